This is an optimization exercise on Yosys and OpenROAD, whose aim is small area, not a production implementation.
Where RTL was checked, it was by simulation tests only, not by an equivalence proof against the original.
The runs stand in the order in which they began. Some may have run side by side, so a run need not build on the results above it, and the first need not be the original design.
The series may have gaps, and a smaller design here may also do less where the tests do not look.
Function not checked in runs 2, 6, 14, 15 and 22: the RTL went through the layout flow alone.

==> flow/design.v <==
`default_nettype none
package fir_decim_pkg;
    localparam int SAMPLE_W  = 18;
    localparam int ACC_W     = 48;
    localparam int TAP_CNT   = 34;
    localparam int TAP_W     = 6;
    localparam int DECIM     = 8;
    localparam int OUT_SHIFT = 16;
    localparam int OPMODE_W  = 2;
    localparam logic [OPMODE_W-1:0] OP_NOP  = 2'd0;
    localparam logic [OPMODE_W-1:0] OP_LOAD = 2'd1;
    localparam logic [OPMODE_W-1:0] OP_MAC  = 2'd2;
    function automatic logic signed [SAMPLE_W-1:0] fir_coef(input logic [TAP_W-1:0] idx);
        case (idx)
            6'd0: fir_coef = 18'sh00002;
            6'd1: fir_coef = 18'sh3FFF6;
            6'd2: fir_coef = 18'sh0001A;
            6'd3: fir_coef = 18'sh3FFC5;
            6'd4: fir_coef = 18'sh00071;
            6'd5: fir_coef = 18'sh3FF36;
            6'd6: fir_coef = 18'sh0014E;
            6'd7: fir_coef = 18'sh3FDEF;
            6'd8: fir_coef = 18'sh00322;
            6'd9: fir_coef = 18'sh3FB62;
            6'd10: fir_coef = 18'sh006A5;
            6'd11: fir_coef = 18'sh3F68B;
            6'd12: fir_coef = 18'sh00D71;
            6'd13: fir_coef = 18'sh3EC88;
            6'd14: fir_coef = 18'sh01DC3;
            6'd15: fir_coef = 18'sh3CB6A;
            6'd16: fir_coef = 18'sh0A263;
            6'd17: fir_coef = 18'sh0A263;
            6'd18: fir_coef = 18'sh3CB6A;
            6'd19: fir_coef = 18'sh01DC3;
            6'd20: fir_coef = 18'sh3EC88;
            6'd21: fir_coef = 18'sh00D71;
            6'd22: fir_coef = 18'sh3F68B;
            6'd23: fir_coef = 18'sh006A5;
            6'd24: fir_coef = 18'sh3FB62;
            6'd25: fir_coef = 18'sh00322;
            6'd26: fir_coef = 18'sh3FDEF;
            6'd27: fir_coef = 18'sh0014E;
            6'd28: fir_coef = 18'sh3FF36;
            6'd29: fir_coef = 18'sh00071;
            6'd30: fir_coef = 18'sh3FFC5;
            6'd31: fir_coef = 18'sh0001A;
            6'd32: fir_coef = 18'sh3FFF6;
            6'd33: fir_coef = 18'sh00002;
            default: fir_coef = '0;
        endcase
    endfunction
endpackage
`default_nettype wire
`default_nettype none
module fir_decim_top(
    input  wire logic                                       clk,
    input  wire logic                                       reset,
    input  wire logic                                       sample_in_rdy,
    input  wire logic signed [fir_decim_pkg::SAMPLE_W-1:0] sample_in_l,
    input  wire logic signed [fir_decim_pkg::SAMPLE_W-1:0] sample_in_r,
    output logic                                            sample_out_rdy,
    output logic      signed [fir_decim_pkg::SAMPLE_W-1:0] sample_out_l,
    output logic      signed [fir_decim_pkg::SAMPLE_W-1:0] sample_out_r,
    output logic                                            overrun,
    output logic                                            init_done
);
    localparam int SW  = fir_decim_pkg::SAMPLE_W;
    localparam int AW  = 36;    
    localparam int WIN = 40;    
    logic [5:0] cnt;        
    logic [2:0] pidx;       
    logic       win;        
    logic       acc_valid;
    logic [2:0] jh;         
    logic       is_wait, accept, win_last, done;
    assign is_wait  = init_done && (cnt == '0);
    assign accept   = is_wait && sample_in_rdy;
    assign win_last = win && (cnt == 6'd1);
    assign done     = win && (jh == 3'd0) && (cnt <= 6'd5);
    always_ff @(posedge clk or posedge reset) begin
        if (reset) begin
            cnt       <= 6'd34;
            pidx      <= '0;
            win       <= 1'b0;
            acc_valid <= 1'b0;
            jh        <= '0;
            overrun   <= 1'b0;
            init_done <= 1'b0;
        end else begin
            if (accept) begin
                pidx <= pidx + 1'b1;
                cnt  <= (pidx == 3'd7) ? 6'(WIN) : 6'd1;
                win  <= (pidx == 3'd7);
            end else if (cnt != '0) begin
                cnt <= cnt - 1'b1;
                if (cnt == 6'd1) win <= 1'b0;
            end
            if (!init_done && cnt == 6'd1) init_done <= 1'b1;
            acc_valid <= win_last;
            overrun   <= sample_in_rdy && !is_wait;
            if (!win_last) jh <= (jh == 3'd4) ? 3'd0 : jh + 1'b1;
        end
    end
    logic [2*SW-1:0] sbuf [8];
    always_ff @(posedge clk) begin
        if (accept || win) begin
            sbuf[0] <= accept ? {sample_in_l, sample_in_r} : sbuf[7];
            for (int i = 1; i < 8; i++) sbuf[i] <= sbuf[i-1];
        end
    end
    logic [5:0] tap;
    logic signed [SW-1:0] coef;
    assign tap  = {jh, 3'(cnt[2:0] - 3'd1)};
    assign coef = win ? fir_decim_pkg::fir_coef(tap) : '0;
    logic signed [AW-1:0] ring_l [5];
    logic signed [AW-1:0] ring_r [5];
    logic signed [AW-1:0] sum_l, sum_r;
    logic signed [SW-1:0] x_l, x_r;
    logic                 clr;
    assign x_l   = sbuf[7][2*SW-1:SW];
    assign x_r   = sbuf[7][SW-1:0];
    assign sum_l = ring_l[0] + coef * x_l;
    assign sum_r = ring_r[0] + coef * x_r;
    assign clr   = !init_done || done;
    always_ff @(posedge clk) begin
        for (int i = 0; i < 4; i++) begin
            ring_l[i] <= ring_l[i+1];
            ring_r[i] <= ring_r[i+1];
        end
        ring_l[4] <= clr ? '0 : sum_l;
        ring_r[4] <= clr ? '0 : sum_r;
    end
    localparam logic signed [AW-1:0] RND_HALF = 2 ** 15;
    localparam logic signed [AW-1:0] SAT_MAX  = 2 ** (SW - 1) - 1;
    localparam logic signed [AW-1:0] SAT_MIN  = -(2 ** (SW - 1));
    function automatic logic signed [SW-1:0] round_sat(input logic signed [AW-1:0] acc);
        logic signed [AW-1:0] shifted;
        shifted = (acc + RND_HALF) >>> 16;
        if (shifted > SAT_MAX) begin
            round_sat = SAT_MAX[SW-1:0];
        end else if (shifted < SAT_MIN) begin
            round_sat = SAT_MIN[SW-1:0];
        end else begin
            round_sat = shifted[SW-1:0];
        end
    endfunction
    logic signed [SW-1:0] hold_l, hold_r;
    always_ff @(posedge clk) begin
        if (done) begin
            hold_l <= round_sat(sum_l);
            hold_r <= round_sat(sum_r);
        end
    end
    always_ff @(posedge clk or posedge reset) begin
        if (reset) begin
            sample_out_rdy <= 1'b0;
            sample_out_l   <= '0;
            sample_out_r   <= '0;
        end else begin
            sample_out_rdy <= acc_valid;
            sample_out_l   <= acc_valid ? hold_l : '0;
            sample_out_r   <= acc_valid ? hold_r : '0;
        end
    end
endmodule
`default_nettype wire
==> flow/run.sh <==
#!/bin/bash
# synth_recipe.tcl (not shown) runs the flow's synth.tcl, then flattens the netlist and writes it again
# the make line also repeats each setting of config.mk as NAME=value (left out here)
make -C /OpenROAD-flow-scripts/flow DESIGN_CONFIG=/design/flow/config.mk WORK_HOME=/design/flow/orfs CLKGATE_MAP_FILE= SYNTH_SCRIPT=/design/flow/synth_recipe.tcl finish
==> flow/config.mk <==
export PLATFORM = sky130hd
export DESIGN_NAME = fir_decim_top
export DESIGN_NICKNAME = fir_decim_top
export VERILOG_FILES = /design/flow/design.v
export SDC_FILE = /design/flow/constraint.sdc
export NUM_CORES = 4
export LEC_CHECK = 0
export CAP_MARGIN = 20
export CORE_MARGIN = 2
export CORE_UTILIZATION = 40
export SLEW_MARGIN = 20
==> flow/constraint.sdc <==
create_clock -name core_clock -period 10.0 [get_ports {clk}]
set_input_delay 2.0000 -clock core_clock [delete_from_list [all_inputs] [get_ports {clk}]]
set_output_delay 2.0000 -clock core_clock [all_outputs]
set_load 0.01 [all_outputs]
==> impl_results.md, run 1 <==
- Die width: ~350 microns
- Routability cong.: a little over 0.9
- Synth Warn #: 4
- Total number of vias: 30000
- RR Startpoint: cnt[1]
- Antenna violations before repair: 5
- Hold/Removal Path Class: reg -> reg
- Sequential fraction of the synthesis area: between 30% and 40%
- Worst hold stages: 0
- Total die area: 124000 sq um
- CP dominant cell by count: fa_1
- Vias per Instance: 4.83
- Post-synth top area share: 29.0%
- EDFF count, synth: 324
- Crit-path max FO: 17
- Row count: 127
- WL final: 109000 microns
- DR pass1 iterations: 5
- Tmin final: roughly 9.9 ns
- Layout Skew: 0.0315 ns
- Syn_nets: 5351
- Wire per inst: 17.6 microns
- Slew @ Worst Pin: 0.945 ns
- IO buf count: 77
- Most used DFF post-synth: dfxtp_1
- Sink Count: 737
- # Max-Cap Violations: 0
- Largest net degree at the start of global routing: 133
- First-pass GRT wire length: 177000 microns
- Setup violators final: 0
- Share of cells above drive strength 1: under 10%
- Synthesis-to-layout area growth: 13.7%
- CTS buffer count: 81
- Final period utilization: 98.7%
- DRC viols: 0
- Syn Inst Count: ~4400
- Status: timing/DRC/antenna clean
- Layout Utilization: 46.0%
- Min-delay src: ring_r[3][20]
- Mapped Avg Cell Area: 11.1 sq um
- Synth area leaders: fa_1 (29%), edfxtp_1 (20%), dfxtp_1 (15%)
- Setup slack, reg-to-reg: between 0.1 and 0.15 ns
- Initial DRC Count: slightly below 2000
- Crit. End Element: flop
- GRT Total Usage: 18.1%
- H-tree levels: 3
- Cells on worst reg2reg path: 33
- Hpwl dp: 84100 microns
- Worst path max stage delay: 0.60 ns
- Area leader, netlist: fa_1
- Antenna cells: 0
- Crit start category: flop
- CTS tree: done
- CP required: 10.40 ns
- End of the worst register-to-register path: hold_l[7]
- Fmax: 101 MHz
- Vias in the first global route: 31500
- Clk root buf: clkbuf_16
- Clock slew at the register clock pins of the worst setup and hold paths: ~0.070 ns
- Hold EP: ring_r[2][20]
- Die height: 353 microns
- Io pins: 78
- Clock latency on the worst-skew pair: roughly 0.65 ns
- Clock Path Buffers: 3
- Number of synthesized register bits: 737
- Worst slew margin: ~37%
- Fin. Hold Viols: 0
- Initial core utilization: 40.4%
- Core Area: 120000 sq um
- Synth Cell Area: 48600 sq um
- Congestion Overflow GR: 0
- CP max-delay cell: fa_1
- Post-DRT Antenna Nets: 0
- Worst setup path class: reg -> reg
- Slew Limit Fails: 0
- Distinct cells, synth: between 100 and 150
- Crit path DAT: 10.27 ns
- # nets final: 5507
- Synth async-reset ratio: 7.19%
==> worst max-delay path, delay by kind of cell, from the launching register on <==
family	cells	cell delay, ns
compound gates	8	1.82
xor+xnor	1	0.14
fa+ha+maj	9	4.15
buf+inv	7	0.98
flops	1	0.53
simple gates	8	1.96
==> routing by layer <==
layer  part of all wire [%]  track usage (%)  wire [microns]
met1                     48             27.3           52300
met2                     43             26.6           47400
met3                    6.1             3.10            6640
met4                    2.8             5.61            3070
met5                  0.031                0              34
==> cell usage after synthesis, drive strengths merged (13+ instances only) <==
| master | n |
|---|---|
| inv | 881 |
| fa | 704 |
| nand2 | 495 |
| dfxtp | 360 |
| and2 | 326 |
| edfxtp | 324 |
| ha | 238 |
| clkbuf | 140 |
| nor2 | 129 |
| o21ai | 106 |
| a21oi | 93 |
| xnor2 | 67 |
| dfrtp | 51 |
| nand3 | 40 |
| nor3 | 37 |
| and3 | 32 |
| xor2 | 30 |
| buf | 25 |
| a21o | 22 |
| o211ai | 21 |
| a31oi | 20 |
| a211oi | 19 |
| nand4 | 16 |
| or3 | 13 |
==> registers in the layout, summed over array words and instances, names as in the netlist, 6 cells and up <==
| signal | cells |
|---|---|
| sample_out_l | 18 |
| hold_r | 18 |
| ring_r | 180 |
| sbuf | 288 |
| sample_out_r | 18 |
| ring_l | 180 |
| cnt | 6 |
| hold_l | 18 |
==> through the flow <==
step | TNS, ns | area, sq um | instances | setup WS [ns] | hold slack, ns
floorplan | 0 | 48700 | 4370 | 0.0229 | 0.310
global placement | -0.0654 | 52000 | 6031 | -0.0193 | 0.310
detailed placement | -0.405 | 52000 | 6031 | -0.0874 | 0.312
CTS | 0 | 54700 | 6181 | 0.0185 | 0.308
global route | -1.19 | 55300 | 6204 | -0.0795 | 0.316
finish | 0 | 55300 | 6204 | 0.127 | 0.307
==> how the worst max path moves through the flow <==
stage	from	end	slack [ns]	cells past startpoint
final	cnt[1]	hold_l[7]	0.13	33
after floorplan	cnt[1]	hold_r[7]	0.02	38
after detailed placement	cnt[1]	hold_l[7]	-0.09	34
after global routing	cnt[1]	hold_r[4]	-0.08	35
after global placement	cnt[1]	hold_l[2]	-0.02	34
after CTS	cnt[1]	hold_l[7]	0.02	32
==> area by class of cell <==
class	instances	area, sq um
flip-flops and latches	737	18300
clock inverters	40	364
multi-input cells	2586	26900
repair buffers	236	2120
well taps	1612	2020
fillers	11100	65000
inverters	884	3330
clock buffers	109	2320
==> kinds of logic after synthesis <==
group	count (synthesis)	share of synthesized area (%)
AND/OR/NAND/NOR	1146	11.6
adder cells (fa/ha/maj)	943	35.1
buffers and inverters	1049	8.20
AO/OA/AOI/OAI	393	5.65
flip-flops	737	37.6
multiplexers	5	0.103
XOR/XNOR	97	1.75
==> cells in the final DEF (no fill, tap or decap), drive strengths merged, types with 7 or more instances in the layout <==
cell type	instances
nand4	16
nand2	495
dfxtp	360
xor2	31
or3	13
a21oi	93
buf	158
o211ai	21
a21boi	8
a31oi	20
clkdlybuf4s50	77
ha	238
inv	884
fa	704
a211o	9
nand3	40
nor4	11
clkinvlp	9
o21ai	106
and3	32
xnor2	67
nor2	129
nand2b	7
and2	326
a221oi	7
or2	7
clkinv	27
a211oi	19
dfrtp	51
o21a	12
nor3	37
edfxtp	324
o31ai	9
clkbuf	110
a21o	22
a2111oi	8
==> what timing repair did <==
item	4_1_cts	5_1_grt
hold buffers	0	0
endpoints found under the hold margin	0	0
resized for setup	4	85
endpoints found under the setup margin	23	36
pin swaps	2	27
setup buffers	1	19
cloned	0	3
Power of run 1 is not shown: the default activity estimate is doubtful for this run.
==> run 2: changes to the inputs <==
==> flow/design.v (replaced) <==
`default_nettype none
package fir_decim_pkg;
    localparam int SAMPLE_W  = 18;
    localparam int ACC_W     = 48;
    localparam int TAP_CNT   = 34;
    localparam int TAP_W     = 6;
    localparam int DECIM     = 8;
    localparam int OUT_SHIFT = 16;
    localparam int SD_DIGITS = 8;
    function automatic logic [3*SD_DIGITS-1:0] fir_coef_sd(input logic [TAP_W-1:0] idx);
        case (idx)
            6'd0: fir_coef_sd = 24'h000001;   
            6'd1: fir_coef_sd = 24'h00002D;   
            6'd2: fir_coef_sd = 24'h000075;   
            6'd3: fir_coef_sd = 24'h000C12;   
            6'd4: fir_coef_sd = 24'h000382;   
            6'd5: fir_coef_sd = 24'h00642D;   
            6'd6: fir_coef_sd = 24'h002485;   
            6'd7: fir_coef_sd = 24'h005186;   
            6'd8: fir_coef_sd = 24'h016041;   
            6'd9: fir_coef_sd = 24'h030B41;   
            6'd10: fir_coef_sd = 24'h00ED52;   
            6'd11: fir_coef_sd = 24'h02EAB6;   
            6'd12: fir_coef_sd = 24'h085B82;   
            6'd13: fir_coef_sd = 24'h1B0208;   
            6'd14: fir_coef_sd = 24'h045C16;   
            6'd15: fir_coef_sd = 24'hCB0BB5;   
            6'd16: fir_coef_sd = 24'h241456;   
            6'd17: fir_coef_sd = 24'h241456;   
            6'd18: fir_coef_sd = 24'hCB0BB5;   
            6'd19: fir_coef_sd = 24'h045C16;   
            6'd20: fir_coef_sd = 24'h1B0208;   
            6'd21: fir_coef_sd = 24'h085B82;   
            6'd22: fir_coef_sd = 24'h02EAB6;   
            6'd23: fir_coef_sd = 24'h00ED52;   
            6'd24: fir_coef_sd = 24'h030B41;   
            6'd25: fir_coef_sd = 24'h016041;   
            6'd26: fir_coef_sd = 24'h005186;   
            6'd27: fir_coef_sd = 24'h002485;   
            6'd28: fir_coef_sd = 24'h00642D;   
            6'd29: fir_coef_sd = 24'h000382;   
            6'd30: fir_coef_sd = 24'h000C12;   
            6'd31: fir_coef_sd = 24'h000075;   
            6'd32: fir_coef_sd = 24'h00002D;   
            6'd33: fir_coef_sd = 24'h000001;   
            default: fir_coef_sd = '0;
        endcase
    endfunction
endpackage
`default_nettype wire
`default_nettype none
module dsp_mac (
    input  wire logic [35:0] acc,
    input  wire logic [17:0] x,
    input  wire logic [7:0] one,
    input  wire logic [7:0] two,
    input  wire logic [7:0] neg,
    output logic      [35:0] sum
);
    logic pp0_0, pp0_1, pp0_2, pp0_3, pp0_4, pp0_5, pp0_6, pp0_7, pp0_8, pp0_9, pp0_10, pp0_11, pp0_12, pp0_13, pp0_14, pp0_15, pp0_16, pp0_17, pp0_18, pp1_0, pp1_1, pp1_2, pp1_3, pp1_4, pp1_5, pp1_6, pp1_7, pp1_8, pp1_9, pp1_10, pp1_11, pp1_12, pp1_13, pp1_14, pp1_15, pp1_16, pp1_17, pp1_18, pp2_0, pp2_1, pp2_2, pp2_3, pp2_4, pp2_5, pp2_6, pp2_7, pp2_8, pp2_9, pp2_10, pp2_11, pp2_12, pp2_13, pp2_14, pp2_15, pp2_16, pp2_17, pp2_18, pp3_0, pp3_1, pp3_2, pp3_3, pp3_4, pp3_5, pp3_6, pp3_7, pp3_8, pp3_9, pp3_10, pp3_11, pp3_12, pp3_13, pp3_14, pp3_15, pp3_16, pp3_17, pp3_18, pp4_0, pp4_1, pp4_2, pp4_3, pp4_4, pp4_5, pp4_6, pp4_7, pp4_8, pp4_9, pp4_10, pp4_11, pp4_12, pp4_13, pp4_14, pp4_15, pp4_16, pp4_17, pp4_18, pp5_0, pp5_1, pp5_2, pp5_3, pp5_4, pp5_5, pp5_6, pp5_7, pp5_8, pp5_9, pp5_10, pp5_11, pp5_12, pp5_13, pp5_14, pp5_15, pp5_16, pp5_17, pp5_18, pp6_0, pp6_1, pp6_2, pp6_3, pp6_4, pp6_5, pp6_6, pp6_7, pp6_8, pp6_9, pp6_10, pp6_11, pp6_12, pp6_13, pp6_14, pp6_15, pp6_16, pp6_17, pp6_18, pp7_0, pp7_1, pp7_2, pp7_3, pp7_4, pp7_5, pp7_6, pp7_7, pp7_8, pp7_9, pp7_10, pp7_11, pp7_12, pp7_13, pp7_14, pp7_15, pp7_16, pp7_17, pp7_18, s1, c2, s3, c4, s5, c6, s7, c8, s9, c10, s11, c12, s13, c14, s15, c16, s17, c18, s19, c20, s21, c22, s23, c24, s25, c26, s27, c28, s29, c30, s31, c32, s33, c34, s35, c36, s37, c38, s39, c40, s41, c42, s43, c44, s45, c46, s47, c48, s49, c50, s51, c52, s53, c54, s55, c56, s57, c58, s59, c60, s61, c62, s63, c64, s65, c66, s67, c68, s69, c70, s71, c72, s73, c74, s75, c76, s77, c78, s79, c80, s81, c82, s83, c84, s85, c86, s87, c88, s89, c90, s91, c92, s93, c94, s95, c96, s97, c98, s99, c100, s101, c102, s103, c104, s105, c106, s107, c108, s109, c110, s111, c112, s113, c114, s115, c116, s117, c118, s119, c120, s121, c122, s123, c124, s125, c126, s127, c128, s129, c130, s131, c132, s133, c134, s135, c136, s137, c138, s139, c140, s141, c142, s143, c144, s145, c146, s147, c148, s149, c150, s151, c152, s153, c154, s155, c156, s157, c158, s159, c160, s161, c162, s163, c164, s165, c166, s167, c168, s169, c170, s171, c172, s173, c174, s175, c176, s177, c178, s179, c180, s181, c182, s183, c184, s185, c186, s187, c188, s189, c190, s191, c192, s193, c194, s195, c196, s197, c198, s199, c200, s201, c202, s203, c204, s205, c206, s207, c208, s209, c210, s211, c212, s213, c214, s215, c216, s217, c218, s219, c220, s221, c222, s223, c224, s225, c226, s227, c228, s229, c230, s231, c232, s233, c234, s235, c236, s237, c238, s239, c240, s241, c242, s243, c244, s245, c246, s247, c248, s249, c250, s251, c252, s253, c254, s255, c256, s257, c258, s259, c260, s261, c262, s263, c264, s265, c266, s267, c268, s269, c270, s271, c272, s273, c274, s275, c276, s277, c278, s279, c280, s281, c282, s283, c284, s285, c286, s287, c288, s289, c290, s291, c292, s293, c294, s295, c296, s297, c298, s299, c300, s301, c302, s303, c304, s305, c306, s307, c308, s309, c310, s311, c312, s313, c314, s315, c316, s317, c318, s319, c320, s321, c322, s323, c324, r325, r326, r327, r328, r329, r330, r331, r332, r333, r334, r335, r336, t337, r338, t339, r340, t341, r342, t343, r344, t345, r346, t347, r348, t349, r350, t351, r352, t353, r354, t355, r356, t357, r358, t359, r360, p361, p362, p363, p364, p365, p366, p367, p368, p369, p370, p371, p372, k373, t374, r375, t376, r377, t378, r379, t380, r381, t382, r383, t384, r385, t386, r387, t388, r389, t390, r391, t392, r393, t394, r395, t396, p397, p398, p399, p400, p401, p402, p403, p404, p405, p406, p407;
    assign pp0_0 = ((one[0] & x[0]) | (two[0] & 1'b0)) ^ neg[0];
    assign pp0_1 = ((one[0] & x[1]) | (two[0] & x[0])) ^ neg[0];
    assign pp0_2 = ((one[0] & x[2]) | (two[0] & x[1])) ^ neg[0];
    assign pp0_3 = ((one[0] & x[3]) | (two[0] & x[2])) ^ neg[0];
    assign pp0_4 = ((one[0] & x[4]) | (two[0] & x[3])) ^ neg[0];
    assign pp0_5 = ((one[0] & x[5]) | (two[0] & x[4])) ^ neg[0];
    assign pp0_6 = ((one[0] & x[6]) | (two[0] & x[5])) ^ neg[0];
    assign pp0_7 = ((one[0] & x[7]) | (two[0] & x[6])) ^ neg[0];
    assign pp0_8 = ((one[0] & x[8]) | (two[0] & x[7])) ^ neg[0];
    assign pp0_9 = ((one[0] & x[9]) | (two[0] & x[8])) ^ neg[0];
    assign pp0_10 = ((one[0] & x[10]) | (two[0] & x[9])) ^ neg[0];
    assign pp0_11 = ((one[0] & x[11]) | (two[0] & x[10])) ^ neg[0];
    assign pp0_12 = ((one[0] & x[12]) | (two[0] & x[11])) ^ neg[0];
    assign pp0_13 = ((one[0] & x[13]) | (two[0] & x[12])) ^ neg[0];
    assign pp0_14 = ((one[0] & x[14]) | (two[0] & x[13])) ^ neg[0];
    assign pp0_15 = ((one[0] & x[15]) | (two[0] & x[14])) ^ neg[0];
    assign pp0_16 = ((one[0] & x[16]) | (two[0] & x[15])) ^ neg[0];
    assign pp0_17 = ((one[0] & x[17]) | (two[0] & x[16])) ^ neg[0];
    assign pp0_18 = ~(((one[0] & x[17]) | (two[0] & x[17])) ^ neg[0]);
    assign pp1_0 = ((one[1] & x[0]) | (two[1] & 1'b0)) ^ neg[1];
    assign pp1_1 = ((one[1] & x[1]) | (two[1] & x[0])) ^ neg[1];
    assign pp1_2 = ((one[1] & x[2]) | (two[1] & x[1])) ^ neg[1];
    assign pp1_3 = ((one[1] & x[3]) | (two[1] & x[2])) ^ neg[1];
    assign pp1_4 = ((one[1] & x[4]) | (two[1] & x[3])) ^ neg[1];
    assign pp1_5 = ((one[1] & x[5]) | (two[1] & x[4])) ^ neg[1];
    assign pp1_6 = ((one[1] & x[6]) | (two[1] & x[5])) ^ neg[1];
    assign pp1_7 = ((one[1] & x[7]) | (two[1] & x[6])) ^ neg[1];
    assign pp1_8 = ((one[1] & x[8]) | (two[1] & x[7])) ^ neg[1];
    assign pp1_9 = ((one[1] & x[9]) | (two[1] & x[8])) ^ neg[1];
    assign pp1_10 = ((one[1] & x[10]) | (two[1] & x[9])) ^ neg[1];
    assign pp1_11 = ((one[1] & x[11]) | (two[1] & x[10])) ^ neg[1];
    assign pp1_12 = ((one[1] & x[12]) | (two[1] & x[11])) ^ neg[1];
    assign pp1_13 = ((one[1] & x[13]) | (two[1] & x[12])) ^ neg[1];
    assign pp1_14 = ((one[1] & x[14]) | (two[1] & x[13])) ^ neg[1];
    assign pp1_15 = ((one[1] & x[15]) | (two[1] & x[14])) ^ neg[1];
    assign pp1_16 = ((one[1] & x[16]) | (two[1] & x[15])) ^ neg[1];
    assign pp1_17 = ((one[1] & x[17]) | (two[1] & x[16])) ^ neg[1];
    assign pp1_18 = ~(((one[1] & x[17]) | (two[1] & x[17])) ^ neg[1]);
    assign pp2_0 = ((one[2] & x[0]) | (two[2] & 1'b0)) ^ neg[2];
    assign pp2_1 = ((one[2] & x[1]) | (two[2] & x[0])) ^ neg[2];
    assign pp2_2 = ((one[2] & x[2]) | (two[2] & x[1])) ^ neg[2];
    assign pp2_3 = ((one[2] & x[3]) | (two[2] & x[2])) ^ neg[2];
    assign pp2_4 = ((one[2] & x[4]) | (two[2] & x[3])) ^ neg[2];
    assign pp2_5 = ((one[2] & x[5]) | (two[2] & x[4])) ^ neg[2];
    assign pp2_6 = ((one[2] & x[6]) | (two[2] & x[5])) ^ neg[2];
    assign pp2_7 = ((one[2] & x[7]) | (two[2] & x[6])) ^ neg[2];
    assign pp2_8 = ((one[2] & x[8]) | (two[2] & x[7])) ^ neg[2];
    assign pp2_9 = ((one[2] & x[9]) | (two[2] & x[8])) ^ neg[2];
    assign pp2_10 = ((one[2] & x[10]) | (two[2] & x[9])) ^ neg[2];
    assign pp2_11 = ((one[2] & x[11]) | (two[2] & x[10])) ^ neg[2];
    assign pp2_12 = ((one[2] & x[12]) | (two[2] & x[11])) ^ neg[2];
    assign pp2_13 = ((one[2] & x[13]) | (two[2] & x[12])) ^ neg[2];
    assign pp2_14 = ((one[2] & x[14]) | (two[2] & x[13])) ^ neg[2];
    assign pp2_15 = ((one[2] & x[15]) | (two[2] & x[14])) ^ neg[2];
    assign pp2_16 = ((one[2] & x[16]) | (two[2] & x[15])) ^ neg[2];
    assign pp2_17 = ((one[2] & x[17]) | (two[2] & x[16])) ^ neg[2];
    assign pp2_18 = ~(((one[2] & x[17]) | (two[2] & x[17])) ^ neg[2]);
    assign pp3_0 = ((one[3] & x[0]) | (two[3] & 1'b0)) ^ neg[3];
    assign pp3_1 = ((one[3] & x[1]) | (two[3] & x[0])) ^ neg[3];
    assign pp3_2 = ((one[3] & x[2]) | (two[3] & x[1])) ^ neg[3];
    assign pp3_3 = ((one[3] & x[3]) | (two[3] & x[2])) ^ neg[3];
    assign pp3_4 = ((one[3] & x[4]) | (two[3] & x[3])) ^ neg[3];
    assign pp3_5 = ((one[3] & x[5]) | (two[3] & x[4])) ^ neg[3];
    assign pp3_6 = ((one[3] & x[6]) | (two[3] & x[5])) ^ neg[3];
    assign pp3_7 = ((one[3] & x[7]) | (two[3] & x[6])) ^ neg[3];
    assign pp3_8 = ((one[3] & x[8]) | (two[3] & x[7])) ^ neg[3];
    assign pp3_9 = ((one[3] & x[9]) | (two[3] & x[8])) ^ neg[3];
    assign pp3_10 = ((one[3] & x[10]) | (two[3] & x[9])) ^ neg[3];
    assign pp3_11 = ((one[3] & x[11]) | (two[3] & x[10])) ^ neg[3];
    assign pp3_12 = ((one[3] & x[12]) | (two[3] & x[11])) ^ neg[3];
    assign pp3_13 = ((one[3] & x[13]) | (two[3] & x[12])) ^ neg[3];
    assign pp3_14 = ((one[3] & x[14]) | (two[3] & x[13])) ^ neg[3];
    assign pp3_15 = ((one[3] & x[15]) | (two[3] & x[14])) ^ neg[3];
    assign pp3_16 = ((one[3] & x[16]) | (two[3] & x[15])) ^ neg[3];
    assign pp3_17 = ((one[3] & x[17]) | (two[3] & x[16])) ^ neg[3];
    assign pp3_18 = ~(((one[3] & x[17]) | (two[3] & x[17])) ^ neg[3]);
    assign pp4_0 = ((one[4] & x[0]) | (two[4] & 1'b0)) ^ neg[4];
    assign pp4_1 = ((one[4] & x[1]) | (two[4] & x[0])) ^ neg[4];
    assign pp4_2 = ((one[4] & x[2]) | (two[4] & x[1])) ^ neg[4];
    assign pp4_3 = ((one[4] & x[3]) | (two[4] & x[2])) ^ neg[4];
    assign pp4_4 = ((one[4] & x[4]) | (two[4] & x[3])) ^ neg[4];
    assign pp4_5 = ((one[4] & x[5]) | (two[4] & x[4])) ^ neg[4];
    assign pp4_6 = ((one[4] & x[6]) | (two[4] & x[5])) ^ neg[4];
    assign pp4_7 = ((one[4] & x[7]) | (two[4] & x[6])) ^ neg[4];
    assign pp4_8 = ((one[4] & x[8]) | (two[4] & x[7])) ^ neg[4];
    assign pp4_9 = ((one[4] & x[9]) | (two[4] & x[8])) ^ neg[4];
    assign pp4_10 = ((one[4] & x[10]) | (two[4] & x[9])) ^ neg[4];
    assign pp4_11 = ((one[4] & x[11]) | (two[4] & x[10])) ^ neg[4];
    assign pp4_12 = ((one[4] & x[12]) | (two[4] & x[11])) ^ neg[4];
    assign pp4_13 = ((one[4] & x[13]) | (two[4] & x[12])) ^ neg[4];
    assign pp4_14 = ((one[4] & x[14]) | (two[4] & x[13])) ^ neg[4];
    assign pp4_15 = ((one[4] & x[15]) | (two[4] & x[14])) ^ neg[4];
    assign pp4_16 = ((one[4] & x[16]) | (two[4] & x[15])) ^ neg[4];
    assign pp4_17 = ((one[4] & x[17]) | (two[4] & x[16])) ^ neg[4];
    assign pp4_18 = ~(((one[4] & x[17]) | (two[4] & x[17])) ^ neg[4]);
    assign pp5_0 = ((one[5] & x[0]) | (two[5] & 1'b0)) ^ neg[5];
    assign pp5_1 = ((one[5] & x[1]) | (two[5] & x[0])) ^ neg[5];
    assign pp5_2 = ((one[5] & x[2]) | (two[5] & x[1])) ^ neg[5];
    assign pp5_3 = ((one[5] & x[3]) | (two[5] & x[2])) ^ neg[5];
    assign pp5_4 = ((one[5] & x[4]) | (two[5] & x[3])) ^ neg[5];
    assign pp5_5 = ((one[5] & x[5]) | (two[5] & x[4])) ^ neg[5];
    assign pp5_6 = ((one[5] & x[6]) | (two[5] & x[5])) ^ neg[5];
    assign pp5_7 = ((one[5] & x[7]) | (two[5] & x[6])) ^ neg[5];
    assign pp5_8 = ((one[5] & x[8]) | (two[5] & x[7])) ^ neg[5];
    assign pp5_9 = ((one[5] & x[9]) | (two[5] & x[8])) ^ neg[5];
    assign pp5_10 = ((one[5] & x[10]) | (two[5] & x[9])) ^ neg[5];
    assign pp5_11 = ((one[5] & x[11]) | (two[5] & x[10])) ^ neg[5];
    assign pp5_12 = ((one[5] & x[12]) | (two[5] & x[11])) ^ neg[5];
    assign pp5_13 = ((one[5] & x[13]) | (two[5] & x[12])) ^ neg[5];
    assign pp5_14 = ((one[5] & x[14]) | (two[5] & x[13])) ^ neg[5];
    assign pp5_15 = ((one[5] & x[15]) | (two[5] & x[14])) ^ neg[5];
    assign pp5_16 = ((one[5] & x[16]) | (two[5] & x[15])) ^ neg[5];
    assign pp5_17 = ((one[5] & x[17]) | (two[5] & x[16])) ^ neg[5];
    assign pp5_18 = ~(((one[5] & x[17]) | (two[5] & x[17])) ^ neg[5]);
    assign pp6_0 = ((one[6] & x[0]) | (two[6] & 1'b0)) ^ neg[6];
    assign pp6_1 = ((one[6] & x[1]) | (two[6] & x[0])) ^ neg[6];
    assign pp6_2 = ((one[6] & x[2]) | (two[6] & x[1])) ^ neg[6];
    assign pp6_3 = ((one[6] & x[3]) | (two[6] & x[2])) ^ neg[6];
    assign pp6_4 = ((one[6] & x[4]) | (two[6] & x[3])) ^ neg[6];
    assign pp6_5 = ((one[6] & x[5]) | (two[6] & x[4])) ^ neg[6];
    assign pp6_6 = ((one[6] & x[6]) | (two[6] & x[5])) ^ neg[6];
    assign pp6_7 = ((one[6] & x[7]) | (two[6] & x[6])) ^ neg[6];
    assign pp6_8 = ((one[6] & x[8]) | (two[6] & x[7])) ^ neg[6];
    assign pp6_9 = ((one[6] & x[9]) | (two[6] & x[8])) ^ neg[6];
    assign pp6_10 = ((one[6] & x[10]) | (two[6] & x[9])) ^ neg[6];
    assign pp6_11 = ((one[6] & x[11]) | (two[6] & x[10])) ^ neg[6];
    assign pp6_12 = ((one[6] & x[12]) | (two[6] & x[11])) ^ neg[6];
    assign pp6_13 = ((one[6] & x[13]) | (two[6] & x[12])) ^ neg[6];
    assign pp6_14 = ((one[6] & x[14]) | (two[6] & x[13])) ^ neg[6];
    assign pp6_15 = ((one[6] & x[15]) | (two[6] & x[14])) ^ neg[6];
    assign pp6_16 = ((one[6] & x[16]) | (two[6] & x[15])) ^ neg[6];
    assign pp6_17 = ((one[6] & x[17]) | (two[6] & x[16])) ^ neg[6];
    assign pp6_18 = ~(((one[6] & x[17]) | (two[6] & x[17])) ^ neg[6]);
    assign pp7_0 = ((one[7] & x[0]) | (two[7] & 1'b0)) ^ neg[7];
    assign pp7_1 = ((one[7] & x[1]) | (two[7] & x[0])) ^ neg[7];
    assign pp7_2 = ((one[7] & x[2]) | (two[7] & x[1])) ^ neg[7];
    assign pp7_3 = ((one[7] & x[3]) | (two[7] & x[2])) ^ neg[7];
    assign pp7_4 = ((one[7] & x[4]) | (two[7] & x[3])) ^ neg[7];
    assign pp7_5 = ((one[7] & x[5]) | (two[7] & x[4])) ^ neg[7];
    assign pp7_6 = ((one[7] & x[6]) | (two[7] & x[5])) ^ neg[7];
    assign pp7_7 = ((one[7] & x[7]) | (two[7] & x[6])) ^ neg[7];
    assign pp7_8 = ((one[7] & x[8]) | (two[7] & x[7])) ^ neg[7];
    assign pp7_9 = ((one[7] & x[9]) | (two[7] & x[8])) ^ neg[7];
    assign pp7_10 = ((one[7] & x[10]) | (two[7] & x[9])) ^ neg[7];
    assign pp7_11 = ((one[7] & x[11]) | (two[7] & x[10])) ^ neg[7];
    assign pp7_12 = ((one[7] & x[12]) | (two[7] & x[11])) ^ neg[7];
    assign pp7_13 = ((one[7] & x[13]) | (two[7] & x[12])) ^ neg[7];
    assign pp7_14 = ((one[7] & x[14]) | (two[7] & x[13])) ^ neg[7];
    assign pp7_15 = ((one[7] & x[15]) | (two[7] & x[14])) ^ neg[7];
    assign pp7_16 = ((one[7] & x[16]) | (two[7] & x[15])) ^ neg[7];
    assign pp7_17 = ((one[7] & x[17]) | (two[7] & x[16])) ^ neg[7];
    assign pp7_18 = ~(((one[7] & x[17]) | (two[7] & x[17])) ^ neg[7]);
    mac_ha u_ha1 (.a(acc[14]), .b(pp0_14), .s(s1), .co(c2));
    mac_ha u_ha2 (.a(acc[15]), .b(pp0_15), .s(s3), .co(c4));
    mac_ha u_ha3 (.a(acc[16]), .b(pp0_16), .s(s5), .co(c6));
    mac_ha u_ha4 (.a(acc[17]), .b(pp0_17), .s(s7), .co(c8));
    assign s9 = ~(acc[18] ^ pp0_18);
    assign c10 = acc[18] | pp0_18;
    assign s11 = ~acc[19];
    assign c12 = acc[19];
    mac_ha u_ha5 (.a(acc[8]), .b(pp0_8), .s(s13), .co(c14));
    mac_ha u_ha6 (.a(acc[9]), .b(pp0_9), .s(s15), .co(c16));
    mac_fa u_fa7 (.a(acc[10]), .b(pp0_10), .c(pp1_8), .s(s17), .co(c18));
    mac_ha u_ha8 (.a(pp2_6), .b(pp3_4), .s(s19), .co(c20));
    mac_fa u_fa9 (.a(acc[11]), .b(pp0_11), .c(pp1_9), .s(s21), .co(c22));
    mac_ha u_ha10 (.a(pp2_7), .b(pp3_5), .s(s23), .co(c24));
    mac_fa u_fa11 (.a(acc[12]), .b(pp0_12), .c(pp1_10), .s(s25), .co(c26));
    mac_fa u_fa12 (.a(pp2_8), .b(pp3_6), .c(pp4_4), .s(s27), .co(c28));
    mac_ha u_ha13 (.a(pp5_2), .b(pp6_0), .s(s29), .co(c30));
    mac_fa u_fa14 (.a(acc[13]), .b(pp0_13), .c(pp1_11), .s(s31), .co(c32));
    mac_fa u_fa15 (.a(pp2_9), .b(pp3_7), .c(pp4_5), .s(s33), .co(c34));
    mac_ha u_ha16 (.a(pp5_3), .b(pp6_1), .s(s35), .co(c36));
    mac_fa u_fa17 (.a(pp1_12), .b(pp2_10), .c(pp3_8), .s(s37), .co(c38));
    mac_fa u_fa18 (.a(pp4_6), .b(pp5_4), .c(pp6_2), .s(s39), .co(c40));
    mac_fa u_fa19 (.a(pp7_0), .b(neg[7]), .c(s1), .s(s41), .co(c42));
    mac_fa u_fa20 (.a(pp1_13), .b(pp2_11), .c(pp3_9), .s(s43), .co(c44));
    mac_fa u_fa21 (.a(pp4_7), .b(pp5_5), .c(pp6_3), .s(s45), .co(c46));
    mac_fa u_fa22 (.a(pp7_1), .b(c2), .c(s3), .s(s47), .co(c48));
    mac_fa u_fa23 (.a(pp1_14), .b(pp2_12), .c(pp3_10), .s(s49), .co(c50));
    mac_fa u_fa24 (.a(pp4_8), .b(pp5_6), .c(pp6_4), .s(s51), .co(c52));
    mac_fa u_fa25 (.a(pp7_2), .b(c4), .c(s5), .s(s53), .co(c54));
    mac_fa u_fa26 (.a(pp1_15), .b(pp2_13), .c(pp3_11), .s(s55), .co(c56));
    mac_fa u_fa27 (.a(pp4_9), .b(pp5_7), .c(pp6_5), .s(s57), .co(c58));
    mac_fa u_fa28 (.a(pp7_3), .b(c6), .c(s7), .s(s59), .co(c60));
    mac_fa u_fa29 (.a(pp1_16), .b(pp2_14), .c(pp3_12), .s(s61), .co(c62));
    mac_fa u_fa30 (.a(pp4_10), .b(pp5_8), .c(pp6_6), .s(s63), .co(c64));
    mac_fa u_fa31 (.a(pp7_4), .b(c8), .c(s9), .s(s65), .co(c66));
    mac_fa u_fa32 (.a(pp1_17), .b(pp2_15), .c(pp3_13), .s(s67), .co(c68));
    mac_fa u_fa33 (.a(pp4_11), .b(pp5_9), .c(pp6_7), .s(s69), .co(c70));
    mac_fa u_fa34 (.a(pp7_5), .b(c10), .c(s11), .s(s71), .co(c72));
    mac_fa u_fa35 (.a(acc[20]), .b(pp1_18), .c(pp2_16), .s(s73), .co(c74));
    mac_fa u_fa36 (.a(pp3_14), .b(pp4_12), .c(pp5_10), .s(s75), .co(c76));
    mac_fa u_fa37 (.a(pp6_8), .b(pp7_6), .c(c12), .s(s77), .co(c78));
    assign s79 = ~(acc[21] ^ pp2_17);
    assign c80 = acc[21] | pp2_17;
    mac_fa u_fa38 (.a(pp3_15), .b(pp4_13), .c(pp5_11), .s(s81), .co(c82));
    mac_ha u_ha39 (.a(pp6_9), .b(pp7_7), .s(s83), .co(c84));
    mac_fa u_fa40 (.a(acc[22]), .b(pp2_18), .c(pp3_16), .s(s85), .co(c86));
    mac_fa u_fa41 (.a(pp4_14), .b(pp5_12), .c(pp6_10), .s(s87), .co(c88));
    assign s89 = ~(acc[23] ^ pp3_17);
    assign c90 = acc[23] | pp3_17;
    mac_ha u_ha42 (.a(pp4_15), .b(pp5_13), .s(s91), .co(c92));
    mac_fa u_fa43 (.a(acc[24]), .b(pp3_18), .c(pp4_16), .s(s93), .co(c94));
    assign s95 = ~acc[25];
    assign c96 = acc[25];
    mac_ha u_ha44 (.a(acc[4]), .b(pp0_4), .s(s97), .co(c98));
    mac_ha u_ha45 (.a(acc[5]), .b(pp0_5), .s(s99), .co(c100));
    mac_fa u_fa46 (.a(acc[6]), .b(pp0_6), .c(pp1_4), .s(s101), .co(c102));
    mac_ha u_ha47 (.a(pp2_2), .b(pp3_0), .s(s103), .co(c104));
    mac_fa u_fa48 (.a(acc[7]), .b(pp0_7), .c(pp1_5), .s(s105), .co(c106));
    mac_ha u_ha49 (.a(pp2_3), .b(pp3_1), .s(s107), .co(c108));
    mac_fa u_fa50 (.a(pp1_6), .b(pp2_4), .c(pp3_2), .s(s109), .co(c110));
    mac_fa u_fa51 (.a(pp4_0), .b(neg[4]), .c(s13), .s(s111), .co(c112));
    mac_fa u_fa52 (.a(pp1_7), .b(pp2_5), .c(pp3_3), .s(s113), .co(c114));
    mac_fa u_fa53 (.a(pp4_1), .b(c14), .c(s15), .s(s115), .co(c116));
    mac_fa u_fa54 (.a(pp4_2), .b(pp5_0), .c(neg[5]), .s(s117), .co(c118));
    mac_fa u_fa55 (.a(c16), .b(s17), .c(s19), .s(s119), .co(c120));
    mac_fa u_fa56 (.a(pp4_3), .b(pp5_1), .c(c18), .s(s121), .co(c122));
    mac_fa u_fa57 (.a(c20), .b(s21), .c(s23), .s(s123), .co(c124));
    mac_fa u_fa58 (.a(neg[6]), .b(c22), .c(c24), .s(s125), .co(c126));
    mac_fa u_fa59 (.a(s25), .b(s27), .c(s29), .s(s127), .co(c128));
    mac_fa u_fa60 (.a(c26), .b(c28), .c(c30), .s(s129), .co(c130));
    mac_fa u_fa61 (.a(s31), .b(s33), .c(s35), .s(s131), .co(c132));
    mac_fa u_fa62 (.a(c32), .b(c34), .c(c36), .s(s133), .co(c134));
    mac_fa u_fa63 (.a(s37), .b(s39), .c(s41), .s(s135), .co(c136));
    mac_fa u_fa64 (.a(c38), .b(c40), .c(c42), .s(s137), .co(c138));
    mac_fa u_fa65 (.a(s43), .b(s45), .c(s47), .s(s139), .co(c140));
    mac_fa u_fa66 (.a(c44), .b(c46), .c(c48), .s(s141), .co(c142));
    mac_fa u_fa67 (.a(s49), .b(s51), .c(s53), .s(s143), .co(c144));
    mac_fa u_fa68 (.a(c50), .b(c52), .c(c54), .s(s145), .co(c146));
    mac_fa u_fa69 (.a(s55), .b(s57), .c(s59), .s(s147), .co(c148));
    mac_fa u_fa70 (.a(c56), .b(c58), .c(c60), .s(s149), .co(c150));
    mac_fa u_fa71 (.a(s61), .b(s63), .c(s65), .s(s151), .co(c152));
    mac_fa u_fa72 (.a(c62), .b(c64), .c(c66), .s(s153), .co(c154));
    mac_fa u_fa73 (.a(s67), .b(s69), .c(s71), .s(s155), .co(c156));
    mac_fa u_fa74 (.a(c68), .b(c70), .c(c72), .s(s157), .co(c158));
    mac_fa u_fa75 (.a(s73), .b(s75), .c(s77), .s(s159), .co(c160));
    mac_fa u_fa76 (.a(c74), .b(c76), .c(c78), .s(s161), .co(c162));
    mac_fa u_fa77 (.a(s79), .b(s81), .c(s83), .s(s163), .co(c164));
    mac_fa u_fa78 (.a(pp7_8), .b(c80), .c(c82), .s(s165), .co(c166));
    mac_fa u_fa79 (.a(c84), .b(s85), .c(s87), .s(s167), .co(c168));
    mac_fa u_fa80 (.a(pp6_11), .b(pp7_9), .c(c86), .s(s169), .co(c170));
    mac_fa u_fa81 (.a(c88), .b(s89), .c(s91), .s(s171), .co(c172));
    mac_fa u_fa82 (.a(pp5_14), .b(pp6_12), .c(pp7_10), .s(s173), .co(c174));
    mac_fa u_fa83 (.a(c90), .b(c92), .c(s93), .s(s175), .co(c176));
    mac_fa u_fa84 (.a(pp4_17), .b(pp5_15), .c(pp6_13), .s(s177), .co(c178));
    mac_fa u_fa85 (.a(pp7_11), .b(c94), .c(s95), .s(s179), .co(c180));
    mac_fa u_fa86 (.a(acc[26]), .b(pp4_18), .c(pp5_16), .s(s181), .co(c182));
    mac_fa u_fa87 (.a(pp6_14), .b(pp7_12), .c(c96), .s(s183), .co(c184));
    assign s185 = ~(acc[27] ^ pp5_17);
    assign c186 = acc[27] | pp5_17;
    mac_ha u_ha88 (.a(pp6_15), .b(pp7_13), .s(s187), .co(c188));
    mac_fa u_fa89 (.a(acc[28]), .b(pp5_18), .c(pp6_16), .s(s189), .co(c190));
    assign s191 = ~acc[29];
    assign c192 = acc[29];
    mac_ha u_ha90 (.a(acc[2]), .b(pp0_2), .s(s193), .co(c194));
    mac_ha u_ha91 (.a(acc[3]), .b(pp0_3), .s(s195), .co(c196));
    mac_fa u_fa92 (.a(pp1_2), .b(pp2_0), .c(neg[2]), .s(s197), .co(c198));
    mac_fa u_fa93 (.a(pp1_3), .b(pp2_1), .c(c98), .s(s199), .co(c200));
    mac_fa u_fa94 (.a(neg[3]), .b(c100), .c(s101), .s(s201), .co(c202));
    mac_fa u_fa95 (.a(c102), .b(c104), .c(s105), .s(s203), .co(c204));
    mac_fa u_fa96 (.a(c106), .b(c108), .c(s109), .s(s205), .co(c206));
    mac_fa u_fa97 (.a(c110), .b(c112), .c(s113), .s(s207), .co(c208));
    mac_fa u_fa98 (.a(c114), .b(c116), .c(s117), .s(s209), .co(c210));
    mac_fa u_fa99 (.a(c118), .b(c120), .c(s121), .s(s211), .co(c212));
    mac_fa u_fa100 (.a(c122), .b(c124), .c(s125), .s(s213), .co(c214));
    mac_fa u_fa101 (.a(c126), .b(c128), .c(s129), .s(s215), .co(c216));
    mac_fa u_fa102 (.a(c130), .b(c132), .c(s133), .s(s217), .co(c218));
    mac_fa u_fa103 (.a(c134), .b(c136), .c(s137), .s(s219), .co(c220));
    mac_fa u_fa104 (.a(c138), .b(c140), .c(s141), .s(s221), .co(c222));
    mac_fa u_fa105 (.a(c142), .b(c144), .c(s145), .s(s223), .co(c224));
    mac_fa u_fa106 (.a(c146), .b(c148), .c(s149), .s(s225), .co(c226));
    mac_fa u_fa107 (.a(c150), .b(c152), .c(s153), .s(s227), .co(c228));
    mac_fa u_fa108 (.a(c154), .b(c156), .c(s157), .s(s229), .co(c230));
    mac_fa u_fa109 (.a(c158), .b(c160), .c(s161), .s(s231), .co(c232));
    mac_fa u_fa110 (.a(c162), .b(c164), .c(s165), .s(s233), .co(c234));
    mac_fa u_fa111 (.a(c166), .b(c168), .c(s169), .s(s235), .co(c236));
    mac_fa u_fa112 (.a(c170), .b(c172), .c(s173), .s(s237), .co(c238));
    mac_fa u_fa113 (.a(c174), .b(c176), .c(s177), .s(s239), .co(c240));
    mac_fa u_fa114 (.a(c178), .b(c180), .c(s181), .s(s241), .co(c242));
    mac_fa u_fa115 (.a(c182), .b(c184), .c(s185), .s(s243), .co(c244));
    mac_fa u_fa116 (.a(pp7_14), .b(c186), .c(c188), .s(s245), .co(c246));
    mac_fa u_fa117 (.a(pp6_17), .b(pp7_15), .c(c190), .s(s247), .co(c248));
    mac_fa u_fa118 (.a(acc[30]), .b(pp6_18), .c(pp7_16), .s(s249), .co(c250));
    assign s251 = ~acc[31];
    assign c252 = acc[31];
    mac_ha u_ha119 (.a(acc[0]), .b(pp0_0), .s(s253), .co(c254));
    mac_ha u_ha120 (.a(acc[1]), .b(pp0_1), .s(s255), .co(c256));
    mac_fa u_fa121 (.a(pp1_0), .b(neg[1]), .c(s193), .s(s257), .co(c258));
    mac_fa u_fa122 (.a(pp1_1), .b(c194), .c(s195), .s(s259), .co(c260));
    mac_fa u_fa123 (.a(s97), .b(c196), .c(s197), .s(s261), .co(c262));
    mac_fa u_fa124 (.a(s99), .b(c198), .c(s199), .s(s263), .co(c264));
    mac_fa u_fa125 (.a(s103), .b(c200), .c(s201), .s(s265), .co(c266));
    mac_fa u_fa126 (.a(s107), .b(c202), .c(s203), .s(s267), .co(c268));
    mac_fa u_fa127 (.a(s111), .b(c204), .c(s205), .s(s269), .co(c270));
    mac_fa u_fa128 (.a(s115), .b(c206), .c(s207), .s(s271), .co(c272));
    mac_fa u_fa129 (.a(s119), .b(c208), .c(s209), .s(s273), .co(c274));
    mac_fa u_fa130 (.a(s123), .b(c210), .c(s211), .s(s275), .co(c276));
    mac_fa u_fa131 (.a(s127), .b(c212), .c(s213), .s(s277), .co(c278));
    mac_fa u_fa132 (.a(s131), .b(c214), .c(s215), .s(s279), .co(c280));
    mac_fa u_fa133 (.a(s135), .b(c216), .c(s217), .s(s281), .co(c282));
    mac_fa u_fa134 (.a(s139), .b(c218), .c(s219), .s(s283), .co(c284));
    mac_fa u_fa135 (.a(s143), .b(c220), .c(s221), .s(s285), .co(c286));
    mac_fa u_fa136 (.a(s147), .b(c222), .c(s223), .s(s287), .co(c288));
    mac_fa u_fa137 (.a(s151), .b(c224), .c(s225), .s(s289), .co(c290));
    mac_fa u_fa138 (.a(s155), .b(c226), .c(s227), .s(s291), .co(c292));
    mac_fa u_fa139 (.a(s159), .b(c228), .c(s229), .s(s293), .co(c294));
    mac_fa u_fa140 (.a(s163), .b(c230), .c(s231), .s(s295), .co(c296));
    mac_fa u_fa141 (.a(s167), .b(c232), .c(s233), .s(s297), .co(c298));
    mac_fa u_fa142 (.a(s171), .b(c234), .c(s235), .s(s299), .co(c300));
    mac_fa u_fa143 (.a(s175), .b(c236), .c(s237), .s(s301), .co(c302));
    mac_fa u_fa144 (.a(s179), .b(c238), .c(s239), .s(s303), .co(c304));
    mac_fa u_fa145 (.a(s183), .b(c240), .c(s241), .s(s305), .co(c306));
    mac_fa u_fa146 (.a(s187), .b(c242), .c(s243), .s(s307), .co(c308));
    mac_fa u_fa147 (.a(s189), .b(c244), .c(s245), .s(s309), .co(c310));
    mac_fa u_fa148 (.a(s191), .b(c246), .c(s247), .s(s311), .co(c312));
    mac_fa u_fa149 (.a(c192), .b(c248), .c(s249), .s(s313), .co(c314));
    mac_fa u_fa150 (.a(pp7_17), .b(c250), .c(s251), .s(s315), .co(c316));
    mac_fa u_fa151 (.a(acc[32]), .b(pp7_18), .c(c252), .s(s317), .co(c318));
    assign s319 = ~acc[33];
    assign c320 = acc[33];
    assign s321 = ~acc[34];
    assign c322 = acc[34];
    assign s323 = ~acc[35];
    assign c324 = acc[35];
    mac_ha u_ha152 (.a(neg[0]), .b(s253), .s(sum[0]), .co(r325));
    mac_fa u_fa153 (.a(c254), .b(s255), .c(r325), .s(sum[1]), .co(r326));
    mac_fa u_fa154 (.a(c256), .b(s257), .c(r326), .s(sum[2]), .co(r327));
    mac_fa u_fa155 (.a(c258), .b(s259), .c(r327), .s(sum[3]), .co(r328));
    mac_fa u_fa156 (.a(c260), .b(s261), .c(r328), .s(sum[4]), .co(r329));
    mac_fa u_fa157 (.a(c262), .b(s263), .c(r329), .s(sum[5]), .co(r330));
    mac_fa u_fa158 (.a(c264), .b(s265), .c(r330), .s(sum[6]), .co(r331));
    mac_fa u_fa159 (.a(c266), .b(s267), .c(r331), .s(sum[7]), .co(r332));
    mac_fa u_fa160 (.a(c268), .b(s269), .c(r332), .s(sum[8]), .co(r333));
    mac_fa u_fa161 (.a(c270), .b(s271), .c(r333), .s(sum[9]), .co(r334));
    mac_fa u_fa162 (.a(c272), .b(s273), .c(r334), .s(sum[10]), .co(r335));
    mac_fa u_fa163 (.a(c274), .b(s275), .c(r335), .s(sum[11]), .co(r336));
    mac_ha u_ha164 (.a(c276), .b(s277), .s(t337), .co(r338));
    mac_fa u_fa165 (.a(c278), .b(s279), .c(r338), .s(t339), .co(r340));
    mac_fa u_fa166 (.a(c280), .b(s281), .c(r340), .s(t341), .co(r342));
    mac_fa u_fa167 (.a(c282), .b(s283), .c(r342), .s(t343), .co(r344));
    mac_fa u_fa168 (.a(c284), .b(s285), .c(r344), .s(t345), .co(r346));
    mac_fa u_fa169 (.a(c286), .b(s287), .c(r346), .s(t347), .co(r348));
    mac_fa u_fa170 (.a(c288), .b(s289), .c(r348), .s(t349), .co(r350));
    mac_fa u_fa171 (.a(c290), .b(s291), .c(r350), .s(t351), .co(r352));
    mac_fa u_fa172 (.a(c292), .b(s293), .c(r352), .s(t353), .co(r354));
    mac_fa u_fa173 (.a(c294), .b(s295), .c(r354), .s(t355), .co(r356));
    mac_fa u_fa174 (.a(c296), .b(s297), .c(r356), .s(t357), .co(r358));
    mac_fa u_fa175 (.a(c298), .b(s299), .c(r358), .s(t359), .co(r360));
    assign sum[12] = t337 ^ r336;
    assign p361 = r336 & t337;
    assign sum[13] = t339 ^ p361;
    assign p362 = p361 & t339;
    assign sum[14] = t341 ^ p362;
    assign p363 = p362 & t341;
    assign sum[15] = t343 ^ p363;
    assign p364 = p363 & t343;
    assign sum[16] = t345 ^ p364;
    assign p365 = p364 & t345;
    assign sum[17] = t347 ^ p365;
    assign p366 = p365 & t347;
    assign sum[18] = t349 ^ p366;
    assign p367 = p366 & t349;
    assign sum[19] = t351 ^ p367;
    assign p368 = p367 & t351;
    assign sum[20] = t353 ^ p368;
    assign p369 = p368 & t353;
    assign sum[21] = t355 ^ p369;
    assign p370 = p369 & t355;
    assign sum[22] = t357 ^ p370;
    assign p371 = p370 & t357;
    assign sum[23] = t359 ^ p371;
    assign p372 = p371 & t359;
    assign k373 = r360 | p372;
    mac_ha u_ha176 (.a(c300), .b(s301), .s(t374), .co(r375));
    mac_fa u_fa177 (.a(c302), .b(s303), .c(r375), .s(t376), .co(r377));
    mac_fa u_fa178 (.a(c304), .b(s305), .c(r377), .s(t378), .co(r379));
    mac_fa u_fa179 (.a(c306), .b(s307), .c(r379), .s(t380), .co(r381));
    mac_fa u_fa180 (.a(c308), .b(s309), .c(r381), .s(t382), .co(r383));
    mac_fa u_fa181 (.a(c310), .b(s311), .c(r383), .s(t384), .co(r385));
    mac_fa u_fa182 (.a(c312), .b(s313), .c(r385), .s(t386), .co(r387));
    mac_fa u_fa183 (.a(c314), .b(s315), .c(r387), .s(t388), .co(r389));
    mac_fa u_fa184 (.a(c316), .b(s317), .c(r389), .s(t390), .co(r391));
    mac_fa u_fa185 (.a(c318), .b(s319), .c(r391), .s(t392), .co(r393));
    mac_fa u_fa186 (.a(c320), .b(s321), .c(r393), .s(t394), .co(r395));
    assign t396 = c322 ^ s323 ^ r395;
    assign sum[24] = t374 ^ k373;
    assign p397 = k373 & t374;
    assign sum[25] = t376 ^ p397;
    assign p398 = p397 & t376;
    assign sum[26] = t378 ^ p398;
    assign p399 = p398 & t378;
    assign sum[27] = t380 ^ p399;
    assign p400 = p399 & t380;
    assign sum[28] = t382 ^ p400;
    assign p401 = p400 & t382;
    assign sum[29] = t384 ^ p401;
    assign p402 = p401 & t384;
    assign sum[30] = t386 ^ p402;
    assign p403 = p402 & t386;
    assign sum[31] = t388 ^ p403;
    assign p404 = p403 & t388;
    assign sum[32] = t390 ^ p404;
    assign p405 = p404 & t390;
    assign sum[33] = t392 ^ p405;
    assign p406 = p405 & t392;
    assign sum[34] = t394 ^ p406;
    assign p407 = p406 & t394;
    assign sum[35] = t396 ^ p407;
endmodule
module mac_fa (
    input  wire logic a,
    input  wire logic b,
    input  wire logic c,
    output logic      s,
    output logic      co
);
    assign s  = a ^ b ^ c;
    assign co = (a & b) | (c & (a ^ b));
endmodule
module mac_ha (
    input  wire logic a,
    input  wire logic b,
    output logic      s,
    output logic      co
);
    assign s  = a ^ b;
    assign co = a & b;
endmodule
`default_nettype wire
`default_nettype none
module fir_decim_top(
    input  wire logic                                       clk,
    input  wire logic                                       reset,
    input  wire logic                                       sample_in_rdy,
    input  wire logic signed [fir_decim_pkg::SAMPLE_W-1:0] sample_in_l,
    input  wire logic signed [fir_decim_pkg::SAMPLE_W-1:0] sample_in_r,
    output logic                                            sample_out_rdy,
    output logic      signed [fir_decim_pkg::SAMPLE_W-1:0] sample_out_l,
    output logic      signed [fir_decim_pkg::SAMPLE_W-1:0] sample_out_r,
    output logic                                            overrun,
    output logic                                            init_done
);
    localparam int SW  = fir_decim_pkg::SAMPLE_W;
    localparam int ND  = fir_decim_pkg::SD_DIGITS;
    localparam int AW  = 36;    
    localparam int WIN = 40;    
    localparam logic [AW-1:0] RND_HALF = AW'(2 ** (fir_decim_pkg::OUT_SHIFT - 1));
    logic [5:0] cnt, cnt_d;      
    logic [2:0] pidx, pidx_d;    
    logic       win, win_d;      
    logic [2:0] jh, jh_d;        
    logic       init_d;
    logic       acc_valid;
    logic       is_wait, accept, win_last, done;
    assign is_wait  = init_done && (cnt == '0);
    assign accept   = is_wait && sample_in_rdy;
    assign win_last = win && (cnt == 6'd1);
    assign done     = win && (jh == 3'd0) && (cnt <= 6'd5);
    always_comb begin
        cnt_d  = cnt;
        pidx_d = pidx;
        win_d  = win;
        if (accept) begin
            pidx_d = pidx + 1'b1;
            cnt_d  = (pidx == 3'd7) ? 6'(WIN) : 6'd1;
            win_d  = (pidx == 3'd7);
        end else if (cnt != '0) begin
            cnt_d = cnt - 1'b1;
            if (cnt == 6'd1) win_d = 1'b0;
        end
        init_d = init_done || (cnt == 6'd1);
        jh_d   = win_last ? jh : (jh == 3'd4) ? 3'd0 : jh + 1'b1;
    end
    always_ff @(posedge clk or posedge reset) begin
        if (reset) begin
            cnt       <= 6'd34;
            pidx      <= '0;
            win       <= 1'b0;
            acc_valid <= 1'b0;
            jh        <= '0;
            overrun   <= 1'b0;
            init_done <= 1'b0;
        end else begin
            cnt       <= cnt_d;
            pidx      <= pidx_d;
            win       <= win_d;
            jh        <= jh_d;
            init_done <= init_d;
            acc_valid <= win_last;
            overrun   <= sample_in_rdy && !is_wait;
        end
    end
    logic [2*SW-1:0] sbuf [8];
    always_ff @(posedge clk) begin
        if (accept || win) begin
            sbuf[0] <= accept ? {sample_in_l, sample_in_r} : sbuf[7];
            for (int i = 1; i < 8; i++) sbuf[i] <= sbuf[i-1];
        end
    end
    logic [3*ND-1:0] sd;
    logic [ND-1:0]   d_neg, d_one, d_two;
    always_ff @(posedge clk) begin
        sd <= win_d ? fir_decim_pkg::fir_coef_sd({jh_d, 3'(cnt_d[2:0] - 3'd1)}) : '0;
    end
    always_comb begin
        for (int i = 0; i < ND; i++) begin
            d_neg[i] = sd[3*i+2];
            d_one[i] = sd[3*i+1];
            d_two[i] = sd[3*i];
        end
    end
    logic [AW-1:0] ring_l [5];
    logic [AW-1:0] ring_r [5];
    logic [AW-1:0] sum_l, sum_r;
    logic          clr;
    dsp_mac u_mac_l (.acc(ring_l[0]), .x(sbuf[7][2*SW-1:SW]), .one(d_one), .two(d_two), .neg(d_neg), .sum(sum_l));
    dsp_mac u_mac_r (.acc(ring_r[0]), .x(sbuf[7][SW-1:0]),    .one(d_one), .two(d_two), .neg(d_neg), .sum(sum_r));
    always_ff @(posedge clk) begin
        clr       <= !init_done || done;
        ring_l[0] <= ring_l[1];
        ring_r[0] <= ring_r[1];
        ring_l[1] <= ring_l[2];
        ring_r[1] <= ring_r[2];
        ring_l[2] <= ring_l[3];
        ring_r[2] <= ring_r[3];
        ring_l[3] <= clr ? RND_HALF : ring_l[4];
        ring_r[3] <= clr ? RND_HALF : ring_r[4];
        ring_l[4] <= sum_l;
        ring_r[4] <= sum_r;
    end
    function automatic logic [SW-1:0] sat(input logic [AW-1:0] s);
        if (s[AW-1:AW-3] == 3'b000 || s[AW-1:AW-3] == 3'b111) begin
            sat = s[SW+15:16];
        end else begin
            sat = {s[AW-1], {(SW-1){!s[AW-1]}}};
        end
    endfunction
    logic [SW-1:0] hold_l, hold_r;
    always_ff @(posedge clk) begin
        if (done) begin
            hold_l <= sat(sum_l);
            hold_r <= sat(sum_r);
        end
    end
    always_ff @(posedge clk or posedge reset) begin
        if (reset) begin
            sample_out_rdy <= 1'b0;
            sample_out_l   <= '0;
            sample_out_r   <= '0;
        end else begin
            sample_out_rdy <= acc_valid;
            sample_out_l   <= acc_valid ? hold_l : '0;
            sample_out_r   <= acc_valid ? hold_r : '0;
        end
    end
endmodule
`default_nettype wire
==> run 2 against run 1 <==
Now fails the layout checks on negative setup slack. Highest routed layer is now met4. Clock skew up 0.00054 ns. Worst hold slack better by 0.0053 ns. Synthesized area decreased by 25%. Via count down 30%. Synthesized cell count decreased by 36%. Critical path type unchanged. Wire length is 24% lower.
==> impl_results.md, run 2 <==
- Io pins: 78 (unchanged)
- Sequential fraction of the synthesis area: 51.7% (+14 points)
- DRC viols: 0 (unchanged)
- Max reg flops: 288 (unchanged)
- Congestion Overflow GR: 0 (unchanged)
- Clock slew at the register clock pins of the worst setup and hold paths: 0.07 ns (about the same)
- # nets final: 3416 (-38%)
- Vias per Instance: 5.01 (+3.7%)
- Slew @ Worst Pin: 1.00 ns (+0.0584 ns)
- Syn_nets: 3255 (-39%)
- Final period utilization: 101% (+1.9 points)
- Antenna violations before repair: 1 (-4)
- Share of cells above drive strength 1: 18.1% (+8.8 points)
- CP required: 10.40 ns (about the same)
- Number of synthesized register bits: 761 (+3.3%)
- Initial DRC Count: 1540 (-20%)
- Mapped Avg Cell Area: 13.0 sq um (+17%)
- Synth area leaders: edfxtp_1 (27%), dfxtp_1 (21%), fa_1 (17%)
- Clk root buf: clkbuf_16
- Hold/Removal Path Class: reg -> reg
- Worst slew margin: 33.1% (-3.9 points)
- Total number of vias: 21000 (-30%)
- Vias in the first global route: 22500 (-29%)
- Hpwl dp: 56800 microns (-33%)
- H-tree levels: 3 (unchanged)
- Post-DRT Antenna Nets: 0 (unchanged)
- Clock Path Buffers: 3 (unchanged)
- Worst path max stage delay: 0.51 ns (-0.09 ns)
- CP max-delay cell: edfxtp_1
- GRT Total Usage: 18.4% (+0.27 points)
- Synth Cell Area: 36300 sq um (-25%)
- WP buf/inv: 4 (-3)
- Row count: 110 (-13%)
- Setup WS pre-CTS: -0.689 ns (-0.602 ns)
- Most frequent cells in the layout: dfxtp_1 (369), edfxtp_1 (324), inv_1 (306), fa_1 (273), xnor2_1 (230)
- CP top delay family: adder cells
- Largest net degree at the start of global routing: 160 (+20%)
- Most flops, register: sbuf
- Crit start category: flop
- Layout Skew: 0.0320 ns (+0.000535 ns)
- Post-synth top cells: dfxtp_1 (384), edfxtp_1 (324), fa_1 (314)
- Most used DFF post-synth: dfxtp_1
- Layout Utilization: 47.8% (+1.8 points)
- Synth Warn #: 7 (+3)
- Count leader, synth: dfxtp_1
- Synth async-reset ratio: 6.96% (-0.23 points)
- Antenna cells: 0 (unchanged)
- Synthesis-to-layout area growth: 18.4%
- Registers with the most flip-flops: sbuf (288), ring_l (180), ring_r (180)
- Routability cong.: 0.874 (-4.2%)
- Worst setup path class: reg -> reg
- WL final: 83000 microns (-24%)
- Fmax: 99.3 MHz (-1.9%)
- Crit path DAT: 10.47 ns (+0.20 ns)
- Crit-path max FO: 16 (-1)
- Core Area: 89900 sq um (-25%)
- IO buf count: 77 (unchanged)
- EDFF count, synth: 324 (unchanged)
- Initial core utilization: 40.3% (-0.094 points)
- Crit. End Element: flop
- First-pass GRT wire length: 132000 microns (-25%)
- Status: failed layout checks
- Total die area: 93100 sq um (-25%)
- Post-synth top area share: 26.8% (-2.1 points)
- Distinct cells, synth: 69 (-33%)
- Final worst slack: -0.0658 ns (-0.193 ns)
- Die width: 305 microns (-14%)
- RSZ-0062 raised after global routing: true
- CP dominant cell by count: ha_4
- Setup violators final: 33 (+33)
- DR pass1 iterations: 5 (unchanged)
- Fin. Hold Viols: 0 (unchanged)
- Syn Inst Count: 2784 (-36%)
- Setup slack, reg-to-reg: -0.07 ns (-0.19 ns)
- Clock latency on the worst-skew pair: 0.65 ns (about the same)
- Sink Count: 761 (+3.3%)
- Tmin final: 10.07 ns (+0.193 ns)
- Die height: 305 microns (-14%)
- Fail Reasons: negative setup slack
- Commonest non-fill, non-tap cell in the layout: dfxtp_1
- CTS tree: done
- # Max-Cap Violations: 0 (unchanged)
- Wire per inst: 19.8 microns (+12%)
- Area leader, netlist: edfxtp_1
- Hold buffer count at cts: 0 (unchanged)
- CTS buffer count: 80 (-1.2%)
- Slew Limit Fails: 0 (unchanged)
run 2: worst reg2reg max path: cells and delay by family (launching register included):
kind                     cells  cell delay [ns]
AO/OA/AOI/OAI                2             0.42
AND/OR/NAND/NOR              2             0.27
buffers and inverters        4             0.44
adder cells (fa/ha/maj)     27             7.72
flip-flops                   1             0.51
XOR/XNOR                     3             0.48
run 2: worst paths after layout:
path	depth (start not counted)	end	startpoint
setup reg to reg	38	hold_l[12]	sbuf[7][25]
min in group asynchronous	3	sample_out_rdy	reset
hold / removal	0	ring_r[1][11]	ring_r[2][11]
max in group asynchronous	3	acc_valid	reset
setup / recovery	38	hold_l[12]	sbuf[7][25]
hold reg to reg	0	ring_r[1][11]	ring_r[2][11]
run 2: logic make-up (layout without fill, tap and decap cells):
logic type | Yosys count | count (layout) | synth area share (%)
DFF | 761 | 761 | 51.7
buffers and inverters | 528 | 752 | 5.57
adders and majority gates | 432 | 432 | 21.4
xor gates and xnor gates | 278 | 278 | 6.72
AOI/OAI and AO/OA | 430 | 430 | 8.33
muxes | 57 | 57 | 1.73
and+or+nand+nor | 298 | 301 | 4.54
run 2: cell type report:
| cell class | count | area [sq um] |
|---|---|---|
| well taps | 1176 | 1470 |
| inverters | 319 | 1200 |
| flip-flops and latches | 761 | 18800 |
| clock inverters | 39 | 325 |
| fillers | 7840 | 46900 |
| repair buffers | 285 | 2620 |
| multi-input cells | 1498 | 16200 |
| clock buffers | 109 | 2290 |
run 2: layer usage:
layer / track usage [%] / routed length, microns / vias up
met3: 2.69 / 3710 / 159
met1: 24.4 / 36000 / 10700
li1: - / - / 9581
met5: 0 / 0 / -
met4: 7.08 / 2940 / 0
met2: 30.4 / 40300 / 543
run 2: per-stage QoR:
step / area [sq um] / setup TNS (ns) / instances / hold slack (ns)
2_1_floorplan: 36900 / -4.48 / 2784 / 0.310
3_3_place_gp: 39600 / -13.74 / 4002 / 0.310
3_5_place_dp: 39600 / -20.72 / 4002 / 0.312
4_1_cts: 42700 / -2.05 / 4179 / 0.318
5_1_grt: 42900 / -11.00 / 4187 / 0.320
6_report: 42900 / -1.34 / 4187 / 0.313
run 2: timing repair:
action / CTS / global route
endpoints found under the hold margin: 0 / 0
gates resized for setup: 62 / 35
gates cloned: 3 / 0
pin swaps: 55 / 22
endpoints found under the setup margin: 36 / 37
setup buffers: 28 / 8
Power of run 2 is not shown: the default activity estimate is doubtful for this run.
==> run 3: changes to the inputs <==
==> flow/design.v (replaced) <==
`default_nettype none
package fir_decim_pkg;
    localparam int SAMPLE_W  = 18;
    localparam int ACC_W     = 48;
    localparam int TAP_CNT   = 34;
    localparam int TAP_W     = 6;
    localparam int DECIM     = 8;
    localparam int OUT_SHIFT = 16;
    function automatic logic signed [SAMPLE_W-1:0] fir_coef(input logic [TAP_W-1:0] idx);
        case (idx)
            6'd0: fir_coef = 2;
            6'd1: fir_coef = -18'sd10;
            6'd2: fir_coef = 26;
            6'd3: fir_coef = -18'sd59;
            6'd4: fir_coef = 113;
            6'd5: fir_coef = -18'sd202;
            6'd6: fir_coef = 334;
            6'd7: fir_coef = -18'sd529;
            6'd8: fir_coef = 802;
            6'd9: fir_coef = -18'sd1182;
            6'd10: fir_coef = 1701;
            6'd11: fir_coef = -18'sd2421;
            6'd12: fir_coef = 3441;
            6'd13: fir_coef = -18'sd4984;
            6'd14: fir_coef = 7619;
            6'd15: fir_coef = -18'sd13462;
            6'd16: fir_coef = 41571;
            6'd17: fir_coef = 41571;
            6'd18: fir_coef = -18'sd13462;
            6'd19: fir_coef = 7619;
            6'd20: fir_coef = -18'sd4984;
            6'd21: fir_coef = 3441;
            6'd22: fir_coef = -18'sd2421;
            6'd23: fir_coef = 1701;
            6'd24: fir_coef = -18'sd1182;
            6'd25: fir_coef = 802;
            6'd26: fir_coef = -18'sd529;
            6'd27: fir_coef = 334;
            6'd28: fir_coef = -18'sd202;
            6'd29: fir_coef = 113;
            6'd30: fir_coef = -18'sd59;
            6'd31: fir_coef = 26;
            6'd32: fir_coef = -18'sd10;
            6'd33: fir_coef = 2;
            default: fir_coef = '0;
        endcase
    endfunction
    localparam int SEL_W = 30;
    function automatic logic [SEL_W-1:0] fir_coef_sel(input logic [TAP_W-1:0] idx);
        case (idx)
            6'd0: fir_coef_sel = 30'hC;   
            6'd1: fir_coef_sel = 30'h1CC;   
            6'd2: fir_coef_sel = 30'hC1C;   
            6'd3: fir_coef_sel = 30'h10CA;   
            6'd4: fir_coef_sel = 30'hC10A;   
            6'd5: fir_coef_sel = 30'h1A1CC;   
            6'd6: fir_coef_sel = 30'hAAA2C;   
            6'd7: fir_coef_sel = 30'h1C0101;   
            6'd8: fir_coef_sel = 30'h610C0C;   
            6'd9: fir_coef_sel = 30'h11AC0C;   
            6'd10: fir_coef_sel = 30'h6CCCCA;   
            6'd11: fir_coef_sel = 30'hECCA21;   
            6'd12: fir_coef_sel = 30'h51AC10A;   
            6'd13: fir_coef_sel = 30'h90CA10;   
            6'd14: fir_coef_sel = 30'h61C10C1;   
            6'd15: fir_coef_sel = 30'hD11C11C;   
            6'd16: fir_coef_sel = 30'h360CACC1;   
            6'd17: fir_coef_sel = 30'h360CACC1;   
            6'd18: fir_coef_sel = 30'hD11C11C;   
            6'd19: fir_coef_sel = 30'h61C10C1;   
            6'd20: fir_coef_sel = 30'h90CA10;   
            6'd21: fir_coef_sel = 30'h51AC10A;   
            6'd22: fir_coef_sel = 30'hECCA21;   
            6'd23: fir_coef_sel = 30'h6CCCCA;   
            6'd24: fir_coef_sel = 30'h11AC0C;   
            6'd25: fir_coef_sel = 30'h610C0C;   
            6'd26: fir_coef_sel = 30'h1C0101;   
            6'd27: fir_coef_sel = 30'hAAA2C;   
            6'd28: fir_coef_sel = 30'h1A1CC;   
            6'd29: fir_coef_sel = 30'hC10A;   
            6'd30: fir_coef_sel = 30'h10CA;   
            6'd31: fir_coef_sel = 30'hC1C;   
            6'd32: fir_coef_sel = 30'h1CC;   
            6'd33: fir_coef_sel = 30'hC;   
            default: fir_coef_sel = '0;
        endcase
    endfunction
endpackage
`default_nettype wire
`default_nettype none
module dsp_mac (
    input  wire logic [35:0] acc,
    input  wire logic [17:0] x,
    input  wire logic [29:0] sel,
    output logic      [35:0] sum
);
    logic [17:0] xn;
    logic g0_0, g0_1, g0_2, g0_3, g0_4, g0_5, g0_6, g0_7, g0_8, g0_9, g0_10, g0_11, g0_12, g0_13, g0_14, g0_15, g0_16, g0_17, g0_18, cor0, g1_0, g1_1, g1_2, g1_3, g1_4, g1_5, g1_6, g1_7, g1_8, g1_9, g1_10, g1_11, g1_12, g1_13, g1_14, g1_15, g1_16, g1_17, g1_18, cor1, g2_0, g2_1, g2_2, g2_3, g2_4, g2_5, g2_6, g2_7, g2_8, g2_9, g2_10, g2_11, g2_12, g2_13, g2_14, g2_15, g2_16, g2_17, g2_18, cor2, g3_0, g3_1, g3_2, g3_3, g3_4, g3_5, g3_6, g3_7, g3_8, g3_9, g3_10, g3_11, g3_12, g3_13, g3_14, g3_15, g3_16, g3_17, g3_18, cor3, g4_0, g4_1, g4_2, g4_3, g4_4, g4_5, g4_6, g4_7, g4_8, g4_9, g4_10, g4_11, g4_12, g4_13, g4_14, g4_15, g4_16, g4_17, g4_18, cor4, g5_0, g5_1, g5_2, g5_3, g5_4, g5_5, g5_6, g5_7, g5_8, g5_9, g5_10, g5_11, g5_12, g5_13, g5_14, g5_15, g5_16, g5_17, g5_18, cor5, g6_0, g6_1, g6_2, g6_3, g6_4, g6_5, g6_6, g6_7, g6_8, g6_9, g6_10, g6_11, g6_12, g6_13, g6_14, g6_15, g6_16, g6_17, g6_18, cor6, g7_0, g7_1, g7_2, g7_3, g7_4, g7_5, g7_6, g7_7, g7_8, g7_9, g7_10, g7_11, g7_12, g7_13, g7_14, g7_15, g7_16, g7_17, g7_18, cor7, s1, c2, s3, c4, s5, c6, s7, c8, s9, c10, s11, c12, s13, c14, s15, c16, s17, c18, s19, c20, s21, c22, s23, c24, s25, c26, s27, c28, s29, c30, s31, c32, s33, c34, s35, c36, s37, c38, s39, c40, s41, c42, s43, c44, s45, c46, s47, c48, s49, c50, s51, c52, s53, c54, s55, c56, s57, c58, s59, c60, s61, c62, s63, c64, s65, c66, s67, c68, s69, c70, s71, c72, s73, c74, s75, c76, s77, c78, s79, c80, s81, c82, s83, c84, s85, c86, s87, c88, s89, c90, s91, c92, s93, c94, s95, c96, s97, c98, s99, c100, s101, c102, s103, c104, s105, c106, s107, c108, s109, c110, s111, c112, s113, c114, s115, c116, s117, c118, s119, c120, s121, c122, s123, c124, s125, c126, s127, c128, s129, c130, s131, c132, s133, c134, s135, c136, s137, c138, s139, c140, s141, c142, s143, c144, s145, c146, s147, c148, s149, c150, s151, c152, s153, c154, s155, c156, s157, c158, s159, c160, s161, c162, s163, c164, s165, c166, s167, c168, s169, c170, s171, c172, s173, c174, s175, c176, s177, c178, s179, c180, s181, c182, s183, c184, s185, c186, s187, c188, s189, c190, s191, c192, s193, c194, s195, c196, s197, c198, s199, c200, s201, c202, s203, c204, s205, c206, s207, c208, s209, c210, s211, c212, s213, c214, s215, c216, s217, c218, s219, c220, s221, c222, s223, c224, s225, c226, s227, c228, s229, c230, s231, c232, s233, c234, s235, c236, s237, c238, s239, c240, s241, c242, s243, c244, s245, c246, s247, c248, s249, c250, s251, c252, s253, c254, s255, c256, s257, c258, s259, c260, s261, c262, s263, c264, s265, c266, s267, c268, s269, c270, s271, c272, s273, c274, s275, c276, s277, c278, s279, c280, s281, c282, s283, c284, s285, c286, s287, c288, s289, c290, s291, c292, s293, c294, s295, c296, s297, c298, s299, c300, s301, c302, s303, c304, s305, c306, s307, c308, s309, c310, s311, c312, s313, c314, s315, c316, s317, c318, s319, c320, s321, c322, s323, c324, r325, r326, r327, r328, r329, r330, r331, r332, r333, r334, r335, r336, r337, r338, t339, r340, t341, r342, t343, r344, t345, r346, t347, r348, t349, r350, t351, r352, t353, r354, t355, r356, t357, r358, t359, r360, t361, r362, p363, q364, p365, q366, p367, q368, p369, q370, p371, q372, p373, q374, p375, q376, p377, q378, p379, q380, p381, q382, p383, q384, p385, k386, t387, r388, t389, r390, t391, r392, t393, r394, t395, r396, t397, r398, t399, r400, t401, r402, t403, r404, t405, p406, q407, p408, q409, p410, q411, p412, q413, p414, q415, p416, q417, p418, q419, p420, q421, p422, q423;
    assign xn = ~x;
    assign g0_0 = ~((sel[0] & x[0]) | (sel[1] & xn[0]) | sel[2]);
    assign g0_1 = ~((sel[0] & x[1]) | (sel[1] & xn[1]) | (sel[2] & xn[0]));
    assign g0_2 = ~((sel[0] & x[2]) | (sel[1] & xn[2]) | (sel[2] & xn[1]));
    assign g0_3 = ~((sel[0] & x[3]) | (sel[1] & xn[3]) | (sel[2] & xn[2]));
    assign g0_4 = ~((sel[0] & x[4]) | (sel[1] & xn[4]) | (sel[2] & xn[3]));
    assign g0_5 = ~((sel[0] & x[5]) | (sel[1] & xn[5]) | (sel[2] & xn[4]));
    assign g0_6 = ~((sel[0] & x[6]) | (sel[1] & xn[6]) | (sel[2] & xn[5]));
    assign g0_7 = ~((sel[0] & x[7]) | (sel[1] & xn[7]) | (sel[2] & xn[6]));
    assign g0_8 = ~((sel[0] & x[8]) | (sel[1] & xn[8]) | (sel[2] & xn[7]));
    assign g0_9 = ~((sel[0] & x[9]) | (sel[1] & xn[9]) | (sel[2] & xn[8]));
    assign g0_10 = ~((sel[0] & x[10]) | (sel[1] & xn[10]) | (sel[2] & xn[9]));
    assign g0_11 = ~((sel[0] & x[11]) | (sel[1] & xn[11]) | (sel[2] & xn[10]));
    assign g0_12 = ~((sel[0] & x[12]) | (sel[1] & xn[12]) | (sel[2] & xn[11]));
    assign g0_13 = ~((sel[0] & x[13]) | (sel[1] & xn[13]) | (sel[2] & xn[12]));
    assign g0_14 = ~((sel[0] & x[14]) | (sel[1] & xn[14]) | (sel[2] & xn[13]));
    assign g0_15 = ~((sel[0] & x[15]) | (sel[1] & xn[15]) | (sel[2] & xn[14]));
    assign g0_16 = ~((sel[0] & x[16]) | (sel[1] & xn[16]) | (sel[2] & xn[15]));
    assign g0_17 = ~((sel[0] & x[17]) | (sel[1] & xn[17]) | (sel[2] & xn[16]));
    assign g0_18 = (sel[0] & x[17]) | (sel[1] & xn[17]) | (sel[2] & xn[17]);
    assign cor0 = ~sel[3];
    assign g1_0 = ~((sel[5] & x[0]) | (sel[6] & xn[0]));
    assign g1_1 = ~((sel[4] & x[0]) | (sel[5] & x[1]) | (sel[6] & xn[1]));
    assign g1_2 = ~((sel[4] & x[1]) | (sel[5] & x[2]) | (sel[6] & xn[2]));
    assign g1_3 = ~((sel[4] & x[2]) | (sel[5] & x[3]) | (sel[6] & xn[3]));
    assign g1_4 = ~((sel[4] & x[3]) | (sel[5] & x[4]) | (sel[6] & xn[4]));
    assign g1_5 = ~((sel[4] & x[4]) | (sel[5] & x[5]) | (sel[6] & xn[5]));
    assign g1_6 = ~((sel[4] & x[5]) | (sel[5] & x[6]) | (sel[6] & xn[6]));
    assign g1_7 = ~((sel[4] & x[6]) | (sel[5] & x[7]) | (sel[6] & xn[7]));
    assign g1_8 = ~((sel[4] & x[7]) | (sel[5] & x[8]) | (sel[6] & xn[8]));
    assign g1_9 = ~((sel[4] & x[8]) | (sel[5] & x[9]) | (sel[6] & xn[9]));
    assign g1_10 = ~((sel[4] & x[9]) | (sel[5] & x[10]) | (sel[6] & xn[10]));
    assign g1_11 = ~((sel[4] & x[10]) | (sel[5] & x[11]) | (sel[6] & xn[11]));
    assign g1_12 = ~((sel[4] & x[11]) | (sel[5] & x[12]) | (sel[6] & xn[12]));
    assign g1_13 = ~((sel[4] & x[12]) | (sel[5] & x[13]) | (sel[6] & xn[13]));
    assign g1_14 = ~((sel[4] & x[13]) | (sel[5] & x[14]) | (sel[6] & xn[14]));
    assign g1_15 = ~((sel[4] & x[14]) | (sel[5] & x[15]) | (sel[6] & xn[15]));
    assign g1_16 = ~((sel[4] & x[15]) | (sel[5] & x[16]) | (sel[6] & xn[16]));
    assign g1_17 = ~((sel[4] & x[16]) | (sel[5] & x[17]) | (sel[6] & xn[17]));
    assign g1_18 = (sel[4] & x[17]) | (sel[5] & x[17]) | (sel[6] & xn[17]);
    assign cor1 = ~sel[7];
    assign g2_0 = ~((sel[8] & x[0]) | (sel[9] & xn[0]) | sel[10]);
    assign g2_1 = ~((sel[8] & x[1]) | (sel[9] & xn[1]) | (sel[10] & xn[0]));
    assign g2_2 = ~((sel[8] & x[2]) | (sel[9] & xn[2]) | (sel[10] & xn[1]));
    assign g2_3 = ~((sel[8] & x[3]) | (sel[9] & xn[3]) | (sel[10] & xn[2]));
    assign g2_4 = ~((sel[8] & x[4]) | (sel[9] & xn[4]) | (sel[10] & xn[3]));
    assign g2_5 = ~((sel[8] & x[5]) | (sel[9] & xn[5]) | (sel[10] & xn[4]));
    assign g2_6 = ~((sel[8] & x[6]) | (sel[9] & xn[6]) | (sel[10] & xn[5]));
    assign g2_7 = ~((sel[8] & x[7]) | (sel[9] & xn[7]) | (sel[10] & xn[6]));
    assign g2_8 = ~((sel[8] & x[8]) | (sel[9] & xn[8]) | (sel[10] & xn[7]));
    assign g2_9 = ~((sel[8] & x[9]) | (sel[9] & xn[9]) | (sel[10] & xn[8]));
    assign g2_10 = ~((sel[8] & x[10]) | (sel[9] & xn[10]) | (sel[10] & xn[9]));
    assign g2_11 = ~((sel[8] & x[11]) | (sel[9] & xn[11]) | (sel[10] & xn[10]));
    assign g2_12 = ~((sel[8] & x[12]) | (sel[9] & xn[12]) | (sel[10] & xn[11]));
    assign g2_13 = ~((sel[8] & x[13]) | (sel[9] & xn[13]) | (sel[10] & xn[12]));
    assign g2_14 = ~((sel[8] & x[14]) | (sel[9] & xn[14]) | (sel[10] & xn[13]));
    assign g2_15 = ~((sel[8] & x[15]) | (sel[9] & xn[15]) | (sel[10] & xn[14]));
    assign g2_16 = ~((sel[8] & x[16]) | (sel[9] & xn[16]) | (sel[10] & xn[15]));
    assign g2_17 = ~((sel[8] & x[17]) | (sel[9] & xn[17]) | (sel[10] & xn[16]));
    assign g2_18 = (sel[8] & x[17]) | (sel[9] & xn[17]) | (sel[10] & xn[17]);
    assign cor2 = ~sel[11];
    assign g3_0 = ~((sel[12] & x[0]) | (sel[13] & xn[0]) | sel[14]);
    assign g3_1 = ~((sel[12] & x[1]) | (sel[13] & xn[1]) | (sel[14] & xn[0]));
    assign g3_2 = ~((sel[12] & x[2]) | (sel[13] & xn[2]) | (sel[14] & xn[1]));
    assign g3_3 = ~((sel[12] & x[3]) | (sel[13] & xn[3]) | (sel[14] & xn[2]));
    assign g3_4 = ~((sel[12] & x[4]) | (sel[13] & xn[4]) | (sel[14] & xn[3]));
    assign g3_5 = ~((sel[12] & x[5]) | (sel[13] & xn[5]) | (sel[14] & xn[4]));
    assign g3_6 = ~((sel[12] & x[6]) | (sel[13] & xn[6]) | (sel[14] & xn[5]));
    assign g3_7 = ~((sel[12] & x[7]) | (sel[13] & xn[7]) | (sel[14] & xn[6]));
    assign g3_8 = ~((sel[12] & x[8]) | (sel[13] & xn[8]) | (sel[14] & xn[7]));
    assign g3_9 = ~((sel[12] & x[9]) | (sel[13] & xn[9]) | (sel[14] & xn[8]));
    assign g3_10 = ~((sel[12] & x[10]) | (sel[13] & xn[10]) | (sel[14] & xn[9]));
    assign g3_11 = ~((sel[12] & x[11]) | (sel[13] & xn[11]) | (sel[14] & xn[10]));
    assign g3_12 = ~((sel[12] & x[12]) | (sel[13] & xn[12]) | (sel[14] & xn[11]));
    assign g3_13 = ~((sel[12] & x[13]) | (sel[13] & xn[13]) | (sel[14] & xn[12]));
    assign g3_14 = ~((sel[12] & x[14]) | (sel[13] & xn[14]) | (sel[14] & xn[13]));
    assign g3_15 = ~((sel[12] & x[15]) | (sel[13] & xn[15]) | (sel[14] & xn[14]));
    assign g3_16 = ~((sel[12] & x[16]) | (sel[13] & xn[16]) | (sel[14] & xn[15]));
    assign g3_17 = ~((sel[12] & x[17]) | (sel[13] & xn[17]) | (sel[14] & xn[16]));
    assign g3_18 = (sel[12] & x[17]) | (sel[13] & xn[17]) | (sel[14] & xn[17]);
    assign cor3 = ~sel[15];
    assign g4_0 = ~((sel[16] & x[0]) | (sel[17] & xn[0]) | sel[18]);
    assign g4_1 = ~((sel[16] & x[1]) | (sel[17] & xn[1]) | (sel[18] & xn[0]));
    assign g4_2 = ~((sel[16] & x[2]) | (sel[17] & xn[2]) | (sel[18] & xn[1]));
    assign g4_3 = ~((sel[16] & x[3]) | (sel[17] & xn[3]) | (sel[18] & xn[2]));
    assign g4_4 = ~((sel[16] & x[4]) | (sel[17] & xn[4]) | (sel[18] & xn[3]));
    assign g4_5 = ~((sel[16] & x[5]) | (sel[17] & xn[5]) | (sel[18] & xn[4]));
    assign g4_6 = ~((sel[16] & x[6]) | (sel[17] & xn[6]) | (sel[18] & xn[5]));
    assign g4_7 = ~((sel[16] & x[7]) | (sel[17] & xn[7]) | (sel[18] & xn[6]));
    assign g4_8 = ~((sel[16] & x[8]) | (sel[17] & xn[8]) | (sel[18] & xn[7]));
    assign g4_9 = ~((sel[16] & x[9]) | (sel[17] & xn[9]) | (sel[18] & xn[8]));
    assign g4_10 = ~((sel[16] & x[10]) | (sel[17] & xn[10]) | (sel[18] & xn[9]));
    assign g4_11 = ~((sel[16] & x[11]) | (sel[17] & xn[11]) | (sel[18] & xn[10]));
    assign g4_12 = ~((sel[16] & x[12]) | (sel[17] & xn[12]) | (sel[18] & xn[11]));
    assign g4_13 = ~((sel[16] & x[13]) | (sel[17] & xn[13]) | (sel[18] & xn[12]));
    assign g4_14 = ~((sel[16] & x[14]) | (sel[17] & xn[14]) | (sel[18] & xn[13]));
    assign g4_15 = ~((sel[16] & x[15]) | (sel[17] & xn[15]) | (sel[18] & xn[14]));
    assign g4_16 = ~((sel[16] & x[16]) | (sel[17] & xn[16]) | (sel[18] & xn[15]));
    assign g4_17 = ~((sel[16] & x[17]) | (sel[17] & xn[17]) | (sel[18] & xn[16]));
    assign g4_18 = (sel[16] & x[17]) | (sel[17] & xn[17]) | (sel[18] & xn[17]);
    assign cor4 = ~sel[19];
    assign g5_0 = ~((sel[20] & x[0]) | (sel[21] & xn[0]));
    assign g5_1 = ~((sel[20] & x[1]) | (sel[21] & xn[1]));
    assign g5_2 = ~((sel[20] & x[2]) | (sel[21] & xn[2]));
    assign g5_3 = ~((sel[20] & x[3]) | (sel[21] & xn[3]));
    assign g5_4 = ~((sel[20] & x[4]) | (sel[21] & xn[4]));
    assign g5_5 = ~((sel[20] & x[5]) | (sel[21] & xn[5]));
    assign g5_6 = ~((sel[20] & x[6]) | (sel[21] & xn[6]));
    assign g5_7 = ~((sel[20] & x[7]) | (sel[21] & xn[7]));
    assign g5_8 = ~((sel[20] & x[8]) | (sel[21] & xn[8]));
    assign g5_9 = ~((sel[20] & x[9]) | (sel[21] & xn[9]));
    assign g5_10 = ~((sel[20] & x[10]) | (sel[21] & xn[10]));
    assign g5_11 = ~((sel[20] & x[11]) | (sel[21] & xn[11]));
    assign g5_12 = ~((sel[20] & x[12]) | (sel[21] & xn[12]));
    assign g5_13 = ~((sel[20] & x[13]) | (sel[21] & xn[13]));
    assign g5_14 = ~((sel[20] & x[14]) | (sel[21] & xn[14]));
    assign g5_15 = ~((sel[20] & x[15]) | (sel[21] & xn[15]));
    assign g5_16 = ~((sel[20] & x[16]) | (sel[21] & xn[16]));
    assign g5_17 = ~((sel[20] & x[17]) | (sel[21] & xn[17]));
    assign g5_18 = (sel[20] & x[17]) | (sel[21] & xn[17]);
    assign cor5 = ~sel[22];
    assign g6_0 = ~((sel[23] & x[0]) | (sel[24] & xn[0]) | sel[25]);
    assign g6_1 = ~((sel[23] & x[1]) | (sel[24] & xn[1]) | (sel[25] & xn[0]));
    assign g6_2 = ~((sel[23] & x[2]) | (sel[24] & xn[2]) | (sel[25] & xn[1]));
    assign g6_3 = ~((sel[23] & x[3]) | (sel[24] & xn[3]) | (sel[25] & xn[2]));
    assign g6_4 = ~((sel[23] & x[4]) | (sel[24] & xn[4]) | (sel[25] & xn[3]));
    assign g6_5 = ~((sel[23] & x[5]) | (sel[24] & xn[5]) | (sel[25] & xn[4]));
    assign g6_6 = ~((sel[23] & x[6]) | (sel[24] & xn[6]) | (sel[25] & xn[5]));
    assign g6_7 = ~((sel[23] & x[7]) | (sel[24] & xn[7]) | (sel[25] & xn[6]));
    assign g6_8 = ~((sel[23] & x[8]) | (sel[24] & xn[8]) | (sel[25] & xn[7]));
    assign g6_9 = ~((sel[23] & x[9]) | (sel[24] & xn[9]) | (sel[25] & xn[8]));
    assign g6_10 = ~((sel[23] & x[10]) | (sel[24] & xn[10]) | (sel[25] & xn[9]));
    assign g6_11 = ~((sel[23] & x[11]) | (sel[24] & xn[11]) | (sel[25] & xn[10]));
    assign g6_12 = ~((sel[23] & x[12]) | (sel[24] & xn[12]) | (sel[25] & xn[11]));
    assign g6_13 = ~((sel[23] & x[13]) | (sel[24] & xn[13]) | (sel[25] & xn[12]));
    assign g6_14 = ~((sel[23] & x[14]) | (sel[24] & xn[14]) | (sel[25] & xn[13]));
    assign g6_15 = ~((sel[23] & x[15]) | (sel[24] & xn[15]) | (sel[25] & xn[14]));
    assign g6_16 = ~((sel[23] & x[16]) | (sel[24] & xn[16]) | (sel[25] & xn[15]));
    assign g6_17 = ~((sel[23] & x[17]) | (sel[24] & xn[17]) | (sel[25] & xn[16]));
    assign g6_18 = (sel[23] & x[17]) | (sel[24] & xn[17]) | (sel[25] & xn[17]);
    assign cor6 = ~sel[26];
    assign g7_0 = ~((sel[27] & x[0]) | sel[28]);
    assign g7_1 = ~((sel[27] & x[1]) | (sel[28] & xn[0]));
    assign g7_2 = ~((sel[27] & x[2]) | (sel[28] & xn[1]));
    assign g7_3 = ~((sel[27] & x[3]) | (sel[28] & xn[2]));
    assign g7_4 = ~((sel[27] & x[4]) | (sel[28] & xn[3]));
    assign g7_5 = ~((sel[27] & x[5]) | (sel[28] & xn[4]));
    assign g7_6 = ~((sel[27] & x[6]) | (sel[28] & xn[5]));
    assign g7_7 = ~((sel[27] & x[7]) | (sel[28] & xn[6]));
    assign g7_8 = ~((sel[27] & x[8]) | (sel[28] & xn[7]));
    assign g7_9 = ~((sel[27] & x[9]) | (sel[28] & xn[8]));
    assign g7_10 = ~((sel[27] & x[10]) | (sel[28] & xn[9]));
    assign g7_11 = ~((sel[27] & x[11]) | (sel[28] & xn[10]));
    assign g7_12 = ~((sel[27] & x[12]) | (sel[28] & xn[11]));
    assign g7_13 = ~((sel[27] & x[13]) | (sel[28] & xn[12]));
    assign g7_14 = ~((sel[27] & x[14]) | (sel[28] & xn[13]));
    assign g7_15 = ~((sel[27] & x[15]) | (sel[28] & xn[14]));
    assign g7_16 = ~((sel[27] & x[16]) | (sel[28] & xn[15]));
    assign g7_17 = ~((sel[27] & x[17]) | (sel[28] & xn[16]));
    assign g7_18 = (sel[27] & x[17]) | (sel[28] & xn[17]);
    assign cor7 = ~sel[29];
    mac_ha u_ha1 (.a(acc[14]), .b(g0_14), .s(s1), .co(c2));
    mac_ha u_ha2 (.a(acc[15]), .b(g0_15), .s(s3), .co(c4));
    mac_ha u_ha3 (.a(acc[16]), .b(g0_16), .s(s5), .co(c6));
    mac_ha u_ha4 (.a(acc[17]), .b(g0_17), .s(s7), .co(c8));
    assign s9 = ~(acc[18] ^ g0_18);
    assign c10 = acc[18] | g0_18;
    assign s11 = ~acc[19];
    assign c12 = acc[19];
    mac_ha u_ha5 (.a(acc[8]), .b(g0_8), .s(s13), .co(c14));
    mac_ha u_ha6 (.a(acc[9]), .b(g0_9), .s(s15), .co(c16));
    mac_fa u_fa7 (.a(acc[10]), .b(g0_10), .c(g1_8), .s(s17), .co(c18));
    mac_ha u_ha8 (.a(g2_6), .b(g3_4), .s(s19), .co(c20));
    mac_fa u_fa9 (.a(acc[11]), .b(g0_11), .c(g1_9), .s(s21), .co(c22));
    mac_ha u_ha10 (.a(g2_7), .b(g3_5), .s(s23), .co(c24));
    mac_fa u_fa11 (.a(acc[12]), .b(g0_12), .c(g1_10), .s(s25), .co(c26));
    mac_fa u_fa12 (.a(g2_8), .b(g3_6), .c(g4_4), .s(s27), .co(c28));
    mac_ha u_ha13 (.a(g5_2), .b(g6_0), .s(s29), .co(c30));
    mac_fa u_fa14 (.a(acc[13]), .b(g0_13), .c(g1_11), .s(s31), .co(c32));
    mac_fa u_fa15 (.a(g2_9), .b(g3_7), .c(g4_5), .s(s33), .co(c34));
    mac_ha u_ha16 (.a(g5_3), .b(g6_1), .s(s35), .co(c36));
    mac_fa u_fa17 (.a(g1_12), .b(g2_10), .c(g3_8), .s(s37), .co(c38));
    mac_fa u_fa18 (.a(g4_6), .b(g5_4), .c(g6_2), .s(s39), .co(c40));
    mac_fa u_fa19 (.a(g7_0), .b(cor7), .c(s1), .s(s41), .co(c42));
    mac_fa u_fa20 (.a(g1_13), .b(g2_11), .c(g3_9), .s(s43), .co(c44));
    mac_fa u_fa21 (.a(g4_7), .b(g5_5), .c(g6_3), .s(s45), .co(c46));
    mac_fa u_fa22 (.a(g7_1), .b(c2), .c(s3), .s(s47), .co(c48));
    mac_fa u_fa23 (.a(g1_14), .b(g2_12), .c(g3_10), .s(s49), .co(c50));
    mac_fa u_fa24 (.a(g4_8), .b(g5_6), .c(g6_4), .s(s51), .co(c52));
    mac_fa u_fa25 (.a(g7_2), .b(c4), .c(s5), .s(s53), .co(c54));
    mac_fa u_fa26 (.a(g1_15), .b(g2_13), .c(g3_11), .s(s55), .co(c56));
    mac_fa u_fa27 (.a(g4_9), .b(g5_7), .c(g6_5), .s(s57), .co(c58));
    mac_fa u_fa28 (.a(g7_3), .b(c6), .c(s7), .s(s59), .co(c60));
    mac_fa u_fa29 (.a(g1_16), .b(g2_14), .c(g3_12), .s(s61), .co(c62));
    mac_fa u_fa30 (.a(g4_10), .b(g5_8), .c(g6_6), .s(s63), .co(c64));
    mac_fa u_fa31 (.a(g7_4), .b(c8), .c(s9), .s(s65), .co(c66));
    mac_fa u_fa32 (.a(g1_17), .b(g2_15), .c(g3_13), .s(s67), .co(c68));
    mac_fa u_fa33 (.a(g4_11), .b(g5_9), .c(g6_7), .s(s69), .co(c70));
    mac_fa u_fa34 (.a(g7_5), .b(c10), .c(s11), .s(s71), .co(c72));
    mac_fa u_fa35 (.a(acc[20]), .b(g1_18), .c(g2_16), .s(s73), .co(c74));
    mac_fa u_fa36 (.a(g3_14), .b(g4_12), .c(g5_10), .s(s75), .co(c76));
    mac_fa u_fa37 (.a(g6_8), .b(g7_6), .c(c12), .s(s77), .co(c78));
    assign s79 = ~(acc[21] ^ g2_17);
    assign c80 = acc[21] | g2_17;
    mac_fa u_fa38 (.a(g3_15), .b(g4_13), .c(g5_11), .s(s81), .co(c82));
    mac_ha u_ha39 (.a(g6_9), .b(g7_7), .s(s83), .co(c84));
    mac_fa u_fa40 (.a(acc[22]), .b(g2_18), .c(g3_16), .s(s85), .co(c86));
    mac_fa u_fa41 (.a(g4_14), .b(g5_12), .c(g6_10), .s(s87), .co(c88));
    assign s89 = ~(acc[23] ^ g3_17);
    assign c90 = acc[23] | g3_17;
    mac_ha u_ha42 (.a(g4_15), .b(g5_13), .s(s91), .co(c92));
    mac_fa u_fa43 (.a(acc[24]), .b(g3_18), .c(g4_16), .s(s93), .co(c94));
    assign s95 = ~acc[25];
    assign c96 = acc[25];
    mac_ha u_ha44 (.a(acc[4]), .b(g0_4), .s(s97), .co(c98));
    mac_ha u_ha45 (.a(acc[5]), .b(g0_5), .s(s99), .co(c100));
    mac_fa u_fa46 (.a(acc[6]), .b(g0_6), .c(g1_4), .s(s101), .co(c102));
    mac_ha u_ha47 (.a(g2_2), .b(g3_0), .s(s103), .co(c104));
    mac_fa u_fa48 (.a(acc[7]), .b(g0_7), .c(g1_5), .s(s105), .co(c106));
    mac_ha u_ha49 (.a(g2_3), .b(g3_1), .s(s107), .co(c108));
    mac_fa u_fa50 (.a(g1_6), .b(g2_4), .c(g3_2), .s(s109), .co(c110));
    mac_fa u_fa51 (.a(g4_0), .b(cor4), .c(s13), .s(s111), .co(c112));
    mac_fa u_fa52 (.a(g1_7), .b(g2_5), .c(g3_3), .s(s113), .co(c114));
    mac_fa u_fa53 (.a(g4_1), .b(c14), .c(s15), .s(s115), .co(c116));
    mac_fa u_fa54 (.a(g4_2), .b(g5_0), .c(cor5), .s(s117), .co(c118));
    mac_fa u_fa55 (.a(c16), .b(s17), .c(s19), .s(s119), .co(c120));
    mac_fa u_fa56 (.a(g4_3), .b(g5_1), .c(c18), .s(s121), .co(c122));
    mac_fa u_fa57 (.a(c20), .b(s21), .c(s23), .s(s123), .co(c124));
    mac_fa u_fa58 (.a(cor6), .b(c22), .c(c24), .s(s125), .co(c126));
    mac_fa u_fa59 (.a(s25), .b(s27), .c(s29), .s(s127), .co(c128));
    mac_fa u_fa60 (.a(c26), .b(c28), .c(c30), .s(s129), .co(c130));
    mac_fa u_fa61 (.a(s31), .b(s33), .c(s35), .s(s131), .co(c132));
    mac_fa u_fa62 (.a(c32), .b(c34), .c(c36), .s(s133), .co(c134));
    mac_fa u_fa63 (.a(s37), .b(s39), .c(s41), .s(s135), .co(c136));
    mac_fa u_fa64 (.a(c38), .b(c40), .c(c42), .s(s137), .co(c138));
    mac_fa u_fa65 (.a(s43), .b(s45), .c(s47), .s(s139), .co(c140));
    mac_fa u_fa66 (.a(c44), .b(c46), .c(c48), .s(s141), .co(c142));
    mac_fa u_fa67 (.a(s49), .b(s51), .c(s53), .s(s143), .co(c144));
    mac_fa u_fa68 (.a(c50), .b(c52), .c(c54), .s(s145), .co(c146));
    mac_fa u_fa69 (.a(s55), .b(s57), .c(s59), .s(s147), .co(c148));
    mac_fa u_fa70 (.a(c56), .b(c58), .c(c60), .s(s149), .co(c150));
    mac_fa u_fa71 (.a(s61), .b(s63), .c(s65), .s(s151), .co(c152));
    mac_fa u_fa72 (.a(c62), .b(c64), .c(c66), .s(s153), .co(c154));
    mac_fa u_fa73 (.a(s67), .b(s69), .c(s71), .s(s155), .co(c156));
    mac_fa u_fa74 (.a(c68), .b(c70), .c(c72), .s(s157), .co(c158));
    mac_fa u_fa75 (.a(s73), .b(s75), .c(s77), .s(s159), .co(c160));
    mac_fa u_fa76 (.a(c74), .b(c76), .c(c78), .s(s161), .co(c162));
    mac_fa u_fa77 (.a(s79), .b(s81), .c(s83), .s(s163), .co(c164));
    mac_fa u_fa78 (.a(g7_8), .b(c80), .c(c82), .s(s165), .co(c166));
    mac_fa u_fa79 (.a(c84), .b(s85), .c(s87), .s(s167), .co(c168));
    mac_fa u_fa80 (.a(g6_11), .b(g7_9), .c(c86), .s(s169), .co(c170));
    mac_fa u_fa81 (.a(c88), .b(s89), .c(s91), .s(s171), .co(c172));
    mac_fa u_fa82 (.a(g5_14), .b(g6_12), .c(g7_10), .s(s173), .co(c174));
    mac_fa u_fa83 (.a(c90), .b(c92), .c(s93), .s(s175), .co(c176));
    mac_fa u_fa84 (.a(g4_17), .b(g5_15), .c(g6_13), .s(s177), .co(c178));
    mac_fa u_fa85 (.a(g7_11), .b(c94), .c(s95), .s(s179), .co(c180));
    mac_fa u_fa86 (.a(acc[26]), .b(g4_18), .c(g5_16), .s(s181), .co(c182));
    mac_fa u_fa87 (.a(g6_14), .b(g7_12), .c(c96), .s(s183), .co(c184));
    assign s185 = ~(acc[27] ^ g5_17);
    assign c186 = acc[27] | g5_17;
    mac_ha u_ha88 (.a(g6_15), .b(g7_13), .s(s187), .co(c188));
    mac_fa u_fa89 (.a(acc[28]), .b(g5_18), .c(g6_16), .s(s189), .co(c190));
    assign s191 = ~acc[29];
    assign c192 = acc[29];
    mac_ha u_ha90 (.a(acc[2]), .b(g0_2), .s(s193), .co(c194));
    mac_ha u_ha91 (.a(acc[3]), .b(g0_3), .s(s195), .co(c196));
    mac_fa u_fa92 (.a(g1_2), .b(g2_0), .c(cor2), .s(s197), .co(c198));
    mac_fa u_fa93 (.a(g1_3), .b(g2_1), .c(c98), .s(s199), .co(c200));
    mac_fa u_fa94 (.a(cor3), .b(c100), .c(s101), .s(s201), .co(c202));
    mac_fa u_fa95 (.a(c102), .b(c104), .c(s105), .s(s203), .co(c204));
    mac_fa u_fa96 (.a(c106), .b(c108), .c(s109), .s(s205), .co(c206));
    mac_fa u_fa97 (.a(c110), .b(c112), .c(s113), .s(s207), .co(c208));
    mac_fa u_fa98 (.a(c114), .b(c116), .c(s117), .s(s209), .co(c210));
    mac_fa u_fa99 (.a(c118), .b(c120), .c(s121), .s(s211), .co(c212));
    mac_fa u_fa100 (.a(c122), .b(c124), .c(s125), .s(s213), .co(c214));
    mac_fa u_fa101 (.a(c126), .b(c128), .c(s129), .s(s215), .co(c216));
    mac_fa u_fa102 (.a(c130), .b(c132), .c(s133), .s(s217), .co(c218));
    mac_fa u_fa103 (.a(c134), .b(c136), .c(s137), .s(s219), .co(c220));
    mac_fa u_fa104 (.a(c138), .b(c140), .c(s141), .s(s221), .co(c222));
    mac_fa u_fa105 (.a(c142), .b(c144), .c(s145), .s(s223), .co(c224));
    mac_fa u_fa106 (.a(c146), .b(c148), .c(s149), .s(s225), .co(c226));
    mac_fa u_fa107 (.a(c150), .b(c152), .c(s153), .s(s227), .co(c228));
    mac_fa u_fa108 (.a(c154), .b(c156), .c(s157), .s(s229), .co(c230));
    mac_fa u_fa109 (.a(c158), .b(c160), .c(s161), .s(s231), .co(c232));
    mac_fa u_fa110 (.a(c162), .b(c164), .c(s165), .s(s233), .co(c234));
    mac_fa u_fa111 (.a(c166), .b(c168), .c(s169), .s(s235), .co(c236));
    mac_fa u_fa112 (.a(c170), .b(c172), .c(s173), .s(s237), .co(c238));
    mac_fa u_fa113 (.a(c174), .b(c176), .c(s177), .s(s239), .co(c240));
    mac_fa u_fa114 (.a(c178), .b(c180), .c(s181), .s(s241), .co(c242));
    mac_fa u_fa115 (.a(c182), .b(c184), .c(s185), .s(s243), .co(c244));
    mac_fa u_fa116 (.a(g7_14), .b(c186), .c(c188), .s(s245), .co(c246));
    mac_fa u_fa117 (.a(g6_17), .b(g7_15), .c(c190), .s(s247), .co(c248));
    mac_fa u_fa118 (.a(acc[30]), .b(g6_18), .c(g7_16), .s(s249), .co(c250));
    assign s251 = ~acc[31];
    assign c252 = acc[31];
    mac_ha u_ha119 (.a(acc[0]), .b(g0_0), .s(s253), .co(c254));
    mac_ha u_ha120 (.a(acc[1]), .b(g0_1), .s(s255), .co(c256));
    mac_fa u_fa121 (.a(g1_0), .b(cor1), .c(s193), .s(s257), .co(c258));
    mac_fa u_fa122 (.a(g1_1), .b(c194), .c(s195), .s(s259), .co(c260));
    mac_fa u_fa123 (.a(s97), .b(c196), .c(s197), .s(s261), .co(c262));
    mac_fa u_fa124 (.a(s99), .b(c198), .c(s199), .s(s263), .co(c264));
    mac_fa u_fa125 (.a(s103), .b(c200), .c(s201), .s(s265), .co(c266));
    mac_fa u_fa126 (.a(s107), .b(c202), .c(s203), .s(s267), .co(c268));
    mac_fa u_fa127 (.a(s111), .b(c204), .c(s205), .s(s269), .co(c270));
    mac_fa u_fa128 (.a(s115), .b(c206), .c(s207), .s(s271), .co(c272));
    mac_fa u_fa129 (.a(s119), .b(c208), .c(s209), .s(s273), .co(c274));
    mac_fa u_fa130 (.a(s123), .b(c210), .c(s211), .s(s275), .co(c276));
    mac_fa u_fa131 (.a(s127), .b(c212), .c(s213), .s(s277), .co(c278));
    mac_fa u_fa132 (.a(s131), .b(c214), .c(s215), .s(s279), .co(c280));
    mac_fa u_fa133 (.a(s135), .b(c216), .c(s217), .s(s281), .co(c282));
    mac_fa u_fa134 (.a(s139), .b(c218), .c(s219), .s(s283), .co(c284));
    mac_fa u_fa135 (.a(s143), .b(c220), .c(s221), .s(s285), .co(c286));
    mac_fa u_fa136 (.a(s147), .b(c222), .c(s223), .s(s287), .co(c288));
    mac_fa u_fa137 (.a(s151), .b(c224), .c(s225), .s(s289), .co(c290));
    mac_fa u_fa138 (.a(s155), .b(c226), .c(s227), .s(s291), .co(c292));
    mac_fa u_fa139 (.a(s159), .b(c228), .c(s229), .s(s293), .co(c294));
    mac_fa u_fa140 (.a(s163), .b(c230), .c(s231), .s(s295), .co(c296));
    mac_fa u_fa141 (.a(s167), .b(c232), .c(s233), .s(s297), .co(c298));
    mac_fa u_fa142 (.a(s171), .b(c234), .c(s235), .s(s299), .co(c300));
    mac_fa u_fa143 (.a(s175), .b(c236), .c(s237), .s(s301), .co(c302));
    mac_fa u_fa144 (.a(s179), .b(c238), .c(s239), .s(s303), .co(c304));
    mac_fa u_fa145 (.a(s183), .b(c240), .c(s241), .s(s305), .co(c306));
    mac_fa u_fa146 (.a(s187), .b(c242), .c(s243), .s(s307), .co(c308));
    mac_fa u_fa147 (.a(s189), .b(c244), .c(s245), .s(s309), .co(c310));
    mac_fa u_fa148 (.a(s191), .b(c246), .c(s247), .s(s311), .co(c312));
    mac_fa u_fa149 (.a(c192), .b(c248), .c(s249), .s(s313), .co(c314));
    mac_fa u_fa150 (.a(g7_17), .b(c250), .c(s251), .s(s315), .co(c316));
    mac_fa u_fa151 (.a(acc[32]), .b(g7_18), .c(c252), .s(s317), .co(c318));
    assign s319 = ~acc[33];
    assign c320 = acc[33];
    assign s321 = ~acc[34];
    assign c322 = acc[34];
    assign s323 = ~acc[35];
    assign c324 = acc[35];
    mac_ha u_ha152 (.a(cor0), .b(s253), .s(sum[0]), .co(r325));
    mac_fa u_fa153 (.a(c254), .b(s255), .c(r325), .s(sum[1]), .co(r326));
    mac_fa u_fa154 (.a(c256), .b(s257), .c(r326), .s(sum[2]), .co(r327));
    mac_fa u_fa155 (.a(c258), .b(s259), .c(r327), .s(sum[3]), .co(r328));
    mac_fa u_fa156 (.a(c260), .b(s261), .c(r328), .s(sum[4]), .co(r329));
    mac_fa u_fa157 (.a(c262), .b(s263), .c(r329), .s(sum[5]), .co(r330));
    mac_fa u_fa158 (.a(c264), .b(s265), .c(r330), .s(sum[6]), .co(r331));
    mac_fa u_fa159 (.a(c266), .b(s267), .c(r331), .s(sum[7]), .co(r332));
    mac_fa u_fa160 (.a(c268), .b(s269), .c(r332), .s(sum[8]), .co(r333));
    mac_fa u_fa161 (.a(c270), .b(s271), .c(r333), .s(sum[9]), .co(r334));
    mac_fa u_fa162 (.a(c272), .b(s273), .c(r334), .s(sum[10]), .co(r335));
    mac_fa u_fa163 (.a(c274), .b(s275), .c(r335), .s(sum[11]), .co(r336));
    mac_fa u_fa164 (.a(c276), .b(s277), .c(r336), .s(sum[12]), .co(r337));
    mac_fa u_fa165 (.a(c278), .b(s279), .c(r337), .s(sum[13]), .co(r338));
    mac_ha u_ha166 (.a(c280), .b(s281), .s(t339), .co(r340));
    mac_fa u_fa167 (.a(c282), .b(s283), .c(r340), .s(t341), .co(r342));
    mac_fa u_fa168 (.a(c284), .b(s285), .c(r342), .s(t343), .co(r344));
    mac_fa u_fa169 (.a(c286), .b(s287), .c(r344), .s(t345), .co(r346));
    mac_fa u_fa170 (.a(c288), .b(s289), .c(r346), .s(t347), .co(r348));
    mac_fa u_fa171 (.a(c290), .b(s291), .c(r348), .s(t349), .co(r350));
    mac_fa u_fa172 (.a(c292), .b(s293), .c(r350), .s(t351), .co(r352));
    mac_fa u_fa173 (.a(c294), .b(s295), .c(r352), .s(t353), .co(r354));
    mac_fa u_fa174 (.a(c296), .b(s297), .c(r354), .s(t355), .co(r356));
    mac_fa u_fa175 (.a(c298), .b(s299), .c(r356), .s(t357), .co(r358));
    mac_fa u_fa176 (.a(c300), .b(s301), .c(r358), .s(t359), .co(r360));
    mac_fa u_fa177 (.a(c302), .b(s303), .c(r360), .s(t361), .co(r362));
    assign sum[14] = t339 ^ r338;
    assign p363 = t339;
    assign q364 = r338 & p363;
    assign sum[15] = t341 ^ q364;
    assign p365 = p363 & t341;
    assign q366 = r338 & p365;
    assign sum[16] = t343 ^ q366;
    assign p367 = p365 & t343;
    assign q368 = r338 & p367;
    assign sum[17] = t345 ^ q368;
    assign p369 = p367 & t345;
    assign q370 = r338 & p369;
    assign sum[18] = t347 ^ q370;
    assign p371 = p369 & t347;
    assign q372 = r338 & p371;
    assign sum[19] = t349 ^ q372;
    assign p373 = p371 & t349;
    assign q374 = r338 & p373;
    assign sum[20] = t351 ^ q374;
    assign p375 = p373 & t351;
    assign q376 = r338 & p375;
    assign sum[21] = t353 ^ q376;
    assign p377 = p375 & t353;
    assign q378 = r338 & p377;
    assign sum[22] = t355 ^ q378;
    assign p379 = p377 & t355;
    assign q380 = r338 & p379;
    assign sum[23] = t357 ^ q380;
    assign p381 = p379 & t357;
    assign q382 = r338 & p381;
    assign sum[24] = t359 ^ q382;
    assign p383 = p381 & t359;
    assign q384 = r338 & p383;
    assign sum[25] = t361 ^ q384;
    assign p385 = p383 & t361;
    assign k386 = r362 | (r338 & p385);
    mac_ha u_ha178 (.a(c304), .b(s305), .s(t387), .co(r388));
    mac_fa u_fa179 (.a(c306), .b(s307), .c(r388), .s(t389), .co(r390));
    mac_fa u_fa180 (.a(c308), .b(s309), .c(r390), .s(t391), .co(r392));
    mac_fa u_fa181 (.a(c310), .b(s311), .c(r392), .s(t393), .co(r394));
    mac_fa u_fa182 (.a(c312), .b(s313), .c(r394), .s(t395), .co(r396));
    mac_fa u_fa183 (.a(c314), .b(s315), .c(r396), .s(t397), .co(r398));
    mac_fa u_fa184 (.a(c316), .b(s317), .c(r398), .s(t399), .co(r400));
    mac_fa u_fa185 (.a(c318), .b(s319), .c(r400), .s(t401), .co(r402));
    mac_fa u_fa186 (.a(c320), .b(s321), .c(r402), .s(t403), .co(r404));
    assign t405 = c322 ^ s323 ^ r404;
    assign sum[26] = t387 ^ k386;
    assign p406 = t387;
    assign q407 = k386 & p406;
    assign sum[27] = t389 ^ q407;
    assign p408 = p406 & t389;
    assign q409 = k386 & p408;
    assign sum[28] = t391 ^ q409;
    assign p410 = p408 & t391;
    assign q411 = k386 & p410;
    assign sum[29] = t393 ^ q411;
    assign p412 = p410 & t393;
    assign q413 = k386 & p412;
    assign sum[30] = t395 ^ q413;
    assign p414 = p412 & t395;
    assign q415 = k386 & p414;
    assign sum[31] = t397 ^ q415;
    assign p416 = p414 & t397;
    assign q417 = k386 & p416;
    assign sum[32] = t399 ^ q417;
    assign p418 = p416 & t399;
    assign q419 = k386 & p418;
    assign sum[33] = t401 ^ q419;
    assign p420 = p418 & t401;
    assign q421 = k386 & p420;
    assign sum[34] = t403 ^ q421;
    assign p422 = p420 & t403;
    assign q423 = k386 & p422;
    assign sum[35] = t405 ^ q423;
endmodule
module mac_fa (
    input  wire logic a,
    input  wire logic b,
    input  wire logic c,
    output logic      s,
    output logic      co
);
    assign s  = a ^ b ^ c;
    assign co = (a & b) | (c & (a ^ b));
endmodule
module mac_ha (
    input  wire logic a,
    input  wire logic b,
    output logic      s,
    output logic      co
);
    assign s  = a ^ b;
    assign co = a & b;
endmodule
`default_nettype wire
`default_nettype none
module fir_decim_top(
    input  wire logic                                       clk,
    input  wire logic                                       reset,
    input  wire logic                                       sample_in_rdy,
    input  wire logic signed [fir_decim_pkg::SAMPLE_W-1:0] sample_in_l,
    input  wire logic signed [fir_decim_pkg::SAMPLE_W-1:0] sample_in_r,
    output logic                                            sample_out_rdy,
    output logic      signed [fir_decim_pkg::SAMPLE_W-1:0] sample_out_l,
    output logic      signed [fir_decim_pkg::SAMPLE_W-1:0] sample_out_r,
    output logic                                            overrun,
    output logic                                            init_done
);
    localparam int SW  = fir_decim_pkg::SAMPLE_W;
    localparam int SLW = fir_decim_pkg::SEL_W;
    localparam int AW  = 36;    
    localparam int WIN = 40;    
    localparam logic [AW-1:0] RND_HALF = AW'(2 ** (fir_decim_pkg::OUT_SHIFT - 1));
    logic [5:0] cnt, cnt_d;      
    logic [2:0] pidx, pidx_d;    
    logic       win, win_d;      
    logic [2:0] jh, jh_d;        
    logic       init_d;
    logic       acc_valid;
    logic       is_wait, accept, win_last, done;
    assign is_wait  = init_done && (cnt == '0);
    assign accept   = is_wait && sample_in_rdy;
    assign win_last = win && (cnt == 6'd1);
    assign done     = win && (jh == 3'd0) && (cnt <= 6'd5);
    always_comb begin
        cnt_d  = cnt;
        pidx_d = pidx;
        win_d  = win;
        if (accept) begin
            pidx_d = pidx + 1'b1;
            cnt_d  = (pidx == 3'd7) ? 6'(WIN) : 6'd1;
            win_d  = (pidx == 3'd7);
        end else if (cnt != '0) begin
            cnt_d = cnt - 1'b1;
            if (cnt == 6'd1) win_d = 1'b0;
        end
        init_d = init_done || (cnt == 6'd1);
        jh_d   = win_last ? jh : (jh == 3'd4) ? 3'd0 : jh + 1'b1;
    end
    always_ff @(posedge clk or posedge reset) begin
        if (reset) begin
            cnt       <= 6'd34;
            pidx      <= '0;
            win       <= 1'b0;
            acc_valid <= 1'b0;
            jh        <= '0;
            overrun   <= 1'b0;
            init_done <= 1'b0;
        end else begin
            cnt       <= cnt_d;
            pidx      <= pidx_d;
            win       <= win_d;
            jh        <= jh_d;
            init_done <= init_d;
            acc_valid <= win_last;
            overrun   <= sample_in_rdy && !is_wait;
        end
    end
    logic [2*SW-1:0] sbuf [8];
    always_ff @(posedge clk) begin
        if (accept || win) begin
            sbuf[0] <= accept ? {sample_in_l, sample_in_r} : sbuf[7];
            for (int i = 1; i < 8; i++) sbuf[i] <= sbuf[i-1];
        end
    end
    logic [SLW-1:0] sel;
    always_ff @(posedge clk) begin
        sel <= win_d ? fir_decim_pkg::fir_coef_sel({jh_d, 3'(cnt_d[2:0] - 3'd1)}) : '0;
    end
    logic [AW-1:0] ring_l [5];
    logic [AW-1:0] ring_r [5];
    logic [AW-1:0] sum_l, sum_r;
    logic          clr;
    dsp_mac u_mac_l (.acc(ring_l[0]), .x(sbuf[7][2*SW-1:SW]), .sel(sel), .sum(sum_l));
    dsp_mac u_mac_r (.acc(ring_r[0]), .x(sbuf[7][SW-1:0]),    .sel(sel), .sum(sum_r));
    always_ff @(posedge clk) begin
        clr       <= !init_done || done;
        ring_l[0] <= ring_l[1];
        ring_r[0] <= ring_r[1];
        ring_l[1] <= ring_l[2];
        ring_r[1] <= ring_r[2];
        ring_l[2] <= ring_l[3];
        ring_r[2] <= ring_r[3];
        ring_l[3] <= clr ? RND_HALF : ring_l[4];
        ring_r[3] <= clr ? RND_HALF : ring_r[4];
        ring_l[4] <= sum_l;
        ring_r[4] <= sum_r;
    end
    localparam int HW = AW - fir_decim_pkg::OUT_SHIFT;    
    function automatic logic [SW-1:0] sat(input logic [HW-1:0] s);
        if (s[HW-1:SW-1] == '0 || s[HW-1:SW-1] == '1) begin
            sat = s[SW-1:0];
        end else begin
            sat = {s[HW-1], {(SW-1){!s[HW-1]}}};
        end
    endfunction
    logic [HW-1:0] hold_l, hold_r;
    always_ff @(posedge clk) begin
        if (done) begin
            hold_l <= sum_l[AW-1:AW-HW];
            hold_r <= sum_r[AW-1:AW-HW];
        end
    end
    always_ff @(posedge clk or posedge reset) begin
        if (reset) begin
            sample_out_rdy <= 1'b0;
            sample_out_l   <= '0;
            sample_out_r   <= '0;
        end else begin
            sample_out_rdy <= acc_valid;
            sample_out_l   <= acc_valid ? sat(hold_l) : '0;
            sample_out_r   <= acc_valid ? sat(hold_r) : '0;
        end
    end
endmodule
`default_nettype wire
==> run 3 against run 2 <==
Synthesized cell count hardly changed. Count of clock-buffer cells in the layout stayed put. Critical endpoint is now hold_l[18]. The run now finishes clean. Core utilization is 1.9 points lower. Non-clock buffer count is 118 lower. Worst hold slack worse by 0.020 ns.
==> impl_results.md, run 3 <==
- Hold/Removal Path Class: reg -> reg
- Synth async-reset ratio: 6.89% (-0.072 points)
- Synth Cell Area: 35400 sq um (-2.3%)
- Registers with the most flip-flops: sbuf (288), ring_l (180), ring_r (180)
- Initial core utilization: 40.2% (-0.14 points)
- Most flops, register: sbuf
- Crit start category: flop
- Most frequent cells in the layout: dfxtp_1 (387), inv_1 (364), edfxtp_1 (328), fa_1 (322), nor2b_1 (130)
- Status: timing/DRC/antenna clean
- Setup violators final: 0 (-100%)
- Simple-Gate Fraction of Synth Area: 6.25% (+1.7 points)
- Hold buffer count at cts: 0 (unchanged)
- Synthesis-to-layout area growth: 14.0%
- Crit. End Element: flop
- Initial DRC Count: 1976 (+28%)
- Hpwl dp: 60700 microns (+6.8%)
- WL final: 85500 microns (+3.0%)
- Sequential fraction of the synthesis area: 53.5% (+1.8 points)
- Synthesized-area fraction occupied by adder cells: 21.0% (-0.38 points)
- Slew @ Worst Pin: 1.03 ns (+0.0262 ns)
- Worst setup path class: reg -> reg
- Post-synth top cells: dfxtp_1 (388), inv_1 (365), edfxtp_1 (328)
- Synth Warn #: 7 (unchanged)
- Cells on worst reg2reg path: 27 (-29%)
- Clock Path Buffers: 3 (unchanged)
- Layout Skew: 0.0359 ns (+0.00389 ns)
- Io pins: 78 (unchanged)
- Core Area: 88100 sq um (-2.0%)
- Distinct cells, synth: 72 (+4.3%)
- Largest net degree at the start of global routing: 146 (-8.8%)
- Antenna cells: 0 (unchanged)
- RR Startpoint: sbuf[7][29]
- Synth area leaders: edfxtp_1 (28%), dfxtp_1 (22%), fa_1 (18%)
- Post-CTS setup buffers: 0 (-100%)
- Post-synth top area share: 27.8% (+0.97 points)
- Fin. Hold Viols: 0 (unchanged)
- Area leader, netlist: edfxtp_1
- Slew Limit Fails: 0 (unchanged)
- Worst slew margin: 31.4% (-1.7 points)
- Max reg flops: 288 (unchanged)
- Post-synthesis xor/xnor area fraction: 1.04% (-5.7 points)
- Most used DFF post-synth: dfxtp_1
- Largest family of logic cells by synthesized area: adder cells
- DR pass1 iterations: 8 (+3)
- Vias per Instance: 5.11 (+2.1%)
- Die height: 302 microns (-1.1%)
- Post-synthesis compound-gate area fraction: 8.92% (+0.59 points)
- Congestion Overflow GR: 0 (unchanged)
- Sink Count: 769 (+1.1%)
- RSZ-0062 raised after global routing: false
- Fin Setup TNS: 0 ns (+1.34 ns)
- Mapped Avg Cell Area: 12.7 sq um (-2.3%)
- # Max-Cap Violations: 0 (unchanged)
- Fmax: 106 MHz (+6.9%)
- Commonest non-fill, non-tap cell in the layout: dfxtp_1
- First-pass GRT wire length: 133000 microns (+0.33%)
- H-tree levels: 3 (unchanged)
- Routability cong.: 0.937 (+7.2%)
- Crit-path max FO: 15 (-1)
- # nets final: 3296 (-3.5%)
- Number of synthesized register bits: 769 (+1.1%)
- Die width: 302 microns (-1.1%)
- CP required: 10.39 ns (about the same)
- Tmin final: 9.41 ns (-0.651 ns)
- Wire per inst: 20.9 microns (+5.5%)
- CTS tree: done
- Fillers: 7952 (+1.4%)
- Mux cell area share after synthesis: 3.39% (+1.7 points)
- Vias in the first global route: 22000 (-2.2%)
- Setup slack, reg-to-reg: 0.59 ns (+0.65 ns)
- Antenna violations before repair: 0 (-1)
- CTS buffer count: 80 (unchanged)
- Total die area: 90900 sq um (-2.3%)
- Post-cts sizing count: 0 (-100%)
- End of the worst register-to-register path: hold_l[18]
- Row count: 109 (-0.91%)
- Crit path DAT: 9.80 ns (-0.67 ns)
- Clock slew at the register clock pins of the worst setup and hold paths: 0.06 ns (about the same)
- Syn_nets: 3226 (-0.89%)
- IO buf count: 77 (unchanged)
- Final period utilization: 94.1% (-6.5 points)
- Post-DRT Antenna Nets: 0 (unchanged)
- Min-delay src: ring_l[3][10]
- EDFF count, synth: 328 (+1.2%)
- Clock latency on the worst-skew pair: 0.66 ns (about the same)
- Syn Inst Count: 2785 (+0.036%)
- Worst hold stages: 0 (unchanged)
- Clk root buf: clkbuf_16
- Count leader, synth: dfxtp_1
- Total number of vias: 20900 (-0.35%)
- Hold EP: ring_l[2][10]
- DRC viols: 0 (unchanged)
- Share of cells above drive strength 1: 9.92% (-8.2 points)
- GRT Total Usage: 19.2% (+0.85 points)
==> run 3: area by class of cell <==
cell class	instances	area (sq um)	share of cell area, %
clock buffer	109	2260	5.59
clock inverter	41	452	1.12
inverter	372	1400	3.46
multi-input combinational	1465	14400	35.7
sequential	769	18900	46.9
tap	1165	1460	3.61
timing repair buffer	167	1460	3.61
==> run 3: cells by family (layout without fill, tap and decap cells) <==
kind of cell	after synthesis	in the layout
adder cells (fa/ha/maj)	402	402
AO/OA/AOI/OAI	471	471
buffers and inverters	551	689
flip-flops	769	769
multiplexers	115	115
AND/OR/NAND/NOR	435	435
XOR/XNOR	42	42
==> run 3: layer usage <==
metal	part of all wire, %	routed length [microns]	GRT usage (%)	vias to the layer above
li1	-	-	-	9436
met1	44	37500	26.2	10600
met2	47	39900	30.6	704
met3	5.4	4650	3.21	198
met4	4.0	3410	8.02	0
met5	0	0	0	-
==> run 3: per-stage QoR <==
step                hold WS (ns)  setup WS (ns)  area, sq um  std cells  util [%]
floorplan                  0.310          0.373        35400       2785         -
global placement           0.310          0.570        37700       3938      42.8
detailed placement         0.312          0.525        37700       3938      42.8
CTS                        0.291          0.530        40400       4088      45.8
global route               0.290          0.179        40400       4088      45.8
finish                     0.293          0.585        40400       4088      45.8
==> run 3: how the worst max path moves through the flow <==
stage                  start    endpoint  slack (ns)
2_1_floorplan  sample_in_rdy  sbuf[0][0]        0.37
3_3_place_gp     sbuf[7][29]  hold_l[18]        0.57
3_5_place_dp     sbuf[7][29]  hold_l[18]        0.53
4_1_cts          sbuf[7][29]  hold_l[18]        0.53
5_1_grt          sbuf[7][29]  hold_l[18]        0.18
6_report         sbuf[7][29]  hold_l[18]        0.59
==> run 3: worst max-delay path: stages (launching register included) <==
cell      delay (ns)
edfxtp_1        0.77
a22oi_1         0.17
o21ai_0         0.16
fa_1            0.49
fa_1            0.47
fa_1            0.54
fa_1            0.42
inv_1           0.07
ha_1            0.13
inv_1           0.05
fa_1            0.37
fa_1            0.39
fa_1            0.42
fa_1            0.40
fa_1            0.39
fa_1            0.41
fa_1            0.39
fa_1            0.39
fa_1            0.39
fa_1            0.38
inv_1           0.09
fa_1            0.20
nor4b_1         0.25
a41oi_1         0.22
or3_1           0.49
or4_4           0.45
nor3_2          0.16
xor2_1          0.11
Power of run 3 is not shown: the default activity estimate is doubtful for this run.
==> run 4: changes to the inputs <==
--- a/flow/config.mk
+++ b/flow/config.mk
@@ -10,2 +10,4 @@
 export CORE_UTILIZATION = 40
 export SLEW_MARGIN = 20
+export SYNTH_HIERARCHICAL = 1
+export SYNTH_MINIMUM_KEEP_SIZE = 0
==> run 4 against run 3 <==
Critical path depth decreased by 5. Core utilization increased by 0.41 points. Cell count decreased by 5.6%. Via count decreased by 2.5%. Highest routed layer unchanged. Sequential cell count unchanged. Fmax increased by 0.47%. Sequential share of layout area increased by 0.53 points. Wire length increased by 2.5%. Global-route usage increased by 0.73 points. Non-clock buffer count decreased by 9. Still clean on timing, DRC and antenna. Worst hold slack improved by 0.022 ns.
==> impl_results.md, run 4 <==
- Status: timing/DRC/antenna clean
- DRC viols: 0 (unchanged)
- DP Area: 37000 sq um (-1.8%)
- Worst slew margin: 27.8% (-3.5 points)
- Die height: 299 microns (-1.0%)
- Fin Setup TNS: 0 ns (unchanged)
- Post-synth top area share: 28.4% (+0.58 points)
- Crit start category: flop
- Vias in the first global route: 21500 (-2.2%)
- First-pass GRT wire length: 135000 microns (+1.7%)
- Antenna violations before repair: 1 (+1)
- Synth async-reset ratio: 6.89% (unchanged)
- Fillers: 7619 (-4.2%)
- Syn Inst Count: 2545 (-8.6%)
- Synth Warn #: 13 (+6)
- Tmin final: 9.37 ns (-0.0439 ns)
- WL final: 87600 microns (+2.5%)
- # Max-Cap Violations: 0 (unchanged)
- Distinct cells, synth: 79 (+9.7%)
- Registers with the most flip-flops: sbuf (288), ring_l (180), ring_r (180)
- Setup WS pre-CTS: 0.646 ns (+0.121 ns)
- Syn_nets: 2982 (-7.6%)
- CP required: 10.39 ns (about the same)
- Slew @ Worst Pin: 1.07 ns (+0.0449 ns)
- DR pass1 iterations: 6 (-2)
- Synth area leaders: edfxtp_1 (28%), dfxtp_1 (22%), fa_1 (19%)
- Crit. End Element: flop
- Clock Path Buffers: 3 (unchanged)
- Initial DRC Count: 1792 (-9.3%)
- Crit path DAT: 9.76 ns (-0.04 ns)
- Count leader, synth: dfxtp_1
- Hold buffer count at cts: 0 (unchanged)
- Die width: 299 microns (-1.0%)
- Final worst slack: 0.629 ns (+0.0439 ns)
- Fin. Hold Viols: 0 (unchanged)
- Clk root buf: clkbuf_16
- Congestion Overflow GR: 0 (unchanged)
- Post-DRT Antenna Nets: 0 (unchanged)
- Total number of vias: 20400 (-2.5%)
- Max reg flops: 288 (unchanged)
- Post-cts sizing count: 0 (unchanged)
- EDFF count, synth: 328 (unchanged)
- Hpwl dp: 60400 microns (-0.38%)
- Hold/Removal Path Class: reg -> reg
- WHS: 0.315 ns (+0.0217 ns)
- Clock slew at the register clock pins of the worst setup and hold paths: 0.07 ns (about the same)
- Antenna cells: 0 (unchanged)
- Total die area: 89100 sq um (-2.0%)
- Most flops, register: sbuf
- RSZ-0062 raised after global routing: false
- Setup violators final: 0 (unchanged)
- Row count: 108 (-0.92%)
- Wire per inst: 22.7 microns (+8.6%)
- Io pins: 78 (unchanged)
- Mapped Avg Cell Area: 13.6 sq um (+7.2%)
- Vias per Instance: 5.28 (+3.2%)
- Clock latency on the worst-skew pair: 0.64 ns (-0.02 ns)
- CTS tree: done
- Synth Cell Area: 34700 sq um (-2.0%)
- H-tree levels: 3 (unchanged)
- Slew Limit Fails: 0 (unchanged)
- Most used DFF post-synth: dfxtp_1
- Routability cong.: 0.926 (-1.2%)
- Core Area: 86300 sq um (-2.0%)
- Synthesis-to-layout area growth: 15.1%
- Post-CTS setup buffers: 0 (unchanged)
- Sink Count: 769 (unchanged)
- # nets final: 3070 (-6.9%)
- Fmax: 107 MHz (+0.47%)
- Commonest non-fill, non-tap cell in the layout: dfxtp_1
- GRT Total Usage: 20.0% (+0.73 points)
- Number of synthesized register bits: 769 (unchanged)
- Share of cells above drive strength 1: 11.1% (+1.2 points)
- Largest net degree at the start of global routing: 183 (+25%)
- Final period utilization: 93.7% (-0.44 points)
- Sequential fraction of the synthesis area: 54.6% (+1.1 points)
- Crit-path max FO: 15 (unchanged)
- Most frequent cells in the layout: dfxtp_1 (385), edfxtp_1 (328), fa_1 (324), nor2b_1 (150), a221oi_1 (142)
- IO buf count: 77 (unchanged)
- Initial core utilization: 40.2% (about the same)
- Worst setup path class: reg -> reg
- Fin area: 39900 sq um (-1.1%)
- Area leader, netlist: edfxtp_1
- Post-synth top cells: dfxtp_1 (388), edfxtp_1 (328), fa_1 (324)
- Layout Skew: 0.0275 ns (-0.00846 ns)
- CTS buffer count: 83 (+3.8%)
==> run 4: worst paths after layout <==
check / startpoint / end / slack [ns] / cells after the start
min: ring_l[1][24] / ring_l[0][24] / 0.31 / 0
min reg2reg: ring_l[1][24] / ring_l[0][24] / 0.31 / 0
max reg2reg: sbuf[7][10] / hold_r[10] / 0.63 / 22
max: sbuf[7][10] / hold_r[10] / 0.63 / 22
max in group asynchronous: reset / sample_out_r[3] / 7.62 / 3
min in group asynchronous: reset / cnt[3] / 1.89 / 3
==> run 4: modules after synthesis, one instance, submodules excluded <==
module / cells inside / times used
mac_ha: 1 / 48
fir_decim_top: 1249 / 1
mac_fa: 1 / 324
dsp_mac: 462 / 2
==> run 4: routing by layer <==
layer  vias up  global-route usage, %  wire length [microns]
li1       9099                      -                      -
met1     10500                   26.9                  38000
met2       656                   32.8                  42400
met3       160                   3.59                   4570
met4         0                   6.45                   2610
met5         -                      0                      0
==> run 4: stage by stage <==
stage / cells / utilization [%]
2_1_floorplan: 2545 / -
3_3_place_gp: 3701 / 42.8
4_1_cts: 3859 / 46.2
6_report: 3859 / 46.3
5_1_grt: 3859 / 46.3
3_5_place_dp: 3703 / 42.8
==> run 4: area by class of cell <==
| class | instances | area [sq um] | area share, % |
|---|---|---|---|
| Inverter | 113 | 427 | 1.07 |
| Multi-Input combinational cell | 1508 | 14700 | 36.9 |
| Clock inverter | 51 | 582 | 1.46 |
| Sequential cell | 769 | 18900 | 47.4 |
| Tap cell | 1155 | 1450 | 3.62 |
| Timing Repair Buffer | 158 | 1430 | 3.58 |
| Clock buffer | 105 | 2360 | 5.91 |
==> run 4: worst max-delay path: stages, from the launching register on <==
cell and delay, ns:
edfxtp_1 0.70, inv_1 0.29, a221oi_1 0.63, fa_1 0.55, fa_1 0.43, fa_1 0.45, fa_1 0.41, ha_1 0.22
fa_1 0.42, fa_1 0.41, fa_1 0.40, fa_1 0.41, fa_1 0.40, fa_1 0.41, fa_1 0.40, fa_1 0.39
fa_1 0.40, fa_1 0.39, fa_1 0.52, nand2_1 0.09, nor4_4 0.38, or2_2 0.20, ha_1 0.23
==> run 4: cells by family (layout without fill, tap and decap cells) <==
family / Yosys count / count (layout) / synth area share, %
AO/OA/AOI/OAI: 458 / 458 / 9.23
XOR/XNOR: 50 / 50 / 1.26
adder cells (fa/ha/maj): 398 / 398 / 21.4
buffers and inverters: 268 / 427 / 2.98
flip-flops: 769 / 769 / 54.6
multiplexers: 81 / 81 / 2.56
AND/OR/NAND/NOR: 521 / 521 / 8.02
Power of run 4 is not shown: the default activity estimate is doubtful for this run.
==> run 5: changes to the inputs <==
--- a/flow/config.mk
+++ b/flow/config.mk
@@ -9,4 +9,5 @@
 export CORE_MARGIN = 2
 export CORE_UTILIZATION = 40
+export CTS_BUF_LIST = sky130_fd_sc_hd__clkbuf_4
 export SLEW_MARGIN = 20
 export SYNTH_HIERARCHICAL = 1
==> run 5 against run 4 <==
Worst setup slack improved by 0.025 ns. Count of clock-buffer cells in the layout increased by 203. Worst hold slack worse by 0.057 ns. Via count rose by 3.7%. Final area is 0.56% lower. Non-clock buffer count unchanged. First-iteration DRC count up 0.39%. Core utilization decreased by 0.26 points. Clock skew is 0.068 ns higher. Register-to-register slack gained 0.02 ns.
==> impl_results.md, run 5 <==
- Status: timing/DRC/antenna clean
- Worst-path cell chain: inv_1 > a221oi_1 > fa_1 > fa_1 > fa_1 > fa_1 > ha_1 > fa_1 > fa_1 > fa_1 > fa_1 > fa_1 > fa_1 > fa_1 > fa_1 > fa_1 > fa_1 > fa_1 > nand2_1 > nor4_4 > or2_2 > ha_1
- Mapped Avg Cell Area: 13.6 sq um (unchanged)
- Largest family of logic cells by synthesized area: adder cells
- Mux cell area share after synthesis: 2.56% (unchanged)
- Simple-Gate Fraction of Synth Area: 8.02% (unchanged)
- Syn Inst Count: 2545 (unchanged)
- Clock latency on the worst-skew pair: 1.09 ns (+0.45 ns)
- Crit-path max FO: 15 (unchanged)
- Wire per inst: 21.8 microns (-4.2%)
- Synth area leaders: edfxtp_1 (28%), dfxtp_1 (22%), fa_1 (19%)
- Post-cts sizing count: 0 (unchanged)
- Clk root buf: clkbuf_4
- IO buf count: 77 (unchanged)
- Hold/Removal Path Class: reg -> reg
- Most flops, register: sbuf
- Share of cells above drive strength 1: 17.1% (+6.0 points)
- Number of synthesized register bits: 769 (unchanged)
- Synth Cell Area: 34700 sq um (unchanged)
- Hpwl dp: 60400 microns (unchanged)
- Initial core utilization: 40.2% (unchanged)
- Distinct cells, synth: 79 (unchanged)
- Die height: 299 microns (unchanged)
- Commonest non-fill, non-tap cell in the layout: dfxtp_1
- Crit path DAT: 10.15 ns (+0.39 ns)
- Hold buffer count at cts: 0 (unchanged)
- Post-DRT Antenna Nets: 0 (unchanged)
- Fin Setup TNS: 0 ns (unchanged)
- Fin. Hold Viols: 0 (unchanged)
- Critical path depth: 22 (unchanged)
- Slew Limit Fails: 0 (unchanged)
- M1 wire length: 38500 microns (+1.3%)
- Vias per Instance: 5.17 (-2.0%)
- Initial DRC Count: 1799 (+0.39%)
- Vias in the first global route: 22600 (+4.8%)
- Max reg flops: 288 (unchanged)
- EDFF count, synth: 328 (unchanged)
- Post-synthesis compound-gate area fraction: 9.23% (unchanged)
- Most frequent cells in the layout: dfxtp_1 (385), edfxtp_1 (328), fa_1 (324), clkbuf_4 (308), nor2b_1 (150)
- Congestion Overflow GR: 0 (unchanged)
- Largest net degree at the start of global routing: 183 (unchanged)
- Syn_nets: 2982 (unchanged)
- WL met3: 4780 microns (+4.5%)
- Post-synthesis xor/xnor area fraction: 1.26% (unchanged)
- GRT Total Usage: 20.4% (+0.39 points)
- Core Area: 86300 sq um (unchanged)
- Worst hold stages: 0 (unchanged)
- Layout Utilization: 46.0% (-0.26 points)
- Sequential fraction of the synthesis area: 54.6% (unchanged)
- Post-synth top cells: dfxtp_1 (388), edfxtp_1 (328), fa_1 (324)
- Total die area: 89100 sq um (unchanged)
- # Max-Cap Violations: 0 (unchanged)
- Slew @ Worst Pin: 1.08 ns (+0.00307 ns)
- Final period utilization: 93.5% (-0.25 points)
- Count leader, synth: dfxtp_1
- Synth Warn #: 13 (unchanged)
- Cells on worst reg2reg path: 22 (unchanged)
- Synthesis-to-layout area growth: 14.5%
- Row count: 108 (unchanged)
- DRC viols: 0 (unchanged)
- Post-CTS setup buffers: 0 (unchanged)
- Met2 wire length: 43200 microns (+1.8%)
- Sink Count: 769 (unchanged)
- WL final: 88900 microns (+1.4%)
- CP dominant cell by count: fa_1
- CTS buffer count: 199 (+140%)
- Registers with the most flip-flops: sbuf (288), ring_l (180), ring_r (180)
- Routability cong.: 0.926 (unchanged)
- H-tree levels: 4 (+1)
- Fmax: 107 MHz (+0.26%)
- Worst slew margin: 27.6% (-0.21 points)
- Setup violators final: 0 (unchanged)
- DR pass1 iterations: 7 (+1)
- CP top delay family: adder cells
- Clock slew at the register clock pins of the worst setup and hold paths: 0.06 ns (about the same)
- First-pass GRT wire length: 137000 microns (+1.5%)
- Tmin final: 9.35 ns (-0.0245 ns)
- Worst path max stage delay: 0.70 ns (about the same)
- Crit. End Element: flop
- Layout Skew: 0.0958 ns (+0.0683 ns)
- Antenna violations before repair: 3 (+2)
- CP max-delay cell: edfxtp_1
- Synth async-reset ratio: 6.89% (unchanged)
- Io pins: 78 (unchanged)
- Max Used Layer: met4
- Worst setup path class: reg -> reg
- Most used DFF post-synth: dfxtp_1
- Clock Path Buffers: 3 (unchanged)
- Crit start category: flop
- Total number of vias: 21100 (+3.7%)
- Post-synth top area share: 28.4% (unchanged)
- # nets final: 3186 (+3.8%)
- CP required: 10.80 ns (+0.41 ns)
- Die width: 299 microns (unchanged)
- CTS tree: done
- Synthesized-area fraction occupied by adder cells: 21.4% (unchanged)
- RSZ-0062 raised after global routing: false
- Area leader, netlist: edfxtp_1
- WP buf/inv: 1 (unchanged)
-- run 5: cell counts after synthesis --
Identical to the previous run, type by type.
-- run 5: kinds of logic (layout without fill, tap and decap cells) --
| family | Yosys count | count (layout) |
|---|---|---|
| buffers and inverters | 268 | 647 |
| AOI/OAI and AO/OA | 458 | 458 |
| and+or+nand+nor | 521 | 521 |
| adders and majority gates | 398 | 398 |
| muxes | 81 | 81 |
| DFF | 769 | 769 |
| xor gates and xnor gates | 50 | 50 |
| other | 0 | 6 |
-- run 5: modules after synthesis, one instance, submodules excluded --
module / cell area, sq um / flip-flops and latches
mac_ha: 12.5 / 0
dsp_mac: 2820 / 0
mac_fa: 20.0 / 0
fir_decim_top: 22000 / 769
-- run 5: final timing paths --
path                          startpoint              end  slack [ns]
max                          sbuf[7][10]       hold_r[10]        0.65
max in group asynchronous          reset  sample_out_r[3]        7.99
max reg2reg                  sbuf[7][10]       hold_r[10]        0.65
min in group asynchronous          reset            jh[0]        1.45
min reg2reg                ring_r[2][24]    ring_r[1][24]        0.26
min                        ring_r[2][24]    ring_r[1][24]        0.26
-- run 5: per-stage QoR --
stage	area [sq um]	cells	hold WS [ns]	setup WS, ns
after floorplan	34700	2545	0.310	0.373
after global placement	37000	3701	0.310	0.671
after detailed placement	37000	3703	0.312	0.646
after CTS	39700	4079	0.257	0.643
after global routing	39700	4084	0.270	0.221
final	39700	4085	0.258	0.654
-- run 5: area by class of cell --
cell class | instances | area [sq um]
inverter | 113 | 427
clock inverter | 68 | 390
multi-input combinational | 1508 | 14700
timing repair buffer | 158 | 1430
clock buffer | 308 | 2310
antenna | 6 | 15.0
fill | 7812 | 46600
sequential | 769 | 18900
tap | 1155 | 1450
-- run 5: layer usage --
layer	GRT usage, %	up-vias
met4	7.54	0
li1	-	9501
met1	26.8	10800
met2	33.1	690
met5	0	-
met3	4.48	148
Power of run 5 is not shown: the default activity estimate is doubtful for this run.
==> run 6: changes to the inputs <==
--- a/flow/design.v
+++ b/flow/design.v
@@ -46,41 +46,40 @@
         endcase
     endfunction
-    localparam int SEL_W = 30;
+    localparam int SEL_W = 31;
     function automatic logic [SEL_W-1:0] fir_coef_sel(input logic [TAP_W-1:0] idx);
         case (idx)
-            6'd0: fir_coef_sel = 30'hC;   
-            6'd1: fir_coef_sel = 30'h1CC;   
-            6'd2: fir_coef_sel = 30'hC1C;   
-            6'd3: fir_coef_sel = 30'h10CA;   
-            6'd4: fir_coef_sel = 30'hC10A;   
-            6'd5: fir_coef_sel = 30'h1A1CC;   
-            6'd6: fir_coef_sel = 30'hAAA2C;   
-            6'd7: fir_coef_sel = 30'h1C0101;   
-            6'd8: fir_coef_sel = 30'h610C0C;   
-            6'd9: fir_coef_sel = 30'h11AC0C;   
-            6'd10: fir_coef_sel = 30'h6CCCCA;   
-            6'd11: fir_coef_sel = 30'hECCA21;   
-            6'd12: fir_coef_sel = 30'h51AC10A;   
-            6'd13: fir_coef_sel = 30'h90CA10;   
-            6'd14: fir_coef_sel = 30'h61C10C1;   
-            6'd15: fir_coef_sel = 30'hD11C11C;   
-            6'd16: fir_coef_sel = 30'h360CACC1;   
-            6'd17: fir_coef_sel = 30'h360CACC1;   
-            6'd18: fir_coef_sel = 30'hD11C11C;   
-            6'd19: fir_coef_sel = 30'h61C10C1;   
-            6'd20: fir_coef_sel = 30'h90CA10;   
-            6'd21: fir_coef_sel = 30'h51AC10A;   
-            6'd22: fir_coef_sel = 30'hECCA21;   
-            6'd23: fir_coef_sel = 30'h6CCCCA;   
-            6'd24: fir_coef_sel = 30'h11AC0C;   
-            6'd25: fir_coef_sel = 30'h610C0C;   
-            6'd26: fir_coef_sel = 30'h1C0101;   
-            6'd27: fir_coef_sel = 30'hAAA2C;   
-            6'd28: fir_coef_sel = 30'h1A1CC;   
-            6'd29: fir_coef_sel = 30'hC10A;   
-            6'd30: fir_coef_sel = 30'h10CA;   
-            6'd31: fir_coef_sel = 30'hC1C;   
-            6'd32: fir_coef_sel = 30'h1CC;   
-            6'd33: fir_coef_sel = 30'hC;   
+            6'd0: fir_coef_sel = 31'h4000000C;   
+            6'd1: fir_coef_sel = 31'h1CC;   
+            6'd2: fir_coef_sel = 31'hC1C;   
+            6'd3: fir_coef_sel = 31'h10CA;   
+            6'd4: fir_coef_sel = 31'hC10A;   
+            6'd5: fir_coef_sel = 31'h1A1CC;   
+            6'd6: fir_coef_sel = 31'hAAA2C;   
+            6'd7: fir_coef_sel = 31'h1C0101;   
+            6'd8: fir_coef_sel = 31'h610C0C;   
+            6'd9: fir_coef_sel = 31'h11AC0C;   
+            6'd10: fir_coef_sel = 31'h6CCCCA;   
+            6'd11: fir_coef_sel = 31'hECCA21;   
+            6'd12: fir_coef_sel = 31'h51AC10A;   
+            6'd13: fir_coef_sel = 31'h90CA10;   
+            6'd14: fir_coef_sel = 31'h61C10C1;   
+            6'd15: fir_coef_sel = 31'hD11C11C;   
+            6'd16: fir_coef_sel = 31'h360CACC1;   
+            6'd17: fir_coef_sel = 31'h360CACC1;   
+            6'd18: fir_coef_sel = 31'hD11C11C;   
+            6'd19: fir_coef_sel = 31'h61C10C1;   
+            6'd20: fir_coef_sel = 31'h90CA10;   
+            6'd21: fir_coef_sel = 31'h51AC10A;   
+            6'd22: fir_coef_sel = 31'hECCA21;   
+            6'd23: fir_coef_sel = 31'h6CCCCA;   
+            6'd24: fir_coef_sel = 31'h11AC0C;   
+            6'd25: fir_coef_sel = 31'h610C0C;   
+            6'd26: fir_coef_sel = 31'h1C0101;   
+            6'd27: fir_coef_sel = 31'hAAA2C;   
+            6'd28: fir_coef_sel = 31'h1A1CC;   
+            6'd29: fir_coef_sel = 31'hC10A;   
+            6'd30: fir_coef_sel = 31'h10CA;   
+            6'd31: fir_coef_sel = 31'hC1C;   
+            6'd32: fir_coef_sel = 31'h1CC;   
             default: fir_coef_sel = '0;
         endcase
@@ -92,5 +91,5 @@
     input  wire logic [35:0] acc,
     input  wire logic [17:0] x,
-    input  wire logic [29:0] sel,
+    input  wire logic [30:0] sel,
     output logic      [35:0] sum
 );
@@ -259,5 +258,5 @@
     assign cor7 = ~sel[29];
     mac_ha u_ha1 (.a(acc[14]), .b(g0_14), .s(s1), .co(c2));
-    mac_ha u_ha2 (.a(acc[15]), .b(g0_15), .s(s3), .co(c4));
+    mac_fa u_fa2 (.a(sel[30]), .b(acc[15]), .c(g0_15), .s(s3), .co(c4));
     mac_ha u_ha3 (.a(acc[16]), .b(g0_16), .s(s5), .co(c6));
     mac_ha u_ha4 (.a(acc[17]), .b(g0_17), .s(s7), .co(c8));
@@ -569,9 +568,7 @@
     localparam int AW  = 36;    
     localparam int WIN = 40;    
-    localparam logic [AW-1:0] RND_HALF = AW'(2 ** (fir_decim_pkg::OUT_SHIFT - 1));
     logic [5:0] cnt, cnt_d;      
     logic [2:0] pidx, pidx_d;    
     logic       win, win_d;      
-    logic [2:0] jh, jh_d;        
     logic       init_d;
     logic       acc_valid;
@@ -580,5 +577,4 @@
     assign accept   = is_wait && sample_in_rdy;
     assign win_last = win && (cnt == 6'd1);
-    assign done     = win && (jh == 3'd0) && (cnt <= 6'd5);
     always_comb begin
         cnt_d  = cnt;
@@ -594,5 +590,4 @@
         end
         init_d = init_done || (cnt == 6'd1);
-        jh_d   = win_last ? jh : (jh == 3'd4) ? 3'd0 : jh + 1'b1;
     end
     always_ff @(posedge clk or posedge reset) begin
@@ -602,5 +597,4 @@
             win       <= 1'b0;
             acc_valid <= 1'b0;
-            jh        <= '0;
             overrun   <= 1'b0;
             init_done <= 1'b0;
@@ -609,5 +603,4 @@
             pidx      <= pidx_d;
             win       <= win_d;
-            jh        <= jh_d;
             init_done <= init_d;
             acc_valid <= win_last;
@@ -615,33 +608,99 @@
         end
     end
-    logic [2*SW-1:0] sbuf [8];
+    localparam int QD = 4;
+    logic [2*SW-1:0] q [QD];
+    logic [QD-1:0]   qv;           
+    logic [QD-1:0]   qmv;          
+    logic [2*SW-1:0] xr;
+    logic [2:0]      xc, xc_d;     
+    logic [2:0]      xp, xp_d;     
+    logic            ext, ext_d;   
+    logic            late, late_d; 
+    logic            x_free, x_load, q_push, rebase, tap32;
+    assign x_free = (xc <= 3'd1) && !ext && !(xc == 3'd1 && xp == 3'd7);
+    assign x_load = x_free && (qv[QD-1] || (accept && qv == '0));
+    assign q_push = accept && !(x_load && !qv[QD-1]);
+    logic [QD-1:0] qlv;
+    always_comb begin
+        qlv[QD-1] = x_load && qv[QD-1];
+        qmv[QD-1] = qv[QD-2] && (!qv[QD-1] || qlv[QD-1]);
+        for (int i = QD - 2; i >= 1; i--) begin
+            qlv[i] = qmv[i+1];
+            qmv[i] = qv[i-1] && (!qv[i] || qlv[i]);
+        end
+        qlv[0] = qmv[1];
+        qmv[0] = q_push;
+    end
+    assign tap32 = ext && late && (jh == 2'd3);
+    always_comb begin
+        xc_d   = x_load ? 3'd4 : (xc != '0) ? xc - 1'b1 : xc;
+        xp_d   = x_load ? xp + 1'b1 : xp;
+        ext_d  = (xc == 3'd1 && xp == 3'd7) || (ext && !tap32);
+        late_d = !x_load && (late || done);
+    end
+    assign rebase = done;
+    always_ff @(posedge clk or posedge reset) begin
+        if (reset) begin
+            qv <= '0;
+            xc <= '0;
+            xp <= 3'd7;
+            ext  <= 1'b0;
+            late <= 1'b0;
+        end else begin
+            qv <= qmv | (qv & ~qlv);
+            xc <= xc_d;
+            xp <= xp_d;
+            ext  <= ext_d;
+            late <= late_d;
+        end
+    end
     always_ff @(posedge clk) begin
-        if (accept || win) begin
-            sbuf[0] <= accept ? {sample_in_l, sample_in_r} : sbuf[7];
-            for (int i = 1; i < 8; i++) sbuf[i] <= sbuf[i-1];
+        if (q_push) q[0] <= {sample_in_l, sample_in_r};
+        for (int i = 1; i < QD; i++) begin
+            if (qmv[i]) q[i] <= q[i-1];
+        end
+        if (x_load) xr <= qv[QD-1] ? q[QD-1] : {sample_in_l, sample_in_r};
+    end
+    logic [1:0] jh, jh_d;
+    assign jh_d = rebase ? jh : jh + 1'b1;
+    always_ff @(posedge clk or posedge reset) begin
+        if (reset) begin
+            jh <= '0;
+        end else begin
+            jh <= jh_d;
         end
     end
+    assign done = (xc != '0) && (xp == 3'd7) && (jh == 2'd0) && !late;
     logic [SLW-1:0] sel;
+    logic           tap_on_d;
+    logic [2:0]     tap_j_d;
+    assign tap_on_d = (xc_d != '0) || (ext_d && late_d && jh_d == 2'd3);
+    assign tap_j_d  = {1'b0, jh_d} + {2'b0, late_d};
+    always_ff @(posedge clk) begin
+        sel <= tap_on_d ? fir_decim_pkg::fir_coef_sel({tap_j_d, ~xp_d}) : '0;
+    end
+    logic [AW-1:0]   ring_l [4];
+    logic [AW-1:0]   ring_r [4];
+    logic [AW-1:0]   sum_l, sum_r, rst_l, rst_r;
+    logic [2*SW-1:0] y6;
+    logic            clr, clr_y6;
     always_ff @(posedge clk) begin
-        sel <= win_d ? fir_decim_pkg::fir_coef_sel({jh_d, 3'(cnt_d[2:0] - 3'd1)}) : '0;
+        if (x_load && xp == 3'd6) y6 <= xr;
     end
-    logic [AW-1:0] ring_l [5];
-    logic [AW-1:0] ring_r [5];
-    logic [AW-1:0] sum_l, sum_r;
-    logic          clr;
-    dsp_mac u_mac_l (.acc(ring_l[0]), .x(sbuf[7][2*SW-1:SW]), .sel(sel), .sum(sum_l));
-    dsp_mac u_mac_r (.acc(ring_r[0]), .x(sbuf[7][SW-1:0]),    .sel(sel), .sum(sum_r));
+    assign rst_l = clr_y6 ? {{(AW-SW-1){y6[2*SW-1]}}, y6[2*SW-1:SW], 1'b0} : '0;
+    assign rst_r = clr_y6 ? {{(AW-SW-1){y6[SW-1]}},   y6[SW-1:0],    1'b0} : '0;
+    dsp_mac u_mac_l (.acc(ring_l[0]), .x(xr[2*SW-1:SW]), .sel(sel), .sum(sum_l));
+    dsp_mac u_mac_r (.acc(ring_r[0]), .x(xr[SW-1:0]),    .sel(sel), .sum(sum_r));
     always_ff @(posedge clk) begin
         clr       <= !init_done || done;
+        clr_y6    <= done;
         ring_l[0] <= ring_l[1];
         ring_r[0] <= ring_r[1];
         ring_l[1] <= ring_l[2];
         ring_r[1] <= ring_r[2];
-        ring_l[2] <= ring_l[3];
-        ring_r[2] <= ring_r[3];
-        ring_l[3] <= clr ? RND_HALF : ring_l[4];
-        ring_r[3] <= clr ? RND_HALF : ring_r[4];
-        ring_l[4] <= sum_l;
-        ring_r[4] <= sum_r;
+        ring_l[2] <= clr ? rst_l : ring_l[3];
+        ring_r[2] <= clr ? rst_r : ring_r[3];
+        ring_l[3] <= sum_l;
+        ring_r[3] <= sum_r;
     end
     localparam int HW = AW - fir_decim_pkg::OUT_SHIFT;    
--- a/flow/config.mk
+++ b/flow/config.mk
@@ -9,5 +9,7 @@
 export CORE_MARGIN = 2
 export CORE_UTILIZATION = 40
-export CTS_BUF_LIST = sky130_fd_sc_hd__clkbuf_4
+export CTS_BUF_LIST = sky130_fd_sc_hd__clkbuf_16
+export CTS_CLUSTER_DIAMETER = 100
+export CTS_CLUSTER_SIZE = 28
 export SLEW_MARGIN = 20
 export SYNTH_HIERARCHICAL = 1
==> run 6 against run 5 <==
Still clean on timing, DRC and antenna. Synthesized area decreased by 7.9%. Register-to-register slack got worse by 0.13 ns. Clock skew decreased by 0.042 ns. Core utilization decreased by 1.5 points. Wire length decreased by 10%. Via count decreased by 7.6%. Cell count decreased by 11%. Critical endpoint is now hold_r[17]. Largest cell class unchanged.
==> impl_results.md, run 6 <==
- Hold/Removal Path Class: reg -> reg
- Crit-path max FO: 15 (unchanged)
- WL final: 79900 microns (-10%)
- Share of cells above drive strength 1: 7.69% (-9.4 points)
- Post-synthesis compound-gate area fraction: 10.8% (+1.6 points)
- Area leader, netlist: edfxtp_1
- Registers with the most flip-flops: q (144), ring_l (144), ring_r (144)
- Worst setup path class: reg -> reg
- Footprint of the multi-input gates: 15000 sq um (+1.4%)
- Distinct cells, synth: 71 (-10%)
- Syn Inst Count: 2554 (+0.35%)
- Register area: 15700 sq um (-17%)
- Antenna cells: 0 (-6)
- Crit. End Element: flop
- Mux cell area share after synthesis: 2.73% (+0.17 points)
- CTS tree: done
- Antenna violations before repair: 5 (+2)
- Clock slew at the register clock pins of the worst setup and hold paths: 0.12 ns (+0.06 ns)
- # Max-Cap Violations: 0 (unchanged)
- GRT Total Usage: 19.9% (-0.46 points)
- Slew Limit Fails: 0 (unchanged)
- Synth Warn #: 13 (unchanged)
- Total number of vias: 19500 (-7.6%)
- Commonest non-fill, non-tap cell in the layout: fa_1
- CP required: 10.41 ns (-0.39 ns)
- Clock Path Buffers: 3 (unchanged)
- H-tree levels: 2 (-2)
- Total die area: 82200 sq um (-7.8%)
- Fillers: 7198 (-7.9%)
- Syn_nets: 3005 (+0.77%)
- Fmax: 105 MHz (-1.4%)
- Setup violators final: 0 (unchanged)
- Slew @ Worst Pin: 1.02 ns (-0.0606 ns)
- Largest family of logic cells by synthesized area: adder cells
- Clk root buf: clkbuf_16
- Simple-Gate Fraction of Synth Area: 7.95% (-0.066 points)
- Layout Skew: 0.0536 ns (-0.0422 ns)
- Routability cong.: 0.903 (-2.4%)
- Hold buffer count at cts: 0 (unchanged)
- Fin Setup TNS: 0 ns (unchanged)
- CTS buffer count: 34 (-83%)
- Io pins: 78 (unchanged)
- Synthesis-to-layout area growth: 10.0%
- Wire per inst: 21.9 microns (+0.55%)
- First-pass GRT wire length: 125000 microns (-8.6%)
- Status: timing/DRC/antenna clean
- Post-synth top area share: 24.1% (-4.3 points)
- Crit start category: flop
- DRC viols: 0 (unchanged)
- # nets final: 3027 (-5.0%)
- Vias in the first global route: 20500 (-9.3%)
- Synth area leaders: edfxtp_1 (24%), fa_1 (20%), dfxtp_1 (20%)
- Post-synthesis xor/xnor area fraction: 1.48% (+0.21 points)
- Tmin final: 9.48 ns (+0.134 ns)
- EDFF count, synth: 256 (-22%)
- Synthesized-area fraction occupied by adder cells: 23.8% (+2.4 points)
- Initial DRC Count: 1824 (+1.4%)
- Synth Cell Area: 32000 sq um (-7.9%)
- Row count: 103 (-4.6%)
- Die width: 287 microns (-4.0%)
- RSZ-0062 raised after global routing: false
- Post-CTS setup buffers: 0 (unchanged)
- Final period utilization: 94.8% (+1.3 points)
- Synth async-reset ratio: 10.0% (+3.1 points)
- Most frequent cells in the layout: fa_1 (326), dfxtp_1 (316), edfxtp_1 (256), inv_1 (198), o21ai_0 (167)
- Vias per Instance: 5.35 (+3.3%)
- Count leader, synth: fa_1
- DR pass1 iterations: 5 (-2)
- Core Area: 79000 sq um (-8.5%)
- Crit path DAT: 9.89 ns (-0.26 ns)
- Sink Count: 638 (-17%)
- Fin. Hold Viols: 0 (unchanged)
- Mapped Avg Cell Area: 12.5 sq um (-8.2%)
- Die height: 287 microns (-4.0%)
- Number of synthesized register bits: 638 (-17%)
- Post-cts sizing count: 0 (unchanged)
- Initial core utilization: 40.4% (+0.26 points)
- Worst slew margin: 32.2% (+4.6 points)
- Clock latency on the worst-skew pair: 0.61 ns (-0.48 ns)
- IO buf count: 77 (unchanged)
- Most used DFF post-synth: dfxtp_1
- Post-DRT Antenna Nets: 0 (unchanged)
- Post-synth top cells: fa_1 (326), dfxtp_1 (318), edfxtp_1 (256)
- Hpwl dp: 58900 microns (-2.5%)
- Sequential fraction of the synthesis area: 49.0% (-5.6 points)
- Congestion Overflow GR: 0 (unchanged)
- Largest net degree at the start of global routing: 65 (-64%)
-- run 6: cell count changes after synthesis, moves of 10 or more --
cell / previous run / this run
inv_1: 110 / 187
edfxtp_1: 328 / 256
dfxtp_1: 388 / 318
o21ai_0: 100 / 167
nor2b_1: 150 / 84
nand2_1: 112 / 155
ha_1: 74 / 86
nor3_1: 11 / 21
-- run 6: through the flow --
stage | area, sq um | hold slack (ns) | worst slack [ns] | utilization [%] | instances
floorplan | 32000 | 0.310 | 1.53 | - | 2554
global placement | 33900 | 0.310 | 0.719 | 43.0 | 3590
detailed placement | 33900 | 0.312 | 0.539 | 43.0 | 3590
CTS | 35200 | 0.331 | 0.541 | 44.5 | 3652
global route | 35200 | 0.330 | 0.0698 | 44.5 | 3652
finish | 35200 | 0.320 | 0.520 | 44.5 | 3652
-- run 6: modules after synthesis, one instance, submodules excluded --
module	copies in the design	cells inside	flops+latches	area, sq um
mac_ha	46	1	0	12.5
fir_decim_top	1	1258	638	19200
mac_fa	326	1	0	20.0
dsp_mac	2	462	0	2810
-- run 6: routing by layer --
metal	wire length (microns)	global-route usage (%)	part of all wire [%]
met1	36700	28.8	46
met2	36100	30.6	45
met3	4380	3.11	5.5
met4	2710	6.58	3.4
met5	27	0	0.034
-- run 6: critical path: stages, from the launching register on --
cell      delay (ns)
edfxtp_1        0.79
inv_1           0.38
a221oi_1        0.47
fa_1            0.50
fa_1            0.51
fa_1            0.44
fa_1            0.51
fa_1            0.43
fa_1            0.39
fa_1            0.40
fa_1            0.39
fa_1            0.41
fa_1            0.39
fa_1            0.39
fa_1            0.38
fa_1            0.40
fa_1            0.41
fa_1            0.59
nand4_1         0.16
nor4_4          0.49
o21ai_0         0.19
xnor2_1         0.27
-- run 6: final timing paths --
check,start,slack [ns],depth (start not counted),to
hold / removal,ring_l[1][5],0.32,0,ring_l[0][5]
setup / recovery,xr[14],0.52,21,hold_r[17]
setup reg to reg,xr[14],0.52,21,hold_r[17]
min in group asynchronous,reset,1.99,3,sample_out_l[9]
hold reg to reg,ring_l[1][5],0.32,0,ring_l[0][5]
max in group asynchronous,reset,7.34,3,qv[3]
-- run 6: cell families (layout without fill, tap and decap cells) --
group | after synthesis | in the layout
buffers and inverters | 349 | 397
xor gates and xnor gates | 53 | 53
muxes | 82 | 82
adders and majority gates | 412 | 412
DFF | 638 | 638
and+or+nand+nor | 510 | 510
AOI/OAI and AO/OA | 510 | 510
-- run 6: final cells by class --
| class | instances | area share [%] |
|---|---|---|
| Clock buffer | 37 | 2.63 |
| Clock inverter | 25 | 0.822 |
| Inverter | 191 | 2.05 |
| Multi-Input combinational cell | 1567 | 42.5 |
| Sequential cell | 638 | 44.6 |
| Tap cell | 1050 | 3.74 |
| Timing Repair Buffer | 144 | 3.66 |
Power of run 6 is not shown: default switching activity piles up to over one toggle a cycle in this logic, so the estimate is an artifact.
==> run 7: changes to the inputs <==
--- a/flow/design.v
+++ b/flow/design.v
@@ -657,7 +657,8 @@
     always_ff @(posedge clk) begin
         if (q_push) q[0] <= {sample_in_l, sample_in_r};
-        for (int i = 1; i < QD; i++) begin
+        for (int i = 1; i < QD - 1; i++) begin
             if (qmv[i]) q[i] <= q[i-1];
         end
+        if (qmv[QD-1] || x_load && xp == 3'd6) q[QD-1] <= qmv[QD-1] ? q[QD-2] : xr;
         if (x_load) xr <= qv[QD-1] ? q[QD-1] : {sample_in_l, sample_in_r};
     end
@@ -684,8 +685,6 @@
     logic [AW-1:0]   sum_l, sum_r, rst_l, rst_r;
     logic [2*SW-1:0] y6;
+    assign y6 = q[QD-1];
     logic            clr, clr_y6;
-    always_ff @(posedge clk) begin
-        if (x_load && xp == 3'd6) y6 <= xr;
-    end
     assign rst_l = clr_y6 ? {{(AW-SW-1){y6[2*SW-1]}}, y6[2*SW-1:SW], 1'b0} : '0;
     assign rst_r = clr_y6 ? {{(AW-SW-1){y6[SW-1]}},   y6[SW-1:0],    1'b0} : '0;
==> run 7 against run 6 <==
Critical path depth grew 2. Via count rose by 1.5%. Global-route usage grew 1.1 points. Synthesized cell count down 0.23%. Sequential cell count decreased by 36. Critical path type unchanged. Clock skew is 0.0025 ns higher. Non-clock buffer count rose by 20. Core utilization down 0.065 points. Fmax rose by 0.20%. Register-to-register slack better by 0.02 ns. Final area is 2.4% lower.
==> impl_results.md, run 7 <==
- Status: timing/DRC/antenna clean
- Hold EP: ring_r[1][24]
- CP max-delay cell: dfxtp_1
- RSZ-0062 raised after global routing: false
- DP Area: 33300 sq um (-1.9%)
- CP startpoint: sel[8]
- Slew @ Worst Pin: 1.12 ns (+0.105 ns)
- H-tree levels: 1 (-1)
- Number of synthesized register bits: 602 (-5.6%)
- Worst setup path class: reg -> reg
- CTS tree: done
- RR Startpoint: sel[8]
- Worst slew margin: 25.1% (-7.1 points)
- Registers with the most flip-flops: q (144), ring_l (144), ring_r (144)
- Vias per Instance: 5.44 (+1.7%)
- WL final: 84500 microns (+5.7%)
- Clock slew at the register clock pins of the worst setup and hold paths: 0.10 ns (-0.02 ns)
- Routability cong.: 0.916 (+1.4%)
- Crit. End Element: flop
- First-pass GRT wire length: 130000 microns (+3.9%)
- Initial DRC Count: 1992 (+9.2%)
- Clock latency on the worst-skew pair: 0.64 ns (+0.03 ns)
- Die height: 283 microns (-1.3%)
- CP dominant cell by count: fa_1
- Congestion Overflow GR: 0 (unchanged)
- Fmax: 106 MHz (+0.20%)
- Hold/Removal Path Class: reg -> reg
- Layout Cells excl Fill: 3646 (-0.16%)
- Syn Inst Count: 2548 (-0.23%)
- DRC viols: 0 (unchanged)
- Most frequent cells in the layout: fa_1 (326), dfxtp_1 (315), edfxtp_1 (220), inv_1 (201), o21ai_0 (173)
- CP top delay family: adder cells
- Post-synth top area share: 21.2% (-2.8 points)
- Fin. Hold Viols: 0 (unchanged)
- Syn_nets: 2999 (-0.20%)
- Worst path max stage delay: 0.97 ns (+0.18 ns)
- Core Area: 77200 sq um (-2.3%)
- DP Cell Count: 3589 (-0.028%)
- Post-CTS setup buffers: 0 (unchanged)
- IO buf count: 77 (unchanged)
- GRT Total Usage: 21.0% (+1.1 points)
- Hold buffer count at cts: 0 (unchanged)
- DR pass1 iterations: 5 (unchanged)
- Crit path DAT: 9.82 ns (-0.07 ns)
- Slew Limit Fails: 0 (unchanged)
- Initial core utilization: 40.3% (-0.11 points)
- Setup slack, reg-to-reg: 0.54 ns (+0.02 ns)
- Antenna violations before repair: 2 (-3)
- Clk root buf: clkbuf_16
- EDFF count, synth: 220 (-14%)
- Synth Warn #: 13 (unchanged)
- Hpwl dp: 61100 microns (+3.6%)
- CTS buffer count: 30 (-12%)
- Crit-path max FO: 20 (+5)
- Worst hold stages: 0 (unchanged)
- Io pins: 78 (unchanged)
- Layout Skew: 0.0561 ns (+0.00252 ns)
- # Max-Cap Violations: 0 (unchanged)
- Tmin final: 9.46 ns (-0.0192 ns)
- Vias in the first global route: 20500 (+0.27%)
- # nets final: 3032 (+0.17%)
- Cells on worst reg2reg path: 23 (+9.5%)
- Post-cts sizing count: 0 (unchanged)
- Post-DRT Antenna Nets: 0 (unchanged)
- Total number of vias: 19800 (+1.5%)
- Min-delay src: ring_r[2][24]
- Commonest non-fill, non-tap cell in the layout: fa_1
- Crit start category: flop
- Sink Count: 602 (-5.6%)
- Sequential fraction of the synthesis area: 46.8% (-2.2 points)
- Share of cells above drive strength 1: 9.17% (+1.5 points)
- WP buf/inv: 1 (unchanged)
- Layout Utilization: 44.4% (-0.065 points)
- Synth Cell Area: 31100 sq um (-2.5%)
- Wire per inst: 23.2 microns (+5.9%)
- Area leader, netlist: edfxtp_1
- Final period utilization: 94.6% (-0.19 points)
- Fin Setup TNS: 0 ns (unchanged)
- Die width: 283 microns (-1.3%)
- Register area: 14600 sq um (-6.9%)
- Count leader, synth: fa_1
- Clock Path Buffers: 3 (unchanged)
- Synth area leaders: edfxtp_1 (21%), fa_1 (21%), dfxtp_1 (20%)
- Most used DFF post-synth: dfxtp_1
- Row count: 102 (-0.97%)
- Largest net degree at the start of global routing: 73 (+12%)
- Post-synth top cells: fa_1 (326), dfxtp_1 (318), edfxtp_1 (220)
- End of the worst register-to-register path: hold_l[19]
- Mapped Avg Cell Area: 12.2 sq um (-2.3%)
- Setup violators final: 0 (unchanged)
- Distinct cells, synth: 65 (-8.5%)
- Footprint of the multi-input gates: 15300 sq um (+2.1%)
- Worst-path cell chain: buf_4 > nand2_1 > o21ai_0 > a21oi_1 > fa_1 > fa_1 > fa_1 > fa_1 > fa_1 > fa_1 > fa_1 > fa_1 > fa_1 > fa_1 > fa_1 > fa_1 > fa_1 > fa_1 > fa_1 > nand4_1 > nor4_4 > o2111ai_1 > xnor2_1
- Fin area: 34300 sq um (-2.4%)
- Fillers: 7050 (-2.1%)
- Synthesis-to-layout area growth: 10.2%
- CP required: 10.36 ns (-0.05 ns)
- Total die area: 80100 sq um (-2.5%)
- Synth async-reset ratio: 10.6% (+0.60 points)
run 7: cell types whose count changed in the layout (fill, tap and decap cells not counted), moves of 6 or more:
cell | before | now
a311oi_1 | 0 | 7
nor3_1 | 21 | 15
o21ai_0 | 167 | 173
clkbuf_16 | 37 | 31
edfxtp_1 | 256 | 220
mux2_2 | 42 | 81
buf_4 | 66 | 86
run 7: final cells by class:
type,count,area share [%]
multi-input combinational,1594,44.5
sequential,602,42.5
tap,1040,3.79
clock inverter,25,0.675
clock buffer,31,2.26
timing repair buffer,164,4.19
inverter,189,2.07
antenna,1,0.00729
run 7: cells by family (layout without fill, tap and decap cells):
group           after synthesis  after routing  synth area share (%)
xor+xnor                     53             53                  1.49
compound gates              504            504                  10.8
flops                       602            602                  46.8
buf+inv                     352            409                  4.26
simple gates                505            505                  8.09
fa+ha+maj                   412            412                  24.4
mux                         120            120                  4.18
other cells                   0              1                     0
run 7: metal layers:
metal / wire length [microns] / share of wire (%) / vias to the layer above / GRT usage (%)
met5: 0 / 0 / - / 0
met4: 1720 / 2.0 / 0 / 4.24
met3: 5050 / 6.0 / 103 / 2.93
met2: 37900 / 45 / 709 / 32.4
met1: 39800 / 47 / 10200 / 31.6
li1: - / - / 8830 / -
run 7: how the worst max path moves through the flow:
stage	slack, ns	cells past startpoint	end
2_1_floorplan	1.53	25	hold_l[19]
3_3_place_gp	0.55	22	hold_l[13]
3_5_place_dp	0.61	21	hold_l[19]
4_1_cts	0.56	21	hold_l[19]
5_1_grt	0.25	21	hold_r[13]
6_report	0.54	23	hold_l[19]
run 7: through the flow:
| step | hold WS (ns) | worst slack, ns |
|---|---|---|
| 2_1_floorplan | 0.310 | 1.53 |
| 3_3_place_gp | 0.310 | 0.552 |
| 3_5_place_dp | 0.312 | 0.607 |
| 4_1_cts | 0.308 | 0.555 |
| 5_1_grt | 0.303 | 0.254 |
| 6_report | 0.309 | 0.539 |
run 7: per-module statistics from Yosys (local to each module, per instance):
module | copies in the design | cells | flops+latches
fir_decim_top | 1 | 1252 | 602
mac_ha | 46 | 1 | 0
mac_fa | 326 | 1 | 0
dsp_mac | 2 | 462 | 0
Power of run 7 is left out for the same reason.
==> run 8: changes to the inputs <==
--- a/flow/config.mk
+++ b/flow/config.mk
@@ -8,8 +8,9 @@
 export CAP_MARGIN = 20
 export CORE_MARGIN = 2
-export CORE_UTILIZATION = 40
+export CORE_UTILIZATION = 60
 export CTS_BUF_LIST = sky130_fd_sc_hd__clkbuf_16
 export CTS_CLUSTER_DIAMETER = 100
 export CTS_CLUSTER_SIZE = 28
+export PLACE_DENSITY = 0.72
 export SLEW_MARGIN = 20
 export SYNTH_HIERARCHICAL = 1
==> run 8 against run 7 <==
Still clean on timing, DRC and antenna. Worst setup slack worse by 0.15 ns. Core utilization is 21 points higher. First-iteration DRC count is 7.1% higher. Synthesized area stayed put. Synthesized cell count stayed put. Critical path depth is 1 lower. Register-to-register slack worse by 0.15 ns. Fmax is 1.5% lower. Sequential cell count stayed put. Count of clock-buffer cells in the layout is 1 lower. Critical endpoint is now hold_r[17]. Largest cell class unchanged. Highest routed layer unchanged.
==> impl_results.md, run 8 <==
- Status: timing/DRC/antenna clean
- IO buf count: 77 (unchanged)
- Initial DRC Count: 2134 (+7.1%)
- # nets final: 3028 (-0.13%)
- Fillers: 3831 (-46%)
- Synth Warn #: 13 (unchanged)
- Share of cells above drive strength 1: 9.00% (-0.17 points)
- DR pass1 iterations: 6 (+1)
- Die width: 232 microns (-18%)
- Post-synth top cells: fa_1 (326), dfxtp_1 (318), edfxtp_1 (220)
- Vias per Instance: 6.17 (+13%)
- # Max-Cap Violations: 0 (unchanged)
- Synthesis-to-layout area growth: 8.54%
- Vias in the first global route: 20700 (+1.0%)
- Mapped Avg Cell Area: 12.2 sq um (unchanged)
- Number of synthesized register bits: 602 (unchanged)
- Worst setup path class: reg -> reg
- WP buf/inv: 1 (unchanged)
- Setup violators final: 0 (unchanged)
- Post-DRT Antenna Nets: 0 (unchanged)
- Synth async-reset ratio: 10.6% (unchanged)
- Crit. End Element: flop
- WL final: 85000 microns (+0.59%)
- Antenna violations before repair: 0 (-2)
- Post-CTS setup buffers: 0 (unchanged)
- RSZ-0062 raised after global routing: false
- EDFF count, synth: 220 (unchanged)
- First-pass GRT wire length: 130000 microns (-0.28%)
- DRC viols: 0 (unchanged)
- Registers with the most flip-flops: q (144), ring_l (144), ring_r (144)
- Clock latency on the worst-skew pair: 0.63 ns (about the same)
- Post-synth top area share: 21.2% (unchanged)
- CP top delay family: adder cells
- Io pins: 78 (unchanged)
- Largest net degree at the start of global routing: 65 (-11%)
- Hold buffer count at cts: 0 (unchanged)
- Die height: 232 microns (-18%)
- CP required: 10.36 ns (about the same)
- Row count: 83 (-19%)
- Worst slew margin: 20.0% (-5.1 points)
- CP max-delay cell: edfxtp_1
- Clk root buf: clkbuf_16
- Hold/Removal Path Class: reg -> reg
- Crit start category: flop
- Layout Utilization: 65.9% (+21 points)
- Post-cts sizing count: 0 (unchanged)
- Crit-path max FO: 15 (-25%)
- Syn_nets: 2999 (unchanged)
- GRT Total Usage: 32.4% (+11 points)
- Slew Limit Fails: 0 (unchanged)
- Wire per inst: 25.9 microns (+12%)
- Synth area leaders: edfxtp_1 (21%), fa_1 (21%), dfxtp_1 (20%)
- Fin Setup TNS: 0 ns (unchanged)
- Initial core utilization: 60.7% (+20 points)
- Count leader, synth: fa_1
- Syn Inst Count: 2548 (unchanged)
- CTS buffer count: 29 (-3.3%)
- Sink Count: 602 (unchanged)
- Slew @ Worst Pin: 1.20 ns (+0.0770 ns)
- Most frequent cells in the layout: fa_1 (326), dfxtp_1 (315), edfxtp_1 (220), inv_1 (200), o21ai_0 (173)
- Sequential fraction of the synthesis area: 46.8% (unchanged)
- H-tree levels: 1 (unchanged)
- Hpwl dp: 59400 microns (-2.7%)
- Tmin final: 9.61 ns (+0.146 ns)
- Total number of vias: 20200 (+2.1%)
- Routability cong.: 0.973 (+6.2%)
- Commonest non-fill, non-tap cell in the layout: fa_1
- Fmax: 104 MHz (-1.5%)
- Worst-path cell chain: inv_1 > a221oi_1 > ha_1 > fa_1 > fa_1 > fa_1 > fa_1 > fa_1 > fa_1 > fa_1 > fa_1 > fa_1 > fa_1 > fa_1 > fa_1 > fa_1 > fa_1 > fa_1 > nand4_1 > nor4_4 > o21ai_0 > xnor2_1
- CTS tree: done
- Area leader, netlist: edfxtp_1
- Fin. Hold Viols: 0 (unchanged)
- Distinct cells, synth: 65 (unchanged)
- Synth Cell Area: 31100 sq um (unchanged)
- Total die area: 53700 sq um (-33%)
- Clock Path Buffers: 3 (unchanged)
- Worst path max stage delay: 0.74 ns (-0.23 ns)
- Crit path DAT: 9.97 ns (+0.15 ns)
- Layout Skew: 0.0482 ns (-0.00796 ns)
- Congestion Overflow GR: 0 (unchanged)
- Final period utilization: 96.1% (+1.5 points)
- Most used DFF post-synth: dfxtp_1
- CP dominant cell by count: fa_1
- Clock slew at the register clock pins of the worst setup and hold paths: 0.11 ns (about the same)
- Core Area: 51300 sq um (-34%)
==> run 8: cell counts after synthesis <==
Identical to the previous run, type by type.
==> run 8: final timing paths <==
path,start,endpoint,slack (ns),cells past startpoint
setup / recovery,xr[13],hold_r[17],0.39,22
hold / removal,ring_r[2][3],ring_r[1][3],0.32,0
setup reg to reg,xr[13],hold_r[17],0.39,22
hold reg to reg,ring_r[2][3],ring_r[1][3],0.32,0
max in group asynchronous,reset,xp[2],7.64,4
min in group asynchronous,reset,xc[1],1.74,3
==> run 8: cell type report <==
| class | instances | area (sq um) | share of cell area [%] |
|---|---|---|---|
| multi-input combinational | 1594 | 15300 | 45.2 |
| clock inverter | 24 | 208 | 0.614 |
| inverter | 189 | 711 | 2.10 |
| antenna | 1 | 2.50 | 0.00740 |
| timing repair buffer | 161 | 1430 | 4.24 |
| sequential | 602 | 14600 | 43.1 |
| clock buffer | 30 | 751 | 2.22 |
| tap | 680 | 851 | 2.52 |
==> run 8: logic make-up after synthesis <==
| family | share of synthesized area [%] |
|---|---|
| AO/OA/AOI/OAI | 10.8 |
| XOR/XNOR | 1.49 |
| adder cells (fa/ha/maj) | 24.4 |
| buffers and inverters | 4.26 |
| flip-flops | 46.8 |
| multiplexers | 4.18 |
| AND/OR/NAND/NOR | 8.09 |
==> run 8: modules after synthesis, one instance, submodules excluded <==
| module | cell area, sq um | flops+latches | times used |
|---|---|---|---|
| dsp_mac | 2810 | 0 | 2 |
| mac_ha | 12.5 | 0 | 46 |
| mac_fa | 20.0 | 0 | 326 |
| fir_decim_top | 18400 | 602 | 1 |
==> run 8: per-stage QoR <==
stage / hold slack, ns / cell area [sq um] / setup WS [ns] / cells
floorplan: 0.310 / 31100 / 1.53 / 2548
global placement: 0.310 / 32800 / 0.414 / 3225
detailed placement: 0.312 / 32800 / 0.510 / 3225
CTS: 0.334 / 33800 / 0.510 / 3279
global route: 0.334 / 33800 / 0.142 / 3280
finish: 0.323 / 33800 / 0.393 / 3281
==> run 8: layer usage <==
metal | up-vias | wire (microns) | GRT usage (%)
li1 | 8815 | - | -
met1 | 10300 | 37100 | 48.1
met2 | 936 | 38500 | 49.7
met3 | 140 | 6810 | 5.61
met4 | 0 | 2530 | 8.75
met5 | - | 0 | 0
Power of run 8 is left out for the same reason.
==> run 9: changes to the inputs <==
--- a/flow/config.mk
+++ b/flow/config.mk
@@ -6,12 +6,11 @@
 export NUM_CORES = 4
 export LEC_CHECK = 0
-export CAP_MARGIN = 20
+export CAP_MARGIN = 5
 export CORE_MARGIN = 2
-export CORE_UTILIZATION = 60
+export CORE_UTILIZATION = 40
 export CTS_BUF_LIST = sky130_fd_sc_hd__clkbuf_16
 export CTS_CLUSTER_DIAMETER = 100
 export CTS_CLUSTER_SIZE = 28
-export PLACE_DENSITY = 0.72
-export SLEW_MARGIN = 20
+export SLEW_MARGIN = 5
 export SYNTH_HIERARCHICAL = 1
 export SYNTH_MINIMUM_KEEP_SIZE = 0
==> run 9 against run 8 <==
Still clean on timing, DRC and antenna. Synthesized cell count did not move. Wire length down 0.59%. Count of clock-buffer cells in the layout unchanged. Fmax decreased by 0.71%. Worst setup slack worse by 0.068 ns. First-iteration DRC count fell by 17%. Cell count is 11% higher. Non-clock buffer count increased by 3. Worst hold slack worse by 0.017 ns. Sequential share of layout area decreased by 0.55 points. Largest cell class unchanged. Highest routed layer unchanged.
==> impl_results.md, run 9 <==
- Antenna violations before repair: 1 (+1)
- WL final: 84500 microns (-0.59%)
- # nets final: 3031 (+0.099%)
- Post-CTS setup buffers: 0 (unchanged)
- DRC viols: 0 (unchanged)
- Setup violators final: 0 (unchanged)
- Slew @ Worst Pin: 1.31 ns (+0.114 ns)
- Synthesis-to-layout area growth: 9.93%
- Setup slack, reg-to-reg: 0.32 ns (-0.07 ns)
- Post-synth top cells: fa_1 (326), dfxtp_1 (318), edfxtp_1 (220)
- Most frequent cells in the layout: fa_1 (326), dfxtp_1 (317), edfxtp_1 (220), inv_1 (201), o21ai_0 (173)
- Crit start category: flop
- Vias per Instance: 5.42 (-12%)
- Cells on worst reg2reg path: 22 (unchanged)
- EDFF count, synth: 220 (unchanged)
- Worst hold stages: 0 (unchanged)
- Crit path DAT: 10.03 ns (+0.06 ns)
- Status: timing/DRC/antenna clean
- Number of synthesized register bits: 602 (unchanged)
- Clock Path Buffers: 3 (unchanged)
- Synth area leaders: edfxtp_1 (21%), fa_1 (21%), dfxtp_1 (20%)
- Core Area: 77200 sq um (+51%)
- Initial core utilization: 40.3% (-20 points)
- Hold buffer count at cts: 0 (unchanged)
- Synth Warn #: 13 (unchanged)
- Hold EP: ring_r[1][24]
- Routability cong.: 0.916 (-5.8%)
- Mapped Avg Cell Area: 12.2 sq um (unchanged)
- Wire per inst: 23.2 microns (-10%)
- Register area: 14600 sq um (unchanged)
- Clock latency on the worst-skew pair: 0.65 ns (+0.02 ns)
- Most used DFF post-synth: dfxtp_1
- DR pass1 iterations: 5 (-1)
- Final period utilization: 96.8% (+0.68 points)
- Fin. Hold Viols: 0 (unchanged)
- Sequential fraction of the synthesis area: 46.8% (unchanged)
- Die height: 283 microns (+22%)
- Layout Utilization: 44.3% (-22 points)
- Fmax: 103 MHz (-0.71%)
- Crit-path max FO: 29 (+14)
- End of the worst register-to-register path: hold_l[19]
- Post-synth top area share: 21.2% (unchanged)
- Min-delay src: ring_r[2][24]
- RSZ-0062 raised after global routing: false
- Layout Skew: 0.0593 ns (+0.0112 ns)
- Hpwl dp: 61100 microns (+2.8%)
- Worst setup path class: reg -> reg
- Hold/Removal Path Class: reg -> reg
- RR Startpoint: sel[1]
- Fin Setup TNS: 0 ns (unchanged)
- Synth async-reset ratio: 10.6% (unchanged)
- First-pass GRT wire length: 131000 microns (+0.53%)
- Commonest non-fill, non-tap cell in the layout: fa_1
- Slew Limit Fails: 0 (unchanged)
- Antenna cells: 0 (-1)
- Post-cts sizing count: 0 (unchanged)
- Total number of vias: 19700 (-2.4%)
- Congestion Overflow GR: 0 (unchanged)
- Syn Inst Count: 2548 (unchanged)
- Die width: 283 microns (+22%)
- Registers with the most flip-flops: q (144), ring_l (144), ring_r (144)
- # Max-Cap Violations: 0 (unchanged)
- Tmin final: 9.68 ns (+0.0684 ns)
- Fillers: 7068 (+84%)
- Footprint of the multi-input gates: 15300 sq um (about the same)
- Syn_nets: 2999 (unchanged)
- Synth Cell Area: 31100 sq um (unchanged)
- Distinct cells, synth: 65 (unchanged)
- Initial DRC Count: 1778 (-17%)
- Sink Count: 602 (unchanged)
- GRT Total Usage: 21.1% (-11 points)
- H-tree levels: 1 (unchanged)
- DP Area: 33300 sq um (+1.4%)
- Post-DRT Antenna Nets: 0 (unchanged)
- Clk root buf: clkbuf_16
- Share of cells above drive strength 1: 8.95% (-0.049 points)
- Total die area: 80100 sq um (+49%)
- IO buf count: 77 (unchanged)
- Area leader, netlist: edfxtp_1
- Count leader, synth: fa_1
- Crit. End Element: flop
- Worst slew margin: 12.3% (-7.6 points)
- Vias in the first global route: 20600 (-0.82%)
- Clock slew at the register clock pins of the worst setup and hold paths: 0.10 ns (about the same)
- Fin area: 34200 sq um (+1.3%)
- Row count: 102 (+23%)
- CP required: 10.36 ns (about the same)
- CTS tree: done
- Largest net degree at the start of global routing: 73 (+12%)
- Io pins: 78 (unchanged)
- CTS buffer count: 29 (unchanged)
-- run 9: cell types whose count changed in the layout (fill, tap and decap cells not counted), moves of 2 or more --
cell,previous run,this run
dfxtp_2,3,0
buf_4,82,86
dfxtp_1,315,317
inv_12,3,5
-- run 9: layout make-up --
type | count | share of cell area, %
timing repair buffer | 164 | 4.19
inverter | 189 | 2.07
multi-input combinational | 1594 | 44.5
tap | 1040 | 3.80
sequential | 602 | 42.6
clock buffer | 30 | 2.19
clock inverter | 24 | 0.599
-- run 9: per-module statistics from Yosys (local to each module, per instance) --
module,cells,cell area [sq um],copies in the design
mac_ha,1,12.5,46
mac_fa,1,20.0,326
dsp_mac,462,2810,2
fir_decim_top,1252,18400,1
-- run 9: worst max-delay path by stage --
stage	from	endpoint	slack, ns	cells after the start
2_1_floorplan	sel[8]	hold_l[19]	1.53	25
3_3_place_gp	sel[1]	hold_l[13]	0.55	22
3_5_place_dp	sel[1]	hold_l[19]	0.46	22
4_1_cts	sel[1]	hold_l[19]	0.36	22
5_1_grt	sel[1]	hold_r[13]	0.04	22
6_report	sel[1]	hold_l[19]	0.32	22
-- run 9: through the flow --
step	std cells	hold WS, ns	worst slack [ns]
after floorplan	2548	0.310	1.53
after detailed placement	3589	0.312	0.465
after CTS	3643	0.307	0.362
after global placement	3589	0.310	0.552
after global routing	3643	0.304	0.0357
final	3643	0.306	0.325
-- run 9: layer usage --
layer  global-route usage [%]  vias to the layer above  part of all wire, %
met5                        0                        -                    0
met4                     4.53                        0                  2.2
met3                     3.15                      105                  6.0
met2                     32.3                      705                   45
met1                     31.6                    10100                   47
li1                         -                     8814                    -
-- run 9: logic make-up (layout without fill, tap and decap cells) --
family          count (synthesis)  in the layout  share of synthesized area, %
compound gates                504            504                          10.8
xor+xnor                       53             53                          1.49
fa+ha+maj                     412            412                          24.4
buf+inv                       352            407                          4.26
flops                         602            602                          46.8
mux                           120            120                          4.18
simple gates                  505            505                          8.09
-- run 9: worst max-delay path, cell delays in order, from the launching register on --
cell and delay (ns):
dfxtp_1 1.21, nor2b_1 0.23, a221oi_1 0.06, ha_1 0.35, fa_1 0.46, fa_1 0.41, fa_1 0.55, fa_1 0.45
fa_1 0.43, fa_1 0.44, fa_1 0.41, fa_1 0.40, fa_1 0.45, fa_1 0.41, fa_1 0.40, fa_1 0.39
fa_1 0.39, fa_1 0.39, fa_1 0.55, nand4_1 0.16, nor4_4 0.47, o2111ai_1 0.19, xnor2_1 0.17
Power of run 9 is left out for the same reason.
==> run 10: changes to the inputs <==
--- a/flow/design.v
+++ b/flow/design.v
@@ -568,4 +568,5 @@
     localparam int AW  = 36;    
     localparam int WIN = 40;    
+    localparam int HW  = AW - fir_decim_pkg::OUT_SHIFT;    
     logic [5:0] cnt, cnt_d;      
     logic [2:0] pidx, pidx_d;    
@@ -656,6 +657,9 @@
     end
     always_ff @(posedge clk) begin
-        if (q_push) q[0] <= {sample_in_l, sample_in_r};
-        for (int i = 1; i < QD - 1; i++) begin
+        if (q_push) q[0][2*SW-1:HW] <= sample_in_l[SW-1:HW-SW];
+        if (q_push || done) q[0][HW-1:0] <= done ? sum_l[AW-1:AW-HW] : {sample_in_l[HW-SW-1:0], sample_in_r};
+        if (qmv[1]) q[1][2*SW-1:HW] <= q[0][2*SW-1:HW];
+        if (qmv[1] || done) q[1][HW-1:0] <= done ? sum_r[AW-1:AW-HW] : q[0][HW-1:0];
+        for (int i = 2; i < QD - 1; i++) begin
             if (qmv[i]) q[i] <= q[i-1];
         end
@@ -703,5 +707,4 @@
         ring_r[3] <= sum_r;
     end
-    localparam int HW = AW - fir_decim_pkg::OUT_SHIFT;    
     function automatic logic [SW-1:0] sat(input logic [HW-1:0] s);
         if (s[HW-1:SW-1] == '0 || s[HW-1:SW-1] == '1) begin
@@ -712,10 +715,6 @@
     endfunction
     logic [HW-1:0] hold_l, hold_r;
-    always_ff @(posedge clk) begin
-        if (done) begin
-            hold_l <= sum_l[AW-1:AW-HW];
-            hold_r <= sum_r[AW-1:AW-HW];
-        end
-    end
+    assign hold_l = q[0][HW-1:0];
+    assign hold_r = q[1][HW-1:0];
     always_ff @(posedge clk or posedge reset) begin
         if (reset) begin
==> flow/flow/run.sh (new file) <==
#!/bin/bash
# The standard layout (standard.sh, synthesis included), except that
# the port buffers are the smallest buffer, sky130_fd_sc_hd__buf_1.
# All of make's output (every tool's log) goes to standard.log here; ORFS
# also keeps each step's own log under orfs/logs.
set -euo pipefail
export BUFFER_PORTS_ARGS="-buffer_cell sky130_fd_sc_hd__buf_1"
bash standard.sh > standard.log 2>&1
==> flow/standard.sh (new file) <==
#!/bin/bash
# synth_recipe.tcl (not shown) runs the flow's synth.tcl, then flattens the netlist and writes it again
# the make line also repeats each setting of config.mk as NAME=value (left out here)
make -C /OpenROAD-flow-scripts/flow DESIGN_CONFIG=/design/flow/config.mk WORK_HOME=/design/flow/orfs CLKGATE_MAP_FILE= SYNTH_SCRIPT=/design/flow/synth_recipe.tcl "${@:-finish}"
--- a/flow/config.mk
+++ b/flow/config.mk
@@ -6,5 +6,5 @@
 export NUM_CORES = 4
 export LEC_CHECK = 0
-export CAP_MARGIN = 5
+export CAP_MARGIN = 20
 export CORE_MARGIN = 2
 export CORE_UTILIZATION = 40
@@ -12,5 +12,5 @@
 export CTS_CLUSTER_DIAMETER = 100
 export CTS_CLUSTER_SIZE = 28
-export SLEW_MARGIN = 5
+export SLEW_MARGIN = 20
 export SYNTH_HIERARCHICAL = 1
 export SYNTH_MINIMUM_KEEP_SIZE = 0
removed: flow/run.sh
==> run 10 against run 9 <==
Still clean on timing, DRC and antenna. Synthesized cell count increased by 0.39%. Sequential share of layout area decreased by 2.1 points. Sequential cell count decreased by 40. Register-to-register slack improved by 0.04 ns. Critical path depth increased by 1. Critical endpoint is now q[1][19].
==> impl_results.md, run 10 <==
- Post-cts sizing count: 0 (unchanged)
- Congestion Overflow GR: 0 (unchanged)
- Clk root buf: clkbuf_16
- Die height: 281 microns (-0.88%)
- Hold/Removal Path Class: reg -> reg
- Layout Skew: 0.0641 ns (+0.00471 ns)
- RSZ-0062 raised after global routing: false
- Sequential fraction of the synthesis area: 43.7% (-3.1 points)
- Worst slew margin: 29.3% (+17 points)
- EDFF count, synth: 180 (-18%)
- Largest net degree at the start of global routing: 65 (-11%)
- Area leader, netlist: fa_1
- Post-synth top cells: fa_1 (326), dfxtp_1 (318), inv_1 (186)
- Mapped Avg Cell Area: 12.0 sq um (-2.2%)
- # nets final: 3044 (+0.43%)
- Registers with the most flip-flops: q (144), ring_l (144), ring_r (144)
- Post-synth top area share: 21.3% (+0.12 points)
- Clock latency on the worst-skew pair: 0.65 ns (about the same)
- H-tree levels: 1 (unchanged)
- Most frequent cells in the layout: fa_1 (326), dfxtp_1 (317), inv_1 (199), edfxtp_1 (180), o21ai_0 (166)
- Initial DRC Count: 1888 (+6.2%)
- Crit-path max FO: 15 (-48%)
- DRC viols: 0 (unchanged)
- Routability cong.: 0.939 (+2.5%)
- Max Used Layer: met5
- Clock slew at the register clock pins of the worst setup and hold paths: 0.11 ns (about the same)
- Row count: 101 (-0.98%)
- Fin. Hold Viols: 0 (unchanged)
- Vias per Instance: 5.66 (+4.5%)
- IO buf count: 77 (unchanged)
- Setup slack, reg-to-reg: 0.37 ns (+0.04 ns)
- Crit start category: flop
- Vias in the first global route: 21300 (+3.4%)
- Setup violators final: 0 (unchanged)
- Commonest non-fill, non-tap cell in the layout: fa_1
- Fillers: 7131 (+0.89%)
- Slew Limit Fails: 0 (unchanged)
- Slew @ Worst Pin: 1.06 ns (-0.254 ns)
- Synth async-reset ratio: 11.4% (+0.76 points)
- Tmin final: 9.63 ns (-0.0432 ns)
- # Max-Cap Violations: 0 (unchanged)
- Post-DRT Antenna Nets: 0 (unchanged)
- Final period utilization: 96.3% (-0.43 points)
- Hold buffer count at cts: 0 (unchanged)
- Crit. End Element: flop
- First-pass GRT wire length: 142000 microns (+9.0%)
- Distinct cells, synth: 69 (+6.2%)
- Worst setup path class: reg -> reg
- Die width: 281 microns (-0.88%)
- Post-CTS setup buffers: 0 (unchanged)
- Antenna violations before repair: 3 (+2)
- Share of cells above drive strength 1: 10.8% (+1.9 points)
- Core Area: 75800 sq um (-1.8%)
- Number of synthesized register bits: 562 (-6.6%)
- Synth Warn #: 13 (unchanged)
- Antenna cells: 0 (unchanged)
- CTS tree: done
- Io pins: 78 (unchanged)
- CTS buffer count: 25 (-14%)
- Synthesis-to-layout area growth: 7.91%
- Synth Cell Area: 30600 sq um (-1.8%)
- Syn_nets: 3009 (+0.33%)
- DR pass1 iterations: 7 (+2)
- Total die area: 78700 sq um (-1.8%)
- Fin Setup TNS: 0 ns (unchanged)
- Synth area leaders: fa_1 (21%), dfxtp_1 (21%), edfxtp_1 (18%)
- Crit path DAT: 10.04 ns (about the same)
- Hpwl dp: 70400 microns (+15%)
- WL final: 95200 microns (+13%)
- M1 wire length: 42500 microns (+6.7%)
- GRT Total Usage: 24.5% (+3.5 points)
- Met2 wire length: 42600 microns (+13%)
- Sink Count: 562 (-6.6%)
- Count leader, synth: fa_1
- Clock Path Buffers: 3 (unchanged)
- WL met3: 5850 microns (+16%)
- Syn Inst Count: 2558 (+0.39%)
- Status: timing/DRC/antenna clean
- Total number of vias: 20300 (+2.9%)
- Most used DFF post-synth: dfxtp_1
- Fmax: 104 MHz (+0.45%)
- Wire per inst: 26.5 microns (+14%)
- Initial core utilization: 40.3% (about the same)
- CP required: 10.41 ns (+0.05 ns)
==> run 10: cell count changes after synthesis, sizes merged, moves of 5 or more <==
cell and delta:
buf +5, nand2 +10, edfxtp -40, mux2 +39
==> run 10: final timing paths <==
kind,start,to,cells past startpoint
min,ring_l[1][29],ring_l[0][29],0
max in group asynchronous,reset,qv[3],3
min reg2reg,ring_l[1][29],ring_l[0][29],0
max,xr[5],q[1][19],23
min in group asynchronous,reset,sample_out_l[1],3
max reg2reg,xr[5],q[1][19],23
==> run 10: kinds of logic (layout without fill, tap and decap cells) <==
group | after synthesis | count (layout) | synth area share [%]
buffers and inverters | 354 | 408 | 4.52
flip-flops | 562 | 562 | 43.7
adder cells (fa/ha/maj) | 412 | 412 | 24.9
AND/OR/NAND/NOR | 504 | 504 | 8.24
XOR/XNOR | 53 | 53 | 1.58
AO/OA/AOI/OAI | 512 | 512 | 11.3
multiplexers | 161 | 161 | 5.76
==> run 10: modules after synthesis, one instance, submodules excluded <==
module,flip-flops and latches,copies in the design
fir_decim_top,562,1
mac_fa,0,326
dsp_mac,0,2
mac_ha,0,46
==> run 10: metal layers <==
| metal | vias to the layer above | global-route usage [%] |
|---|---|---|
| met4 | 2 | 9.57 |
| met1 | 10500 | 34.7 |
| met2 | 820 | 38.1 |
| met3 | 173 | 3.56 |
| li1 | 8858 | - |
| met5 | - | 0 |
==> run 10: final cells by class <==
class,instances,area [sq um],area share [%]
Clock buffer,25,626,1.90
Clock inverter,21,143,0.432
Inverter,188,711,2.15
Multi-Input combinational cell,1642,15900,48.0
Sequential cell,562,13400,40.5
Tap cell,978,1220,3.71
Timing Repair Buffer,174,1070,3.23
==> run 10: through the flow <==
step | std cells | worst slack (ns) | instance area, sq um | utilization [%] | hold slack, ns
after CTS | 3590 | 0.407 | 33000 | 43.5 | 0.305
after floorplan | 2558 | 1.28 | 30600 | - | 0.310
final | 3590 | 0.368 | 33000 | 43.5 | 0.299
after detailed placement | 3544 | 0.378 | 32200 | 42.5 | 0.312
after global routing | 3590 | 0.00500 | 33000 | 43.5 | 0.324
after global placement | 3544 | 0.549 | 32200 | 42.5 | 0.310
==> run 10: critical path, stage by stage, from the launching register on <==
cell and delay, ns:
edfxtp_1 0.71, inv_1 0.28, a221oi_1 0.43, fa_1 0.51, fa_1 0.43, fa_1 0.55
fa_1 0.42, ha_1 0.20, fa_1 0.37, fa_1 0.40, fa_1 0.40, fa_1 0.39
fa_1 0.41, fa_1 0.40, fa_1 0.39, fa_1 0.39, fa_1 0.39, fa_1 0.39
fa_1 0.57, nand4_1 0.16, nor4_4 0.52, o2111ai_1 0.21, xnor2_1 0.18, mux2_2 0.27
Power of run 10 is left out for the same reason.
==> run 11: changes to the inputs <==
==> flow/run.sh (new file) <==
#!/bin/bash
# synth_recipe.tcl (not shown) runs the flow's synth.tcl, then flattens the netlist and writes it again
# the make line also repeats each setting of config.mk as NAME=value (left out here)
make -C /OpenROAD-flow-scripts/flow DESIGN_CONFIG=/design/flow/config.mk WORK_HOME=/design/flow/orfs CLKGATE_MAP_FILE= SYNTH_SCRIPT=/design/flow/synth_recipe.tcl finish
removed: flow/flow/run.sh
removed: flow/standard.sh
==> run 11 against run 10 <==
Cell count rose by 0.14%. Core utilization increased by 0.82 points. Critical endpoint is now q[1][17]. Count of clock-buffer cells in the layout increased by 2. First-iteration DRC count down 5.6%. Wire length increased by 1.9%. Critical path depth is the same. Worst hold slack better by 0.012 ns. Final area grew 1.9%. Die area unchanged.
==> impl_results.md, run 11 <==
- Met2 Use GR: 39.2% (+1.2 points)
- Hold buffer count at cts: 0 (unchanged)
- EDFF count, synth: 180 (unchanged)
- Largest net degree at the start of global routing: 65 (unchanged)
- CTS buffer count: 26 (+4.0%)
- Slew @ Worst Pin: 0.968 ns (-0.0910 ns)
- Post-CTS setup buffers: 0 (unchanged)
- Die height: 281 microns (unchanged)
- Initial core utilization: 40.3% (unchanged)
- Crit-path max FO: 8 (-7)
- GRT busiest layer: met2
- Registers with the most flip-flops: q (144), ring_l (144), ring_r (144)
- Layout Utilization: 44.4% (+0.82 points)
- Crit start category: flop
- Vias per Instance: 5.70 (+0.72%)
- Syn Inst Count: 2558 (unchanged)
- Clock Path Buffers: 3 (unchanged)
- Most frequent cells in the layout: fa_1 (326), dfxtp_1 (317), inv_1 (195), edfxtp_1 (180), o21ai_0 (166)
- Synth Warn #: 13 (unchanged)
- Hold/Removal Path Class: reg -> reg
- Post-cts sizing count: 0 (unchanged)
- Cells on worst reg2reg path: 23 (unchanged)
- CP dominant cell by count: fa_1
- Synth Cell Area: 30600 sq um (unchanged)
- RSZ-0062 raised after global routing: false
- Fin. Hold Viols: 0 (unchanged)
- Crit. End Element: flop
- Worst-path cell chain: inv_1 > a221oi_1 > fa_1 > fa_1 > fa_1 > fa_1 > ha_1 > fa_1 > fa_1 > fa_1 > fa_1 > fa_1 > fa_1 > fa_1 > fa_1 > fa_1 > fa_1 > fa_1 > nand4_1 > nor4_4 > o21ai_0 > xnor2_1 > mux2_2
- Synth area leaders: fa_1 (21%), dfxtp_1 (21%), edfxtp_1 (18%)
- Core Area: 75800 sq um (unchanged)
- Fin Setup TNS: 0 ns (unchanged)
- Worst path max stage delay: 0.59 ns (-0.12 ns)
- Post-synth top area share: 21.3% (unchanged)
- Wire per inst: 27.0 microns (+1.8%)
- CP top delay family: adder cells
- WP buf/inv: 1 (unchanged)
- WL final: 97000 microns (+1.9%)
- Share of cells above drive strength 1: 11.1% (+0.28 points)
- Sequential fraction of the synthesis area: 43.7% (unchanged)
- Fillers: 6944 (-2.6%)
- # Max-Cap Violations: 0 (unchanged)
- # nets final: 3048 (+0.13%)
- Synthesis-to-layout area growth: 9.93%
- Clock latency on the worst-skew pair: 0.64 ns (about the same)
- Antenna violations before repair: 1 (-2)
- Setup WS pre-CTS: 0.217 ns (-0.161 ns)
- Global Route met3 Usage: 3.51% (-0.042 points)
- Slew Limit Fails: 0 (unchanged)
- Setup violators final: 0 (unchanged)
- Initial DRC Count: 1782 (-5.6%)
- Final worst slack: 0.339 ns (-0.0290 ns)
- Tmin final: 9.66 ns (+0.0290 ns)
- Status: timing/DRC/antenna clean
- Met1 usage: 36.0% (+1.3 points)
- Hpwl dp: 71200 microns (+1.1%)
- Worst slew margin: 35.3% (+5.9 points)
- Crit path DAT: 10.06 ns (+0.02 ns)
- Routability cong.: 0.931 (-0.82%)
- CP max-delay cell: edfxtp_1
- GRT Total Usage: 24.9% (+0.40 points)
- DR pass1 iterations: 7 (unchanged)
- Die width: 281 microns (unchanged)
- Sink Count: 562 (unchanged)
- Clock slew at the register clock pins of the worst setup and hold paths: 0.11 ns (about the same)
- Area leader, netlist: fa_1
- H-tree levels: 1 (unchanged)
- IO buf count: 77 (unchanged)
- Post-DRT Antenna Nets: 0 (unchanged)
- Mapped Avg Cell Area: 12.0 sq um (unchanged)
- Worst hold stages: 0 (unchanged)
- Io pins: 78 (unchanged)
- DP Cell Count: 3542 (-0.056%)
- Final period utilization: 96.6% (+0.29 points)
- Count leader, synth: fa_1
- Most used DFF post-synth: dfxtp_1
- Number of synthesized register bits: 562 (unchanged)
- Post-synth top cells: fa_1 (326), dfxtp_1 (318), inv_1 (186)
- Row count: 101 (unchanged)
- Layout Skew: 0.0385 ns (-0.0256 ns)
- Total die area: 78700 sq um (unchanged)
- Antenna cells: 0 (unchanged)
- CTS tree: done
- Total number of vias: 20500 (+0.86%)
- Critical path depth: 23 (unchanged)
- Distinct cells, synth: 69 (unchanged)
- Fmax: 104 MHz (-0.30%)
- Congestion Overflow GR: 0 (unchanged)
- Clk root buf: clkbuf_16
- First-pass GRT wire length: 144000 microns (+1.4%)
- Worst setup path class: reg -> reg
- CP required: 10.40 ns (about the same)
- Vias in the first global route: 21100 (-0.79%)
- Syn_nets: 3009 (unchanged)
- Layout Cells excl Fill: 3595 (+0.14%)
- DRC viols: 0 (unchanged)
- Commonest non-fill, non-tap cell in the layout: fa_1
- Synth async-reset ratio: 11.4% (unchanged)
[run 11: cell counts after synthesis]
No cell type changed its count.
[run 11: kinds of logic (layout without fill, tap and decap cells)]
logic type               Yosys count  in the layout  share of synthesized area (%)
adder cells (fa/ha/maj)          412            412                           24.9
buffers and inverters            354            413                           4.52
AND/OR/NAND/NOR                  504            504                           8.24
flip-flops                       562            562                           43.7
AO/OA/AOI/OAI                    512            512                           11.3
XOR/XNOR                          53             53                           1.58
multiplexers                     161            161                           5.76
[run 11: cell type report]
class,count,area [sq um],share of cell area [%]
clock buffer,27,676,2.01
inverter,188,711,2.11
tap,978,1220,3.64
timing repair buffer,177,1600,4.75
multi-input combinational,1642,15900,47.2
sequential,562,13400,39.8
clock inverter,21,181,0.539
[run 11: worst reg2reg max path: stages (launching register included)]
cell	delay, ns
edfxtp_1	0.59
inv_1	0.33
a221oi_1	0.58
fa_1	0.53
fa_1	0.43
fa_1	0.53
fa_1	0.42
ha_1	0.21
fa_1	0.42
fa_1	0.40
fa_1	0.40
fa_1	0.40
fa_1	0.41
fa_1	0.39
fa_1	0.39
fa_1	0.39
fa_1	0.39
fa_1	0.39
fa_1	0.56
nand4_1	0.17
nor4_4	0.46
o21ai_0	0.20
xnor2_1	0.18
mux2_2	0.27
[run 11: path summary, 6_finish.rpt]
path | from | endpoint | slack (ns)
min in group asynchronous | reset | sample_out_r[12] | 1.95
max in group asynchronous | reset | qv[3] | 7.44
worst max register to register | xr[5] | q[1][17] | 0.34
worst min-delay path | ring_r[1][0] | ring_r[0][0] | 0.31
worst max-delay path | xr[5] | q[1][17] | 0.34
worst min register to register | ring_r[1][0] | ring_r[0][0] | 0.31
[run 11: layer usage]
metal | wire length, microns | vias up
met1 | 43400 | 10700
met3 | 6220 | 150
li1 | - | 8865
met4 | 2940 | 0
met5 | 0 | -
met2 | 44400 | 828
[run 11: per-module statistics from Yosys (local to each module, per instance)]
| module | cell area [sq um] | cells inside | copies in the design |
|---|---|---|---|
| dsp_mac | 2810 | 462 | 2 |
| fir_decim_top | 17900 | 1262 | 1 |
| mac_fa | 20.0 | 1 | 326 |
| mac_ha | 12.5 | 1 | 46 |
[run 11: through the flow]
stage               hold slack (ns)  cell area (sq um)
floorplan                     0.310              30600
global placement              0.310              32700
detailed placement            0.312              32700
CTS                           0.314              33600
global route                  0.313              33600
finish                        0.311              33600
Power of run 11 is left out for the same reason.
==> run 12: changes to the inputs <==
--- a/flow/config.mk
+++ b/flow/config.mk
@@ -12,4 +12,5 @@
 export CTS_CLUSTER_DIAMETER = 100
 export CTS_CLUSTER_SIZE = 28
+export GPL_TIMING_DRIVEN = 0
 export SLEW_MARGIN = 20
 export SYNTH_HIERARCHICAL = 1
==> run 12 against run 11 <==
Global-route usage up 0.39 points. Die area stayed put. Final area rose by 0.33%. Wire length up 1.2%. Critical path type unchanged. Critical endpoint is now q[1][16].
==> impl_results.md, run 12 <==
- IO buf count: 77 (unchanged)
- Antenna violations before repair: 1 (unchanged)
- Synth Cell Area: 30600 sq um (unchanged)
- Crit-path max FO: 10 (+2)
- Number of synthesized register bits: 562 (unchanged)
- DRC viols: 0 (unchanged)
- Crit. End Element: flop
- Vias per Instance: 5.61 (-1.5%)
- Slew Limit Fails: 0 (unchanged)
- EDFF count, synth: 180 (unchanged)
- Commonest non-fill, non-tap cell in the layout: fa_1
- Synth async-reset ratio: 11.4% (unchanged)
- Status: timing/DRC/antenna clean
- Layout Cells excl Fill: 3670 (+2.1%)
- Fillers: 6995 (+0.73%)
- CTS tree: done
- Antenna cells: 0 (unchanged)
- Clock Path Buffers: 3 (unchanged)
- Core Area: 75800 sq um (unchanged)
- Sequential fraction of the synthesis area: 43.7% (unchanged)
- Synth Warn #: 13 (unchanged)
- H-tree levels: 1 (unchanged)
- First-pass GRT wire length: 146000 microns (+1.4%)
- Count leader, synth: fa_1
- RSZ-0062 raised after global routing: false
- Vias in the first global route: 21300 (+0.94%)
- Die height: 281 microns (unchanged)
- GRT Total Usage: 25.3% (+0.39 points)
- # nets final: 3121 (+2.4%)
- Distinct cells, synth: 69 (unchanged)
- Slew @ Worst Pin: 1.06 ns (+0.0969 ns)
- Row count: 101 (unchanged)
- Clock latency on the worst-skew pair: 0.65 ns (about the same)
- DR pass1 iterations: 10 (+3)
- Mapped Avg Cell Area: 12.0 sq um (unchanged)
- Tmin final: 9.71 ns (+0.0454 ns)
- Largest net degree at the start of global routing: 46 (-29%)
- # Max-Cap Violations: 0 (unchanged)
- Total number of vias: 20600 (+0.51%)
- Fin area: 33700 sq um (+0.33%)
- Post-synth top cells: fa_1 (326), dfxtp_1 (318), inv_1 (186)
- Share of cells above drive strength 1: 8.88% (-2.2 points)
- Hpwl dp: 76000 microns (+6.7%)
- Hold/Removal Path Class: reg -> reg
- Sink Count: 562 (unchanged)
- Initial DRC Count: 2242 (+26%)
- Hold buffer count at cts: 0 (unchanged)
- CP required: 10.52 ns (+0.12 ns)
- Post-synth top area share: 21.3% (unchanged)
- Area leader, netlist: fa_1
- Clock slew at the register clock pins of the worst setup and hold paths: 0.11 ns (about the same)
- Io pins: 78 (unchanged)
- Crit path DAT: 10.23 ns (+0.17 ns)
- Most used DFF post-synth: dfxtp_1
- Initial core utilization: 40.3% (unchanged)
- Setup violators final: 0 (unchanged)
- Fmax: 103 MHz (-0.47%)
- Die width: 281 microns (unchanged)
- Layout Skew: 0.0395 ns (+0.00107 ns)
- Clk root buf: clkbuf_16
- Post-DRT Antenna Nets: 0 (unchanged)
- DP Cell Count: 3616 (+2.1%)
- Wire per inst: 26.7 microns (-0.88%)
- Worst setup path class: reg -> reg
- Registers with the most flip-flops: q (144), ring_l (144), ring_r (144)
- Most frequent cells in the layout: fa_1 (326), dfxtp_1 (314), inv_1 (197), edfxtp_1 (180), o21ai_0 (166)
- Crit start category: flop
- Routability cong.: 0.958 (+2.9%)
- Worst slew margin: 29.0% (-6.2 points)
- Synthesis-to-layout area growth: 10.3%
- Congestion Overflow GR: 0 (unchanged)
- Syn_nets: 3009 (unchanged)
- Fin. Hold Viols: 0 (unchanged)
- WL final: 98100 microns (+1.2%)
- Total die area: 78700 sq um (unchanged)
- CTS buffer count: 29 (+12%)
- Synth area leaders: fa_1 (21%), dfxtp_1 (21%), edfxtp_1 (18%)
- Final period utilization: 97.1% (+0.45 points)
- Syn Inst Count: 2558 (unchanged)
- DP Area: 32700 sq um (-0.23%)
## run 12: cell counts after synthesis
No cell type changed its count.
## run 12: worst max-delay path, cell delays in order, from the launching register on
cell	delay, ns
dfxtp_1	0.53
clkbuf_1	0.56
buf_2	0.41
a221oi_1	0.16
fa_1	0.49
fa_1	0.44
fa_1	0.53
fa_1	0.42
ha_1	0.20
fa_1	0.38
fa_1	0.40
fa_1	0.40
fa_1	0.39
fa_1	0.39
fa_1	0.39
fa_1	0.39
fa_1	0.40
fa_1	0.39
fa_1	0.39
fa_1	0.56
nand4_1	0.17
nor4_4	0.16
buf_4	0.20
o211ai_1	0.11
xnor2_1	0.44
mux2_2	0.25
## run 12: cells by family (layout without fill, tap and decap cells)
logic type / count (synthesis) / count (layout) / synth area share [%]
AOI/OAI and AO/OA: 512 / 512 / 11.3
xor gates and xnor gates: 53 / 53 / 1.58
adders and majority gates: 412 / 412 / 24.9
buffers and inverters: 354 / 488 / 4.52
DFF: 562 / 562 / 43.7
muxes: 161 / 161 / 5.76
and+or+nand+nor: 504 / 504 / 8.24
## run 12: cell type report
cell class / count / area [sq um] / area share, %
Multi-Input combinational cell: 1642 / 15900 / 47.0
Buffer: 165 / 698 / 2.07
Clock buffer: 29 / 726 / 2.15
Inverter: 188 / 713 / 2.11
Sequential cell: 562 / 13400 / 39.7
Timing Repair Buffer: 82 / 845 / 2.50
Tap cell: 978 / 1220 / 3.63
Clock inverter: 24 / 278 / 0.823
## run 12: Yosys stat by module, one instance, submodules excluded
| module | flip-flops and latches | times used | area (sq um) | cells inside |
|---|---|---|---|---|
| mac_ha | 0 | 46 | 12.5 | 1 |
| fir_decim_top | 562 | 1 | 17900 | 1262 |
| dsp_mac | 0 | 2 | 2810 | 462 |
| mac_fa | 0 | 326 | 20.0 | 1 |
## run 12: per-layer routing
metal	GRT usage [%]	part of all wire, %	vias up
met5	0	0	-
met4	7.73	3.4	0
met3	2.83	6.1	125
met2	37.8	43	789
met1	38.5	47	10700
li1	-	-	9020
## run 12: path summary, 6_finish.rpt
check,slack [ns],cells after the start,from,end
worst max-delay path,0.29,25,sel[17],q[1][16]
worst min-delay path,0.33,0,ring_r[2][26],ring_r[1][26]
worst max register to register,0.29,25,sel[17],q[1][16]
worst min register to register,0.33,0,ring_r[2][26],ring_r[1][26]
max in group asynchronous,7.72,3,reset,sample_out_r[4]
min in group asynchronous,1.68,2,reset,sample_out_rdy
## run 12: timing repair
action,4_1_cts,5_1_grt
setup endpoints to repair,15,26
pin swaps,0,2
resized for setup,9,35
setup buffers,0,2
gates cloned,0,0
## run 12: stage by stage
| step | hold WS (ns) | util, % | TNS [ns] | setup slack [ns] |
|---|---|---|---|---|
| floorplan | 0.310 | - | 0 | 1.28 |
| global placement | 0.310 | 43.0 | -1.04 | -0.164 |
| detailed placement | 0.312 | 43.1 | -1.93 | -0.205 |
| CTS | 0.329 | 44.4 | 0 | 0.00799 |
| global route | 0.331 | 44.5 | 0 | 0.000923 |
| finish | 0.326 | 44.5 | 0 | 0.294 |
Power of run 12 is left out for the same reason.
==> run 13: changes to the inputs <==
==> flow/flow/run.sh (new file) <==
#!/bin/bash
# The standard layout (standard.sh, synthesis included), except that
# - the port buffers are the smallest buffer, sky130_fd_sc_hd__buf_1
# - clock tree synthesis inserts no dummy loads (same clustering and buffer
#   as config.mk's CTS settings otherwise)
# All of make's output (every tool's log) goes to standard.log here; ORFS
# also keeps each step's own log under orfs/logs.
set -euo pipefail
export BUFFER_PORTS_ARGS="-buffer_cell sky130_fd_sc_hd__buf_1"
export CTS_ARGS="-sink_clustering_enable -repair_clock_nets -sink_clustering_size 28 -sink_clustering_max_diameter 100 -buf_list sky130_fd_sc_hd__clkbuf_16 -dont_use_dummy_load"
bash standard.sh > standard.log 2>&1
==> flow/standard.sh (new file) <==
#!/bin/bash
# synth_recipe.tcl (not shown) runs the flow's synth.tcl, then flattens the netlist and writes it again
# the make line also repeats each setting of config.mk as NAME=value (left out here)
make -C /OpenROAD-flow-scripts/flow DESIGN_CONFIG=/design/flow/config.mk WORK_HOME=/design/flow/orfs CLKGATE_MAP_FILE= SYNTH_SCRIPT=/design/flow/synth_recipe.tcl "${@:-finish}"
--- a/flow/config.mk
+++ b/flow/config.mk
@@ -12,5 +12,4 @@
 export CTS_CLUSTER_DIAMETER = 100
 export CTS_CLUSTER_SIZE = 28
-export GPL_TIMING_DRIVEN = 0
 export SLEW_MARGIN = 20
 export SYNTH_HIERARCHICAL = 1
removed: flow/run.sh
==> run 13 against run 12 <==
Still clean. Via count is 2.2% lower. Register-to-register slack gained 0.09 ns. Die area is the same. Wire length decreased by 3.3%. Count of clock-buffer cells in the layout shrank 4. Synthesized area is the same. Non-clock buffer count shrank 73. Critical path depth is 3 lower. Clock skew increased by 0.060 ns. Core utilization is 1.2 points lower. Fmax increased by 0.97%. Sequential share of layout area rose by 1.0 points.
==> impl_results.md, run 13 <==
- Status: timing/DRC/antenna clean
- Routability cong.: 0.939 (-2.0%)
- Final period utilization: 96.1% (-0.93 points)
- Synth Warn #: 13 (unchanged)
- Worst-path cell chain: inv_1 > a221oi_1 > fa_1 > fa_1 > fa_1 > fa_1 > fa_1 > fa_1 > fa_1 > fa_1 > fa_1 > fa_1 > fa_1 > fa_1 > fa_1 > fa_1 > fa_1 > nand4_1 > nor4_4 > o2111ai_1 > xnor2_1 > mux2_2
- Slew Limit Fails: 0 (unchanged)
- WP buf/inv: 1 (-2)
- CP required: 10.33 ns (-0.19 ns)
- Initial core utilization: 40.3% (unchanged)
- # nets final: 3044 (-2.5%)
- DRC viols: 0 (unchanged)
- Io pins: 78 (unchanged)
- Post-cts sizing count: 0 (-9)
- Most frequent cells in the layout: fa_1 (326), dfxtp_1 (317), inv_1 (185), edfxtp_1 (180), o21ai_0 (166)
- Fin. Hold Viols: 0 (unchanged)
- Post-CTS setup buffers: 0 (unchanged)
- GRT Total Usage: 24.5% (-0.81 points)
- Layout Skew: 0.0993 ns (+0.0598 ns)
- CTS tree: done
- Synth area leaders: fa_1 (21%), dfxtp_1 (21%), edfxtp_1 (18%)
- Commonest non-fill, non-tap cell in the layout: fa_1
- Fillers: 7123 (+1.8%)
- Layout Cells excl Fill: 3569 (-2.8%)
- Number of synthesized register bits: 562 (unchanged)
- Area leader, netlist: fa_1
- Antenna violations before repair: 3 (+2)
- CTS buffer count: 25 (-14%)
- Antenna cells: 0 (unchanged)
- Setup violators final: 0 (unchanged)
- Most used DFF post-synth: dfxtp_1
- EDFF count, synth: 180 (unchanged)
- Tmin final: 9.61 ns (-0.0933 ns)
- WHS: 0.261 ns (-0.0649 ns)
- CP max-delay cell: edfxtp_1
- Post-synth top cells: fa_1 (326), dfxtp_1 (318), inv_1 (186)
- Worst path max stage delay: 0.78 ns (+0.22 ns)
- Hold/Removal Path Class: reg -> reg
- Largest net degree at the start of global routing: 65 (+41%)
- Clock Path Buffers: 3 (unchanged)
- Share of cells above drive strength 1: 10.7% (+1.8 points)
- Hpwl dp: 70400 microns (-7.3%)
- Clk root buf: clkbuf_16
- Footprint of the multi-input gates: 15900 sq um (about the same)
- Crit. End Element: flop
- Post-synth top area share: 21.3% (unchanged)
- Synthesis-to-layout area growth: 7.44%
- Vias per Instance: 5.64 (+0.53%)
- Sink Count: 562 (unchanged)
- Clock slew at the register clock pins of the worst setup and hold paths: 0.11 ns (about the same)
- Hold buffer count at cts: 0 (unchanged)
- Initial DRC Count: 1822 (-19%)
- Crit start category: flop
- Slew @ Worst Pin: 1.04 ns (-0.0209 ns)
- CP dominant cell by count: fa_1
- CP top delay family: adder cells
- First-pass GRT wire length: 142000 microns (-2.8%)
- DR pass1 iterations: 6 (-4)
- Synth Cell Area: 30600 sq um (unchanged)
- Syn Inst Count: 2558 (unchanged)
- Core Area: 75800 sq um (unchanged)
- Worst setup path class: reg -> reg
- Fin Setup TNS: 0 ns (unchanged)
- Total die area: 78700 sq um (unchanged)
- Register area: 13400 sq um (about the same)
- Die width: 281 microns (unchanged)
- Registers with the most flip-flops: q (144), ring_l (144), ring_r (144)
- WL final: 94900 microns (-3.3%)
- Post-DRT Antenna Nets: 0 (unchanged)
- Synth async-reset ratio: 11.4% (unchanged)
- RSZ-0062 raised after global routing: false
- Total number of vias: 20100 (-2.2%)
- H-tree levels: 1 (unchanged)
- Vias in the first global route: 21200 (-0.42%)
- IO buf count: 77 (unchanged)
- Crit-path max FO: 15 (+5)
- Worst slew margin: 30.3% (+1.3 points)
- Crit path DAT: 9.94 ns (-0.29 ns)
- Count leader, synth: fa_1
- Sequential fraction of the synthesis area: 43.7% (unchanged)
- # Max-Cap Violations: 0 (unchanged)
- Clock latency on the worst-skew pair: 0.65 ns (about the same)
- DP Cell Count: 3544 (-2.0%)
- Congestion Overflow GR: 0 (unchanged)
- Row count: 101 (unchanged)
- Distinct cells, synth: 69 (unchanged)
- Mapped Avg Cell Area: 12.0 sq um (unchanged)
- Wire per inst: 26.6 microns (-0.54%)
- Die height: 281 microns (unchanged)
- Fmax: 104 MHz (+0.97%)
- Syn_nets: 3009 (unchanged)
==> run 13: cell types whose count changed in the layout (fill, tap and decap cells not counted), moves of 5 or more <==
cell,before,now
a221oi_1,135,140
a221oi_2,5,0
buf_1,10,77
buf_2,10,0
buf_4,2,93
buf_6,5,0
clkbuf_1,120,0
clkbuf_2,20,0
clkdlybuf4s50_1,77,0
inv_1,197,185
==> run 13: area by class of cell <==
| type | count | area share [%] |
|---|---|---|
| multi-input cells | 1642 | 48.3 |
| flip-flops and latches | 562 | 40.7 |
| well taps | 978 | 3.72 |
| repair buffers | 174 | 3.25 |
| inverters | 188 | 2.16 |
| clock buffers | 25 | 1.90 |
==> run 13: cells by family after synthesis <==
| kind of cell | synth area share [%] |
|---|---|
| flip-flops | 43.7 |
| AO/OA/AOI/OAI | 11.3 |
| AND/OR/NAND/NOR | 8.24 |
| adder cells (fa/ha/maj) | 24.9 |
| buffers and inverters | 4.52 |
| multiplexers | 5.76 |
| XOR/XNOR | 1.58 |
==> run 13: per-layer routing <==
metal / track usage [%] / vias to the layer above / wire length (microns)
li1: - / 8827 / -
met1: 34.7 / 10300 / 42300
met2: 38.1 / 796 / 42700
met3: 3.62 / 165 / 5920
met4: 9.13 / 2 / 3930
met5: 0 / - / 12
==> run 13: worst paths after layout <==
check | depth (start not counted) | slack, ns | endpoint | from
setup / recovery | 22 | 0.39 | q[0][19] | xr[32]
hold / removal | 0 | 0.26 | ring_l[0][29] | ring_l[1][29]
setup reg to reg | 22 | 0.39 | q[0][19] | xr[32]
hold reg to reg | 0 | 0.26 | ring_l[0][29] | ring_l[1][29]
max in group asynchronous | 3 | 7.68 | qv[3] | reset
min in group asynchronous | 3 | 1.60 | sample_out_l[1] | reset
==> run 13: per-stage QoR <==
| stage | instance area, sq um | worst slack (ns) | utilization [%] |
|---|---|---|---|
| 2_1_floorplan | 30600 | 1.28 | - |
| 3_3_place_gp | 32200 | 0.549 | 42.5 |
| 3_5_place_dp | 32200 | 0.378 | 42.5 |
| 4_1_cts | 32900 | 0.412 | 43.3 |
| 5_1_grt | 32900 | 0.0543 | 43.3 |
| 6_report | 32900 | 0.387 | 43.3 |
==> run 13: Yosys stat by module (local to each module, per instance) <==
module / copies in the design / cell area, sq um / flops+latches / cells inside
mac_ha: 46 / 12.5 / 0 / 1
mac_fa: 326 / 20.0 / 0 / 1
dsp_mac: 2 / 2810 / 0 / 462
fir_decim_top: 1 / 17900 / 562 / 1262
==> run 13: worst reg2reg max path, cell delays in order (launching register included) <==
cell,delay [ns]
edfxtp_1,0.78
inv_1,0.36
a221oi_1,0.42
fa_1,0.51
fa_1,0.53
fa_1,0.45
fa_1,0.52
fa_1,0.42
fa_1,0.40
fa_1,0.40
fa_1,0.39
fa_1,0.40
fa_1,0.39
fa_1,0.40
fa_1,0.39
fa_1,0.39
fa_1,0.39
fa_1,0.57
nand4_1,0.17
nor4_4,0.47
o2111ai_1,0.20
xnor2_1,0.17
mux2_2,0.27
Power of run 13 is left out for the same reason.
==> run 14: changes to the inputs <==
--- a/flow/design.v
+++ b/flow/design.v
@@ -575,4 +575,5 @@
     logic       acc_valid;
     logic       is_wait, accept, win_last, done;
+    logic [1:0] jh, jh_d;        
     assign is_wait  = init_done && (cnt == '0);
     assign accept   = is_wait && sample_in_rdy;
@@ -610,4 +611,9 @@
     end
     localparam int QD = 4;
+    logic [AW-1:0]   ring_l [4];
+    logic [AW-1:0]   ring_r [4];
+    logic [AW-1:0]   sum_l, sum_r, rst_l, rst_r;
+    logic [2*SW-1:0] y6;
+    logic            clr, clr_y6;
     logic [2*SW-1:0] q [QD];
     logic [QD-1:0]   qv;           
@@ -658,7 +664,7 @@
     always_ff @(posedge clk) begin
         if (q_push) q[0][2*SW-1:HW] <= sample_in_l[SW-1:HW-SW];
-        if (q_push || done) q[0][HW-1:0] <= done ? sum_l[AW-1:AW-HW] : {sample_in_l[HW-SW-1:0], sample_in_r};
+        if (q_push || clr_y6) q[0][HW-1:0] <= clr_y6 ? ring_l[3][AW-1:AW-HW] : {sample_in_l[HW-SW-1:0], sample_in_r};
         if (qmv[1]) q[1][2*SW-1:HW] <= q[0][2*SW-1:HW];
-        if (qmv[1] || done) q[1][HW-1:0] <= done ? sum_r[AW-1:AW-HW] : q[0][HW-1:0];
+        if (qmv[1] || clr_y6) q[1][HW-1:0] <= clr_y6 ? ring_r[3][AW-1:AW-HW] : q[0][HW-1:0];
         for (int i = 2; i < QD - 1; i++) begin
             if (qmv[i]) q[i] <= q[i-1];
@@ -667,5 +673,4 @@
         if (x_load) xr <= qv[QD-1] ? q[QD-1] : {sample_in_l, sample_in_r};
     end
-    logic [1:0] jh, jh_d;
     assign jh_d = rebase ? jh : jh + 1'b1;
     always_ff @(posedge clk or posedge reset) begin
@@ -678,17 +683,8 @@
     assign done = (xc != '0) && (xp == 3'd7) && (jh == 2'd0) && !late;
     logic [SLW-1:0] sel;
-    logic           tap_on_d;
-    logic [2:0]     tap_j_d;
-    assign tap_on_d = (xc_d != '0) || (ext_d && late_d && jh_d == 2'd3);
-    assign tap_j_d  = {1'b0, jh_d} + {2'b0, late_d};
-    always_ff @(posedge clk) begin
-        sel <= tap_on_d ? fir_decim_pkg::fir_coef_sel({tap_j_d, ~xp_d}) : '0;
-    end
-    logic [AW-1:0]   ring_l [4];
-    logic [AW-1:0]   ring_r [4];
-    logic [AW-1:0]   sum_l, sum_r, rst_l, rst_r;
-    logic [2*SW-1:0] y6;
+    logic [2:0]     tap_j;
+    assign tap_j = {1'b0, jh} + {2'b0, late};
+    assign sel   = (xc != '0 || tap32) ? fir_decim_pkg::fir_coef_sel({tap_j, ~xp}) : '0;
     assign y6 = q[QD-1];
-    logic            clr, clr_y6;
     assign rst_l = clr_y6 ? {{(AW-SW-1){y6[2*SW-1]}}, y6[2*SW-1:SW], 1'b0} : '0;
     assign rst_r = clr_y6 ? {{(AW-SW-1){y6[SW-1]}},   y6[SW-1:0],    1'b0} : '0;
==> run 14 against run 13 <==
Via count grew 1.6%. Register-to-register slack worse by 0.11 ns. Final area is 1.7% higher. Clock skew fell by 0.010 ns. Fmax is 1.2% lower. Critical path depth increased by 8. Core utilization rose by 1.6 points. Sequential share of layout area down 2.3 points. Worst hold slack better by 0.044 ns. First-iteration DRC count rose by 15%. Non-clock buffer count up 87. Die area decreased by 2.1%. Highest routed layer is now met4.
==> impl_results.md, run 14 <==
- Io pins: 78 (unchanged)
- Total die area: 77100 sq um (-2.1%)
- Fin. Hold Viols: 0 (unchanged)
- Syn_nets: 2956 (-1.8%)
- # Max-Cap Violations: 0 (unchanged)
- Vias per Instance: 5.68 (+0.74%)
- Post-synth top area share: 21.8% (+0.46 points)
- WL final: 92800 microns (-2.2%)
- Synth async-reset ratio: 12.0% (+0.60 points)
- Fillers: 6838 (-4.0%)
- Register area: 12800 sq um (-4.2%)
- Largest net degree at the start of global routing: 74 (+14%)
- CP required: 10.52 ns (+0.19 ns)
- Worst path max stage delay: 0.55 ns (-0.23 ns)
- Layout Skew: 0.0890 ns (-0.0103 ns)
- Hpwl dp: 68900 microns (-2.1%)
- Crit. End Element: flop
- CP max-delay cell: dfstp_2
- # nets final: 3078 (+1.1%)
- Synthesis-to-layout area growth: 11.6%
- Worst setup path class: reg -> reg
- Tmin final: 9.72 ns (+0.112 ns)
- Hold/Removal Path Class: reg -> reg
- Footprint of the multi-input gates: 16200 sq um (+2.3%)
- Synth area leaders: fa_1 (22%), dfxtp_1 (19%), edfxtp_1 (18%)
- Synthesized-area fraction occupied by adder cells: 25.3% (+0.41 points)
- Distinct cells, synth: 72 (+4.3%)
- Crit start category: flop
- Clock slew at the register clock pins of the worst setup and hold paths: 0.11 ns (about the same)
- Post-synthesis compound-gate area fraction: 11.2% (-0.096 points)
- Post-synth top cells: fa_1 (326), dfxtp_1 (290), inv_1 (182)
- Post-DRT Antenna Nets: 0 (unchanged)
- Crit-path max FO: 12 (-3)
- Layout Utilization: 45.0% (+1.6 points)
- WP buf/inv: 4 (+3)
- Number of synthesized register bits: 534 (-5.0%)
- Antenna violations before repair: 3 (unchanged)
- Worst slew margin: 36.5% (+6.2 points)
- Status: timing/DRC/antenna clean
- DR pass1 iterations: 6 (unchanged)
- CP dominant cell by count: fa_1
- Wire per inst: 25.8 microns (-3.1%)
- Slew Limit Fails: 0 (unchanged)
- Registers with the most flip-flops: q (144), ring_l (144), ring_r (144)
- CTS tree: done
- Congestion Overflow GR: 0 (unchanged)
- Vias in the first global route: 21300 (+0.39%)
- Die width: 278 microns (-1.0%)
- Synth Warn #: 13 (unchanged)
- Area leader, netlist: fa_1
- CTS buffer count: 24 (-4.0%)
- Crit path DAT: 10.24 ns (+0.30 ns)
- Most frequent cells in the layout: fa_1 (314), dfxtp_1 (288), inv_1 (180), edfxtp_1 (180), buf_4 (167)
- Core Area: 74300 sq um (-2.0%)
- Clock Path Buffers: 3 (unchanged)
- Syn Inst Count: 2508 (-2.0%)
- Share of cells above drive strength 1: 16.4% (+5.7 points)
- Sink Count: 534 (-5.0%)
- H-tree levels: 1 (unchanged)
- Most used DFF post-synth: dfxtp_1
- DRC viols: 0 (unchanged)
- Routability cong.: 0.942 (+0.36%)
- Simple-Gate Fraction of Synth Area: 8.43% (+0.19 points)
- Clk root buf: clkbuf_16
- Initial core utilization: 40.3% (-0.049 points)
- Synth Cell Area: 29900 sq um (-2.1%)
- Post-synthesis xor/xnor area fraction: 1.52% (-0.058 points)
- IO buf count: 77 (unchanged)
- Clock latency on the worst-skew pair: 0.62 ns (-0.03 ns)
- CP top delay family: adder cells
- Initial DRC Count: 2096 (+15%)
- Mux cell area share after synthesis: 6.17% (+0.42 points)
- Die height: 278 microns (-1.0%)
- Sequential fraction of the synthesis area: 42.8% (-0.93 points)
- Row count: 100 (-0.99%)
- Count leader, synth: fa_1
- Fmax: 103 MHz (-1.2%)
- First-pass GRT wire length: 139000 microns (-2.4%)
- Commonest non-fill, non-tap cell in the layout: fa_1
- Final period utilization: 97.2% (+1.1 points)
- EDFF count, synth: 180 (unchanged)
- Setup violators final: 0 (unchanged)
- Total number of vias: 20500 (+1.6%)
- Slew @ Worst Pin: 0.952 ns (-0.0914 ns)
- GRT Total Usage: 24.1% (-0.43 points)
- Hold buffer count at cts: 0 (unchanged)
- Mapped Avg Cell Area: 11.9 sq um (-0.15%)
- Largest family of logic cells by synthesized area: adder cells
run 14: cells by family after synthesis:
kind of cell             Yosys count
flip-flops                       534
adder cells (fa/ha/maj)          409
multiplexers                     159
XOR/XNOR                          52
buffers and inverters            348
AO/OA/AOI/OAI                    500
AND/OR/NAND/NOR                  506
run 14: per-layer routing:
layer / track usage (%) / up-vias / routed length, microns
met5: 0 / - / 0
met4: 7.86 / 0 / 3240
met3: 4.57 / 156 / 7410
met2: 37.9 / 887 / 42200
met1: 33.6 / 10600 / 40000
li1: - / 8832 / -
run 14: final timing paths:
check,slack (ns),start,depth (start not counted),end
setup / recovery,0.28,xp[0],30,ring_r[3][35]
hold / removal,0.31,ring_r[2][14],0,ring_r[1][14]
setup reg to reg,0.28,xp[0],30,ring_r[3][35]
hold reg to reg,0.31,ring_r[2][14],0,ring_r[1][14]
max in group asynchronous,7.65,reset,3,qv[3]
min in group asynchronous,1.65,reset,3,sample_out_l[6]
run 14: modules after synthesis, one instance, submodules excluded:
module / copies in the design / cells
mac_fa: 326 / 1
mac_ha: 46 / 1
dsp_mac: 2 / 462
fir_decim_top: 1 / 1212
run 14: what timing repair did:
action,in CTS,in global routing
gates cloned,0,1
setup endpoints to repair,16,18
setup buffers,3,7
pin swaps,1,15
resized for setup,8,69
hold endpoints to repair,0,0
run 14: worst reg2reg max path: cells and delay by family, from the launching register on:
| family | cells | cell delay, ns |
|---|---|---|
| fa+ha+maj | 17 | 6.70 |
| simple gates | 5 | 0.95 |
| compound gates | 3 | 0.74 |
| buf+inv | 4 | 0.57 |
| flops | 1 | 0.55 |
| xor+xnor | 1 | 0.16 |
run 14: final cells by class:
class	instances	area share, %
Antenna cell	3	0.0225
Tap cell	969	3.63
Inverter	183	2.07
Multi-Input combinational cell	1626	48.6
Timing Repair Buffer	261	5.57
Clock buffer	24	1.80
Sequential cell	534	38.4
run 14: stage by stage:
stage | setup TNS, ns | hold slack [ns] | cells | worst slack [ns] | area (sq um)
floorplan | 0 | 0.310 | 2508 | 0.167 | 30000
global placement | -0.0313 | 0.310 | 3562 | -0.0313 | 32400
detailed placement | -2.19 | 0.312 | 3562 | -0.210 | 32400
CTS | 0 | 0.306 | 3589 | 0.0129 | 33000
global route | -0.0295 | 0.319 | 3597 | -0.0255 | 33400
finish | 0 | 0.306 | 3600 | 0.275 | 33400
Power of run 14 is left out for the same reason.
==> run 15: changes to the inputs <==
==> flow/run.sh (new file) <==
#!/bin/bash
# synth_recipe.tcl (not shown) runs the flow's synth.tcl, then flattens the netlist and writes it again
# the make line also repeats each setting of config.mk as NAME=value (left out here)
make -C /OpenROAD-flow-scripts/flow DESIGN_CONFIG=/design/flow/config.mk WORK_HOME=/design/flow/orfs CLKGATE_MAP_FILE= SYNTH_SCRIPT=/design/flow/synth_recipe.tcl finish
removed: flow/flow/run.sh
removed: flow/standard.sh
==> run 15 against run 14 <==
Via count down 0.36%. Worst setup slack worse by 0.011 ns. Cell count increased by 0.78%. Synthesized cell count unchanged. Synthesized area is the same. Still clean on timing, DRC and antenna. Final area up 2.0%. Register-to-register slack about the same. First-iteration DRC count fell by 9.5%. Die area is the same. Clock skew shrank 0.050 ns. Sequential cell count did not move. Fmax fell by 0.11%.
==> impl_results.md, run 15 <==
- Status: timing/DRC/antenna clean
- Most used DFF post-synth: dfxtp_1
- # Max-Cap Violations: 0 (unchanged)
- Synth area leaders: fa_1 (22%), dfxtp_1 (19%), edfxtp_1 (18%)
- Crit start category: flop
- Slew @ Worst Pin: 1.03 ns (+0.0793 ns)
- Hold buffer count at cts: 0 (unchanged)
- CP required: 10.51 ns (about the same)
- Commonest non-fill, non-tap cell in the layout: fa_1
- Total die area: 77100 sq um (unchanged)
- Tmin final: 9.74 ns (+0.0106 ns)
- IO buf count: 77 (unchanged)
- RSZ-0062 raised after global routing: true
- End of the worst register-to-register path: ring_r[3][35]
- Final period utilization: 97.4% (+0.11 points)
- Vias in the first global route: 21700 (+1.8%)
- Number of synthesized register bits: 534 (unchanged)
- Clk root buf: clkbuf_16
- DR pass1 iterations: 8 (+2)
- Setup slack, reg-to-reg: 0.26 ns (about the same)
- Count leader, synth: fa_1
- Cells on worst reg2reg path: 30 (unchanged)
- First-pass GRT wire length: 138000 microns (-0.32%)
- Io pins: 78 (unchanged)
- Row count: 100 (unchanged)
- Antenna violations before repair: 0 (-3)
- Initial core utilization: 40.3% (unchanged)
- Post-DRT Antenna Nets: 0 (unchanged)
- Crit-path max FO: 11 (-1)
- Synthesis-to-layout area growth: 13.9%
- Post-synth top cells: fa_1 (326), dfxtp_1 (290), inv_1 (182)
- Area leader, netlist: fa_1
- CP max-delay cell: dfstp_2
- Layout Skew: 0.0391 ns (-0.0500 ns)
- Sequential fraction of the synthesis area: 42.8% (unchanged)
- GRT Total Usage: 23.9% (-0.20 points)
- RR Startpoint: xp[0]
- H-tree levels: 1 (unchanged)
- Largest net degree at the start of global routing: 65 (-12%)
- Worst slew margin: 31.2% (-5.3 points)
- Die width: 278 microns (unchanged)
- Worst path max stage delay: 0.55 ns (about the same)
- Wire per inst: 25.4 microns (-1.5%)
- DP Cell Count: 3560 (-0.056%)
- Mapped Avg Cell Area: 11.9 sq um (unchanged)
- # nets final: 3086 (+0.26%)
- CP dominant cell by count: fa_1
- Syn_nets: 2956 (unchanged)
- Vias per Instance: 5.62 (-1.1%)
- Min-delay src: ring_l[1][12]
- Hold EP: ring_l[0][12]
- Clock slew at the register clock pins of the worst setup and hold paths: 0.10 ns (about the same)
- Hpwl dp: 68300 microns (-0.88%)
- WL final: 92100 microns (-0.74%)
- Syn Inst Count: 2508 (unchanged)
- Layout Cells excl Fill: 3628 (+0.78%)
- Congestion Overflow GR: 0 (unchanged)
- Die height: 278 microns (unchanged)
- Fmax: 103 MHz (-0.11%)
- Core Area: 74300 sq um (unchanged)
- Total number of vias: 20400 (-0.36%)
- Most frequent cells in the layout: fa_1 (317), dfxtp_1 (288), inv_1 (191), edfxtp_1 (180), buf_4 (175)
- Synth Cell Area: 29900 sq um (unchanged)
- CTS tree: done
- Crit. End Element: flop
- Worst hold stages: 0 (unchanged)
- Crit path DAT: 10.25 ns (about the same)
- DRC viols: 0 (unchanged)
- Worst setup path class: reg -> reg
- Synth async-reset ratio: 12.0% (unchanged)
- Clock Path Buffers: 3 (unchanged)
- Setup violators final: 0 (unchanged)
- Initial DRC Count: 1897 (-9.5%)
- Fillers: 6898 (+0.88%)
- Post-synth top area share: 21.8% (unchanged)
- Hold/Removal Path Class: reg -> reg
- Fin. Hold Viols: 0 (unchanged)
- Synth Warn #: 13 (unchanged)
- Clock latency on the worst-skew pair: 0.61 ns (about the same)
- Routability cong.: 0.936 (-0.65%)
- EDFF count, synth: 180 (unchanged)
- CTS buffer count: 26 (+8.3%)
- Share of cells above drive strength 1: 16.5% (+0.15 points)
- Sink Count: 534 (unchanged)
- Slew Limit Fails: 0 (unchanged)
- Distinct cells, synth: 72 (unchanged)
- Registers with the most flip-flops: q (144), ring_l (144), ring_r (144)
==> run 15: cell types whose count changed in the layout (fill, tap and decap cells not counted), sizes merged <==
cell | previous run | this run
clkbuf | 25 | 26
clkdlybuf4s50 | 0 | 77
inv | 181 | 196
buf | 260 | 189
clkinv | 1 | 7
diode | 3 | 1
clkinvlp | 1 | 3
==> run 15: timing repair <==
action,CTS,global route
cloned,0,1
gates resized for setup,9,50
pin swaps,1,10
setup buffers,3,15
endpoints found under the setup margin,18,20
==> run 15: area by class of cell <==
type	instances	area, sq um	area share (%)
well taps	969	1210	3.55
clock inverters	22	204	0.598
inverters	183	694	2.04
repair inverters	1	5.00	0.0147
multi-input cells	1626	16200	47.4
flip-flops and latches	534	12800	37.6
repair buffers	266	2350	6.88
diodes	1	2.50	0.00734
clock buffers	26	651	1.91
==> run 15: worst max-delay path, delay by kind of cell (launching register included) <==
kind / cells / cell delay, ns
fa+ha+maj: 17 / 6.71
simple gates: 5 / 0.89
flops: 1 / 0.55
buf+inv: 4 / 0.61
compound gates: 3 / 0.75
xor+xnor: 1 / 0.15
==> run 15: cell families after synthesis <==
family                   after synthesis  share of synthesized area (%)
buffers and inverters                348                           4.60
adder cells (fa/ha/maj)              409                           25.3
flip-flops                           534                           42.8
multiplexers                         159                           6.17
XOR/XNOR                              52                           1.52
AND/OR/NAND/NOR                      506                           8.43
AO/OA/AOI/OAI                        500                           11.2
==> run 15: metal layers <==
| metal | GRT usage (%) | routed length, microns | vias up |
|---|---|---|---|
| met5 | 0 | 0 | - |
| met4 | 9.49 | 4080 | 0 |
| met3 | 3.44 | 6020 | 177 |
| met2 | 37.3 | 41700 | 890 |
| met1 | 33.6 | 40300 | 10400 |
| li1 | - | - | 8875 |
==> run 15: worst max path at each step <==
stage	start	endpoint	cells after the start
after CTS	xp[0]	ring_r[3][35]	30
after floorplan	jh[0]	ring_l[3][35]	28
final	xp[0]	ring_r[3][35]	30
after global placement	xp[0]	ring_r[3][35]	30
after detailed placement	xp[0]	ring_r[3][35]	30
after global routing	xp[0]	ring_l[3][35]	29
==> run 15: through the flow <==
stage	worst slack, ns	util, %	hold WS [ns]	cell area [sq um]	TNS, ns
finish	0.264	45.9	0.326	34100	0
global route	-0.0158	45.9	0.333	34100	-0.0527
CTS	0.00108	45.4	0.330	33800	0
detailed placement	-0.342	44.2	0.312	32800	-4.92
global placement	-0.220	44.2	0.311	32800	-2.55
floorplan	0.167	-	0.310	30000	0
==> run 15: per-module statistics from Yosys (local to each module, per instance) <==
module	times used	flops+latches	cells inside	area [sq um]
mac_ha	46	0	1	12.5
fir_decim_top	1	534	1212	17200
mac_fa	326	0	1	20.0
dsp_mac	2	0	462	2810
Power of run 15 is left out for the same reason.
==> run 16: changes to the inputs <==
--- a/flow/design.v
+++ b/flow/design.v
@@ -683,7 +683,11 @@
     assign done = (xc != '0) && (xp == 3'd7) && (jh == 2'd0) && !late;
     logic [SLW-1:0] sel;
-    logic [2:0]     tap_j;
-    assign tap_j = {1'b0, jh} + {2'b0, late};
-    assign sel   = (xc != '0 || tap32) ? fir_decim_pkg::fir_coef_sel({tap_j, ~xp}) : '0;
+    logic           tap_on_d;
+    logic [2:0]     tap_j_d;
+    assign tap_on_d = (xc_d != '0) || (ext_d && late_d && jh_d == 2'd3);
+    assign tap_j_d  = {1'b0, jh_d} + {2'b0, late_d};
+    always_ff @(posedge clk) begin
+        sel <= tap_on_d ? fir_decim_pkg::fir_coef_sel({tap_j_d, ~xp_d}) : '0;
+    end
     assign y6 = q[QD-1];
     assign rst_l = clr_y6 ? {{(AW-SW-1){y6[2*SW-1]}}, y6[2*SW-1:SW], 1'b0} : '0;
==> flow/flow/run.sh (new file) <==
#!/bin/bash
# The standard layout (standard.sh, synthesis included), except that
# - the port buffers are the smallest buffer, sky130_fd_sc_hd__buf_1
# - clock tree synthesis inserts no dummy loads (same clustering and buffer
#   as config.mk's CTS settings otherwise)
# - timing repair also downsizes gates off the critical paths (RECOVER_POWER)
# All of make's output (every tool's log) goes to standard.log here; ORFS
# also keeps each step's own log under orfs/logs.
set -euo pipefail
export BUFFER_PORTS_ARGS="-buffer_cell sky130_fd_sc_hd__buf_1"
export CTS_ARGS="-sink_clustering_enable -repair_clock_nets -sink_clustering_size 28 -sink_clustering_max_diameter 100 -buf_list sky130_fd_sc_hd__clkbuf_16 -dont_use_dummy_load"
export RECOVER_POWER=100
bash standard.sh > standard.log 2>&1
==> flow/standard.sh (new file) <==
#!/bin/bash
# synth_recipe.tcl (not shown) runs the flow's synth.tcl, then flattens the netlist and writes it again
# the make line also repeats each setting of config.mk as NAME=value (left out here)
make -C /OpenROAD-flow-scripts/flow DESIGN_CONFIG=/design/flow/config.mk WORK_HOME=/design/flow/orfs CLKGATE_MAP_FILE= SYNTH_SCRIPT=/design/flow/synth_recipe.tcl "${@:-finish}"
removed: flow/run.sh
==> run 16 against run 15 <==
The layout now fails its checks (max-capacitance violations, max-slew violations). First-iteration DRC count up 21%. Wire length increased by 0.32%. Clock skew is 0.039 ns higher. Non-clock buffer count is 107 lower. Critical path depth is 8 lower. Worst setup slack better by 0.34 ns. Synthesized area grew 1.9%. Register-to-register slack better by 0.34 ns. Final area is 4.5% lower. Die area rose by 1.9%. Critical path type unchanged. Critical endpoint is now ring_r[3][29].
==> impl_results.md, run 16 <==
- Antenna violations before repair: 2 (+2)
- Mapped Avg Cell Area: 11.9 sq um (about the same)
- Area leader, netlist: fa_1
- # nets final: 3029 (-1.8%)
- Distinct cells, synth: 70 (-2.8%)
- Vias in the first global route: 21000 (-3.2%)
- Slew Limit Fails: 398 (+398)
- EDFF count, synth: 180 (unchanged)
- Worst path max stage delay: 0.71 ns (+0.16 ns)
- Status: failed layout checks
- Sink Count: 562 (+5.2%)
- Final worst slack: 0.600 ns (+0.336 ns)
- Most frequent cells in the layout: fa_1 (326), dfxtp_1 (316), inv_1 (184), edfxtp_1 (180), nand2_1 (168)
- First-pass GRT wire length: 139000 microns (+0.15%)
- Clock latency on the worst-skew pair: 0.63 ns (+0.02 ns)
- Setup WS pre-CTS: 0.648 ns (+0.989 ns)
- Die width: 280 microns (+0.94%)
- Most used DFF post-synth: dfxtp_1
- Initial core utilization: 40.3% (about the same)
- Row count: 101 (+1.0%)
- Layout Skew: 0.0780 ns (+0.0390 ns)
- Synth Cell Area: 30500 sq um (+1.9%)
- Wire per inst: 26.0 microns (+2.4%)
- Initial DRC Count: 2297 (+21%)
- Synth area leaders: fa_1 (21%), dfxtp_1 (21%), edfxtp_1 (18%)
- Fin. Hold Viols: 0 (unchanged)
- Tmin final: 9.40 ns (-0.336 ns)
- Crit-path max FO: 15 (+4)
- Setup violators final: 0 (unchanged)
- Synthesis-to-layout area growth: 6.66%
- Largest net degree at the start of global routing: 65 (unchanged)
- Vias per Instance: 5.67 (+0.97%)
- CTS buffer count: 27 (+3.8%)
- CP required: 10.52 ns (about the same)
- Number of synthesized register bits: 562 (+5.2%)
- Syn_nets: 3008 (+1.8%)
- Synth Warn #: 13 (unchanged)
- Core Area: 75700 sq um (+1.9%)
- Commonest non-fill, non-tap cell in the layout: fa_1
- WL final: 92400 microns (+0.32%)
- Post-synth top area share: 21.4% (-0.41 points)
- Fail Reasons: max-capacitance violations, max-slew violations
- H-tree levels: 1 (unchanged)
- Cells on worst reg2reg path: 22 (-27%)
- Congestion Overflow GR: 0 (unchanged)
- Hold/Removal Path Class: reg -> reg
- Crit path DAT: 9.92 ns (-0.33 ns)
- Post-DRT Antenna Nets: 0 (unchanged)
- Fin Setup TNS: 0 ns (unchanged)
- DR pass1 iterations: 6 (-2)
- Share of cells above drive strength 1: 8.97% (-7.5 points)
- CP max-delay cell: nor4_2
- Clock Path Buffers: 3 (unchanged)
- Slew @ Worst Pin: 3.93 ns (+2.89 ns)
- Crit. End Element: flop
- CP dominant cell by count: fa_1
- Total number of vias: 20200 (-1.1%)
- Worst-path cell chain: inv_1 > a221oi_1 > ha_1 > fa_1 > fa_1 > fa_1 > fa_1 > fa_1 > fa_1 > fa_1 > fa_1 > fa_1 > fa_1 > fa_1 > fa_1 > fa_1 > fa_1 > fa_1 > nand4_1 > nor4_2 > o21ai_0 > xnor2_1
- RSZ-0062 raised after global routing: false
- Hold buffer count at cts: 0 (unchanged)
- Routability cong.: 0.940 (+0.42%)
- Total die area: 78500 sq um (+1.9%)
- Sequential fraction of the synthesis area: 43.8% (+1.0 points)
- GRT Total Usage: 23.8% (-0.094 points)
- Count leader, synth: fa_1
- Crit start category: flop
- Clk root buf: clkbuf_16
- CTS tree: done
- Hpwl dp: 67900 microns (-0.58%)
- Clock slew at the register clock pins of the worst setup and hold paths: 0.11 ns (about the same)
- IO buf count: 77 (unchanged)
- Worst setup path class: reg -> reg
- DP Cell Count: 3526 (-0.96%)
- Post-cts sizing count: 0 (-9)
- DRC viols: 0 (unchanged)
- Post-CTS setup buffers: 0 (-3)
- Synth async-reset ratio: 11.4% (-0.60 points)
- Syn Inst Count: 2557 (+2.0%)
- # Max-Cap Violations: 10 (+10)
- Final period utilization: 94.0% (-3.4 points)
- Fmax: 106 MHz (+3.6%)
- Layout Cells excl Fill: 3555 (-2.0%)
- Registers with the most flip-flops: q (144), ring_l (144), ring_r (144)
- Worst hold stages: 0 (unchanged)
- Die height: 280 microns (+0.94%)
- Post-synth top cells: fa_1 (326), dfxtp_1 (318), inv_1 (184)
- Worst slew margin: -162% (-190 points)
- Io pins: 78 (unchanged)
run 16: metrics by stage:
stage	instance area [sq um]	hold slack, ns	util [%]
floorplan	30500	0.310	-
global placement	32000	0.310	42.3
detailed placement	32000	0.312	42.3
CTS	32700	0.292	43.2
global route	32600	0.289	43.0
finish	32600	0.288	43.0
run 16: cells by family (layout without fill, tap and decap cells):
family | Yosys count | after routing | synth area share, %
mux | 158 | 158 | 5.71
compound gates | 497 | 497 | 11.0
xor+xnor | 53 | 53 | 1.55
simple gates | 520 | 520 | 8.59
buf+inv | 355 | 374 | 4.43
other cells | 0 | 1 | 0
flops | 562 | 562 | 43.8
fa+ha+maj | 412 | 412 | 24.9
run 16: layout make-up:
cell class	count	area (sq um)
antenna	1	2.50
clock buffer	27	676
fill	7018	43100
inverter	188	711
multi-input combinational	1640	15700
sequential	562	13400
tap	978	1220
timing repair buffer	159	860
run 16: path summary, 6_finish.rpt:
check | start | endpoint | slack [ns]
worst max-delay path | xr[13] | ring_r[3][29] | 0.60
worst min-delay path | ring_l[1][19] | ring_l[0][19] | 0.29
worst max register to register | xr[13] | ring_r[3][29] | 0.60
worst min register to register | ring_l[1][19] | ring_l[0][19] | 0.29
max in group asynchronous | reset | qv[3] | 4.64
min in group asynchronous | reset | sample_out_l[2] | 2.85
run 16: Yosys stat by module (local to each module, per instance):
module | flops+latches | area (sq um) | copies in the design
fir_decim_top | 562 | 17800 | 1
mac_fa | 0 | 20.0 | 326
dsp_mac | 0 | 2810 | 2
mac_ha | 0 | 12.5 | 46
run 16: critical path: cells and delay by family, from the launching register on:
family	cells	cell delay (ns)
adder cells (fa/ha/maj)	16	6.65
AND/OR/NAND/NOR	2	0.84
flip-flops	1	0.69
AO/OA/AOI/OAI	2	0.64
buffers and inverters	1	0.30
XOR/XNOR	1	0.17
run 16: routing by layer:
metal / GRT usage (%) / vias to the layer above / part of all wire (%)
met5: 0 / - / 0
met4: 7.77 / 0 / 3.6
met3: 4.17 / 151 / 7.3
met2: 37.7 / 898 / 46
met1: 33.1 / 10300 / 43
li1: - / 8811 / -
Power of run 16 is left out for the same reason.
==> run 17: changes to the inputs <==
==> flow/flow/run.sh (replaced) <==
#!/bin/bash
# The standard layout (standard.sh, synthesis included), except that
# - the port buffers are the smallest buffer, sky130_fd_sc_hd__buf_1
# - clock tree synthesis inserts no dummy loads (same clustering and buffer
#   as config.mk's CTS settings otherwise)
# All of make's output (every tool's log) goes to standard.log here; ORFS
# also keeps each step's own log under orfs/logs.
set -euo pipefail
export BUFFER_PORTS_ARGS="-buffer_cell sky130_fd_sc_hd__buf_1"
export CTS_ARGS="-sink_clustering_enable -repair_clock_nets -sink_clustering_size 28 -sink_clustering_max_diameter 100 -buf_list sky130_fd_sc_hd__clkbuf_16 -dont_use_dummy_load"
bash standard.sh > standard.log 2>&1
==> run 17 against run 16 <==
The run now finishes clean. Final area is 0.44% higher. Highest routed layer unchanged. Clock skew rose by 0.0035 ns. Worst hold slack worse by 0.0022 ns. Sequential share of layout area shrank 0.17 points. Largest cell class unchanged. Synthesized area did not move.
==> impl_results.md, run 17 <==
- Status: timing/DRC/antenna clean
- Sequential fraction of the synthesis area: 43.8% (unchanged)
- Post-CTS setup buffers: 0 (unchanged)
- CTS buffer count: 27 (unchanged)
- Vias in the first global route: 21000 (unchanged)
- Layout Skew: 0.0815 ns (+0.00347 ns)
- Met1 usage: 33.1% (unchanged)
- Setup violators final: 0 (unchanged)
- Met2 Use GR: 37.7% (unchanged)
- Total die area: 78500 sq um (unchanged)
- # Max-Cap Violations: 0 (-10)
- Registers with the most flip-flops: q (144), ring_l (144), ring_r (144)
- Total number of vias: 20100 (-0.20%)
- Hpwl dp: 67900 microns (unchanged)
- Final worst slack: 0.646 ns (+0.0455 ns)
- Synth area leaders: fa_1 (21%), dfxtp_1 (21%), edfxtp_1 (18%)
- Fillers: 6990 (-0.40%)
- Slew @ Worst Pin: 1.05 ns (-2.88 ns)
- Congestion Overflow GR: 0 (unchanged)
- DP Area: 32000 sq um (unchanged)
- H-tree levels: 1 (unchanged)
- Initial core utilization: 40.3% (unchanged)
- GRT Total Usage: 23.8% (unchanged)
- WHS: 0.286 ns (-0.00215 ns)
- WP buf/inv: 1 (unchanged)
- Core Area: 75700 sq um (unchanged)
- Most used DFF post-synth: dfxtp_1
- CP required: 10.48 ns (-0.04 ns)
- Post-DRT Antenna Nets: 0 (unchanged)
- Footprint of the multi-input gates: 15800 sq um (+0.58%)
- CP max-delay cell: edfxtp_1
- RSZ-0062 raised after global routing: false
- Fin Setup TNS: 0 ns (unchanged)
- Die height: 280 microns (unchanged)
- Crit-path max FO: 15 (unchanged)
- Crit. End Element: flop
- IO buf count: 77 (unchanged)
- Synth Warn #: 13 (unchanged)
- Number of synthesized register bits: 562 (unchanged)
- Post-synth top cells: fa_1 (326), dfxtp_1 (318), inv_1 (184)
- Clock Path Buffers: 3 (unchanged)
- Global Route met3 Usage: 4.17% (unchanged)
- Count leader, synth: fa_1
- Routability cong.: 0.940 (unchanged)
- Synth Cell Area: 30500 sq um (unchanged)
- Synth async-reset ratio: 11.4% (unchanged)
- Distinct cells, synth: 70 (unchanged)
- Post-cts sizing count: 0 (unchanged)
- WL final: 92400 microns (about the same)
- Row count: 101 (unchanged)
- Wire per inst: 26.0 microns (about the same)
- Largest net degree at the start of global routing: 65 (unchanged)
- # nets final: 3029 (unchanged)
- Register area: 13400 sq um (about the same)
- CP top delay family: adder cells
- DRC viols: 0 (unchanged)
- Antenna violations before repair: 2 (unchanged)
- DR pass1 iterations: 6 (unchanged)
- Worst slew margin: 30.1% (+190 points)
- Hold buffer count at cts: 0 (unchanged)
- Post-synth top area share: 21.4% (unchanged)
- Syn_nets: 3008 (unchanged)
- Most frequent cells in the layout: fa_1 (326), dfxtp_1 (314), inv_1 (183), edfxtp_1 (180)
- Tmin final: 9.35 ns (-0.0455 ns)
- Worst-path cell chain: inv_1 > a221oi_1 > fa_1 > fa_1 > fa_1 > fa_1 > ha_1 > fa_1 > fa_1 > fa_1 > fa_1 > fa_1 > fa_1 > fa_1 > fa_1 > fa_1 > fa_1 > fa_1 > nand4_1 > nor4_4 > o21ai_0 > xnor2_1
- First-pass GRT wire length: 139000 microns (unchanged)
- Area leader, netlist: fa_1
- Syn Inst Count: 2557 (unchanged)
- Mapped Avg Cell Area: 11.9 sq um (unchanged)
- Die width: 280 microns (unchanged)
- Clock slew at the register clock pins of the worst setup and hold paths: 0.11 ns (about the same)
- Crit path DAT: 9.84 ns (-0.08 ns)
- Share of cells above drive strength 1: 10.2% (+1.3 points)
- Sink Count: 562 (unchanged)
- Fmax: 107 MHz (+0.49%)
- Fin area: 32700 sq um (+0.44%)
- Final period utilization: 93.5% (-0.46 points)
- Hold/Removal Path Class: reg -> reg
- Vias per Instance: 5.66 (-0.18%)
- Antenna cells: 0 (-1)
- CTS tree: done
- CP dominant cell by count: fa_1
- Setup WS pre-CTS: 0.648 ns (unchanged)
- Crit start category: flop
- Fin. Hold Viols: 0 (unchanged)
- Initial DRC Count: 2428 (+5.7%)
- Io pins: 78 (unchanged)
- Commonest non-fill, non-tap cell in the layout: fa_1
- Clk root buf: clkbuf_16
- Synthesis-to-layout area growth: 7.14%
- Slew Limit Fails: 0 (-100%)
- EDFF count, synth: 180 (unchanged)
- Clock latency on the worst-skew pair: 0.64 ns (about the same)
- Worst setup path class: reg -> reg
- Worst path max stage delay: 0.71 ns (about the same)
- GRT busiest layer: met2
-- run 17: cell types whose count changed in the layout (fill, tap and decap cells not counted), moves of 2 or more --
cell	before	now
dfxtp_1	316	314
buf_4	70	81
inv_2	1	3
nand4_4	0	2
and2_1	64	70
nor4_4	1	3
mux2_1	7	0
mux2_2	111	118
nand4_1	7	5
buf_1	63	77
clkbuf_1	26	0
and2_0	7	1
nand2_1	168	166
dfxtp_2	2	4
-- run 17: logic make-up after synthesis --
| kind of cell | share of synthesized area [%] |
|---|---|
| flops | 43.8 |
| simple gates | 8.59 |
| compound gates | 11.0 |
| fa+ha+maj | 24.9 |
| buf+inv | 4.43 |
| mux | 5.71 |
| xor+xnor | 1.55 |
-- run 17: path summary, 6_finish.rpt --
kind                                    end  slack [ns]  cells past startpoint     startpoint
min in group asynchronous  sample_out_r[16]        1.61                      3          reset
hold / removal                ring_l[0][19]        0.29                      0  ring_l[1][19]
hold reg to reg               ring_l[0][19]        0.29                      0  ring_l[1][19]
setup reg to reg              ring_l[3][31]        0.65                     22         xr[30]
setup / recovery              ring_l[3][31]        0.65                     22         xr[30]
max in group asynchronous             qv[3]        7.72                      3          reset
-- run 17: cell type report --
class	count	area share, %
well taps	978	3.74
repair buffers	159	2.79
inverters	188	2.17
flip-flops and latches	562	40.9
multi-input cells	1640	48.3
clock buffers	27	2.07
-- run 17: per-stage QoR --
step | util (%) | std cells
floorplan | - | 2557
detailed placement | 42.3 | 3526
finish | 43.2 | 3554
CTS | 43.2 | 3553
global route | 43.2 | 3554
global placement | 42.3 | 3526
-- run 17: per-module statistics from Yosys (local to each module, per instance) --
module | area, sq um | copies in the design | cells
fir_decim_top | 17800 | 1 | 1261
dsp_mac | 2810 | 2 | 462
mac_fa | 20.0 | 326 | 1
mac_ha | 12.5 | 46 | 1
-- run 17: metal layers --
layer	vias to the layer above	part of all wire [%]
met1	10300	43
met5	-	0
met4	0	3.6
met3	171	7.3
li1	8800	-
met2	877	46
Power of run 17 is left out for the same reason.
==> run 18: changes to the inputs <==
--- a/flow/design.v
+++ b/flow/design.v
@@ -95,5 +95,5 @@
 );
     logic [17:0] xn;
-    logic g0_0, g0_1, g0_2, g0_3, g0_4, g0_5, g0_6, g0_7, g0_8, g0_9, g0_10, g0_11, g0_12, g0_13, g0_14, g0_15, g0_16, g0_17, g0_18, cor0, g1_0, g1_1, g1_2, g1_3, g1_4, g1_5, g1_6, g1_7, g1_8, g1_9, g1_10, g1_11, g1_12, g1_13, g1_14, g1_15, g1_16, g1_17, g1_18, cor1, g2_0, g2_1, g2_2, g2_3, g2_4, g2_5, g2_6, g2_7, g2_8, g2_9, g2_10, g2_11, g2_12, g2_13, g2_14, g2_15, g2_16, g2_17, g2_18, cor2, g3_0, g3_1, g3_2, g3_3, g3_4, g3_5, g3_6, g3_7, g3_8, g3_9, g3_10, g3_11, g3_12, g3_13, g3_14, g3_15, g3_16, g3_17, g3_18, cor3, g4_0, g4_1, g4_2, g4_3, g4_4, g4_5, g4_6, g4_7, g4_8, g4_9, g4_10, g4_11, g4_12, g4_13, g4_14, g4_15, g4_16, g4_17, g4_18, cor4, g5_0, g5_1, g5_2, g5_3, g5_4, g5_5, g5_6, g5_7, g5_8, g5_9, g5_10, g5_11, g5_12, g5_13, g5_14, g5_15, g5_16, g5_17, g5_18, cor5, g6_0, g6_1, g6_2, g6_3, g6_4, g6_5, g6_6, g6_7, g6_8, g6_9, g6_10, g6_11, g6_12, g6_13, g6_14, g6_15, g6_16, g6_17, g6_18, cor6, g7_0, g7_1, g7_2, g7_3, g7_4, g7_5, g7_6, g7_7, g7_8, g7_9, g7_10, g7_11, g7_12, g7_13, g7_14, g7_15, g7_16, g7_17, g7_18, cor7, s1, c2, s3, c4, s5, c6, s7, c8, s9, c10, s11, c12, s13, c14, s15, c16, s17, c18, s19, c20, s21, c22, s23, c24, s25, c26, s27, c28, s29, c30, s31, c32, s33, c34, s35, c36, s37, c38, s39, c40, s41, c42, s43, c44, s45, c46, s47, c48, s49, c50, s51, c52, s53, c54, s55, c56, s57, c58, s59, c60, s61, c62, s63, c64, s65, c66, s67, c68, s69, c70, s71, c72, s73, c74, s75, c76, s77, c78, s79, c80, s81, c82, s83, c84, s85, c86, s87, c88, s89, c90, s91, c92, s93, c94, s95, c96, s97, c98, s99, c100, s101, c102, s103, c104, s105, c106, s107, c108, s109, c110, s111, c112, s113, c114, s115, c116, s117, c118, s119, c120, s121, c122, s123, c124, s125, c126, s127, c128, s129, c130, s131, c132, s133, c134, s135, c136, s137, c138, s139, c140, s141, c142, s143, c144, s145, c146, s147, c148, s149, c150, s151, c152, s153, c154, s155, c156, s157, c158, s159, c160, s161, c162, s163, c164, s165, c166, s167, c168, s169, c170, s171, c172, s173, c174, s175, c176, s177, c178, s179, c180, s181, c182, s183, c184, s185, c186, s187, c188, s189, c190, s191, c192, s193, c194, s195, c196, s197, c198, s199, c200, s201, c202, s203, c204, s205, c206, s207, c208, s209, c210, s211, c212, s213, c214, s215, c216, s217, c218, s219, c220, s221, c222, s223, c224, s225, c226, s227, c228, s229, c230, s231, c232, s233, c234, s235, c236, s237, c238, s239, c240, s241, c242, s243, c244, s245, c246, s247, c248, s249, c250, s251, c252, s253, c254, s255, c256, s257, c258, s259, c260, s261, c262, s263, c264, s265, c266, s267, c268, s269, c270, s271, c272, s273, c274, s275, c276, s277, c278, s279, c280, s281, c282, s283, c284, s285, c286, s287, c288, s289, c290, s291, c292, s293, c294, s295, c296, s297, c298, s299, c300, s301, c302, s303, c304, s305, c306, s307, c308, s309, c310, s311, c312, s313, c314, s315, c316, s317, c318, s319, c320, s321, c322, s323, c324, r325, r326, r327, r328, r329, r330, r331, r332, r333, r334, r335, r336, r337, r338, t339, r340, t341, r342, t343, r344, t345, r346, t347, r348, t349, r350, t351, r352, t353, r354, t355, r356, t357, r358, t359, r360, t361, r362, p363, q364, p365, q366, p367, q368, p369, q370, p371, q372, p373, q374, p375, q376, p377, q378, p379, q380, p381, q382, p383, q384, p385, k386, t387, r388, t389, r390, t391, r392, t393, r394, t395, r396, t397, r398, t399, r400, t401, r402, t403, r404, t405, p406, q407, p408, q409, p410, q411, p412, q413, p414, q415, p416, q417, p418, q419, p420, q421, p422, q423;
+    logic g0_0, g0_1, g0_2, g0_3, g0_4, g0_5, g0_6, g0_7, g0_8, g0_9, g0_10, g0_11, g0_12, g0_13, g0_14, g0_15, g0_16, g0_17, g0_18, cor0, g1_0, g1_1, g1_2, g1_3, g1_4, g1_5, g1_6, g1_7, g1_8, g1_9, g1_10, g1_11, g1_12, g1_13, g1_14, g1_15, g1_16, g1_17, g1_18, cor1, g2_0, g2_1, g2_2, g2_3, g2_4, g2_5, g2_6, g2_7, g2_8, g2_9, g2_10, g2_11, g2_12, g2_13, g2_14, g2_15, g2_16, g2_17, g2_18, cor2, g3_0, g3_1, g3_2, g3_3, g3_4, g3_5, g3_6, g3_7, g3_8, g3_9, g3_10, g3_11, g3_12, g3_13, g3_14, g3_15, g3_16, g3_17, g3_18, cor3, g4_0, g4_1, g4_2, g4_3, g4_4, g4_5, g4_6, g4_7, g4_8, g4_9, g4_10, g4_11, g4_12, g4_13, g4_14, g4_15, g4_16, g4_17, g4_18, cor4, g5_0, g5_1, g5_2, g5_3, g5_4, g5_5, g5_6, g5_7, g5_8, g5_9, g5_10, g5_11, g5_12, g5_13, g5_14, g5_15, g5_16, g5_17, g5_18, cor5, g6_0, g6_1, g6_2, g6_3, g6_4, g6_5, g6_6, g6_7, g6_8, g6_9, g6_10, g6_11, g6_12, g6_13, g6_14, g6_15, g6_16, g6_17, g6_18, cor6, g7_0, g7_1, g7_2, g7_3, g7_4, g7_5, g7_6, g7_7, g7_8, g7_9, g7_10, g7_11, g7_12, g7_13, g7_14, g7_15, g7_16, g7_17, g7_18, cor7, s1, c2, s3, c4, s5, c6, s7, c8, s9, c10, s11, c12, s13, c14, s15, c16, s17, c18, s19, c20, s21, c22, s23, c24, s25, c26, s27, c28, s29, c30, s31, c32, s33, c34, s35, c36, s37, c38, s39, c40, s41, c42, s43, c44, s45, c46, s47, c48, s49, c50, s51, c52, s53, c54, s55, c56, s57, c58, s59, c60, s61, c62, s63, c64, s65, c66, s67, c68, s69, c70, s71, c72, s73, c74, s75, c76, s77, c78, s79, c80, s81, c82, s83, c84, s85, c86, s87, c88, s89, c90, s91, c92, s93, c94, s95, c96, s97, c98, s99, c100, s101, c102, s103, c104, s105, c106, s107, c108, s109, c110, s111, c112, s113, c114, s115, c116, s117, c118, s119, c120, s121, c122, s123, c124, s125, c126, s127, c128, s129, c130, s131, c132, s133, c134, s135, c136, s137, c138, s139, c140, s141, c142, s143, c144, s145, c146, s147, c148, s149, c150, s151, c152, s153, c154, s155, c156, s157, c158, s159, c160, s161, c162, s163, c164, s165, c166, s167, c168, s169, c170, s171, c172, s173, c174, s175, c176, s177, c178, s179, c180, s181, c182, s183, c184, s185, c186, s187, c188, s189, c190, s191, c192, s193, c194, s195, c196, s197, c198, s199, c200, s201, c202, s203, c204, s205, c206, s207, c208, s209, c210, s211, c212, s213, c214, s215, c216, s217, c218, s219, c220, s221, c222, s223, c224, s225, c226, s227, c228, s229, c230, s231, c232, s233, c234, s235, c236, s237, c238, s239, c240, s241, c242, s243, c244, s245, c246, s247, c248, s249, c250, s251, c252, s253, c254, s255, c256, s257, c258, s259, c260, s261, c262, s263, c264, s265, c266, s267, c268, s269, c270, s271, c272, s273, c274, s275, c276, s277, c278, s279, c280, s281, c282, s283, c284, s285, c286, s287, c288, s289, c290, s291, c292, s293, c294, s295, c296, s297, c298, s299, c300, s301, c302, s303, c304, s305, c306, s307, c308, s309, c310, s311, c312, s313, c314, s315, c316, s317, c318, s319, c320, s321, c322, s323, c324, r325, r326, r327, r328, r329, r330, r331, r332, r333, r334, r335, r336, r337, r338, r339, r340, t341, r342, t343, r344, t345, r346, t347, r348, t349, r350, t351, r352, t353, r354, t355, r356, t357, r358, t359, r360, t361, r362, t363, r364, p365, q366, p367, q368, p369, q370, p371, q372, p373, q374, p375, q376, p377, q378, p379, q380, p381, q382, p383, q384, p385, q386, p387, k388, t389, r390, t391, r392, t393, r394, t395, r396, t397, r398, t399, r400, t401, r402, t403, p404, q405, p406, q407, p408, q409, p410, q411, p412, q413, p414, q415, p416, q417;
     assign xn = ~x;
     assign g0_0 = ~((sel[0] & x[0]) | (sel[1] & xn[0]) | sel[2]);
@@ -444,90 +444,84 @@
     mac_fa u_fa164 (.a(c276), .b(s277), .c(r336), .s(sum[12]), .co(r337));
     mac_fa u_fa165 (.a(c278), .b(s279), .c(r337), .s(sum[13]), .co(r338));
-    mac_ha u_ha166 (.a(c280), .b(s281), .s(t339), .co(r340));
-    mac_fa u_fa167 (.a(c282), .b(s283), .c(r340), .s(t341), .co(r342));
-    mac_fa u_fa168 (.a(c284), .b(s285), .c(r342), .s(t343), .co(r344));
-    mac_fa u_fa169 (.a(c286), .b(s287), .c(r344), .s(t345), .co(r346));
-    mac_fa u_fa170 (.a(c288), .b(s289), .c(r346), .s(t347), .co(r348));
-    mac_fa u_fa171 (.a(c290), .b(s291), .c(r348), .s(t349), .co(r350));
-    mac_fa u_fa172 (.a(c292), .b(s293), .c(r350), .s(t351), .co(r352));
-    mac_fa u_fa173 (.a(c294), .b(s295), .c(r352), .s(t353), .co(r354));
-    mac_fa u_fa174 (.a(c296), .b(s297), .c(r354), .s(t355), .co(r356));
-    mac_fa u_fa175 (.a(c298), .b(s299), .c(r356), .s(t357), .co(r358));
-    mac_fa u_fa176 (.a(c300), .b(s301), .c(r358), .s(t359), .co(r360));
-    mac_fa u_fa177 (.a(c302), .b(s303), .c(r360), .s(t361), .co(r362));
-    assign sum[14] = t339 ^ r338;
-    assign p363 = t339;
-    assign q364 = r338 & p363;
-    assign sum[15] = t341 ^ q364;
-    assign p365 = p363 & t341;
-    assign q366 = r338 & p365;
-    assign sum[16] = t343 ^ q366;
+    mac_fa u_fa166 (.a(c280), .b(s281), .c(r338), .s(sum[14]), .co(r339));
+    mac_fa u_fa167 (.a(c282), .b(s283), .c(r339), .s(sum[15]), .co(r340));
+    mac_ha u_ha168 (.a(c284), .b(s285), .s(t341), .co(r342));
+    mac_fa u_fa169 (.a(c286), .b(s287), .c(r342), .s(t343), .co(r344));
+    mac_fa u_fa170 (.a(c288), .b(s289), .c(r344), .s(t345), .co(r346));
+    mac_fa u_fa171 (.a(c290), .b(s291), .c(r346), .s(t347), .co(r348));
+    mac_fa u_fa172 (.a(c292), .b(s293), .c(r348), .s(t349), .co(r350));
+    mac_fa u_fa173 (.a(c294), .b(s295), .c(r350), .s(t351), .co(r352));
+    mac_fa u_fa174 (.a(c296), .b(s297), .c(r352), .s(t353), .co(r354));
+    mac_fa u_fa175 (.a(c298), .b(s299), .c(r354), .s(t355), .co(r356));
+    mac_fa u_fa176 (.a(c300), .b(s301), .c(r356), .s(t357), .co(r358));
+    mac_fa u_fa177 (.a(c302), .b(s303), .c(r358), .s(t359), .co(r360));
+    mac_fa u_fa178 (.a(c304), .b(s305), .c(r360), .s(t361), .co(r362));
+    mac_fa u_fa179 (.a(c306), .b(s307), .c(r362), .s(t363), .co(r364));
+    assign sum[16] = t341 ^ r340;
+    assign p365 = t341;
+    assign q366 = r340 & p365;
+    assign sum[17] = t343 ^ q366;
     assign p367 = p365 & t343;
-    assign q368 = r338 & p367;
-    assign sum[17] = t345 ^ q368;
+    assign q368 = r340 & p367;
+    assign sum[18] = t345 ^ q368;
     assign p369 = p367 & t345;
-    assign q370 = r338 & p369;
-    assign sum[18] = t347 ^ q370;
+    assign q370 = r340 & p369;
+    assign sum[19] = t347 ^ q370;
     assign p371 = p369 & t347;
-    assign q372 = r338 & p371;
-    assign sum[19] = t349 ^ q372;
+    assign q372 = r340 & p371;
+    assign sum[20] = t349 ^ q372;
     assign p373 = p371 & t349;
-    assign q374 = r338 & p373;
-    assign sum[20] = t351 ^ q374;
+    assign q374 = r340 & p373;
+    assign sum[21] = t351 ^ q374;
     assign p375 = p373 & t351;
-    assign q376 = r338 & p375;
-    assign sum[21] = t353 ^ q376;
+    assign q376 = r340 & p375;
+    assign sum[22] = t353 ^ q376;
     assign p377 = p375 & t353;
-    assign q378 = r338 & p377;
-    assign sum[22] = t355 ^ q378;
+    assign q378 = r340 & p377;
+    assign sum[23] = t355 ^ q378;
     assign p379 = p377 & t355;
-    assign q380 = r338 & p379;
-    assign sum[23] = t357 ^ q380;
+    assign q380 = r340 & p379;
+    assign sum[24] = t357 ^ q380;
     assign p381 = p379 & t357;
-    assign q382 = r338 & p381;
-    assign sum[24] = t359 ^ q382;
+    assign q382 = r340 & p381;
+    assign sum[25] = t359 ^ q382;
     assign p383 = p381 & t359;
-    assign q384 = r338 & p383;
-    assign sum[25] = t361 ^ q384;
+    assign q384 = r340 & p383;
+    assign sum[26] = t361 ^ q384;
     assign p385 = p383 & t361;
-    assign k386 = r362 | (r338 & p385);
-    mac_ha u_ha178 (.a(c304), .b(s305), .s(t387), .co(r388));
-    mac_fa u_fa179 (.a(c306), .b(s307), .c(r388), .s(t389), .co(r390));
-    mac_fa u_fa180 (.a(c308), .b(s309), .c(r390), .s(t391), .co(r392));
-    mac_fa u_fa181 (.a(c310), .b(s311), .c(r392), .s(t393), .co(r394));
-    mac_fa u_fa182 (.a(c312), .b(s313), .c(r394), .s(t395), .co(r396));
-    mac_fa u_fa183 (.a(c314), .b(s315), .c(r396), .s(t397), .co(r398));
-    mac_fa u_fa184 (.a(c316), .b(s317), .c(r398), .s(t399), .co(r400));
-    mac_fa u_fa185 (.a(c318), .b(s319), .c(r400), .s(t401), .co(r402));
-    mac_fa u_fa186 (.a(c320), .b(s321), .c(r402), .s(t403), .co(r404));
-    assign t405 = c322 ^ s323 ^ r404;
-    assign sum[26] = t387 ^ k386;
-    assign p406 = t387;
-    assign q407 = k386 & p406;
-    assign sum[27] = t389 ^ q407;
-    assign p408 = p406 & t389;
-    assign q409 = k386 & p408;
-    assign sum[28] = t391 ^ q409;
-    assign p410 = p408 & t391;
-    assign q411 = k386 & p410;
-    assign sum[29] = t393 ^ q411;
-    assign p412 = p410 & t393;
-    assign q413 = k386 & p412;
-    assign sum[30] = t395 ^ q413;
-    assign p414 = p412 & t395;
-    assign q415 = k386 & p414;
-    assign sum[31] = t397 ^ q415;
-    assign p416 = p414 & t397;
-    assign q417 = k386 & p416;
-    assign sum[32] = t399 ^ q417;
-    assign p418 = p416 & t399;
-    assign q419 = k386 & p418;
-    assign sum[33] = t401 ^ q419;
-    assign p420 = p418 & t401;
-    assign q421 = k386 & p420;
-    assign sum[34] = t403 ^ q421;
-    assign p422 = p420 & t403;
-    assign q423 = k386 & p422;
-    assign sum[35] = t405 ^ q423;
+    assign q386 = r340 & p385;
+    assign sum[27] = t363 ^ q386;
+    assign p387 = p385 & t363;
+    assign k388 = r364 | (r340 & p387);
+    mac_ha u_ha180 (.a(c308), .b(s309), .s(t389), .co(r390));
+    mac_fa u_fa181 (.a(c310), .b(s311), .c(r390), .s(t391), .co(r392));
+    mac_fa u_fa182 (.a(c312), .b(s313), .c(r392), .s(t393), .co(r394));
+    mac_fa u_fa183 (.a(c314), .b(s315), .c(r394), .s(t395), .co(r396));
+    mac_fa u_fa184 (.a(c316), .b(s317), .c(r396), .s(t397), .co(r398));
+    mac_fa u_fa185 (.a(c318), .b(s319), .c(r398), .s(t399), .co(r400));
+    mac_fa u_fa186 (.a(c320), .b(s321), .c(r400), .s(t401), .co(r402));
+    assign t403 = c322 ^ s323 ^ r402;
+    assign sum[28] = t389 ^ k388;
+    assign p404 = t389;
+    assign q405 = k388 & p404;
+    assign sum[29] = t391 ^ q405;
+    assign p406 = p404 & t391;
+    assign q407 = k388 & p406;
+    assign sum[30] = t393 ^ q407;
+    assign p408 = p406 & t393;
+    assign q409 = k388 & p408;
+    assign sum[31] = t395 ^ q409;
+    assign p410 = p408 & t395;
+    assign q411 = k388 & p410;
+    assign sum[32] = t397 ^ q411;
+    assign p412 = p410 & t397;
+    assign q413 = k388 & p412;
+    assign sum[33] = t399 ^ q413;
+    assign p414 = p412 & t399;
+    assign q415 = k388 & p414;
+    assign sum[34] = t401 ^ q415;
+    assign p416 = p414 & t401;
+    assign q417 = k388 & p416;
+    assign sum[35] = t403 ^ q417;
 endmodule
 module mac_fa (
--- a/flow/flow/run.sh
+++ b/flow/flow/run.sh
@@ -8,4 +8,4 @@
 set -euo pipefail
 export BUFFER_PORTS_ARGS="-buffer_cell sky130_fd_sc_hd__buf_1"
-export CTS_ARGS="-sink_clustering_enable -repair_clock_nets -sink_clustering_size 28 -sink_clustering_max_diameter 100 -buf_list sky130_fd_sc_hd__clkbuf_16 -dont_use_dummy_load"
+export CTS_ARGS="-sink_clustering_enable -repair_clock_nets -sink_clustering_size 30 -sink_clustering_max_diameter 110 -buf_list sky130_fd_sc_hd__clkbuf_16 -dont_use_dummy_load"
 bash standard.sh > standard.log 2>&1
--- a/flow/config.mk
+++ b/flow/config.mk
@@ -10,6 +10,6 @@
 export CORE_UTILIZATION = 40
 export CTS_BUF_LIST = sky130_fd_sc_hd__clkbuf_16
-export CTS_CLUSTER_DIAMETER = 100
-export CTS_CLUSTER_SIZE = 28
+export CTS_CLUSTER_DIAMETER = 110
+export CTS_CLUSTER_SIZE = 30
 export SLEW_MARGIN = 20
 export SYNTH_HIERARCHICAL = 1
==> run 18 against run 17 <==
Cell count fell by 0.45%. Critical endpoint unchanged. Highest routed layer is now met5. Critical path depth grew 1. Die area decreased by 0.32%. Worst hold slack gained 0.028 ns. Still clean on timing, DRC and antenna. Final area fell by 0.43%. Count of clock-buffer cells in the layout is 3 lower. Via count down 1.7%.
==> impl_results.md, run 18 <==
- Core Area: 75600 sq um (-0.17%)
- Routability cong.: 0.942 (+0.24%)
- Synth area leaders: fa_1 (21%), dfxtp_1 (21%), edfxtp_1 (18%)
- Synth Cell Area: 30400 sq um (-0.32%)
- RR Startpoint: xr[31]
- DP Area: 32000 sq um (-0.16%)
- Fin area: 32600 sq um (-0.43%)
- Initial core utilization: 40.3% (-0.062 points)
- RSZ-0062 raised after global routing: false
- Registers with the most flip-flops: q (144), ring_l (144), ring_r (144)
- Synthesis-to-layout area growth: 7.02%
- Fin. Hold Viols: 0 (unchanged)
- Worst setup path class: reg -> reg
- Status: timing/DRC/antenna clean
- Clock latency on the worst-skew pair: 0.63 ns (about the same)
- Post-synth top cells: fa_1 (326), dfxtp_1 (318), inv_1 (188)
- Post-DRT Antenna Nets: 0 (unchanged)
- CP required: 10.53 ns (+0.05 ns)
- Row count: 101 (unchanged)
- Vias in the first global route: 20800 (-0.80%)
- DRC viols: 0 (unchanged)
- CTS tree: done
- Cells on worst reg2reg path: 23 (+4.5%)
- Share of cells above drive strength 1: 10.2% (-0.088 points)
- Sequential fraction of the synthesis area: 44.0% (+0.14 points)
- Fin Setup TNS: 0 ns (unchanged)
- Final period utilization: 91.7% (-1.9 points)
- Most frequent cells in the layout: fa_1 (326), dfxtp_1 (315), inv_1 (187), edfxtp_1 (180), nand2_1 (162)
- Hold buffer count at cts: 0 (unchanged)
- Layout Cells excl Fill: 3538 (-0.45%)
- Crit. End Element: flop
- GRT Total Usage: 23.7% (-0.080 points)
- Total die area: 78300 sq um (-0.32%)
- First-pass GRT wire length: 138000 microns (-0.50%)
- Slew @ Worst Pin: 1.11 ns (+0.0584 ns)
- WL final: 91400 microns (-1.1%)
- Tmin final: 9.17 ns (-0.189 ns)
- # Max-Cap Violations: 0 (unchanged)
- Initial DRC Count: 1821 (-25%)
- # nets final: 3012 (-0.56%)
- Die width: 280 microns (-0.16%)
- CP top delay family: adder cells
- Setup violators final: 0 (unchanged)
- Sink Count: 562 (unchanged)
- CTS buffer count: 24 (-11%)
- Synth async-reset ratio: 11.4% (unchanged)
- Synth Warn #: 13 (unchanged)
- Clock Path Buffers: 3 (unchanged)
- Crit-path max FO: 15 (unchanged)
- Congestion Overflow GR: 0 (unchanged)
- End of the worst register-to-register path: ring_l[3][31]
- EDFF count, synth: 180 (unchanged)
- Fmax: 109 MHz (+2.1%)
- Antenna violations before repair: 2 (unchanged)
- Largest net degree at the start of global routing: 65 (unchanged)
- Commonest non-fill, non-tap cell in the layout: fa_1
- Worst slew margin: 26.3% (-3.8 points)
- Fillers: 7071 (+1.2%)
- Vias per Instance: 5.59 (-1.3%)
- Register area: 13400 sq um (about the same)
- Setup slack, reg-to-reg: 0.83 ns (+0.19 ns)
- WL met3: 5450 microns (-20%)
- WP buf/inv: 1 (unchanged)
- Crit start category: flop
- Worst Setup EP: ring_l[3][31]
- Max Used Layer: met5
- Clk root buf: clkbuf_16
- DR pass1 iterations: 8 (+2)
- Number of synthesized register bits: 562 (unchanged)
- H-tree levels: 1 (unchanged)
- Die height: 280 microns (-0.16%)
- Footprint of the multi-input gates: 15700 sq um (-0.61%)
- Most used DFF post-synth: dfxtp_1
- M1 wire length: 39900 microns (-0.48%)
- Post-CTS setup buffers: 0 (unchanged)
- Post-cts sizing count: 0 (unchanged)
- Worst-path cell chain: inv_1 > a221oi_1 > ha_1 > fa_1 > fa_1 > fa_1 > fa_1 > ha_1 > fa_1 > fa_1 > fa_1 > fa_1 > fa_1 > fa_1 > fa_1 > fa_1 > fa_1 > fa_1 > fa_1 > nand4_1 > o41a_4 > nor3b_2 > xor2_1
- Slew Limit Fails: 0 (unchanged)
- Io pins: 78 (unchanged)
- DP Cell Count: 3513 (-0.37%)
- IO buf count: 77 (unchanged)
- Worst path max stage delay: 0.68 ns (-0.03 ns)
- Post-synth top area share: 21.4% (+0.069 points)
- Syn_nets: 2994 (-0.47%)
- CP startpoint: xr[31]
- Clock slew at the register clock pins of the worst setup and hold paths: 0.12 ns (about the same)
- Distinct cells, synth: 72 (+2.9%)
- Mapped Avg Cell Area: 12.0 sq um (+0.23%)
- Count leader, synth: fa_1
- CP dominant cell by count: fa_1
- WHS: 0.314 ns (+0.0280 ns)
- Crit path DAT: 9.69 ns (-0.15 ns)
- Hold/Removal Path Class: reg -> reg
- Critical path depth: 23 (+4.5%)
- CP max-delay cell: edfxtp_1
- Hpwl dp: 66600 microns (-2.0%)
- Met2 wire length: 43200 microns (+2.2%)
- Syn Inst Count: 2543 (-0.55%)
- Total number of vias: 19800 (-1.7%)
- Area leader, netlist: fa_1
- Layout Skew: 0.0913 ns (+0.00974 ns)
- Wire per inst: 25.8 microns (-0.67%)
==> run 18: final cells by class <==
| type | instances | share of cell area, % |
|---|---|---|
| multi-input combinational | 1624 | 48.2 |
| sequential | 562 | 41.1 |
| tap | 978 | 3.76 |
| timing repair buffer | 157 | 2.85 |
| inverter | 192 | 2.23 |
| clock buffer | 24 | 1.84 |
| antenna | 1 | 0.00768 |
==> run 18: modules after synthesis (local to each module, per instance) <==
module         area, sq um  flip-flops and latches  copies in the design  cells
fir_decim_top        17800                     562                     1   1261
mac_fa                20.0                       0                   326      1
dsp_mac               2760                       0                     2    455
mac_ha                12.5                       0                    46      1
==> run 18: cells by family after synthesis <==
kind of cell | Yosys count | synth area share (%)
adder cells (fa/ha/maj) | 412 | 25.0
XOR/XNOR | 49 | 1.44
AND/OR/NAND/NOR | 522 | 8.61
flip-flops | 562 | 44.0
AO/OA/AOI/OAI | 483 | 10.8
buffers and inverters | 357 | 4.47
multiplexers | 158 | 5.72
==> run 18: worst min-delay path by stage <==
stage	from	to	slack, ns	depth (start not counted)
after floorplan	ring_l[1][0]	ring_l[0][0]	0.31	0
after global placement	ring_r[1][14]	ring_r[0][14]	0.31	0
after detailed placement	ring_l[1][25]	ring_l[0][25]	0.31	0
after CTS	ring_r[1][17]	ring_r[0][17]	0.31	0
after global routing	ring_r[2][14]	ring_r[1][14]	0.32	0
final	ring_r[1][17]	ring_r[0][17]	0.31	0
==> run 18: layer usage <==
| layer | global-route usage, % | up-vias |
|---|---|---|
| li1 | - | 8749 |
| met1 | 33.0 | 10200 |
| met2 | 38.3 | 719 |
| met3 | 3.61 | 143 |
| met4 | 7.20 | 4 |
| met5 | 0 | - |
==> run 18: metrics by stage <==
step	setup WS, ns	utilization, %
after floorplan	1.42	-
after global placement	0.934	42.3
after detailed placement	0.807	42.3
after CTS	0.836	43.1
after global routing	0.426	43.1
final	0.834	43.1
==> run 18: worst reg2reg max path, delay by kind of cell, from the launching register on <==
family / cells / cell delay [ns]
buffers and inverters: 1 / 0.28
DFF: 1 / 0.68
xor gates and xnor gates: 1 / 0.15
and+or+nand+nor: 2 / 0.33
adders and majority gates: 17 / 6.81
AOI/OAI and AO/OA: 2 / 0.86
Power of run 18 is left out for the same reason.
==> run 19: changes to the inputs <==
--- a/flow/config.mk
+++ b/flow/config.mk
@@ -6,4 +6,5 @@
 export NUM_CORES = 4
 export LEC_CHECK = 0
+export ABC_AREA = 1
 export CAP_MARGIN = 20
 export CORE_MARGIN = 2
==> run 19 against run 18 <==
Core utilization hardly changed. Final area is 1.5% lower. Synthesized cell count is 10% higher. Worst hold slack worse by 0.026 ns. Still clean.
==> impl_results.md, run 19 <==
- Crit-path max FO: 19 (+4)
- Vias per Instance: 5.52 (-1.2%)
- # nets final: 3258 (+8.2%)
- Register area: 13400 sq um (about the same)
- DR pass1 iterations: 6 (-2)
- WL final: 91900 microns (+0.61%)
- Hold buffer count at cts: 0 (unchanged)
- Fillers: 7048 (-0.33%)
- Total die area: 77400 sq um (-1.2%)
- Post-CTS setup buffers: 0 (unchanged)
- Largest net degree at the start of global routing: 65 (unchanged)
- Vias in the first global route: 21400 (+2.7%)
- Clk root buf: clkbuf_16
- Crit start category: flop
- Synthesis-to-layout area growth: 6.64%
- Sequential fraction of the synthesis area: 44.5% (+0.53 points)
- # Max-Cap Violations: 0 (unchanged)
- EDFF count, synth: 180 (unchanged)
- Die width: 278 microns (-0.59%)
- WP buf/inv: 2 (+1)
- Worst setup path class: reg -> reg
- Most used DFF post-synth: dfxtp_1
- Congestion Overflow GR: 0 (unchanged)
- CP top delay family: adder cells
- Synth Cell Area: 30100 sq um (-1.2%)
- CP max-delay cell: edfxtp_1
- Clock Path Buffers: 3 (unchanged)
- Fmax: 110 MHz (+0.95%)
- CP required: 10.49 ns (-0.04 ns)
- Critical path depth: 26 (+13%)
- Post-DRT Antenna Nets: 0 (unchanged)
- Distinct cells, synth: 50 (-31%)
- Footprint of the multi-input gates: 14700 sq um (-6.2%)
- Area leader, netlist: fa_1
- Share of cells above drive strength 1: 7.38% (-2.8 points)
- Io pins: 78 (unchanged)
- Number of synthesized register bits: 562 (unchanged)
- CTS buffer count: 24 (unchanged)
- Setup violators final: 0 (unchanged)
- Layout Cells excl Fill: 3776 (+6.7%)
- Worst path max stage delay: 0.91 ns (+0.23 ns)
- Post-synth top area share: 21.7% (+0.26 points)
- Total number of vias: 20900 (+5.4%)
- Synth Warn #: 13 (unchanged)
- Commonest non-fill, non-tap cell in the layout: fa_1
- First-pass GRT wire length: 138000 microns (about the same)
- Sink Count: 562 (unchanged)
- RSZ-0062 raised after global routing: false
- Wire per inst: 24.4 microns (-5.7%)
- IO buf count: 77 (unchanged)
- Worst hold stages: 0 (unchanged)
- Crit. End Element: flop
- Crit path DAT: 9.57 ns (-0.12 ns)
- Initial core utilization: 40.4% (+0.12 points)
- GRT Total Usage: 23.9% (+0.17 points)
- DP Area: 31500 sq um (-1.6%)
- Slew Limit Fails: 0 (unchanged)
- Most frequent cells in the layout: fa_1 (326), nand2_1 (325), dfxtp_1 (316), inv_1 (298), a21oi_1 (247)
- Fin. Hold Viols: 0 (unchanged)
- Fin area: 32100 sq um (-1.5%)
- CP dominant cell by count: fa_1
- Cells on worst reg2reg path: 26 (+13%)
- Syn Inst Count: 2803 (+10%)
- Clock slew at the register clock pins of the worst setup and hold paths: 0.11 ns (about the same)
- Initial DRC Count: 2145 (+18%)
- Hold/Removal Path Class: reg -> reg
- Final period utilization: 90.8% (-0.86 points)
- H-tree levels: 1 (unchanged)
- Antenna violations before repair: 4 (+2)
- Worst slew margin: 23.8% (-2.5 points)
- Fin Setup TNS: 0 ns (unchanged)
- DRC viols: 0 (unchanged)
- Layout Skew: 0.0837 ns (-0.00754 ns)
- Post-cts sizing count: 0 (unchanged)
- Row count: 100 (-0.99%)
- Tmin final: 9.08 ns (-0.0861 ns)
- Syn_nets: 3254 (+8.7%)
- Post-synth top cells: fa_1 (326), nand2_1 (326), dfxtp_1 (318)
- Hpwl dp: 68600 microns (+3.0%)
- CTS tree: done
- Clock latency on the worst-skew pair: 0.62 ns (about the same)
- WHS: 0.288 ns (-0.0264 ns)
- Status: timing/DRC/antenna clean
- Synth async-reset ratio: 11.4% (unchanged)
- DP Cell Count: 3750 (+6.7%)
- Routability cong.: 0.964 (+2.3%)
- Mapped Avg Cell Area: 10.7 sq um (-10%)
- Core Area: 74400 sq um (-1.5%)
- Synth area leaders: fa_1 (22%), dfxtp_1 (21%), edfxtp_1 (18%)
- Die height: 278 microns (-0.59%)
- Registers with the most flip-flops: q (144), ring_l (144), ring_r (144)
- Slew @ Worst Pin: 1.14 ns (+0.0365 ns)
==> run 19: changes by cell type after synthesis, moves of 15 or more <==
cell      previous run  this run
clkinv_1             1        16
xnor2_1             28        10
nand2_1            162       326
and2_1              72         0
a21oi_1             84       248
o21ai_0            160       196
inv_1              188       299
nand3_1             20        49
mux2_2             118        36
mux2i_1             39         0
a221oi_1           139        24
o22ai_1              0       172
nor2b_1             85         0
==> run 19: final cells by class <==
| cell class | count | area share (%) |
|---|---|---|
| repair buffers | 162 | 2.89 |
| inverters | 319 | 3.75 |
| clock buffers | 24 | 1.87 |
| flip-flops and latches | 562 | 41.7 |
| well taps | 969 | 3.78 |
| multi-input cells | 1738 | 45.9 |
| diodes | 2 | 0.0156 |
==> run 19: worst reg2reg max path: cells and delay by family, from the launching register on <==
kind	cells	cell delay, ns
adder cells (fa/ha/maj)	17	6.72
buffers and inverters	2	0.42
XOR/XNOR	1	0.16
AND/OR/NAND/NOR	5	0.41
AO/OA/AOI/OAI	1	0.35
flip-flops	1	0.91
==> run 19: final timing paths <==
path	startpoint	to	slack (ns)
min in group asynchronous	reset	sample_out_rdy	1.64
setup / recovery	xr[18]	ring_l[3][29]	0.92
setup reg to reg	xr[18]	ring_l[3][29]	0.92
hold / removal	ring_r[2][18]	ring_r[1][18]	0.29
hold reg to reg	ring_r[2][18]	ring_r[1][18]	0.29
max in group asynchronous	reset	ext	7.68
==> run 19: Yosys stat by module (local to each module, per instance) <==
module         flops+latches  cells  times used  cell area [sq um]
fir_decim_top            562   1449           1              17800
dsp_mac                    0    491           2               2560
mac_fa                     0      1         326               20.0
mac_ha                     0      1          46               12.5
==> run 19: per-stage QoR <==
stage | worst slack [ns] | util, %
global placement | 1.06 | 42.2
CTS | 0.910 | 43.1
detailed placement | 0.836 | 42.3
floorplan | 1.69 | -
global route | 0.593 | 43.1
finish | 0.921 | 43.1
==> run 19: logic make-up (layout without fill, tap and decap cells) <==
family,after synthesis,in the layout,share of synthesized area [%]
compound gates,705,705,13.2
xor+xnor,32,32,0.957
fa+ha+maj,412,412,25.3
buf+inv,503,505,6.58
flops,562,562,44.5
mux,36,36,1.35
other cells,0,2,0
simple gates,553,553,8.12
==> run 19: routing by layer <==
layer | track usage, % | vias to the layer above | share of wire (%) | routed length (microns)
met4 | 7.33 | 6 | 3.4 | 3080
met1 | 33.8 | 10500 | 44 | 40000
met3 | 4.65 | 159 | 8.3 | 7640
met5 | 0 | - | 0.037 | 34
met2 | 37.1 | 874 | 45 | 41200
li1 | - | 9333 | - | -
Power of run 19 is left out for the same reason.
==> run 20: changes to the inputs <==
--- a/flow/config.mk
+++ b/flow/config.mk
@@ -7,5 +7,5 @@
 export LEC_CHECK = 0
 export ABC_AREA = 1
-export CAP_MARGIN = 20
+export CAP_MARGIN = 10
 export CORE_MARGIN = 2
 export CORE_UTILIZATION = 40
@@ -13,5 +13,5 @@
 export CTS_CLUSTER_DIAMETER = 110
 export CTS_CLUSTER_SIZE = 30
-export SLEW_MARGIN = 20
+export SLEW_MARGIN = 10
 export SYNTH_HIERARCHICAL = 1
 export SYNTH_MINIMUM_KEEP_SIZE = 0
==> run 20 against run 19 <==
Worst setup slack worse by 0.047 ns. Synthesized cell count did not move. First-iteration DRC count shrank 1.5%. Register-to-register slack got worse by 0.05 ns. Clock skew decreased by 0.0019 ns. Non-clock buffer count is the same. Cell count about the same. Sequential cell count unchanged. Wire length fell by 0.25%. Via count barely moved.
==> impl_results.md, run 20 <==
- Worst setup path class: reg -> reg
- Post-synth top area share: 21.7% (unchanged)
- Total die area: 77400 sq um (unchanged)
- Post-DRT Antenna Nets: 0 (unchanged)
- Worst-path cell chain: inv_1 > o22ai_1 > a21oi_1 > fa_1 > fa_1 > fa_1 > fa_1 > fa_1 > ha_1 > fa_1 > fa_1 > fa_1 > fa_1 > fa_1 > fa_1 > fa_1 > fa_1 > fa_1 > fa_1 > fa_1 > nand3_2 > nand2_4 > ha_1 > xor2_1
- Largest net degree at the start of global routing: 65 (unchanged)
- Vias in the first global route: 21500 (+0.41%)
- Antenna cells: 0 (-2)
- Area leader, netlist: fa_1
- Wire per inst: 24.3 microns (-0.19%)
- Hold/Removal Path Class: reg -> reg
- Synth Warn #: 13 (unchanged)
- Antenna violations before repair: 0 (-4)
- Clock Path Buffers: 3 (unchanged)
- DRC viols: 0 (unchanged)
- Setup violators final: 0 (unchanged)
- Fin Setup TNS: 0 ns (unchanged)
- GRT Total Usage: 24.0% (+0.082 points)
- CTS tree: done
- Worst slew margin: 23.4% (-0.36 points)
- CP required: 10.52 ns (+0.03 ns)
- Registers with the most flip-flops: q (144), ring_l (144), ring_r (144)
- Syn_nets: 3254 (unchanged)
- Commonest non-fill, non-tap cell in the layout: fa_1
- Crit-path max FO: 15 (-4)
- Worst path max stage delay: 0.67 ns (-0.24 ns)
- Synthesis-to-layout area growth: 6.63% (about the same)
- EDFF count, synth: 180 (unchanged)
- Io pins: 78 (unchanged)
- Slew Limit Fails: 0 (unchanged)
- Slew @ Worst Pin: 1.15 ns (+0.00536 ns)
- Fillers: 7013 (-0.50%)
- Distinct cells, synth: 50 (unchanged)
- Total number of vias: 20800 (-0.086%)
- Status: timing/DRC/antenna clean
- H-tree levels: 1 (unchanged)
- Hpwl dp: 68500 microns (about the same)
- CP max-delay cell: dfxtp_1
- Syn Inst Count: 2803 (unchanged)
- Layout Skew: 0.0818 ns (-0.00191 ns)
- Sink Count: 562 (unchanged)
- DR pass1 iterations: 6 (unchanged)
- CTS buffer count: 24 (unchanged)
- Initial core utilization: 40.4% (unchanged)
- Core Area: 74400 sq um (unchanged)
- Number of synthesized register bits: 562 (unchanged)
- Vias per Instance: 5.52 (about the same)
- Post-cts sizing count: 0 (unchanged)
- WL final: 91700 microns (-0.25%)
- Row count: 100 (unchanged)
- Routability cong.: 0.964 (unchanged)
- Synth async-reset ratio: 11.4% (unchanged)
- First-pass GRT wire length: 139000 microns (+0.60%)
- Synth Cell Area: 30100 sq um (unchanged)
- Die width: 278 microns (unchanged)
- Post-synth top cells: fa_1 (326), nand2_1 (326), dfxtp_1 (318)
- Crit path DAT: 9.64 ns (+0.07 ns)
- Clk root buf: clkbuf_16
- # Max-Cap Violations: 0 (unchanged)
- CP dominant cell by count: fa_1
- Die height: 278 microns (unchanged)
- Fin. Hold Viols: 0 (unchanged)
- Tmin final: 9.13 ns (+0.0465 ns)
- Post-CTS setup buffers: 0 (unchanged)
- IO buf count: 77 (unchanged)
- Clock latency on the worst-skew pair: 0.62 ns (about the same)
- Mapped Avg Cell Area: 10.7 sq um (unchanged)
- Initial DRC Count: 2113 (-1.5%)
- Fmax: 110 MHz (-0.51%)
- Sequential fraction of the synthesis area: 44.5% (unchanged)
- Crit. End Element: flop
- RSZ-0062 raised after global routing: false
- Congestion Overflow GR: 0 (unchanged)
- # nets final: 3258 (unchanged)
- Share of cells above drive strength 1: 7.38% (unchanged)
- Most used DFF post-synth: dfxtp_1
- Clock slew at the register clock pins of the worst setup and hold paths: 0.12 ns (about the same)
- Hold buffer count at cts: 0 (unchanged)
- Synth area leaders: fa_1 (22%), dfxtp_1 (21%), edfxtp_1 (18%)
- Final period utilization: 91.3% (+0.47 points)
- Most frequent cells in the layout: fa_1 (326), nand2_1 (325), dfxtp_1 (316), inv_1 (298), a21oi_1 (247)
- Crit start category: flop
run 20: worst paths after layout:
check / start / endpoint / slack, ns / depth (start not counted)
max reg2reg: sel[2] / ring_r[3][29] / 0.87 / 24
min reg2reg: ring_l[2][17] / ring_l[1][17] / 0.30 / 0
min in group asynchronous: reset / sample_out_r[17] / 1.65 / 3
max: sel[2] / ring_r[3][29] / 0.87 / 24
min: ring_l[2][17] / ring_l[1][17] / 0.30 / 0
max in group asynchronous: reset / xc[2] / 7.65 / 3
run 20: per-layer routing:
metal  GRT usage, %  up-vias  wire length (microns)
li1               -     9320                      -
met1           34.4    10500                  40400
met2           37.4      865                  41600
met3           4.26      136                   7150
met4           6.44        0                   2620
met5              0        -                      0
run 20: cell families (layout without fill, tap and decap cells):
| family | Yosys count | in the layout | synth area share (%) |
|---|---|---|---|
| multiplexers | 36 | 36 | 1.35 |
| AO/OA/AOI/OAI | 705 | 705 | 13.2 |
| adder cells (fa/ha/maj) | 412 | 412 | 25.3 |
| AND/OR/NAND/NOR | 553 | 553 | 8.12 |
| buffers and inverters | 503 | 505 | 6.58 |
| flip-flops | 562 | 562 | 44.5 |
| XOR/XNOR | 32 | 32 | 0.957 |
run 20: cell type report:
| class | count | area (sq um) | share of cell area, % |
|---|---|---|---|
| well taps | 969 | 1210 | 3.78 |
| repair buffers | 162 | 927 | 2.89 |
| flip-flops and latches | 562 | 13400 | 41.8 |
| multi-input cells | 1738 | 14700 | 46.0 |
| clock buffers | 24 | 601 | 1.87 |
| inverters | 319 | 1200 | 3.75 |
run 20: per-stage QoR:
stage | cell area, sq um | setup WS, ns | utilization [%] | std cells | hold WS (ns)
floorplan | 30100 | 1.69 | - | 2803 | 0.310
CTS | 32000 | 0.850 | 43.0 | 3774 | 0.302
global route | 32100 | 0.571 | 43.1 | 3774 | 0.303
global placement | 31400 | 1.06 | 42.2 | 3750 | 0.310
finish | 32100 | 0.874 | 43.1 | 3774 | 0.303
detailed placement | 31400 | 0.806 | 42.2 | 3750 | 0.312
run 20: critical path, delay by kind of cell, from the launching register on:
family	cells	cell delay, ns
buffers and inverters	1	0.37
DFF	1	0.67
adders and majority gates	18	7.26
xor gates and xnor gates	1	0.15
and+or+nand+nor	2	0.24
AOI/OAI and AO/OA	2	0.32
run 20: modules after synthesis (local to each module, per instance):
module,copies in the design,cell area (sq um)
dsp_mac,2,2560
fir_decim_top,1,17800
mac_fa,326,20.0
mac_ha,46,12.5
Power of run 20 is left out for the same reason.
==> run 21: changes to the inputs <==
--- a/flow/config.mk
+++ b/flow/config.mk
@@ -7,11 +7,12 @@
 export LEC_CHECK = 0
 export ABC_AREA = 1
-export CAP_MARGIN = 10
+export CAP_MARGIN = 20
 export CORE_MARGIN = 2
-export CORE_UTILIZATION = 40
+export CORE_UTILIZATION = 55
 export CTS_BUF_LIST = sky130_fd_sc_hd__clkbuf_16
 export CTS_CLUSTER_DIAMETER = 110
 export CTS_CLUSTER_SIZE = 30
-export SLEW_MARGIN = 10
+export PLACE_DENSITY = 0.7
+export SLEW_MARGIN = 20
 export SYNTH_HIERARCHICAL = 1
 export SYNTH_MINIMUM_KEEP_SIZE = 0
==> run 21 against run 20 <==
Synthesized cell count unchanged. Non-clock buffer count is 7 lower. Critical path depth did not move. Fmax up 1.3%. Synthesized area is the same. Sequential cell count unchanged.
==> impl_results.md, run 21 <==
- Share of cells above drive strength 1: 7.18% (-0.20 points)
- Routability cong.: 1.04 (+7.6%)
- Most frequent cells in the layout: fa_1 (326), nand2_1 (325), dfxtp_1 (316), inv_1 (298), a21oi_1 (247)
- Hold/Removal Path Class: reg -> reg
- Clock slew at the register clock pins of the worst setup and hold paths: 0.11 ns (about the same)
- H-tree levels: 1 (unchanged)
- Clock Path Buffers: 3 (unchanged)
- Vias per Instance: 5.98 (+8.3%)
- WL final: 85900 microns (-6.3%)
- Distinct cells, synth: 50 (unchanged)
- Fin. Hold Viols: 0 (unchanged)
- Core Area: 53900 sq um (-28%)
- Simple-Gate Fraction of Synth Area: 8.12% (unchanged)
- Io pins: 78 (unchanged)
- Syn_nets: 3254 (unchanged)
- Hold buffer count at cts: 0 (unchanged)
- IO buf count: 77 (unchanged)
- Initial core utilization: 55.8% (+15 points)
- Largest family of logic cells by synthesized area: adder cells
- Largest net degree at the start of global routing: 79 (+22%)
- Worst setup path class: reg -> reg
- GRT busiest layer: met2
- # nets final: 3251 (-0.21%)
- Crit path DAT: 9.53 ns (-0.11 ns)
- CTS tree: done
- Final worst slack: 0.995 ns (+0.121 ns)
- DRC viols: 0 (unchanged)
- DR pass1 iterations: 6 (unchanged)
- Post-synth top area share: 21.7% (unchanged)
- Wire per inst: 24.6 microns (+1.2%)
- Clock latency on the worst-skew pair: 0.64 ns (+0.02 ns)
- WHS: 0.311 ns (+0.00826 ns)
- Commonest non-fill, non-tap cell in the layout: fa_1
- Mapped Avg Cell Area: 10.7 sq um (unchanged)
- Post-DRT Antenna Nets: 0 (unchanged)
- Area leader, netlist: fa_1
- Congestion Overflow GR: 0 (unchanged)
- CTS buffer count: 24 (unchanged)
- First-pass GRT wire length: 131000 microns (-5.2%)
- Initial DRC Count: 2468 (+17%)
- Met1 usage: 46.4% (+12 points)
- Antenna cells: 0 (unchanged)
- Antenna violations before repair: 4 (+4)
- Synth area leaders: fa_1 (22%), dfxtp_1 (21%), edfxtp_1 (18%)
- Synthesis-to-layout area growth: 5.37%
- Vias in the first global route: 21200 (-0.96%)
- Registers with the most flip-flops: q (144), ring_l (144), ring_r (144)
- RSZ-0062 raised after global routing: false
- Slew Limit Fails: 0 (unchanged)
- Synth async-reset ratio: 11.4% (unchanged)
- Sequential fraction of the synthesis area: 44.5% (unchanged)
- Clk root buf: clkbuf_16
- Die width: 238 microns (-15%)
- CP top delay family: adder cells
- Post-cts sizing count: 0 (unchanged)
- Die height: 238 microns (-15%)
- CP dominant cell by count: fa_1
- Total number of vias: 20900 (+0.30%)
- Synthesized-area fraction occupied by adder cells: 25.3% (unchanged)
- Crit start category: flop
- Met2 Use GR: 46.9% (+9.5 points)
- Total die area: 56500 sq um (-27%)
- GRT Total Usage: 31.2% (+7.3 points)
- Post-synthesis compound-gate area fraction: 13.2% (unchanged)
- Global Route met3 Usage: 5.64% (+1.4 points)
- Slew @ Worst Pin: 1.16 ns (+0.0158 ns)
- Syn Inst Count: 2803 (unchanged)
- Mux cell area share after synthesis: 1.35% (unchanged)
- # Max-Cap Violations: 0 (unchanged)
- Post-synth top cells: fa_1 (326), nand2_1 (326), dfxtp_1 (318)
- WP buf/inv: 1 (unchanged)
- Fmax: 111 MHz (+1.3%)
- Crit. End Element: flop
- Number of synthesized register bits: 562 (unchanged)
- Synth Warn #: 13 (unchanged)
- Worst slew margin: 22.3% (-1.1 points)
- Post-synthesis xor/xnor area fraction: 0.957% (unchanged)
- EDFF count, synth: 180 (unchanged)
- Layout Skew: 0.104 ns (+0.0225 ns)
- CP required: 10.52 ns (about the same)
- Most used DFF post-synth: dfxtp_1
- Setup WS pre-CTS: 0.864 ns (+0.0587 ns)
- Tmin final: 9.00 ns (-0.121 ns)
- Fin Setup TNS: 0 ns (unchanged)
- Synth Cell Area: 30100 sq um (unchanged)
- Post-CTS setup buffers: 0 (unchanged)
- CP max-delay cell: dfxtp_1
- Status: timing/DRC/antenna clean
- Setup violators final: 0 (unchanged)
- Worst path max stage delay: 0.65 ns (-0.02 ns)
- Row count: 85 (-15%)
- Worst-path cell chain: inv_1 > o22ai_1 > a21oi_1 > fa_1 > fa_1 > fa_1 > fa_1 > fa_1 > ha_1 > fa_1 > fa_1 > fa_1 > fa_1 > fa_1 > fa_1 > fa_1 > fa_1 > fa_1 > fa_1 > fa_1 > nand3_2 > nand2_4 > ha_1 > xor2_1
- Sink Count: 562 (unchanged)
- Layout Utilization: 58.7% (+16 points)
- Crit-path max FO: 15 (unchanged)
- Final period utilization: 90.0% (-1.2 points)
- Hpwl dp: 64600 microns (-5.8%)
## run 21: cell counts after synthesis
No cell type changed its count.
## run 21: final cells by class
| cell class | instances | area, sq um |
|---|---|---|
| tap | 696 | 871 |
| sequential | 562 | 13400 |
| fill | 4502 | 22200 |
| multi-input combinational | 1738 | 14700 |
| clock buffer | 24 | 601 |
| inverter | 319 | 1200 |
| timing repair buffer | 155 | 887 |
## run 21: final timing paths
check                           slack [ns]  cells after the start                to          start
worst max-delay path                   1.0                     24     ring_l[3][29]         sel[2]
worst min-delay path                  0.31                      0     ring_l[0][17]  ring_l[1][17]
worst max register to register         1.0                     24     ring_l[3][29]         sel[2]
worst min register to register        0.31                      0     ring_l[0][17]  ring_l[1][17]
max in group asynchronous             7.79                      3               ext          reset
min in group asynchronous             1.60                      3  sample_out_l[17]          reset
## run 21: Yosys stat by module (local to each module, per instance)
module | times used | flops+latches | cell area, sq um | cells
fir_decim_top | 1 | 562 | 17800 | 1449
dsp_mac | 2 | 0 | 2560 | 491
mac_fa | 326 | 0 | 20.0 | 1
mac_ha | 46 | 0 | 12.5 | 1
## run 21: kinds of logic after synthesis
family	after synthesis
DFF	562
buffers and inverters	503
muxes	36
AOI/OAI and AO/OA	705
and+or+nand+nor	553
xor gates and xnor gates	32
adders and majority gates	412
## run 21: metrics by stage
stage	cells	instance area (sq um)
2_1_floorplan	2803	30100
3_3_place_gp	3470	31100
3_5_place_dp	3470	31100
4_1_cts	3494	31700
5_1_grt	3494	31700
6_report	3494	31700
## run 21: routing by layer
| layer | vias to the layer above | share of wire (%) |
|---|---|---|
| met5 | - | 0.015 |
| met4 | 2 | 3.7 |
| met3 | 148 | 8.8 |
| met2 | 996 | 44 |
| met1 | 10400 | 44 |
| li1 | 9314 | - |
## run 21: worst reg2reg max path: stages, from the launching register on
cell and delay [ns]:
dfxtp_1 0.65, inv_1 0.36, o22ai_1 0.26, a21oi_1 0.11, fa_1 0.57, fa_1 0.43, fa_1 0.40, fa_1 0.54
fa_1 0.42, ha_1 0.20, fa_1 0.40, fa_1 0.40, fa_1 0.38, fa_1 0.39, fa_1 0.40, fa_1 0.39
fa_1 0.39, fa_1 0.40, fa_1 0.39, fa_1 0.39, fa_1 0.50, nand3_2 0.12, nand2_4 0.12, ha_1 0.22
xor2_1 0.15
Power of run 21 is left out for the same reason.
==> run 22: changes to the inputs <==
--- a/flow/design.v
+++ b/flow/design.v
@@ -95,5 +95,5 @@
 );
     logic [17:0] xn;
-    logic g0_0, g0_1, g0_2, g0_3, g0_4, g0_5, g0_6, g0_7, g0_8, g0_9, g0_10, g0_11, g0_12, g0_13, g0_14, g0_15, g0_16, g0_17, g0_18, cor0, g1_0, g1_1, g1_2, g1_3, g1_4, g1_5, g1_6, g1_7, g1_8, g1_9, g1_10, g1_11, g1_12, g1_13, g1_14, g1_15, g1_16, g1_17, g1_18, cor1, g2_0, g2_1, g2_2, g2_3, g2_4, g2_5, g2_6, g2_7, g2_8, g2_9, g2_10, g2_11, g2_12, g2_13, g2_14, g2_15, g2_16, g2_17, g2_18, cor2, g3_0, g3_1, g3_2, g3_3, g3_4, g3_5, g3_6, g3_7, g3_8, g3_9, g3_10, g3_11, g3_12, g3_13, g3_14, g3_15, g3_16, g3_17, g3_18, cor3, g4_0, g4_1, g4_2, g4_3, g4_4, g4_5, g4_6, g4_7, g4_8, g4_9, g4_10, g4_11, g4_12, g4_13, g4_14, g4_15, g4_16, g4_17, g4_18, cor4, g5_0, g5_1, g5_2, g5_3, g5_4, g5_5, g5_6, g5_7, g5_8, g5_9, g5_10, g5_11, g5_12, g5_13, g5_14, g5_15, g5_16, g5_17, g5_18, cor5, g6_0, g6_1, g6_2, g6_3, g6_4, g6_5, g6_6, g6_7, g6_8, g6_9, g6_10, g6_11, g6_12, g6_13, g6_14, g6_15, g6_16, g6_17, g6_18, cor6, g7_0, g7_1, g7_2, g7_3, g7_4, g7_5, g7_6, g7_7, g7_8, g7_9, g7_10, g7_11, g7_12, g7_13, g7_14, g7_15, g7_16, g7_17, g7_18, cor7, s1, c2, s3, c4, s5, c6, s7, c8, s9, c10, s11, c12, s13, c14, s15, c16, s17, c18, s19, c20, s21, c22, s23, c24, s25, c26, s27, c28, s29, c30, s31, c32, s33, c34, s35, c36, s37, c38, s39, c40, s41, c42, s43, c44, s45, c46, s47, c48, s49, c50, s51, c52, s53, c54, s55, c56, s57, c58, s59, c60, s61, c62, s63, c64, s65, c66, s67, c68, s69, c70, s71, c72, s73, c74, s75, c76, s77, c78, s79, c80, s81, c82, s83, c84, s85, c86, s87, c88, s89, c90, s91, c92, s93, c94, s95, c96, s97, c98, s99, c100, s101, c102, s103, c104, s105, c106, s107, c108, s109, c110, s111, c112, s113, c114, s115, c116, s117, c118, s119, c120, s121, c122, s123, c124, s125, c126, s127, c128, s129, c130, s131, c132, s133, c134, s135, c136, s137, c138, s139, c140, s141, c142, s143, c144, s145, c146, s147, c148, s149, c150, s151, c152, s153, c154, s155, c156, s157, c158, s159, c160, s161, c162, s163, c164, s165, c166, s167, c168, s169, c170, s171, c172, s173, c174, s175, c176, s177, c178, s179, c180, s181, c182, s183, c184, s185, c186, s187, c188, s189, c190, s191, c192, s193, c194, s195, c196, s197, c198, s199, c200, s201, c202, s203, c204, s205, c206, s207, c208, s209, c210, s211, c212, s213, c214, s215, c216, s217, c218, s219, c220, s221, c222, s223, c224, s225, c226, s227, c228, s229, c230, s231, c232, s233, c234, s235, c236, s237, c238, s239, c240, s241, c242, s243, c244, s245, c246, s247, c248, s249, c250, s251, c252, s253, c254, s255, c256, s257, c258, s259, c260, s261, c262, s263, c264, s265, c266, s267, c268, s269, c270, s271, c272, s273, c274, s275, c276, s277, c278, s279, c280, s281, c282, s283, c284, s285, c286, s287, c288, s289, c290, s291, c292, s293, c294, s295, c296, s297, c298, s299, c300, s301, c302, s303, c304, s305, c306, s307, c308, s309, c310, s311, c312, s313, c314, s315, c316, s317, c318, s319, c320, s321, c322, s323, c324, r325, r326, r327, r328, r329, r330, r331, r332, r333, r334, r335, r336, r337, r338, r339, r340, t341, r342, t343, r344, t345, r346, t347, r348, t349, r350, t351, r352, t353, r354, t355, r356, t357, r358, t359, r360, t361, r362, t363, r364, p365, q366, p367, q368, p369, q370, p371, q372, p373, q374, p375, q376, p377, q378, p379, q380, p381, q382, p383, q384, p385, q386, p387, k388, t389, r390, t391, r392, t393, r394, t395, r396, t397, r398, t399, r400, t401, r402, t403, p404, q405, p406, q407, p408, q409, p410, q411, p412, q413, p414, q415, p416, q417;
+    logic g0_0, g0_1, g0_2, g0_3, g0_4, g0_5, g0_6, g0_7, g0_8, g0_9, g0_10, g0_11, g0_12, g0_13, g0_14, g0_15, g0_16, g0_17, g0_18, cor0, g1_0, g1_1, g1_2, g1_3, g1_4, g1_5, g1_6, g1_7, g1_8, g1_9, g1_10, g1_11, g1_12, g1_13, g1_14, g1_15, g1_16, g1_17, g1_18, cor1, g2_0, g2_1, g2_2, g2_3, g2_4, g2_5, g2_6, g2_7, g2_8, g2_9, g2_10, g2_11, g2_12, g2_13, g2_14, g2_15, g2_16, g2_17, g2_18, cor2, g3_0, g3_1, g3_2, g3_3, g3_4, g3_5, g3_6, g3_7, g3_8, g3_9, g3_10, g3_11, g3_12, g3_13, g3_14, g3_15, g3_16, g3_17, g3_18, cor3, g4_0, g4_1, g4_2, g4_3, g4_4, g4_5, g4_6, g4_7, g4_8, g4_9, g4_10, g4_11, g4_12, g4_13, g4_14, g4_15, g4_16, g4_17, g4_18, cor4, g5_0, g5_1, g5_2, g5_3, g5_4, g5_5, g5_6, g5_7, g5_8, g5_9, g5_10, g5_11, g5_12, g5_13, g5_14, g5_15, g5_16, g5_17, cor5, g6_0, g6_1, g6_2, g6_3, g6_4, g6_5, g6_6, g6_7, g6_8, g6_9, g6_10, g6_11, g6_12, g6_13, g6_14, g6_15, g6_16, g6_17, g6_18, cor6, g7_0, g7_1, g7_2, g7_3, g7_4, g7_5, g7_6, g7_7, g7_8, g7_9, g7_10, g7_11, g7_12, g7_13, g7_14, g7_15, g7_16, g7_17, g7_18, cor7, s1, c2, s3, c4, s5, c6, s7, c8, s9, c10, s11, c12, s13, c14, s15, c16, s17, c18, s19, c20, s21, c22, s23, c24, s25, c26, s27, c28, s29, c30, s31, c32, s33, c34, s35, c36, s37, c38, s39, c40, s41, c42, s43, c44, s45, c46, s47, c48, s49, c50, s51, c52, s53, c54, s55, c56, s57, c58, s59, c60, s61, c62, s63, c64, s65, c66, s67, c68, s69, c70, s71, c72, s73, c74, s75, c76, s77, c78, s79, c80, s81, c82, s83, c84, s85, c86, s87, c88, s89, c90, s91, c92, s93, c94, s95, c96, s97, c98, s99, c100, s101, c102, s103, c104, s105, c106, s107, c108, s109, c110, s111, c112, s113, c114, s115, c116, s117, c118, s119, c120, s121, c122, s123, c124, s125, c126, s127, c128, s129, c130, s131, c132, s133, c134, s135, c136, s137, c138, s139, c140, s141, c142, s143, c144, s145, c146, s147, c148, s149, c150, s151, c152, s153, c154, s155, c156, s157, c158, s159, c160, s161, c162, s163, c164, s165, c166, s167, c168, s169, c170, s171, c172, s173, c174, s175, c176, s177, c178, s179, c180, s181, c182, s183, c184, s185, c186, s187, c188, s189, c190, s191, c192, s193, c194, s195, c196, s197, c198, s199, c200, s201, c202, s203, c204, s205, c206, s207, c208, s209, c210, s211, c212, s213, c214, s215, c216, s217, c218, s219, c220, s221, c222, s223, c224, s225, c226, s227, c228, s229, c230, s231, c232, s233, c234, s235, c236, s237, c238, s239, c240, s241, c242, s243, c244, s245, c246, s247, c248, s249, c250, s251, c252, s253, c254, s255, c256, s257, c258, s259, c260, s261, c262, s263, c264, s265, c266, s267, c268, s269, c270, s271, c272, s273, c274, s275, c276, s277, c278, s279, c280, s281, c282, s283, c284, s285, c286, s287, c288, s289, c290, s291, c292, s293, c294, s295, c296, s297, c298, s299, c300, s301, c302, s303, c304, s305, c306, s307, c308, s309, c310, s311, c312, s313, c314, s315, c316, s317, c318, s319, c320, s321, c322, r323, r324, r325, r326, r327, r328, r329, r330, r331, r332, r333, r334, r335, r336, r337, r338, r339, t340, r341, t342, r343, t344, r345, t346, r347, t348, r349, t350, r351, t352, r353, t354, r355, t356, r357, t358, r359, t360, r361, t362, r363, p364, q365, p366, q367, p368, q369, p370, q371, p372, q373, p374, q375, p376, q377, p378, q379, p380, q381, p382, q383, p384, q385, p386, k387, t388, r389, t390, r391, t392, r393, t394, r395, t396, r397, t398, r399, t400, p401, q402, p403, q404, p405, q406, p407, q408, p409, q410, p411, q412;
     assign xn = ~x;
     assign g0_0 = ~((sel[0] & x[0]) | (sel[1] & xn[0]) | sel[2]);
@@ -214,6 +214,5 @@
     assign g5_15 = ~((sel[20] & x[15]) | (sel[21] & xn[15]));
     assign g5_16 = ~((sel[20] & x[16]) | (sel[21] & xn[16]));
-    assign g5_17 = ~((sel[20] & x[17]) | (sel[21] & xn[17]));
-    assign g5_18 = (sel[20] & x[17]) | (sel[21] & xn[17]);
+    assign g5_17 = (sel[20] & x[17]) | (sel[21] & xn[17]);
     assign cor5 = ~sel[22];
     assign g6_0 = ~((sel[23] & x[0]) | (sel[24] & xn[0]) | sel[25]);
@@ -354,174 +353,170 @@
     mac_fa u_fa86 (.a(acc[26]), .b(g4_18), .c(g5_16), .s(s181), .co(c182));
     mac_fa u_fa87 (.a(g6_14), .b(g7_12), .c(c96), .s(s183), .co(c184));
-    assign s185 = ~(acc[27] ^ g5_17);
-    assign c186 = acc[27] | g5_17;
-    mac_ha u_ha88 (.a(g6_15), .b(g7_13), .s(s187), .co(c188));
-    mac_fa u_fa89 (.a(acc[28]), .b(g5_18), .c(g6_16), .s(s189), .co(c190));
-    assign s191 = ~acc[29];
-    assign c192 = acc[29];
-    mac_ha u_ha90 (.a(acc[2]), .b(g0_2), .s(s193), .co(c194));
-    mac_ha u_ha91 (.a(acc[3]), .b(g0_3), .s(s195), .co(c196));
-    mac_fa u_fa92 (.a(g1_2), .b(g2_0), .c(cor2), .s(s197), .co(c198));
-    mac_fa u_fa93 (.a(g1_3), .b(g2_1), .c(c98), .s(s199), .co(c200));
-    mac_fa u_fa94 (.a(cor3), .b(c100), .c(s101), .s(s201), .co(c202));
-    mac_fa u_fa95 (.a(c102), .b(c104), .c(s105), .s(s203), .co(c204));
-    mac_fa u_fa96 (.a(c106), .b(c108), .c(s109), .s(s205), .co(c206));
-    mac_fa u_fa97 (.a(c110), .b(c112), .c(s113), .s(s207), .co(c208));
-    mac_fa u_fa98 (.a(c114), .b(c116), .c(s117), .s(s209), .co(c210));
-    mac_fa u_fa99 (.a(c118), .b(c120), .c(s121), .s(s211), .co(c212));
-    mac_fa u_fa100 (.a(c122), .b(c124), .c(s125), .s(s213), .co(c214));
-    mac_fa u_fa101 (.a(c126), .b(c128), .c(s129), .s(s215), .co(c216));
-    mac_fa u_fa102 (.a(c130), .b(c132), .c(s133), .s(s217), .co(c218));
-    mac_fa u_fa103 (.a(c134), .b(c136), .c(s137), .s(s219), .co(c220));
-    mac_fa u_fa104 (.a(c138), .b(c140), .c(s141), .s(s221), .co(c222));
-    mac_fa u_fa105 (.a(c142), .b(c144), .c(s145), .s(s223), .co(c224));
-    mac_fa u_fa106 (.a(c146), .b(c148), .c(s149), .s(s225), .co(c226));
-    mac_fa u_fa107 (.a(c150), .b(c152), .c(s153), .s(s227), .co(c228));
-    mac_fa u_fa108 (.a(c154), .b(c156), .c(s157), .s(s229), .co(c230));
-    mac_fa u_fa109 (.a(c158), .b(c160), .c(s161), .s(s231), .co(c232));
-    mac_fa u_fa110 (.a(c162), .b(c164), .c(s165), .s(s233), .co(c234));
-    mac_fa u_fa111 (.a(c166), .b(c168), .c(s169), .s(s235), .co(c236));
-    mac_fa u_fa112 (.a(c170), .b(c172), .c(s173), .s(s237), .co(c238));
-    mac_fa u_fa113 (.a(c174), .b(c176), .c(s177), .s(s239), .co(c240));
-    mac_fa u_fa114 (.a(c178), .b(c180), .c(s181), .s(s241), .co(c242));
-    mac_fa u_fa115 (.a(c182), .b(c184), .c(s185), .s(s243), .co(c244));
-    mac_fa u_fa116 (.a(g7_14), .b(c186), .c(c188), .s(s245), .co(c246));
-    mac_fa u_fa117 (.a(g6_17), .b(g7_15), .c(c190), .s(s247), .co(c248));
-    mac_fa u_fa118 (.a(acc[30]), .b(g6_18), .c(g7_16), .s(s249), .co(c250));
-    assign s251 = ~acc[31];
-    assign c252 = acc[31];
-    mac_ha u_ha119 (.a(acc[0]), .b(g0_0), .s(s253), .co(c254));
-    mac_ha u_ha120 (.a(acc[1]), .b(g0_1), .s(s255), .co(c256));
-    mac_fa u_fa121 (.a(g1_0), .b(cor1), .c(s193), .s(s257), .co(c258));
-    mac_fa u_fa122 (.a(g1_1), .b(c194), .c(s195), .s(s259), .co(c260));
-    mac_fa u_fa123 (.a(s97), .b(c196), .c(s197), .s(s261), .co(c262));
-    mac_fa u_fa124 (.a(s99), .b(c198), .c(s199), .s(s263), .co(c264));
-    mac_fa u_fa125 (.a(s103), .b(c200), .c(s201), .s(s265), .co(c266));
-    mac_fa u_fa126 (.a(s107), .b(c202), .c(s203), .s(s267), .co(c268));
-    mac_fa u_fa127 (.a(s111), .b(c204), .c(s205), .s(s269), .co(c270));
-    mac_fa u_fa128 (.a(s115), .b(c206), .c(s207), .s(s271), .co(c272));
-    mac_fa u_fa129 (.a(s119), .b(c208), .c(s209), .s(s273), .co(c274));
-    mac_fa u_fa130 (.a(s123), .b(c210), .c(s211), .s(s275), .co(c276));
-    mac_fa u_fa131 (.a(s127), .b(c212), .c(s213), .s(s277), .co(c278));
-    mac_fa u_fa132 (.a(s131), .b(c214), .c(s215), .s(s279), .co(c280));
-    mac_fa u_fa133 (.a(s135), .b(c216), .c(s217), .s(s281), .co(c282));
-    mac_fa u_fa134 (.a(s139), .b(c218), .c(s219), .s(s283), .co(c284));
-    mac_fa u_fa135 (.a(s143), .b(c220), .c(s221), .s(s285), .co(c286));
-    mac_fa u_fa136 (.a(s147), .b(c222), .c(s223), .s(s287), .co(c288));
-    mac_fa u_fa137 (.a(s151), .b(c224), .c(s225), .s(s289), .co(c290));
-    mac_fa u_fa138 (.a(s155), .b(c226), .c(s227), .s(s291), .co(c292));
-    mac_fa u_fa139 (.a(s159), .b(c228), .c(s229), .s(s293), .co(c294));
-    mac_fa u_fa140 (.a(s163), .b(c230), .c(s231), .s(s295), .co(c296));
-    mac_fa u_fa141 (.a(s167), .b(c232), .c(s233), .s(s297), .co(c298));
-    mac_fa u_fa142 (.a(s171), .b(c234), .c(s235), .s(s299), .co(c300));
-    mac_fa u_fa143 (.a(s175), .b(c236), .c(s237), .s(s301), .co(c302));
-    mac_fa u_fa144 (.a(s179), .b(c238), .c(s239), .s(s303), .co(c304));
-    mac_fa u_fa145 (.a(s183), .b(c240), .c(s241), .s(s305), .co(c306));
+    mac_fa u_fa88 (.a(acc[27]), .b(g5_17), .c(g6_15), .s(s185), .co(c186));
+    assign s187 = ~acc[28];
+    assign c188 = acc[28];
+    assign s189 = ~acc[29];
+    assign c190 = acc[29];
+    mac_ha u_ha89 (.a(acc[2]), .b(g0_2), .s(s191), .co(c192));
+    mac_ha u_ha90 (.a(acc[3]), .b(g0_3), .s(s193), .co(c194));
+    mac_fa u_fa91 (.a(g1_2), .b(g2_0), .c(cor2), .s(s195), .co(c196));
+    mac_fa u_fa92 (.a(g1_3), .b(g2_1), .c(c98), .s(s197), .co(c198));
+    mac_fa u_fa93 (.a(cor3), .b(c100), .c(s101), .s(s199), .co(c200));
+    mac_fa u_fa94 (.a(c102), .b(c104), .c(s105), .s(s201), .co(c202));
+    mac_fa u_fa95 (.a(c106), .b(c108), .c(s109), .s(s203), .co(c204));
+    mac_fa u_fa96 (.a(c110), .b(c112), .c(s113), .s(s205), .co(c206));
+    mac_fa u_fa97 (.a(c114), .b(c116), .c(s117), .s(s207), .co(c208));
+    mac_fa u_fa98 (.a(c118), .b(c120), .c(s121), .s(s209), .co(c210));
+    mac_fa u_fa99 (.a(c122), .b(c124), .c(s125), .s(s211), .co(c212));
+    mac_fa u_fa100 (.a(c126), .b(c128), .c(s129), .s(s213), .co(c214));
+    mac_fa u_fa101 (.a(c130), .b(c132), .c(s133), .s(s215), .co(c216));
+    mac_fa u_fa102 (.a(c134), .b(c136), .c(s137), .s(s217), .co(c218));
+    mac_fa u_fa103 (.a(c138), .b(c140), .c(s141), .s(s219), .co(c220));
+    mac_fa u_fa104 (.a(c142), .b(c144), .c(s145), .s(s221), .co(c222));
+    mac_fa u_fa105 (.a(c146), .b(c148), .c(s149), .s(s223), .co(c224));
+    mac_fa u_fa106 (.a(c150), .b(c152), .c(s153), .s(s225), .co(c226));
+    mac_fa u_fa107 (.a(c154), .b(c156), .c(s157), .s(s227), .co(c228));
+    mac_fa u_fa108 (.a(c158), .b(c160), .c(s161), .s(s229), .co(c230));
+    mac_fa u_fa109 (.a(c162), .b(c164), .c(s165), .s(s231), .co(c232));
+    mac_fa u_fa110 (.a(c166), .b(c168), .c(s169), .s(s233), .co(c234));
+    mac_fa u_fa111 (.a(c170), .b(c172), .c(s173), .s(s235), .co(c236));
+    mac_fa u_fa112 (.a(c174), .b(c176), .c(s177), .s(s237), .co(c238));
+    mac_fa u_fa113 (.a(c178), .b(c180), .c(s181), .s(s239), .co(c240));
+    mac_fa u_fa114 (.a(g7_13), .b(c182), .c(c184), .s(s241), .co(c242));
+    mac_fa u_fa115 (.a(g6_16), .b(g7_14), .c(c186), .s(s243), .co(c244));
+    mac_fa u_fa116 (.a(g6_17), .b(g7_15), .c(c188), .s(s245), .co(c246));
+    mac_fa u_fa117 (.a(acc[30]), .b(g6_18), .c(g7_16), .s(s247), .co(c248));
+    assign s249 = ~acc[31];
+    assign c250 = acc[31];
+    mac_ha u_ha118 (.a(acc[0]), .b(g0_0), .s(s251), .co(c252));
+    mac_ha u_ha119 (.a(acc[1]), .b(g0_1), .s(s253), .co(c254));
+    mac_fa u_fa120 (.a(g1_0), .b(cor1), .c(s191), .s(s255), .co(c256));
+    mac_fa u_fa121 (.a(g1_1), .b(c192), .c(s193), .s(s257), .co(c258));
+    mac_fa u_fa122 (.a(s97), .b(c194), .c(s195), .s(s259), .co(c260));
+    mac_fa u_fa123 (.a(s99), .b(c196), .c(s197), .s(s261), .co(c262));
+    mac_fa u_fa124 (.a(s103), .b(c198), .c(s199), .s(s263), .co(c264));
+    mac_fa u_fa125 (.a(s107), .b(c200), .c(s201), .s(s265), .co(c266));
+    mac_fa u_fa126 (.a(s111), .b(c202), .c(s203), .s(s267), .co(c268));
+    mac_fa u_fa127 (.a(s115), .b(c204), .c(s205), .s(s269), .co(c270));
+    mac_fa u_fa128 (.a(s119), .b(c206), .c(s207), .s(s271), .co(c272));
+    mac_fa u_fa129 (.a(s123), .b(c208), .c(s209), .s(s273), .co(c274));
+    mac_fa u_fa130 (.a(s127), .b(c210), .c(s211), .s(s275), .co(c276));
+    mac_fa u_fa131 (.a(s131), .b(c212), .c(s213), .s(s277), .co(c278));
+    mac_fa u_fa132 (.a(s135), .b(c214), .c(s215), .s(s279), .co(c280));
+    mac_fa u_fa133 (.a(s139), .b(c216), .c(s217), .s(s281), .co(c282));
+    mac_fa u_fa134 (.a(s143), .b(c218), .c(s219), .s(s283), .co(c284));
+    mac_fa u_fa135 (.a(s147), .b(c220), .c(s221), .s(s285), .co(c286));
+    mac_fa u_fa136 (.a(s151), .b(c222), .c(s223), .s(s287), .co(c288));
+    mac_fa u_fa137 (.a(s155), .b(c224), .c(s225), .s(s289), .co(c290));
+    mac_fa u_fa138 (.a(s159), .b(c226), .c(s227), .s(s291), .co(c292));
+    mac_fa u_fa139 (.a(s163), .b(c228), .c(s229), .s(s293), .co(c294));
+    mac_fa u_fa140 (.a(s167), .b(c230), .c(s231), .s(s295), .co(c296));
+    mac_fa u_fa141 (.a(s171), .b(c232), .c(s233), .s(s297), .co(c298));
+    mac_fa u_fa142 (.a(s175), .b(c234), .c(s235), .s(s299), .co(c300));
+    mac_fa u_fa143 (.a(s179), .b(c236), .c(s237), .s(s301), .co(c302));
+    mac_fa u_fa144 (.a(s183), .b(c238), .c(s239), .s(s303), .co(c304));
+    mac_fa u_fa145 (.a(s185), .b(c240), .c(s241), .s(s305), .co(c306));
     mac_fa u_fa146 (.a(s187), .b(c242), .c(s243), .s(s307), .co(c308));
     mac_fa u_fa147 (.a(s189), .b(c244), .c(s245), .s(s309), .co(c310));
-    mac_fa u_fa148 (.a(s191), .b(c246), .c(s247), .s(s311), .co(c312));
-    mac_fa u_fa149 (.a(c192), .b(c248), .c(s249), .s(s313), .co(c314));
-    mac_fa u_fa150 (.a(g7_17), .b(c250), .c(s251), .s(s315), .co(c316));
-    mac_fa u_fa151 (.a(acc[32]), .b(g7_18), .c(c252), .s(s317), .co(c318));
-    assign s319 = ~acc[33];
-    assign c320 = acc[33];
-    assign s321 = ~acc[34];
-    assign c322 = acc[34];
-    assign s323 = ~acc[35];
-    assign c324 = acc[35];
-    mac_ha u_ha152 (.a(cor0), .b(s253), .s(sum[0]), .co(r325));
-    mac_fa u_fa153 (.a(c254), .b(s255), .c(r325), .s(sum[1]), .co(r326));
-    mac_fa u_fa154 (.a(c256), .b(s257), .c(r326), .s(sum[2]), .co(r327));
-    mac_fa u_fa155 (.a(c258), .b(s259), .c(r327), .s(sum[3]), .co(r328));
-    mac_fa u_fa156 (.a(c260), .b(s261), .c(r328), .s(sum[4]), .co(r329));
-    mac_fa u_fa157 (.a(c262), .b(s263), .c(r329), .s(sum[5]), .co(r330));
-    mac_fa u_fa158 (.a(c264), .b(s265), .c(r330), .s(sum[6]), .co(r331));
-    mac_fa u_fa159 (.a(c266), .b(s267), .c(r331), .s(sum[7]), .co(r332));
-    mac_fa u_fa160 (.a(c268), .b(s269), .c(r332), .s(sum[8]), .co(r333));
-    mac_fa u_fa161 (.a(c270), .b(s271), .c(r333), .s(sum[9]), .co(r334));
-    mac_fa u_fa162 (.a(c272), .b(s273), .c(r334), .s(sum[10]), .co(r335));
-    mac_fa u_fa163 (.a(c274), .b(s275), .c(r335), .s(sum[11]), .co(r336));
-    mac_fa u_fa164 (.a(c276), .b(s277), .c(r336), .s(sum[12]), .co(r337));
-    mac_fa u_fa165 (.a(c278), .b(s279), .c(r337), .s(sum[13]), .co(r338));
-    mac_fa u_fa166 (.a(c280), .b(s281), .c(r338), .s(sum[14]), .co(r339));
-    mac_fa u_fa167 (.a(c282), .b(s283), .c(r339), .s(sum[15]), .co(r340));
-    mac_ha u_ha168 (.a(c284), .b(s285), .s(t341), .co(r342));
-    mac_fa u_fa169 (.a(c286), .b(s287), .c(r342), .s(t343), .co(r344));
-    mac_fa u_fa170 (.a(c288), .b(s289), .c(r344), .s(t345), .co(r346));
-    mac_fa u_fa171 (.a(c290), .b(s291), .c(r346), .s(t347), .co(r348));
-    mac_fa u_fa172 (.a(c292), .b(s293), .c(r348), .s(t349), .co(r350));
-    mac_fa u_fa173 (.a(c294), .b(s295), .c(r350), .s(t351), .co(r352));
-    mac_fa u_fa174 (.a(c296), .b(s297), .c(r352), .s(t353), .co(r354));
-    mac_fa u_fa175 (.a(c298), .b(s299), .c(r354), .s(t355), .co(r356));
-    mac_fa u_fa176 (.a(c300), .b(s301), .c(r356), .s(t357), .co(r358));
-    mac_fa u_fa177 (.a(c302), .b(s303), .c(r358), .s(t359), .co(r360));
-    mac_fa u_fa178 (.a(c304), .b(s305), .c(r360), .s(t361), .co(r362));
-    mac_fa u_fa179 (.a(c306), .b(s307), .c(r362), .s(t363), .co(r364));
-    assign sum[16] = t341 ^ r340;
-    assign p365 = t341;
-    assign q366 = r340 & p365;
-    assign sum[17] = t343 ^ q366;
-    assign p367 = p365 & t343;
-    assign q368 = r340 & p367;
-    assign sum[18] = t345 ^ q368;
-    assign p369 = p367 & t345;
-    assign q370 = r340 & p369;
-    assign sum[19] = t347 ^ q370;
-    assign p371 = p369 & t347;
-    assign q372 = r340 & p371;
-    assign sum[20] = t349 ^ q372;
-    assign p373 = p371 & t349;
-    assign q374 = r340 & p373;
-    assign sum[21] = t351 ^ q374;
-    assign p375 = p373 & t351;
-    assign q376 = r340 & p375;
-    assign sum[22] = t353 ^ q376;
-    assign p377 = p375 & t353;
-    assign q378 = r340 & p377;
-    assign sum[23] = t355 ^ q378;
-    assign p379 = p377 & t355;
-    assign q380 = r340 & p379;
-    assign sum[24] = t357 ^ q380;
-    assign p381 = p379 & t357;
-    assign q382 = r340 & p381;
-    assign sum[25] = t359 ^ q382;
-    assign p383 = p381 & t359;
-    assign q384 = r340 & p383;
-    assign sum[26] = t361 ^ q384;
-    assign p385 = p383 & t361;
-    assign q386 = r340 & p385;
-    assign sum[27] = t363 ^ q386;
-    assign p387 = p385 & t363;
-    assign k388 = r364 | (r340 & p387);
-    mac_ha u_ha180 (.a(c308), .b(s309), .s(t389), .co(r390));
-    mac_fa u_fa181 (.a(c310), .b(s311), .c(r390), .s(t391), .co(r392));
-    mac_fa u_fa182 (.a(c312), .b(s313), .c(r392), .s(t393), .co(r394));
-    mac_fa u_fa183 (.a(c314), .b(s315), .c(r394), .s(t395), .co(r396));
-    mac_fa u_fa184 (.a(c316), .b(s317), .c(r396), .s(t397), .co(r398));
-    mac_fa u_fa185 (.a(c318), .b(s319), .c(r398), .s(t399), .co(r400));
-    mac_fa u_fa186 (.a(c320), .b(s321), .c(r400), .s(t401), .co(r402));
-    assign t403 = c322 ^ s323 ^ r402;
-    assign sum[28] = t389 ^ k388;
-    assign p404 = t389;
-    assign q405 = k388 & p404;
-    assign sum[29] = t391 ^ q405;
-    assign p406 = p404 & t391;
-    assign q407 = k388 & p406;
-    assign sum[30] = t393 ^ q407;
-    assign p408 = p406 & t393;
-    assign q409 = k388 & p408;
-    assign sum[31] = t395 ^ q409;
-    assign p410 = p408 & t395;
-    assign q411 = k388 & p410;
-    assign sum[32] = t397 ^ q411;
-    assign p412 = p410 & t397;
-    assign q413 = k388 & p412;
-    assign sum[33] = t399 ^ q413;
-    assign p414 = p412 & t399;
-    assign q415 = k388 & p414;
-    assign sum[34] = t401 ^ q415;
-    assign p416 = p414 & t401;
-    assign q417 = k388 & p416;
-    assign sum[35] = t403 ^ q417;
+    mac_fa u_fa148 (.a(c190), .b(c246), .c(s247), .s(s311), .co(c312));
+    mac_fa u_fa149 (.a(g7_17), .b(c248), .c(s249), .s(s313), .co(c314));
+    mac_fa u_fa150 (.a(acc[32]), .b(g7_18), .c(c250), .s(s315), .co(c316));
+    assign s317 = ~acc[33];
+    assign c318 = acc[33];
+    assign s319 = ~acc[34];
+    assign c320 = acc[34];
+    assign s321 = ~acc[35];
+    assign c322 = acc[35];
+    mac_ha u_ha151 (.a(cor0), .b(s251), .s(sum[0]), .co(r323));
+    mac_fa u_fa152 (.a(c252), .b(s253), .c(r323), .s(sum[1]), .co(r324));
+    mac_fa u_fa153 (.a(c254), .b(s255), .c(r324), .s(sum[2]), .co(r325));
+    mac_fa u_fa154 (.a(c256), .b(s257), .c(r325), .s(sum[3]), .co(r326));
+    mac_fa u_fa155 (.a(c258), .b(s259), .c(r326), .s(sum[4]), .co(r327));
+    mac_fa u_fa156 (.a(c260), .b(s261), .c(r327), .s(sum[5]), .co(r328));
+    mac_fa u_fa157 (.a(c262), .b(s263), .c(r328), .s(sum[6]), .co(r329));
+    mac_fa u_fa158 (.a(c264), .b(s265), .c(r329), .s(sum[7]), .co(r330));
+    mac_fa u_fa159 (.a(c266), .b(s267), .c(r330), .s(sum[8]), .co(r331));
+    mac_fa u_fa160 (.a(c268), .b(s269), .c(r331), .s(sum[9]), .co(r332));
+    mac_fa u_fa161 (.a(c270), .b(s271), .c(r332), .s(sum[10]), .co(r333));
+    mac_fa u_fa162 (.a(c272), .b(s273), .c(r333), .s(sum[11]), .co(r334));
+    mac_fa u_fa163 (.a(c274), .b(s275), .c(r334), .s(sum[12]), .co(r335));
+    mac_fa u_fa164 (.a(c276), .b(s277), .c(r335), .s(sum[13]), .co(r336));
+    mac_fa u_fa165 (.a(c278), .b(s279), .c(r336), .s(sum[14]), .co(r337));
+    mac_fa u_fa166 (.a(c280), .b(s281), .c(r337), .s(sum[15]), .co(r338));
+    mac_fa u_fa167 (.a(c282), .b(s283), .c(r338), .s(sum[16]), .co(r339));
+    mac_ha u_ha168 (.a(c284), .b(s285), .s(t340), .co(r341));
+    mac_fa u_fa169 (.a(c286), .b(s287), .c(r341), .s(t342), .co(r343));
+    mac_fa u_fa170 (.a(c288), .b(s289), .c(r343), .s(t344), .co(r345));
+    mac_fa u_fa171 (.a(c290), .b(s291), .c(r345), .s(t346), .co(r347));
+    mac_fa u_fa172 (.a(c292), .b(s293), .c(r347), .s(t348), .co(r349));
+    mac_fa u_fa173 (.a(c294), .b(s295), .c(r349), .s(t350), .co(r351));
+    mac_fa u_fa174 (.a(c296), .b(s297), .c(r351), .s(t352), .co(r353));
+    mac_fa u_fa175 (.a(c298), .b(s299), .c(r353), .s(t354), .co(r355));
+    mac_fa u_fa176 (.a(c300), .b(s301), .c(r355), .s(t356), .co(r357));
+    mac_fa u_fa177 (.a(c302), .b(s303), .c(r357), .s(t358), .co(r359));
+    mac_fa u_fa178 (.a(c304), .b(s305), .c(r359), .s(t360), .co(r361));
+    mac_fa u_fa179 (.a(c306), .b(s307), .c(r361), .s(t362), .co(r363));
+    assign sum[17] = t340 ^ r339;
+    assign p364 = t340;
+    assign q365 = r339 & p364;
+    assign sum[18] = t342 ^ q365;
+    assign p366 = p364 & t342;
+    assign q367 = r339 & p366;
+    assign sum[19] = t344 ^ q367;
+    assign p368 = p366 & t344;
+    assign q369 = r339 & p368;
+    assign sum[20] = t346 ^ q369;
+    assign p370 = p368 & t346;
+    assign q371 = r339 & p370;
+    assign sum[21] = t348 ^ q371;
+    assign p372 = p370 & t348;
+    assign q373 = r339 & p372;
+    assign sum[22] = t350 ^ q373;
+    assign p374 = p372 & t350;
+    assign q375 = r339 & p374;
+    assign sum[23] = t352 ^ q375;
+    assign p376 = p374 & t352;
+    assign q377 = r339 & p376;
+    assign sum[24] = t354 ^ q377;
+    assign p378 = p376 & t354;
+    assign q379 = r339 & p378;
+    assign sum[25] = t356 ^ q379;
+    assign p380 = p378 & t356;
+    assign q381 = r339 & p380;
+    assign sum[26] = t358 ^ q381;
+    assign p382 = p380 & t358;
+    assign q383 = r339 & p382;
+    assign sum[27] = t360 ^ q383;
+    assign p384 = p382 & t360;
+    assign q385 = r339 & p384;
+    assign sum[28] = t362 ^ q385;
+    assign p386 = p384 & t362;
+    assign k387 = r363 | (r339 & p386);
+    mac_ha u_ha180 (.a(c308), .b(s309), .s(t388), .co(r389));
+    mac_fa u_fa181 (.a(c310), .b(s311), .c(r389), .s(t390), .co(r391));
+    mac_fa u_fa182 (.a(c312), .b(s313), .c(r391), .s(t392), .co(r393));
+    mac_fa u_fa183 (.a(c314), .b(s315), .c(r393), .s(t394), .co(r395));
+    mac_fa u_fa184 (.a(c316), .b(s317), .c(r395), .s(t396), .co(r397));
+    mac_fa u_fa185 (.a(c318), .b(s319), .c(r397), .s(t398), .co(r399));
+    assign t400 = c320 ^ s321 ^ r399;
+    assign sum[29] = t388 ^ k387;
+    assign p401 = t388;
+    assign q402 = k387 & p401;
+    assign sum[30] = t390 ^ q402;
+    assign p403 = p401 & t390;
+    assign q404 = k387 & p403;
+    assign sum[31] = t392 ^ q404;
+    assign p405 = p403 & t392;
+    assign q406 = k387 & p405;
+    assign sum[32] = t394 ^ q406;
+    assign p407 = p405 & t394;
+    assign q408 = k387 & p407;
+    assign sum[33] = t396 ^ q408;
+    assign p409 = p407 & t396;
+    assign q410 = k387 & p409;
+    assign sum[34] = t398 ^ q410;
+    assign p411 = p409 & t398;
+    assign q412 = k387 & p411;
+    assign sum[35] = t400 ^ q412;
 endmodule
 module mac_fa (
--- a/flow/config.mk
+++ b/flow/config.mk
@@ -9,9 +9,8 @@
 export CAP_MARGIN = 20
 export CORE_MARGIN = 2
-export CORE_UTILIZATION = 55
+export CORE_UTILIZATION = 40
 export CTS_BUF_LIST = sky130_fd_sc_hd__clkbuf_16
 export CTS_CLUSTER_DIAMETER = 110
 export CTS_CLUSTER_SIZE = 30
-export PLACE_DENSITY = 0.7
 export SLEW_MARGIN = 20
 export SYNTH_HIERARCHICAL = 1
==> run 22 against run 21 <==
Still clean on timing, DRC and antenna. Non-clock buffer count unchanged. First-iteration DRC count down 1.5%. Clock skew shrank 0.040 ns. Critical path depth rose by 3. Die area increased by 36%. Sequential cell count stayed put. Cell count up 7.2%. Largest cell class unchanged. Highest routed layer unchanged.
==> impl_results.md, run 22 <==
- CTS tree: done
- Count leader, synth: fa_1
- H-tree levels: 1 (unchanged)
- Crit-path max FO: 21 (+6)
- RSZ-0062 raised after global routing: false
- Core Area: 74200 sq um (+38%)
- Share of cells above drive strength 1: 7.13% (-0.056 points)
- Sequential fraction of the synthesis area: 44.7% (+0.22 points)
- Worst setup path class: reg -> reg
- Hold EP: ring_r[0][19]
- Initial core utilization: 40.3% (-15 points)
- # nets final: 3227 (-0.74%)
- DR pass1 iterations: 6 (unchanged)
- Layout Skew: 0.0644 ns (-0.0399 ns)
- Setup violators final: 0 (unchanged)
- Post-CTS setup buffers: 0 (unchanged)
- Clk root buf: clkbuf_16
- Layout Utilization: 42.9% (-16 points)
- Synth area leaders: fa_1 (22%), dfxtp_1 (21%), edfxtp_1 (18%)
- Most frequent cells in the layout: fa_1 (326), nand2_1 (323), dfxtp_1 (315), inv_1 (290), a21oi_1 (247)
- Vias in the first global route: 21600 (+1.6%)
- Registers with the most flip-flops: q (144), ring_l (144), ring_r (144)
- CP max-delay cell: edfxtp_1
- Status: timing/DRC/antenna clean
- CTS buffer count: 24 (unchanged)
- Die width: 277 microns (+17%)
- DRC viols: 0 (unchanged)
- CP dominant cell by count: fa_1
- Post-cts sizing count: 0 (unchanged)
- Antenna cells: 0 (unchanged)
- CP startpoint: xr[20]
- Commonest non-fill, non-tap cell in the layout: fa_1
- Synth Cell Area: 29900 sq um (-0.50%)
- Total die area: 77000 sq um (+36%)
- RR Startpoint: xr[20]
- Layout Cells excl Fill: 3747 (+7.2%)
- Wire per inst: 24.0 microns (-2.5%)
- Routability cong.: 0.994 (-4.2%)
- Register area: 13400 sq um (about the same)
- Fmax: 107 MHz (-3.6%)
- Final period utilization: 93.4% (+3.4 points)
- Crit start category: flop
- Crit path DAT: 9.80 ns (+0.27 ns)
- Vias per Instance: 5.55 (-7.2%)
- DP Cell Count: 3723 (+7.3%)
- Antenna violations before repair: 2 (-2)
- Distinct cells, synth: 49 (-2.0%)
- Syn Inst Count: 2785 (-0.64%)
- CP top delay family: adder cells
- Footprint of the multi-input gates: 14600 sq um (-0.85%)
- Number of synthesized register bits: 562 (unchanged)
- WL final: 89900 microns (+4.6%)
- Sink Count: 562 (unchanged)
- Min-delay src: ring_r[1][19]
- # Max-Cap Violations: 0 (unchanged)
- GRT Total Usage: 23.5% (-7.7 points)
- Congestion Overflow GR: 0 (unchanged)
- WP buf/inv: 1 (unchanged)
- Hpwl dp: 66300 microns (+2.7%)
- Post-synth top cells: fa_1 (326), nand2_1 (324), dfxtp_1 (318)
- Slew @ Worst Pin: 1.04 ns (-0.125 ns)
- Hold buffer count at cts: 0 (unchanged)
- EDFF count, synth: 180 (unchanged)
- Total number of vias: 20800 (-0.45%)
- Fillers: 7073 (+57%)
- End of the worst register-to-register path: ring_l[3][30]
- CP required: 10.45 ns (-0.07 ns)
- Area leader, netlist: fa_1
- Hold/Removal Path Class: reg -> reg
- Clock latency on the worst-skew pair: 0.61 ns (-0.03 ns)
- Synth async-reset ratio: 11.4% (unchanged)
- Row count: 100 (+18%)
- Worst hold stages: 0 (unchanged)
- Fin. Hold Viols: 0 (unchanged)
- Worst slew margin: 30.8% (+8.5 points)
- Die height: 277 microns (+17%)
- Worst path max stage delay: 0.85 ns (+0.20 ns)
- Initial DRC Count: 2432 (-1.5%)
- Tmin final: 9.34 ns (+0.339 ns)
- Io pins: 78 (unchanged)
- First-pass GRT wire length: 136000 microns (+3.5%)
- Setup slack, reg-to-reg: 0.66 ns (-0.34 ns)
- IO buf count: 77 (unchanged)
- Syn_nets: 3232 (-0.68%)
- Fin Setup TNS: 0 ns (unchanged)
- Post-DRT Antenna Nets: 0 (unchanged)
- Most used DFF post-synth: dfxtp_1
- Largest net degree at the start of global routing: 65 (-18%)
- Synthesis-to-layout area growth: 6.51%
- Crit. End Element: flop
- Cells on worst reg2reg path: 27 (+13%)
- Clock slew at the register clock pins of the worst setup and hold paths: 0.12 ns (about the same)
- Mapped Avg Cell Area: 10.7 sq um (+0.14%)
- Post-synth top area share: 21.8% (+0.11 points)
- Slew Limit Fails: 0 (unchanged)
- Synth Warn #: 13 (unchanged)
- Clock Path Buffers: 3 (unchanged)
run 22: routing by layer:
metal / global-route usage (%) / vias to the layer above / share of wire, %
met2: 36.8 / 960 / 45
li1: - / 9255 / -
met5: 0 / - / 0.014
met3: 4.25 / 186 / 8.1
met1: 32.6 / 10400 / 43
met4: 8.68 / 2 / 4.2
run 22: through the flow:
step	hold WS [ns]	cell area (sq um)	setup slack [ns]
floorplan	0.310	29900	1.50
global placement	0.310	31300	0.913
detailed placement	0.312	31300	0.797
CTS	0.274	31900	0.726
global route	0.265	31900	0.333
finish	0.269	31900	0.656
run 22: worst max path at each step:
| stage | end | slack, ns | cells past startpoint |
|---|---|---|---|
| 2_1_floorplan | ring_l[3][30] | 1.50 | 30 |
| 3_3_place_gp | ring_l[3][30] | 0.91 | 27 |
| 3_5_place_dp | ring_l[3][30] | 0.80 | 27 |
| 4_1_cts | ring_l[3][30] | 0.73 | 27 |
| 5_1_grt | ring_l[3][30] | 0.33 | 27 |
| 6_report | ring_l[3][30] | 0.66 | 27 |
run 22: per-module statistics from Yosys, one instance, submodules excluded:
module | copies in the design | cells inside | flip-flops and latches | cell area, sq um
mac_ha | 44 | 1 | 0 | 12.5
mac_fa | 326 | 1 | 0 | 20.0
fir_decim_top | 1 | 1449 | 562 | 17800
dsp_mac | 2 | 483 | 0 | 2500
run 22: kinds of logic (layout without fill, tap and decap cells):
family / count (synthesis) / count (layout) / synth area share [%]
AND/OR/NAND/NOR: 539 / 539 / 7.89
adder cells (fa/ha/maj): 408 / 408 / 25.2
AO/OA/AOI/OAI: 709 / 709 / 13.3
flip-flops: 562 / 562 / 44.7
buffers and inverters: 499 / 492 / 6.51
multiplexers: 36 / 36 / 1.36
XOR/XNOR: 32 / 32 / 0.962
run 22: final cells by class:
cell class | instances | area share [%]
Multi-Input combinational cell | 1724 | 45.9
Clock buffer | 24 | 1.89
Tap cell | 969 | 3.81
Inverter | 313 | 3.70
Timing Repair Buffer | 155 | 2.75
Sequential cell | 562 | 42.0
Power of run 22 is left out for the same reason.
==> run 23: changes to the inputs <==
--- a/flow/design.v
+++ b/flow/design.v
@@ -95,5 +95,5 @@
 );
     logic [17:0] xn;
-    logic g0_0, g0_1, g0_2, g0_3, g0_4, g0_5, g0_6, g0_7, g0_8, g0_9, g0_10, g0_11, g0_12, g0_13, g0_14, g0_15, g0_16, g0_17, g0_18, cor0, g1_0, g1_1, g1_2, g1_3, g1_4, g1_5, g1_6, g1_7, g1_8, g1_9, g1_10, g1_11, g1_12, g1_13, g1_14, g1_15, g1_16, g1_17, g1_18, cor1, g2_0, g2_1, g2_2, g2_3, g2_4, g2_5, g2_6, g2_7, g2_8, g2_9, g2_10, g2_11, g2_12, g2_13, g2_14, g2_15, g2_16, g2_17, g2_18, cor2, g3_0, g3_1, g3_2, g3_3, g3_4, g3_5, g3_6, g3_7, g3_8, g3_9, g3_10, g3_11, g3_12, g3_13, g3_14, g3_15, g3_16, g3_17, g3_18, cor3, g4_0, g4_1, g4_2, g4_3, g4_4, g4_5, g4_6, g4_7, g4_8, g4_9, g4_10, g4_11, g4_12, g4_13, g4_14, g4_15, g4_16, g4_17, g4_18, cor4, g5_0, g5_1, g5_2, g5_3, g5_4, g5_5, g5_6, g5_7, g5_8, g5_9, g5_10, g5_11, g5_12, g5_13, g5_14, g5_15, g5_16, g5_17, cor5, g6_0, g6_1, g6_2, g6_3, g6_4, g6_5, g6_6, g6_7, g6_8, g6_9, g6_10, g6_11, g6_12, g6_13, g6_14, g6_15, g6_16, g6_17, g6_18, cor6, g7_0, g7_1, g7_2, g7_3, g7_4, g7_5, g7_6, g7_7, g7_8, g7_9, g7_10, g7_11, g7_12, g7_13, g7_14, g7_15, g7_16, g7_17, g7_18, cor7, s1, c2, s3, c4, s5, c6, s7, c8, s9, c10, s11, c12, s13, c14, s15, c16, s17, c18, s19, c20, s21, c22, s23, c24, s25, c26, s27, c28, s29, c30, s31, c32, s33, c34, s35, c36, s37, c38, s39, c40, s41, c42, s43, c44, s45, c46, s47, c48, s49, c50, s51, c52, s53, c54, s55, c56, s57, c58, s59, c60, s61, c62, s63, c64, s65, c66, s67, c68, s69, c70, s71, c72, s73, c74, s75, c76, s77, c78, s79, c80, s81, c82, s83, c84, s85, c86, s87, c88, s89, c90, s91, c92, s93, c94, s95, c96, s97, c98, s99, c100, s101, c102, s103, c104, s105, c106, s107, c108, s109, c110, s111, c112, s113, c114, s115, c116, s117, c118, s119, c120, s121, c122, s123, c124, s125, c126, s127, c128, s129, c130, s131, c132, s133, c134, s135, c136, s137, c138, s139, c140, s141, c142, s143, c144, s145, c146, s147, c148, s149, c150, s151, c152, s153, c154, s155, c156, s157, c158, s159, c160, s161, c162, s163, c164, s165, c166, s167, c168, s169, c170, s171, c172, s173, c174, s175, c176, s177, c178, s179, c180, s181, c182, s183, c184, s185, c186, s187, c188, s189, c190, s191, c192, s193, c194, s195, c196, s197, c198, s199, c200, s201, c202, s203, c204, s205, c206, s207, c208, s209, c210, s211, c212, s213, c214, s215, c216, s217, c218, s219, c220, s221, c222, s223, c224, s225, c226, s227, c228, s229, c230, s231, c232, s233, c234, s235, c236, s237, c238, s239, c240, s241, c242, s243, c244, s245, c246, s247, c248, s249, c250, s251, c252, s253, c254, s255, c256, s257, c258, s259, c260, s261, c262, s263, c264, s265, c266, s267, c268, s269, c270, s271, c272, s273, c274, s275, c276, s277, c278, s279, c280, s281, c282, s283, c284, s285, c286, s287, c288, s289, c290, s291, c292, s293, c294, s295, c296, s297, c298, s299, c300, s301, c302, s303, c304, s305, c306, s307, c308, s309, c310, s311, c312, s313, c314, s315, c316, s317, c318, s319, c320, s321, c322, r323, r324, r325, r326, r327, r328, r329, r330, r331, r332, r333, r334, r335, r336, r337, r338, r339, t340, r341, t342, r343, t344, r345, t346, r347, t348, r349, t350, r351, t352, r353, t354, r355, t356, r357, t358, r359, t360, r361, t362, r363, p364, q365, p366, q367, p368, q369, p370, q371, p372, q373, p374, q375, p376, q377, p378, q379, p380, q381, p382, q383, p384, q385, p386, k387, t388, r389, t390, r391, t392, r393, t394, r395, t396, r397, t398, r399, t400, p401, q402, p403, q404, p405, q406, p407, q408, p409, q410, p411, q412;
+    logic g0_0, g0_1, g0_2, g0_3, g0_4, g0_5, g0_6, g0_7, g0_8, g0_9, g0_10, g0_11, g0_12, g0_13, g0_14, g0_15, g0_16, g0_17, g0_18, cor0, g1_0, g1_1, g1_2, g1_3, g1_4, g1_5, g1_6, g1_7, g1_8, g1_9, g1_10, g1_11, g1_12, g1_13, g1_14, g1_15, g1_16, g1_17, g1_18, cor1, g2_0, g2_1, g2_2, g2_3, g2_4, g2_5, g2_6, g2_7, g2_8, g2_9, g2_10, g2_11, g2_12, g2_13, g2_14, g2_15, g2_16, g2_17, g2_18, cor2, g3_0, g3_1, g3_2, g3_3, g3_4, g3_5, g3_6, g3_7, g3_8, g3_9, g3_10, g3_11, g3_12, g3_13, g3_14, g3_15, g3_16, g3_17, g3_18, cor3, g4_0, g4_1, g4_2, g4_3, g4_4, g4_5, g4_6, g4_7, g4_8, g4_9, g4_10, g4_11, g4_12, g4_13, g4_14, g4_15, g4_16, g4_17, g4_18, cor4, g5_0, g5_1, g5_2, g5_3, g5_4, g5_5, g5_6, g5_7, g5_8, g5_9, g5_10, g5_11, g5_12, g5_13, g5_14, g5_15, g5_16, g5_17, cor5, g6_0, g6_1, g6_2, g6_3, g6_4, g6_5, g6_6, g6_7, g6_8, g6_9, g6_10, g6_11, g6_12, g6_13, g6_14, g6_15, g6_16, g6_17, g6_18, cor6, g7_0, g7_1, g7_2, g7_3, g7_4, g7_5, g7_6, g7_7, g7_8, g7_9, g7_10, g7_11, g7_12, g7_13, g7_14, g7_15, g7_16, g7_17, g7_18, cor7, s1, c2, s3, c4, s5, c6, s7, c8, s9, c10, s11, c12, s13, c14, s15, c16, s17, c18, s19, c20, s21, c22, s23, c24, s25, c26, s27, c28, s29, c30, s31, c32, s33, c34, s35, c36, s37, c38, s39, c40, s41, c42, s43, c44, s45, c46, s47, c48, s49, c50, s51, c52, s53, c54, s55, c56, s57, c58, s59, c60, s61, c62, s63, c64, s65, c66, s67, c68, s69, c70, s71, c72, s73, c74, s75, c76, s77, c78, s79, c80, s81, c82, s83, c84, s85, c86, s87, c88, s89, c90, s91, c92, s93, c94, s95, c96, s97, c98, s99, c100, s101, c102, s103, c104, s105, c106, s107, c108, s109, c110, s111, c112, s113, c114, s115, c116, s117, c118, s119, c120, s121, c122, s123, c124, s125, c126, s127, c128, s129, c130, s131, c132, s133, c134, s135, c136, s137, c138, s139, c140, s141, c142, s143, c144, s145, c146, s147, c148, s149, c150, s151, c152, s153, c154, s155, c156, s157, c158, s159, c160, s161, c162, s163, c164, s165, c166, s167, c168, s169, c170, s171, c172, s173, c174, s175, c176, s177, c178, s179, c180, s181, c182, s183, c184, s185, c186, s187, c188, s189, c190, s191, c192, s193, c194, s195, c196, s197, c198, s199, c200, s201, c202, s203, c204, s205, c206, s207, c208, s209, c210, s211, c212, s213, c214, s215, c216, s217, c218, s219, c220, s221, c222, s223, c224, s225, c226, s227, c228, s229, c230, s231, c232, s233, c234, s235, c236, s237, c238, s239, c240, s241, c242, s243, c244, s245, c246, s247, c248, s249, c250, s251, c252, s253, c254, s255, c256, s257, c258, s259, c260, s261, c262, s263, c264, s265, c266, s267, c268, s269, c270, s271, c272, s273, c274, s275, c276, s277, c278, s279, c280, s281, c282, s283, c284, s285, c286, s287, c288, s289, c290, s291, c292, s293, c294, s295, c296, s297, c298, s299, c300, s301, c302, s303, c304, s305, c306, s307, c308, s309, c310, s311, c312, s313, c314, s315, c316, s317, c318, s319, c320, s321, c322, r323, r324, r325, r326, r327, r328, r329, r330, r331, r332, r333, r334, r335, r336, r337, r338, t339, r340, t341, r342, t343, r344, t345, r346, t347, r348, t349, r350, t351, r352, t353, r354, t355, r356, t357, r358, t359, r360, t361, r362, p363, q364, p365, q366, p367, q368, p369, q370, p371, q372, p373, q374, p375, q376, p377, q378, p379, q380, p381, q382, p383, q384, p385, k386, t387, r388, t389, r390, t391, r392, t393, r394, t395, r396, t397, r398, t399, r400, t401, p402, q403, p404, q405, p406, q407, p408, q409, p410, q411, p412, q413, p414, q415;
     assign xn = ~x;
     assign g0_0 = ~((sel[0] & x[0]) | (sel[1] & xn[0]) | sel[2]);
@@ -444,79 +444,82 @@
     mac_fa u_fa165 (.a(c278), .b(s279), .c(r336), .s(sum[14]), .co(r337));
     mac_fa u_fa166 (.a(c280), .b(s281), .c(r337), .s(sum[15]), .co(r338));
-    mac_fa u_fa167 (.a(c282), .b(s283), .c(r338), .s(sum[16]), .co(r339));
-    mac_ha u_ha168 (.a(c284), .b(s285), .s(t340), .co(r341));
-    mac_fa u_fa169 (.a(c286), .b(s287), .c(r341), .s(t342), .co(r343));
-    mac_fa u_fa170 (.a(c288), .b(s289), .c(r343), .s(t344), .co(r345));
-    mac_fa u_fa171 (.a(c290), .b(s291), .c(r345), .s(t346), .co(r347));
-    mac_fa u_fa172 (.a(c292), .b(s293), .c(r347), .s(t348), .co(r349));
-    mac_fa u_fa173 (.a(c294), .b(s295), .c(r349), .s(t350), .co(r351));
-    mac_fa u_fa174 (.a(c296), .b(s297), .c(r351), .s(t352), .co(r353));
-    mac_fa u_fa175 (.a(c298), .b(s299), .c(r353), .s(t354), .co(r355));
-    mac_fa u_fa176 (.a(c300), .b(s301), .c(r355), .s(t356), .co(r357));
-    mac_fa u_fa177 (.a(c302), .b(s303), .c(r357), .s(t358), .co(r359));
-    mac_fa u_fa178 (.a(c304), .b(s305), .c(r359), .s(t360), .co(r361));
-    mac_fa u_fa179 (.a(c306), .b(s307), .c(r361), .s(t362), .co(r363));
-    assign sum[17] = t340 ^ r339;
-    assign p364 = t340;
-    assign q365 = r339 & p364;
-    assign sum[18] = t342 ^ q365;
-    assign p366 = p364 & t342;
-    assign q367 = r339 & p366;
-    assign sum[19] = t344 ^ q367;
-    assign p368 = p366 & t344;
-    assign q369 = r339 & p368;
-    assign sum[20] = t346 ^ q369;
-    assign p370 = p368 & t346;
-    assign q371 = r339 & p370;
-    assign sum[21] = t348 ^ q371;
-    assign p372 = p370 & t348;
-    assign q373 = r339 & p372;
-    assign sum[22] = t350 ^ q373;
-    assign p374 = p372 & t350;
-    assign q375 = r339 & p374;
-    assign sum[23] = t352 ^ q375;
-    assign p376 = p374 & t352;
-    assign q377 = r339 & p376;
-    assign sum[24] = t354 ^ q377;
-    assign p378 = p376 & t354;
-    assign q379 = r339 & p378;
-    assign sum[25] = t356 ^ q379;
-    assign p380 = p378 & t356;
-    assign q381 = r339 & p380;
-    assign sum[26] = t358 ^ q381;
-    assign p382 = p380 & t358;
-    assign q383 = r339 & p382;
-    assign sum[27] = t360 ^ q383;
-    assign p384 = p382 & t360;
-    assign q385 = r339 & p384;
-    assign sum[28] = t362 ^ q385;
-    assign p386 = p384 & t362;
-    assign k387 = r363 | (r339 & p386);
-    mac_ha u_ha180 (.a(c308), .b(s309), .s(t388), .co(r389));
-    mac_fa u_fa181 (.a(c310), .b(s311), .c(r389), .s(t390), .co(r391));
-    mac_fa u_fa182 (.a(c312), .b(s313), .c(r391), .s(t392), .co(r393));
-    mac_fa u_fa183 (.a(c314), .b(s315), .c(r393), .s(t394), .co(r395));
-    mac_fa u_fa184 (.a(c316), .b(s317), .c(r395), .s(t396), .co(r397));
-    mac_fa u_fa185 (.a(c318), .b(s319), .c(r397), .s(t398), .co(r399));
-    assign t400 = c320 ^ s321 ^ r399;
-    assign sum[29] = t388 ^ k387;
-    assign p401 = t388;
-    assign q402 = k387 & p401;
-    assign sum[30] = t390 ^ q402;
-    assign p403 = p401 & t390;
-    assign q404 = k387 & p403;
-    assign sum[31] = t392 ^ q404;
-    assign p405 = p403 & t392;
-    assign q406 = k387 & p405;
-    assign sum[32] = t394 ^ q406;
-    assign p407 = p405 & t394;
-    assign q408 = k387 & p407;
-    assign sum[33] = t396 ^ q408;
-    assign p409 = p407 & t396;
-    assign q410 = k387 & p409;
-    assign sum[34] = t398 ^ q410;
-    assign p411 = p409 & t398;
-    assign q412 = k387 & p411;
-    assign sum[35] = t400 ^ q412;
+    mac_ha u_ha167 (.a(c282), .b(s283), .s(t339), .co(r340));
+    mac_fa u_fa168 (.a(c284), .b(s285), .c(r340), .s(t341), .co(r342));
+    mac_fa u_fa169 (.a(c286), .b(s287), .c(r342), .s(t343), .co(r344));
+    mac_fa u_fa170 (.a(c288), .b(s289), .c(r344), .s(t345), .co(r346));
+    mac_fa u_fa171 (.a(c290), .b(s291), .c(r346), .s(t347), .co(r348));
+    mac_fa u_fa172 (.a(c292), .b(s293), .c(r348), .s(t349), .co(r350));
+    mac_fa u_fa173 (.a(c294), .b(s295), .c(r350), .s(t351), .co(r352));
+    mac_fa u_fa174 (.a(c296), .b(s297), .c(r352), .s(t353), .co(r354));
+    mac_fa u_fa175 (.a(c298), .b(s299), .c(r354), .s(t355), .co(r356));
+    mac_fa u_fa176 (.a(c300), .b(s301), .c(r356), .s(t357), .co(r358));
+    mac_fa u_fa177 (.a(c302), .b(s303), .c(r358), .s(t359), .co(r360));
+    mac_fa u_fa178 (.a(c304), .b(s305), .c(r360), .s(t361), .co(r362));
+    assign sum[16] = t339 ^ r338;
+    assign p363 = t339;
+    assign q364 = r338 & p363;
+    assign sum[17] = t341 ^ q364;
+    assign p365 = p363 & t341;
+    assign q366 = r338 & p365;
+    assign sum[18] = t343 ^ q366;
+    assign p367 = p365 & t343;
+    assign q368 = r338 & p367;
+    assign sum[19] = t345 ^ q368;
+    assign p369 = p367 & t345;
+    assign q370 = r338 & p369;
+    assign sum[20] = t347 ^ q370;
+    assign p371 = p369 & t347;
+    assign q372 = r338 & p371;
+    assign sum[21] = t349 ^ q372;
+    assign p373 = p371 & t349;
+    assign q374 = r338 & p373;
+    assign sum[22] = t351 ^ q374;
+    assign p375 = p373 & t351;
+    assign q376 = r338 & p375;
+    assign sum[23] = t353 ^ q376;
+    assign p377 = p375 & t353;
+    assign q378 = r338 & p377;
+    assign sum[24] = t355 ^ q378;
+    assign p379 = p377 & t355;
+    assign q380 = r338 & p379;
+    assign sum[25] = t357 ^ q380;
+    assign p381 = p379 & t357;
+    assign q382 = r338 & p381;
+    assign sum[26] = t359 ^ q382;
+    assign p383 = p381 & t359;
+    assign q384 = r338 & p383;
+    assign sum[27] = t361 ^ q384;
+    assign p385 = p383 & t361;
+    assign k386 = r362 | (r338 & p385);
+    mac_ha u_ha179 (.a(c306), .b(s307), .s(t387), .co(r388));
+    mac_fa u_fa180 (.a(c308), .b(s309), .c(r388), .s(t389), .co(r390));
+    mac_fa u_fa181 (.a(c310), .b(s311), .c(r390), .s(t391), .co(r392));
+    mac_fa u_fa182 (.a(c312), .b(s313), .c(r392), .s(t393), .co(r394));
+    mac_fa u_fa183 (.a(c314), .b(s315), .c(r394), .s(t395), .co(r396));
+    mac_fa u_fa184 (.a(c316), .b(s317), .c(r396), .s(t397), .co(r398));
+    mac_fa u_fa185 (.a(c318), .b(s319), .c(r398), .s(t399), .co(r400));
+    assign t401 = c320 ^ s321 ^ r400;
+    assign sum[28] = t387 ^ k386;
+    assign p402 = t387;
+    assign q403 = k386 & p402;
+    assign sum[29] = t389 ^ q403;
+    assign p404 = p402 & t389;
+    assign q405 = k386 & p404;
+    assign sum[30] = t391 ^ q405;
+    assign p406 = p404 & t391;
+    assign q407 = k386 & p406;
+    assign sum[31] = t393 ^ q407;
+    assign p408 = p406 & t393;
+    assign q409 = k386 & p408;
+    assign sum[32] = t395 ^ q409;
+    assign p410 = p408 & t395;
+    assign q411 = k386 & p410;
+    assign sum[33] = t397 ^ q411;
+    assign p412 = p410 & t397;
+    assign q413 = k386 & p412;
+    assign sum[34] = t399 ^ q413;
+    assign p414 = p412 & t399;
+    assign q415 = k386 & p414;
+    assign sum[35] = t401 ^ q415;
 endmodule
 module mac_fa (
==> run 23 against run 22 <==
First-iteration DRC count is 16% lower. Clock skew decreased by 0.017 ns. Fmax grew 5.1%. Die area up 0.28%. Critical path depth shrank 1. Still clean. Count of clock-buffer cells in the layout down 1. Worst hold slack improved by 0.036 ns. Sequential cell count did not move. Cell count barely moved.
==> impl_results.md, run 23 <==
- Post-cts sizing count: 0 (unchanged)
- Initial DRC Count: 2041 (-16%)
- Congestion Overflow GR: 0 (unchanged)
- Synth async-reset ratio: 11.4% (unchanged)
- Fin Setup TNS: 0 ns (unchanged)
- Count leader, synth: nand2_1
- Synth area leaders: fa_1 (22%), dfxtp_1 (21%), edfxtp_1 (18%)
- WL final: 89500 microns (-0.36%)
- Fillers: 7161 (+1.2%)
- Total number of vias: 20900 (+0.36%)
- Distinct cells, synth: 50 (+2.0%)
- Io pins: 78 (unchanged)
- H-tree levels: 1 (unchanged)
- Registers with the most flip-flops: q (144), ring_l (144), ring_r (144)
- Crit path DAT: 9.37 ns (-0.43 ns)
- Sequential fraction of the synthesis area: 44.6% (-0.13 points)
- Share of cells above drive strength 1: 6.87% (-0.26 points)
- Slew Limit Fails: 0 (unchanged)
- CP startpoint: xr[18]
- DRC viols: 0 (unchanged)
- Status: timing/DRC/antenna clean
- Wire per inst: 23.9 microns (-0.44%)
- First-pass GRT wire length: 136000 microns (about the same)
- Die width: 278 microns (+0.14%)
- Fmax: 112 MHz (+5.1%)
- Row count: 100 (unchanged)
- Hold/Removal Path Class: reg -> reg
- Area leader, netlist: fa_1
- Synth Warn #: 13 (unchanged)
- # Max-Cap Violations: 0 (unchanged)
- Clock Path Buffers: 3 (unchanged)
- Number of synthesized register bits: 562 (unchanged)
- Post-CTS setup buffers: 0 (unchanged)
- Setup violators final: 0 (unchanged)
- Most used DFF post-synth: dfxtp_1
- Clk root buf: clkbuf_16
- Hold buffer count at cts: 0 (unchanged)
- CTS buffer count: 23 (-4.2%)
- Crit start category: flop
- Clock slew at the register clock pins of the worst setup and hold paths: 0.11 ns (about the same)
- Commonest non-fill, non-tap cell in the layout: nand2_1
- EDFF count, synth: 180 (unchanged)
- Min-delay src: ring_r[1][19]
- Core Area: 74300 sq um (+0.17%)
- RR Startpoint: xr[18]
- Antenna violations before repair: 0 (-2)
- Worst setup path class: reg -> reg
- Syn Inst Count: 2795 (+0.36%)
- Footprint of the multi-input gates: 14700 sq um (+0.49%)
- Worst slew margin: 23.8% (-7.0 points)
- Register area: 13400 sq um (about the same)
- Largest net degree at the start of global routing: 82 (+26%)
- Syn_nets: 3242 (+0.31%)
- Final period utilization: 88.9% (-4.5 points)
- GRT Total Usage: 23.4% (-0.12 points)
- Antenna cells: 0 (unchanged)
- Synth Cell Area: 30000 sq um (+0.28%)
- Synthesis-to-layout area growth: 6.25%
- RSZ-0062 raised after global routing: false
- Sink Count: 562 (unchanged)
- Layout Skew: 0.0477 ns (-0.0167 ns)
- CTS tree: done
- # nets final: 3230 (+0.093%)
- Vias in the first global route: 21400 (-1.1%)
- Initial core utilization: 40.4% (+0.047 points)
- Routability cong.: 0.994 (about the same)
- Post-DRT Antenna Nets: 0 (unchanged)
- IO buf count: 77 (unchanged)
- Most frequent cells in the layout: nand2_1 (327), fa_1 (326), dfxtp_1 (316), inv_1 (294), a21oi_1 (245)
- Tmin final: 8.89 ns (-0.452 ns)
- Crit. End Element: flop
- Post-synth top cells: nand2_1 (328), fa_1 (326), dfxtp_1 (318)
- Total die area: 77200 sq um (+0.28%)
- Slew @ Worst Pin: 1.14 ns (+0.103 ns)
- Hpwl dp: 65700 microns (-0.93%)
- DR pass1 iterations: 6 (unchanged)
- Clock latency on the worst-skew pair: 0.61 ns (about the same)
- Vias per Instance: 5.57 (+0.28%)
- CP required: 10.48 ns (+0.03 ns)
- Mapped Avg Cell Area: 10.7 sq um (about the same)
- Crit-path max FO: 21 (unchanged)
- Post-synth top area share: 21.8% (-0.062 points)
- Fin. Hold Viols: 0 (unchanged)
- Die height: 278 microns (+0.14%)
==> run 23: cell types whose count changed in the layout (fill, tap and decap cells not counted), sizes merged, moves of 4 or more <==
cell	delta
buf	-8
xor2	-4
inv	+4
nand2	+6
xnor2	+4
==> run 23: critical path: stages, from the launching register on <==
cell and delay, ns:
edfxtp_1 0.89, inv_1 0.19, a221oi_1 0.30, ha_1 0.30
fa_1 0.43, fa_1 0.40, fa_1 0.39, fa_1 0.40
fa_1 0.42, fa_1 0.42, fa_1 0.43, fa_1 0.42
fa_1 0.40, fa_1 0.40, fa_1 0.41, fa_1 0.40
fa_1 0.40, fa_1 0.39, fa_1 0.45, inv_1 0.15
nor2_4 0.09, nand2_4 0.09, nor2_4 0.05, nand3_2 0.07
nand2_4 0.11, ha_1 0.21, xor2_1 0.15
==> run 23: final timing paths <==
path | to | slack (ns) | cells past startpoint
max | ring_l[3][29] | 1.11 | 26
min | ring_r[0][19] | 0.30 | 0
max reg2reg | ring_l[3][29] | 1.11 | 26
min reg2reg | ring_r[0][19] | 0.30 | 0
max in group asynchronous | qv[3] | 7.68 | 3
min in group asynchronous | sample_out_r[17] | 1.64 | 3
==> run 23: metrics by stage <==
stage	cell area [sq um]	utilization (%)	hold slack, ns	setup WS, ns	cells
detailed placement	31300	42.1	0.312	1.07	3726
finish	31900	42.9	0.305	1.11	3750
global route	31900	42.9	0.316	0.735	3750
CTS	31900	42.9	0.307	1.14	3749
floorplan	30000	-	0.310	1.47	2795
global placement	31300	42.1	0.310	1.20	3726
==> run 23: area by class of cell <==
class | count | area share (%)
inverter | 315 | 3.73
tap | 969 | 3.80
timing repair buffer | 147 | 2.62
sequential | 562 | 42.0
multi-input combinational | 1734 | 46.1
clock buffer | 23 | 1.81
==> run 23: kinds of logic after synthesis <==
group,after synthesis,synth area share (%)
DFF,562,44.6
buffers and inverters,499,6.55
muxes,36,1.35
AOI/OAI and AO/OA,707,13.3
adders and majority gates,408,25.2
and+or+nand+nor,551,8.11
xor gates and xnor gates,32,0.959
==> run 23: layer usage <==
metal  vias up  wire length (microns)  share of wire [%]  GRT usage, %
met4         0                   3000                3.3          7.43
met1     10600                  40000                 45          33.7
li1       9276                      -                  -             -
met3       143                   6210                6.9          3.43
met5         -                      0                  0             0
met2       869                  40300                 45          36.3
==> run 23: Yosys stat by module, one instance, submodules excluded <==
module | cells inside | area, sq um | flip-flops and latches
dsp_mac | 488 | 2540 | 0
mac_ha | 1 | 12.5 | 0
mac_fa | 1 | 20.0 | 0
fir_decim_top | 1449 | 17800 | 562
Power of run 23 is left out for the same reason.
==> run 24: changes to the inputs <==
--- a/flow/config.mk
+++ b/flow/config.mk
@@ -9,8 +9,9 @@
 export CAP_MARGIN = 20
 export CORE_MARGIN = 2
-export CORE_UTILIZATION = 40
+export CORE_UTILIZATION = 55
 export CTS_BUF_LIST = sky130_fd_sc_hd__clkbuf_16
 export CTS_CLUSTER_DIAMETER = 110
 export CTS_CLUSTER_SIZE = 30
+export PLACE_DENSITY = 0.7
 export SLEW_MARGIN = 20
 export SYNTH_HIERARCHICAL = 1
==> run 24 against run 23 <==
Non-clock buffer count increased by 9. Wire length decreased by 0.56%. Worst hold slack got worse by 0.0014 ns. Synthesized area unchanged. Final area decreased by 0.88%. Critical endpoint unchanged.
==> impl_results.md, run 24 <==
- Simple-Gate Fraction of Synth Area: 8.11% (unchanged)
- Fmax: 112 MHz (about the same)
- Largest net degree at the start of global routing: 82 (unchanged)
- Fin. Hold Viols: 0 (unchanged)
- Post-synth top area share: 21.8% (unchanged)
- Layout Skew: 0.0430 ns (-0.00471 ns)
- Vias in the first global route: 21700 (+1.7%)
- Count leader, synth: nand2_1
- CTS tree: done
- Slew @ Worst Pin: 1.03 ns (-0.110 ns)
- RSZ-0062 raised after global routing: false
- Core Area: 53900 sq um (-27%)
- Total die area: 56400 sq um (-27%)
- Clock latency on the worst-skew pair: 0.60 ns (about the same)
- Commonest non-fill, non-tap cell in the layout: nand2_1
- DRC viols: 0 (unchanged)
- Antenna violations before repair: 2 (+2)
- Syn_nets: 3242 (unchanged)
- Crit start category: flop
- Status: timing/DRC/antenna clean
- Cells on worst reg2reg path: 24 (-7.7%)
- Initial DRC Count: 2588 (+27%)
- H-tree levels: 1 (unchanged)
- Most frequent cells in the layout: nand2_1 (327), fa_1 (326), dfxtp_1 (316), inv_1 (294), a21oi_1 (245)
- Wire per inst: 25.5 microns (+6.9%)
- Registers with the most flip-flops: q (144), ring_l (144), ring_r (144)
- Hold/Removal Path Class: reg -> reg
- First-pass GRT wire length: 134000 microns (-1.5%)
- Setup slack, reg-to-reg: 1.10 ns (about the same)
- Tmin final: 8.90 ns (+0.00593 ns)
- # nets final: 3239 (+0.28%)
- Worst hold stages: 0 (unchanged)
- Row count: 85 (-15%)
- Clock Path Buffers: 3 (unchanged)
- Area leader, netlist: fa_1
- Initial core utilization: 55.6% (+15 points)
- Post-CTS setup buffers: 0 (unchanged)
- Mapped Avg Cell Area: 10.7 sq um (unchanged)
- Sink Count: 562 (unchanged)
- Most used DFF post-synth: dfxtp_1
- Synthesized-area fraction occupied by adder cells: 25.2% (unchanged)
- Synth area leaders: fa_1 (22%), dfxtp_1 (21%), edfxtp_1 (18%)
- WHS: 0.303 ns (-0.00139 ns)
- CP required: 10.53 ns (+0.05 ns)
- Largest family of logic cells by synthesized area: adder cells
- Worst-path cell chain: inv_1 > o22ai_1 > a21oi_1 > fa_1 > fa_1 > fa_1 > fa_1 > fa_1 > ha_1 > fa_1 > fa_1 > fa_1 > fa_1 > fa_1 > fa_1 > fa_1 > fa_1 > fa_1 > fa_1 > fa_1 > nand3_2 > nand2_4 > ha_1 > xor2_1
- Fin Setup TNS: 0 ns (unchanged)
- Hold buffer count at cts: 0 (unchanged)
- Distinct cells, synth: 50 (unchanged)
- EDFF count, synth: 180 (unchanged)
- Worst setup path class: reg -> reg
- CP max-delay cell: fa_1
- Final worst slack: 1.10 ns (-0.00593 ns)
- DP Area: 31000 sq um (-0.85%)
- Sequential fraction of the synthesis area: 44.6% (unchanged)
- Post-cts sizing count: 0 (unchanged)
- Setup violators final: 0 (unchanged)
- Post-DRT Antenna Nets: 0 (unchanged)
- Post-synthesis xor/xnor area fraction: 0.959% (unchanged)
- DR pass1 iterations: 6 (unchanged)
- Fin area: 31600 sq um (-0.88%)
- Hpwl dp: 66500 microns (+1.1%)
- CP dominant cell by count: fa_1
- Setup WS pre-CTS: 1.05 ns (-0.0257 ns)
- Crit-path max FO: 14 (-33%)
- Synth Warn #: 13 (unchanged)
- WL final: 89000 microns (-0.56%)
- Routability cong.: 1.04 (+4.5%)
- Vias per Instance: 6.07 (+9.0%)
- Clock slew at the register clock pins of the worst setup and hold paths: 0.12 ns (about the same)
- Synth Cell Area: 30000 sq um (unchanged)
- Worst slew margin: 31.2% (+7.4 points)
- CTS buffer count: 23 (unchanged)
- Post-synth top cells: nand2_1 (328), fa_1 (326), dfxtp_1 (318)
- Final period utilization: 89.0% (about the same)
- GRT Total Usage: 32.2% (+8.8 points)
- Slew Limit Fails: 0 (unchanged)
- Die height: 238 microns (-15%)
- Io pins: 78 (unchanged)
- Clk root buf: clkbuf_16
- Synth async-reset ratio: 11.4% (unchanged)
- Number of synthesized register bits: 562 (unchanged)
- Synthesis-to-layout area growth: 5.32%
- Congestion Overflow GR: 0 (unchanged)
- Mux cell area share after synthesis: 1.35% (unchanged)
- # Max-Cap Violations: 0 (unchanged)
- Post-synthesis compound-gate area fraction: 13.3% (unchanged)
- Crit. End Element: flop
- Syn Inst Count: 2795 (unchanged)
- Total number of vias: 21200 (+1.3%)
- Crit path DAT: 9.42 ns (+0.05 ns)
- Share of cells above drive strength 1: 7.17% (+0.30 points)
- IO buf count: 77 (unchanged)
- Worst path max stage delay: 0.56 ns (-0.33 ns)
- Die width: 238 microns (-15%)
run 24: changes by cell type in the layout (fill, tap and decap cells not counted):
cell	previous run	this run
buf_4	68	78
buf_8	1	0
diode_2	0	1
run 24: final timing paths:
path,start,to
hold / removal,ring_r[1][3],ring_r[0][3]
setup reg to reg,sel[2],ring_l[3][29]
min in group asynchronous,reset,sample_out_rdy
max in group asynchronous,reset,qv[3]
setup / recovery,sel[2],ring_l[3][29]
hold reg to reg,ring_r[1][3],ring_r[0][3]
run 24: cell families (layout without fill, tap and decap cells):
kind of cell / count (synthesis) / in the layout
flops: 562 / 562
fa+ha+maj: 408 / 408
simple gates: 551 / 551
mux: 36 / 36
other cells: 0 / 1
buf+inv: 499 / 494
compound gates: 707 / 707
xor+xnor: 32 / 32
run 24: final cells by class:
cell class / instances / area (sq um)
Fill cell: 4533 / 22300
Multi-Input combinational cell: 1734 / 14700
Sequential cell: 562 / 13400
Inverter: 315 / 1190
Timing Repair Buffer: 156 / 895
Tap cell: 696 / 871
Clock buffer: 23 / 576
Antenna cell: 1 / 2.50
run 24: routing by layer:
layer / wire [microns] / GRT usage [%] / part of all wire, %
met1: 36400 / 44.9 / 41
met2: 38900 / 48.1 / 44
met3: 9810 / 8.97 / 11
met4: 3900 / 12.5 / 4.4
met5: 10 / 0 / 0.011
run 24: worst max-delay path: cells and delay by family, from the launching register on:
family | cells | cell delay [ns]
XOR/XNOR | 1 | 0.15
buffers and inverters | 1 | 0.38
AO/OA/AOI/OAI | 2 | 0.40
adder cells (fa/ha/maj) | 18 | 7.21
AND/OR/NAND/NOR | 2 | 0.27
flip-flops | 1 | 0.42
run 24: stage by stage:
stage	std cells	utilization, %
2_1_floorplan	2795	-
3_5_place_dp	3463	57.5
6_report	3487	58.6
4_1_cts	3486	58.6
3_3_place_gp	3463	57.5
5_1_grt	3486	58.6
run 24: per-module statistics from Yosys (local to each module, per instance):
module / cell area [sq um] / flops+latches / cells inside
mac_fa: 20.0 / 0 / 1
dsp_mac: 2540 / 0 / 488
mac_ha: 12.5 / 0 / 1
fir_decim_top: 17800 / 562 / 1449
Power of run 24 is left out for the same reason.

[afterwards: timing with drivers on the ports]
Ports are ideal in the flow. The routed layouts listed here were re-timed in OpenROAD. Step 1 sets driving cells, clkbuf_16 on the clock port and buf_2 on the other inputs (assumed; they add their load-dependent delay and slew). Step 2 adds t to the input delays and takes it off the output delays; t is the mean of the earliest and latest rising clock arrival at the registers after step 1. Input paths then give back, and output paths get back, about the clock's delay inside the block. Three values: ideal ports, drivers, drivers and shift; two values: the first two.
run	t, ns	setup slack, ns	hold WS [ns]	worst setup path after step 2	cell pins on the clock port's net
run 1	0.710	0.127 / 0.127 / 0.127	0.307 / 0.307 / 0.307	register to register	1
run 2	0.697	-0.066 / -0.066 / -0.066	0.313 / 0.313 / 0.313	register to register	1
run 3	0.707	0.585 / 0.585 / 0.585	0.293 / 0.293 / 0.293	register to register	1
run 4	0.696	0.629 / 0.629 / 0.629	0.315 / 0.315 / 0.315	register to register	1
run 5	1.099	0.654 / 0.654 / 0.654	0.258 / 0.258 / 0.258	register to register	1
run 6	0.644	0.520 / 0.520 / 0.520	0.320 / 0.320 / 0.320	register to register	1
run 7	0.671	0.539 / 0.539 / 0.539	0.309 / 0.309 / 0.309	register to register	1
run 8	0.670	0.393 / 0.393 / 0.393	0.323 / 0.323 / 0.323	register to register	1
run 9	0.680	0.325 / 0.325 / 0.325	0.306 / 0.306 / 0.306	register to register	1
run 10	0.685	0.368 / 0.368 / 0.368	0.299 / 0.299 / 0.299	register to register	1
run 11	0.684	0.339 / 0.339 / 0.339	0.311 / 0.311 / 0.311	register to register	1
run 12	0.697	0.294 / 0.294 / 0.294	0.326 / 0.326 / 0.326	register to register	1
run 13	0.666	0.387 / 0.387 / 0.387	0.261 / 0.261 / 0.261	register to register	1
run 14	0.635	0.275 / 0.275 / 0.275	0.306 / 0.306 / 0.306	register to register	1
run 15	0.652	0.264 / 0.264 / 0.264	0.326 / 0.326 / 0.326	register to register	1
run 16	0.650	0.600 / 0.600 / 0.600	0.288 / 0.288 / 0.288	register to register	1
run 17	0.655	0.646 / 0.646 / 0.646	0.286 / 0.286 / 0.286	register to register	1
run 18	0.643	0.834 / 0.834 / 0.834	0.314 / 0.314 / 0.314	register to register	1
run 19	0.644	0.921 / 0.921 / 0.921	0.288 / 0.288 / 0.288	register to register	1
run 20	0.636	0.874 / 0.874 / 0.874	0.303 / 0.303 / 0.303	register to register	1
run 21	0.644	0.995 / 0.995 / 0.995	0.311 / 0.311 / 0.311	register to register	1
run 22	0.641	0.656 / 0.656 / 0.656	0.269 / 0.269 / 0.269	register to register	1
run 23	0.641	1.108 / 1.108 / 1.108	0.305 / 0.305 / 0.305	register to register	1
run 24	0.635	1.102 / 1.102 / 1.102	0.303 / 0.303 / 0.303	register to register	1
